Background: an optimization exercise with open tools, aiming at small area, a short achievable clock period and few clock cycles per item. Do not read the settings as production practice. At most, simulation tests tie the RTL to the original design; equivalence was not proved. Runs are listed by start time; runs that overlapped did not see each other's results, and the first one shown may already differ from the original design. The series may have gaps, and a smaller design here may also do less where the tests do not look. Only the layout flow was run in runs 6 to 9, 11 and 14 to 18; the RTL was not checked for function there.

`design/flow/config.mk`:
```
export PLATFORM = sky130hd
export DESIGN_NAME = julia_pixel_engine
export DESIGN_NICKNAME = julia_pixel_engine
export VERILOG_FILES = /design/flow/design.v
export SDC_FILE = /design/flow/constraint.sdc
export NUM_CORES = 4
export LEC_CHECK = 0
export CAP_MARGIN = 20
export CORE_MARGIN = 2
export CORE_UTILIZATION = 40
export PLACE_DENSITY = 0.6
export SLEW_MARGIN = 20
```
`design/flow/constraint.sdc`:
```
create_clock -name core_clock -period 11.0 [get_ports {clk}]
set_input_delay 2.2000 -clock core_clock [delete_from_list [all_inputs] [get_ports {clk}]]
set_output_delay 2.2000 -clock core_clock [all_outputs]
set_load 0.01 [all_outputs]
```
`design/flow/design.v`:
```
module julia_pixel_engine #(
  parameter int H_RES    = 640,
  parameter int V_RES    = 480,
  parameter int MAX_ITER = 255,
  parameter int FRAC     = 12
) (
  input  logic        clk,
  input  logic        reset_n,
  input  logic        start,
  input  logic        abort,
  input  logic [15:0] c_re,
  input  logic [15:0] c_im,
  input  logic [15:0] re_start,
  input  logic [15:0] im_start,
  input  logic [15:0] step,
  output logic        draw,
  input  logic        draw_ready,
  output logic [9:0]  x,
  output logic [9:0]  y,
  output logic [7:0]  i,
  output logic        busy,
  output logic        frame_done
);
  typedef enum logic [2:0] {S_IDLE, S_INIT, S_ITER, S_EMIT, S_DONE} state_t;
  localparam logic [9:0]         X_LAST   = 10'(H_RES - 1);
  localparam logic [9:0]         Y_LAST   = 10'(V_RES - 1);
  localparam logic [7:0]         ITER_CAP = 8'(MAX_ITER);
  localparam logic signed [32:0] MAG_LIM  = 33'sd67108864;
  state_t state, state_nxt;
  logic signed [15:0] c_re_q, c_im_q, re0_q, step_q;
  logic signed [15:0] cur_re, cur_im, zr, zi;
  logic [7:0]         iter, i_q;
  logic [9:0]         x_q, y_q;
  logic signed [31:0] zr_sq, zi_sq, zr_zi;
  logic signed [32:0] mag, diff, twice;
  logic signed [17:0] re_sum, im_sum;
  logic               escape, last_pix, go, accept;
  function automatic logic signed [15:0] sat16(input logic signed [17:0] v);
    if (v > 18'sd32767)
      sat16 = 16'sh7FFF;
    else if (v < -18'sd32768)
      sat16 = 16'sh8000;
    else
      sat16 = v[15:0];
  endfunction
  assign zr_sq  = zr * zr;
  assign zi_sq  = zi * zi;
  assign zr_zi  = zr * zi;
  assign mag    = 33'(zr_sq) + 33'(zi_sq);
  assign diff   = 33'(zr_sq) - 33'(zi_sq);
  assign twice  = $signed({zr_zi, 1'b0});
  assign re_sum = 18'(diff >>> FRAC) + 18'(c_re_q);
  assign im_sum = 18'(twice >>> FRAC) + 18'(c_im_q);
  assign escape   = (mag > MAG_LIM) || (iter == ITER_CAP);
  assign last_pix = (x_q == X_LAST) && (y_q == Y_LAST);
  assign go       = (state == S_IDLE) && start && !abort;
  assign accept   = (state == S_EMIT) && draw_ready && !abort;
  always_ff @(posedge clk or negedge reset_n) begin
    if (!reset_n)
      state <= S_IDLE;
    else
      state <= state_nxt;
  end
  always_comb begin
    state_nxt = state;
    case (state)
      S_IDLE: if (go) state_nxt = S_INIT;
      S_INIT: state_nxt = S_ITER;
      S_ITER: if (escape) state_nxt = S_EMIT;
      S_EMIT: if (draw_ready) state_nxt = last_pix ? S_DONE : S_INIT;
      S_DONE: state_nxt = S_IDLE;
      default: state_nxt = S_IDLE;
    endcase
    if (abort)
      state_nxt = S_IDLE;
  end
  always_ff @(posedge clk or negedge reset_n) begin
    if (!reset_n) begin
      c_re_q <= '0;
      c_im_q <= '0;
      re0_q  <= '0;
      step_q <= '0;
      cur_re <= '0;
      cur_im <= '0;
      zr     <= '0;
      zi     <= '0;
      iter   <= '0;
      i_q    <= '0;
      x_q    <= '0;
      y_q    <= '0;
    end else begin
      if (go) begin
        c_re_q <= c_re;
        c_im_q <= c_im;
        re0_q  <= re_start;
        step_q <= step;
        cur_re <= re_start;
        cur_im <= im_start;
        x_q    <= '0;
        y_q    <= '0;
      end
      if (state == S_INIT) begin
        zr   <= cur_re;
        zi   <= cur_im;
        iter <= '0;
      end
      if (state == S_ITER) begin
        if (escape) begin
          i_q <= iter;
        end else begin
          zr   <= sat16(re_sum);
          zi   <= sat16(im_sum);
          iter <= iter + 8'd1;
        end
      end
      if (accept && !last_pix) begin
        if (x_q == X_LAST) begin
          x_q    <= '0;
          y_q    <= y_q + 10'd1;
          cur_re <= re0_q;
          cur_im <= cur_im - step_q;
        end else begin
          x_q    <= x_q + 10'd1;
          cur_re <= cur_re + step_q;
        end
      end
    end
  end
  assign draw       = (state == S_EMIT);
  assign busy       = (state != S_IDLE);
  assign frame_done = (state == S_DONE);
  assign x          = x_q;
  assign y          = y_q;
  assign i          = i_q;
endmodule
```
`design/flow/run.sh`:
```
#!/bin/bash
# synth_recipe.tcl (not shown) runs the flow's synth.tcl, then flattens the netlist and writes it again
# the make line also repeats each setting of config.mk as NAME=value (left out here)
make -C /OpenROAD-flow-scripts/flow DESIGN_CONFIG=/design/flow/config.mk WORK_HOME=/design/flow/orfs CLKGATE_MAP_FILE= SYNTH_SCRIPT=/design/flow/synth_recipe.tcl finish
```
==> flow_summary.ini, run 1 <==
[clocking]
cts.reportedPaths.clkPinSlew_ns = 0.08
cts_resized = 0
cts-root-buf = clkbuf_16
clockBufferDepth = 2
cts_setup_buffers = 0
insertion_delay_ns = 0.47
cts.sinks = 167
htreeDepth = 4
numCtsBuffers = 17
cts_hold_buffers = 0
cts_tree = built

[worst_setup_path]
critPathSlowestCell = dfrtp_1
cp.arrival_ns = 10.75
crit_required_ns = 11.31
crit_type = reg2reg
cp_num_buf_inv = 5
endpoint_kind = flip-flop
critPathMaxStageDelay_ns = 0.64
cp-start-kind = flip-flop
critPathMaxFanout = 13
cp_top_family = adder cells

[timing]
fmax_mhz = 95.8
finalSetupViolations = 0
final-hold-violation-count = 0
rsz0062_at_grt = no
layout_setup_ws_ns = 0.560
relSlewSlack = 0.297
fin_crit_sh = 0.949
tightestPinTransition_ns = 1.05
fin_crit_ns = 10.44
drv_slew = 0
fin_setup_tns_ns = 0
skew_ns = 0.0195

[synthesis]
syn_area_um2 = 39300
synth_fp_nets = 5672
synth_most_common_cell = inv_1
ys_async_sr_fraction = 1.00
syn_area_per_cell_um2 = 8.73
yosysSeqAreaShare = 0.106
synth_ff_type = dfrtp_1
synth_edf_count = 0
synth_top_area_share = 0.366
ys_warn_count = 1
syn_inst = 4498
synth-seq-cells = 167
synthTopCellsByArea = fa_1 (37%), ha_1 (12%), dfrtp_1 (11%)
ys_top_cells_by_count = inv_1 (1,017), fa_1 (717), nand2_1 (622)
synth_cell_type_count = 87
synth_largest_area_cell = fa_1

[route]
via_count = 29700
drt_iter0_markers = 1825
wl_per_cell_um = 17.5
viasPerCell = 5.08
ant_nets = 0
drt-total-wl_um = 102000
drcViolationCount = 0
first_pass_iters = 6

[floorplanning]
rows = 114
core_area_um2 = 97000
die_y_um = 317
io_pins = 116
start_util = 0.405
die-area_um2 = 101000
die_x_um = 317

[placed_design]
gp_congestion = 0.927
io_buffer_count = 115
hpwl_um = 84700
pre_cts_ws_ns = 0.417

[grt]
grt_pass1_vias = 30900
grt_pass1_wl_um = 168000
grt_max_degree = 93
antenna_found_initial = 4
grt.total_usage = 0.213
grt_overflow_total = 0

[layout]
area_delta_synth_final_pct = 8.82
antenna_cells = 0
nets = 5728
drive_above_1_share = 0.0401

[min_path]
hold_path.class = reg2reg

[outcome]
status = finished clean

[run]
maxCapViolCount = 0
## path summary, 6_finish.rpt
path | startpoint | end | slack (ns) | cells past startpoint
max in group asynchronous | reset_n | c_re_q[15] | 7.86 | 3
worst min-delay path | re0_q[14] | re0_q[14] | 0.48 | 2
worst min register to register | re0_q[14] | re0_q[14] | 0.48 | 2
worst max-delay path | zi[8] | zr[10] | 0.56 | 37
worst max register to register | zi[8] | zr[10] | 0.56 | 37
min in group asynchronous | reset_n | c_im_q[10] | 1.85 | 1
## state kept, by name, summed over array words and instances (netlist names)
register  count
c_im_q       16
c_re_q       16
cur_im       16
cur_re       16
re0_q        16
step_q       16
zi           16
zr           16
x_q          10
y_q          10
i_q           8
iter          8
state         3
## cells in the final DEF (no fill, tap or decap), types with 13 or more instances in the layout
cell type	instances
xnor2_1	145
inv_1	1017
ha_1	372
and2_1	183
nand2b_1	36
o21ai_0	138
nand2_1	622
nor3_1	26
nand3_1	38
o31ai_1	13
clkbuf_16	17
buf_4	86
a21o_1	53
xor2_1	54
o22ai_1	20
a211oi_1	42
and3_1	26
mux2i_1	16
dfrtp_1	156
clkdlybuf4s50_1	114
nor2_1	189
o21bai_1	17
nand4_1	21
a21boi_0	13
nor2b_1	25
fa_1	717
o21a_1	25
a21oi_1	157
## cells by family after synthesis
family                   Yosys count  synth area share
AND/OR/NAND/NOR                 1226             0.144
buffers and inverters           1187             0.114
adder cells (fa/ha/maj)         1089             0.484
AO/OA/AOI/OAI                    603             0.100
XOR/XNOR                         201            0.0448
flip-flops                       167             0.106
multiplexers                      25           0.00666
## per-stage QoR
stage	hold WS (ns)	cells	area, µm²	utilization
final	0.480	5842	42700	0.441
after CTS	0.479	5841	42700	0.440
after detailed placement	0.464	5810	42100	0.434
after global routing	0.503	5842	42700	0.441
after global placement	0.456	5810	42100	0.434
after floorplan	0.441	4498	39300	-
## worst reg2reg max path, delay by kind of cell, from the launching register on
kind / cells / cell delay, ns
buffers and inverters: 5 / 0.78
AOI/OAI and AO/OA: 13 / 2.58
and+or+nand+nor: 6 / 1.65
adders and majority gates: 9 / 3.88
DFF: 1 / 0.64
xor gates and xnor gates: 4 / 0.77
## layout make-up
cell class | instances | area, µm²
flip-flops and latches | 167 | 4190
clock buffers | 18 | 439
multi-input cells | 3144 | 30600
clock inverters | 13 | 151
fillers | 9541 | 54300
inverters | 1019 | 3820
well taps | 1276 | 1600
repair buffers | 205 | 1880
## layer usage
metal,vias to the layer above,wire length [µm],track usage
met1,14900,44400,0.288
met5,-,22,0
met4,4,3480,0.0663
met3,134,5220,0.0297
li1,14000,-,-
met2,712,48900,0.354
Testbench counts, summed over its fixed seeds: cycles 2,784,365, pixels 61,440.
Power of run 1 is not shown: default switching activity piles up to over one toggle a cycle in this logic, so the estimate is an artifact.
==> run 2, diff against run 1 <==
==> design/flow/design.v (replaced) <==
module julia_pixel_engine #(
  parameter int H_RES    = 640,
  parameter int V_RES    = 480,
  parameter int MAX_ITER = 255,
  parameter int FRAC     = 12
) (
  input  logic        clk,
  input  logic        reset_n,
  input  logic        start,
  input  logic        abort,
  input  logic [15:0] c_re,
  input  logic [15:0] c_im,
  input  logic [15:0] re_start,
  input  logic [15:0] im_start,
  input  logic [15:0] step,
  output logic        draw,
  input  logic        draw_ready,
  output logic [9:0]  x,
  output logic [9:0]  y,
  output logic [7:0]  i,
  output logic        busy,
  output logic        frame_done
);
  localparam logic [9:0] X_LAST   = 10'(H_RES - 1);
  localparam logic [9:0] Y_LAST   = 10'(V_RES - 1);
  localparam logic [7:0] ITER_CAP = 8'(MAX_ITER);
  logic busy_q, done_q, draw_q;
  logic run;
  assign run = busy_q & ~done_q;
  logic signed [15:0] cre_q, cim_q, re0_q, step_q;
  logic signed [15:0] cur_re, cur_im;
  logic [9:0]         xg;
  logic [9:0] xo, yo;
  logic [7:0] io;
  logic signed [14:0] zr1, zi1;
  logic signed [15:0] zs1;
  logic               big1, act1;
  logic [7:0]         it1;
  logic [1:0]         tg1;
  logic [26:0]        a2, b2;
  logic [28:0]        s2;
  logic               big2, act2;
  logic [7:0]         it2;
  logic [1:0]         tg2;
  logic [7:0] rb [4];
  logic [3:0] rv;
  logic [1:0] tag_a, tag_e;
  logic [2:0] outst;
  function automatic logic in_range18(input logic [17:0] v);
    in_range18 = (v[17:13] == 5'b00000) || (v[17:13] == 5'b11111) || (v == 18'd8192);
  endfunction
  function automatic logic in_range16(input logic [15:0] v);
    in_range16 = (v[15:13] == 3'b000) || (v[15:13] == 3'b111) || (v == 16'd8192);
  endfunction
  wire sqa_s = zr1[14];
  wire [13:0] sqa_u = zr1[13:0] ^ {14{sqa_s}};
  wire [28:0] sqa = {1'b0,1'b0,1'b0,1'b0,1'b0,1'b0,1'b0,1'b0,1'b0,1'b0,1'b0,1'b0,1'b0,1'b0,(sqa_u[0] & sqa_u[13]),(sqa_u[0] & sqa_u[12]),(sqa_u[0] & sqa_u[11]),(sqa_u[0] & sqa_u[10]),(sqa_u[0] & sqa_u[9]),(sqa_u[0] & sqa_u[8]),(sqa_u[0] & sqa_u[7]),(sqa_u[0] & sqa_u[6]),(sqa_u[0] & sqa_u[5]),(sqa_u[0] & sqa_u[4]),(sqa_u[0] & sqa_u[3]),(sqa_u[0] & sqa_u[2]),(sqa_u[0] & sqa_u[1]),1'b0,sqa_u[0]} + {1'b0,1'b0,1'b0,1'b0,1'b0,1'b0,1'b0,1'b0,1'b0,1'b0,1'b0,1'b0,1'b0,(sqa_u[1] & sqa_u[13]),(sqa_u[1] & sqa_u[12]),(sqa_u[1] & sqa_u[11]),(sqa_u[1] & sqa_u[10]),(sqa_u[1] & sqa_u[9]),(sqa_u[1] & sqa_u[8]),(sqa_u[1] & sqa_u[7]),(sqa_u[1] & sqa_u[6]),(sqa_u[1] & sqa_u[5]),(sqa_u[1] & sqa_u[4]),(sqa_u[1] & sqa_u[3]),(sqa_u[1] & sqa_u[2]),1'b0,sqa_u[1],1'b0,1'b0} + {1'b0,1'b0,1'b0,1'b0,1'b0,1'b0,1'b0,1'b0,1'b0,1'b0,1'b0,1'b0,(sqa_u[2] & sqa_u[13]),(sqa_u[2] & sqa_u[12]),(sqa_u[2] & sqa_u[11]),(sqa_u[2] & sqa_u[10]),(sqa_u[2] & sqa_u[9]),(sqa_u[2] & sqa_u[8]),(sqa_u[2] & sqa_u[7]),(sqa_u[2] & sqa_u[6]),(sqa_u[2] & sqa_u[5]),(sqa_u[2] & sqa_u[4]),(sqa_u[2] & sqa_u[3]),1'b0,sqa_u[2],1'b0,1'b0,1'b0,1'b0} + {1'b0,1'b0,1'b0,1'b0,1'b0,1'b0,1'b0,1'b0,1'b0,1'b0,1'b0,(sqa_u[3] & sqa_u[13]),(sqa_u[3] & sqa_u[12]),(sqa_u[3] & sqa_u[11]),(sqa_u[3] & sqa_u[10]),(sqa_u[3] & sqa_u[9]),(sqa_u[3] & sqa_u[8]),(sqa_u[3] & sqa_u[7]),(sqa_u[3] & sqa_u[6]),(sqa_u[3] & sqa_u[5]),(sqa_u[3] & sqa_u[4]),1'b0,sqa_u[3],1'b0,1'b0,1'b0,1'b0,1'b0,1'b0} + {1'b0,1'b0,1'b0,1'b0,1'b0,1'b0,1'b0,1'b0,1'b0,1'b0,(sqa_u[4] & sqa_u[13]),(sqa_u[4] & sqa_u[12]),(sqa_u[4] & sqa_u[11]),(sqa_u[4] & sqa_u[10]),(sqa_u[4] & sqa_u[9]),(sqa_u[4] & sqa_u[8]),(sqa_u[4] & sqa_u[7]),(sqa_u[4] & sqa_u[6]),(sqa_u[4] & sqa_u[5]),1'b0,sqa_u[4],1'b0,1'b0,1'b0,1'b0,1'b0,1'b0,1'b0,1'b0} + {1'b0,1'b0,1'b0,1'b0,1'b0,1'b0,1'b0,1'b0,1'b0,(sqa_u[5] & sqa_u[13]),(sqa_u[5] & sqa_u[12]),(sqa_u[5] & sqa_u[11]),(sqa_u[5] & sqa_u[10]),(sqa_u[5] & sqa_u[9]),(sqa_u[5] & sqa_u[8]),(sqa_u[5] & sqa_u[7]),(sqa_u[5] & sqa_u[6]),1'b0,sqa_u[5],1'b0,1'b0,1'b0,1'b0,1'b0,1'b0,1'b0,1'b0,1'b0,1'b0} + {1'b0,1'b0,1'b0,1'b0,1'b0,1'b0,1'b0,1'b0,(sqa_u[6] & sqa_u[13]),(sqa_u[6] & sqa_u[12]),(sqa_u[6] & sqa_u[11]),(sqa_u[6] & sqa_u[10]),(sqa_u[6] & sqa_u[9]),(sqa_u[6] & sqa_u[8]),(sqa_u[6] & sqa_u[7]),1'b0,sqa_u[6],1'b0,1'b0,1'b0,1'b0,1'b0,1'b0,1'b0,1'b0,1'b0,1'b0,1'b0,1'b0} + {1'b0,1'b0,1'b0,1'b0,1'b0,1'b0,1'b0,(sqa_u[7] & sqa_u[13]),(sqa_u[7] & sqa_u[12]),(sqa_u[7] & sqa_u[11]),(sqa_u[7] & sqa_u[10]),(sqa_u[7] & sqa_u[9]),(sqa_u[7] & sqa_u[8]),1'b0,sqa_u[7],1'b0,1'b0,1'b0,1'b0,1'b0,1'b0,1'b0,1'b0,1'b0,1'b0,1'b0,1'b0,1'b0,1'b0} + {1'b0,1'b0,1'b0,1'b0,1'b0,1'b0,(sqa_u[8] & sqa_u[13]),(sqa_u[8] & sqa_u[12]),(sqa_u[8] & sqa_u[11]),(sqa_u[8] & sqa_u[10]),(sqa_u[8] & sqa_u[9]),1'b0,sqa_u[8],1'b0,1'b0,1'b0,1'b0,1'b0,1'b0,1'b0,1'b0,1'b0,1'b0,1'b0,1'b0,1'b0,1'b0,1'b0,1'b0} + {1'b0,1'b0,1'b0,1'b0,1'b0,(sqa_u[9] & sqa_u[13]),(sqa_u[9] & sqa_u[12]),(sqa_u[9] & sqa_u[11]),(sqa_u[9] & sqa_u[10]),1'b0,sqa_u[9],1'b0,1'b0,1'b0,1'b0,1'b0,1'b0,1'b0,1'b0,1'b0,1'b0,1'b0,1'b0,1'b0,1'b0,1'b0,1'b0,1'b0,1'b0} + {1'b0,1'b0,1'b0,1'b0,(sqa_u[10] & sqa_u[13]),(sqa_u[10] & sqa_u[12]),(sqa_u[10] & sqa_u[11]),1'b0,sqa_u[10],1'b0,1'b0,1'b0,1'b0,1'b0,1'b0,1'b0,1'b0,1'b0,1'b0,1'b0,1'b0,1'b0,1'b0,1'b0,1'b0,1'b0,1'b0,1'b0,1'b0} + {1'b0,1'b0,1'b0,(sqa_u[11] & sqa_u[13]),(sqa_u[11] & sqa_u[12]),1'b0,sqa_u[11],1'b0,1'b0,1'b0,1'b0,1'b0,1'b0,1'b0,1'b0,1'b0,1'b0,1'b0,1'b0,1'b0,1'b0,1'b0,1'b0,1'b0,1'b0,1'b0,1'b0,1'b0,1'b0} + {1'b0,1'b0,(sqa_u[12] & sqa_u[13]),1'b0,sqa_u[12],1'b0,1'b0,1'b0,1'b0,1'b0,1'b0,1'b0,1'b0,1'b0,1'b0,1'b0,1'b0,1'b0,1'b0,1'b0,1'b0,1'b0,1'b0,1'b0,1'b0,1'b0,1'b0,1'b0,1'b0} + {1'b0,1'b0,sqa_u[13],1'b0,1'b0,1'b0,1'b0,1'b0,1'b0,1'b0,1'b0,1'b0,1'b0,1'b0,1'b0,1'b0,1'b0,1'b0,1'b0,1'b0,1'b0,1'b0,1'b0,1'b0,1'b0,1'b0,1'b0,1'b0,1'b0} + {1'b0,1'b0,1'b0,1'b0,1'b0,1'b0,1'b0,1'b0,1'b0,1'b0,1'b0,1'b0,1'b0,1'b0,(sqa_u[13] & sqa_s),(sqa_u[12] & sqa_s),(sqa_u[11] & sqa_s),(sqa_u[10] & sqa_s),(sqa_u[9] & sqa_s),(sqa_u[8] & sqa_s),(sqa_u[7] & sqa_s),(sqa_u[6] & sqa_s),(sqa_u[5] & sqa_s),(sqa_u[4] & sqa_s),(sqa_u[3] & sqa_s),(sqa_u[2] & sqa_s),(sqa_u[1] & sqa_s),(sqa_u[0] & sqa_s),sqa_s};
  wire sqb_s = zi1[14];
  wire [13:0] sqb_u = zi1[13:0] ^ {14{sqb_s}};
  wire [28:0] sqb = {1'b0,1'b0,1'b0,1'b0,1'b0,1'b0,1'b0,1'b0,1'b0,1'b0,1'b0,1'b0,1'b0,1'b0,(sqb_u[0] & sqb_u[13]),(sqb_u[0] & sqb_u[12]),(sqb_u[0] & sqb_u[11]),(sqb_u[0] & sqb_u[10]),(sqb_u[0] & sqb_u[9]),(sqb_u[0] & sqb_u[8]),(sqb_u[0] & sqb_u[7]),(sqb_u[0] & sqb_u[6]),(sqb_u[0] & sqb_u[5]),(sqb_u[0] & sqb_u[4]),(sqb_u[0] & sqb_u[3]),(sqb_u[0] & sqb_u[2]),(sqb_u[0] & sqb_u[1]),1'b0,sqb_u[0]} + {1'b0,1'b0,1'b0,1'b0,1'b0,1'b0,1'b0,1'b0,1'b0,1'b0,1'b0,1'b0,1'b0,(sqb_u[1] & sqb_u[13]),(sqb_u[1] & sqb_u[12]),(sqb_u[1] & sqb_u[11]),(sqb_u[1] & sqb_u[10]),(sqb_u[1] & sqb_u[9]),(sqb_u[1] & sqb_u[8]),(sqb_u[1] & sqb_u[7]),(sqb_u[1] & sqb_u[6]),(sqb_u[1] & sqb_u[5]),(sqb_u[1] & sqb_u[4]),(sqb_u[1] & sqb_u[3]),(sqb_u[1] & sqb_u[2]),1'b0,sqb_u[1],1'b0,1'b0} + {1'b0,1'b0,1'b0,1'b0,1'b0,1'b0,1'b0,1'b0,1'b0,1'b0,1'b0,1'b0,(sqb_u[2] & sqb_u[13]),(sqb_u[2] & sqb_u[12]),(sqb_u[2] & sqb_u[11]),(sqb_u[2] & sqb_u[10]),(sqb_u[2] & sqb_u[9]),(sqb_u[2] & sqb_u[8]),(sqb_u[2] & sqb_u[7]),(sqb_u[2] & sqb_u[6]),(sqb_u[2] & sqb_u[5]),(sqb_u[2] & sqb_u[4]),(sqb_u[2] & sqb_u[3]),1'b0,sqb_u[2],1'b0,1'b0,1'b0,1'b0} + {1'b0,1'b0,1'b0,1'b0,1'b0,1'b0,1'b0,1'b0,1'b0,1'b0,1'b0,(sqb_u[3] & sqb_u[13]),(sqb_u[3] & sqb_u[12]),(sqb_u[3] & sqb_u[11]),(sqb_u[3] & sqb_u[10]),(sqb_u[3] & sqb_u[9]),(sqb_u[3] & sqb_u[8]),(sqb_u[3] & sqb_u[7]),(sqb_u[3] & sqb_u[6]),(sqb_u[3] & sqb_u[5]),(sqb_u[3] & sqb_u[4]),1'b0,sqb_u[3],1'b0,1'b0,1'b0,1'b0,1'b0,1'b0} + {1'b0,1'b0,1'b0,1'b0,1'b0,1'b0,1'b0,1'b0,1'b0,1'b0,(sqb_u[4] & sqb_u[13]),(sqb_u[4] & sqb_u[12]),(sqb_u[4] & sqb_u[11]),(sqb_u[4] & sqb_u[10]),(sqb_u[4] & sqb_u[9]),(sqb_u[4] & sqb_u[8]),(sqb_u[4] & sqb_u[7]),(sqb_u[4] & sqb_u[6]),(sqb_u[4] & sqb_u[5]),1'b0,sqb_u[4],1'b0,1'b0,1'b0,1'b0,1'b0,1'b0,1'b0,1'b0} + {1'b0,1'b0,1'b0,1'b0,1'b0,1'b0,1'b0,1'b0,1'b0,(sqb_u[5] & sqb_u[13]),(sqb_u[5] & sqb_u[12]),(sqb_u[5] & sqb_u[11]),(sqb_u[5] & sqb_u[10]),(sqb_u[5] & sqb_u[9]),(sqb_u[5] & sqb_u[8]),(sqb_u[5] & sqb_u[7]),(sqb_u[5] & sqb_u[6]),1'b0,sqb_u[5],1'b0,1'b0,1'b0,1'b0,1'b0,1'b0,1'b0,1'b0,1'b0,1'b0} + {1'b0,1'b0,1'b0,1'b0,1'b0,1'b0,1'b0,1'b0,(sqb_u[6] & sqb_u[13]),(sqb_u[6] & sqb_u[12]),(sqb_u[6] & sqb_u[11]),(sqb_u[6] & sqb_u[10]),(sqb_u[6] & sqb_u[9]),(sqb_u[6] & sqb_u[8]),(sqb_u[6] & sqb_u[7]),1'b0,sqb_u[6],1'b0,1'b0,1'b0,1'b0,1'b0,1'b0,1'b0,1'b0,1'b0,1'b0,1'b0,1'b0} + {1'b0,1'b0,1'b0,1'b0,1'b0,1'b0,1'b0,(sqb_u[7] & sqb_u[13]),(sqb_u[7] & sqb_u[12]),(sqb_u[7] & sqb_u[11]),(sqb_u[7] & sqb_u[10]),(sqb_u[7] & sqb_u[9]),(sqb_u[7] & sqb_u[8]),1'b0,sqb_u[7],1'b0,1'b0,1'b0,1'b0,1'b0,1'b0,1'b0,1'b0,1'b0,1'b0,1'b0,1'b0,1'b0,1'b0} + {1'b0,1'b0,1'b0,1'b0,1'b0,1'b0,(sqb_u[8] & sqb_u[13]),(sqb_u[8] & sqb_u[12]),(sqb_u[8] & sqb_u[11]),(sqb_u[8] & sqb_u[10]),(sqb_u[8] & sqb_u[9]),1'b0,sqb_u[8],1'b0,1'b0,1'b0,1'b0,1'b0,1'b0,1'b0,1'b0,1'b0,1'b0,1'b0,1'b0,1'b0,1'b0,1'b0,1'b0} + {1'b0,1'b0,1'b0,1'b0,1'b0,(sqb_u[9] & sqb_u[13]),(sqb_u[9] & sqb_u[12]),(sqb_u[9] & sqb_u[11]),(sqb_u[9] & sqb_u[10]),1'b0,sqb_u[9],1'b0,1'b0,1'b0,1'b0,1'b0,1'b0,1'b0,1'b0,1'b0,1'b0,1'b0,1'b0,1'b0,1'b0,1'b0,1'b0,1'b0,1'b0} + {1'b0,1'b0,1'b0,1'b0,(sqb_u[10] & sqb_u[13]),(sqb_u[10] & sqb_u[12]),(sqb_u[10] & sqb_u[11]),1'b0,sqb_u[10],1'b0,1'b0,1'b0,1'b0,1'b0,1'b0,1'b0,1'b0,1'b0,1'b0,1'b0,1'b0,1'b0,1'b0,1'b0,1'b0,1'b0,1'b0,1'b0,1'b0} + {1'b0,1'b0,1'b0,(sqb_u[11] & sqb_u[13]),(sqb_u[11] & sqb_u[12]),1'b0,sqb_u[11],1'b0,1'b0,1'b0,1'b0,1'b0,1'b0,1'b0,1'b0,1'b0,1'b0,1'b0,1'b0,1'b0,1'b0,1'b0,1'b0,1'b0,1'b0,1'b0,1'b0,1'b0,1'b0} + {1'b0,1'b0,(sqb_u[12] & sqb_u[13]),1'b0,sqb_u[12],1'b0,1'b0,1'b0,1'b0,1'b0,1'b0,1'b0,1'b0,1'b0,1'b0,1'b0,1'b0,1'b0,1'b0,1'b0,1'b0,1'b0,1'b0,1'b0,1'b0,1'b0,1'b0,1'b0,1'b0} + {1'b0,1'b0,sqb_u[13],1'b0,1'b0,1'b0,1'b0,1'b0,1'b0,1'b0,1'b0,1'b0,1'b0,1'b0,1'b0,1'b0,1'b0,1'b0,1'b0,1'b0,1'b0,1'b0,1'b0,1'b0,1'b0,1'b0,1'b0,1'b0,1'b0} + {1'b0,1'b0,1'b0,1'b0,1'b0,1'b0,1'b0,1'b0,1'b0,1'b0,1'b0,1'b0,1'b0,1'b0,(sqb_u[13] & sqb_s),(sqb_u[12] & sqb_s),(sqb_u[11] & sqb_s),(sqb_u[10] & sqb_s),(sqb_u[9] & sqb_s),(sqb_u[8] & sqb_s),(sqb_u[7] & sqb_s),(sqb_u[6] & sqb_s),(sqb_u[5] & sqb_s),(sqb_u[4] & sqb_s),(sqb_u[3] & sqb_s),(sqb_u[2] & sqb_s),(sqb_u[1] & sqb_s),(sqb_u[0] & sqb_s),sqb_s};
  wire sqs_s = zs1[15];
  wire [14:0] sqs_u = zs1[14:0] ^ {15{sqs_s}};
  wire [30:0] sqs = {1'b0,1'b0,1'b0,1'b0,1'b0,1'b0,1'b0,1'b0,1'b0,1'b0,1'b0,1'b0,1'b0,1'b0,1'b0,(sqs_u[0] & sqs_u[14]),(sqs_u[0] & sqs_u[13]),(sqs_u[0] & sqs_u[12]),(sqs_u[0] & sqs_u[11]),(sqs_u[0] & sqs_u[10]),(sqs_u[0] & sqs_u[9]),(sqs_u[0] & sqs_u[8]),(sqs_u[0] & sqs_u[7]),(sqs_u[0] & sqs_u[6]),(sqs_u[0] & sqs_u[5]),(sqs_u[0] & sqs_u[4]),(sqs_u[0] & sqs_u[3]),(sqs_u[0] & sqs_u[2]),(sqs_u[0] & sqs_u[1]),1'b0,sqs_u[0]} + {1'b0,1'b0,1'b0,1'b0,1'b0,1'b0,1'b0,1'b0,1'b0,1'b0,1'b0,1'b0,1'b0,1'b0,(sqs_u[1] & sqs_u[14]),(sqs_u[1] & sqs_u[13]),(sqs_u[1] & sqs_u[12]),(sqs_u[1] & sqs_u[11]),(sqs_u[1] & sqs_u[10]),(sqs_u[1] & sqs_u[9]),(sqs_u[1] & sqs_u[8]),(sqs_u[1] & sqs_u[7]),(sqs_u[1] & sqs_u[6]),(sqs_u[1] & sqs_u[5]),(sqs_u[1] & sqs_u[4]),(sqs_u[1] & sqs_u[3]),(sqs_u[1] & sqs_u[2]),1'b0,sqs_u[1],1'b0,1'b0} + {1'b0,1'b0,1'b0,1'b0,1'b0,1'b0,1'b0,1'b0,1'b0,1'b0,1'b0,1'b0,1'b0,(sqs_u[2] & sqs_u[14]),(sqs_u[2] & sqs_u[13]),(sqs_u[2] & sqs_u[12]),(sqs_u[2] & sqs_u[11]),(sqs_u[2] & sqs_u[10]),(sqs_u[2] & sqs_u[9]),(sqs_u[2] & sqs_u[8]),(sqs_u[2] & sqs_u[7]),(sqs_u[2] & sqs_u[6]),(sqs_u[2] & sqs_u[5]),(sqs_u[2] & sqs_u[4]),(sqs_u[2] & sqs_u[3]),1'b0,sqs_u[2],1'b0,1'b0,1'b0,1'b0} + {1'b0,1'b0,1'b0,1'b0,1'b0,1'b0,1'b0,1'b0,1'b0,1'b0,1'b0,1'b0,(sqs_u[3] & sqs_u[14]),(sqs_u[3] & sqs_u[13]),(sqs_u[3] & sqs_u[12]),(sqs_u[3] & sqs_u[11]),(sqs_u[3] & sqs_u[10]),(sqs_u[3] & sqs_u[9]),(sqs_u[3] & sqs_u[8]),(sqs_u[3] & sqs_u[7]),(sqs_u[3] & sqs_u[6]),(sqs_u[3] & sqs_u[5]),(sqs_u[3] & sqs_u[4]),1'b0,sqs_u[3],1'b0,1'b0,1'b0,1'b0,1'b0,1'b0} + {1'b0,1'b0,1'b0,1'b0,1'b0,1'b0,1'b0,1'b0,1'b0,1'b0,1'b0,(sqs_u[4] & sqs_u[14]),(sqs_u[4] & sqs_u[13]),(sqs_u[4] & sqs_u[12]),(sqs_u[4] & sqs_u[11]),(sqs_u[4] & sqs_u[10]),(sqs_u[4] & sqs_u[9]),(sqs_u[4] & sqs_u[8]),(sqs_u[4] & sqs_u[7]),(sqs_u[4] & sqs_u[6]),(sqs_u[4] & sqs_u[5]),1'b0,sqs_u[4],1'b0,1'b0,1'b0,1'b0,1'b0,1'b0,1'b0,1'b0} + {1'b0,1'b0,1'b0,1'b0,1'b0,1'b0,1'b0,1'b0,1'b0,1'b0,(sqs_u[5] & sqs_u[14]),(sqs_u[5] & sqs_u[13]),(sqs_u[5] & sqs_u[12]),(sqs_u[5] & sqs_u[11]),(sqs_u[5] & sqs_u[10]),(sqs_u[5] & sqs_u[9]),(sqs_u[5] & sqs_u[8]),(sqs_u[5] & sqs_u[7]),(sqs_u[5] & sqs_u[6]),1'b0,sqs_u[5],1'b0,1'b0,1'b0,1'b0,1'b0,1'b0,1'b0,1'b0,1'b0,1'b0} + {1'b0,1'b0,1'b0,1'b0,1'b0,1'b0,1'b0,1'b0,1'b0,(sqs_u[6] & sqs_u[14]),(sqs_u[6] & sqs_u[13]),(sqs_u[6] & sqs_u[12]),(sqs_u[6] & sqs_u[11]),(sqs_u[6] & sqs_u[10]),(sqs_u[6] & sqs_u[9]),(sqs_u[6] & sqs_u[8]),(sqs_u[6] & sqs_u[7]),1'b0,sqs_u[6],1'b0,1'b0,1'b0,1'b0,1'b0,1'b0,1'b0,1'b0,1'b0,1'b0,1'b0,1'b0} + {1'b0,1'b0,1'b0,1'b0,1'b0,1'b0,1'b0,1'b0,(sqs_u[7] & sqs_u[14]),(sqs_u[7] & sqs_u[13]),(sqs_u[7] & sqs_u[12]),(sqs_u[7] & sqs_u[11]),(sqs_u[7] & sqs_u[10]),(sqs_u[7] & sqs_u[9]),(sqs_u[7] & sqs_u[8]),1'b0,sqs_u[7],1'b0,1'b0,1'b0,1'b0,1'b0,1'b0,1'b0,1'b0,1'b0,1'b0,1'b0,1'b0,1'b0,1'b0} + {1'b0,1'b0,1'b0,1'b0,1'b0,1'b0,1'b0,(sqs_u[8] & sqs_u[14]),(sqs_u[8] & sqs_u[13]),(sqs_u[8] & sqs_u[12]),(sqs_u[8] & sqs_u[11]),(sqs_u[8] & sqs_u[10]),(sqs_u[8] & sqs_u[9]),1'b0,sqs_u[8],1'b0,1'b0,1'b0,1'b0,1'b0,1'b0,1'b0,1'b0,1'b0,1'b0,1'b0,1'b0,1'b0,1'b0,1'b0,1'b0} + {1'b0,1'b0,1'b0,1'b0,1'b0,1'b0,(sqs_u[9] & sqs_u[14]),(sqs_u[9] & sqs_u[13]),(sqs_u[9] & sqs_u[12]),(sqs_u[9] & sqs_u[11]),(sqs_u[9] & sqs_u[10]),1'b0,sqs_u[9],1'b0,1'b0,1'b0,1'b0,1'b0,1'b0,1'b0,1'b0,1'b0,1'b0,1'b0,1'b0,1'b0,1'b0,1'b0,1'b0,1'b0,1'b0} + {1'b0,1'b0,1'b0,1'b0,1'b0,(sqs_u[10] & sqs_u[14]),(sqs_u[10] & sqs_u[13]),(sqs_u[10] & sqs_u[12]),(sqs_u[10] & sqs_u[11]),1'b0,sqs_u[10],1'b0,1'b0,1'b0,1'b0,1'b0,1'b0,1'b0,1'b0,1'b0,1'b0,1'b0,1'b0,1'b0,1'b0,1'b0,1'b0,1'b0,1'b0,1'b0,1'b0} + {1'b0,1'b0,1'b0,1'b0,(sqs_u[11] & sqs_u[14]),(sqs_u[11] & sqs_u[13]),(sqs_u[11] & sqs_u[12]),1'b0,sqs_u[11],1'b0,1'b0,1'b0,1'b0,1'b0,1'b0,1'b0,1'b0,1'b0,1'b0,1'b0,1'b0,1'b0,1'b0,1'b0,1'b0,1'b0,1'b0,1'b0,1'b0,1'b0,1'b0} + {1'b0,1'b0,1'b0,(sqs_u[12] & sqs_u[14]),(sqs_u[12] & sqs_u[13]),1'b0,sqs_u[12],1'b0,1'b0,1'b0,1'b0,1'b0,1'b0,1'b0,1'b0,1'b0,1'b0,1'b0,1'b0,1'b0,1'b0,1'b0,1'b0,1'b0,1'b0,1'b0,1'b0,1'b0,1'b0,1'b0,1'b0} + {1'b0,1'b0,(sqs_u[13] & sqs_u[14]),1'b0,sqs_u[13],1'b0,1'b0,1'b0,1'b0,1'b0,1'b0,1'b0,1'b0,1'b0,1'b0,1'b0,1'b0,1'b0,1'b0,1'b0,1'b0,1'b0,1'b0,1'b0,1'b0,1'b0,1'b0,1'b0,1'b0,1'b0,1'b0} + {1'b0,1'b0,sqs_u[14],1'b0,1'b0,1'b0,1'b0,1'b0,1'b0,1'b0,1'b0,1'b0,1'b0,1'b0,1'b0,1'b0,1'b0,1'b0,1'b0,1'b0,1'b0,1'b0,1'b0,1'b0,1'b0,1'b0,1'b0,1'b0,1'b0,1'b0,1'b0} + {1'b0,1'b0,1'b0,1'b0,1'b0,1'b0,1'b0,1'b0,1'b0,1'b0,1'b0,1'b0,1'b0,1'b0,1'b0,(sqs_u[14] & sqs_s),(sqs_u[13] & sqs_s),(sqs_u[12] & sqs_s),(sqs_u[11] & sqs_s),(sqs_u[10] & sqs_s),(sqs_u[9] & sqs_s),(sqs_u[8] & sqs_s),(sqs_u[7] & sqs_s),(sqs_u[6] & sqs_s),(sqs_u[5] & sqs_s),(sqs_u[4] & sqs_s),(sqs_u[3] & sqs_s),(sqs_u[2] & sqs_s),(sqs_u[1] & sqs_s),(sqs_u[0] & sqs_s),sqs_s};
  logic [27:0] mag;
  logic        mag_esc, esc;
  logic [29:0] re_full, im_full;
  logic [17:0] re_raw, im_raw;
  logic [15:0] zs_new;
  logic        big_new;
  assign mag     = {1'b0, a2} + {1'b0, b2};
  assign mag_esc = mag > 28'd67108864;
  assign esc     = big2 | mag_esc | (it2 == ITER_CAP);
  assign re_full = {3'b000, a2} - {3'b000, b2} + {{2{cre_q[15]}}, cre_q, 12'd0};
  assign im_full = {1'b0, s2} - {3'b000, a2} - {3'b000, b2} + {{2{cim_q[15]}}, cim_q, 12'd0};
  assign re_raw  = re_full[29:12];
  assign im_raw  = im_full[29:12];
  assign zs_new  = re_raw[15:0] + im_raw[15:0];
  assign big_new = ~in_range18(re_raw) | ~in_range18(im_raw);
  logic [15:0] zs0;
  logic        big0;
  assign zs0  = cur_re + cur_im;
  assign big0 = ~in_range16(cur_re) | ~in_range16(cur_im);
  logic y_free, assign_px, out_load, xfer, last_xy;
  assign y_free    = ~act2 | esc;
  assign assign_px = run & y_free & ~outst[2];
  assign xfer      = draw_q & draw_ready;
  assign last_xy   = (xo == X_LAST) && (yo == Y_LAST);
  assign out_load  = run & rv[tag_e] & (~draw_q | (draw_ready & ~last_xy));
  always_ff @(posedge clk or negedge reset_n) begin
    if (!reset_n) begin
      busy_q <= 1'b0;
      done_q <= 1'b0;
      draw_q <= 1'b0;
      act1   <= 1'b0;
      act2   <= 1'b0;
      rv     <= '0;
    end else begin
      if (!busy_q) begin
        busy_q <= start & ~abort;
        done_q <= 1'b0;
        draw_q <= 1'b0;
        act1   <= 1'b0;
        act2   <= 1'b0;
        rv     <= '0;
      end else if (abort || done_q) begin
        busy_q <= 1'b0;
        done_q <= 1'b0;
        draw_q <= 1'b0;
        act1   <= 1'b0;
        act2   <= 1'b0;
        rv     <= '0;
      end else begin
        act1 <= assign_px | (act2 & ~esc);
        act2 <= act1;
        if (xfer && last_xy) begin
          done_q <= 1'b1;
          draw_q <= 1'b0;
        end else if (out_load) begin
          draw_q <= 1'b1;
        end else if (xfer) begin
          draw_q <= 1'b0;
        end
        for (int k = 0; k < 4; k++) begin
          if (act2 && esc && tg2 == 2'(k))
            rv[k] <= 1'b1;
          else if (out_load && tag_e == 2'(k))
            rv[k] <= 1'b0;
        end
      end
    end
  end
  always_ff @(posedge clk) begin
    if (!busy_q) begin
      cre_q  <= c_re;
      cim_q  <= c_im;
      re0_q  <= re_start;
      step_q <= step;
      cur_re <= re_start;
      cur_im <= im_start;
      xg     <= '0;
      xo     <= '0;
      yo     <= '0;
      tag_a  <= '0;
      tag_e  <= '0;
      outst  <= '0;
    end else begin
      if (assign_px) begin
        tag_a <= tag_a + 2'd1;
        if (xg == X_LAST) begin
          xg     <= '0;
          cur_re <= re0_q;
          cur_im <= cur_im - step_q;
        end else begin
          xg     <= xg + 10'd1;
          cur_re <= cur_re + step_q;
        end
      end
      if (out_load) begin
        io    <= rb[tag_e];
        tag_e <= tag_e + 2'd1;
      end
      outst <= outst + 3'(assign_px) - 3'(out_load);
      if (xfer) begin
        if (xo == X_LAST) begin
          xo <= '0;
          yo <= yo + 10'd1;
        end else begin
          xo <= xo + 10'd1;
        end
      end
    end
    a2   <= sqa[26:0];
    b2   <= sqb[26:0];
    s2   <= sqs[28:0];
    big2 <= big1;
    it2  <= it1;
    tg2  <= tg1;
    if (assign_px) begin
      zr1  <= cur_re[14:0];
      zi1  <= cur_im[14:0];
      zs1  <= zs0;
      big1 <= big0;
      it1  <= '0;
      tg1  <= tag_a;
    end else begin
      zr1  <= re_raw[14:0];
      zi1  <= im_raw[14:0];
      zs1  <= zs_new;
      big1 <= big_new;
      it1  <= it2 + 8'd1;
      tg1  <= tg2;
    end
    if (act2 && esc)
      rb[tg2] <= it2;
  end
  assign draw       = draw_q;
  assign busy       = busy_q;
  assign frame_done = done_q;
  assign x          = xo;
  assign y          = yo;
  assign i          = io;
endmodule
==> run 2 against run 1 <==
  * Register-to-register slack better by 3.8 ns
  * Worst setup slack better by 3.8 ns
  * Utilization is 1.3 points higher
  * Critical endpoint is now b2[25]
  * Highest routed layer is now met4
==> flow_summary.ini, run 2 <==
[clocking]
cts-root-buf = clkbuf_16
insertion_delay_ns = 0.60
numCtsBuffers = 41
cts_hold_buffers = 0
cts.sinks = 330
cts_resized = 0
htreeDepth = 2
cts_setup_buffers = 0
clockBufferDepth = 3
cts.reportedPaths.clkPinSlew_ns = 0.07
cts_tree = built

[synthesis]
synth_cell_type_count = 89
synthTopCellsByArea = ha_1 (18%), fa_1 (17%), edfxtp_1 (13%)
ys_top_cells_by_count = ha_1 (449), inv_1 (422), nor2_1 (274)
yosysSeqAreaShare = 0.261
synthXorXnorAreaFrac = 0.0530
synth_ff_type = dfxtp_1
synth_most_common_cell = ha_1
syn_inst = 3137
ys_warn_count = 1
synth-compound-area-share = 0.107
syn_area_per_cell_um2 = 9.80
synth_fa_ha_area_frac = 0.353
synth_largest_area_cell = ha_1
syn_area_um2 = 30700
muxShareOfSynthArea = 0.0227
synth_fp_nets = 3931
synth_comb_area_leader = adder cells
ys_async_sr_fraction = 0.0273
synth_top_area_share = 0.183
synth_edf_count = 136
synth_simple_gate_area_frac = 0.142
synth-seq-cells = 330

[worst_setup_path]
cp.arrival_ns = 7.09
endpoint_kind = flip-flop
reg2reg_to = b2[25]
crit_type = reg2reg
ff2ff_path_depth = 20
r2r_slack_ns = 4.37
reg2reg_from = zi1[14]
cp-startpoint = zi1[14]
crit_required_ns = 11.46
critPathMaxStageDelay_ns = 0.69
critPathSlowestCell = dfxtp_1
endpoint = b2[25]
crit_top_cell = ha_1
crit_chain = ha_1 > or2_2 > fa_1 > fa_1 > inv_1 > ha_1 > ha_1 > ha_1 > a31oi_1 > o21bai_1 > a21oi_1 > nor2b_1 > o21a_1 > o41ai_2 > o211ai_1 > o41ai_1 > o21ai_0 > o41ai_1 > mux2i_1 > nand3_1
critPathMaxFanout = 15
cp-start-kind = flip-flop

[grt]
grt_max_degree = 67
grt_overflow_total = 0
grt_pass1_vias = 21600
grt_pass1_wl_um = 120000
grt.total_usage = 0.195
antenna_found_initial = 6

[layout]
seqCellArea_um2 = 8010
antenna_cells = 0
final_cells = 4287
area_delta_synth_final_pct = 12.2
nFillCells = 7275
mostFrequentLayoutCells = ha_1 (449), inv_1 (422), nor2_1 (273)
drive_above_1_share = 0.106
top_regs = rb (32), s2 (28)
largest_reg_flops = 32
nets = 4018
largest_register = rb
multiInputGateArea_um2 = 20800
layout_commonest_cell = ha_1

[timing]
drv_slew = 0
rsz0062_at_grt = no
fin_setup_tns_ns = 0
tightestPinTransition_ns = 0.863
layout_setup_ws_ns = 4.37
fin_crit_sh = 0.603
final-hold-violation-count = 0
relSlewSlack = 0.421
fin_crit_ns = 6.63
finalSetupViolations = 0
fmax_mhz = 151
skew_ns = 0.0353
hold_slack_ns = 0.320

[route]
ant_nets = 0
first_pass_iters = 5
wl_per_cell_um = 17.6
drcViolationCount = 0
viasPerCell = 5.07
drt_iter0_markers = 1151
drt-total-wl_um = 75400
via_count = 21700

[placed_design]
pre_cts_ws_ns = 4.45
io_buffer_count = 115
dp_cells = 4211
hpwl_um = 61000
gp_congestion = 0.885

[floorplanning]
io_pins = 116
die_x_um = 281
core_area_um2 = 75900
die-area_um2 = 79100
start_util = 0.405
die_y_um = 281
rows = 101

[min_path]
hold_path.class = reg2reg
hold_depth = 0

[run]
maxCapViolCount = 0

[outcome]
status = finished clean
==> run 2: stage by stage <==
stage	instance area, µm²	utilization
6_report	34500	0.454
5_1_grt	34500	0.454
4_1_cts	34500	0.454
3_5_place_dp	32900	0.434
3_3_place_gp	32900	0.434
2_1_floorplan	30700	-
==> run 2: worst max-delay path, delay by kind of cell (launching register included) <==
kind                       cells  cell delay, ns
buffers and inverters          1            0.04
and+or+nand+nor                3            0.53
DFF                            1            0.69
adders and majority gates      6            2.34
AOI/OAI and AO/OA              9            2.66
muxes                          1            0.24
==> run 2: cells by family after synthesis <==
logic type | after synthesis
adder cells (fa/ha/maj) | 710
XOR/XNOR | 181
multiplexers | 54
AND/OR/NAND/NOR | 861
AO/OA/AOI/OAI | 498
flip-flops | 330
buffers and inverters | 503
==> run 2: per-layer routing <==
| metal | vias to the layer above | wire length [µm] | GRT usage |
|---|---|---|---|
| met2 | 415 | 34600 | 0.317 |
| met3 | 76 | 3700 | 0.0249 |
| met4 | 0 | 1810 | 0.0485 |
| met1 | 10500 | 35400 | 0.275 |
| li1 | 10700 | - | - |
| met5 | - | 0 | 0 |
==> run 2: worst min-delay path by stage <==
stage,startpoint,end
floorplan,big1,big2
global placement,it1[4],it2[4]
detailed placement,big1,big2
CTS,big1,big2
global route,big1,big2
finish,big1,big2
==> run 2: final cells by class <==
type                       instances  share of cell area
multi-input combinational       2304               0.604
timing repair buffer             124              0.0354
tap                             1030              0.0374
clock inverter                    24              0.0109
inverter                         423              0.0461
clock buffer                      52              0.0337
sequential                       330               0.233
Testbench counts for the RTL of run 2, summed over its fixed seeds: cycles 2,683,077, pixels 61,440.
Power of run 2 is left out for the same reason.
--- run 3: outline of the changes from run 2 ---
design/flow/design.v: 202 -> 2209 lines; modules unchanged: 0
  julia_pixel_engine: edited, 202 -> 2209 lines, shown in part
==> module julia_pixel_engine, changes in run 3, first 80 of 2187 lines <==
@@ -26,2 +26,4 @@
   localparam logic [7:0] ITER_CAP = 8'(MAX_ITER);
+  localparam int         NRES     = 6;    
+  localparam int         TW       = 3;
   logic busy_q, done_q, draw_q;
@@ -29,21 +31,187 @@
   assign run = busy_q & ~done_q;
-  logic signed [15:0] cre_q, cim_q, re0_q, step_q;
-  logic signed [15:0] cur_re, cur_im;
-  logic [9:0]         xg;
-  logic [9:0] xo, yo;
-  logic [7:0] io;
-  logic signed [14:0] zr1, zi1;
-  logic signed [15:0] zs1;
-  logic               big1, act1;
-  logic [7:0]         it1;
-  logic [1:0]         tg1;
-  logic [26:0]        a2, b2;
-  logic [28:0]        s2;
-  logic               big2, act2;
-  logic [7:0]         it2;
-  logic [1:0]         tg2;
-  logic [7:0] rb [4];
-  logic [3:0] rv;
-  logic [1:0] tag_a, tag_e;
-  logic [2:0] outst;
+  logic [15:0] cre_q, cim_q, re0_q, step_q;
+  logic [15:0] cur_re, cur_im;
+  logic [9:0]  xg;
+  logic [9:0]  xo, yo;
+  logic [7:0]  io;
+  logic [14:0]   zr1, zi1;
+  logic          big1, act1;
+  logic [7:0]    it1;
+  logic [TW-1:0] tg1;
+  logic qa0_0;
+  logic qa1_0;
+  logic qa0_1;
+  logic qa0_2;
+  logic qa1_2;
+  logic qa0_3;
+  logic qa1_3;
+  logic qa0_4;
+  logic qa1_4;
+  logic qa0_5;
+  logic qa1_5;
+  logic qa0_6;
+  logic qa1_6;
+  logic qa0_7;
+  logic qa1_7;
+  logic qa0_8;
+  logic qa1_8;
+  logic qa0_9;
+  logic qa1_9;
+  logic qa0_10;
+  logic qa1_10;
+  logic qa0_11;
+  logic qa1_11;
+  logic qa0_12;
+  logic qa1_12;
+  logic qa0_13;
+  logic qa1_13;
+  logic qa0_14;
+  logic qa1_14;
+  logic qa0_15;
+  logic qa1_15;
+  logic qa0_16;
+  logic qa1_16;
+  logic qa0_17;
+  logic qa1_17;
+  logic qa0_18;
+  logic qa1_18;
+  logic qa0_19;
+  logic qa1_19;
+  logic qa0_20;
+  logic qa1_20;
+  logic qa0_21;
+  logic qa1_21;
+  logic qa0_22;
+  logic qa1_22;
==> run 3 against run 2 <==
  * Die area grew 10%
  * Synthesized cell count is 15% higher
  * Fmax up 37%
  * Synthesized area is 10% higher
  * Final cell count is 12% higher
  * Still clean
  * Non-clock buffer count increased by 27
  * Critical endpoint is now qp1_13
==> flow_summary.ini, run 3 <==
[outcome]
status = finished clean

[route]
wl_per_cell_um = 17.5
viasPerCell = 5.06
drt_iter0_markers = 1668
ant_nets = 0
via_count = 24400
drcViolationCount = 0
first_pass_iters = 6
drt-total-wl_um = 84500

[worst_setup_path]
cp-start-kind = flip-flop
cp.arrival_ns = 5.39
endpoint_kind = flip-flop
crit_type = reg2reg
crit_required_ns = 11.55
crit_chain = inv_1 > nor2_1 > nor3_1 > buf_4 > a22oi_1 > o21ai_0 > fa_1 > inv_1 > fa_1 > inv_1 > fa_1 > fa_1 > inv_1
critPathSlowestCell = dfxtp_1
critPathMaxStageDelay_ns = 0.90
critPathMaxFanout = 29

[synthesis]
synth_top_area_share = 0.208
synth_largest_area_cell = fa_1
syn_area_per_cell_um2 = 9.40
yosysSeqAreaShare = 0.325
ys_warn_count = 1
synth_cell_type_count = 75
syn_inst = 3610
synth-seq-cells = 472
synthTopCellsByArea = fa_1 (21%), dfxtp_1 (18%), edfxtp_1 (13%)
syn_area_um2 = 33900
synth_edf_count = 152
synth_most_common_cell = inv_1
ys_top_cells_by_count = inv_1 (686), fa_1 (353), nor2_1 (340)
synth_fp_nets = 4301
synth_ff_type = dfxtp_1
ys_async_sr_fraction = 0.0254

[layout]
antenna_cells = 0
post-route-util = 0.452
mostFrequentLayoutCells = inv_1 (686), fa_1 (353), nor2_1 (339)
layout_commonest_cell = inv_1
drive_above_1_share = 0.0543
area_delta_synth_final_pct = 11.8
largest_reg_flops = 48
largest_register = rb
top_regs = rb (48), im3 (18), re3 (18)
nets = 4330
stdcell_area_um2 = 37900

[clocking]
cts.reportedPaths.clkPinSlew_ns = 0.06
cts_hold_buffers = 0
cts_tree = built
numCtsBuffers = 54
htreeDepth = 2
cts.sinks = 472
insertion_delay_ns = 0.65
cts_resized = 0
clockBufferDepth = 3
cts_setup_buffers = 0
cts-root-buf = clkbuf_16

[grt]
grt.total_usage = 0.197
grt_max_degree = 62
grt_pass1_wl_um = 135000
grt_overflow_total = 0
grt_pass1_vias = 24100
antenna_found_initial = 2

[timing]
fmax_mhz = 207
fin_crit_sh = 0.440
rsz0062_at_grt = no
fin_crit_ns = 4.84
finalSetupViolations = 0
fin_setup_tns_ns = 0
skew_ns = 0.0615
relSlewSlack = 0.311
final-hold-violation-count = 0
drv_slew = 0
layout_setup_ws_ns = 6.16
tightestPinTransition_ns = 1.03

[floorplanning]
die_x_um = 295
die-area_um2 = 87200
core_area_um2 = 83800
start_util = 0.405
die_y_um = 295
io_pins = 116
rows = 106

[placed_design]
placed_area_um2 = 36100
hpwl_um = 62900
gp_congestion = 0.878
io_buffer_count = 115
pre_cts_ws_ns = 6.18

[run]
maxCapViolCount = 0

[min_path]
hold_path.class = reg2reg
-- run 3: logic make-up after synthesis --
family	after synthesis	share of synthesized area
buffers and inverters	877	0.0974
muxes	48	0.0180
and+or+nand+nor	826	0.107
adders and majority gates	606	0.302
xor gates and xnor gates	120	0.0310
AOI/OAI and AO/OA	661	0.119
DFF	472	0.325
-- run 3: cell type report --
class	instances	area, µm²
well taps	1134	1420
flip-flops and latches	472	11000
fillers	8043	45900
repair buffers	151	1420
multi-input cells	2261	19600
clock inverters	32	347
inverters	699	2630
clock buffers	70	1480
-- run 3: critical path, delay by kind of cell (launching register included) --
family          cells  cell delay (ns)
fa+ha+maj           4             1.96
buf+inv             5             0.93
flops               1             0.90
simple gates        2             0.66
compound gates      2             0.28
-- run 3: layer usage --
| metal | track usage | wire length (µm) |
|---|---|---|
| met5 | 0 | 0 |
| met2 | 0.313 | 37900 |
| met4 | 0.0586 | 2340 |
| met1 | 0.280 | 39200 |
| met3 | 0.0254 | 5090 |
-- run 3: path summary, 6_finish.rpt --
| check | depth (start not counted) | slack, ns | to | startpoint |
|---|---|---|---|---|
| worst max-delay path | 13 | 6.16 | qp1_13 | zi1[9] |
| worst min-delay path | 0 | 0.32 | tg3[0] | tg2[0] |
| worst max register to register | 13 | 6.16 | qp1_13 | zi1[9] |
| worst min register to register | 0 | 0.32 | tg3[0] | tg2[0] |
| max in group asynchronous | 1 | 8.68 | busy_q | reset_n |
| min in group asynchronous | 1 | 1.92 | rv[5] | reset_n |
-- run 3: stage by stage --
step / hold WS, ns / std cells
global placement: 0.310 / 4716
global route: 0.329 / 4819
CTS: 0.308 / 4818
finish: 0.316 / 4819
detailed placement: 0.313 / 4716
floorplan: 0.310 / 3610
Testbench counts for the RTL of run 3, summed over its fixed seeds: cycles 2,665,150, pixels 61,440.
Power of run 3 is left out for the same reason.
==> run 4, diff against run 3 <==
==> design/flow/flow/run.sh (new file) <==
#!/bin/bash
# Standard ORFS layout (standard.sh, unchanged synthesis), with the resizer's
# setup repair aimed below the clock period: repair_timing gets a setup margin so that
# it keeps improving paths after the 11 ns constraint is met.
set -euo pipefail
export SETUP_SLACK_MARGIN=7.2
bash standard.sh > flow_standard.log 2>&1
==> design/flow/standard.sh (new file) <==
#!/bin/bash
# synth_recipe.tcl (not shown) runs the flow's synth.tcl, then flattens the netlist and writes it again
# the make line also repeats each setting of config.mk as NAME=value (left out here)
make -C /OpenROAD-flow-scripts/flow DESIGN_CONFIG=/design/flow/config.mk WORK_HOME=/design/flow/orfs CLKGATE_MAP_FILE= SYNTH_SCRIPT=/design/flow/synth_recipe.tcl "${@:-finish}"
removed: design/flow/run.sh
==> run 4 against run 3 <==
  * Utilization increased by 2.2 points
  * Critical path depth increased by 4
  * Clock skew decreased by 0.019 ns
  * Fmax increased by 28%
  * Routed wire length increased by 6.4%
  * First-iteration DRC count increased by 35%
  * Global-route usage increased by 0.72 points
  * Count of clock-buffer cells in the layout increased by 5
  * Sequential share of layout area decreased by 1.2 points
  * Critical endpoint is now re3[16]
==> flow_summary.ini, run 4 <==
[floorplanning]
die_y_um = 295
die-area_um2 = 87200
die_x_um = 295
io_pins = 116
core_area_um2 = 83800
rows = 106
start_util = 0.405

[timing]
fin_crit_ns = 3.79
finalSetupViolations = 0
drv_slew = 0
skew_ns = 0.0424
relSlewSlack = 0.340
fin_setup_tns_ns = 0
tightestPinTransition_ns = 0.990
fin_crit_sh = 0.344
fmax_mhz = 264
final-hold-violation-count = 0
rsz0062_at_grt = yes

[worst_setup_path]
r2r_slack_ns = 7.21
reg2reg_from = qa1_14
critPathSlowestCell = fa_1
cp-start-kind = flip-flop
ff2ff_path_depth = 17
crit_top_cell = inv_2
endpoint = re3[16]
critPathMaxStageDelay_ns = 0.51
critPathMaxFanout = 5
crit_required_ns = 11.54
endpoint_kind = flip-flop
cp.arrival_ns = 4.33
crit_chain = inv_2 > fa_1 > inv_2 > fa_1 > inv_2 > fa_1 > inv_2 > ha_4 > a21o_1 > a21o_1 > a21oi_4 > nand3_2 > o21ai_2 > buf_6 > o21bai_4 > a211o_1 > xor2_1
cp-startpoint = qa1_14
crit_type = reg2reg
reg2reg_to = re3[16]

[synthesis]
synth_ff_type = dfxtp_1
syn_area_um2 = 33900
yosysSeqAreaShare = 0.325
synth_largest_area_cell = fa_1
ys_warn_count = 1
ys_async_sr_fraction = 0.0254
synthTopCellsByArea = fa_1 (21%), dfxtp_1 (18%), edfxtp_1 (13%)
synth_most_common_cell = inv_1
synth_top_area_share = 0.208
synth_cell_type_count = 75
ys_top_cells_by_count = inv_1 (686), fa_1 (353), nor2_1 (340)
syn_inst = 3610
syn_area_per_cell_um2 = 9.40
synth_fp_nets = 4301
synth_edf_count = 152
synth-seq-cells = 472

[route]
wl_met1_um = 40300
wl_met2_um = 40000
ant_nets = 0
first_pass_iters = 7
drt_iter0_markers = 2250
viasPerCell = 5.13
wl_per_cell_um = 18.3
met3_length_um = 6470
via_count = 25200
drt-total-wl_um = 89900
highest_layer = met5
drcViolationCount = 0

[grt]
antenna_found_initial = 1
grt_pass1_wl_um = 139000
grt_pass1_vias = 24800
grt.total_usage = 0.204
grt_overflow_total = 0
grt_max_degree = 62

[layout]
drive_above_1_share = 0.112
antenna_cells = 0
largest_register = rb
nets = 4420
layout_commonest_cell = inv_1
largest_reg_flops = 48
mostFrequentLayoutCells = inv_1 (666), fa_1 (350), nor2_1 (335)
area_delta_synth_final_pct = 17.3
top_regs = rb (48), im3 (18), re3 (18)
post-route-util = 0.475

[clocking]
cts_tree = built
numCtsBuffers = 55
cts.sinks = 472
htreeDepth = 2
cts-root-buf = clkbuf_16
clockBufferDepth = 3
insertion_delay_ns = 0.65
cts.reportedPaths.clkPinSlew_ns = 0.06

[placed_design]
io_buffer_count = 115
hpwl_um = 63300
gp_congestion = 0.860

[outcome]
status = finished clean

[min_path]
hold_path.class = reg2reg
hold_depth = 0

[run]
maxCapViolCount = 0
-- run 4: how the worst min path moves through the flow --
stage | start | to | slack (ns)
floorplan | big1 | big2 | 0.31
global placement | tg2[0] | tg3[0] | 0.31
detailed placement | it2[0] | it3[0] | 0.31
CTS | it1[4] | it2[4] | 0.33
global route | it2[7] | it3[7] | 0.33
finish | it1[2] | it2[2] | 0.33
-- run 4: layout make-up --
cell class,instances,area [µm²]
clock buffers,75,1660
repair buffers,239,2490
clock inverters,29,359
flip-flops and latches,472,11100
repair inverters,1,5.00
inverters,699,2710
well taps,1134,1420
fillers,7889,44000
multi-input cells,2261,20000
-- run 4: layer usage --
layer | vias up | global-route usage
li1 | 11900 | -
met4 | 2 | 0.0649
met3 | 164 | 0.0323
met5 | - | 0
met1 | 12200 | 0.285
met2 | 890 | 0.324
-- run 4: stage by stage --
step | hold WS, ns | setup WS, ns | area (µm²) | instances
after floorplan | 0.310 | 7.17 | 34000 | 3610
after global placement | 0.310 | 6.47 | 36100 | 4720
after detailed placement | 0.312 | 6.42 | 36100 | 4720
after CTS | 0.327 | 7.14 | 38900 | 4864
after global routing | 0.329 | 7.04 | 39800 | 4910
final | 0.326 | 7.21 | 39800 | 4910
-- run 4: what timing repair did --
action	4_1_cts	5_1_grt
hold buffers	0	0
gates resized for setup	137	104
cloned	3	11
setup endpoints to repair	135	61
pin swaps	16	26
hold endpoints to repair	0	0
setup buffers	37	35
-- run 4: worst max-delay path: cells and delay by family (launching register included) --
| family | cells | cell delay (ns) |
|---|---|---|
| xor gates and xnor gates | 1 | 0.14 |
| adders and majority gates | 4 | 1.72 |
| and+or+nand+nor | 1 | 0.09 |
| buffers and inverters | 5 | 0.32 |
| DFF | 1 | 0.35 |
| AOI/OAI and AO/OA | 6 | 1.06 |
-- run 4: logic make-up after synthesis --
group                    share of synthesized area
buffers and inverters                       0.0974
adder cells (fa/ha/maj)                      0.302
multiplexers                                0.0180
AND/OR/NAND/NOR                              0.107
AO/OA/AOI/OAI                                0.119
flip-flops                                   0.325
XOR/XNOR                                    0.0310
Power of run 4 is left out for the same reason.
==> run 5, diff against run 4 <==
--- a/design/flow/flow/run.sh
+++ b/design/flow/flow/run.sh
@@ -5,3 +5,3 @@
 set -euo pipefail
-export SETUP_SLACK_MARGIN=7.2
+export SETUP_SLACK_MARGIN=7.7
 bash standard.sh > flow_standard.log 2>&1
==> run 5 against run 4 <==
  * Sequential share of layout area down 1.8 points
  * Critical endpoint unchanged
  * Highest routed layer is now met4
  * Worst hold slack hardly changed
  * Synthesized cell count did not move
  * Clock skew grew 0.022 ns
  * Fmax is 0.13% lower
  * Final area up 7.9%
  * Worst setup slack got worse by 0.0049 ns
  * Synthesized area stayed put
  * Largest cell class unchanged
==> flow_summary.ini, run 5 <==
[outcome]
status = finished clean

[synthesis]
synthTopCellsByArea = fa_1 (21%), dfxtp_1 (18%), edfxtp_1 (13%)
synth_most_common_cell = inv_1
synth_cell_type_count = 75
synth_largest_area_cell = fa_1
syn_area_um2 = 33900
yosysSeqAreaShare = 0.325
syn_area_per_cell_um2 = 9.40
synth-seq-cells = 472
synth_top_area_share = 0.208
synth_ff_type = dfxtp_1
synth_fp_nets = 4301
ys_async_sr_fraction = 0.0254
ys_top_cells_by_count = inv_1 (686), fa_1 (353), nor2_1 (340)
ys_warn_count = 1
syn_inst = 3610
synth_edf_count = 152

[grt]
use_met3 = 0.0421
grtUsageMet2 = 0.350
grt_busiest_layer = met2
grt_pass1_wl_um = 150000
grt_util_met1 = 0.303
grt_max_degree = 57
grt_overflow_total = 0
grt.total_usage = 0.222
grt_pass1_vias = 26300
antenna_found_initial = 2

[layout]
largest_reg_flops = 48
stdcell_area_um2 = 42900
area_delta_synth_final_pct = 26.6
seqCellArea_um2 = 11200
largest_register = rb
mostFrequentLayoutCells = inv_1 (616), nor2_1 (295), fa_1 (278)
nFillCells = 7507
layout_commonest_cell = inv_1
multiInputGateArea_um2 = 21200
nets = 4589
top_regs = rb (48), im3 (18), re3 (18)
drive_above_1_share = 0.233
post-route-util = 0.512

[route]
ant_nets = 0
drt_iter0_markers = 2368
viasPerCell = 5.19
via_count = 26400
drt-total-wl_um = 97300
wl_per_cell_um = 19.1
first_pass_iters = 7
drcViolationCount = 0

[timing]
finalSetupViolations = 0
fmax_mhz = 264
final-hold-violation-count = 0
rsz0062_at_grt = yes
fin_setup_tns_ns = 0
tightestPinTransition_ns = 0.967
hold_slack_ns = 0.326
relSlewSlack = 0.339
fin_crit_sh = 0.345
skew_ns = 0.0645
fin_crit_ns = 3.79
drv_slew = 0

[placed_design]
io_buffer_count = 115
gp_congestion = 0.863
hpwl_um = 63600
placed_area_um2 = 36400

[min_path]
hold_path.class = reg2reg
min_from = it1[4]

[clocking]
cts-root-buf = clkbuf_16
cts.sinks = 472
cts.reportedPaths.clkPinSlew_ns = 0.06
clockBufferDepth = 3
insertion_delay_ns = 0.67
numCtsBuffers = 54
cts_tree = built
htreeDepth = 2

[worst_setup_path]
crit_type = reg2reg
reg2reg_from = qa0_14
cp-startpoint = qa0_14
cp.arrival_ns = 4.33
crit_required_ns = 11.53
endpoint_kind = flip-flop
critPathMaxFanout = 3
cp-start-kind = flip-flop

[floorplanning]
die_x_um = 295
die_y_um = 295
io_pins = 116
die-area_um2 = 87200
rows = 106
start_util = 0.405
core_area_um2 = 83800

[run]
maxCapViolCount = 0
-- run 5: final timing paths --
kind	to	slack (ns)	depth (start not counted)
worst max register to register	re3[16]	7.21	16
worst min register to register	it2[4]	0.33	0
worst max-delay path	re3[16]	7.21	16
min in group asynchronous	done_q	1.91	1
max in group asynchronous	busy_q	8.67	1
worst min-delay path	it2[4]	0.33	0
-- run 5: cells by family after synthesis --
logic type / share of synthesized area
buffers and inverters: 0.0974
AND/OR/NAND/NOR: 0.107
AO/OA/AOI/OAI: 0.119
adder cells (fa/ha/maj): 0.302
flip-flops: 0.325
XOR/XNOR: 0.0310
multiplexers: 0.0180
-- run 5: per-stage QoR --
stage          cells  worst slack (ns)
4_1_cts         5010              7.21
3_3_place_gp    4708              6.50
5_1_grt         5079              7.07
6_report        5079              7.21
3_5_place_dp    4708              6.43
2_1_floorplan   3610              7.27
-- run 5: routing by layer --
metal  vias to the layer above  part of all wire
li1                      12300                 -
met1                     12800              0.43
met2                      1037              0.45
met3                       277             0.082
met4                         0             0.042
met5                         -                 0
-- run 5: area by class of cell --
| class | instances | area share |
|---|---|---|
| sequential | 472 | 0.261 |
| inverter | 699 | 0.0645 |
| clock inverter | 39 | 0.00953 |
| timing repair buffer | 409 | 0.103 |
| antenna | 1 | 0.0000583 |
| clock buffer | 63 | 0.0340 |
| tap | 1134 | 0.0330 |
| multi-input combinational | 2262 | 0.495 |
-- run 5: repair_timing --
| item | in CTS | in global routing |
|---|---|---|
| cloned | 22 | 3 |
| setup endpoints to repair | 223 | 114 |
| pin swaps | 132 | 138 |
| hold buffers | 0 | 0 |
| hold endpoints to repair | 0 | 0 |
| setup buffers | 178 | 65 |
| resized for setup | 572 | 202 |
-- run 5: critical path, cell delays in order, from the launching register on --
cell	delay, ns
dfxtp_4	0.34
inv_2	0.03
fa_1	0.52
inv_1	0.05
fa_1	0.47
inv_1	0.05
fa_1	0.48
inv_2	0.05
ha_4	0.25
a21o_1	0.16
a21o_1	0.16
a21oi_2	0.19
nand3_1	0.12
o21ai_2	0.24
o21bai_2	0.10
a211o_1	0.33
xor2_1	0.15
Power of run 5 is left out for the same reason.
--- run 6: outline of the changes from run 5 ---
design/flow/design.v: 2209 -> 2777 lines; modules unchanged: 0
  julia_pixel_engine: edited, 2209 -> 2777 lines, shown in part
==> module julia_pixel_engine, changes in run 6, first 78 of 4342 lines <==
@@ -29,2 +29,3 @@
   logic busy_q, done_q, draw_q;
+  logic busy_o, draw_o;           
   logic run;
@@ -36,3 +37,37 @@
   logic [7:0]  io;
-  logic [14:0]   zr1, zi1;
+  logic [13:0]   ur1, ui1;       
+  logic          sr1, si1;       
+  logic          x01;            
+  logic bone0;
+  logic btwo0;
+  logic bneg0;
+  logic bnegx0;
+  logic bone1;
+  logic btwo1;
+  logic bneg1;
+  logic bnegx1;
+  logic bone2;
+  logic btwo2;
+  logic bneg2;
+  logic bnegx2;
+  logic bone3;
+  logic btwo3;
+  logic bneg3;
+  logic bnegx3;
+  logic bone4;
+  logic btwo4;
+  logic bneg4;
+  logic bnegx4;
+  logic bone5;
+  logic btwo5;
+  logic bneg5;
+  logic bnegx5;
+  logic bone6;
+  logic btwo6;
+  logic bneg6;
+  logic bnegx6;
+  logic bone7;
+  logic btwo7;
+  logic bneg7;
+  logic bnegx7;
   logic          big1, act1;
@@ -44,3 +79,2 @@
   logic qa0_2;
-  logic qa1_2;
   logic qa0_3;
@@ -94,2 +128,4 @@
   logic qa0_27;
+  logic qa1_27;
+  logic qa0_28;
   logic qb0_0;
@@ -225,1687 +261,2125 @@
   endfunction
-  wire s1_1 = zr1[0] ^ zr1[14];
-  wire s1_2 = zr1[1] ^ zr1[14];
-  wire s1_3 = zr1[2] ^ zr1[14];
-  wire s1_4 = zr1[3] ^ zr1[14];
-  wire s1_5 = zr1[4] ^ zr1[14];
-  wire s1_6 = zr1[5] ^ zr1[14];
-  wire s1_7 = zr1[6] ^ zr1[14];
-  wire s1_8 = zr1[7] ^ zr1[14];
-  wire s1_9 = zr1[8] ^ zr1[14];
-  wire s1_10 = zr1[9] ^ zr1[14];
-  wire s1_11 = zr1[10] ^ zr1[14];
-  wire s1_12 = zr1[11] ^ zr1[14];
-  wire s1_13 = zr1[12] ^ zr1[14];
-  wire s1_14 = zr1[13] ^ zr1[14];
-  wire s1_15 = s1_1 & s1_2;
-  wire s1_16 = s1_1 & s1_3;
-  wire s1_17 = s1_1 & s1_4;
-  wire s1_18 = s1_1 & s1_5;
-  wire s1_19 = s1_1 & s1_6;
-  wire s1_20 = s1_1 & s1_7;
-  wire s1_21 = s1_1 & s1_8;
-  wire s1_22 = s1_1 & s1_9;
-  wire s1_23 = s1_1 & s1_10;
-  wire s1_24 = s1_1 & s1_11;
--- a/design/flow/flow/run.sh
+++ b/design/flow/flow/run.sh
@@ -5,3 +5,3 @@
 set -euo pipefail
-export SETUP_SLACK_MARGIN=7.7
+export SETUP_SLACK_MARGIN=7.4
 bash standard.sh > flow_standard.log 2>&1
==> run 6 against run 5 <==
  * Via count is 16% lower
  * Synthesized cell count is 9.1% lower
  * Critical path depth did not move
  * Synthesized area up 0.27%
  * Non-clock buffer count shrank 239
  * Global-route usage down 2.9 points
  * Register-to-register slack worse by 0.13 ns
  * Critical endpoint is now re3[17]
  * Utilization is 4.6 points lower
  * Sequential share of layout area is 4.1 points higher
  * Sequential cell count is 33 higher
  * Fmax decreased by 3.4%
  * Critical path type unchanged
  * Die area grew 0.26%
==> flow_summary.ini, run 6 <==
[outcome]
status = finished clean

[worst_setup_path]
cp-start-kind = flip-flop
crit_type = reg2reg
critPathSlowestCell = fa_1
critPathMaxStageDelay_ns = 0.54
cp_top_family = adder cells
crit_required_ns = 11.51
critPathMaxFanout = 2
endpoint_kind = flip-flop
cp.arrival_ns = 4.44
cp_num_buf_inv = 3
crit_top_cell = fa_1
crit_chain = inv_2 > fa_1 > inv_2 > fa_1 > ha_4 > a21oi_2 > nor2_2 > a2111oi_4 > buf_4 > o21a_4 > nand2_4 > a32o_2 > nor4_4 > o41ai_2 > fa_1 > xnor2_1

[layout]
post-route-util = 0.466
top_regs = rb (48), im3 (18), re3 (18)
mostFrequentLayoutCells = inv_1 (601), fa_1 (376), dfxtp_1 (287)
layout_commonest_cell = inv_1
area_delta_synth_final_pct = 15.0
nFillCells = 7812
largest_register = rb
antenna_cells = 0
nets = 4043
seqCellArea_um2 = 11800
multiInputGateArea_um2 = 19800
drive_above_1_share = 0.0958
largest_reg_flops = 48

[synthesis]
synth_fa_ha_area_frac = 0.305
synth-seq-cells = 505
synth_fp_nets = 3962
yosysSeqAreaShare = 0.344
ys_warn_count = 1
ys_async_sr_fraction = 0.0277
synthTopCellsByArea = fa_1 (23%), dfxtp_1 (20%), edfxtp_1 (13%)
synth-compound-area-share = 0.0752
synth_comb_area_leader = adder cells
synth_cell_type_count = 72
synth_ff_type = dfxtp_1
synth_top_area_share = 0.228
synth_most_common_cell = inv_1
synth_simple_gate_area_frac = 0.102
syn_inst = 3281
synth_largest_area_cell = fa_1
synth_edf_count = 152
muxShareOfSynthArea = 0.0191
syn_area_per_cell_um2 = 10.4
synthXorXnorAreaFrac = 0.0695
ys_top_cells_by_count = inv_1 (609), fa_1 (387), dfxtp_1 (339)
syn_area_um2 = 34000

[grt]
antenna_found_initial = 1
grt.total_usage = 0.193
grt_overflow_total = 0
grt_pass1_wl_um = 130000
grt_max_degree = 111
grt_pass1_vias = 22900

[floorplanning]
rows = 106
io_pins = 116
die_x_um = 296
die_y_um = 296
die-area_um2 = 87400
core_area_um2 = 84000
start_util = 0.405

[timing]
fin_crit_sh = 0.357
layout_setup_ws_ns = 7.07
final-hold-violation-count = 0
hold_slack_ns = 0.326
relSlewSlack = 0.298
finalSetupViolations = 0
tightestPinTransition_ns = 1.05
fin_setup_tns_ns = 0
fin_crit_ns = 3.93
fmax_mhz = 255
drv_slew = 0
rsz0062_at_grt = yes
skew_ns = 0.0430

[clocking]
cts-root-buf = clkbuf_16
insertion_delay_ns = 0.66
cts.reportedPaths.clkPinSlew_ns = 0.06
cts_hold_buffers = 0
numCtsBuffers = 58
cts_tree = built
clockBufferDepth = 3
htreeDepth = 2
cts.sinks = 505

[placed_design]
hpwl_um = 60200
gp_congestion = 0.842
io_buffer_count = 115
pre_cts_ws_ns = 6.62

[route]
drt-total-wl_um = 82300
drcViolationCount = 0
via_count = 22100
ant_nets = 0
first_pass_iters = 5
viasPerCell = 4.85
drt_iter0_markers = 1266
wl_per_cell_um = 18.1

[run]
maxCapViolCount = 0

[min_path]
hold_path.class = reg2reg
run 6: changes by cell type in the layout (fill, tap and decap cells not counted), moves of 65 or more:
cell | before | now
a22oi_1 | 25 | 90
o21ai_0 | 130 | 26
fa_1 | 278 | 376
xnor2_1 | 58 | 146
a21oi_1 | 197 | 102
buf_4 | 193 | 46
nor2_1 | 295 | 128
and2_1 | 4 | 156
run 6: worst paths after layout:
path	from	endpoint	slack, ns	cells past startpoint
setup / recovery	qa0_5	re3[17]	7.07	16
hold / removal	it1[0]	it2[0]	0.33	0
setup reg to reg	qa0_5	re3[17]	7.07	16
hold reg to reg	it1[0]	it2[0]	0.33	0
max in group asynchronous	reset_n	busy_q	8.54	1
min in group asynchronous	reset_n	draw_q	1.96	1
run 6: area by class of cell:
cell class              count  area share
clock buffers              81      0.0449
well taps                1134      0.0363
multi-input cells        2013       0.507
inverters                 614      0.0591
clock inverters            29     0.00963
repair buffers            170      0.0410
flip-flops and latches    505       0.302
run 6: what timing repair did:
item                                    4_1_cts  5_1_grt
gates resized for setup                     140       53
endpoints found under the setup margin      149       29
setup buffers                                14       13
pin swaps                                    17       21
gates cloned                                  0        2
run 6: cells by family after synthesis:
family / count (synthesis)
buffers and inverters: 764
DFF: 505
and+or+nand+nor: 701
xor gates and xnor gates: 270
muxes: 50
AOI/OAI and AO/OA: 394
adders and majority gates: 597
run 6: layer usage:
| layer | up-vias | wire length (µm) | GRT usage |
|---|---|---|---|
| met5 | - | 13 | 0 |
| met1 | 11000 | 38000 | 0.268 |
| met2 | 454 | 38500 | 0.315 |
| met4 | 2 | 2300 | 0.0546 |
| li1 | 10500 | - | - |
| met3 | 110 | 3540 | 0.0264 |
run 6: worst register-to-register path, delay by kind of cell, from the launching register on:
kind | cells | cell delay (ns)
AOI/OAI and AO/OA | 5 | 1.02
and+or+nand+nor | 3 | 0.37
DFF | 1 | 0.34
adders and majority gates | 4 | 1.67
buffers and inverters | 3 | 0.28
xor gates and xnor gates | 1 | 0.13
run 6: stage by stage:
stage,std cells,instance area (µm²)
2_1_floorplan,3281,34000
3_3_place_gp,4406,36200
3_5_place_dp,4407,36200
4_1_cts,4531,38800
5_1_grt,4546,39100
6_report,4546,39100
Power of run 6 is left out for the same reason.
==> run 7, diff against run 6 <==
--- a/design/flow/flow/run.sh
+++ b/design/flow/flow/run.sh
@@ -5,3 +5,3 @@
 set -euo pipefail
-export SETUP_SLACK_MARGIN=7.4
+export SETUP_SLACK_MARGIN=7.7
 bash standard.sh > flow_standard.log 2>&1
==> run 7 against run 6 <==
  * Still clean on timing, DRC and antenna
  * Synthesized area unchanged
  * Clock skew increased by 0.0034 ns
  * Sequential cell count is the same
  * Sequential share of layout area down 0.23 points
  * Final cell count grew 0.75%
  * Critical endpoint is now re3[15]
==> flow_summary.ini, run 7 <==
[grt]
antenna_found_initial = 2
grt_pass1_vias = 23300
grt_max_degree = 112
grt.total_usage = 0.198
grt_pass1_wl_um = 133000
grt_overflow_total = 0

[floorplanning]
start_util = 0.405
die_x_um = 296
die_y_um = 296
die-area_um2 = 87400
core_area_um2 = 84000
io_pins = 116
rows = 106

[timing]
tightestPinTransition_ns = 1.06
fmax_mhz = 258
drv_slew = 0
fin_setup_tns_ns = 0
finalSetupViolations = 0
final-hold-violation-count = 0
fin_crit_sh = 0.352
relSlewSlack = 0.292
skew_ns = 0.0465
hold_slack_ns = 0.324
fin_crit_ns = 3.88
rsz0062_at_grt = yes

[clocking]
insertion_delay_ns = 0.65
htreeDepth = 2
cts.sinks = 505
cts.reportedPaths.clkPinSlew_ns = 0.06
cts-root-buf = clkbuf_16
clockBufferDepth = 3
numCtsBuffers = 58
cts_tree = built
cts_hold_buffers = 0

[synthesis]
synth_largest_area_cell = fa_1
synth_top_area_share = 0.228
syn_area_per_cell_um2 = 10.4
syn_inst = 3281
synthTopCellsByArea = fa_1 (23%), dfxtp_1 (20%), edfxtp_1 (13%)
synth_cell_type_count = 72
yosysSeqAreaShare = 0.344
synth-seq-cells = 505
ys_warn_count = 1
syn_area_um2 = 34000
synth_most_common_cell = inv_1
synth_ff_type = dfxtp_1
synth_edf_count = 152
ys_async_sr_fraction = 0.0277
ys_top_cells_by_count = inv_1 (609), fa_1 (387), dfxtp_1 (339)
synth_fp_nets = 3962

[route]
drt_iter0_markers = 1278
first_pass_iters = 5
via_count = 22400
ant_nets = 0
drcViolationCount = 0
viasPerCell = 4.90
wl_per_cell_um = 18.3
drt-total-wl_um = 84000

[min_path]
min_from = it2[6]
hold_path.class = reg2reg
min_to = it3[6]
hold_depth = 0

[worst_setup_path]
cp.arrival_ns = 4.40
reg2reg_from = qa1_5
cp-start-kind = flip-flop
reg2reg_to = re3[15]
crit_type = reg2reg
r2r_slack_ns = 7.12
ff2ff_path_depth = 16
endpoint_kind = flip-flop
critPathMaxFanout = 2
crit_required_ns = 11.52
cp-startpoint = qa1_5

[layout]
nFillCells = 7772
antenna_cells = 0
top_regs = rb (48), im3 (18), re3 (18)
largest_reg_flops = 48
mostFrequentLayoutCells = inv_1 (577), fa_1 (362), dfxtp_1 (242)
layout_commonest_cell = inv_1
largest_register = rb
nets = 4080
multiInputGateArea_um2 = 20000
drive_above_1_share = 0.144
area_delta_synth_final_pct = 16.9
seqCellArea_um2 = 11900

[outcome]
status = finished clean

[placed_design]
io_buffer_count = 115
gp_congestion = 0.843
hpwl_um = 60100

[run]
maxCapViolCount = 0
==> run 7: changes by cell type in the layout (fill, tap and decap cells not counted), sizes merged, moves of 2 or more <==
cell	previous run	this run
buf	54	122
clkbuf	82	72
clkdlybuf4s15	6	0
clkinv	20	22
clkinvlp	2	8
dlygate4sd2	25	0
==> run 7: layer usage <==
layer / vias to the layer above / wire length [µm] / global-route usage / share of wire
met3: 107 / 4510 / 0.0347 / 0.054
li1: 10600 / - / - / -
met5: - / 13 / 0 / 0.00015
met1: 11200 / 37900 / 0.271 / 0.45
met4: 2 / 1960 / 0.0479 / 0.023
met2: 517 / 39600 / 0.326 / 0.47
==> run 7: kinds of logic (layout without fill, tap and decap cells) <==
logic type               after synthesis  after routing  synth area share
buffers and inverters                764            928            0.0848
AND/OR/NAND/NOR                      701            702             0.102
AO/OA/AOI/OAI                        394            394            0.0752
adder cells (fa/ha/maj)              597            597             0.305
flip-flops                           505            505             0.344
multiplexers                          50             50            0.0191
XOR/XNOR                             270            270            0.0695
==> run 7: timing repair <==
item	in CTS	in global routing
cloned	2	0
resized for setup	324	91
setup buffers	54	14
pin swaps	74	67
setup endpoints to repair	243	121
==> run 7: worst max path at each step <==
stage / to / slack [ns] / depth (start not counted)
6_report: re3[15] / 7.12 / 16
5_1_grt: re3[17] / 6.99 / 16
4_1_cts: re3[14] / 7.00 / 15
3_5_place_dp: rv[3] / 6.61 / 8
3_3_place_gp: tag_e[2] / 6.68 / 8
2_1_floorplan: re3[17] / 7.43 / 15
==> run 7: critical path: stages, from the launching register on <==
cell       delay [ns]
dfxtp_2          0.34
inv_2            0.04
fa_1             0.54
inv_2            0.04
fa_1             0.58
ha_4             0.22
a21oi_2          0.14
nor2_2           0.06
a2111oi_4        0.27
buf_4            0.20
o21a_4           0.16
nand2_4          0.06
a32o_2           0.30
nor4_4           0.20
nor3_2           0.08
fa_2             0.36
xor2_1           0.15
==> run 7: cell type report <==
cell class              count  area share
multi-input cells        2013       0.504
clock inverters            35     0.00916
flip-flops and latches    505       0.300
clock buffers              72      0.0411
inverters                 614      0.0584
repair buffers            207      0.0518
well taps                1134      0.0357
==> run 7: stage by stage <==
step,std cells,setup slack (ns),cell area [µm²],utilization
2_1_floorplan,3281,7.43,34200,-
3_3_place_gp,4403,6.68,36300,0.433
3_5_place_dp,4403,6.61,36300,0.433
4_1_cts,4566,7.00,39300,0.468
5_1_grt,4580,6.99,39800,0.474
6_report,4580,7.12,39800,0.474
Power of run 7 is left out for the same reason.
==> run 8, diff against run 7 <==
--- a/design/flow/design.v
+++ b/design/flow/design.v
@@ -246,2 +246,7 @@
   logic          mesc3, big3, act3;
+  logic [17:0]   reh3;           
+  logic [17:1]   rep3;
+  logic          rec3;
+  logic          mp3, mg3, mq3, mc3;    
+  logic          cap2, cap3;     
   logic [7:0]    it3;
@@ -1475,4 +1480,3 @@
   wire s1_1213 = s1_878 & 1'b1;
-  logic [17:0] re2, im2;
-  logic        mesc2;
+  logic [17:0] im2;
   wire s2_1 = qa0_0 ^ qa1_0;
@@ -1958,428 +1962,406 @@
   wire s2_481 = s2_433 & s2_431;
-  wire s2_482 = s2_436 | (s2_437 & s2_434);
-  wire s2_483 = s2_437 & s2_435;
-  wire s2_484 = s2_440 | (s2_441 & s2_438);
-  wire s2_485 = s2_441 & s2_439;
-  wire s2_486 = s2_444 | (s2_445 & s2_442);
-  wire s2_487 = s2_445 & s2_443;
-  wire s2_488 = s2_448 | (s2_449 & s2_446);
-  wire s2_489 = s2_449 & s2_447;
-  wire s2_490 = s2_452 | (s2_453 & s2_450);
-  wire s2_491 = s2_453 & s2_451;
-  wire s2_492 = s2_456 | (s2_457 & s2_454);
-  wire s2_493 = s2_457 & s2_455;
-  wire s2_494 = s2_460 | (s2_461 & s2_458);
-  wire s2_495 = s2_461 & s2_459;
-  wire s2_496 = s2_464 | (s2_465 & s2_462);
-  wire s2_497 = s2_465 & s2_463;
-  wire s2_498 = s2_472 | (s2_473 & s2_470);
-  wire s2_499 = s2_473 & s2_471;
-  wire s2_500 = s2_476 | (s2_477 & s2_474);
-  wire s2_501 = s2_477 & s2_475;
-  wire s2_502 = s2_480 | (s2_481 & s2_478);
-  wire s2_503 = s2_481 & s2_479;
-  wire s2_504 = s2_484 | (s2_485 & s2_482);
-  wire s2_505 = s2_485 & s2_483;
-  wire s2_506 = s2_488 | (s2_489 & s2_486);
-  wire s2_507 = s2_489 & s2_487;
-  wire s2_508 = s2_492 | (s2_493 & s2_490);
-  wire s2_509 = s2_493 & s2_491;
-  wire s2_510 = s2_496 | (s2_497 & s2_494);
-  wire s2_511 = s2_497 & s2_495;
-  wire s2_512 = s2_500 | (s2_501 & s2_498);
-  wire s2_513 = s2_501 & s2_499;
-  wire s2_514 = s2_504 | (s2_505 & s2_502);
-  wire s2_515 = s2_505 & s2_503;
-  wire s2_516 = s2_508 | (s2_509 & s2_506);
-  wire s2_517 = s2_509 & s2_507;
-  wire s2_518 = s2_514 | (s2_515 & s2_512);
-  wire s2_519 = s2_515 & s2_513;
-  wire s2_520 = s2_516 | (s2_517 & s2_518);
-  wire s2_521 = s2_517 & s2_519;
-  wire s2_522 = s2_502 | (s2_503 & s2_512);
-  wire s2_523 = s2_503 & s2_513;
-  wire s2_524 = s2_506 | (s2_507 & s2_518);
-  wire s2_525 = s2_507 & s2_519;
-  wire s2_526 = s2_510 | (s2_511 & s2_520);
-  wire s2_527 = s2_511 & s2_521;
-  wire s2_528 = s2_474 | (s2_475 & s2_498);
-  wire s2_529 = s2_475 & s2_499;
-  wire s2_530 = s2_478 | (s2_479 & s2_512);
-  wire s2_531 = s2_479 & s2_513;
-  wire s2_532 = s2_482 | (s2_483 & s2_522);
-  wire s2_533 = s2_483 & s2_523;
-  wire s2_534 = s2_486 | (s2_487 & s2_518);
-  wire s2_535 = s2_487 & s2_519;
-  wire s2_536 = s2_490 | (s2_491 & s2_524);
-  wire s2_537 = s2_491 & s2_525;
-  wire s2_538 = s2_494 | (s2_495 & s2_520);
-  wire s2_539 = s2_495 & s2_521;
-  wire s2_540 = s2_414 | (s2_415 & s2_470);
-  wire s2_541 = s2_415 & s2_471;
-  wire s2_542 = s2_418 | (s2_419 & s2_498);
-  wire s2_543 = s2_419 & s2_499;
-  wire s2_544 = s2_422 | (s2_423 & s2_528);
-  wire s2_545 = s2_423 & s2_529;
-  wire s2_546 = s2_426 | (s2_427 & s2_512);
-  wire s2_547 = s2_427 & s2_513;
-  wire s2_548 = s2_430 | (s2_431 & s2_530);
-  wire s2_549 = s2_431 & s2_531;
-  wire s2_550 = s2_434 | (s2_435 & s2_522);
-  wire s2_551 = s2_435 & s2_523;
-  wire s2_552 = s2_438 | (s2_439 & s2_532);
-  wire s2_553 = s2_439 & s2_533;
-  wire s2_554 = s2_442 | (s2_443 & s2_518);
-  wire s2_555 = s2_443 & s2_519;
-  wire s2_556 = s2_446 | (s2_447 & s2_534);
-  wire s2_557 = s2_447 & s2_535;
-  wire s2_558 = s2_450 | (s2_451 & s2_524);
-  wire s2_559 = s2_451 & s2_525;
-  wire s2_560 = s2_454 | (s2_455 & s2_536);
-  wire s2_561 = s2_455 & s2_537;
-  wire s2_562 = s2_458 | (s2_459 & s2_520);
-  wire s2_563 = s2_459 & s2_521;
-  wire s2_564 = s2_462 | (s2_463 & s2_538);
-  wire s2_565 = s2_463 & s2_539;
-  wire s2_566 = s2_466 | (s2_467 & s2_526);
-  wire s2_567 = s2_467 & s2_527;
-  wire s2_568 = s2_435 ^ s2_522;
-  wire s2_569 = s2_437 ^ s2_550;
-  wire s2_570 = s2_439 ^ s2_532;
-  wire s2_571 = s2_441 ^ s2_552;
-  wire s2_572 = s2_443 ^ s2_518;
-  wire s2_573 = s2_445 ^ s2_554;
-  wire s2_574 = s2_447 ^ s2_534;
-  wire s2_575 = s2_449 ^ s2_556;
-  wire s2_576 = s2_451 ^ s2_524;
-  wire s2_577 = s2_453 ^ s2_558;
-  wire s2_578 = s2_455 ^ s2_536;
-  wire s2_579 = s2_457 ^ s2_560;
-  wire s2_580 = s2_459 ^ s2_520;
-  wire s2_581 = s2_461 ^ s2_562;
-  wire s2_582 = s2_463 ^ s2_538;
-  wire s2_583 = s2_465 ^ s2_564;
-  wire s2_584 = s2_467 ^ s2_526;
-  wire s2_585 = s2_469 ^ s2_566;
-  wire s2_586 = qp0_1 & qp1_1;
-  wire s2_587 = qp0_1 ^ qp1_1;
-  wire s2_588 = qp0_3 & qp1_3;
-  wire s2_589 = qp0_3 ^ qp1_3;
-  wire s2_590 = qp0_4 & qp1_4;
-  wire s2_591 = qp0_4 ^ qp1_4;
-  wire s2_592 = qp0_5 & qp1_5;
-  wire s2_593 = qp0_5 ^ qp1_5;
-  wire s2_594 = qp0_6 & qp1_6;
-  wire s2_595 = qp0_6 ^ qp1_6;
-  wire s2_596 = qp0_7 & qp1_7;
-  wire s2_597 = qp0_7 ^ qp1_7;
-  wire s2_598 = qp0_8 & qp1_8;
-  wire s2_599 = qp0_8 ^ qp1_8;
-  wire s2_600 = qp0_9 & qp1_9;
-  wire s2_601 = qp0_9 ^ qp1_9;
-  wire s2_602 = qp0_10 & qp1_10;
-  wire s2_603 = qp0_10 ^ qp1_10;
-  wire s2_604 = qp0_11 & qp1_11;
-  wire s2_605 = qp0_11 ^ qp1_11;
-  wire s2_606 = qp0_12 & qp1_12;
-  wire s2_607 = qp0_12 ^ qp1_12;
-  wire s2_608 = qp0_13 & qp1_13;
-  wire s2_609 = qp0_13 ^ qp1_13;
-  wire s2_610 = qp0_14 & qp1_14;
-  wire s2_611 = qp0_14 ^ qp1_14;
-  wire s2_612 = qp0_15 & qp1_15;
-  wire s2_613 = qp0_15 ^ qp1_15;
-  wire s2_614 = qp0_16 & qp1_16;
-  wire s2_615 = qp0_16 ^ qp1_16;
-  wire s2_616 = qp0_17 & qp1_17;
-  wire s2_617 = qp0_17 ^ qp1_17;
-  wire s2_618 = qp0_18 & qp1_18;
-  wire s2_619 = qp0_18 ^ qp1_18;
-  wire s2_620 = qp0_19 & qp1_19;
-  wire s2_621 = qp0_19 ^ qp1_19;
-  wire s2_622 = qp0_20 & qp1_20;
-  wire s2_623 = qp0_20 ^ qp1_20;
-  wire s2_624 = qp0_21 & qp1_21;
-  wire s2_625 = qp0_21 ^ qp1_21;
-  wire s2_626 = qp0_22 & qp1_22;
-  wire s2_627 = qp0_22 ^ qp1_22;
-  wire s2_628 = qp0_23 & qp1_23;
-  wire s2_629 = qp0_23 ^ qp1_23;
-  wire s2_630 = qp0_24 & qp1_24;
-  wire s2_631 = qp0_24 ^ qp1_24;
-  wire s2_632 = qp0_25 & qp1_25;
-  wire s2_633 = qp0_25 ^ qp1_25;
-  wire s2_634 = qp0_26 & qp1_26;
-  wire s2_635 = qp0_26 ^ qp1_26;
-  wire s2_636 = qp0_27 & qp1_27;
-  wire s2_637 = qp0_27 ^ qp1_27;
-  wire s2_638 = qp0_28 & qp1_28;
-  wire s2_639 = qp0_28 ^ qp1_28;
-  wire s2_640 = qp0_29 & qp1_29;
-  wire s2_641 = qp0_29 ^ qp1_29;
-  wire s2_642 = s2_586 | (s2_587 & 1'b0);
-  wire s2_643 = s2_587 & 1'b0;
-  wire s2_644 = s2_588 | (s2_589 & 1'b0);
-  wire s2_645 = s2_589 & qp0_2;
-  wire s2_646 = s2_592 | (s2_593 & s2_590);
-  wire s2_647 = s2_593 & s2_591;
-  wire s2_648 = s2_596 | (s2_597 & s2_594);
-  wire s2_649 = s2_597 & s2_595;
-  wire s2_650 = s2_600 | (s2_601 & s2_598);
-  wire s2_651 = s2_601 & s2_599;
-  wire s2_652 = s2_604 | (s2_605 & s2_602);
-  wire s2_653 = s2_605 & s2_603;
-  wire s2_654 = s2_608 | (s2_609 & s2_606);
-  wire s2_655 = s2_609 & s2_607;
-  wire s2_656 = s2_612 | (s2_613 & s2_610);
-  wire s2_657 = s2_613 & s2_611;
-  wire s2_658 = s2_616 | (s2_617 & s2_614);
-  wire s2_659 = s2_617 & s2_615;
-  wire s2_660 = s2_620 | (s2_621 & s2_618);
-  wire s2_661 = s2_621 & s2_619;
-  wire s2_662 = s2_624 | (s2_625 & s2_622);
-  wire s2_663 = s2_625 & s2_623;
-  wire s2_664 = s2_628 | (s2_629 & s2_626);
-  wire s2_665 = s2_629 & s2_627;
-  wire s2_666 = s2_632 | (s2_633 & s2_630);
-  wire s2_667 = s2_633 & s2_631;
-  wire s2_668 = s2_636 | (s2_637 & s2_634);
-  wire s2_669 = s2_637 & s2_635;
-  wire s2_670 = s2_644 | (s2_645 & s2_642);
-  wire s2_671 = s2_645 & s2_643;
-  wire s2_672 = s2_648 | (s2_649 & s2_646);
-  wire s2_673 = s2_649 & s2_647;
-  wire s2_674 = s2_652 | (s2_653 & s2_650);
-  wire s2_675 = s2_653 & s2_651;
-  wire s2_676 = s2_656 | (s2_657 & s2_654);
-  wire s2_677 = s2_657 & s2_655;
-  wire s2_678 = s2_660 | (s2_661 & s2_658);
-  wire s2_679 = s2_661 & s2_659;
-  wire s2_680 = s2_664 | (s2_665 & s2_662);
-  wire s2_681 = s2_665 & s2_663;
-  wire s2_682 = s2_668 | (s2_669 & s2_666);
-  wire s2_683 = s2_669 & s2_667;
-  wire s2_684 = s2_672 | (s2_673 & s2_670);
-  wire s2_685 = s2_673 & s2_671;
-  wire s2_686 = s2_676 | (s2_677 & s2_674);
-  wire s2_687 = s2_677 & s2_675;
-  wire s2_688 = s2_680 | (s2_681 & s2_678);
-  wire s2_689 = s2_681 & s2_679;
-  wire s2_690 = s2_686 | (s2_687 & s2_684);
-  wire s2_691 = s2_687 & s2_685;
-  wire s2_692 = s2_688 | (s2_689 & s2_690);
-  wire s2_693 = s2_689 & s2_691;
-  wire s2_694 = s2_674 | (s2_675 & s2_684);
-  wire s2_695 = s2_675 & s2_685;
-  wire s2_696 = s2_678 | (s2_679 & s2_690);
-  wire s2_697 = s2_679 & s2_691;
-  wire s2_698 = s2_682 | (s2_683 & s2_692);
-  wire s2_699 = s2_683 & s2_693;
-  wire s2_700 = s2_646 | (s2_647 & s2_670);
-  wire s2_701 = s2_647 & s2_671;
-  wire s2_702 = s2_650 | (s2_651 & s2_684);
-  wire s2_703 = s2_651 & s2_685;
-  wire s2_704 = s2_654 | (s2_655 & s2_694);
-  wire s2_705 = s2_655 & s2_695;
-  wire s2_706 = s2_658 | (s2_659 & s2_690);
-  wire s2_707 = s2_659 & s2_691;
-  wire s2_708 = s2_662 | (s2_663 & s2_696);
-  wire s2_709 = s2_663 & s2_697;
-  wire s2_710 = s2_666 | (s2_667 & s2_692);
-  wire s2_711 = s2_667 & s2_693;
-  wire s2_712 = 1'b0 | (qp0_2 & s2_642);
-  wire s2_713 = qp0_2 & s2_643;
-  wire s2_714 = s2_590 | (s2_591 & s2_670);
-  wire s2_715 = s2_591 & s2_671;
-  wire s2_716 = s2_594 | (s2_595 & s2_700);
-  wire s2_717 = s2_595 & s2_701;
-  wire s2_718 = s2_598 | (s2_599 & s2_684);
-  wire s2_719 = s2_599 & s2_685;
-  wire s2_720 = s2_602 | (s2_603 & s2_702);
-  wire s2_721 = s2_603 & s2_703;
-  wire s2_722 = s2_606 | (s2_607 & s2_694);
-  wire s2_723 = s2_607 & s2_695;
-  wire s2_724 = s2_610 | (s2_611 & s2_704);
-  wire s2_725 = s2_611 & s2_705;
-  wire s2_726 = s2_614 | (s2_615 & s2_690);
-  wire s2_727 = s2_615 & s2_691;
-  wire s2_728 = s2_618 | (s2_619 & s2_706);
-  wire s2_729 = s2_619 & s2_707;
-  wire s2_730 = s2_622 | (s2_623 & s2_696);
-  wire s2_731 = s2_623 & s2_697;
-  wire s2_732 = s2_626 | (s2_627 & s2_708);
-  wire s2_733 = s2_627 & s2_709;
-  wire s2_734 = s2_630 | (s2_631 & s2_692);
-  wire s2_735 = s2_631 & s2_693;
-  wire s2_736 = s2_634 | (s2_635 & s2_710);
-  wire s2_737 = s2_635 & s2_711;
-  wire s2_738 = s2_638 | (s2_639 & s2_698);
-  wire s2_739 = s2_639 & s2_699;
-  wire s2_740 = s2_607 ^ s2_694;
-  wire s2_741 = s2_609 ^ s2_722;
-  wire s2_742 = s2_611 ^ s2_704;
-  wire s2_743 = s2_613 ^ s2_724;
-  wire s2_744 = s2_615 ^ s2_690;
-  wire s2_745 = s2_617 ^ s2_726;
-  wire s2_746 = s2_619 ^ s2_706;
-  wire s2_747 = s2_621 ^ s2_728;
-  wire s2_748 = s2_623 ^ s2_696;
-  wire s2_749 = s2_625 ^ s2_730;
-  wire s2_750 = s2_627 ^ s2_708;
-  wire s2_751 = s2_629 ^ s2_732;
-  wire s2_752 = s2_631 ^ s2_692;
-  wire s2_753 = s2_633 ^ s2_734;
-  wire s2_754 = s2_635 ^ s2_710;
-  wire s2_755 = s2_637 ^ s2_736;
-  wire s2_756 = s2_639 ^ s2_698;
-  wire s2_757 = s2_641 ^ s2_738;
-  wire s2_758 = s2_327 & 1'b1;
-  wire s2_759 = s2_327 ^ 1'b1;
-  wire s2_760 = s2_328 & s2_330;
-  wire s2_761 = s2_328 ^ s2_330;
-  wire s2_762 = s2_331 & s2_333;
-  wire s2_763 = s2_331 ^ s2_333;
-  wire s2_764 = s2_334 & s2_336;
-  wire s2_765 = s2_334 ^ s2_336;
-  wire s2_766 = s2_337 & s2_339;
-  wire s2_767 = s2_337 ^ s2_339;
-  wire s2_768 = s2_340 & s2_342;
-  wire s2_769 = s2_340 ^ s2_342;
-  wire s2_770 = s2_343 & s2_345;
-  wire s2_771 = s2_343 ^ s2_345;
-  wire s2_772 = s2_346 & s2_348;
-  wire s2_773 = s2_346 ^ s2_348;
-  wire s2_774 = s2_349 & s2_351;
-  wire s2_775 = s2_349 ^ s2_351;
-  wire s2_776 = s2_352 & s2_354;
-  wire s2_777 = s2_352 ^ s2_354;
-  wire s2_778 = s2_355 & s2_357;
-  wire s2_779 = s2_355 ^ s2_357;
-  wire s2_780 = s2_358 & s2_360;
-  wire s2_781 = s2_358 ^ s2_360;
-  wire s2_782 = s2_361 & s2_363;
-  wire s2_783 = s2_361 ^ s2_363;
-  wire s2_784 = s2_364 & s2_366;
-  wire s2_785 = s2_364 ^ s2_366;
-  wire s2_786 = s2_367 & s2_369;
-  wire s2_787 = s2_367 ^ s2_369;
-  wire s2_788 = s2_370 & s2_372;
-  wire s2_789 = s2_370 ^ s2_372;
-  wire s2_790 = s2_373 & s2_375;
-  wire s2_791 = s2_373 ^ s2_375;
-  wire s2_792 = s2_376 & s2_378;
-  wire s2_793 = s2_376 ^ s2_378;
-  wire s2_794 = s2_379 & s2_381;
-  wire s2_795 = s2_379 ^ s2_381;
-  wire s2_796 = s2_382 & s2_384;
-  wire s2_797 = s2_382 ^ s2_384;
-  wire s2_798 = s2_385 & s2_387;
-  wire s2_799 = s2_385 ^ s2_387;
-  wire s2_800 = s2_388 & s2_390;
-  wire s2_801 = s2_388 ^ s2_390;
-  wire s2_802 = s2_391 & s2_393;
-  wire s2_803 = s2_391 ^ s2_393;
-  wire s2_804 = s2_394 & s2_396;
-  wire s2_805 = s2_394 ^ s2_396;
-  wire s2_806 = s2_397 & s2_399;
-  wire s2_807 = s2_397 ^ s2_399;
-  wire s2_808 = s2_400 & s2_402;
-  wire s2_809 = s2_400 ^ s2_402;
-  wire s2_810 = s2_403 & s2_405;
-  wire s2_811 = s2_403 ^ s2_405;
-  wire s2_812 = s2_406 & s2_408;
-  wire s2_813 = s2_406 ^ s2_408;
-  wire s2_814 = s2_760 | (s2_761 & s2_758);
-  wire s2_815 = s2_761 & s2_759;
-  wire s2_816 = s2_764 | (s2_765 & s2_762);
-  wire s2_817 = s2_765 & s2_763;
-  wire s2_818 = s2_768 | (s2_769 & s2_766);
-  wire s2_819 = s2_769 & s2_767;
-  wire s2_820 = s2_772 | (s2_773 & s2_770);
-  wire s2_821 = s2_773 & s2_771;
-  wire s2_822 = s2_776 | (s2_777 & s2_774);
-  wire s2_823 = s2_777 & s2_775;
-  wire s2_824 = s2_780 | (s2_781 & s2_778);
-  wire s2_825 = s2_781 & s2_779;
-  wire s2_826 = s2_784 | (s2_785 & s2_782);
-  wire s2_827 = s2_785 & s2_783;
-  wire s2_828 = s2_788 | (s2_789 & s2_786);
-  wire s2_829 = s2_789 & s2_787;
-  wire s2_830 = s2_792 | (s2_793 & s2_790);
-  wire s2_831 = s2_793 & s2_791;
-  wire s2_832 = s2_796 | (s2_797 & s2_794);
-  wire s2_833 = s2_797 & s2_795;
-  wire s2_834 = s2_800 | (s2_801 & s2_798);
-  wire s2_835 = s2_801 & s2_799;
-  wire s2_836 = s2_804 | (s2_805 & s2_802);
-  wire s2_837 = s2_805 & s2_803;
-  wire s2_838 = s2_808 | (s2_809 & s2_806);
-  wire s2_839 = s2_809 & s2_807;
-  wire s2_840 = s2_816 | (s2_817 & s2_814);
-  wire s2_841 = s2_817 & s2_815;
-  wire s2_842 = s2_820 | (s2_821 & s2_818);
-  wire s2_843 = s2_821 & s2_819;
-  wire s2_844 = s2_824 | (s2_825 & s2_822);
-  wire s2_845 = s2_825 & s2_823;
-  wire s2_846 = s2_828 | (s2_829 & s2_826);
-  wire s2_847 = s2_829 & s2_827;
-  wire s2_848 = s2_832 | (s2_833 & s2_830);
-  wire s2_849 = s2_833 & s2_831;
-  wire s2_850 = s2_836 | (s2_837 & s2_834);
-  wire s2_851 = s2_837 & s2_835;
-  wire s2_852 = s2_842 | (s2_843 & s2_840);
-  wire s2_853 = s2_843 & s2_841;
-  wire s2_854 = s2_846 | (s2_847 & s2_844);
-  wire s2_855 = s2_847 & s2_845;
-  wire s2_856 = s2_850 | (s2_851 & s2_848);
-  wire s2_857 = s2_851 & s2_849;
-  wire s2_858 = s2_854 | (s2_855 & s2_852);
-  wire s2_859 = s2_855 & s2_853;
-  wire s2_860 = s2_856 | (s2_857 & s2_858);
-  wire s2_861 = s2_857 & s2_859;
-  wire s2_862 = s2_844 | (s2_845 & s2_852);
-  wire s2_863 = s2_845 & s2_853;
-  wire s2_864 = s2_848 | (s2_849 & s2_858);
-  wire s2_865 = s2_849 & s2_859;
-  wire s2_866 = s2_818 | (s2_819 & s2_840);
-  wire s2_867 = s2_819 & s2_841;
-  wire s2_868 = s2_822 | (s2_823 & s2_852);
-  wire s2_869 = s2_823 & s2_853;
-  wire s2_870 = s2_826 | (s2_827 & s2_862);
-  wire s2_871 = s2_827 & s2_863;
-  wire s2_872 = s2_830 | (s2_831 & s2_858);
-  wire s2_873 = s2_831 & s2_859;
-  wire s2_874 = s2_834 | (s2_835 & s2_864);
-  wire s2_875 = s2_835 & s2_865;
-  wire s2_876 = s2_838 | (s2_839 & s2_860);
-  wire s2_877 = s2_839 & s2_861;
-  wire s2_878 = s2_762 | (s2_763 & s2_814);
-  wire s2_879 = s2_763 & s2_815;
-  wire s2_880 = s2_766 | (s2_767 & s2_840);
-  wire s2_881 = s2_767 & s2_841;
-  wire s2_882 = s2_770 | (s2_771 & s2_866);
-  wire s2_883 = s2_771 & s2_867;
-  wire s2_884 = s2_774 | (s2_775 & s2_852);
-  wire s2_885 = s2_775 & s2_853;
-  wire s2_886 = s2_778 | (s2_779 & s2_868);
-  wire s2_887 = s2_779 & s2_869;
-  wire s2_888 = s2_782 | (s2_783 & s2_862);
-  wire s2_889 = s2_783 & s2_863;
-  wire s2_890 = s2_786 | (s2_787 & s2_870);
-  wire s2_891 = s2_787 & s2_871;
-  wire s2_892 = s2_790 | (s2_791 & s2_858);
-  wire s2_893 = s2_791 & s2_859;
-  wire s2_894 = s2_794 | (s2_795 & s2_872);
-  wire s2_895 = s2_795 & s2_873;
-  wire s2_896 = s2_798 | (s2_799 & s2_864);
-  wire s2_897 = s2_799 & s2_865;
-  wire s2_898 = s2_802 | (s2_803 & s2_874);
-  wire s2_899 = s2_803 & s2_875;
-  wire s2_900 = s2_806 | (s2_807 & s2_860);
-  wire s2_901 = s2_807 & s2_861;
-  wire s2_902 = s2_810 | (s2_811 & s2_876);
-  wire s2_903 = s2_811 & s2_877;
-  wire s2_904 = s2_813 ^ s2_902;
-  assign re2   = {s2_585, s2_584, s2_583, s2_582, s2_581, s2_580, s2_579, s2_578, s2_577, s2_576, s2_575, s2_574, s2_573, s2_572, s2_571, s2_570, s2_569, s2_568};
-  assign im2   = {s2_757, s2_756, s2_755, s2_754, s2_753, s2_752, s2_751, s2_750, s2_749, s2_748, s2_747, s2_746, s2_745, s2_744, s2_743, s2_742, s2_741, s2_740};
-  assign mesc2 = ~s2_904;
+  wire s2_482 = s2_472 | (s2_473 & s2_470);
+  wire s2_483 = s2_473 & s2_471;
+  wire s2_484 = s2_476 | (s2_477 & s2_474);
+  wire s2_485 = s2_477 & s2_475;
+  wire s2_486 = s2_480 | (s2_481 & s2_478);
+  wire s2_487 = s2_481 & s2_479;
+  wire s2_488 = s2_484 | (s2_485 & s2_482);
+  wire s2_489 = s2_485 & s2_483;
+  wire s2_490 = s2_486 | (s2_487 & s2_488);
+  wire s2_491 = s2_487 & s2_489;
+  wire s2_492 = s2_474 | (s2_475 & s2_482);
+  wire s2_493 = s2_475 & s2_483;
+  wire s2_494 = s2_478 | (s2_479 & s2_488);
+  wire s2_495 = s2_479 & s2_489;
+  wire s2_496 = s2_414 | (s2_415 & s2_470);
+  wire s2_497 = s2_415 & s2_471;
+  wire s2_498 = s2_418 | (s2_419 & s2_482);
+  wire s2_499 = s2_419 & s2_483;
+  wire s2_500 = s2_422 | (s2_423 & s2_492);
+  wire s2_501 = s2_423 & s2_493;
+  wire s2_502 = s2_426 | (s2_427 & s2_488);
+  wire s2_503 = s2_427 & s2_489;
+  wire s2_504 = s2_430 | (s2_431 & s2_494);
+  wire s2_505 = s2_431 & s2_495;
+  wire s2_506 = s2_436 | (s2_437 & s2_434);
+  wire s2_507 = s2_437 & s2_435;
+  wire s2_508 = s2_440 | (s2_441 & s2_438);
+  wire s2_509 = s2_441 & s2_439;
+  wire s2_510 = s2_444 | (s2_445 & s2_442);
+  wire s2_511 = s2_445 & s2_443;
+  wire s2_512 = s2_448 | (s2_449 & s2_446);
+  wire s2_513 = s2_449 & s2_447;
+  wire s2_514 = s2_452 | (s2_453 & s2_450);
+  wire s2_515 = s2_453 & s2_451;
+  wire s2_516 = s2_456 | (s2_457 & s2_454);
+  wire s2_517 = s2_457 & s2_455;
+  wire s2_518 = s2_460 | (s2_461 & s2_458);
+  wire s2_519 = s2_461 & s2_459;
+  wire s2_520 = s2_464 | (s2_465 & s2_462);
+  wire s2_521 = s2_465 & s2_463;
+  wire s2_522 = s2_508 | (s2_509 & s2_506);
+  wire s2_523 = s2_509 & s2_507;
+  wire s2_524 = s2_512 | (s2_513 & s2_510);
+  wire s2_525 = s2_513 & s2_511;
+  wire s2_526 = s2_516 | (s2_517 & s2_514);
+  wire s2_527 = s2_517 & s2_515;
+  wire s2_528 = s2_520 | (s2_521 & s2_518);
+  wire s2_529 = s2_521 & s2_519;
+  wire s2_530 = s2_524 | (s2_525 & s2_522);
+  wire s2_531 = s2_525 & s2_523;
+  wire s2_532 = s2_528 | (s2_529 & s2_526);
+  wire s2_533 = s2_529 & s2_527;
+  wire s2_534 = s2_532 | (s2_533 & s2_530);
+  wire s2_535 = s2_533 & s2_531;
+  wire s2_536 = s2_526 | (s2_527 & s2_530);
+  wire s2_537 = s2_527 & s2_531;
+  wire s2_538 = s2_510 | (s2_511 & s2_522);
+  wire s2_539 = s2_511 & s2_523;
+  wire s2_540 = s2_514 | (s2_515 & s2_530);
+  wire s2_541 = s2_515 & s2_531;
+  wire s2_542 = s2_518 | (s2_519 & s2_536);
+  wire s2_543 = s2_519 & s2_537;
+  wire s2_544 = s2_438 | (s2_439 & s2_506);
+  wire s2_545 = s2_439 & s2_507;
+  wire s2_546 = s2_442 | (s2_443 & s2_522);
+  wire s2_547 = s2_443 & s2_523;
+  wire s2_548 = s2_446 | (s2_447 & s2_538);
+  wire s2_549 = s2_447 & s2_539;
+  wire s2_550 = s2_450 | (s2_451 & s2_530);
+  wire s2_551 = s2_451 & s2_531;
+  wire s2_552 = s2_454 | (s2_455 & s2_540);
+  wire s2_553 = s2_455 & s2_541;
+  wire s2_554 = s2_458 | (s2_459 & s2_536);
+  wire s2_555 = s2_459 & s2_537;
+  wire s2_556 = s2_462 | (s2_463 & s2_542);
+  wire s2_557 = s2_463 & s2_543;
+  wire s2_558 = s2_466 | (s2_467 & s2_534);
+  wire s2_559 = s2_467 & s2_535;
+  wire s2_560 = s2_437 ^ s2_434;
+  wire s2_561 = s2_439 ^ s2_506;
+  wire s2_562 = s2_441 ^ s2_544;
+  wire s2_563 = s2_443 ^ s2_522;
+  wire s2_564 = s2_445 ^ s2_546;
+  wire s2_565 = s2_447 ^ s2_538;
+  wire s2_566 = s2_449 ^ s2_548;
+  wire s2_567 = s2_451 ^ s2_530;
+  wire s2_568 = s2_453 ^ s2_550;
+  wire s2_569 = s2_455 ^ s2_540;
+  wire s2_570 = s2_457 ^ s2_552;
+  wire s2_571 = s2_459 ^ s2_536;
+  wire s2_572 = s2_461 ^ s2_554;
+  wire s2_573 = s2_463 ^ s2_542;
+  wire s2_574 = s2_465 ^ s2_556;
+  wire s2_575 = s2_467 ^ s2_534;
+  wire s2_576 = s2_469 ^ s2_558;
+  wire s2_577 = qp0_1 & qp1_1;
+  wire s2_578 = qp0_1 ^ qp1_1;
+  wire s2_579 = qp0_3 & qp1_3;
+  wire s2_580 = qp0_3 ^ qp1_3;
+  wire s2_581 = qp0_4 & qp1_4;
+  wire s2_582 = qp0_4 ^ qp1_4;
+  wire s2_583 = qp0_5 & qp1_5;
+  wire s2_584 = qp0_5 ^ qp1_5;
+  wire s2_585 = qp0_6 & qp1_6;
+  wire s2_586 = qp0_6 ^ qp1_6;
+  wire s2_587 = qp0_7 & qp1_7;
+  wire s2_588 = qp0_7 ^ qp1_7;
+  wire s2_589 = qp0_8 & qp1_8;
+  wire s2_590 = qp0_8 ^ qp1_8;
+  wire s2_591 = qp0_9 & qp1_9;
+  wire s2_592 = qp0_9 ^ qp1_9;
+  wire s2_593 = qp0_10 & qp1_10;
+  wire s2_594 = qp0_10 ^ qp1_10;
+  wire s2_595 = qp0_11 & qp1_11;
+  wire s2_596 = qp0_11 ^ qp1_11;
+  wire s2_597 = qp0_12 & qp1_12;
+  wire s2_598 = qp0_12 ^ qp1_12;
+  wire s2_599 = qp0_13 & qp1_13;
+  wire s2_600 = qp0_13 ^ qp1_13;
+  wire s2_601 = qp0_14 & qp1_14;
+  wire s2_602 = qp0_14 ^ qp1_14;
+  wire s2_603 = qp0_15 & qp1_15;
+  wire s2_604 = qp0_15 ^ qp1_15;
+  wire s2_605 = qp0_16 & qp1_16;
+  wire s2_606 = qp0_16 ^ qp1_16;
+  wire s2_607 = qp0_17 & qp1_17;
+  wire s2_608 = qp0_17 ^ qp1_17;
+  wire s2_609 = qp0_18 & qp1_18;
+  wire s2_610 = qp0_18 ^ qp1_18;
+  wire s2_611 = qp0_19 & qp1_19;
+  wire s2_612 = qp0_19 ^ qp1_19;
+  wire s2_613 = qp0_20 & qp1_20;
+  wire s2_614 = qp0_20 ^ qp1_20;
+  wire s2_615 = qp0_21 & qp1_21;
+  wire s2_616 = qp0_21 ^ qp1_21;
+  wire s2_617 = qp0_22 & qp1_22;
+  wire s2_618 = qp0_22 ^ qp1_22;
+  wire s2_619 = qp0_23 & qp1_23;
+  wire s2_620 = qp0_23 ^ qp1_23;
+  wire s2_621 = qp0_24 & qp1_24;
+  wire s2_622 = qp0_24 ^ qp1_24;
+  wire s2_623 = qp0_25 & qp1_25;
+  wire s2_624 = qp0_25 ^ qp1_25;
+  wire s2_625 = qp0_26 & qp1_26;
+  wire s2_626 = qp0_26 ^ qp1_26;
+  wire s2_627 = qp0_27 & qp1_27;
+  wire s2_628 = qp0_27 ^ qp1_27;
+  wire s2_629 = qp0_28 & qp1_28;
+  wire s2_630 = qp0_28 ^ qp1_28;
+  wire s2_631 = qp0_29 & qp1_29;
+  wire s2_632 = qp0_29 ^ qp1_29;
+  wire s2_633 = s2_577 | (s2_578 & 1'b0);
+  wire s2_634 = s2_578 & 1'b0;
+  wire s2_635 = s2_579 | (s2_580 & 1'b0);
+  wire s2_636 = s2_580 & qp0_2;
+  wire s2_637 = s2_583 | (s2_584 & s2_581);
+  wire s2_638 = s2_584 & s2_582;
+  wire s2_639 = s2_587 | (s2_588 & s2_585);
+  wire s2_640 = s2_588 & s2_586;
+  wire s2_641 = s2_591 | (s2_592 & s2_589);
+  wire s2_642 = s2_592 & s2_590;
+  wire s2_643 = s2_595 | (s2_596 & s2_593);
+  wire s2_644 = s2_596 & s2_594;
+  wire s2_645 = s2_599 | (s2_600 & s2_597);
+  wire s2_646 = s2_600 & s2_598;
+  wire s2_647 = s2_603 | (s2_604 & s2_601);
+  wire s2_648 = s2_604 & s2_602;
+  wire s2_649 = s2_607 | (s2_608 & s2_605);
+  wire s2_650 = s2_608 & s2_606;
+  wire s2_651 = s2_611 | (s2_612 & s2_609);
+  wire s2_652 = s2_612 & s2_610;
+  wire s2_653 = s2_615 | (s2_616 & s2_613);
+  wire s2_654 = s2_616 & s2_614;
+  wire s2_655 = s2_619 | (s2_620 & s2_617);
+  wire s2_656 = s2_620 & s2_618;
+  wire s2_657 = s2_623 | (s2_624 & s2_621);
+  wire s2_658 = s2_624 & s2_622;
+  wire s2_659 = s2_627 | (s2_628 & s2_625);
+  wire s2_660 = s2_628 & s2_626;
+  wire s2_661 = s2_635 | (s2_636 & s2_633);
+  wire s2_662 = s2_636 & s2_634;
+  wire s2_663 = s2_639 | (s2_640 & s2_637);
+  wire s2_664 = s2_640 & s2_638;
+  wire s2_665 = s2_643 | (s2_644 & s2_641);
+  wire s2_666 = s2_644 & s2_642;
+  wire s2_667 = s2_647 | (s2_648 & s2_645);
+  wire s2_668 = s2_648 & s2_646;
+  wire s2_669 = s2_651 | (s2_652 & s2_649);
+  wire s2_670 = s2_652 & s2_650;
+  wire s2_671 = s2_655 | (s2_656 & s2_653);
+  wire s2_672 = s2_656 & s2_654;
+  wire s2_673 = s2_659 | (s2_660 & s2_657);
+  wire s2_674 = s2_660 & s2_658;
+  wire s2_675 = s2_663 | (s2_664 & s2_661);
+  wire s2_676 = s2_664 & s2_662;
+  wire s2_677 = s2_667 | (s2_668 & s2_665);
+  wire s2_678 = s2_668 & s2_666;
+  wire s2_679 = s2_671 | (s2_672 & s2_669);
+  wire s2_680 = s2_672 & s2_670;
+  wire s2_681 = s2_677 | (s2_678 & s2_675);
+  wire s2_682 = s2_678 & s2_676;
+  wire s2_683 = s2_679 | (s2_680 & s2_681);
+  wire s2_684 = s2_680 & s2_682;
+  wire s2_685 = s2_665 | (s2_666 & s2_675);
+  wire s2_686 = s2_666 & s2_676;
+  wire s2_687 = s2_669 | (s2_670 & s2_681);
+  wire s2_688 = s2_670 & s2_682;
+  wire s2_689 = s2_673 | (s2_674 & s2_683);
+  wire s2_690 = s2_674 & s2_684;
+  wire s2_691 = s2_637 | (s2_638 & s2_661);
+  wire s2_692 = s2_638 & s2_662;
+  wire s2_693 = s2_641 | (s2_642 & s2_675);
+  wire s2_694 = s2_642 & s2_676;
+  wire s2_695 = s2_645 | (s2_646 & s2_685);
+  wire s2_696 = s2_646 & s2_686;
+  wire s2_697 = s2_649 | (s2_650 & s2_681);
+  wire s2_698 = s2_650 & s2_682;
+  wire s2_699 = s2_653 | (s2_654 & s2_687);
+  wire s2_700 = s2_654 & s2_688;
+  wire s2_701 = s2_657 | (s2_658 & s2_683);
+  wire s2_702 = s2_658 & s2_684;
+  wire s2_703 = 1'b0 | (qp0_2 & s2_633);
+  wire s2_704 = qp0_2 & s2_634;
+  wire s2_705 = s2_581 | (s2_582 & s2_661);
+  wire s2_706 = s2_582 & s2_662;
+  wire s2_707 = s2_585 | (s2_586 & s2_691);
+  wire s2_708 = s2_586 & s2_692;
+  wire s2_709 = s2_589 | (s2_590 & s2_675);
+  wire s2_710 = s2_590 & s2_676;
+  wire s2_711 = s2_593 | (s2_594 & s2_693);
+  wire s2_712 = s2_594 & s2_694;
+  wire s2_713 = s2_597 | (s2_598 & s2_685);
+  wire s2_714 = s2_598 & s2_686;
+  wire s2_715 = s2_601 | (s2_602 & s2_695);
+  wire s2_716 = s2_602 & s2_696;
+  wire s2_717 = s2_605 | (s2_606 & s2_681);
+  wire s2_718 = s2_606 & s2_682;
+  wire s2_719 = s2_609 | (s2_610 & s2_697);
+  wire s2_720 = s2_610 & s2_698;
+  wire s2_721 = s2_613 | (s2_614 & s2_687);
+  wire s2_722 = s2_614 & s2_688;
+  wire s2_723 = s2_617 | (s2_618 & s2_699);
+  wire s2_724 = s2_618 & s2_700;
+  wire s2_725 = s2_621 | (s2_622 & s2_683);
+  wire s2_726 = s2_622 & s2_684;
+  wire s2_727 = s2_625 | (s2_626 & s2_701);
+  wire s2_728 = s2_626 & s2_702;
+  wire s2_729 = s2_629 | (s2_630 & s2_689);
+  wire s2_730 = s2_630 & s2_690;
+  wire s2_731 = s2_598 ^ s2_685;
+  wire s2_732 = s2_600 ^ s2_713;
+  wire s2_733 = s2_602 ^ s2_695;
+  wire s2_734 = s2_604 ^ s2_715;
+  wire s2_735 = s2_606 ^ s2_681;
+  wire s2_736 = s2_608 ^ s2_717;
+  wire s2_737 = s2_610 ^ s2_697;
+  wire s2_738 = s2_612 ^ s2_719;
+  wire s2_739 = s2_614 ^ s2_687;
+  wire s2_740 = s2_616 ^ s2_721;
+  wire s2_741 = s2_618 ^ s2_699;
+  wire s2_742 = s2_620 ^ s2_723;
+  wire s2_743 = s2_622 ^ s2_683;
+  wire s2_744 = s2_624 ^ s2_725;
+  wire s2_745 = s2_626 ^ s2_701;
+  wire s2_746 = s2_628 ^ s2_727;
+  wire s2_747 = s2_630 ^ s2_689;
+  wire s2_748 = s2_632 ^ s2_729;
+  wire s2_749 = s2_327 & 1'b1;
+  wire s2_750 = s2_327 ^ 1'b1;
+  wire s2_751 = s2_328 & s2_330;
+  wire s2_752 = s2_328 ^ s2_330;
+  wire s2_753 = s2_331 & s2_333;
+  wire s2_754 = s2_331 ^ s2_333;
+  wire s2_755 = s2_334 & s2_336;
+  wire s2_756 = s2_334 ^ s2_336;
+  wire s2_757 = s2_337 & s2_339;
+  wire s2_758 = s2_337 ^ s2_339;
+  wire s2_759 = s2_340 & s2_342;
+  wire s2_760 = s2_340 ^ s2_342;
+  wire s2_761 = s2_343 & s2_345;
+  wire s2_762 = s2_343 ^ s2_345;
+  wire s2_763 = s2_346 & s2_348;
+  wire s2_764 = s2_346 ^ s2_348;
+  wire s2_765 = s2_349 & s2_351;
+  wire s2_766 = s2_349 ^ s2_351;
+  wire s2_767 = s2_352 & s2_354;
+  wire s2_768 = s2_352 ^ s2_354;
+  wire s2_769 = s2_355 & s2_357;
+  wire s2_770 = s2_355 ^ s2_357;
+  wire s2_771 = s2_358 & s2_360;
+  wire s2_772 = s2_358 ^ s2_360;
+  wire s2_773 = s2_361 & s2_363;
+  wire s2_774 = s2_361 ^ s2_363;
+  wire s2_775 = s2_364 & s2_366;
+  wire s2_776 = s2_364 ^ s2_366;
+  wire s2_777 = s2_367 & s2_369;
+  wire s2_778 = s2_367 ^ s2_369;
+  wire s2_779 = s2_370 & s2_372;
+  wire s2_780 = s2_370 ^ s2_372;
+  wire s2_781 = s2_373 & s2_375;
+  wire s2_782 = s2_373 ^ s2_375;
+  wire s2_783 = s2_376 & s2_378;
+  wire s2_784 = s2_376 ^ s2_378;
+  wire s2_785 = s2_379 & s2_381;
+  wire s2_786 = s2_379 ^ s2_381;
+  wire s2_787 = s2_382 & s2_384;
+  wire s2_788 = s2_382 ^ s2_384;
+  wire s2_789 = s2_385 & s2_387;
+  wire s2_790 = s2_385 ^ s2_387;
+  wire s2_791 = s2_388 & s2_390;
+  wire s2_792 = s2_388 ^ s2_390;
+  wire s2_793 = s2_391 & s2_393;
+  wire s2_794 = s2_391 ^ s2_393;
+  wire s2_795 = s2_394 & s2_396;
+  wire s2_796 = s2_394 ^ s2_396;
+  wire s2_797 = s2_397 & s2_399;
+  wire s2_798 = s2_397 ^ s2_399;
+  wire s2_799 = s2_400 & s2_402;
+  wire s2_800 = s2_400 ^ s2_402;
+  wire s2_801 = s2_403 & s2_405;
+  wire s2_802 = s2_403 ^ s2_405;
+  wire s2_803 = s2_406 & s2_408;
+  wire s2_804 = s2_406 ^ s2_408;
+  wire s2_805 = s2_751 | (s2_752 & s2_749);
+  wire s2_806 = s2_752 & s2_750;
+  wire s2_807 = s2_755 | (s2_756 & s2_753);
+  wire s2_808 = s2_756 & s2_754;
+  wire s2_809 = s2_759 | (s2_760 & s2_757);
+  wire s2_810 = s2_760 & s2_758;
+  wire s2_811 = s2_763 | (s2_764 & s2_761);
+  wire s2_812 = s2_764 & s2_762;
+  wire s2_813 = s2_767 | (s2_768 & s2_765);
+  wire s2_814 = s2_768 & s2_766;
+  wire s2_815 = s2_771 | (s2_772 & s2_769);
+  wire s2_816 = s2_772 & s2_770;
+  wire s2_817 = s2_807 | (s2_808 & s2_805);
+  wire s2_818 = s2_808 & s2_806;
+  wire s2_819 = s2_811 | (s2_812 & s2_809);
+  wire s2_820 = s2_812 & s2_810;
+  wire s2_821 = s2_815 | (s2_816 & s2_813);
+  wire s2_822 = s2_816 & s2_814;
+  wire s2_823 = s2_819 | (s2_820 & s2_817);
+  wire s2_824 = s2_820 & s2_818;
+  wire s2_825 = s2_821 | (s2_822 & s2_823);
+  wire s2_826 = s2_822 & s2_824;
+  wire s2_827 = s2_809 | (s2_810 & s2_817);
+  wire s2_828 = s2_810 & s2_818;
+  wire s2_829 = s2_813 | (s2_814 & s2_823);
+  wire s2_830 = s2_814 & s2_824;
+  wire s2_831 = s2_753 | (s2_754 & s2_805);
+  wire s2_832 = s2_754 & s2_806;
+  wire s2_833 = s2_757 | (s2_758 & s2_817);
+  wire s2_834 = s2_758 & s2_818;
+  wire s2_835 = s2_761 | (s2_762 & s2_827);
+  wire s2_836 = s2_762 & s2_828;
+  wire s2_837 = s2_765 | (s2_766 & s2_823);
+  wire s2_838 = s2_766 & s2_824;
+  wire s2_839 = s2_769 | (s2_770 & s2_829);
+  wire s2_840 = s2_770 & s2_830;
+  wire s2_841 = s2_775 | (s2_776 & s2_773);
+  wire s2_842 = s2_776 & s2_774;
+  wire s2_843 = s2_779 | (s2_780 & s2_777);
+  wire s2_844 = s2_780 & s2_778;
+  wire s2_845 = s2_783 | (s2_784 & s2_781);
+  wire s2_846 = s2_784 & s2_782;
+  wire s2_847 = s2_787 | (s2_788 & s2_785);
+  wire s2_848 = s2_788 & s2_786;
+  wire s2_849 = s2_791 | (s2_792 & s2_789);
+  wire s2_850 = s2_792 & s2_790;
+  wire s2_851 = s2_795 | (s2_796 & s2_793);
+  wire s2_852 = s2_796 & s2_794;
+  wire s2_853 = s2_799 | (s2_800 & s2_797);
+  wire s2_854 = s2_800 & s2_798;
+  wire s2_855 = s2_843 | (s2_844 & s2_841);
+  wire s2_856 = s2_844 & s2_842;
+  wire s2_857 = s2_847 | (s2_848 & s2_845);
+  wire s2_858 = s2_848 & s2_846;
+  wire s2_859 = s2_851 | (s2_852 & s2_849);
+  wire s2_860 = s2_852 & s2_850;
+  wire s2_861 = s2_857 | (s2_858 & s2_855);
+  wire s2_862 = s2_858 & s2_856;
+  wire s2_863 = s2_859 | (s2_860 & s2_861);
+  wire s2_864 = s2_860 & s2_862;
+  wire s2_865 = s2_845 | (s2_846 & s2_855);
+  wire s2_866 = s2_846 & s2_856;
+  wire s2_867 = s2_849 | (s2_850 & s2_861);
+  wire s2_868 = s2_850 & s2_862;
+  wire s2_869 = s2_853 | (s2_854 & s2_863);
+  wire s2_870 = s2_854 & s2_864;
+  wire s2_871 = s2_777 | (s2_778 & s2_841);
+  wire s2_872 = s2_778 & s2_842;
+  wire s2_873 = s2_781 | (s2_782 & s2_855);
+  wire s2_874 = s2_782 & s2_856;
+  wire s2_875 = s2_785 | (s2_786 & s2_865);
+  wire s2_876 = s2_786 & s2_866;
+  wire s2_877 = s2_789 | (s2_790 & s2_861);
+  wire s2_878 = s2_790 & s2_862;
+  wire s2_879 = s2_793 | (s2_794 & s2_867);
+  wire s2_880 = s2_794 & s2_868;
+  wire s2_881 = s2_797 | (s2_798 & s2_863);
+  wire s2_882 = s2_798 & s2_864;
+  wire s2_883 = s2_801 | (s2_802 & s2_869);
+  wire s2_884 = s2_802 & s2_870;
+  assign im2   = {s2_748, s2_747, s2_746, s2_745, s2_744, s2_743, s2_742, s2_741, s2_740, s2_739, s2_738, s2_737, s2_736, s2_735, s2_734, s2_733, s2_732, s2_731};
   logic       big_new, esc, fin;
@@ -2387,3 +2369,5 @@
   assign big_new = ~in_range18(re3) | ~in_range18(im3);
-  assign esc     = big3 | mesc3 | (it3 == ITER_CAP);
+  assign re3   = reh3 ^ ({rep3, 1'b1} & {18{rec3}});
+  assign mesc3 = ~(mp3 ^ (mg3 | (mq3 & mc3)));
+  assign esc     = big3 | mesc3 | cap3;
   assign it_inc  = it3 + 8'd1;
@@ -2445,4 +2429,4 @@
   logic [TW:0] outst_up, outst_dn;
-  assign outst_up = outst + (TW+1)'(assign_px);
-  assign outst_dn = outst_up - 1'b1;
+  assign outst_up = outst + 1'b1;
+  assign outst_dn = outst - 1'b1;
   always_ff @(posedge clk or negedge reset_n) begin
@@ -2536,3 +2520,6 @@
       end
-      outst <= out_load ? outst_dn : outst_up;
+      if (assign_px && !out_load)
+        outst <= outst_up;
+      else if (out_load && !assign_px)
+        outst <= outst_dn;
       if (xfer) begin
@@ -2715,5 +2702,45 @@
     tg2  <= tg1;
-    re3   <= re2;
+    reh3[0] <= s2_435;
+    reh3[1] <= s2_560;
+    rep3[1] <= s2_435;
+    reh3[2] <= s2_561;
+    rep3[2] <= s2_507;
+    reh3[3] <= s2_562;
+    rep3[3] <= s2_545;
+    reh3[4] <= s2_563;
+    rep3[4] <= s2_523;
+    reh3[5] <= s2_564;
+    rep3[5] <= s2_547;
+    reh3[6] <= s2_565;
+    rep3[6] <= s2_539;
+    reh3[7] <= s2_566;
+    rep3[7] <= s2_549;
+    reh3[8] <= s2_567;
+    rep3[8] <= s2_531;
+    reh3[9] <= s2_568;
+    rep3[9] <= s2_551;
+    reh3[10] <= s2_569;
+    rep3[10] <= s2_541;
+    reh3[11] <= s2_570;
+    rep3[11] <= s2_553;
+    reh3[12] <= s2_571;
+    rep3[12] <= s2_537;
+    reh3[13] <= s2_572;
+    rep3[13] <= s2_555;
+    reh3[14] <= s2_573;
+    rep3[14] <= s2_543;
+    reh3[15] <= s2_574;
+    rep3[15] <= s2_557;
+    reh3[16] <= s2_575;
+    rep3[16] <= s2_535;
+    reh3[17] <= s2_576;
+    rep3[17] <= s2_559;
+    rec3 <= s2_490;
+    mp3 <= s2_804;
+    mg3 <= s2_883;
+    mq3 <= s2_884;
+    mc3 <= s2_825;
     im3   <= im2;
-    mesc3 <= mesc2;
+    cap2  <= (it1 == ITER_CAP);
+    cap3  <= cap2;
     big3  <= big2;
--- a/design/flow/flow/run.sh
+++ b/design/flow/flow/run.sh
@@ -5,3 +5,3 @@
 set -euo pipefail
-export SETUP_SLACK_MARGIN=7.7
+export SETUP_SLACK_MARGIN=7.6
 bash standard.sh > flow_standard.log 2>&1
==> run 8 against run 7 <==
  * Worst setup slack worse by 0.10 ns
  * Final cell count is 2.5% higher
  * Synthesized area is 2.9% higher
  * Count of clock-buffer cells in the layout is 4 higher
  * Global-route usage is 0.83 points lower
  * Fmax is 2.6% lower
  * Sequential cell count is 22 higher
  * Critical endpoint is now reh3[16]
  * Highest routed layer is now met4
==> flow_summary.ini, run 8 <==
[synthesis]
ys_async_sr_fraction = 0.0266
syn_area_um2 = 35000
synth_cell_type_count = 78
ys_warn_count = 1
synth_fp_nets = 4072
synth_ff_type = dfxtp_1
yosysSeqAreaShare = 0.347
synth-seq-cells = 527
synth_top_area_share = 0.219
syn_inst = 3394
synth_most_common_cell = inv_1
synth_edf_count = 152
synth_largest_area_cell = fa_1
syn_area_per_cell_um2 = 10.3
ys_top_cells_by_count = inv_1 (631), fa_1 (382), dfxtp_1 (361)
synthTopCellsByArea = fa_1 (22%), dfxtp_1 (21%), edfxtp_1 (13%)

[timing]
rsz0062_at_grt = yes
relSlewSlack = 0.288
skew_ns = 0.0278
fin_crit_ns = 3.98
fin_crit_sh = 0.362
fin_setup_tns_ns = 0
drv_slew = 0
finalSetupViolations = 0
tightestPinTransition_ns = 1.07
final-hold-violation-count = 0
fmax_mhz = 251

[min_path]
hold_depth = 0
min_to = big3
min_from = big2
hold_path.class = reg2reg

[layout]
mostFrequentLayoutCells = inv_1 (617), fa_1 (364), dfxtp_1 (295)
largest_register = rb
drive_above_1_share = 0.116
seqCellArea_um2 = 12300
nets = 4171
area_delta_synth_final_pct = 14.2
largest_reg_flops = 48
nFillCells = 8201
multiInputGateArea_um2 = 20300
top_regs = rb (48), im3 (18)
layout_commonest_cell = inv_1

[floorplanning]
rows = 108
die-area_um2 = 89900
die_y_um = 300
die_x_um = 300
core_area_um2 = 86800
io_pins = 116
start_util = 0.403

[clocking]
cts-root-buf = clkbuf_16
numCtsBuffers = 57
insertion_delay_ns = 0.63
clockBufferDepth = 3
htreeDepth = 2
cts_tree = built
cts.reportedPaths.clkPinSlew_ns = 0.06
cts.sinks = 527

[worst_setup_path]
ff2ff_path_depth = 15
critPathMaxFanout = 2
reg2reg_from = qa1_12
cp-start-kind = flip-flop
cp.arrival_ns = 4.53
endpoint_kind = flip-flop
reg2reg_to = reh3[16]
crit_type = reg2reg
cp-startpoint = qa1_12
r2r_slack_ns = 7.02
crit_required_ns = 11.55

[route]
drt-total-wl_um = 83600
drcViolationCount = 0
viasPerCell = 4.89
via_count = 23000
ant_nets = 0
wl_per_cell_um = 17.8
drt_iter0_markers = 1464
first_pass_iters = 5

[grt]
grt.total_usage = 0.190
grt_max_degree = 94
grt_pass1_wl_um = 133000
grt_overflow_total = 0
grt_pass1_vias = 23600
antenna_found_initial = 2

[placed_design]
io_buffer_count = 115
hpwl_um = 61900
gp_congestion = 0.846

[outcome]
status = finished clean

[run]
maxCapViolCount = 0
-- run 8: changes by cell type after synthesis, moves of 10 or more --
cell,change
o21ai_1,-46
o21ai_0,+54
nor2_1,+13
a21oi_1,+16
xnor2_1,+23
and3_1,+17
inv_1,+22
dfxtp_1,+22
clkbuf_1,-10
-- run 8: what timing repair did --
item	CTS	global route
pin swaps	30	34
resized for setup	239	66
hold endpoints to repair	0	0
cloned	3	0
setup endpoints to repair	262	51
setup buffers	24	18
hold buffers	0	0
-- run 8: cell families after synthesis --
kind of cell,Yosys count,share of synthesized area
muxes,49,0.0181
adders and majority gates,594,0.294
AOI/OAI and AO/OA,430,0.0800
buffers and inverters,786,0.0853
xor gates and xnor gates,285,0.0715
and+or+nand+nor,723,0.104
DFF,527,0.347
-- run 8: worst max path at each step --
stage,to,cells past startpoint
floorplan,outst[3],11
global placement,tag_a[1],14
detailed placement,tag_a[1],14
CTS,reh3[16],15
global route,reh3[16],15
finish,reh3[16],15
-- run 8: stage by stage --
step / util / instance area [µm²] / cells / worst slack, ns / hold slack (ns)
after floorplan: - / 35100 / 3394 / 7.25 / 0.310
after global placement: 0.430 / 37300 / 4544 / 6.09 / 0.310
after detailed placement: 0.430 / 37300 / 4544 / 6.02 / 0.312
after CTS: 0.457 / 39700 / 4676 / 7.03 / 0.319
after global routing: 0.461 / 40000 / 4694 / 6.93 / 0.325
final: 0.461 / 40000 / 4696 / 7.02 / 0.323
-- run 8: final cells by class --
type | instances | share of cell area
clock inverters | 29 | 0.00557
clock buffers | 76 | 0.0411
inverters | 638 | 0.0602
flip-flops and latches | 527 | 0.307
repair buffers | 188 | 0.0433
diodes | 2 | 0.000125
well taps | 1155 | 0.0361
multi-input cells | 2081 | 0.507
-- run 8: layer usage --
layer  global-route usage  part of all wire
met1                0.260              0.45
met2                0.315              0.47
met3               0.0230             0.049
met4               0.0543             0.026
met5                    0                 0
-- run 8: critical path: stages, from the launching register on --
cell and delay, ns:
dfxtp_2 0.34, inv_2 0.05, fa_1 0.55, fa_1 0.42, ha_2 0.20, fa_2 0.37, a21o_1 0.17, a21o_1 0.18
a21o_1 0.19, a31o_2 0.25, a41oi_2 0.22, a21oi_2 0.10, nand3_1 0.09, nand2_2 0.07, a31o_2 0.21, fa_2 0.51
Power of run 8 is left out for the same reason.
==> run 9, diff against run 8 <==
--- a/design/flow/design.v
+++ b/design/flow/design.v
@@ -1962,406 +1962,438 @@
   wire s2_481 = s2_433 & s2_431;
-  wire s2_482 = s2_472 | (s2_473 & s2_470);
-  wire s2_483 = s2_473 & s2_471;
-  wire s2_484 = s2_476 | (s2_477 & s2_474);
-  wire s2_485 = s2_477 & s2_475;
-  wire s2_486 = s2_480 | (s2_481 & s2_478);
-  wire s2_487 = s2_481 & s2_479;
-  wire s2_488 = s2_484 | (s2_485 & s2_482);
-  wire s2_489 = s2_485 & s2_483;
-  wire s2_490 = s2_486 | (s2_487 & s2_488);
-  wire s2_491 = s2_487 & s2_489;
-  wire s2_492 = s2_474 | (s2_475 & s2_482);
-  wire s2_493 = s2_475 & s2_483;
-  wire s2_494 = s2_478 | (s2_479 & s2_488);
-  wire s2_495 = s2_479 & s2_489;
-  wire s2_496 = s2_414 | (s2_415 & s2_470);
-  wire s2_497 = s2_415 & s2_471;
-  wire s2_498 = s2_418 | (s2_419 & s2_482);
-  wire s2_499 = s2_419 & s2_483;
-  wire s2_500 = s2_422 | (s2_423 & s2_492);
-  wire s2_501 = s2_423 & s2_493;
-  wire s2_502 = s2_426 | (s2_427 & s2_488);
-  wire s2_503 = s2_427 & s2_489;
-  wire s2_504 = s2_430 | (s2_431 & s2_494);
-  wire s2_505 = s2_431 & s2_495;
-  wire s2_506 = s2_436 | (s2_437 & s2_434);
-  wire s2_507 = s2_437 & s2_435;
-  wire s2_508 = s2_440 | (s2_441 & s2_438);
-  wire s2_509 = s2_441 & s2_439;
-  wire s2_510 = s2_444 | (s2_445 & s2_442);
-  wire s2_511 = s2_445 & s2_443;
-  wire s2_512 = s2_448 | (s2_449 & s2_446);
-  wire s2_513 = s2_449 & s2_447;
-  wire s2_514 = s2_452 | (s2_453 & s2_450);
-  wire s2_515 = s2_453 & s2_451;
-  wire s2_516 = s2_456 | (s2_457 & s2_454);
-  wire s2_517 = s2_457 & s2_455;
-  wire s2_518 = s2_460 | (s2_461 & s2_458);
-  wire s2_519 = s2_461 & s2_459;
-  wire s2_520 = s2_464 | (s2_465 & s2_462);
-  wire s2_521 = s2_465 & s2_463;
-  wire s2_522 = s2_508 | (s2_509 & s2_506);
-  wire s2_523 = s2_509 & s2_507;
-  wire s2_524 = s2_512 | (s2_513 & s2_510);
-  wire s2_525 = s2_513 & s2_511;
-  wire s2_526 = s2_516 | (s2_517 & s2_514);
-  wire s2_527 = s2_517 & s2_515;
-  wire s2_528 = s2_520 | (s2_521 & s2_518);
-  wire s2_529 = s2_521 & s2_519;
-  wire s2_530 = s2_524 | (s2_525 & s2_522);
-  wire s2_531 = s2_525 & s2_523;
-  wire s2_532 = s2_528 | (s2_529 & s2_526);
-  wire s2_533 = s2_529 & s2_527;
-  wire s2_534 = s2_532 | (s2_533 & s2_530);
-  wire s2_535 = s2_533 & s2_531;
-  wire s2_536 = s2_526 | (s2_527 & s2_530);
-  wire s2_537 = s2_527 & s2_531;
-  wire s2_538 = s2_510 | (s2_511 & s2_522);
-  wire s2_539 = s2_511 & s2_523;
-  wire s2_540 = s2_514 | (s2_515 & s2_530);
-  wire s2_541 = s2_515 & s2_531;
-  wire s2_542 = s2_518 | (s2_519 & s2_536);
-  wire s2_543 = s2_519 & s2_537;
-  wire s2_544 = s2_438 | (s2_439 & s2_506);
-  wire s2_545 = s2_439 & s2_507;
-  wire s2_546 = s2_442 | (s2_443 & s2_522);
-  wire s2_547 = s2_443 & s2_523;
-  wire s2_548 = s2_446 | (s2_447 & s2_538);
-  wire s2_549 = s2_447 & s2_539;
-  wire s2_550 = s2_450 | (s2_451 & s2_530);
-  wire s2_551 = s2_451 & s2_531;
-  wire s2_552 = s2_454 | (s2_455 & s2_540);
-  wire s2_553 = s2_455 & s2_541;
-  wire s2_554 = s2_458 | (s2_459 & s2_536);
-  wire s2_555 = s2_459 & s2_537;
-  wire s2_556 = s2_462 | (s2_463 & s2_542);
-  wire s2_557 = s2_463 & s2_543;
-  wire s2_558 = s2_466 | (s2_467 & s2_534);
-  wire s2_559 = s2_467 & s2_535;
-  wire s2_560 = s2_437 ^ s2_434;
-  wire s2_561 = s2_439 ^ s2_506;
-  wire s2_562 = s2_441 ^ s2_544;
-  wire s2_563 = s2_443 ^ s2_522;
-  wire s2_564 = s2_445 ^ s2_546;
-  wire s2_565 = s2_447 ^ s2_538;
-  wire s2_566 = s2_449 ^ s2_548;
-  wire s2_567 = s2_451 ^ s2_530;
-  wire s2_568 = s2_453 ^ s2_550;
-  wire s2_569 = s2_455 ^ s2_540;
-  wire s2_570 = s2_457 ^ s2_552;
-  wire s2_571 = s2_459 ^ s2_536;
-  wire s2_572 = s2_461 ^ s2_554;
-  wire s2_573 = s2_463 ^ s2_542;
-  wire s2_574 = s2_465 ^ s2_556;
-  wire s2_575 = s2_467 ^ s2_534;
-  wire s2_576 = s2_469 ^ s2_558;
-  wire s2_577 = qp0_1 & qp1_1;
-  wire s2_578 = qp0_1 ^ qp1_1;
-  wire s2_579 = qp0_3 & qp1_3;
-  wire s2_580 = qp0_3 ^ qp1_3;
-  wire s2_581 = qp0_4 & qp1_4;
-  wire s2_582 = qp0_4 ^ qp1_4;
-  wire s2_583 = qp0_5 & qp1_5;
-  wire s2_584 = qp0_5 ^ qp1_5;
-  wire s2_585 = qp0_6 & qp1_6;
-  wire s2_586 = qp0_6 ^ qp1_6;
-  wire s2_587 = qp0_7 & qp1_7;
-  wire s2_588 = qp0_7 ^ qp1_7;
-  wire s2_589 = qp0_8 & qp1_8;
-  wire s2_590 = qp0_8 ^ qp1_8;
-  wire s2_591 = qp0_9 & qp1_9;
-  wire s2_592 = qp0_9 ^ qp1_9;
-  wire s2_593 = qp0_10 & qp1_10;
-  wire s2_594 = qp0_10 ^ qp1_10;
-  wire s2_595 = qp0_11 & qp1_11;
-  wire s2_596 = qp0_11 ^ qp1_11;
-  wire s2_597 = qp0_12 & qp1_12;
-  wire s2_598 = qp0_12 ^ qp1_12;
-  wire s2_599 = qp0_13 & qp1_13;
-  wire s2_600 = qp0_13 ^ qp1_13;
-  wire s2_601 = qp0_14 & qp1_14;
-  wire s2_602 = qp0_14 ^ qp1_14;
-  wire s2_603 = qp0_15 & qp1_15;
-  wire s2_604 = qp0_15 ^ qp1_15;
-  wire s2_605 = qp0_16 & qp1_16;
-  wire s2_606 = qp0_16 ^ qp1_16;
-  wire s2_607 = qp0_17 & qp1_17;
-  wire s2_608 = qp0_17 ^ qp1_17;
-  wire s2_609 = qp0_18 & qp1_18;
-  wire s2_610 = qp0_18 ^ qp1_18;
-  wire s2_611 = qp0_19 & qp1_19;
-  wire s2_612 = qp0_19 ^ qp1_19;
-  wire s2_613 = qp0_20 & qp1_20;
-  wire s2_614 = qp0_20 ^ qp1_20;
-  wire s2_615 = qp0_21 & qp1_21;
-  wire s2_616 = qp0_21 ^ qp1_21;
-  wire s2_617 = qp0_22 & qp1_22;
-  wire s2_618 = qp0_22 ^ qp1_22;
-  wire s2_619 = qp0_23 & qp1_23;
-  wire s2_620 = qp0_23 ^ qp1_23;
-  wire s2_621 = qp0_24 & qp1_24;
-  wire s2_622 = qp0_24 ^ qp1_24;
-  wire s2_623 = qp0_25 & qp1_25;
-  wire s2_624 = qp0_25 ^ qp1_25;
-  wire s2_625 = qp0_26 & qp1_26;
-  wire s2_626 = qp0_26 ^ qp1_26;
-  wire s2_627 = qp0_27 & qp1_27;
-  wire s2_628 = qp0_27 ^ qp1_27;
-  wire s2_629 = qp0_28 & qp1_28;
-  wire s2_630 = qp0_28 ^ qp1_28;
-  wire s2_631 = qp0_29 & qp1_29;
-  wire s2_632 = qp0_29 ^ qp1_29;
-  wire s2_633 = s2_577 | (s2_578 & 1'b0);
-  wire s2_634 = s2_578 & 1'b0;
-  wire s2_635 = s2_579 | (s2_580 & 1'b0);
-  wire s2_636 = s2_580 & qp0_2;
-  wire s2_637 = s2_583 | (s2_584 & s2_581);
-  wire s2_638 = s2_584 & s2_582;
-  wire s2_639 = s2_587 | (s2_588 & s2_585);
-  wire s2_640 = s2_588 & s2_586;
-  wire s2_641 = s2_591 | (s2_592 & s2_589);
-  wire s2_642 = s2_592 & s2_590;
-  wire s2_643 = s2_595 | (s2_596 & s2_593);
-  wire s2_644 = s2_596 & s2_594;
-  wire s2_645 = s2_599 | (s2_600 & s2_597);
-  wire s2_646 = s2_600 & s2_598;
-  wire s2_647 = s2_603 | (s2_604 & s2_601);
-  wire s2_648 = s2_604 & s2_602;
-  wire s2_649 = s2_607 | (s2_608 & s2_605);
-  wire s2_650 = s2_608 & s2_606;
-  wire s2_651 = s2_611 | (s2_612 & s2_609);
-  wire s2_652 = s2_612 & s2_610;
-  wire s2_653 = s2_615 | (s2_616 & s2_613);
-  wire s2_654 = s2_616 & s2_614;
-  wire s2_655 = s2_619 | (s2_620 & s2_617);
-  wire s2_656 = s2_620 & s2_618;
-  wire s2_657 = s2_623 | (s2_624 & s2_621);
-  wire s2_658 = s2_624 & s2_622;
-  wire s2_659 = s2_627 | (s2_628 & s2_625);
-  wire s2_660 = s2_628 & s2_626;
-  wire s2_661 = s2_635 | (s2_636 & s2_633);
-  wire s2_662 = s2_636 & s2_634;
-  wire s2_663 = s2_639 | (s2_640 & s2_637);
-  wire s2_664 = s2_640 & s2_638;
-  wire s2_665 = s2_643 | (s2_644 & s2_641);
-  wire s2_666 = s2_644 & s2_642;
-  wire s2_667 = s2_647 | (s2_648 & s2_645);
-  wire s2_668 = s2_648 & s2_646;
-  wire s2_669 = s2_651 | (s2_652 & s2_649);
-  wire s2_670 = s2_652 & s2_650;
-  wire s2_671 = s2_655 | (s2_656 & s2_653);
-  wire s2_672 = s2_656 & s2_654;
-  wire s2_673 = s2_659 | (s2_660 & s2_657);
-  wire s2_674 = s2_660 & s2_658;
-  wire s2_675 = s2_663 | (s2_664 & s2_661);
-  wire s2_676 = s2_664 & s2_662;
-  wire s2_677 = s2_667 | (s2_668 & s2_665);
-  wire s2_678 = s2_668 & s2_666;
-  wire s2_679 = s2_671 | (s2_672 & s2_669);
-  wire s2_680 = s2_672 & s2_670;
-  wire s2_681 = s2_677 | (s2_678 & s2_675);
-  wire s2_682 = s2_678 & s2_676;
-  wire s2_683 = s2_679 | (s2_680 & s2_681);
-  wire s2_684 = s2_680 & s2_682;
-  wire s2_685 = s2_665 | (s2_666 & s2_675);
-  wire s2_686 = s2_666 & s2_676;
-  wire s2_687 = s2_669 | (s2_670 & s2_681);
-  wire s2_688 = s2_670 & s2_682;
-  wire s2_689 = s2_673 | (s2_674 & s2_683);
-  wire s2_690 = s2_674 & s2_684;
-  wire s2_691 = s2_637 | (s2_638 & s2_661);
-  wire s2_692 = s2_638 & s2_662;
-  wire s2_693 = s2_641 | (s2_642 & s2_675);
-  wire s2_694 = s2_642 & s2_676;
-  wire s2_695 = s2_645 | (s2_646 & s2_685);
-  wire s2_696 = s2_646 & s2_686;
-  wire s2_697 = s2_649 | (s2_650 & s2_681);
-  wire s2_698 = s2_650 & s2_682;
-  wire s2_699 = s2_653 | (s2_654 & s2_687);
-  wire s2_700 = s2_654 & s2_688;
-  wire s2_701 = s2_657 | (s2_658 & s2_683);
-  wire s2_702 = s2_658 & s2_684;
-  wire s2_703 = 1'b0 | (qp0_2 & s2_633);
-  wire s2_704 = qp0_2 & s2_634;
-  wire s2_705 = s2_581 | (s2_582 & s2_661);
-  wire s2_706 = s2_582 & s2_662;
-  wire s2_707 = s2_585 | (s2_586 & s2_691);
-  wire s2_708 = s2_586 & s2_692;
-  wire s2_709 = s2_589 | (s2_590 & s2_675);
-  wire s2_710 = s2_590 & s2_676;
-  wire s2_711 = s2_593 | (s2_594 & s2_693);
-  wire s2_712 = s2_594 & s2_694;
-  wire s2_713 = s2_597 | (s2_598 & s2_685);
-  wire s2_714 = s2_598 & s2_686;
-  wire s2_715 = s2_601 | (s2_602 & s2_695);
-  wire s2_716 = s2_602 & s2_696;
-  wire s2_717 = s2_605 | (s2_606 & s2_681);
-  wire s2_718 = s2_606 & s2_682;
-  wire s2_719 = s2_609 | (s2_610 & s2_697);
-  wire s2_720 = s2_610 & s2_698;
-  wire s2_721 = s2_613 | (s2_614 & s2_687);
-  wire s2_722 = s2_614 & s2_688;
-  wire s2_723 = s2_617 | (s2_618 & s2_699);
-  wire s2_724 = s2_618 & s2_700;
-  wire s2_725 = s2_621 | (s2_622 & s2_683);
-  wire s2_726 = s2_622 & s2_684;
-  wire s2_727 = s2_625 | (s2_626 & s2_701);
-  wire s2_728 = s2_626 & s2_702;
-  wire s2_729 = s2_629 | (s2_630 & s2_689);
-  wire s2_730 = s2_630 & s2_690;
-  wire s2_731 = s2_598 ^ s2_685;
-  wire s2_732 = s2_600 ^ s2_713;
-  wire s2_733 = s2_602 ^ s2_695;
-  wire s2_734 = s2_604 ^ s2_715;
-  wire s2_735 = s2_606 ^ s2_681;
-  wire s2_736 = s2_608 ^ s2_717;
-  wire s2_737 = s2_610 ^ s2_697;
-  wire s2_738 = s2_612 ^ s2_719;
-  wire s2_739 = s2_614 ^ s2_687;
-  wire s2_740 = s2_616 ^ s2_721;
-  wire s2_741 = s2_618 ^ s2_699;
-  wire s2_742 = s2_620 ^ s2_723;
-  wire s2_743 = s2_622 ^ s2_683;
-  wire s2_744 = s2_624 ^ s2_725;
-  wire s2_745 = s2_626 ^ s2_701;
-  wire s2_746 = s2_628 ^ s2_727;
-  wire s2_747 = s2_630 ^ s2_689;
-  wire s2_748 = s2_632 ^ s2_729;
-  wire s2_749 = s2_327 & 1'b1;
-  wire s2_750 = s2_327 ^ 1'b1;
-  wire s2_751 = s2_328 & s2_330;
-  wire s2_752 = s2_328 ^ s2_330;
-  wire s2_753 = s2_331 & s2_333;
-  wire s2_754 = s2_331 ^ s2_333;
-  wire s2_755 = s2_334 & s2_336;
-  wire s2_756 = s2_334 ^ s2_336;
-  wire s2_757 = s2_337 & s2_339;
-  wire s2_758 = s2_337 ^ s2_339;
-  wire s2_759 = s2_340 & s2_342;
-  wire s2_760 = s2_340 ^ s2_342;
-  wire s2_761 = s2_343 & s2_345;
-  wire s2_762 = s2_343 ^ s2_345;
-  wire s2_763 = s2_346 & s2_348;
-  wire s2_764 = s2_346 ^ s2_348;
-  wire s2_765 = s2_349 & s2_351;
-  wire s2_766 = s2_349 ^ s2_351;
-  wire s2_767 = s2_352 & s2_354;
-  wire s2_768 = s2_352 ^ s2_354;
-  wire s2_769 = s2_355 & s2_357;
-  wire s2_770 = s2_355 ^ s2_357;
-  wire s2_771 = s2_358 & s2_360;
-  wire s2_772 = s2_358 ^ s2_360;
-  wire s2_773 = s2_361 & s2_363;
-  wire s2_774 = s2_361 ^ s2_363;
-  wire s2_775 = s2_364 & s2_366;
-  wire s2_776 = s2_364 ^ s2_366;
-  wire s2_777 = s2_367 & s2_369;
-  wire s2_778 = s2_367 ^ s2_369;
-  wire s2_779 = s2_370 & s2_372;
-  wire s2_780 = s2_370 ^ s2_372;
-  wire s2_781 = s2_373 & s2_375;
-  wire s2_782 = s2_373 ^ s2_375;
-  wire s2_783 = s2_376 & s2_378;
-  wire s2_784 = s2_376 ^ s2_378;
-  wire s2_785 = s2_379 & s2_381;
-  wire s2_786 = s2_379 ^ s2_381;
-  wire s2_787 = s2_382 & s2_384;
-  wire s2_788 = s2_382 ^ s2_384;
-  wire s2_789 = s2_385 & s2_387;
-  wire s2_790 = s2_385 ^ s2_387;
-  wire s2_791 = s2_388 & s2_390;
-  wire s2_792 = s2_388 ^ s2_390;
-  wire s2_793 = s2_391 & s2_393;
-  wire s2_794 = s2_391 ^ s2_393;
-  wire s2_795 = s2_394 & s2_396;
-  wire s2_796 = s2_394 ^ s2_396;
-  wire s2_797 = s2_397 & s2_399;
-  wire s2_798 = s2_397 ^ s2_399;
-  wire s2_799 = s2_400 & s2_402;
-  wire s2_800 = s2_400 ^ s2_402;
-  wire s2_801 = s2_403 & s2_405;
-  wire s2_802 = s2_403 ^ s2_405;
-  wire s2_803 = s2_406 & s2_408;
-  wire s2_804 = s2_406 ^ s2_408;
-  wire s2_805 = s2_751 | (s2_752 & s2_749);
-  wire s2_806 = s2_752 & s2_750;
-  wire s2_807 = s2_755 | (s2_756 & s2_753);
-  wire s2_808 = s2_756 & s2_754;
-  wire s2_809 = s2_759 | (s2_760 & s2_757);
-  wire s2_810 = s2_760 & s2_758;
-  wire s2_811 = s2_763 | (s2_764 & s2_761);
-  wire s2_812 = s2_764 & s2_762;
-  wire s2_813 = s2_767 | (s2_768 & s2_765);
-  wire s2_814 = s2_768 & s2_766;
-  wire s2_815 = s2_771 | (s2_772 & s2_769);
-  wire s2_816 = s2_772 & s2_770;
-  wire s2_817 = s2_807 | (s2_808 & s2_805);
-  wire s2_818 = s2_808 & s2_806;
-  wire s2_819 = s2_811 | (s2_812 & s2_809);
-  wire s2_820 = s2_812 & s2_810;
-  wire s2_821 = s2_815 | (s2_816 & s2_813);
-  wire s2_822 = s2_816 & s2_814;
-  wire s2_823 = s2_819 | (s2_820 & s2_817);
-  wire s2_824 = s2_820 & s2_818;
-  wire s2_825 = s2_821 | (s2_822 & s2_823);
-  wire s2_826 = s2_822 & s2_824;
-  wire s2_827 = s2_809 | (s2_810 & s2_817);
-  wire s2_828 = s2_810 & s2_818;
-  wire s2_829 = s2_813 | (s2_814 & s2_823);
-  wire s2_830 = s2_814 & s2_824;
-  wire s2_831 = s2_753 | (s2_754 & s2_805);
-  wire s2_832 = s2_754 & s2_806;
-  wire s2_833 = s2_757 | (s2_758 & s2_817);
-  wire s2_834 = s2_758 & s2_818;
-  wire s2_835 = s2_761 | (s2_762 & s2_827);
-  wire s2_836 = s2_762 & s2_828;
-  wire s2_837 = s2_765 | (s2_766 & s2_823);
-  wire s2_838 = s2_766 & s2_824;
-  wire s2_839 = s2_769 | (s2_770 & s2_829);
-  wire s2_840 = s2_770 & s2_830;
-  wire s2_841 = s2_775 | (s2_776 & s2_773);
-  wire s2_842 = s2_776 & s2_774;
-  wire s2_843 = s2_779 | (s2_780 & s2_777);
-  wire s2_844 = s2_780 & s2_778;
-  wire s2_845 = s2_783 | (s2_784 & s2_781);
-  wire s2_846 = s2_784 & s2_782;
-  wire s2_847 = s2_787 | (s2_788 & s2_785);
-  wire s2_848 = s2_788 & s2_786;
-  wire s2_849 = s2_791 | (s2_792 & s2_789);
-  wire s2_850 = s2_792 & s2_790;
-  wire s2_851 = s2_795 | (s2_796 & s2_793);
-  wire s2_852 = s2_796 & s2_794;
-  wire s2_853 = s2_799 | (s2_800 & s2_797);
-  wire s2_854 = s2_800 & s2_798;
-  wire s2_855 = s2_843 | (s2_844 & s2_841);
-  wire s2_856 = s2_844 & s2_842;
-  wire s2_857 = s2_847 | (s2_848 & s2_845);
-  wire s2_858 = s2_848 & s2_846;
-  wire s2_859 = s2_851 | (s2_852 & s2_849);
-  wire s2_860 = s2_852 & s2_850;
-  wire s2_861 = s2_857 | (s2_858 & s2_855);
-  wire s2_862 = s2_858 & s2_856;
-  wire s2_863 = s2_859 | (s2_860 & s2_861);
-  wire s2_864 = s2_860 & s2_862;
-  wire s2_865 = s2_845 | (s2_846 & s2_855);
-  wire s2_866 = s2_846 & s2_856;
-  wire s2_867 = s2_849 | (s2_850 & s2_861);
-  wire s2_868 = s2_850 & s2_862;
-  wire s2_869 = s2_853 | (s2_854 & s2_863);
-  wire s2_870 = s2_854 & s2_864;
-  wire s2_871 = s2_777 | (s2_778 & s2_841);
-  wire s2_872 = s2_778 & s2_842;
-  wire s2_873 = s2_781 | (s2_782 & s2_855);
-  wire s2_874 = s2_782 & s2_856;
-  wire s2_875 = s2_785 | (s2_786 & s2_865);
-  wire s2_876 = s2_786 & s2_866;
-  wire s2_877 = s2_789 | (s2_790 & s2_861);
-  wire s2_878 = s2_790 & s2_862;
-  wire s2_879 = s2_793 | (s2_794 & s2_867);
-  wire s2_880 = s2_794 & s2_868;
-  wire s2_881 = s2_797 | (s2_798 & s2_863);
-  wire s2_882 = s2_798 & s2_864;
-  wire s2_883 = s2_801 | (s2_802 & s2_869);
-  wire s2_884 = s2_802 & s2_870;
-  assign im2   = {s2_748, s2_747, s2_746, s2_745, s2_744, s2_743, s2_742, s2_741, s2_740, s2_739, s2_738, s2_737, s2_736, s2_735, s2_734, s2_733, s2_732, s2_731};
+  wire s2_482 = s2_414 | (s2_415 & s2_470);
+  wire s2_483 = s2_415 & s2_471;
+  wire s2_484 = s2_472 | (s2_473 & s2_470);
+  wire s2_485 = s2_473 & s2_471;
+  wire s2_486 = s2_422 | (s2_423 & s2_474);
+  wire s2_487 = s2_423 & s2_475;
+  wire s2_488 = s2_476 | (s2_477 & s2_474);
+  wire s2_489 = s2_477 & s2_475;
+  wire s2_490 = s2_430 | (s2_431 & s2_478);
+  wire s2_491 = s2_431 & s2_479;
+  wire s2_492 = s2_480 | (s2_481 & s2_478);
+  wire s2_493 = s2_481 & s2_479;
+  wire s2_494 = s2_418 | (s2_419 & s2_484);
+  wire s2_495 = s2_419 & s2_485;
+  wire s2_496 = s2_474 | (s2_475 & s2_484);
+  wire s2_497 = s2_475 & s2_485;
+  wire s2_498 = s2_486 | (s2_487 & s2_484);
+  wire s2_499 = s2_487 & s2_485;
+  wire s2_500 = s2_488 | (s2_489 & s2_484);
+  wire s2_501 = s2_489 & s2_485;
+  wire s2_502 = s2_426 | (s2_427 & s2_500);
+  wire s2_503 = s2_427 & s2_501;
+  wire s2_504 = s2_478 | (s2_479 & s2_500);
+  wire s2_505 = s2_479 & s2_501;
+  wire s2_506 = s2_490 | (s2_491 & s2_500);
+  wire s2_507 = s2_491 & s2_501;
+  wire s2_508 = s2_492 | (s2_493 & s2_500);
+  wire s2_509 = s2_493 & s2_501;
+  wire s2_510 = s2_436 | (s2_437 & s2_434);
+  wire s2_511 = s2_437 & s2_435;
+  wire s2_512 = s2_440 | (s2_441 & s2_438);
+  wire s2_513 = s2_441 & s2_439;
+  wire s2_514 = s2_444 | (s2_445 & s2_442);
+  wire s2_515 = s2_445 & s2_443;
+  wire s2_516 = s2_448 | (s2_449 & s2_446);
+  wire s2_517 = s2_449 & s2_447;
+  wire s2_518 = s2_452 | (s2_453 & s2_450);
+  wire s2_519 = s2_453 & s2_451;
+  wire s2_520 = s2_456 | (s2_457 & s2_454);
+  wire s2_521 = s2_457 & s2_455;
+  wire s2_522 = s2_460 | (s2_461 & s2_458);
+  wire s2_523 = s2_461 & s2_459;
+  wire s2_524 = s2_464 | (s2_465 & s2_462);
+  wire s2_525 = s2_465 & s2_463;
+  wire s2_526 = s2_438 | (s2_439 & s2_510);
+  wire s2_527 = s2_439 & s2_511;
+  wire s2_528 = s2_512 | (s2_513 & s2_510);
+  wire s2_529 = s2_513 & s2_511;
+  wire s2_530 = s2_446 | (s2_447 & s2_514);
+  wire s2_531 = s2_447 & s2_515;
+  wire s2_532 = s2_516 | (s2_517 & s2_514);
+  wire s2_533 = s2_517 & s2_515;
+  wire s2_534 = s2_454 | (s2_455 & s2_518);
+  wire s2_535 = s2_455 & s2_519;
+  wire s2_536 = s2_520 | (s2_521 & s2_518);
+  wire s2_537 = s2_521 & s2_519;
+  wire s2_538 = s2_462 | (s2_463 & s2_522);
+  wire s2_539 = s2_463 & s2_523;
+  wire s2_540 = s2_524 | (s2_525 & s2_522);
+  wire s2_541 = s2_525 & s2_523;
+  wire s2_542 = s2_442 | (s2_443 & s2_528);
+  wire s2_543 = s2_443 & s2_529;
+  wire s2_544 = s2_514 | (s2_515 & s2_528);
+  wire s2_545 = s2_515 & s2_529;
+  wire s2_546 = s2_530 | (s2_531 & s2_528);
+  wire s2_547 = s2_531 & s2_529;
+  wire s2_548 = s2_532 | (s2_533 & s2_528);
+  wire s2_549 = s2_533 & s2_529;
+  wire s2_550 = s2_458 | (s2_459 & s2_536);
+  wire s2_551 = s2_459 & s2_537;
+  wire s2_552 = s2_522 | (s2_523 & s2_536);
+  wire s2_553 = s2_523 & s2_537;
+  wire s2_554 = s2_538 | (s2_539 & s2_536);
+  wire s2_555 = s2_539 & s2_537;
+  wire s2_556 = s2_540 | (s2_541 & s2_536);
+  wire s2_557 = s2_541 & s2_537;
+  wire s2_558 = s2_450 | (s2_451 & s2_548);
+  wire s2_559 = s2_451 & s2_549;
+  wire s2_560 = s2_518 | (s2_519 & s2_548);
+  wire s2_561 = s2_519 & s2_549;
+  wire s2_562 = s2_534 | (s2_535 & s2_548);
+  wire s2_563 = s2_535 & s2_549;
+  wire s2_564 = s2_536 | (s2_537 & s2_548);
+  wire s2_565 = s2_537 & s2_549;
+  wire s2_566 = s2_550 | (s2_551 & s2_548);
+  wire s2_567 = s2_551 & s2_549;
+  wire s2_568 = s2_552 | (s2_553 & s2_548);
+  wire s2_569 = s2_553 & s2_549;
+  wire s2_570 = s2_554 | (s2_555 & s2_548);
+  wire s2_571 = s2_555 & s2_549;
+  wire s2_572 = s2_556 | (s2_557 & s2_548);
+  wire s2_573 = s2_557 & s2_549;
+  wire s2_574 = s2_466 | (s2_467 & s2_572);
+  wire s2_575 = s2_467 & s2_573;
+  wire s2_576 = s2_437 ^ s2_434;
+  wire s2_577 = s2_439 ^ s2_510;
+  wire s2_578 = s2_441 ^ s2_526;
+  wire s2_579 = s2_443 ^ s2_528;
+  wire s2_580 = s2_445 ^ s2_542;
+  wire s2_581 = s2_447 ^ s2_544;
+  wire s2_582 = s2_449 ^ s2_546;
+  wire s2_583 = s2_451 ^ s2_548;
+  wire s2_584 = s2_453 ^ s2_558;
+  wire s2_585 = s2_455 ^ s2_560;
+  wire s2_586 = s2_457 ^ s2_562;
+  wire s2_587 = s2_459 ^ s2_564;
+  wire s2_588 = s2_461 ^ s2_566;
+  wire s2_589 = s2_463 ^ s2_568;
+  wire s2_590 = s2_465 ^ s2_570;
+  wire s2_591 = s2_467 ^ s2_572;
+  wire s2_592 = s2_469 ^ s2_574;
+  wire s2_593 = qp0_1 & qp1_1;
+  wire s2_594 = qp0_1 ^ qp1_1;
+  wire s2_595 = qp0_3 & qp1_3;
+  wire s2_596 = qp0_3 ^ qp1_3;
+  wire s2_597 = qp0_4 & qp1_4;
+  wire s2_598 = qp0_4 ^ qp1_4;
+  wire s2_599 = qp0_5 & qp1_5;
+  wire s2_600 = qp0_5 ^ qp1_5;
+  wire s2_601 = qp0_6 & qp1_6;
+  wire s2_602 = qp0_6 ^ qp1_6;
+  wire s2_603 = qp0_7 & qp1_7;
+  wire s2_604 = qp0_7 ^ qp1_7;
+  wire s2_605 = qp0_8 & qp1_8;
+  wire s2_606 = qp0_8 ^ qp1_8;
+  wire s2_607 = qp0_9 & qp1_9;
+  wire s2_608 = qp0_9 ^ qp1_9;
+  wire s2_609 = qp0_10 & qp1_10;
+  wire s2_610 = qp0_10 ^ qp1_10;
+  wire s2_611 = qp0_11 & qp1_11;
+  wire s2_612 = qp0_11 ^ qp1_11;
+  wire s2_613 = qp0_12 & qp1_12;
+  wire s2_614 = qp0_12 ^ qp1_12;
+  wire s2_615 = qp0_13 & qp1_13;
+  wire s2_616 = qp0_13 ^ qp1_13;
+  wire s2_617 = qp0_14 & qp1_14;
+  wire s2_618 = qp0_14 ^ qp1_14;
+  wire s2_619 = qp0_15 & qp1_15;
+  wire s2_620 = qp0_15 ^ qp1_15;
+  wire s2_621 = qp0_16 & qp1_16;
+  wire s2_622 = qp0_16 ^ qp1_16;
+  wire s2_623 = qp0_17 & qp1_17;
+  wire s2_624 = qp0_17 ^ qp1_17;
+  wire s2_625 = qp0_18 & qp1_18;
+  wire s2_626 = qp0_18 ^ qp1_18;
+  wire s2_627 = qp0_19 & qp1_19;
+  wire s2_628 = qp0_19 ^ qp1_19;
+  wire s2_629 = qp0_20 & qp1_20;
+  wire s2_630 = qp0_20 ^ qp1_20;
+  wire s2_631 = qp0_21 & qp1_21;
+  wire s2_632 = qp0_21 ^ qp1_21;
+  wire s2_633 = qp0_22 & qp1_22;
+  wire s2_634 = qp0_22 ^ qp1_22;
+  wire s2_635 = qp0_23 & qp1_23;
+  wire s2_636 = qp0_23 ^ qp1_23;
+  wire s2_637 = qp0_24 & qp1_24;
+  wire s2_638 = qp0_24 ^ qp1_24;
+  wire s2_639 = qp0_25 & qp1_25;
+  wire s2_640 = qp0_25 ^ qp1_25;
+  wire s2_641 = qp0_26 & qp1_26;
+  wire s2_642 = qp0_26 ^ qp1_26;
+  wire s2_643 = qp0_27 & qp1_27;
+  wire s2_644 = qp0_27 ^ qp1_27;
+  wire s2_645 = qp0_28 & qp1_28;
+  wire s2_646 = qp0_28 ^ qp1_28;
+  wire s2_647 = qp0_29 & qp1_29;
+  wire s2_648 = qp0_29 ^ qp1_29;
+  wire s2_649 = s2_593 | (s2_594 & 1'b0);
+  wire s2_650 = s2_594 & 1'b0;
+  wire s2_651 = s2_595 | (s2_596 & 1'b0);
+  wire s2_652 = s2_596 & qp0_2;
+  wire s2_653 = s2_599 | (s2_600 & s2_597);
+  wire s2_654 = s2_600 & s2_598;
+  wire s2_655 = s2_603 | (s2_604 & s2_601);
+  wire s2_656 = s2_604 & s2_602;
+  wire s2_657 = s2_607 | (s2_608 & s2_605);
+  wire s2_658 = s2_608 & s2_606;
+  wire s2_659 = s2_611 | (s2_612 & s2_609);
+  wire s2_660 = s2_612 & s2_610;
+  wire s2_661 = s2_615 | (s2_616 & s2_613);
+  wire s2_662 = s2_616 & s2_614;
+  wire s2_663 = s2_619 | (s2_620 & s2_617);
+  wire s2_664 = s2_620 & s2_618;
+  wire s2_665 = s2_623 | (s2_624 & s2_621);
+  wire s2_666 = s2_624 & s2_622;
+  wire s2_667 = s2_627 | (s2_628 & s2_625);
+  wire s2_668 = s2_628 & s2_626;
+  wire s2_669 = s2_631 | (s2_632 & s2_629);
+  wire s2_670 = s2_632 & s2_630;
+  wire s2_671 = s2_635 | (s2_636 & s2_633);
+  wire s2_672 = s2_636 & s2_634;
+  wire s2_673 = s2_639 | (s2_640 & s2_637);
+  wire s2_674 = s2_640 & s2_638;
+  wire s2_675 = s2_643 | (s2_644 & s2_641);
+  wire s2_676 = s2_644 & s2_642;
+  wire s2_677 = s2_651 | (s2_652 & s2_649);
+  wire s2_678 = s2_652 & s2_650;
+  wire s2_679 = s2_655 | (s2_656 & s2_653);
+  wire s2_680 = s2_656 & s2_654;
+  wire s2_681 = s2_659 | (s2_660 & s2_657);
+  wire s2_682 = s2_660 & s2_658;
+  wire s2_683 = s2_663 | (s2_664 & s2_661);
+  wire s2_684 = s2_664 & s2_662;
+  wire s2_685 = s2_667 | (s2_668 & s2_665);
+  wire s2_686 = s2_668 & s2_666;
+  wire s2_687 = s2_671 | (s2_672 & s2_669);
+  wire s2_688 = s2_672 & s2_670;
+  wire s2_689 = s2_675 | (s2_676 & s2_673);
+  wire s2_690 = s2_676 & s2_674;
+  wire s2_691 = s2_679 | (s2_680 & s2_677);
+  wire s2_692 = s2_680 & s2_678;
+  wire s2_693 = s2_683 | (s2_684 & s2_681);
+  wire s2_694 = s2_684 & s2_682;
+  wire s2_695 = s2_687 | (s2_688 & s2_685);
+  wire s2_696 = s2_688 & s2_686;
+  wire s2_697 = s2_693 | (s2_694 & s2_691);
+  wire s2_698 = s2_694 & s2_692;
+  wire s2_699 = s2_695 | (s2_696 & s2_697);
+  wire s2_700 = s2_696 & s2_698;
+  wire s2_701 = s2_681 | (s2_682 & s2_691);
+  wire s2_702 = s2_682 & s2_692;
+  wire s2_703 = s2_685 | (s2_686 & s2_697);
+  wire s2_704 = s2_686 & s2_698;
+  wire s2_705 = s2_689 | (s2_690 & s2_699);
+  wire s2_706 = s2_690 & s2_700;
+  wire s2_707 = s2_653 | (s2_654 & s2_677);
+  wire s2_708 = s2_654 & s2_678;
+  wire s2_709 = s2_657 | (s2_658 & s2_691);
+  wire s2_710 = s2_658 & s2_692;
+  wire s2_711 = s2_661 | (s2_662 & s2_701);
+  wire s2_712 = s2_662 & s2_702;
+  wire s2_713 = s2_665 | (s2_666 & s2_697);
+  wire s2_714 = s2_666 & s2_698;
+  wire s2_715 = s2_669 | (s2_670 & s2_703);
+  wire s2_716 = s2_670 & s2_704;
+  wire s2_717 = s2_673 | (s2_674 & s2_699);
+  wire s2_718 = s2_674 & s2_700;
+  wire s2_719 = 1'b0 | (qp0_2 & s2_649);
+  wire s2_720 = qp0_2 & s2_650;
+  wire s2_721 = s2_597 | (s2_598 & s2_677);
+  wire s2_722 = s2_598 & s2_678;
+  wire s2_723 = s2_601 | (s2_602 & s2_707);
+  wire s2_724 = s2_602 & s2_708;
+  wire s2_725 = s2_605 | (s2_606 & s2_691);
+  wire s2_726 = s2_606 & s2_692;
+  wire s2_727 = s2_609 | (s2_610 & s2_709);
+  wire s2_728 = s2_610 & s2_710;
+  wire s2_729 = s2_613 | (s2_614 & s2_701);
+  wire s2_730 = s2_614 & s2_702;
+  wire s2_731 = s2_617 | (s2_618 & s2_711);
+  wire s2_732 = s2_618 & s2_712;
+  wire s2_733 = s2_621 | (s2_622 & s2_697);
+  wire s2_734 = s2_622 & s2_698;
+  wire s2_735 = s2_625 | (s2_626 & s2_713);
+  wire s2_736 = s2_626 & s2_714;
+  wire s2_737 = s2_629 | (s2_630 & s2_703);
+  wire s2_738 = s2_630 & s2_704;
+  wire s2_739 = s2_633 | (s2_634 & s2_715);
+  wire s2_740 = s2_634 & s2_716;
+  wire s2_741 = s2_637 | (s2_638 & s2_699);
+  wire s2_742 = s2_638 & s2_700;
+  wire s2_743 = s2_641 | (s2_642 & s2_717);
+  wire s2_744 = s2_642 & s2_718;
+  wire s2_745 = s2_645 | (s2_646 & s2_705);
+  wire s2_746 = s2_646 & s2_706;
+  wire s2_747 = s2_614 ^ s2_701;
+  wire s2_748 = s2_616 ^ s2_729;
+  wire s2_749 = s2_618 ^ s2_711;
+  wire s2_750 = s2_620 ^ s2_731;
+  wire s2_751 = s2_622 ^ s2_697;
+  wire s2_752 = s2_624 ^ s2_733;
+  wire s2_753 = s2_626 ^ s2_713;
+  wire s2_754 = s2_628 ^ s2_735;
+  wire s2_755 = s2_630 ^ s2_703;
+  wire s2_756 = s2_632 ^ s2_737;
+  wire s2_757 = s2_634 ^ s2_715;
+  wire s2_758 = s2_636 ^ s2_739;
+  wire s2_759 = s2_638 ^ s2_699;
+  wire s2_760 = s2_640 ^ s2_741;
+  wire s2_761 = s2_642 ^ s2_717;
+  wire s2_762 = s2_644 ^ s2_743;
+  wire s2_763 = s2_646 ^ s2_705;
+  wire s2_764 = s2_648 ^ s2_745;
+  wire s2_765 = s2_327 & 1'b1;
+  wire s2_766 = s2_327 ^ 1'b1;
+  wire s2_767 = s2_328 & s2_330;
+  wire s2_768 = s2_328 ^ s2_330;
+  wire s2_769 = s2_331 & s2_333;
+  wire s2_770 = s2_331 ^ s2_333;
+  wire s2_771 = s2_334 & s2_336;
+  wire s2_772 = s2_334 ^ s2_336;
+  wire s2_773 = s2_337 & s2_339;
+  wire s2_774 = s2_337 ^ s2_339;
+  wire s2_775 = s2_340 & s2_342;
+  wire s2_776 = s2_340 ^ s2_342;
+  wire s2_777 = s2_343 & s2_345;
+  wire s2_778 = s2_343 ^ s2_345;
+  wire s2_779 = s2_346 & s2_348;
+  wire s2_780 = s2_346 ^ s2_348;
+  wire s2_781 = s2_349 & s2_351;
+  wire s2_782 = s2_349 ^ s2_351;
+  wire s2_783 = s2_352 & s2_354;
+  wire s2_784 = s2_352 ^ s2_354;
+  wire s2_785 = s2_355 & s2_357;
+  wire s2_786 = s2_355 ^ s2_357;
+  wire s2_787 = s2_358 & s2_360;
+  wire s2_788 = s2_358 ^ s2_360;
+  wire s2_789 = s2_361 & s2_363;
+  wire s2_790 = s2_361 ^ s2_363;
+  wire s2_791 = s2_364 & s2_366;
+  wire s2_792 = s2_364 ^ s2_366;
+  wire s2_793 = s2_367 & s2_369;
+  wire s2_794 = s2_367 ^ s2_369;
+  wire s2_795 = s2_370 & s2_372;
+  wire s2_796 = s2_370 ^ s2_372;
+  wire s2_797 = s2_373 & s2_375;
+  wire s2_798 = s2_373 ^ s2_375;
+  wire s2_799 = s2_376 & s2_378;
+  wire s2_800 = s2_376 ^ s2_378;
+  wire s2_801 = s2_379 & s2_381;
+  wire s2_802 = s2_379 ^ s2_381;
+  wire s2_803 = s2_382 & s2_384;
+  wire s2_804 = s2_382 ^ s2_384;
+  wire s2_805 = s2_385 & s2_387;
+  wire s2_806 = s2_385 ^ s2_387;
+  wire s2_807 = s2_388 & s2_390;
+  wire s2_808 = s2_388 ^ s2_390;
+  wire s2_809 = s2_391 & s2_393;
+  wire s2_810 = s2_391 ^ s2_393;
+  wire s2_811 = s2_394 & s2_396;
+  wire s2_812 = s2_394 ^ s2_396;
+  wire s2_813 = s2_397 & s2_399;
+  wire s2_814 = s2_397 ^ s2_399;
+  wire s2_815 = s2_400 & s2_402;
+  wire s2_816 = s2_400 ^ s2_402;
+  wire s2_817 = s2_403 & s2_405;
+  wire s2_818 = s2_403 ^ s2_405;
+  wire s2_819 = s2_406 & s2_408;
+  wire s2_820 = s2_406 ^ s2_408;
+  wire s2_821 = s2_767 | (s2_768 & s2_765);
+  wire s2_822 = s2_768 & s2_766;
+  wire s2_823 = s2_771 | (s2_772 & s2_769);
+  wire s2_824 = s2_772 & s2_770;
+  wire s2_825 = s2_775 | (s2_776 & s2_773);
+  wire s2_826 = s2_776 & s2_774;
+  wire s2_827 = s2_779 | (s2_780 & s2_777);
+  wire s2_828 = s2_780 & s2_778;
+  wire s2_829 = s2_783 | (s2_784 & s2_781);
+  wire s2_830 = s2_784 & s2_782;
+  wire s2_831 = s2_787 | (s2_788 & s2_785);
+  wire s2_832 = s2_788 & s2_786;
+  wire s2_833 = s2_769 | (s2_770 & s2_821);
+  wire s2_834 = s2_770 & s2_822;
+  wire s2_835 = s2_823 | (s2_824 & s2_821);
+  wire s2_836 = s2_824 & s2_822;
+  wire s2_837 = s2_777 | (s2_778 & s2_825);
+  wire s2_838 = s2_778 & s2_826;
+  wire s2_839 = s2_827 | (s2_828 & s2_825);
+  wire s2_840 = s2_828 & s2_826;
+  wire s2_841 = s2_785 | (s2_786 & s2_829);
+  wire s2_842 = s2_786 & s2_830;
+  wire s2_843 = s2_831 | (s2_832 & s2_829);
+  wire s2_844 = s2_832 & s2_830;
+  wire s2_845 = s2_773 | (s2_774 & s2_835);
+  wire s2_846 = s2_774 & s2_836;
+  wire s2_847 = s2_825 | (s2_826 & s2_835);
+  wire s2_848 = s2_826 & s2_836;
+  wire s2_849 = s2_837 | (s2_838 & s2_835);
+  wire s2_850 = s2_838 & s2_836;
+  wire s2_851 = s2_839 | (s2_840 & s2_835);
+  wire s2_852 = s2_840 & s2_836;
+  wire s2_853 = s2_781 | (s2_782 & s2_851);
+  wire s2_854 = s2_782 & s2_852;
+  wire s2_855 = s2_829 | (s2_830 & s2_851);
+  wire s2_856 = s2_830 & s2_852;
+  wire s2_857 = s2_841 | (s2_842 & s2_851);
+  wire s2_858 = s2_842 & s2_852;
+  wire s2_859 = s2_843 | (s2_844 & s2_851);
+  wire s2_860 = s2_844 & s2_852;
+  wire s2_861 = s2_791 | (s2_792 & s2_789);
+  wire s2_862 = s2_792 & s2_790;
+  wire s2_863 = s2_795 | (s2_796 & s2_793);
+  wire s2_864 = s2_796 & s2_794;
+  wire s2_865 = s2_799 | (s2_800 & s2_797);
+  wire s2_866 = s2_800 & s2_798;
+  wire s2_867 = s2_803 | (s2_804 & s2_801);
+  wire s2_868 = s2_804 & s2_802;
+  wire s2_869 = s2_807 | (s2_808 & s2_805);
+  wire s2_870 = s2_808 & s2_806;
+  wire s2_871 = s2_811 | (s2_812 & s2_809);
+  wire s2_872 = s2_812 & s2_810;
+  wire s2_873 = s2_815 | (s2_816 & s2_813);
+  wire s2_874 = s2_816 & s2_814;
+  wire s2_875 = s2_793 | (s2_794 & s2_861);
+  wire s2_876 = s2_794 & s2_862;
+  wire s2_877 = s2_863 | (s2_864 & s2_861);
+  wire s2_878 = s2_864 & s2_862;
+  wire s2_879 = s2_801 | (s2_802 & s2_865);
+  wire s2_880 = s2_802 & s2_866;
+  wire s2_881 = s2_867 | (s2_868 & s2_865);
+  wire s2_882 = s2_868 & s2_866;
+  wire s2_883 = s2_809 | (s2_810 & s2_869);
+  wire s2_884 = s2_810 & s2_870;
+  wire s2_885 = s2_871 | (s2_872 & s2_869);
+  wire s2_886 = s2_872 & s2_870;
+  wire s2_887 = s2_817 | (s2_818 & s2_873);
+  wire s2_888 = s2_818 & s2_874;
+  wire s2_889 = s2_797 | (s2_798 & s2_877);
+  wire s2_890 = s2_798 & s2_878;
+  wire s2_891 = s2_865 | (s2_866 & s2_877);
+  wire s2_892 = s2_866 & s2_878;
+  wire s2_893 = s2_879 | (s2_880 & s2_877);
+  wire s2_894 = s2_880 & s2_878;
+  wire s2_895 = s2_881 | (s2_882 & s2_877);
+  wire s2_896 = s2_882 & s2_878;
+  wire s2_897 = s2_813 | (s2_814 & s2_885);
+  wire s2_898 = s2_814 & s2_886;
+  wire s2_899 = s2_873 | (s2_874 & s2_885);
+  wire s2_900 = s2_874 & s2_886;
+  wire s2_901 = s2_887 | (s2_888 & s2_885);
+  wire s2_902 = s2_888 & s2_886;
+  wire s2_903 = s2_805 | (s2_806 & s2_895);
+  wire s2_904 = s2_806 & s2_896;
+  wire s2_905 = s2_869 | (s2_870 & s2_895);
+  wire s2_906 = s2_870 & s2_896;
+  wire s2_907 = s2_883 | (s2_884 & s2_895);
+  wire s2_908 = s2_884 & s2_896;
+  wire s2_909 = s2_885 | (s2_886 & s2_895);
+  wire s2_910 = s2_886 & s2_896;
+  wire s2_911 = s2_897 | (s2_898 & s2_895);
+  wire s2_912 = s2_898 & s2_896;
+  wire s2_913 = s2_899 | (s2_900 & s2_895);
+  wire s2_914 = s2_900 & s2_896;
+  wire s2_915 = s2_901 | (s2_902 & s2_895);
+  wire s2_916 = s2_902 & s2_896;
+  assign im2   = {s2_764, s2_763, s2_762, s2_761, s2_760, s2_759, s2_758, s2_757, s2_756, s2_755, s2_754, s2_753, s2_752, s2_751, s2_750, s2_749, s2_748, s2_747};
   logic       big_new, esc, fin;
@@ -2703,41 +2735,41 @@
     reh3[0] <= s2_435;
-    reh3[1] <= s2_560;
+    reh3[1] <= s2_576;
     rep3[1] <= s2_435;
-    reh3[2] <= s2_561;
-    rep3[2] <= s2_507;
-    reh3[3] <= s2_562;
-    rep3[3] <= s2_545;
-    reh3[4] <= s2_563;
-    rep3[4] <= s2_523;
-    reh3[5] <= s2_564;
-    rep3[5] <= s2_547;
-    reh3[6] <= s2_565;
-    rep3[6] <= s2_539;
-    reh3[7] <= s2_566;
-    rep3[7] <= s2_549;
-    reh3[8] <= s2_567;
-    rep3[8] <= s2_531;
-    reh3[9] <= s2_568;
-    rep3[9] <= s2_551;
-    reh3[10] <= s2_569;
-    rep3[10] <= s2_541;
-    reh3[11] <= s2_570;
-    rep3[11] <= s2_553;
-    reh3[12] <= s2_571;
-    rep3[12] <= s2_537;
-    reh3[13] <= s2_572;
-    rep3[13] <= s2_555;
-    reh3[14] <= s2_573;
-    rep3[14] <= s2_543;
-    reh3[15] <= s2_574;
-    rep3[15] <= s2_557;
-    reh3[16] <= s2_575;
-    rep3[16] <= s2_535;
-    reh3[17] <= s2_576;
-    rep3[17] <= s2_559;
-    rec3 <= s2_490;
-    mp3 <= s2_804;
-    mg3 <= s2_883;
-    mq3 <= s2_884;
-    mc3 <= s2_825;
+    reh3[2] <= s2_577;
+    rep3[2] <= s2_511;
+    reh3[3] <= s2_578;
+    rep3[3] <= s2_527;
+    reh3[4] <= s2_579;
+    rep3[4] <= s2_529;
+    reh3[5] <= s2_580;
+    rep3[5] <= s2_543;
+    reh3[6] <= s2_581;
+    rep3[6] <= s2_545;
+    reh3[7] <= s2_582;
+    rep3[7] <= s2_547;
+    reh3[8] <= s2_583;
+    rep3[8] <= s2_549;
+    reh3[9] <= s2_584;
+    rep3[9] <= s2_559;
+    reh3[10] <= s2_585;
+    rep3[10] <= s2_561;
+    reh3[11] <= s2_586;
+    rep3[11] <= s2_563;
+    reh3[12] <= s2_587;
+    rep3[12] <= s2_565;
+    reh3[13] <= s2_588;
+    rep3[13] <= s2_567;
+    reh3[14] <= s2_589;
+    rep3[14] <= s2_569;
+    reh3[15] <= s2_590;
+    rep3[15] <= s2_571;
+    reh3[16] <= s2_591;
+    rep3[16] <= s2_573;
+    reh3[17] <= s2_592;
+    rep3[17] <= s2_575;
+    rec3 <= s2_508;
+    mp3 <= s2_820;
+    mg3 <= s2_915;
+    mq3 <= s2_916;
+    mc3 <= s2_859;
     im3   <= im2;
==> run 9 against run 8 <==
  * Synthesized area barely moved
  * Via count rose by 0.83%
  * Critical path depth rose by 2
  * Synthesized cell count rose by 0.41%
  * First-iteration DRC count fell by 9.4%
  * Clock skew rose by 0.014 ns
  * Sequential cell count did not move
  * Die area barely moved
  * Count of clock-buffer cells in the layout rose by 2
  * Highest routed layer unchanged
  * Routed wire length fell by 0.73%
==> flow_summary.ini, run 9 <==
[clocking]
cts_hold_buffers = 0
cts.sinks = 527
clockBufferDepth = 3
cts.reportedPaths.clkPinSlew_ns = 0.06
cts-root-buf = clkbuf_16
cts_tree = built
insertion_delay_ns = 0.64
htreeDepth = 2
numCtsBuffers = 58

[synthesis]
synth_edf_count = 152
synth_cell_type_count = 80
synth_ff_type = dfxtp_1
ys_warn_count = 1
synth-seq-cells = 527
synth_top_area_share = 0.218
synth_fp_nets = 4085
syn_area_per_cell_um2 = 10.3
synthTopCellsByArea = fa_1 (22%), dfxtp_1 (21%), edfxtp_1 (13%)
synth_most_common_cell = inv_1
yosysSeqAreaShare = 0.347
synth_largest_area_cell = fa_1
ys_async_sr_fraction = 0.0266
syn_area_um2 = 35000
ys_top_cells_by_count = inv_1 (618), fa_1 (381), dfxtp_1 (361)
syn_inst = 3408

[timing]
skew_ns = 0.0417
final-hold-violation-count = 0
fin_setup_tns_ns = 0
finalSetupViolations = 0
hold_slack_ns = 0.326
relSlewSlack = 0.294
fmax_mhz = 262
tightestPinTransition_ns = 1.06
fin_crit_sh = 0.348
rsz0062_at_grt = yes
drv_slew = 0
fin_crit_ns = 3.82

[worst_setup_path]
reg2reg_to = reh3[17]
reg2reg_from = qa1_12
crit_chain = inv_2 > fa_1 > inv_1 > fa_1 > inv_2 > ha_4 > fa_2 > a21o_1 > a21o_1 > a21oi_2 > o21ai_2 > a21oi_4 > a311oi_2 > o21ai_2 > nand2b_1 > fa_2 > xnor2_1
critPathMaxFanout = 3
cp.arrival_ns = 4.36
critPathSlowestCell = fa_1
r2r_slack_ns = 7.18
crit_type = reg2reg
ff2ff_path_depth = 17
crit_required_ns = 11.53
endpoint_kind = flip-flop
cp-start-kind = flip-flop
critPathMaxStageDelay_ns = 0.54

[route]
drt-total-wl_um = 83000
wl_per_cell_um = 17.6
via_count = 23200
drcViolationCount = 0
drt_iter0_markers = 1326
first_pass_iters = 5
viasPerCell = 4.91
ant_nets = 0

[floorplanning]
rows = 108
core_area_um2 = 86800
start_util = 0.404
die-area_um2 = 89900
io_pins = 116
die_y_um = 300
die_x_um = 300

[outcome]
status = finished clean

[grt]
grt_pass1_wl_um = 132000
grt_max_degree = 83
grt_pass1_vias = 23800
antenna_found_initial = 3
grt_overflow_total = 0
grt.total_usage = 0.187

[layout]
drive_above_1_share = 0.119
area_delta_synth_final_pct = 15.4
mostFrequentLayoutCells = inv_1 (609), fa_1 (362), dfxtp_1 (299)
layout_commonest_cell = inv_1
largest_reg_flops = 48
nets = 4196
largest_register = rb
top_regs = rb (48), im3 (18)

[run]
maxCapViolCount = 0

[placed_design]
hpwl_um = 59400
io_buffer_count = 115
gp_congestion = 0.844

[min_path]
min_to = tg3[0]
hold_depth = 0
hold_path.class = reg2reg
min_from = tg2[0]
-- run 9: cell types whose count changed after synthesis, sizes merged, moves of 5 or more --
cell	delta
xnor2	-6
a21oi	-5
inv	-17
clkbuf	+7
nand2	+29
and3	-11
o22ai	+7
xor2	+7
-- run 9: routing by layer --
metal  track usage  up-vias  part of all wire
met5             0        -                 0
met2         0.315      523              0.48
met4        0.0339        0             0.018
met1         0.261    11500              0.46
li1              -    11000                 -
met3        0.0225       98             0.048
-- run 9: critical path: cells and delay by family, from the launching register on --
kind | cells | cell delay, ns
buf+inv | 3 | 0.14
fa+ha+maj | 5 | 1.90
compound gates | 7 | 1.12
flops | 1 | 0.33
xor+xnor | 1 | 0.12
simple gates | 1 | 0.10
-- run 9: repair_timing --
action                                  CTS  global route
cloned                                    3             2
pin swaps                                36            23
gates resized for setup                 258            66
endpoints found under the setup margin  253           103
endpoints found under the hold margin     0             0
setup buffers                            45            12
-- run 9: kinds of logic (layout without fill, tap and decap cells) --
kind of cell,count (synthesis),count (layout),share of synthesized area
AOI/OAI and AO/OA,431,431,0.0790
xor gates and xnor gates,286,286,0.0715
adders and majority gates,593,593,0.293
buffers and inverters,778,935,0.0853
DFF,527,527,0.347
muxes,48,48,0.0180
other,0,1,0
and+or+nand+nor,745,745,0.106
-- run 9: how the worst max path moves through the flow --
stage          slack [ns]        to  startpoint
4_1_cts              7.17  reh3[17]      qa1_12
3_5_place_dp         6.39  outst[3]  draw_ready
6_report             7.18  reh3[17]      qa1_12
5_1_grt              7.03  reh3[17]      qa1_12
3_3_place_gp         6.39  outst[3]  draw_ready
2_1_floorplan        7.19  outst[3]  draw_ready
-- run 9: through the flow --
| step | worst slack, ns | area, µm² | instances | util |
|---|---|---|---|---|
| final | 7.18 | 40400 | 4721 | 0.466 |
| after global routing | 7.03 | 40400 | 4720 | 0.466 |
| after CTS | 7.17 | 40000 | 4706 | 0.462 |
| after detailed placement | 6.39 | 37300 | 4552 | 0.430 |
| after global placement | 6.39 | 37300 | 4552 | 0.430 |
| after floorplan | 7.19 | 35200 | 3408 | - |
-- run 9: layout make-up --
cell class,instances,area (µm²)
Inverter,622,2370
Antenna cell,1,2.50
Fill cell,8197,46300
Tap cell,1155,1450
Clock buffer,78,1710
Multi-Input combinational cell,2103,20300
Timing Repair Buffer,207,1940
Clock inverter,28,335
Sequential cell,527,12300
Power of run 9 is left out for the same reason.
==> run 10, diff against run 9 <==
==> design/flow/design.v: back to that of run 3 <==
==> design/flow/flow/run.sh (replaced) <==
#!/bin/bash
# Standard ORFS layout (standard.sh, unchanged synthesis), with the resizer's
# setup repair aimed below the clock period: repair_timing gets a setup margin so that
# it keeps improving paths after the 11 ns constraint is met. The make output goes to
# flow_standard.log here; ORFS's own per-step logs are under orfs/logs.
set -euo pipefail
export SETUP_SLACK_MARGIN=7.2
bash standard.sh > flow_standard.log 2>&1
==> run 10 against run 9 <==
  * Die area fell by 3.1%
  * Clock skew rose by 0.00063 ns
  * Final area is 1.6% lower
  * Sequential cell count fell by 55
  * Global-route usage up 1.7 points
==> flow_summary.ini, run 10 <==
[clocking]
numCtsBuffers = 55
htreeDepth = 2
clockBufferDepth = 3
cts.sinks = 472
insertion_delay_ns = 0.65
cts_tree = built
cts-root-buf = clkbuf_16
cts.reportedPaths.clkPinSlew_ns = 0.06

[floorplanning]
die_y_um = 295
die-area_um2 = 87200
io_pins = 116
rows = 106
die_x_um = 295
core_area_um2 = 83800
start_util = 0.405

[grt]
grt_pass1_wl_um = 139000
grt_max_degree = 62
grt_pass1_vias = 24800
grt_busiest_layer = met2
use_met3 = 0.0323
grt.total_usage = 0.204
grt_overflow_total = 0
grtUsageMet2 = 0.324
antenna_found_initial = 1
grt_util_met1 = 0.285

[timing]
final-hold-violation-count = 0
drv_slew = 0
skew_ns = 0.0424
relSlewSlack = 0.340
fin_setup_tns_ns = 0
rsz0062_at_grt = yes
hold_slack_ns = 0.326
fin_crit_sh = 0.344
fmax_mhz = 264
finalSetupViolations = 0
tightestPinTransition_ns = 0.990
fin_crit_ns = 3.79

[run]
maxCapViolCount = 0

[route]
viasPerCell = 5.13
drcViolationCount = 0
ant_nets = 0
drt-total-wl_um = 89900
first_pass_iters = 7
via_count = 25200
wl_per_cell_um = 18.3
drt_iter0_markers = 2250

[synthesis]
ys_top_cells_by_count = inv_1 (686), fa_1 (353), nor2_1 (340)
synthXorXnorAreaFrac = 0.0310
synth_most_common_cell = inv_1
ys_async_sr_fraction = 0.0254
yosysSeqAreaShare = 0.325
synth-compound-area-share = 0.119
synth_simple_gate_area_frac = 0.107
synth_fp_nets = 4301
ys_warn_count = 1
syn_area_per_cell_um2 = 9.40
synth_top_area_share = 0.208
muxShareOfSynthArea = 0.0180
synth_fa_ha_area_frac = 0.302
synth_largest_area_cell = fa_1
syn_inst = 3610
synthTopCellsByArea = fa_1 (21%), dfxtp_1 (18%), edfxtp_1 (13%)
synth_cell_type_count = 75
synth_ff_type = dfxtp_1
synth_edf_count = 152
synth-seq-cells = 472
syn_area_um2 = 33900
synth_comb_area_leader = adder cells

[min_path]
hold_path.class = reg2reg

[outcome]
status = finished clean

[layout]
mostFrequentLayoutCells = inv_1 (666), fa_1 (350), nor2_1 (335)
layout_commonest_cell = inv_1
largest_register = rb
nFillCells = 7889
post-route-util = 0.475
stdcell_area_um2 = 39800
antenna_cells = 0
area_delta_synth_final_pct = 17.3
largest_reg_flops = 48
drive_above_1_share = 0.112
nets = 4420
top_regs = rb (48), im3 (18), re3 (18)

[placed_design]
placed_area_um2 = 36100
hpwl_um = 63300
io_buffer_count = 115
gp_congestion = 0.860

[worst_setup_path]
cp-start-kind = flip-flop
crit_required_ns = 11.54
cp.arrival_ns = 4.33
endpoint_kind = flip-flop
crit_type = reg2reg
r2r_slack_ns = 7.21
critPathMaxFanout = 5
run 10: cell types whose count changed after synthesis, moves of 28 or more:
cell and change:
ha_1 +42, and2_1 -152, a21oi_1 +106, clkbuf_1 +32, dfxtp_1 -53, a22oi_1 -61
xnor2_1 -103, o21ai_0 +81, inv_1 +68, nor2_1 +193, or2_2 +31, xor2_1 -63
fa_1 -28
run 10: final timing paths:
| kind | startpoint | endpoint | cells past startpoint |
|---|---|---|---|
| min | it1[2] | it2[2] | 0 |
| max in group asynchronous | reset_n | busy_q | 1 |
| max reg2reg | qa1_14 | re3[16] | 17 |
| max | qa1_14 | re3[16] | 17 |
| min in group asynchronous | reset_n | done_q | 1 |
| min reg2reg | it1[2] | it2[2] | 0 |
run 10: kinds of logic (layout without fill, tap and decap cells):
| kind of cell | after synthesis | in the layout |
|---|---|---|
| compound gates | 661 | 661 |
| xor+xnor | 120 | 120 |
| simple gates | 826 | 826 |
| fa+ha+maj | 606 | 606 |
| mux | 48 | 48 |
| buf+inv | 877 | 1043 |
| flops | 472 | 472 |
run 10: routing by layer:
layer | vias to the layer above | routed length, µm
met5 | - | 13
met4 | 2 | 3080
met3 | 164 | 6470
met2 | 890 | 40000
met1 | 12200 | 40300
li1 | 11900 | -
run 10: repair_timing:
item / CTS / global route
setup endpoints to repair: 135 / 61
setup buffers: 37 / 35
gates cloned: 3 / 11
resized for setup: 137 / 104
hold buffers: 0 / 0
pin swaps: 16 / 26
run 10: metrics by stage:
stage	worst slack, ns	std cells
2_1_floorplan	7.17	3610
4_1_cts	7.14	4864
5_1_grt	7.04	4910
3_5_place_dp	6.42	4720
6_report	7.21	4910
3_3_place_gp	6.47	4720
run 10: layout make-up:
cell class	instances	area, µm²	share of cell area
clock buffer	75	1660	0.0417
clock inverter	29	359	0.00903
inverter	699	2710	0.0681
multi-input combinational	2261	20000	0.504
sequential	472	11100	0.279
tap	1134	1420	0.0357
timing repair buffer	239	2490	0.0625
timing repair inverter	1	5.00	0.000126
run 10: worst max-delay path, stage by stage (launching register included):
cell	delay, ns
dfxtp_4	0.35
inv_2	0.04
fa_1	0.51
inv_2	0.04
fa_1	0.51
inv_2	0.04
fa_1	0.49
inv_2	0.05
ha_4	0.21
a21o_1	0.17
a21o_1	0.20
a21oi_4	0.19
nand3_2	0.09
o21ai_2	0.15
buf_6	0.15
o21bai_4	0.06
a211o_1	0.29
xor2_1	0.14
Testbench counts for the RTL of run 10, summed over its fixed seeds: cycles 2,665,150, pixels 61,440.
Power of run 10 is left out for the same reason.
--- run 11: outline of the changes from run 10 ---
design/flow/design.v: 2209 -> 2537 lines; modules unchanged: 0
  julia_pixel_engine: edited, 2209 -> 2537 lines, shown in part
==> module julia_pixel_engine, changes in run 11, first 79 of 4110 lines <==
@@ -29,2 +29,3 @@
   logic busy_q, done_q, draw_q;
+  logic busy_o, draw_o;           
   logic run;
@@ -36,3 +37,37 @@
   logic [7:0]  io;
-  logic [14:0]   zr1, zi1;
+  logic [13:0]   ur1, ui1;       
+  logic          sr1, si1;       
+  logic          x01;            
+  logic bone0;
+  logic btwo0;
+  logic bneg0;
+  logic bnegx0;
+  logic bone1;
+  logic btwo1;
+  logic bneg1;
+  logic bnegx1;
+  logic bone2;
+  logic btwo2;
+  logic bneg2;
+  logic bnegx2;
+  logic bone3;
+  logic btwo3;
+  logic bneg3;
+  logic bnegx3;
+  logic bone4;
+  logic btwo4;
+  logic bneg4;
+  logic bnegx4;
+  logic bone5;
+  logic btwo5;
+  logic bneg5;
+  logic bnegx5;
+  logic bone6;
+  logic btwo6;
+  logic bneg6;
+  logic bnegx6;
+  logic bone7;
+  logic btwo7;
+  logic bneg7;
+  logic bnegx7;
   logic          big1, act1;
@@ -44,3 +79,2 @@
   logic qa0_2;
-  logic qa1_2;
   logic qa0_3;
@@ -94,2 +128,4 @@
   logic qa0_27;
+  logic qa1_27;
+  logic qa0_28;
   logic qb0_0;
@@ -210,2 +246,5 @@
   logic          mesc3, big3, act3;
+  logic [17:0]   reh3;
+  logic          mp3;
+  logic          cap2, cap3;     
   logic [7:0]    it3;
@@ -225,1687 +264,1875 @@
   endfunction
-  wire s1_1 = zr1[0] ^ zr1[14];
-  wire s1_2 = zr1[1] ^ zr1[14];
-  wire s1_3 = zr1[2] ^ zr1[14];
-  wire s1_4 = zr1[3] ^ zr1[14];
-  wire s1_5 = zr1[4] ^ zr1[14];
-  wire s1_6 = zr1[5] ^ zr1[14];
-  wire s1_7 = zr1[6] ^ zr1[14];
-  wire s1_8 = zr1[7] ^ zr1[14];
-  wire s1_9 = zr1[8] ^ zr1[14];
-  wire s1_10 = zr1[9] ^ zr1[14];
-  wire s1_11 = zr1[10] ^ zr1[14];
-  wire s1_12 = zr1[11] ^ zr1[14];
-  wire s1_13 = zr1[12] ^ zr1[14];
-  wire s1_14 = zr1[13] ^ zr1[14];
-  wire s1_15 = s1_1 & s1_2;
-  wire s1_16 = s1_1 & s1_3;
-  wire s1_17 = s1_1 & s1_4;
-  wire s1_18 = s1_1 & s1_5;
-  wire s1_19 = s1_1 & s1_6;
==> design/flow/flow/run.sh (replaced) <==
#!/bin/bash
# Standard ORFS layout (standard.sh, unchanged synthesis), with the resizer's
# setup repair aimed below the clock period: repair_timing gets a setup margin so that
# it keeps improving paths after the 11 ns constraint is met.
set -euo pipefail
export SETUP_SLACK_MARGIN=7.6
bash standard.sh > flow_standard.log 2>&1
==> run 11 against run 10 <==
  * Sequential share of layout area increased by 2.8 points
  * Worst setup slack gained 0.00078 ns
  * Final cell count is 7.1% lower
  * Final area is 2.5% lower
  * Global-route usage is 2.0 points lower
  * Critical path type unchanged
  * Highest routed layer is now met4
==> flow_summary.ini, run 11 <==
[outcome]
status = finished clean

[timing]
finalSetupViolations = 0
relSlewSlack = 0.314
fin_crit_ns = 3.79
final-hold-violation-count = 0
fin_crit_sh = 0.344
skew_ns = 0.0526
fmax_mhz = 264
fin_setup_tns_ns = 0
rsz0062_at_grt = yes
tightestPinTransition_ns = 1.03
drv_slew = 0

[worst_setup_path]
ff2ff_path_depth = 18
crit_chain = xnor2_4 > xnor2_2 > buf_4 > nor2_1 > a21oi_1 > inv_1 > ha_1 > nand4_1 > a2111oi_4 > buf_4 > o311ai_4 > o211a_4 > o21ai_4 > a211o_1 > a21o_1 > a21oi_2 > fa_2 > inv_2
crit_type = reg2reg
reg2reg_from = qa1_10
cp-startpoint = qa1_10
reg2reg_to = reh3[16]
r2r_slack_ns = 7.21
critPathMaxFanout = 4
critPathSlowestCell = fa_2
cp.depth = 18
critPathMaxStageDelay_ns = 0.47
cp.arrival_ns = 4.39
cp_num_buf_inv = 4
cp-start-kind = flip-flop
endpoint_kind = flip-flop
crit_top_cell = buf_4
cp_top_family = compound AO/OA/AOI/OAI gates
crit_required_ns = 11.60

[clocking]
cts_tree = built
insertion_delay_ns = 0.66
cts-root-buf = clkbuf_16
clockBufferDepth = 3
cts.sinks = 507
cts.reportedPaths.clkPinSlew_ns = 0.06
numCtsBuffers = 56
htreeDepth = 2

[grt]
grt.total_usage = 0.184
grt_max_degree = 113
grt_util_met1 = 0.254
grtUsageMet2 = 0.300
antenna_found_initial = 3
use_met3 = 0.0303
grt_overflow_total = 0
grt_busiest_layer = met2
grt_pass1_vias = 22800
grt_pass1_wl_um = 125000

[route]
ant_nets = 0
wl_per_cell_um = 17.2
viasPerCell = 4.95
first_pass_iters = 5
drcViolationCount = 0
drt_iter0_markers = 1142
drt-total-wl_um = 78500
via_count = 22600

[layout]
seqCellArea_um2 = 11900
largest_reg_flops = 48
drive_above_1_share = 0.130
top_regs = rb (48), im3 (18), reh3 (18)
nFillCells = 7583
largest_register = rb
layout_commonest_cell = inv_1
area_delta_synth_final_pct = 17.0
multiInputGateArea_um2 = 20100
antenna_cells = 0
nets = 3990
mostFrequentLayoutCells = inv_1 (391), nand2_1 (285), dfxtp_1 (271)

[floorplanning]
die_x_um = 292
die-area_um2 = 85200
die_y_um = 292
core_area_um2 = 82100
rows = 105
start_util = 0.404
io_pins = 116

[synthesis]
syn_inst = 3314
synth_most_common_cell = inv_1
ys_warn_count = 1
synth_edf_count = 152
synth_fp_nets = 3860
syn_area_per_cell_um2 = 10.0
synth-seq-cells = 507
synth_ff_type = dfxtp_1
synth_cell_type_count = 69
synth_largest_area_cell = dfxtp_1
ys_async_sr_fraction = 0.0276
synth_top_area_share = 0.206
yosysSeqAreaShare = 0.354
synthTopCellsByArea = dfxtp_1 (21%), fa_1 (15%), edfxtp_1 (14%)
syn_area_um2 = 33200
ys_top_cells_by_count = inv_1 (396), dfxtp_1 (341), nand2_1 (288)

[placed_design]
gp_congestion = 0.821
io_buffer_count = 115
hpwl_um = 56000

[min_path]
min_from = tg1[0]
hold_depth = 0
hold_path.class = reg2reg
min_to = tg2[0]

[run]
maxCapViolCount = 0
## run 11: timing repair
item                       4_1_cts  5_1_grt
hold buffers                     0        0
gates cloned                     0        2
setup buffers                   32       44
gates resized for setup        266      123
pin swaps                       30       63
setup endpoints to repair      194       72
## run 11: worst register-to-register path, stage by stage (launching register included)
cell and delay [ns]:
dfxtp_2 0.34, xnor2_4 0.15, xnor2_2 0.26, buf_4 0.16
nor2_1 0.04, a21oi_1 0.12, inv_1 0.05, ha_1 0.31
nand4_1 0.21, a2111oi_4 0.05, buf_4 0.17, o311ai_4 0.38
o211a_4 0.24, o21ai_4 0.07, a211o_1 0.35, a21o_1 0.18
a21oi_2 0.16, fa_2 0.47, inv_2 0.06
## run 11: area by class of cell
cell class | count | share of cell area
sequential | 507 | 0.307
timing repair buffer | 222 | 0.0520
inverter | 400 | 0.0388
tap | 1070 | 0.0345
clock buffer | 79 | 0.0422
multi-input combinational | 2257 | 0.518
clock inverter | 26 | 0.00751
## run 11: how the worst max path moves through the flow
stage | to | slack (ns)
after floorplan | outst[3] | 7.12
after global placement | outst[3] | 6.40
after detailed placement | outst[3] | 6.40
after CTS | reh3[16] | 7.20
after global routing | reh3[16] | 7.03
final | reh3[16] | 7.21
## run 11: cells by family (layout without fill, tap and decap cells)
group | after synthesis | in the layout | share of synthesized area
simple gates | 792 | 792 | 0.116
xor+xnor | 431 | 431 | 0.114
compound gates | 472 | 472 | 0.0876
flops | 507 | 507 | 0.354
fa+ha+maj | 506 | 506 | 0.244
buf+inv | 550 | 727 | 0.0632
mux | 56 | 56 | 0.0215
## run 11: stage by stage
step / std cells / worst slack [ns] / util / hold WS (ns) / area (µm²)
after CTS: 4515 / 7.20 / 0.461 / 0.327 / 37900
after global placement: 4378 / 6.40 / 0.431 / 0.310 / 35400
after floorplan: 3314 / 7.12 / - / 0.310 / 33300
after detailed placement: 4378 / 6.40 / 0.431 / 0.312 / 35400
after global routing: 4561 / 7.03 / 0.473 / 0.331 / 38800
final: 4561 / 7.21 / 0.473 / 0.323 / 38800
## run 11: per-layer routing
metal	wire (µm)	vias to the layer above
met4	1860	0
met2	36200	422
met5	0	-
li1	-	11100
met3	3890	98
met1	36500	11000
Power of run 11 is left out for the same reason.
==> run 12, diff against run 11 <==
--- a/design/flow/design.v
+++ b/design/flow/design.v
@@ -2142,6 +2142,191 @@
   assign mesc3 = ~mp3;
-  assign esc     = big3 | mesc3 | cap3;
+  assign esc     = big3 | mesc3;
   assign it_inc  = it3 + 8'd1;
-  assign fin = esc | big_new;
+  assign fin = esc | big_new | cap3;
   assign cnt = esc ? it3 : it_inc;
+  logic [15:0] re_step, im_step;
+  wire g_1 = cur_re[0] & step_q[0];
+  wire g_2 = cur_re[0] ^ step_q[0];
+  wire g_3 = cur_re[1] & step_q[1];
+  wire g_4 = cur_re[1] ^ step_q[1];
+  wire g_5 = cur_re[2] & step_q[2];
+  wire g_6 = cur_re[2] ^ step_q[2];
+  wire g_7 = cur_re[3] & step_q[3];
+  wire g_8 = cur_re[3] ^ step_q[3];
+  wire g_9 = cur_re[4] & step_q[4];
+  wire g_10 = cur_re[4] ^ step_q[4];
+  wire g_11 = cur_re[5] & step_q[5];
+  wire g_12 = cur_re[5] ^ step_q[5];
+  wire g_13 = cur_re[6] & step_q[6];
+  wire g_14 = cur_re[6] ^ step_q[6];
+  wire g_15 = cur_re[7] & step_q[7];
+  wire g_16 = cur_re[7] ^ step_q[7];
+  wire g_17 = cur_re[8] & step_q[8];
+  wire g_18 = cur_re[8] ^ step_q[8];
+  wire g_19 = cur_re[9] & step_q[9];
+  wire g_20 = cur_re[9] ^ step_q[9];
+  wire g_21 = cur_re[10] & step_q[10];
+  wire g_22 = cur_re[10] ^ step_q[10];
+  wire g_23 = cur_re[11] & step_q[11];
+  wire g_24 = cur_re[11] ^ step_q[11];
+  wire g_25 = cur_re[12] & step_q[12];
+  wire g_26 = cur_re[12] ^ step_q[12];
+  wire g_27 = cur_re[13] & step_q[13];
+  wire g_28 = cur_re[13] ^ step_q[13];
+  wire g_29 = cur_re[14] & step_q[14];
+  wire g_30 = cur_re[14] ^ step_q[14];
+  wire g_31 = cur_re[15] & step_q[15];
+  wire g_32 = cur_re[15] ^ step_q[15];
+  wire g_33 = g_3 | (g_4 & g_1);
+  wire g_34 = g_4 & g_2;
+  wire g_35 = g_7 | (g_8 & g_5);
+  wire g_36 = g_8 & g_6;
+  wire g_37 = g_11 | (g_12 & g_9);
+  wire g_38 = g_12 & g_10;
+  wire g_39 = g_15 | (g_16 & g_13);
+  wire g_40 = g_16 & g_14;
+  wire g_41 = g_19 | (g_20 & g_17);
+  wire g_42 = g_20 & g_18;
+  wire g_43 = g_23 | (g_24 & g_21);
+  wire g_44 = g_24 & g_22;
+  wire g_45 = g_27 | (g_28 & g_25);
+  wire g_46 = g_28 & g_26;
+  wire g_47 = g_35 | (g_36 & g_33);
+  wire g_48 = g_36 & g_34;
+  wire g_49 = g_39 | (g_40 & g_37);
+  wire g_50 = g_40 & g_38;
+  wire g_51 = g_43 | (g_44 & g_41);
+  wire g_52 = g_44 & g_42;
+  wire g_53 = g_49 | (g_50 & g_47);
+  wire g_54 = g_50 & g_48;
+  wire g_55 = g_51 | (g_52 & g_53);
+  wire g_56 = g_52 & g_54;
+  wire g_57 = g_37 | (g_38 & g_47);
+  wire g_58 = g_38 & g_48;
+  wire g_59 = g_41 | (g_42 & g_53);
+  wire g_60 = g_42 & g_54;
+  wire g_61 = g_45 | (g_46 & g_55);
+  wire g_62 = g_46 & g_56;
+  wire g_63 = g_5 | (g_6 & g_33);
+  wire g_64 = g_6 & g_34;
+  wire g_65 = g_9 | (g_10 & g_47);
+  wire g_66 = g_10 & g_48;
+  wire g_67 = g_13 | (g_14 & g_57);
+  wire g_68 = g_14 & g_58;
+  wire g_69 = g_17 | (g_18 & g_53);
+  wire g_70 = g_18 & g_54;
+  wire g_71 = g_21 | (g_22 & g_59);
+  wire g_72 = g_22 & g_60;
+  wire g_73 = g_25 | (g_26 & g_55);
+  wire g_74 = g_26 & g_56;
+  wire g_75 = g_29 | (g_30 & g_61);
+  wire g_76 = g_30 & g_62;
+  wire g_77 = g_4 ^ g_1;
+  wire g_78 = g_6 ^ g_33;
+  wire g_79 = g_8 ^ g_63;
+  wire g_80 = g_10 ^ g_47;
+  wire g_81 = g_12 ^ g_65;
+  wire g_82 = g_14 ^ g_57;
+  wire g_83 = g_16 ^ g_67;
+  wire g_84 = g_18 ^ g_53;
+  wire g_85 = g_20 ^ g_69;
+  wire g_86 = g_22 ^ g_59;
+  wire g_87 = g_24 ^ g_71;
+  wire g_88 = g_26 ^ g_55;
+  wire g_89 = g_28 ^ g_73;
+  wire g_90 = g_30 ^ g_61;
+  wire g_91 = g_32 ^ g_75;
+  wire g_92 = ~cur_im[0] & step_q[0];
+  wire g_93 = ~cur_im[0] ^ step_q[0];
+  wire g_94 = ~cur_im[1] & step_q[1];
+  wire g_95 = ~cur_im[1] ^ step_q[1];
+  wire g_96 = ~cur_im[2] & step_q[2];
+  wire g_97 = ~cur_im[2] ^ step_q[2];
+  wire g_98 = ~cur_im[3] & step_q[3];
+  wire g_99 = ~cur_im[3] ^ step_q[3];
+  wire g_100 = ~cur_im[4] & step_q[4];
+  wire g_101 = ~cur_im[4] ^ step_q[4];
+  wire g_102 = ~cur_im[5] & step_q[5];
+  wire g_103 = ~cur_im[5] ^ step_q[5];
+  wire g_104 = ~cur_im[6] & step_q[6];
+  wire g_105 = ~cur_im[6] ^ step_q[6];
+  wire g_106 = ~cur_im[7] & step_q[7];
+  wire g_107 = ~cur_im[7] ^ step_q[7];
+  wire g_108 = ~cur_im[8] & step_q[8];
+  wire g_109 = ~cur_im[8] ^ step_q[8];
+  wire g_110 = ~cur_im[9] & step_q[9];
+  wire g_111 = ~cur_im[9] ^ step_q[9];
+  wire g_112 = ~cur_im[10] & step_q[10];
+  wire g_113 = ~cur_im[10] ^ step_q[10];
+  wire g_114 = ~cur_im[11] & step_q[11];
+  wire g_115 = ~cur_im[11] ^ step_q[11];
+  wire g_116 = ~cur_im[12] & step_q[12];
+  wire g_117 = ~cur_im[12] ^ step_q[12];
+  wire g_118 = ~cur_im[13] & step_q[13];
+  wire g_119 = ~cur_im[13] ^ step_q[13];
+  wire g_120 = ~cur_im[14] & step_q[14];
+  wire g_121 = ~cur_im[14] ^ step_q[14];
+  wire g_122 = ~cur_im[15] & step_q[15];
+  wire g_123 = ~cur_im[15] ^ step_q[15];
+  wire g_124 = g_94 | (g_95 & g_92);
+  wire g_125 = g_95 & g_93;
+  wire g_126 = g_98 | (g_99 & g_96);
+  wire g_127 = g_99 & g_97;
+  wire g_128 = g_102 | (g_103 & g_100);
+  wire g_129 = g_103 & g_101;
+  wire g_130 = g_106 | (g_107 & g_104);
+  wire g_131 = g_107 & g_105;
+  wire g_132 = g_110 | (g_111 & g_108);
+  wire g_133 = g_111 & g_109;
+  wire g_134 = g_114 | (g_115 & g_112);
+  wire g_135 = g_115 & g_113;
+  wire g_136 = g_118 | (g_119 & g_116);
+  wire g_137 = g_119 & g_117;
+  wire g_138 = g_126 | (g_127 & g_124);
+  wire g_139 = g_127 & g_125;
+  wire g_140 = g_130 | (g_131 & g_128);
+  wire g_141 = g_131 & g_129;
+  wire g_142 = g_134 | (g_135 & g_132);
+  wire g_143 = g_135 & g_133;
+  wire g_144 = g_140 | (g_141 & g_138);
+  wire g_145 = g_141 & g_139;
+  wire g_146 = g_142 | (g_143 & g_144);
+  wire g_147 = g_143 & g_145;
+  wire g_148 = g_128 | (g_129 & g_138);
+  wire g_149 = g_129 & g_139;
+  wire g_150 = g_132 | (g_133 & g_144);
+  wire g_151 = g_133 & g_145;
+  wire g_152 = g_136 | (g_137 & g_146);
+  wire g_153 = g_137 & g_147;
+  wire g_154 = g_96 | (g_97 & g_124);
+  wire g_155 = g_97 & g_125;
+  wire g_156 = g_100 | (g_101 & g_138);
+  wire g_157 = g_101 & g_139;
+  wire g_158 = g_104 | (g_105 & g_148);
+  wire g_159 = g_105 & g_149;
+  wire g_160 = g_108 | (g_109 & g_144);
+  wire g_161 = g_109 & g_145;
+  wire g_162 = g_112 | (g_113 & g_150);
+  wire g_163 = g_113 & g_151;
+  wire g_164 = g_116 | (g_117 & g_146);
+  wire g_165 = g_117 & g_147;
+  wire g_166 = g_120 | (g_121 & g_152);
+  wire g_167 = g_121 & g_153;
+  wire g_168 = g_95 ^ g_92;
+  wire g_169 = g_97 ^ g_124;
+  wire g_170 = g_99 ^ g_154;
+  wire g_171 = g_101 ^ g_138;
+  wire g_172 = g_103 ^ g_156;
+  wire g_173 = g_105 ^ g_148;
+  wire g_174 = g_107 ^ g_158;
+  wire g_175 = g_109 ^ g_144;
+  wire g_176 = g_111 ^ g_160;
+  wire g_177 = g_113 ^ g_150;
+  wire g_178 = g_115 ^ g_162;
+  wire g_179 = g_117 ^ g_146;
+  wire g_180 = g_119 ^ g_164;
+  wire g_181 = g_121 ^ g_152;
+  wire g_182 = g_123 ^ g_166;
+  assign re_step = {g_91, g_90, g_89, g_88, g_87, g_86, g_85, g_84, g_83, g_82, g_81, g_80, g_79, g_78, g_77, g_2};
+  assign im_step = ~{g_182, g_181, g_180, g_179, g_178, g_177, g_176, g_175, g_174, g_173, g_172, g_171, g_170, g_169, g_168, g_93};
   logic big0;
@@ -2281,6 +2466,6 @@
           cur_re <= re0_q;
-          cur_im <= cur_im - step_q;
+          cur_im <= im_step;
         end else begin
           xg     <= xg + 10'd1;
-          cur_re <= cur_re + step_q;
+          cur_re <= re_step;
         end
@@ -2476,3 +2661,3 @@
     im3   <= im2;
-    cap2  <= (it1 == ITER_CAP);
+    cap2  <= (it1 == ITER_CAP - 8'd1);
     cap3  <= cap2;
--- a/design/flow/flow/run.sh
+++ b/design/flow/flow/run.sh
@@ -3,3 +3,4 @@
 # setup repair aimed below the clock period: repair_timing gets a setup margin so that
-# it keeps improving paths after the 11 ns constraint is met.
+# it keeps improving paths after the 11 ns constraint is met. The make output goes to
+# flow_standard.log here; ORFS's own per-step logs are under orfs/logs.
 set -euo pipefail
--- a/design/flow/config.mk
+++ b/design/flow/config.mk
@@ -9,4 +9,4 @@
 export CORE_MARGIN = 2
-export CORE_UTILIZATION = 40
-export PLACE_DENSITY = 0.6
+export CORE_UTILIZATION = 55
+export PLACE_DENSITY = 0.75
 export SLEW_MARGIN = 20
==> run 12 against run 11 <==
  * Synthesized cell count decreased by 2.2%
  * Final cell count decreased by 8.7%
  * Final area decreased by 1.3%
  * Global-route usage increased by 7.5 points
  * Sequential cell count unchanged
  * Clock skew decreased by 0.029 ns
  * Largest cell class unchanged
  * Register-to-register slack improved by 0.15 ns
  * Utilization increased by 17 points
  * Die area decreased by 27%
  * Still clean
  * First-iteration DRC count increased by 51%
  * Critical endpoint unchanged
  * Fmax increased by 4.2%
==> flow_summary.ini, run 12 <==
[min_path]
min_from = it2[2]
hold_depth = 0
hold_path.class = reg2reg

[floorplanning]
die_x_um = 249
die_y_um = 249
start_util = 0.558
rows = 89
core_area_um2 = 59100
io_pins = 116
die-area_um2 = 62000

[route]
drcViolationCount = 0
wl_met2_um = 39200
wl_per_cell_um = 19.2
wl_met1_um = 31700
viasPerCell = 5.59
met3_length_um = 6030
ant_nets = 0
drt_iter0_markers = 1727
via_count = 23300
drt-total-wl_um = 80000
highest_layer = met5
first_pass_iters = 6

[placed_design]
pre_cts_ws_ns = 6.30
gp_congestion = 0.878
hpwl_um = 56100
io_buffer_count = 115

[outcome]
status = finished clean

[worst_setup_path]
crit_type = reg2reg
ff2ff_path_depth = 15
endpoint_kind = flip-flop
cp.arrival_ns = 4.16
critPathMaxStageDelay_ns = 0.54
reg2reg_from = qa1_7
critPathSlowestCell = fa_2
cp-startpoint = qa1_7
crit_chain = nand2b_4 > nor2b_4 > xnor2_4 > xor2_2 > xor2_1 > ha_1 > nand4_1 > a211oi_4 > o2111ai_4 > a21oi_4 > a221oi_4 > o21ai_2 > a31oi_2 > fa_2 > inv_1
critPathMaxFanout = 4
crit_required_ns = 11.52
cp-start-kind = flip-flop

[clocking]
clockBufferDepth = 3
cts-root-buf = clkbuf_16
cts.reportedPaths.clkPinSlew_ns = 0.06
numCtsBuffers = 53
insertion_delay_ns = 0.63
cts_tree = built
cts.sinks = 507
htreeDepth = 2

[grt]
antenna_found_initial = 4
grt_max_degree = 113
grt.total_usage = 0.259
grt_pass1_vias = 24400
grt_overflow_total = 0
grt_pass1_wl_um = 129000

[timing]
skew_ns = 0.0240
tightestPinTransition_ns = 0.974
layout_setup_ws_ns = 7.36
fin_crit_sh = 0.331
fmax_mhz = 275
rsz0062_at_grt = yes
fin_setup_tns_ns = 0
hold_slack_ns = 0.329
relSlewSlack = 0.350
final-hold-violation-count = 0
drv_slew = 0
fin_crit_ns = 3.64
finalSetupViolations = 0

[synthesis]
ys_async_sr_fraction = 0.0276
synth_ff_type = dfxtp_1
synth_fa_ha_area_frac = 0.253
syn_area_per_cell_um2 = 10.2
synth_fp_nets = 3797
synth_simple_gate_area_frac = 0.111
synthTopCellsByArea = dfxtp_1 (21%), fa_1 (16%), edfxtp_1 (14%)
synth_largest_area_cell = dfxtp_1
synth-compound-area-share = 0.0835
yosysSeqAreaShare = 0.356
syn_inst = 3241
muxShareOfSynthArea = 0.0216
ys_warn_count = 1
synth_top_area_share = 0.207
synth_cell_type_count = 70
synthXorXnorAreaFrac = 0.112
synth-seq-cells = 507
synth_comb_area_leader = adder cells
synth_edf_count = 152
syn_area_um2 = 33000
synth_most_common_cell = inv_1
ys_top_cells_by_count = inv_1 (385), dfxtp_1 (341), nand2_1 (288)

[layout]
top_regs = rb (48), im3 (18), reh3 (18)
drive_above_1_share = 0.143
largest_reg_flops = 48
layout_commonest_cell = inv_1
area_delta_synth_final_pct = 16.0
mostFrequentLayoutCells = inv_1 (380), nand2_1 (287), dfxtp_1 (277)
nets = 3902
largest_register = rb
post-route-util = 0.647

[run]
maxCapViolCount = 0
## run 12: changes by cell type after synthesis, sizes merged, moves of 7 or more
| cell | delta |
|---|---|
| a21oi | -27 |
| nor2b | -10 |
| and3 | -8 |
| or3 | -7 |
| nor3 | -9 |
| o21ai | -14 |
| fa | +14 |
| inv | -10 |
| xor2 | -13 |
| nor2 | -7 |
| buf | +8 |
| a21o | +12 |
## run 12: layout make-up
cell class                 count  area (µm²)
fill                        4431       20800
multi-input combinational   2193       20200
sequential                   507       11900
timing repair buffer         203        1860
inverter                     388        1470
clock buffer                  60        1400
tap                          773         967
clock inverter                39         487
antenna                        2        5.00
## run 12: worst paths after layout
kind                       slack (ns)       end
max                              7.36  reh3[16]
min                              0.33    it3[2]
max reg2reg                      7.36  reh3[16]
min reg2reg                      0.33    it3[2]
max in group asynchronous        8.46    done_q
min in group asynchronous        2.01    busy_o
## run 12: cells by family after synthesis
| group | after synthesis |
|---|---|
| XOR/XNOR | 422 |
| buffers and inverters | 543 |
| adder cells (fa/ha/maj) | 518 |
| AO/OA/AOI/OAI | 439 |
| multiplexers | 57 |
| flip-flops | 507 |
| AND/OR/NAND/NOR | 755 |
## run 12: repair_timing
action,in CTS,in global routing
hold buffers,0,0
setup buffers,47,15
resized for setup,295,88
pin swaps,72,63
cloned,6,0
endpoints found under the setup margin,197,72
## run 12: per-stage QoR
step | instances | area (µm²)
final | 4165 | 38300
after CTS | 4148 | 37700
after global placement | 3996 | 34900
after global routing | 4164 | 38300
after detailed placement | 3996 | 34900
after floorplan | 3241 | 33300
## run 12: routing by layer
metal / up-vias / track usage
met2: 888 / 0.440
met3: 189 / 0.0503
li1: 10700 / -
met5: - / 0
met1: 11400 / 0.326
met4: 6 / 0.0994
## run 12: critical path, delay by kind of cell (launching register included)
family          cells  cell delay (ns)
compound gates      6             1.27
fa+ha+maj           2             0.90
simple gates        3             0.52
xor+xnor            3             0.48
flops               1             0.34
buf+inv             1             0.03
Testbench counts for the RTL of run 12, summed over its fixed seeds: cycles 2,658,186, pixels 61,440.
Power of run 12 is left out for the same reason.
==> run 13, diff against run 12 <==
--- a/design/flow/config.mk
+++ b/design/flow/config.mk
@@ -9,4 +9,4 @@
 export CORE_MARGIN = 2
-export CORE_UTILIZATION = 55
-export PLACE_DENSITY = 0.75
+export CORE_UTILIZATION = 40
+export PLACE_DENSITY = 0.6
 export SLEW_MARGIN = 20
==> run 13 against run 12 <==
  * Still clean on timing, DRC and antenna
  * Count of clock-buffer cells in the layout grew 17
  * First-iteration DRC count shrank 23%
  * Sequential cell count stayed put
==> flow_summary.ini, run 13 <==
[synthesis]
synth_ff_type = dfxtp_1
syn_area_um2 = 33000
yosysSeqAreaShare = 0.356
ys_warn_count = 1
ys_top_cells_by_count = inv_1 (385), dfxtp_1 (341), nand2_1 (288)
syn_area_per_cell_um2 = 10.2
synthXorXnorAreaFrac = 0.112
ys_async_sr_fraction = 0.0276
synthTopCellsByArea = dfxtp_1 (21%), fa_1 (16%), edfxtp_1 (14%)
muxShareOfSynthArea = 0.0216
synth_cell_type_count = 70
synth_fa_ha_area_frac = 0.253
synth-seq-cells = 507
synth_comb_area_leader = adder cells
synth_most_common_cell = inv_1
synth-compound-area-share = 0.0835
syn_inst = 3241
synth_largest_area_cell = dfxtp_1
synth_edf_count = 152
synth_top_area_share = 0.207
synth_simple_gate_area_frac = 0.111
synth_fp_nets = 3797

[timing]
hold_slack_ns = 0.326
rsz0062_at_grt = yes
drv_slew = 0
final-hold-violation-count = 0
skew_ns = 0.0344
fin_setup_tns_ns = 0
fin_crit_ns = 3.60
finalSetupViolations = 0
fin_crit_sh = 0.327
tightestPinTransition_ns = 1.02
relSlewSlack = 0.319
fmax_mhz = 278

[clocking]
cts.reportedPaths.clkPinSlew_ns = 0.06
clockBufferDepth = 3
cts_hold_buffers = 0
insertion_delay_ns = 0.65
htreeDepth = 2
cts-root-buf = clkbuf_16
cts.sinks = 507
cts_tree = built
numCtsBuffers = 56

[worst_setup_path]
ff2ff_path_depth = 15
critPathMaxStageDelay_ns = 0.47
r2r_slack_ns = 7.40
crit_type = reg2reg
endpoint_kind = flip-flop
cp_top_family = compound AO/OA/AOI/OAI gates
cp-start-kind = flip-flop
critPathSlowestCell = fa_2
cp_num_buf_inv = 1
reg2reg_to = reh3[16]
critPathMaxFanout = 3
crit_chain = xnor2_4 > xnor2_2 > xor2_2 > xor2_1 > ha_1 > and4_4 > and2_4 > a22o_4 > o2111ai_4 > a21oi_4 > a221oi_2 > o21ai_2 > a31oi_2 > fa_2 > inv_1
crit_required_ns = 11.58
cp.arrival_ns = 4.18
reg2reg_from = qa0_11

[layout]
layout_commonest_cell = inv_1
nets = 3928
antenna_cells = 0
largest_register = rb
drive_above_1_share = 0.147
stdcell_area_um2 = 38800
largest_reg_flops = 48
seqCellArea_um2 = 11900
post-route-util = 0.475
top_regs = rb (48), im3 (18), reh3 (18)
mostFrequentLayoutCells = inv_1 (376), nand2_1 (287), dfxtp_1 (274)
area_delta_synth_final_pct = 17.7
multiInputGateArea_um2 = 20200
nFillCells = 7527

[route]
drt_iter0_markers = 1337
ant_nets = 0
wl_per_cell_um = 17.7
viasPerCell = 4.96
first_pass_iters = 5
via_count = 22300
drcViolationCount = 0
drt-total-wl_um = 79300

[grt]
grt_pass1_wl_um = 128000
antenna_found_initial = 4
grt.total_usage = 0.191
grt_max_degree = 94
grt_overflow_total = 0
grt_pass1_vias = 22900

[floorplanning]
rows = 105
die_x_um = 291
start_util = 0.403
io_pins = 116
die-area_um2 = 84800
die_y_um = 291
core_area_um2 = 81800

[placed_design]
gp_congestion = 0.811
placed_area_um2 = 35300
io_buffer_count = 115
hpwl_um = 56600

[outcome]
status = finished clean

[min_path]
hold_path.class = reg2reg
hold_depth = 0
min_to = it3[6]
min_from = it2[6]

[run]
maxCapViolCount = 0
[run 13: cell counts after synthesis]
Identical to the previous run, type by type.
[run 13: through the flow]
step / std cells / setup slack [ns]
finish: 4490 / 7.40
global route: 4490 / 7.21
CTS: 4457 / 7.38
detailed placement: 4296 / 6.32
global placement: 4296 / 6.35
floorplan: 3241 / 7.20
[run 13: timing repair]
item                       CTS  global route
setup buffers               52            31
cloned                       3             2
hold endpoints to repair     0             0
gates resized for setup    296            95
pin swaps                   71            79
setup endpoints to repair  230            69
[run 13: per-layer routing]
| metal | wire length [µm] | share of wire | up-vias | global-route usage |
|---|---|---|---|---|
| met1 | 36700 | 0.46 | 10900 | 0.266 |
| met4 | 1610 | 0.020 | 4 | 0.0464 |
| met3 | 3530 | 0.044 | 101 | 0.0266 |
| met5 | 27 | 0.00034 | - | 0 |
| li1 | - | - | 10800 | - |
| met2 | 37500 | 0.47 | 417 | 0.312 |
[run 13: worst reg2reg max path, cell delays in order (launching register included)]
cell	delay, ns
dfxtp_4	0.36
xnor2_4	0.14
xnor2_2	0.20
xor2_2	0.19
xor2_1	0.20
ha_1	0.29
and4_4	0.21
and2_4	0.15
a22o_4	0.24
o2111ai_4	0.26
a21oi_4	0.12
a221oi_2	0.34
o21ai_2	0.11
a31oi_2	0.22
fa_2	0.47
inv_1	0.06
[run 13: worst max path at each step]
stage | startpoint | slack, ns | to | depth (start not counted)
detailed placement | reh3[14] | 6.32 | outst[3] | 15
finish | qa0_11 | 7.40 | reh3[16] | 15
floorplan | draw_ready | 7.20 | outst[3] | 11
CTS | qa0_11 | 7.38 | reh3[16] | 15
global placement | reh3[14] | 6.35 | outst[3] | 15
global route | qa1_15 | 7.21 | reh3[16] | 15
[run 13: cell type report]
type,instances,area share
clock inverters,29,0.00792
multi-input cells,2193,0.520
clock buffers,77,0.0424
inverters,388,0.0381
flip-flops and latches,507,0.306
well taps,1070,0.0345
repair buffers,226,0.0515
[run 13: logic make-up after synthesis]
| kind of cell | count (synthesis) |
|---|---|
| DFF | 507 |
| xor gates and xnor gates | 422 |
| AOI/OAI and AO/OA | 439 |
| muxes | 57 |
| adders and majority gates | 518 |
| and+or+nand+nor | 755 |
| buffers and inverters | 543 |
Power of run 13 is left out for the same reason.
==> run 14, diff against run 13 <==
--- a/design/flow/design.v
+++ b/design/flow/design.v
@@ -254,3 +254,4 @@
   logic [TW-1:0]   tag_a, tag_e;
-  logic [TW:0]     outst;
+  logic [TW:0]     outst;          
+  logic            ol_q;           
   function automatic logic in_range18(input logic [17:0] v);
@@ -1701,438 +1702,540 @@
   wire s2_469 = s2_163 ^ 1'b1;
-  wire s2_470 = s2_412 | (s2_413 & s2_410);
+  wire s2_470 = s2_413 ? s2_410 : s2_412;
   wire s2_471 = s2_413 & s2_411;
-  wire s2_472 = s2_416 | (s2_417 & s2_414);
+  wire s2_472 = s2_417 ? s2_414 : s2_416;
   wire s2_473 = s2_417 & s2_415;
-  wire s2_474 = s2_420 | (s2_421 & s2_418);
+  wire s2_474 = s2_421 ? s2_418 : s2_420;
   wire s2_475 = s2_421 & s2_419;
-  wire s2_476 = s2_424 | (s2_425 & s2_422);
+  wire s2_476 = s2_425 ? s2_422 : s2_424;
   wire s2_477 = s2_425 & s2_423;
-  wire s2_478 = s2_428 | (s2_429 & s2_426);
+  wire s2_478 = s2_429 ? s2_426 : s2_428;
   wire s2_479 = s2_429 & s2_427;
-  wire s2_480 = s2_432 | (s2_433 & s2_430);
+  wire s2_480 = s2_433 ? s2_430 : s2_432;
   wire s2_481 = s2_433 & s2_431;
-  wire s2_482 = s2_436 | (s2_437 & s2_434);
+  wire s2_482 = s2_437 ? s2_434 : s2_436;
   wire s2_483 = s2_437 & s2_435;
-  wire s2_484 = s2_440 | (s2_441 & s2_438);
+  wire s2_484 = s2_441 ? s2_438 : s2_440;
   wire s2_485 = s2_441 & s2_439;
-  wire s2_486 = s2_444 | (s2_445 & s2_442);
+  wire s2_486 = s2_445 ? s2_442 : s2_444;
   wire s2_487 = s2_445 & s2_443;
-  wire s2_488 = s2_448 | (s2_449 & s2_446);
+  wire s2_488 = s2_449 ? s2_446 : s2_448;
   wire s2_489 = s2_449 & s2_447;
-  wire s2_490 = s2_452 | (s2_453 & s2_450);
+  wire s2_490 = s2_453 ? s2_450 : s2_452;
   wire s2_491 = s2_453 & s2_451;
-  wire s2_492 = s2_456 | (s2_457 & s2_454);
+  wire s2_492 = s2_457 ? s2_454 : s2_456;
   wire s2_493 = s2_457 & s2_455;
-  wire s2_494 = s2_460 | (s2_461 & s2_458);
+  wire s2_494 = s2_461 ? s2_458 : s2_460;
   wire s2_495 = s2_461 & s2_459;
-  wire s2_496 = s2_464 | (s2_465 & s2_462);
+  wire s2_496 = s2_465 ? s2_462 : s2_464;
   wire s2_497 = s2_465 & s2_463;
-  wire s2_498 = s2_472 | (s2_473 & s2_470);
-  wire s2_499 = s2_473 & s2_471;
-  wire s2_500 = s2_476 | (s2_477 & s2_474);
-  wire s2_501 = s2_477 & s2_475;
-  wire s2_502 = s2_480 | (s2_481 & s2_478);
-  wire s2_503 = s2_481 & s2_479;
-  wire s2_504 = s2_484 | (s2_485 & s2_482);
-  wire s2_505 = s2_485 & s2_483;
-  wire s2_506 = s2_488 | (s2_489 & s2_486);
-  wire s2_507 = s2_489 & s2_487;
-  wire s2_508 = s2_492 | (s2_493 & s2_490);
-  wire s2_509 = s2_493 & s2_491;
-  wire s2_510 = s2_496 | (s2_497 & s2_494);
-  wire s2_511 = s2_497 & s2_495;
-  wire s2_512 = s2_500 | (s2_501 & s2_498);
-  wire s2_513 = s2_501 & s2_499;
-  wire s2_514 = s2_504 | (s2_505 & s2_502);
-  wire s2_515 = s2_505 & s2_503;
-  wire s2_516 = s2_508 | (s2_509 & s2_506);
-  wire s2_517 = s2_509 & s2_507;
-  wire s2_518 = s2_514 | (s2_515 & s2_512);
-  wire s2_519 = s2_515 & s2_513;
-  wire s2_520 = s2_516 | (s2_517 & s2_518);
-  wire s2_521 = s2_517 & s2_519;
-  wire s2_522 = s2_502 | (s2_503 & s2_512);
-  wire s2_523 = s2_503 & s2_513;
-  wire s2_524 = s2_506 | (s2_507 & s2_518);
-  wire s2_525 = s2_507 & s2_519;
-  wire s2_526 = s2_510 | (s2_511 & s2_520);
-  wire s2_527 = s2_511 & s2_521;
-  wire s2_528 = s2_474 | (s2_475 & s2_498);
-  wire s2_529 = s2_475 & s2_499;
-  wire s2_530 = s2_478 | (s2_479 & s2_512);
-  wire s2_531 = s2_479 & s2_513;
-  wire s2_532 = s2_482 | (s2_483 & s2_522);
-  wire s2_533 = s2_483 & s2_523;
-  wire s2_534 = s2_486 | (s2_487 & s2_518);
-  wire s2_535 = s2_487 & s2_519;
-  wire s2_536 = s2_490 | (s2_491 & s2_524);
-  wire s2_537 = s2_491 & s2_525;
-  wire s2_538 = s2_494 | (s2_495 & s2_520);
-  wire s2_539 = s2_495 & s2_521;
-  wire s2_540 = s2_414 | (s2_415 & s2_470);
-  wire s2_541 = s2_415 & s2_471;
-  wire s2_542 = s2_418 | (s2_419 & s2_498);
-  wire s2_543 = s2_419 & s2_499;
-  wire s2_544 = s2_422 | (s2_423 & s2_528);
-  wire s2_545 = s2_423 & s2_529;
-  wire s2_546 = s2_426 | (s2_427 & s2_512);
-  wire s2_547 = s2_427 & s2_513;
-  wire s2_548 = s2_430 | (s2_431 & s2_530);
-  wire s2_549 = s2_431 & s2_531;
-  wire s2_550 = s2_434 | (s2_435 & s2_522);
-  wire s2_551 = s2_435 & s2_523;
-  wire s2_552 = s2_438 | (s2_439 & s2_532);
-  wire s2_553 = s2_439 & s2_533;
-  wire s2_554 = s2_442 | (s2_443 & s2_518);
-  wire s2_555 = s2_443 & s2_519;
-  wire s2_556 = s2_446 | (s2_447 & s2_534);
-  wire s2_557 = s2_447 & s2_535;
-  wire s2_558 = s2_450 | (s2_451 & s2_524);
-  wire s2_559 = s2_451 & s2_525;
-  wire s2_560 = s2_454 | (s2_455 & s2_536);
-  wire s2_561 = s2_455 & s2_537;
-  wire s2_562 = s2_458 | (s2_459 & s2_520);
-  wire s2_563 = s2_459 & s2_521;
-  wire s2_564 = s2_462 | (s2_463 & s2_538);
-  wire s2_565 = s2_463 & s2_539;
-  wire s2_566 = s2_466 | (s2_467 & s2_526);
-  wire s2_567 = s2_467 & s2_527;
-  wire s2_568 = s2_435 ^ s2_522;
-  wire s2_569 = s2_437 ^ s2_550;
-  wire s2_570 = s2_439 ^ s2_532;
-  wire s2_571 = s2_441 ^ s2_552;
-  wire s2_572 = s2_443 ^ s2_518;
-  wire s2_573 = s2_445 ^ s2_554;
-  wire s2_574 = s2_447 ^ s2_534;
-  wire s2_575 = s2_449 ^ s2_556;
-  wire s2_576 = s2_451 ^ s2_524;
-  wire s2_577 = s2_453 ^ s2_558;
-  wire s2_578 = s2_455 ^ s2_536;
-  wire s2_579 = s2_457 ^ s2_560;
-  wire s2_580 = s2_459 ^ s2_520;
-  wire s2_581 = s2_461 ^ s2_562;
-  wire s2_582 = s2_463 ^ s2_538;
-  wire s2_583 = s2_465 ^ s2_564;
-  wire s2_584 = s2_467 ^ s2_526;
-  wire s2_585 = s2_469 ^ s2_566;
-  wire s2_586 = qp0_1 & qp1_1;
-  wire s2_587 = qp0_1 ^ qp1_1;
-  wire s2_588 = qp0_3 & qp1_3;
-  wire s2_589 = qp0_3 ^ qp1_3;
-  wire s2_590 = qp0_4 & qp1_4;
-  wire s2_591 = qp0_4 ^ qp1_4;
-  wire s2_592 = qp0_5 & qp1_5;
-  wire s2_593 = qp0_5 ^ qp1_5;
-  wire s2_594 = qp0_6 & qp1_6;
-  wire s2_595 = qp0_6 ^ qp1_6;
-  wire s2_596 = qp0_7 & qp1_7;
-  wire s2_597 = qp0_7 ^ qp1_7;
-  wire s2_598 = qp0_8 & qp1_8;
-  wire s2_599 = qp0_8 ^ qp1_8;
-  wire s2_600 = qp0_9 & qp1_9;
-  wire s2_601 = qp0_9 ^ qp1_9;
-  wire s2_602 = qp0_10 & qp1_10;
-  wire s2_603 = qp0_10 ^ qp1_10;
-  wire s2_604 = qp0_11 & qp1_11;
-  wire s2_605 = qp0_11 ^ qp1_11;
-  wire s2_606 = qp0_12 & qp1_12;
-  wire s2_607 = qp0_12 ^ qp1_12;
-  wire s2_608 = qp0_13 & qp1_13;
-  wire s2_609 = qp0_13 ^ qp1_13;
-  wire s2_610 = qp0_14 & qp1_14;
-  wire s2_611 = qp0_14 ^ qp1_14;
-  wire s2_612 = qp0_15 & qp1_15;
-  wire s2_613 = qp0_15 ^ qp1_15;
-  wire s2_614 = qp0_16 & qp1_16;
-  wire s2_615 = qp0_16 ^ qp1_16;
-  wire s2_616 = qp0_17 & qp1_17;
-  wire s2_617 = qp0_17 ^ qp1_17;
-  wire s2_618 = qp0_18 & qp1_18;
-  wire s2_619 = qp0_18 ^ qp1_18;
-  wire s2_620 = qp0_19 & qp1_19;
-  wire s2_621 = qp0_19 ^ qp1_19;
-  wire s2_622 = qp0_20 & qp1_20;
-  wire s2_623 = qp0_20 ^ qp1_20;
-  wire s2_624 = qp0_21 & qp1_21;
-  wire s2_625 = qp0_21 ^ qp1_21;
-  wire s2_626 = qp0_22 & qp1_22;
-  wire s2_627 = qp0_22 ^ qp1_22;
-  wire s2_628 = qp0_23 & qp1_23;
-  wire s2_629 = qp0_23 ^ qp1_23;
-  wire s2_630 = qp0_24 & qp1_24;
-  wire s2_631 = qp0_24 ^ qp1_24;
-  wire s2_632 = qp0_25 & qp1_25;
-  wire s2_633 = qp0_25 ^ qp1_25;
-  wire s2_634 = qp0_26 & qp1_26;
-  wire s2_635 = qp0_26 ^ qp1_26;
-  wire s2_636 = qp0_27 & qp1_27;
-  wire s2_637 = qp0_27 ^ qp1_27;
-  wire s2_638 = qp0_28 & qp1_28;
-  wire s2_639 = qp0_28 ^ qp1_28;
-  wire s2_640 = qp0_29 & qp1_29;
-  wire s2_641 = qp0_29 ^ qp1_29;
-  wire s2_642 = s2_586 | (s2_587 & 1'b0);
-  wire s2_643 = s2_587 & 1'b0;
-  wire s2_644 = s2_588 | (s2_589 & 1'b0);
-  wire s2_645 = s2_589 & qp0_2;
-  wire s2_646 = s2_592 | (s2_593 & s2_590);
-  wire s2_647 = s2_593 & s2_591;
-  wire s2_648 = s2_596 | (s2_597 & s2_594);
-  wire s2_649 = s2_597 & s2_595;
-  wire s2_650 = s2_600 | (s2_601 & s2_598);
-  wire s2_651 = s2_601 & s2_599;
-  wire s2_652 = s2_604 | (s2_605 & s2_602);
-  wire s2_653 = s2_605 & s2_603;
-  wire s2_654 = s2_608 | (s2_609 & s2_606);
-  wire s2_655 = s2_609 & s2_607;
-  wire s2_656 = s2_612 | (s2_613 & s2_610);
-  wire s2_657 = s2_613 & s2_611;
-  wire s2_658 = s2_616 | (s2_617 & s2_614);
-  wire s2_659 = s2_617 & s2_615;
-  wire s2_660 = s2_620 | (s2_621 & s2_618);
-  wire s2_661 = s2_621 & s2_619;
-  wire s2_662 = s2_624 | (s2_625 & s2_622);
-  wire s2_663 = s2_625 & s2_623;
-  wire s2_664 = s2_628 | (s2_629 & s2_626);
-  wire s2_665 = s2_629 & s2_627;
-  wire s2_666 = s2_632 | (s2_633 & s2_630);
-  wire s2_667 = s2_633 & s2_631;
-  wire s2_668 = s2_636 | (s2_637 & s2_634);
-  wire s2_669 = s2_637 & s2_635;
-  wire s2_670 = s2_644 | (s2_645 & s2_642);
-  wire s2_671 = s2_645 & s2_643;
-  wire s2_672 = s2_648 | (s2_649 & s2_646);
-  wire s2_673 = s2_649 & s2_647;
-  wire s2_674 = s2_652 | (s2_653 & s2_650);
-  wire s2_675 = s2_653 & s2_651;
-  wire s2_676 = s2_656 | (s2_657 & s2_654);
-  wire s2_677 = s2_657 & s2_655;
-  wire s2_678 = s2_660 | (s2_661 & s2_658);
-  wire s2_679 = s2_661 & s2_659;
-  wire s2_680 = s2_664 | (s2_665 & s2_662);
-  wire s2_681 = s2_665 & s2_663;
-  wire s2_682 = s2_668 | (s2_669 & s2_666);
-  wire s2_683 = s2_669 & s2_667;
-  wire s2_684 = s2_672 | (s2_673 & s2_670);
-  wire s2_685 = s2_673 & s2_671;
-  wire s2_686 = s2_676 | (s2_677 & s2_674);
-  wire s2_687 = s2_677 & s2_675;
-  wire s2_688 = s2_680 | (s2_681 & s2_678);
-  wire s2_689 = s2_681 & s2_679;
-  wire s2_690 = s2_686 | (s2_687 & s2_684);
-  wire s2_691 = s2_687 & s2_685;
-  wire s2_692 = s2_688 | (s2_689 & s2_690);
-  wire s2_693 = s2_689 & s2_691;
-  wire s2_694 = s2_674 | (s2_675 & s2_684);
-  wire s2_695 = s2_675 & s2_685;
-  wire s2_696 = s2_678 | (s2_679 & s2_690);
-  wire s2_697 = s2_679 & s2_691;
-  wire s2_698 = s2_682 | (s2_683 & s2_692);
-  wire s2_699 = s2_683 & s2_693;
-  wire s2_700 = s2_646 | (s2_647 & s2_670);
-  wire s2_701 = s2_647 & s2_671;
-  wire s2_702 = s2_650 | (s2_651 & s2_684);
-  wire s2_703 = s2_651 & s2_685;
-  wire s2_704 = s2_654 | (s2_655 & s2_694);
-  wire s2_705 = s2_655 & s2_695;
-  wire s2_706 = s2_658 | (s2_659 & s2_690);
-  wire s2_707 = s2_659 & s2_691;
-  wire s2_708 = s2_662 | (s2_663 & s2_696);
-  wire s2_709 = s2_663 & s2_697;
-  wire s2_710 = s2_666 | (s2_667 & s2_692);
-  wire s2_711 = s2_667 & s2_693;
-  wire s2_712 = 1'b0 | (qp0_2 & s2_642);
-  wire s2_713 = qp0_2 & s2_643;
-  wire s2_714 = s2_590 | (s2_591 & s2_670);
-  wire s2_715 = s2_591 & s2_671;
-  wire s2_716 = s2_594 | (s2_595 & s2_700);
-  wire s2_717 = s2_595 & s2_701;
-  wire s2_718 = s2_598 | (s2_599 & s2_684);
-  wire s2_719 = s2_599 & s2_685;
-  wire s2_720 = s2_602 | (s2_603 & s2_702);
-  wire s2_721 = s2_603 & s2_703;
-  wire s2_722 = s2_606 | (s2_607 & s2_694);
-  wire s2_723 = s2_607 & s2_695;
-  wire s2_724 = s2_610 | (s2_611 & s2_704);
-  wire s2_725 = s2_611 & s2_705;
-  wire s2_726 = s2_614 | (s2_615 & s2_690);
-  wire s2_727 = s2_615 & s2_691;
-  wire s2_728 = s2_618 | (s2_619 & s2_706);
-  wire s2_729 = s2_619 & s2_707;
-  wire s2_730 = s2_622 | (s2_623 & s2_696);
-  wire s2_731 = s2_623 & s2_697;
-  wire s2_732 = s2_626 | (s2_627 & s2_708);
-  wire s2_733 = s2_627 & s2_709;
-  wire s2_734 = s2_630 | (s2_631 & s2_692);
-  wire s2_735 = s2_631 & s2_693;
-  wire s2_736 = s2_634 | (s2_635 & s2_710);
-  wire s2_737 = s2_635 & s2_711;
-  wire s2_738 = s2_638 | (s2_639 & s2_698);
-  wire s2_739 = s2_639 & s2_699;
-  wire s2_740 = s2_607 ^ s2_694;
-  wire s2_741 = s2_609 ^ s2_722;
-  wire s2_742 = s2_611 ^ s2_704;
-  wire s2_743 = s2_613 ^ s2_724;
-  wire s2_744 = s2_615 ^ s2_690;
-  wire s2_745 = s2_617 ^ s2_726;
-  wire s2_746 = s2_619 ^ s2_706;
-  wire s2_747 = s2_621 ^ s2_728;
-  wire s2_748 = s2_623 ^ s2_696;
-  wire s2_749 = s2_625 ^ s2_730;
-  wire s2_750 = s2_627 ^ s2_708;
-  wire s2_751 = s2_629 ^ s2_732;
-  wire s2_752 = s2_631 ^ s2_692;
-  wire s2_753 = s2_633 ^ s2_734;
-  wire s2_754 = s2_635 ^ s2_710;
-  wire s2_755 = s2_637 ^ s2_736;
-  wire s2_756 = s2_639 ^ s2_698;
-  wire s2_757 = s2_641 ^ s2_738;
-  wire s2_758 = s2_327 & 1'b1;
-  wire s2_759 = s2_327 ^ 1'b1;
-  wire s2_760 = s2_328 & s2_330;
-  wire s2_761 = s2_328 ^ s2_330;
-  wire s2_762 = s2_331 & s2_333;
-  wire s2_763 = s2_331 ^ s2_333;
-  wire s2_764 = s2_334 & s2_336;
-  wire s2_765 = s2_334 ^ s2_336;
-  wire s2_766 = s2_337 & s2_339;
-  wire s2_767 = s2_337 ^ s2_339;
-  wire s2_768 = s2_340 & s2_342;
-  wire s2_769 = s2_340 ^ s2_342;
-  wire s2_770 = s2_343 & s2_345;
-  wire s2_771 = s2_343 ^ s2_345;
-  wire s2_772 = s2_346 & s2_348;
-  wire s2_773 = s2_346 ^ s2_348;
-  wire s2_774 = s2_349 & s2_351;
-  wire s2_775 = s2_349 ^ s2_351;
-  wire s2_776 = s2_352 & s2_354;
-  wire s2_777 = s2_352 ^ s2_354;
-  wire s2_778 = s2_355 & s2_357;
-  wire s2_779 = s2_355 ^ s2_357;
-  wire s2_780 = s2_358 & s2_360;
-  wire s2_781 = s2_358 ^ s2_360;
-  wire s2_782 = s2_361 & s2_363;
-  wire s2_783 = s2_361 ^ s2_363;
-  wire s2_784 = s2_364 & s2_366;
-  wire s2_785 = s2_364 ^ s2_366;
-  wire s2_786 = s2_367 & s2_369;
-  wire s2_787 = s2_367 ^ s2_369;
-  wire s2_788 = s2_370 & s2_372;
-  wire s2_789 = s2_370 ^ s2_372;
-  wire s2_790 = s2_373 & s2_375;
-  wire s2_791 = s2_373 ^ s2_375;
-  wire s2_792 = s2_376 & s2_378;
-  wire s2_793 = s2_376 ^ s2_378;
-  wire s2_794 = s2_379 & s2_381;
-  wire s2_795 = s2_379 ^ s2_381;
-  wire s2_796 = s2_382 & s2_384;
-  wire s2_797 = s2_382 ^ s2_384;
-  wire s2_798 = s2_385 & s2_387;
-  wire s2_799 = s2_385 ^ s2_387;
-  wire s2_800 = s2_388 & s2_390;
-  wire s2_801 = s2_388 ^ s2_390;
-  wire s2_802 = s2_391 & s2_393;
-  wire s2_803 = s2_391 ^ s2_393;
-  wire s2_804 = s2_394 & s2_396;
-  wire s2_805 = s2_394 ^ s2_396;
-  wire s2_806 = s2_397 & s2_399;
-  wire s2_807 = s2_397 ^ s2_399;
-  wire s2_808 = s2_400 & s2_402;
-  wire s2_809 = s2_400 ^ s2_402;
-  wire s2_810 = s2_403 & s2_405;
-  wire s2_811 = s2_403 ^ s2_405;
-  wire s2_812 = s2_406 & s2_408;
-  wire s2_813 = s2_406 ^ s2_408;
-  wire s2_814 = s2_760 | (s2_761 & s2_758);
-  wire s2_815 = s2_761 & s2_759;
-  wire s2_816 = s2_764 | (s2_765 & s2_762);
-  wire s2_817 = s2_765 & s2_763;
-  wire s2_818 = s2_768 | (s2_769 & s2_766);
-  wire s2_819 = s2_769 & s2_767;
-  wire s2_820 = s2_772 | (s2_773 & s2_770);
-  wire s2_821 = s2_773 & s2_771;
-  wire s2_822 = s2_776 | (s2_777 & s2_774);
-  wire s2_823 = s2_777 & s2_775;
-  wire s2_824 = s2_780 | (s2_781 & s2_778);
-  wire s2_825 = s2_781 & s2_779;
-  wire s2_826 = s2_784 | (s2_785 & s2_782);
-  wire s2_827 = s2_785 & s2_783;
-  wire s2_828 = s2_788 | (s2_789 & s2_786);
-  wire s2_829 = s2_789 & s2_787;
-  wire s2_830 = s2_792 | (s2_793 & s2_790);
-  wire s2_831 = s2_793 & s2_791;
-  wire s2_832 = s2_796 | (s2_797 & s2_794);
-  wire s2_833 = s2_797 & s2_795;
-  wire s2_834 = s2_800 | (s2_801 & s2_798);
-  wire s2_835 = s2_801 & s2_799;
-  wire s2_836 = s2_804 | (s2_805 & s2_802);
-  wire s2_837 = s2_805 & s2_803;
-  wire s2_838 = s2_808 | (s2_809 & s2_806);
-  wire s2_839 = s2_809 & s2_807;
-  wire s2_840 = s2_816 | (s2_817 & s2_814);
-  wire s2_841 = s2_817 & s2_815;
-  wire s2_842 = s2_820 | (s2_821 & s2_818);
-  wire s2_843 = s2_821 & s2_819;
-  wire s2_844 = s2_824 | (s2_825 & s2_822);
-  wire s2_845 = s2_825 & s2_823;
-  wire s2_846 = s2_828 | (s2_829 & s2_826);
-  wire s2_847 = s2_829 & s2_827;
-  wire s2_848 = s2_832 | (s2_833 & s2_830);
-  wire s2_849 = s2_833 & s2_831;
-  wire s2_850 = s2_836 | (s2_837 & s2_834);
-  wire s2_851 = s2_837 & s2_835;
-  wire s2_852 = s2_842 | (s2_843 & s2_840);
-  wire s2_853 = s2_843 & s2_841;
-  wire s2_854 = s2_846 | (s2_847 & s2_844);
-  wire s2_855 = s2_847 & s2_845;
-  wire s2_856 = s2_850 | (s2_851 & s2_848);
-  wire s2_857 = s2_851 & s2_849;
-  wire s2_858 = s2_854 | (s2_855 & s2_852);
-  wire s2_859 = s2_855 & s2_853;
-  wire s2_860 = s2_856 | (s2_857 & s2_858);
-  wire s2_861 = s2_857 & s2_859;
-  wire s2_862 = s2_844 | (s2_845 & s2_852);
-  wire s2_863 = s2_845 & s2_853;
-  wire s2_864 = s2_848 | (s2_849 & s2_858);
-  wire s2_865 = s2_849 & s2_859;
-  wire s2_866 = s2_818 | (s2_819 & s2_840);
-  wire s2_867 = s2_819 & s2_841;
-  wire s2_868 = s2_822 | (s2_823 & s2_852);
-  wire s2_869 = s2_823 & s2_853;
-  wire s2_870 = s2_826 | (s2_827 & s2_862);
-  wire s2_871 = s2_827 & s2_863;
-  wire s2_872 = s2_830 | (s2_831 & s2_858);
-  wire s2_873 = s2_831 & s2_859;
-  wire s2_874 = s2_834 | (s2_835 & s2_864);
-  wire s2_875 = s2_835 & s2_865;
-  wire s2_876 = s2_838 | (s2_839 & s2_860);
-  wire s2_877 = s2_839 & s2_861;
-  wire s2_878 = s2_762 | (s2_763 & s2_814);
-  wire s2_879 = s2_763 & s2_815;
-  wire s2_880 = s2_766 | (s2_767 & s2_840);
-  wire s2_881 = s2_767 & s2_841;
-  wire s2_882 = s2_770 | (s2_771 & s2_866);
-  wire s2_883 = s2_771 & s2_867;
-  wire s2_884 = s2_774 | (s2_775 & s2_852);
-  wire s2_885 = s2_775 & s2_853;
-  wire s2_886 = s2_778 | (s2_779 & s2_868);
-  wire s2_887 = s2_779 & s2_869;
-  wire s2_888 = s2_782 | (s2_783 & s2_862);
-  wire s2_889 = s2_783 & s2_863;
-  wire s2_890 = s2_786 | (s2_787 & s2_870);
-  wire s2_891 = s2_787 & s2_871;
-  wire s2_892 = s2_790 | (s2_791 & s2_858);
-  wire s2_893 = s2_791 & s2_859;
-  wire s2_894 = s2_794 | (s2_795 & s2_872);
-  wire s2_895 = s2_795 & s2_873;
-  wire s2_896 = s2_798 | (s2_799 & s2_864);
-  wire s2_897 = s2_799 & s2_865;
-  wire s2_898 = s2_802 | (s2_803 & s2_874);
-  wire s2_899 = s2_803 & s2_875;
-  wire s2_900 = s2_806 | (s2_807 & s2_860);
-  wire s2_901 = s2_807 & s2_861;
-  wire s2_902 = s2_810 | (s2_811 & s2_876);
-  wire s2_903 = s2_811 & s2_877;
-  wire s2_904 = s2_813 ^ s2_902;
-  assign im2   = {s2_757, s2_756, s2_755, s2_754, s2_753, s2_752, s2_751, s2_750, s2_749, s2_748, s2_747, s2_746, s2_745, s2_744, s2_743, s2_742, s2_741, s2_740};
+  wire s2_498 = s2_415 ? s2_470 : s2_414;
+  wire s2_499 = s2_415 & s2_471;
+  wire s2_500 = s2_473 ? s2_470 : s2_472;
+  wire s2_501 = s2_473 & s2_471;
+  wire s2_502 = s2_423 ? s2_474 : s2_422;
+  wire s2_503 = s2_423 & s2_475;
+  wire s2_504 = s2_477 ? s2_474 : s2_476;
+  wire s2_505 = s2_477 & s2_475;
+  wire s2_506 = s2_431 ? s2_478 : s2_430;
+  wire s2_507 = s2_431 & s2_479;
+  wire s2_508 = s2_481 ? s2_478 : s2_480;
+  wire s2_509 = s2_481 & s2_479;
+  wire s2_510 = s2_439 ? s2_482 : s2_438;
+  wire s2_511 = s2_439 & s2_483;
+  wire s2_512 = s2_485 ? s2_482 : s2_484;
+  wire s2_513 = s2_485 & s2_483;
+  wire s2_514 = s2_447 ? s2_486 : s2_446;
+  wire s2_515 = s2_447 & s2_487;
+  wire s2_516 = s2_489 ? s2_486 : s2_488;
+  wire s2_517 = s2_489 & s2_487;
+  wire s2_518 = s2_455 ? s2_490 : s2_454;
+  wire s2_519 = s2_455 & s2_491;
+  wire s2_520 = s2_493 ? s2_490 : s2_492;
+  wire s2_521 = s2_493 & s2_491;
+  wire s2_522 = s2_463 ? s2_494 : s2_462;
+  wire s2_523 = s2_463 & s2_495;
+  wire s2_524 = s2_497 ? s2_494 : s2_496;
+  wire s2_525 = s2_497 & s2_495;
+  wire s2_526 = s2_419 ? s2_500 : s2_418;
+  wire s2_527 = s2_419 & s2_501;
+  wire s2_528 = s2_475 ? s2_500 : s2_474;
+  wire s2_529 = s2_475 & s2_501;
+  wire s2_530 = s2_503 ? s2_500 : s2_502;
+  wire s2_531 = s2_503 & s2_501;
+  wire s2_532 = s2_505 ? s2_500 : s2_504;
+  wire s2_533 = s2_505 & s2_501;
+  wire s2_534 = s2_435 ? s2_508 : s2_434;
+  wire s2_535 = s2_435 & s2_509;
+  wire s2_536 = s2_483 ? s2_508 : s2_482;
+  wire s2_537 = s2_483 & s2_509;
+  wire s2_538 = s2_511 ? s2_508 : s2_510;
+  wire s2_539 = s2_511 & s2_509;
+  wire s2_540 = s2_513 ? s2_508 : s2_512;
+  wire s2_541 = s2_513 & s2_509;
+  wire s2_542 = s2_451 ? s2_516 : s2_450;
+  wire s2_543 = s2_451 & s2_517;
+  wire s2_544 = s2_491 ? s2_516 : s2_490;
+  wire s2_545 = s2_491 & s2_517;
+  wire s2_546 = s2_519 ? s2_516 : s2_518;
+  wire s2_547 = s2_519 & s2_517;
+  wire s2_548 = s2_521 ? s2_516 : s2_520;
+  wire s2_549 = s2_521 & s2_517;
+  wire s2_550 = s2_467 ? s2_524 : s2_466;
+  wire s2_551 = s2_467 & s2_525;
+  wire s2_552 = s2_427 ? s2_532 : s2_426;
+  wire s2_553 = s2_427 & s2_533;
+  wire s2_554 = s2_479 ? s2_532 : s2_478;
+  wire s2_555 = s2_479 & s2_533;
+  wire s2_556 = s2_507 ? s2_532 : s2_506;
+  wire s2_557 = s2_507 & s2_533;
+  wire s2_558 = s2_509 ? s2_532 : s2_508;
+  wire s2_559 = s2_509 & s2_533;
+  wire s2_560 = s2_535 ? s2_532 : s2_534;
+  wire s2_561 = s2_535 & s2_533;
+  wire s2_562 = s2_537 ? s2_532 : s2_536;
+  wire s2_563 = s2_537 & s2_533;
+  wire s2_564 = s2_539 ? s2_532 : s2_538;
+  wire s2_565 = s2_539 & s2_533;
+  wire s2_566 = s2_541 ? s2_532 : s2_540;
+  wire s2_567 = s2_541 & s2_533;
+  wire s2_568 = s2_459 ? s2_548 : s2_458;
+  wire s2_569 = s2_459 & s2_549;
+  wire s2_570 = s2_495 ? s2_548 : s2_494;
+  wire s2_571 = s2_495 & s2_549;
+  wire s2_572 = s2_523 ? s2_548 : s2_522;
+  wire s2_573 = s2_523 & s2_549;
+  wire s2_574 = s2_525 ? s2_548 : s2_524;
+  wire s2_575 = s2_525 & s2_549;
+  wire s2_576 = s2_551 ? s2_548 : s2_550;
+  wire s2_577 = s2_551 & s2_549;
+  wire s2_578 = s2_443 ? s2_566 : s2_442;
+  wire s2_579 = s2_443 & s2_567;
+  wire s2_580 = s2_487 ? s2_566 : s2_486;
+  wire s2_581 = s2_487 & s2_567;
+  wire s2_582 = s2_515 ? s2_566 : s2_514;
+  wire s2_583 = s2_515 & s2_567;
+  wire s2_584 = s2_517 ? s2_566 : s2_516;
+  wire s2_585 = s2_517 & s2_567;
+  wire s2_586 = s2_543 ? s2_566 : s2_542;
+  wire s2_587 = s2_543 & s2_567;
+  wire s2_588 = s2_545 ? s2_566 : s2_544;
+  wire s2_589 = s2_545 & s2_567;
+  wire s2_590 = s2_547 ? s2_566 : s2_546;
+  wire s2_591 = s2_547 & s2_567;
+  wire s2_592 = s2_549 ? s2_566 : s2_548;
+  wire s2_593 = s2_549 & s2_567;
+  wire s2_594 = s2_569 ? s2_566 : s2_568;
+  wire s2_595 = s2_569 & s2_567;
+  wire s2_596 = s2_571 ? s2_566 : s2_570;
+  wire s2_597 = s2_571 & s2_567;
+  wire s2_598 = s2_573 ? s2_566 : s2_572;
+  wire s2_599 = s2_573 & s2_567;
+  wire s2_600 = s2_575 ? s2_566 : s2_574;
+  wire s2_601 = s2_575 & s2_567;
+  wire s2_602 = s2_577 ? s2_566 : s2_576;
+  wire s2_603 = s2_577 & s2_567;
+  wire s2_604 = s2_558 ? ~s2_435 : s2_435;
+  wire s2_605 = s2_560 ? ~s2_437 : s2_437;
+  wire s2_606 = s2_562 ? ~s2_439 : s2_439;
+  wire s2_607 = s2_564 ? ~s2_441 : s2_441;
+  wire s2_608 = s2_566 ? ~s2_443 : s2_443;
+  wire s2_609 = s2_578 ? ~s2_445 : s2_445;
+  wire s2_610 = s2_580 ? ~s2_447 : s2_447;
+  wire s2_611 = s2_582 ? ~s2_449 : s2_449;
+  wire s2_612 = s2_584 ? ~s2_451 : s2_451;
+  wire s2_613 = s2_586 ? ~s2_453 : s2_453;
+  wire s2_614 = s2_588 ? ~s2_455 : s2_455;
+  wire s2_615 = s2_590 ? ~s2_457 : s2_457;
+  wire s2_616 = s2_592 ? ~s2_459 : s2_459;
+  wire s2_617 = s2_594 ? ~s2_461 : s2_461;
+  wire s2_618 = s2_596 ? ~s2_463 : s2_463;
+  wire s2_619 = s2_598 ? ~s2_465 : s2_465;
+  wire s2_620 = s2_600 ? ~s2_467 : s2_467;
+  wire s2_621 = s2_602 ? ~s2_469 : s2_469;
+  wire s2_622 = qp0_1 & qp1_1;
+  wire s2_623 = qp0_1 ^ qp1_1;
+  wire s2_624 = qp0_3 & qp1_3;
+  wire s2_625 = qp0_3 ^ qp1_3;
+  wire s2_626 = qp0_4 & qp1_4;
+  wire s2_627 = qp0_4 ^ qp1_4;
+  wire s2_628 = qp0_5 & qp1_5;
+  wire s2_629 = qp0_5 ^ qp1_5;
+  wire s2_630 = qp0_6 & qp1_6;
+  wire s2_631 = qp0_6 ^ qp1_6;
+  wire s2_632 = qp0_7 & qp1_7;
+  wire s2_633 = qp0_7 ^ qp1_7;
+  wire s2_634 = qp0_8 & qp1_8;
+  wire s2_635 = qp0_8 ^ qp1_8;
+  wire s2_636 = qp0_9 & qp1_9;
+  wire s2_637 = qp0_9 ^ qp1_9;
+  wire s2_638 = qp0_10 & qp1_10;
+  wire s2_639 = qp0_10 ^ qp1_10;
+  wire s2_640 = qp0_11 & qp1_11;
+  wire s2_641 = qp0_11 ^ qp1_11;
+  wire s2_642 = qp0_12 & qp1_12;
+  wire s2_643 = qp0_12 ^ qp1_12;
+  wire s2_644 = qp0_13 & qp1_13;
+  wire s2_645 = qp0_13 ^ qp1_13;
+  wire s2_646 = qp0_14 & qp1_14;
+  wire s2_647 = qp0_14 ^ qp1_14;
+  wire s2_648 = qp0_15 & qp1_15;
+  wire s2_649 = qp0_15 ^ qp1_15;
+  wire s2_650 = qp0_16 & qp1_16;
+  wire s2_651 = qp0_16 ^ qp1_16;
+  wire s2_652 = qp0_17 & qp1_17;
+  wire s2_653 = qp0_17 ^ qp1_17;
+  wire s2_654 = qp0_18 & qp1_18;
+  wire s2_655 = qp0_18 ^ qp1_18;
+  wire s2_656 = qp0_19 & qp1_19;
+  wire s2_657 = qp0_19 ^ qp1_19;
+  wire s2_658 = qp0_20 & qp1_20;
+  wire s2_659 = qp0_20 ^ qp1_20;
+  wire s2_660 = qp0_21 & qp1_21;
+  wire s2_661 = qp0_21 ^ qp1_21;
+  wire s2_662 = qp0_22 & qp1_22;
+  wire s2_663 = qp0_22 ^ qp1_22;
+  wire s2_664 = qp0_23 & qp1_23;
+  wire s2_665 = qp0_23 ^ qp1_23;
+  wire s2_666 = qp0_24 & qp1_24;
+  wire s2_667 = qp0_24 ^ qp1_24;
+  wire s2_668 = qp0_25 & qp1_25;
+  wire s2_669 = qp0_25 ^ qp1_25;
+  wire s2_670 = qp0_26 & qp1_26;
+  wire s2_671 = qp0_26 ^ qp1_26;
+  wire s2_672 = qp0_27 & qp1_27;
+  wire s2_673 = qp0_27 ^ qp1_27;
+  wire s2_674 = qp0_28 & qp1_28;
+  wire s2_675 = qp0_28 ^ qp1_28;
+  wire s2_676 = qp0_29 & qp1_29;
+  wire s2_677 = qp0_29 ^ qp1_29;
+  wire s2_678 = s2_623 ? 1'b0 : s2_622;
+  wire s2_679 = s2_623 & 1'b0;
+  wire s2_680 = s2_625 ? 1'b0 : s2_624;
+  wire s2_681 = s2_625 & qp0_2;
+  wire s2_682 = s2_629 ? s2_626 : s2_628;
+  wire s2_683 = s2_629 & s2_627;
+  wire s2_684 = s2_633 ? s2_630 : s2_632;
+  wire s2_685 = s2_633 & s2_631;
+  wire s2_686 = s2_637 ? s2_634 : s2_636;
+  wire s2_687 = s2_637 & s2_635;
+  wire s2_688 = s2_641 ? s2_638 : s2_640;
+  wire s2_689 = s2_641 & s2_639;
+  wire s2_690 = s2_645 ? s2_642 : s2_644;
+  wire s2_691 = s2_645 & s2_643;
+  wire s2_692 = s2_649 ? s2_646 : s2_648;
+  wire s2_693 = s2_649 & s2_647;
+  wire s2_694 = s2_653 ? s2_650 : s2_652;
+  wire s2_695 = s2_653 & s2_651;
+  wire s2_696 = s2_657 ? s2_654 : s2_656;
+  wire s2_697 = s2_657 & s2_655;
+  wire s2_698 = s2_661 ? s2_658 : s2_660;
+  wire s2_699 = s2_661 & s2_659;
+  wire s2_700 = s2_665 ? s2_662 : s2_664;
+  wire s2_701 = s2_665 & s2_663;
+  wire s2_702 = s2_669 ? s2_666 : s2_668;
+  wire s2_703 = s2_669 & s2_667;
+  wire s2_704 = s2_673 ? s2_670 : s2_672;
+  wire s2_705 = s2_673 & s2_671;
+  wire s2_706 = qp0_2 ? s2_678 : 1'b0;
+  wire s2_707 = qp0_2 & s2_679;
+  wire s2_708 = s2_681 ? s2_678 : s2_680;
+  wire s2_709 = s2_681 & s2_679;
+  wire s2_710 = s2_631 ? s2_682 : s2_630;
+  wire s2_711 = s2_631 & s2_683;
+  wire s2_712 = s2_685 ? s2_682 : s2_684;
+  wire s2_713 = s2_685 & s2_683;
+  wire s2_714 = s2_639 ? s2_686 : s2_638;
+  wire s2_715 = s2_639 & s2_687;
+  wire s2_716 = s2_689 ? s2_686 : s2_688;
+  wire s2_717 = s2_689 & s2_687;
+  wire s2_718 = s2_647 ? s2_690 : s2_646;
+  wire s2_719 = s2_647 & s2_691;
+  wire s2_720 = s2_693 ? s2_690 : s2_692;
+  wire s2_721 = s2_693 & s2_691;
+  wire s2_722 = s2_655 ? s2_694 : s2_654;
+  wire s2_723 = s2_655 & s2_695;
+  wire s2_724 = s2_697 ? s2_694 : s2_696;
+  wire s2_725 = s2_697 & s2_695;
+  wire s2_726 = s2_663 ? s2_698 : s2_662;
+  wire s2_727 = s2_663 & s2_699;
+  wire s2_728 = s2_701 ? s2_698 : s2_700;
+  wire s2_729 = s2_701 & s2_699;
+  wire s2_730 = s2_671 ? s2_702 : s2_670;
+  wire s2_731 = s2_671 & s2_703;
+  wire s2_732 = s2_705 ? s2_702 : s2_704;
+  wire s2_733 = s2_705 & s2_703;
+  wire s2_734 = s2_627 ? s2_708 : s2_626;
+  wire s2_735 = s2_627 & s2_709;
+  wire s2_736 = s2_683 ? s2_708 : s2_682;
+  wire s2_737 = s2_683 & s2_709;
+  wire s2_738 = s2_711 ? s2_708 : s2_710;
+  wire s2_739 = s2_711 & s2_709;
+  wire s2_740 = s2_713 ? s2_708 : s2_712;
+  wire s2_741 = s2_713 & s2_709;
+  wire s2_742 = s2_643 ? s2_716 : s2_642;
+  wire s2_743 = s2_643 & s2_717;
+  wire s2_744 = s2_691 ? s2_716 : s2_690;
+  wire s2_745 = s2_691 & s2_717;
+  wire s2_746 = s2_719 ? s2_716 : s2_718;
+  wire s2_747 = s2_719 & s2_717;
+  wire s2_748 = s2_721 ? s2_716 : s2_720;
+  wire s2_749 = s2_721 & s2_717;
+  wire s2_750 = s2_659 ? s2_724 : s2_658;
+  wire s2_751 = s2_659 & s2_725;
+  wire s2_752 = s2_699 ? s2_724 : s2_698;
+  wire s2_753 = s2_699 & s2_725;
+  wire s2_754 = s2_727 ? s2_724 : s2_726;
+  wire s2_755 = s2_727 & s2_725;
+  wire s2_756 = s2_729 ? s2_724 : s2_728;
+  wire s2_757 = s2_729 & s2_725;
+  wire s2_758 = s2_675 ? s2_732 : s2_674;
+  wire s2_759 = s2_675 & s2_733;
+  wire s2_760 = s2_635 ? s2_740 : s2_634;
+  wire s2_761 = s2_635 & s2_741;
+  wire s2_762 = s2_687 ? s2_740 : s2_686;
+  wire s2_763 = s2_687 & s2_741;
+  wire s2_764 = s2_715 ? s2_740 : s2_714;
+  wire s2_765 = s2_715 & s2_741;
+  wire s2_766 = s2_717 ? s2_740 : s2_716;
+  wire s2_767 = s2_717 & s2_741;
+  wire s2_768 = s2_743 ? s2_740 : s2_742;
+  wire s2_769 = s2_743 & s2_741;
+  wire s2_770 = s2_745 ? s2_740 : s2_744;
+  wire s2_771 = s2_745 & s2_741;
+  wire s2_772 = s2_747 ? s2_740 : s2_746;
+  wire s2_773 = s2_747 & s2_741;
+  wire s2_774 = s2_749 ? s2_740 : s2_748;
+  wire s2_775 = s2_749 & s2_741;
+  wire s2_776 = s2_667 ? s2_756 : s2_666;
+  wire s2_777 = s2_667 & s2_757;
+  wire s2_778 = s2_703 ? s2_756 : s2_702;
+  wire s2_779 = s2_703 & s2_757;
+  wire s2_780 = s2_731 ? s2_756 : s2_730;
+  wire s2_781 = s2_731 & s2_757;
+  wire s2_782 = s2_733 ? s2_756 : s2_732;
+  wire s2_783 = s2_733 & s2_757;
+  wire s2_784 = s2_759 ? s2_756 : s2_758;
+  wire s2_785 = s2_759 & s2_757;
+  wire s2_786 = s2_651 ? s2_774 : s2_650;
+  wire s2_787 = s2_651 & s2_775;
+  wire s2_788 = s2_695 ? s2_774 : s2_694;
+  wire s2_789 = s2_695 & s2_775;
+  wire s2_790 = s2_723 ? s2_774 : s2_722;
+  wire s2_791 = s2_723 & s2_775;
+  wire s2_792 = s2_725 ? s2_774 : s2_724;
+  wire s2_793 = s2_725 & s2_775;
+  wire s2_794 = s2_751 ? s2_774 : s2_750;
+  wire s2_795 = s2_751 & s2_775;
+  wire s2_796 = s2_753 ? s2_774 : s2_752;
+  wire s2_797 = s2_753 & s2_775;
+  wire s2_798 = s2_755 ? s2_774 : s2_754;
+  wire s2_799 = s2_755 & s2_775;
+  wire s2_800 = s2_757 ? s2_774 : s2_756;
+  wire s2_801 = s2_757 & s2_775;
+  wire s2_802 = s2_777 ? s2_774 : s2_776;
+  wire s2_803 = s2_777 & s2_775;
+  wire s2_804 = s2_779 ? s2_774 : s2_778;
+  wire s2_805 = s2_779 & s2_775;
+  wire s2_806 = s2_781 ? s2_774 : s2_780;
+  wire s2_807 = s2_781 & s2_775;
+  wire s2_808 = s2_783 ? s2_774 : s2_782;
+  wire s2_809 = s2_783 & s2_775;
+  wire s2_810 = s2_785 ? s2_774 : s2_784;
+  wire s2_811 = s2_785 & s2_775;
+  wire s2_812 = s2_766 ? ~s2_643 : s2_643;
+  wire s2_813 = s2_768 ? ~s2_645 : s2_645;
+  wire s2_814 = s2_770 ? ~s2_647 : s2_647;
+  wire s2_815 = s2_772 ? ~s2_649 : s2_649;
+  wire s2_816 = s2_774 ? ~s2_651 : s2_651;
+  wire s2_817 = s2_786 ? ~s2_653 : s2_653;
+  wire s2_818 = s2_788 ? ~s2_655 : s2_655;
+  wire s2_819 = s2_790 ? ~s2_657 : s2_657;
+  wire s2_820 = s2_792 ? ~s2_659 : s2_659;
+  wire s2_821 = s2_794 ? ~s2_661 : s2_661;
+  wire s2_822 = s2_796 ? ~s2_663 : s2_663;
+  wire s2_823 = s2_798 ? ~s2_665 : s2_665;
+  wire s2_824 = s2_800 ? ~s2_667 : s2_667;
+  wire s2_825 = s2_802 ? ~s2_669 : s2_669;
+  wire s2_826 = s2_804 ? ~s2_671 : s2_671;
+  wire s2_827 = s2_806 ? ~s2_673 : s2_673;
+  wire s2_828 = s2_808 ? ~s2_675 : s2_675;
+  wire s2_829 = s2_810 ? ~s2_677 : s2_677;
+  wire s2_830 = s2_327 & 1'b1;
+  wire s2_831 = s2_327 ^ 1'b1;
+  wire s2_832 = s2_328 & s2_330;
+  wire s2_833 = s2_328 ^ s2_330;
+  wire s2_834 = s2_331 & s2_333;
+  wire s2_835 = s2_331 ^ s2_333;
+  wire s2_836 = s2_334 & s2_336;
+  wire s2_837 = s2_334 ^ s2_336;
+  wire s2_838 = s2_337 & s2_339;
+  wire s2_839 = s2_337 ^ s2_339;
+  wire s2_840 = s2_340 & s2_342;
+  wire s2_841 = s2_340 ^ s2_342;
+  wire s2_842 = s2_343 & s2_345;
+  wire s2_843 = s2_343 ^ s2_345;
+  wire s2_844 = s2_346 & s2_348;
+  wire s2_845 = s2_346 ^ s2_348;
+  wire s2_846 = s2_349 & s2_351;
+  wire s2_847 = s2_349 ^ s2_351;
+  wire s2_848 = s2_352 & s2_354;
+  wire s2_849 = s2_352 ^ s2_354;
+  wire s2_850 = s2_355 & s2_357;
+  wire s2_851 = s2_355 ^ s2_357;
+  wire s2_852 = s2_358 & s2_360;
+  wire s2_853 = s2_358 ^ s2_360;
+  wire s2_854 = s2_361 & s2_363;
+  wire s2_855 = s2_361 ^ s2_363;
+  wire s2_856 = s2_364 & s2_366;
+  wire s2_857 = s2_364 ^ s2_366;
+  wire s2_858 = s2_367 & s2_369;
+  wire s2_859 = s2_367 ^ s2_369;
+  wire s2_860 = s2_370 & s2_372;
+  wire s2_861 = s2_370 ^ s2_372;
+  wire s2_862 = s2_373 & s2_375;
+  wire s2_863 = s2_373 ^ s2_375;
+  wire s2_864 = s2_376 & s2_378;
+  wire s2_865 = s2_376 ^ s2_378;
+  wire s2_866 = s2_379 & s2_381;
+  wire s2_867 = s2_379 ^ s2_381;
+  wire s2_868 = s2_382 & s2_384;
+  wire s2_869 = s2_382 ^ s2_384;
+  wire s2_870 = s2_385 & s2_387;
+  wire s2_871 = s2_385 ^ s2_387;
+  wire s2_872 = s2_388 & s2_390;
+  wire s2_873 = s2_388 ^ s2_390;
+  wire s2_874 = s2_391 & s2_393;
+  wire s2_875 = s2_391 ^ s2_393;
+  wire s2_876 = s2_394 & s2_396;
+  wire s2_877 = s2_394 ^ s2_396;
+  wire s2_878 = s2_397 & s2_399;
+  wire s2_879 = s2_397 ^ s2_399;
+  wire s2_880 = s2_400 & s2_402;
+  wire s2_881 = s2_400 ^ s2_402;
+  wire s2_882 = s2_403 & s2_405;
+  wire s2_883 = s2_403 ^ s2_405;
+  wire s2_884 = s2_406 & s2_408;
+  wire s2_885 = s2_406 ^ s2_408;
+  wire s2_886 = s2_833 ? s2_830 : s2_832;
+  wire s2_887 = s2_833 & s2_831;
+  wire s2_888 = s2_837 ? s2_834 : s2_836;
+  wire s2_889 = s2_837 & s2_835;
+  wire s2_890 = s2_841 ? s2_838 : s2_840;
+  wire s2_891 = s2_841 & s2_839;
+  wire s2_892 = s2_845 ? s2_842 : s2_844;
+  wire s2_893 = s2_845 & s2_843;
+  wire s2_894 = s2_849 ? s2_846 : s2_848;
+  wire s2_895 = s2_849 & s2_847;
+  wire s2_896 = s2_853 ? s2_850 : s2_852;
+  wire s2_897 = s2_853 & s2_851;
+  wire s2_898 = s2_857 ? s2_854 : s2_856;
+  wire s2_899 = s2_857 & s2_855;
+  wire s2_900 = s2_861 ? s2_858 : s2_860;
+  wire s2_901 = s2_861 & s2_859;
+  wire s2_902 = s2_865 ? s2_862 : s2_864;
+  wire s2_903 = s2_865 & s2_863;
+  wire s2_904 = s2_869 ? s2_866 : s2_868;
+  wire s2_905 = s2_869 & s2_867;
+  wire s2_906 = s2_873 ? s2_870 : s2_872;
+  wire s2_907 = s2_873 & s2_871;
+  wire s2_908 = s2_877 ? s2_874 : s2_876;
+  wire s2_909 = s2_877 & s2_875;
+  wire s2_910 = s2_881 ? s2_878 : s2_880;
+  wire s2_911 = s2_881 & s2_879;
+  wire s2_912 = s2_835 ? s2_886 : s2_834;
+  wire s2_913 = s2_835 & s2_887;
+  wire s2_914 = s2_889 ? s2_886 : s2_888;
+  wire s2_915 = s2_889 & s2_887;
+  wire s2_916 = s2_843 ? s2_890 : s2_842;
+  wire s2_917 = s2_843 & s2_891;
+  wire s2_918 = s2_893 ? s2_890 : s2_892;
+  wire s2_919 = s2_893 & s2_891;
+  wire s2_920 = s2_851 ? s2_894 : s2_850;
+  wire s2_921 = s2_851 & s2_895;
+  wire s2_922 = s2_897 ? s2_894 : s2_896;
+  wire s2_923 = s2_897 & s2_895;
+  wire s2_924 = s2_859 ? s2_898 : s2_858;
+  wire s2_925 = s2_859 & s2_899;
+  wire s2_926 = s2_901 ? s2_898 : s2_900;
+  wire s2_927 = s2_901 & s2_899;
+  wire s2_928 = s2_867 ? s2_902 : s2_866;
+  wire s2_929 = s2_867 & s2_903;
+  wire s2_930 = s2_905 ? s2_902 : s2_904;
+  wire s2_931 = s2_905 & s2_903;
+  wire s2_932 = s2_875 ? s2_906 : s2_874;
+  wire s2_933 = s2_875 & s2_907;
+  wire s2_934 = s2_909 ? s2_906 : s2_908;
+  wire s2_935 = s2_909 & s2_907;
+  wire s2_936 = s2_883 ? s2_910 : s2_882;
+  wire s2_937 = s2_883 & s2_911;
+  wire s2_938 = s2_839 ? s2_914 : s2_838;
+  wire s2_939 = s2_839 & s2_915;
+  wire s2_940 = s2_891 ? s2_914 : s2_890;
+  wire s2_941 = s2_891 & s2_915;
+  wire s2_942 = s2_917 ? s2_914 : s2_916;
+  wire s2_943 = s2_917 & s2_915;
+  wire s2_944 = s2_919 ? s2_914 : s2_918;
+  wire s2_945 = s2_919 & s2_915;
+  wire s2_946 = s2_855 ? s2_922 : s2_854;
+  wire s2_947 = s2_855 & s2_923;
+  wire s2_948 = s2_899 ? s2_922 : s2_898;
+  wire s2_949 = s2_899 & s2_923;
+  wire s2_950 = s2_925 ? s2_922 : s2_924;
+  wire s2_951 = s2_925 & s2_923;
+  wire s2_952 = s2_927 ? s2_922 : s2_926;
+  wire s2_953 = s2_927 & s2_923;
+  wire s2_954 = s2_871 ? s2_930 : s2_870;
+  wire s2_955 = s2_871 & s2_931;
+  wire s2_956 = s2_907 ? s2_930 : s2_906;
+  wire s2_957 = s2_907 & s2_931;
+  wire s2_958 = s2_933 ? s2_930 : s2_932;
+  wire s2_959 = s2_933 & s2_931;
+  wire s2_960 = s2_935 ? s2_930 : s2_934;
+  wire s2_961 = s2_935 & s2_931;
+  wire s2_962 = s2_847 ? s2_944 : s2_846;
+  wire s2_963 = s2_847 & s2_945;
+  wire s2_964 = s2_895 ? s2_944 : s2_894;
+  wire s2_965 = s2_895 & s2_945;
+  wire s2_966 = s2_921 ? s2_944 : s2_920;
+  wire s2_967 = s2_921 & s2_945;
+  wire s2_968 = s2_923 ? s2_944 : s2_922;
+  wire s2_969 = s2_923 & s2_945;
+  wire s2_970 = s2_947 ? s2_944 : s2_946;
+  wire s2_971 = s2_947 & s2_945;
+  wire s2_972 = s2_949 ? s2_944 : s2_948;
+  wire s2_973 = s2_949 & s2_945;
+  wire s2_974 = s2_951 ? s2_944 : s2_950;
+  wire s2_975 = s2_951 & s2_945;
+  wire s2_976 = s2_953 ? s2_944 : s2_952;
+  wire s2_977 = s2_953 & s2_945;
+  wire s2_978 = s2_879 ? s2_960 : s2_878;
+  wire s2_979 = s2_879 & s2_961;
+  wire s2_980 = s2_911 ? s2_960 : s2_910;
+  wire s2_981 = s2_911 & s2_961;
+  wire s2_982 = s2_937 ? s2_960 : s2_936;
+  wire s2_983 = s2_937 & s2_961;
+  wire s2_984 = s2_863 ? s2_976 : s2_862;
+  wire s2_985 = s2_863 & s2_977;
+  wire s2_986 = s2_903 ? s2_976 : s2_902;
+  wire s2_987 = s2_903 & s2_977;
+  wire s2_988 = s2_929 ? s2_976 : s2_928;
+  wire s2_989 = s2_929 & s2_977;
+  wire s2_990 = s2_931 ? s2_976 : s2_930;
+  wire s2_991 = s2_931 & s2_977;
+  wire s2_992 = s2_955 ? s2_976 : s2_954;
+  wire s2_993 = s2_955 & s2_977;
+  wire s2_994 = s2_957 ? s2_976 : s2_956;
+  wire s2_995 = s2_957 & s2_977;
+  wire s2_996 = s2_959 ? s2_976 : s2_958;
+  wire s2_997 = s2_959 & s2_977;
+  wire s2_998 = s2_961 ? s2_976 : s2_960;
+  wire s2_999 = s2_961 & s2_977;
+  wire s2_1000 = s2_979 ? s2_976 : s2_978;
+  wire s2_1001 = s2_979 & s2_977;
+  wire s2_1002 = s2_981 ? s2_976 : s2_980;
+  wire s2_1003 = s2_981 & s2_977;
+  wire s2_1004 = s2_983 ? s2_976 : s2_982;
+  wire s2_1005 = s2_983 & s2_977;
+  wire s2_1006 = s2_1004 ? ~s2_885 : s2_885;
+  assign im2   = {s2_829, s2_828, s2_827, s2_826, s2_825, s2_824, s2_823, s2_822, s2_821, s2_820, s2_819, s2_818, s2_817, s2_816, s2_815, s2_814, s2_813, s2_812};
   logic       big_new, esc, fin;
@@ -2460,2 +2563,3 @@
       outst  <= '0;
+      ol_q   <= 1'b0;
     end else begin
@@ -2476,5 +2580,6 @@
       end
-      if (assign_px && !out_load)
+      ol_q <= out_load;
+      if (assign_px && !ol_q)
         outst <= outst_up;
-      else if (out_load && !assign_px)
+      else if (ol_q && !assign_px)
         outst <= outst_dn;
@@ -2658,4 +2763,4 @@
     tg2  <= tg1;
-    reh3 <= {s2_585, s2_584, s2_583, s2_582, s2_581, s2_580, s2_579, s2_578, s2_577, s2_576, s2_575, s2_574, s2_573, s2_572, s2_571, s2_570, s2_569, s2_568};
-    mp3 <= s2_904;
+    reh3 <= {s2_621, s2_620, s2_619, s2_618, s2_617, s2_616, s2_615, s2_614, s2_613, s2_612, s2_611, s2_610, s2_609, s2_608, s2_607, s2_606, s2_605, s2_604};
+    mp3 <= s2_1006;
     im3   <= im2;
==> run 14 against run 13 <==
  * Register-to-register slack lost 0.09 ns
  * Worst setup slack lost 0.086 ns
  * Largest cell class unchanged
  * Sequential cell count grew 1
  * Fmax shrank 2.3%
  * Clock skew shrank 0.010 ns
  * Worst hold slack gained 0.0018 ns
  * Routed wire length shrank 1.7%
==> flow_summary.ini, run 14 <==
[worst_setup_path]
cp-startpoint = step_q[0]
cp_top_family = compound AO/OA/AOI/OAI gates
cp.depth = 15
cp-start-kind = flip-flop
reg2reg_from = step_q[0]
cp.arrival_ns = 4.06
cp_num_buf_inv = 1
crit_type = reg2reg
critPathSlowestCell = edfxtp_1
critPathMaxStageDelay_ns = 0.41
endpoint = cur_im[15]
endpoint_kind = flip-flop
ff2ff_path_depth = 15
crit_required_ns = 11.37
crit_chain = buf_6 > ha_4 > fa_2 > a21o_1 > a21o_1 > a21o_1 > a21o_1 > a21o_1 > a211o_1 > a21o_1 > a21o_1 > a31o_1 > fa_2 > xnor2_1 > mux2_2
reg2reg_to = cur_im[15]
crit_top_cell = a21o_1
r2r_slack_ns = 7.32
critPathMaxFanout = 2

[route]
via_count = 22300
drt_iter0_markers = 1108
drcViolationCount = 0
wl_per_cell_um = 17.3
first_pass_iters = 5
viasPerCell = 4.96
drt-total-wl_um = 77900
ant_nets = 0

[timing]
finalSetupViolations = 0
tightestPinTransition_ns = 1.02
fin_setup_tns_ns = 0
skew_ns = 0.0243
drv_slew = 0
final-hold-violation-count = 0
fin_crit_sh = 0.335
rsz0062_at_grt = yes
fin_crit_ns = 3.68
fmax_mhz = 271
relSlewSlack = 0.323

[synthesis]
ys_top_cells_by_count = inv_1 (381), dfxtp_1 (342), xnor2_1 (277)
synthTopCellsByArea = dfxtp_1 (21%), fa_1 (15%), edfxtp_1 (14%)
ys_warn_count = 1
synth_largest_area_cell = dfxtp_1
ys_async_sr_fraction = 0.0276
syn_area_um2 = 33200
syn_inst = 3261
synth_edf_count = 152
yosysSeqAreaShare = 0.355
synth_ff_type = dfxtp_1
synth-seq-cells = 508
synth_cell_type_count = 78
syn_area_per_cell_um2 = 10.2
synth_most_common_cell = inv_1
synth_fp_nets = 3804
synth_top_area_share = 0.207

[placed_design]
gp_congestion = 0.826
io_buffer_count = 115
hpwl_um = 55800

[clocking]
cts-root-buf = clkbuf_16
insertion_delay_ns = 0.64
cts.reportedPaths.clkPinSlew_ns = 0.06
numCtsBuffers = 54
cts_hold_buffers = 0
cts_tree = built
cts.sinks = 508
clockBufferDepth = 3
htreeDepth = 2

[layout]
largest_reg_flops = 48
nets = 3927
nFillCells = 7530
top_regs = rb (48), im3 (18), reh3 (18)
mostFrequentLayoutCells = inv_1 (375), dfxtp_1 (276), nand2_1 (257)
drive_above_1_share = 0.139
largest_register = rb
area_delta_synth_final_pct = 16.6
layout_commonest_cell = inv_1
post-route-util = 0.471

[grt]
grt_max_degree = 110
grt_pass1_vias = 22600
grt_pass1_wl_um = 125000
grt.total_usage = 0.185
grt_overflow_total = 0
antenna_found_initial = 2

[floorplanning]
io_pins = 116
die-area_um2 = 85200
rows = 105
core_area_um2 = 82100
die_y_um = 292
start_util = 0.404
die_x_um = 292

[min_path]
hold_depth = 0
hold_path.class = reg2reg

[run]
maxCapViolCount = 0

[outcome]
status = finished clean
run 14: cell families (layout without fill, tap and decap cells):
logic type | after synthesis | count (layout) | share of synthesized area
flops | 508 | 508 | 0.355
buf+inv | 541 | 707 | 0.0621
fa+ha+maj | 513 | 513 | 0.246
simple gates | 753 | 754 | 0.110
compound gates | 424 | 424 | 0.0810
mux | 83 | 83 | 0.0299
xor+xnor | 439 | 439 | 0.116
other cells | 0 | 1 | 0
run 14: how the worst min path moves through the flow:
stage,from,end,slack [ns]
2_1_floorplan,big1,big2,0.31
3_3_place_gp,tg1[2],tg2[2],0.31
3_5_place_dp,it2[6],it3[6],0.31
4_1_cts,it2[5],it3[5],0.33
5_1_grt,big1,big2,0.33
6_report,tg2[1],tg3[1],0.33
run 14: metrics by stage:
stage | hold WS (ns) | instance area (µm²) | worst slack [ns] | std cells
floorplan | 0.310 | 33300 | 7.39 | 3261
global placement | 0.311 | 35300 | 6.54 | 4314
detailed placement | 0.312 | 35300 | 6.49 | 4314
CTS | 0.327 | 37900 | 7.28 | 4467
global route | 0.333 | 38600 | 7.13 | 4498
finish | 0.327 | 38600 | 7.32 | 4499
run 14: cell type report:
class / instances / area, µm² / share of cell area
multi-input cells: 2213 / 20100 / 0.521
inverters: 384 / 1450 / 0.0376
repair buffers: 223 / 1970 / 0.0511
well taps: 1070 / 1340 / 0.0346
flip-flops and latches: 508 / 11900 / 0.308
diodes: 1 / 2.50 / 0.0000648
clock buffers: 75 / 1580 / 0.0409
clock inverters: 25 / 273 / 0.00706
run 14: repair_timing:
| action | in CTS | in global routing |
|---|---|---|
| cloned | 2 | 0 |
| setup endpoints to repair | 218 | 59 |
| pin swaps | 50 | 66 |
| setup buffers | 51 | 31 |
| resized for setup | 255 | 115 |
run 14: metal layers:
layer  share of wire  routed length, µm  GRT usage  up-vias
met3           0.050               3940     0.0284       86
li1                -                  -          -    10900
met1            0.46              36000      0.255    10900
met2            0.47              36300      0.302      466
met4           0.021               1640     0.0526        2
met5         0.00023                 18          0        -
Power of run 14 is left out for the same reason.
## Run 15: large edit since run 14, in outline
design/flow/design.v: 2827 -> 2862 lines; modules unchanged: 0
  julia_pixel_engine: edited, 2827 -> 2862 lines, shown in part
==> module julia_pixel_engine, changes in run 15, first 34 of 1822 lines <==
@@ -998,236 +998,212 @@
   wire s1_732 = (1'b0) ^ bnegx7;
-  wire s1_733 = s1_619 ^ s1_633;
-  wire s1_734 = s1_619 & s1_633;
-  wire s1_735 = ~s1_620 ^ s1_634 ^ s1_648;
-  wire s1_736 = (~s1_620 & s1_634) | (~s1_620 & s1_648) | (s1_634 & s1_648);
-  wire s1_737 = s1_635 ^ s1_649;
-  wire s1_738 = s1_635 & s1_649;
-  wire s1_739 = s1_615 ^ s1_629;
-  wire s1_740 = s1_615 & s1_629;
-  wire s1_741 = s1_616 ^ s1_630 ^ s1_644;
-  wire s1_742 = (s1_616 & s1_630) | (s1_616 & s1_644) | (s1_630 & s1_644);
-  wire s1_743 = s1_617 ^ s1_631 ^ s1_645;
-  wire s1_744 = (s1_617 & s1_631) | (s1_617 & s1_645) | (s1_631 & s1_645);
-  wire s1_745 = s1_659 ^ s1_673 ^ s1_687;
-  wire s1_746 = (s1_659 & s1_673) | (s1_659 & s1_687) | (s1_673 & s1_687);
-  wire s1_747 = s1_618 ^ s1_632 ^ s1_646;
-  wire s1_748 = (s1_618 & s1_632) | (s1_618 & s1_646) | (s1_632 & s1_646);
-  wire s1_749 = s1_660 ^ s1_674 ^ s1_688;
-  wire s1_750 = (s1_660 & s1_674) | (s1_660 & s1_688) | (s1_674 & s1_688);
-  wire s1_751 = s1_733 ^ s1_647 ^ s1_661;
-  wire s1_752 = (s1_733 & s1_647) | (s1_733 & s1_661) | (s1_647 & s1_661);
-  wire s1_753 = s1_675 ^ s1_689 ^ s1_703;
-  wire s1_754 = (s1_675 & s1_689) | (s1_675 & s1_703) | (s1_689 & s1_703);
-  wire s1_755 = s1_717 ^ bneg7;
-  wire s1_756 = s1_717 & bneg7;
-  wire s1_757 = s1_734 ^ s1_735 ^ s1_662;
-  wire s1_758 = (s1_734 & s1_735) | (s1_734 & s1_662) | (s1_735 & s1_662);
-  wire s1_759 = s1_676 ^ s1_690 ^ s1_704;
-  wire s1_760 = (s1_676 & s1_690) | (s1_676 & s1_704) | (s1_690 & s1_704);
-  wire s1_761 = s1_718 ^ cim_q[4] ^ 1'b1;
-  wire s1_762 = (s1_718 & cim_q[4]) | (s1_718 & 1'b1) | (cim_q[4] & 1'b1);
-  wire s1_763 = s1_736 ^ s1_737 ^ s1_663;
-  wire s1_764 = (s1_736 & s1_737) | (s1_736 & s1_663) | (s1_737 & s1_663);
==> run 15 against run 14 <==
  * Sequential share of layout area shrank 0.42 points
  * Worst setup slack gained 0.24 ns
  * Utilization shrank 0.24 points
  * Still clean on timing, DRC and antenna
  * Highest routed layer is now met4
==> flow_summary.ini, run 15 <==
[clocking]
numCtsBuffers = 56
htreeDepth = 2
cts.sinks = 508
insertion_delay_ns = 0.65
cts.reportedPaths.clkPinSlew_ns = 0.06
cts_hold_buffers = 0
clockBufferDepth = 3
cts-root-buf = clkbuf_16
cts_tree = built

[synthesis]
syn_inst = 3364
synth_cell_type_count = 68
synth_fp_nets = 3899
synth_most_common_cell = inv_1
synth_edf_count = 152
ys_warn_count = 1
synthTopCellsByArea = dfxtp_1 (20%), fa_1 (14%), edfxtp_1 (14%)
ys_async_sr_fraction = 0.0276
synth_largest_area_cell = dfxtp_1
yosysSeqAreaShare = 0.350
syn_area_per_cell_um2 = 9.98
synth-seq-cells = 508
ys_top_cells_by_count = inv_1 (391), dfxtp_1 (342), xnor2_1 (317)
synth_top_area_share = 0.204
syn_area_um2 = 33600
synth_ff_type = dfxtp_1

[placed_design]
io_buffer_count = 115
placed_area_um2 = 35700
gp_congestion = 0.830
hpwl_um = 57900
dp_cells = 4429
pre_cts_ws_ns = 5.97

[worst_setup_path]
crit_chain = ha_2 > fa_2 > a21o_1 > a21o_1 > a21o_1 > a31o_4 > a211oi_2 > nor2_1 > nor4_2 > buf_4 > nor3_2 > fa_2 > xnor2_2 > a21oi_1 > mux2_4
cp.arrival_ns = 3.85
critPathSlowestCell = edfxtp_1
endpoint_kind = flip-flop
cp_num_buf_inv = 1
critPathMaxFanout = 2
cp_top_family = compound AO/OA/AOI/OAI gates
crit_type = reg2reg
critPathMaxStageDelay_ns = 0.42
crit_required_ns = 11.40
cp-start-kind = flip-flop
crit_top_cell = a21o_1

[grt]
grt_max_degree = 94
grt.total_usage = 0.190
grt_overflow_total = 0
antenna_found_initial = 2
grt_pass1_wl_um = 130000
grt_pass1_vias = 23500

[layout]
largest_reg_flops = 48
final_cells = 4612
mostFrequentLayoutCells = inv_1 (387), dfxtp_1 (293), xnor2_1 (292)
nFillCells = 7799
layout_commonest_cell = inv_1
nets = 4018
largest_register = rb
stdcell_area_um2 = 39100
drive_above_1_share = 0.131
area_delta_synth_final_pct = 16.4
top_regs = rb (48), im3 (18), reh3 (18)

[route]
drt-total-wl_um = 80900
ant_nets = 0
drcViolationCount = 0
drt_iter0_markers = 1263
viasPerCell = 5.02
first_pass_iters = 5
wl_per_cell_um = 17.5
via_count = 23200

[run]
maxCapViolCount = 0

[timing]
final-hold-violation-count = 0
fmax_mhz = 290
drv_slew = 0
fin_setup_tns_ns = 0
relSlewSlack = 0.320
finalSetupViolations = 0
layout_setup_ws_ns = 7.55
fin_crit_ns = 3.45
fin_crit_sh = 0.314
tightestPinTransition_ns = 1.02
skew_ns = 0.0439
rsz0062_at_grt = yes

[floorplanning]
die_y_um = 294
io_pins = 116
core_area_um2 = 83400
die_x_um = 294
die-area_um2 = 86200
start_util = 0.402
rows = 106

[outcome]
status = finished clean

[min_path]
hold_path.class = reg2reg
## run 15: cell count changes after synthesis, sizes merged, moves of 10 or more
cell	change
xnor2	+40
or3	+12
nand2	+21
o21ai	+16
mux2i	-10
maj3	+15
xor2	-15
nor2	+17
inv	+13
and3	-13
fa	-17
## run 15: stage by stage
stage,hold WS (ns),utilization
after detailed placement,0.312,0.428
after CTS,0.324,0.456
after floorplan,0.310,-
final,0.324,0.468
after global placement,0.311,0.428
after global routing,0.330,0.468
## run 15: layer usage
metal / routed length (µm) / global-route usage / vias up
met1: 36700 / 0.260 / 11300
met4: 2160 / 0.0523 / 0
met3: 4300 / 0.0316 / 131
met5: 0 / 0 / -
met2: 37800 / 0.311 / 493
li1: - / - / 11300
## run 15: cells by family after synthesis
| family | share of synthesized area |
|---|---|
| AND/OR/NAND/NOR | 0.118 |
| adder cells (fa/ha/maj) | 0.241 |
| AO/OA/AOI/OAI | 0.0810 |
| flip-flops | 0.350 |
| buffers and inverters | 0.0637 |
| XOR/XNOR | 0.121 |
| multiplexers | 0.0257 |
## run 15: layout make-up
| class | instances | area (µm²) | area share |
|---|---|---|---|
| Sequential cell | 508 | 11900 | 0.304 |
| Clock buffer | 73 | 1620 | 0.0415 |
| Multi-Input combinational cell | 2305 | 20500 | 0.525 |
| Timing Repair Buffer | 215 | 1820 | 0.0467 |
| Antenna cell | 2 | 5.00 | 0.000128 |
| Tap cell | 1080 | 1350 | 0.0346 |
| Inverter | 396 | 1500 | 0.0385 |
| Timing Repair inverter | 1 | 8.76 | 0.000224 |
| Clock inverter | 32 | 378 | 0.00967 |
## run 15: worst paths after layout
check / from / endpoint / depth (start not counted) / slack [ns]
setup reg to reg: cur_re[0] / cur_re[13] / 15 / 7.55
hold reg to reg: tg1[1] / tg2[1] / 0 / 0.32
max in group asynchronous: reset_n / busy_q / 1 / 8.51
hold / removal: tg1[1] / tg2[1] / 0 / 0.32
setup / recovery: cur_re[0] / cur_re[13] / 15 / 7.55
min in group asynchronous: reset_n / draw_o / 1 / 1.98
## run 15: what timing repair did
item,4_1_cts,5_1_grt
gates resized for setup,210,130
setup buffers,26,46
endpoints found under the setup margin,246,63
cloned,2,1
pin swaps,30,61
Power of run 15 is left out for the same reason.
## Run 16: large edit since run 15, in outline
design/flow/design.v: 2862 -> 2861 lines; modules unchanged: 0
  julia_pixel_engine: edited, 2862 -> 2861 lines, shown in part
==> module julia_pixel_engine as of run 16, first 76 of 2861 lines <==
module julia_pixel_engine #(
  parameter int H_RES    = 640,
  parameter int V_RES    = 480,
  parameter int MAX_ITER = 255,
  parameter int FRAC     = 12
) (
  input  logic        clk,
  input  logic        reset_n,
  input  logic        start,
  input  logic        abort,
  input  logic [15:0] c_re,
  input  logic [15:0] c_im,
  input  logic [15:0] re_start,
  input  logic [15:0] im_start,
  input  logic [15:0] step,
  output logic        draw,
  input  logic        draw_ready,
  output logic [9:0]  x,
  output logic [9:0]  y,
  output logic [7:0]  i,
  output logic        busy,
  output logic        frame_done
);
  localparam logic [9:0] X_LAST   = 10'(H_RES - 1);
  localparam logic [9:0] Y_LAST   = 10'(V_RES - 1);
  localparam logic [7:0] ITER_CAP = 8'(MAX_ITER);
  localparam int         NRES     = 6;    
  localparam int         TW       = 3;
  logic busy_q, done_q, draw_q;
  logic busy_o, draw_o;           
  logic run;
  assign run = busy_q & ~done_q;
  logic [15:0] cre_q, cim_q, re0_q, step_q;
  logic [15:0] cur_re, cur_im;
  logic [9:0]  xg;
  logic [9:0]  xo, yo;
  logic [7:0]  io;
  logic [13:0]   ur1, ui1;       
  logic          sr1, si1;       
  logic          x01;            
  logic bone0;
  logic btwo0;
  logic bneg0;
  logic bnegx0;
  logic bone1;
  logic btwo1;
  logic bneg1;
  logic bnegx1;
  logic bone2;
  logic btwo2;
  logic bneg2;
  logic bnegx2;
  logic bone3;
  logic btwo3;
  logic bneg3;
  logic bnegx3;
  logic bone4;
  logic btwo4;
  logic bneg4;
  logic bnegx4;
  logic bone5;
  logic btwo5;
  logic bneg5;
  logic bnegx5;
  logic bone6;
  logic btwo6;
  logic bneg6;
  logic bnegx6;
  logic bone7;
  logic btwo7;
  logic bneg7;
  logic bnegx7;
  logic          big1, act1;
  logic [7:0]    it1;
  logic [TW-1:0] tg1;
  logic qa0_0;
==> run 16 against run 15 <==
  * Via count grew 1.4%
  * Sequential share of layout area down 0.18 points
  * Synthesized cell count grew 1.5%
  * Clock skew is 0.0038 ns lower
  * Utilization up 0.32 points
  * Worst hold slack got worse by 0.0044 ns
  * Worst setup slack lost 0.073 ns
  * Final area grew 0.83%
  * Die area is 0.46% higher
  * Global-route usage decreased by 0.18 points
  * Fmax down 2.1%
==> flow_summary.ini, run 16 <==
[outcome]
status = finished clean

[timing]
rsz0062_at_grt = yes
final-hold-violation-count = 0
fin_crit_ns = 3.52
fin_crit_sh = 0.320
skew_ns = 0.0401
relSlewSlack = 0.283
fin_setup_tns_ns = 0
fmax_mhz = 284
tightestPinTransition_ns = 1.07
drv_slew = 0
finalSetupViolations = 0

[route]
via_count = 23500
drcViolationCount = 0
first_pass_iters = 6
viasPerCell = 5.05
ant_nets = 0
wl_per_cell_um = 17.6
drt-total-wl_um = 81600
drt_iter0_markers = 1278

[grt]
grt_pass1_wl_um = 128000
antenna_found_initial = 8
grt_overflow_total = 0
grt.total_usage = 0.188
grt_pass1_vias = 23200
grt_max_degree = 61

[placed_design]
gp_congestion = 0.823
io_buffer_count = 115
hpwl_um = 58200

[synthesis]
synth_fp_nets = 3938
syn_inst = 3413
yosysSeqAreaShare = 0.349
ys_warn_count = 1
ys_top_cells_by_count = inv_1 (370), dfxtp_1 (342), xnor2_1 (317)
synth_most_common_cell = inv_1
synth-seq-cells = 508
synth_ff_type = dfxtp_1
synthTopCellsByArea = dfxtp_1 (20%), edfxtp_1 (14%), fa_1 (13%)
syn_area_um2 = 33700
syn_area_per_cell_um2 = 9.88
synth_cell_type_count = 74
synth_top_area_share = 0.203
ys_async_sr_fraction = 0.0276
synth_edf_count = 152
synth_largest_area_cell = dfxtp_1

[floorplanning]
start_util = 0.404
rows = 106
core_area_um2 = 83600
die-area_um2 = 86600
io_pins = 116
die_x_um = 294
die_y_um = 294

[layout]
drive_above_1_share = 0.131
area_delta_synth_final_pct = 16.8
nets = 4043
nFillCells = 7891
largest_reg_flops = 48
seqCellArea_um2 = 11900
multiInputGateArea_um2 = 20800
mostFrequentLayoutCells = inv_1 (366), nand2_1 (304), xnor2_1 (285)
antenna_cells = 0
layout_commonest_cell = inv_1
largest_register = rb
top_regs = rb (48), im3 (18), reh3 (18)

[clocking]
cts_tree = built
numCtsBuffers = 59
clockBufferDepth = 3
cts.reportedPaths.clkPinSlew_ns = 0.06
insertion_delay_ns = 0.64
htreeDepth = 2
cts.sinks = 508
cts-root-buf = clkbuf_16
cts_hold_buffers = 0

[worst_setup_path]
critPathMaxFanout = 10
crit_required_ns = 11.56
cp-start-kind = flip-flop
cp.arrival_ns = 4.08
endpoint_kind = flip-flop
crit_type = reg2reg
cp-startpoint = im3[1]
reg2reg_from = im3[1]

[min_path]
hold_path.class = reg2reg
min_from = it2[7]

[run]
maxCapViolCount = 0
## run 16: changes by cell type in the layout (fill, tap and decap cells not counted), moves of 9 or more
cell / change
o21a_1: +9
dfxtp_2: +13
a21o_1: -9
inv_1: -21
dfxtp_1: -16
nand2_1: +23
maj3_1: -12
xor2_1: +14
buf_4: -15
o21ai_0: +51
mux2i_1: +9
o21ai_1: -13
a21oi_1: -11
## run 16: worst max-delay path, stage by stage (launching register included)
cell and delay [ns]:
dfxtp_4 0.39, nor4_4 0.27, nand4_1 0.18, a2111oi_4 0.34, o21ai_2 0.16, or4b_4 0.53
nand2b_4 0.11, clkinv_4 0.06, buf_16 0.13, ha_4 0.15, inv_2 0.07, ha_1 0.22
a21o_1 0.16, a21oi_2 0.14, xnor2_1 0.08, or3_1 0.30, a21oi_1 0.14
## run 16: timing repair
item,4_1_cts,5_1_grt
setup buffers,35,21
hold endpoints to repair,0,0
endpoints found under the setup margin,215,50
gates resized for setup,234,122
pin swaps,24,45
cloned,6,0
## run 16: final cells by class
cell class,count,share of cell area
Multi-Input combinational cell,2374,0.529
Sequential cell,508,0.302
Timing Repair Buffer,199,0.0455
Clock buffer,80,0.0454
Inverter,376,0.0361
Tap cell,1080,0.0343
Clock inverter,32,0.00797
## run 16: routing by layer
layer	GRT usage	routed length, µm	vias up
met1	0.255	37100	11400
met3	0.0321	4320	118
met4	0.0495	2060	6
li1	-	-	11400
met2	0.310	38100	493
met5	0	44	-
## run 16: logic make-up after synthesis
logic type / after synthesis / share of synthesized area
multiplexers: 80 / 0.0283
AO/OA/AOI/OAI: 475 / 0.0867
buffers and inverters: 533 / 0.0607
adder cells (fa/ha/maj): 499 / 0.231
XOR/XNOR: 478 / 0.124
flip-flops: 508 / 0.349
AND/OR/NAND/NOR: 840 / 0.121
## run 16: path summary, 6_finish.rpt
check / endpoint / slack, ns / depth (start not counted)
worst min register to register: it3[7] / 0.32 / 0
worst max register to register: outst[3] / 7.48 / 16
worst max-delay path: outst[3] / 7.48 / 16
max in group asynchronous: busy_q / 8.51 / 1
worst min-delay path: it3[7] / 0.32 / 0
min in group asynchronous: act1 / 2.00 / 1
## run 16: metrics by stage
stage                     setup WS [ns]  std cells  utilization  area [µm²]  hold WS, ns
after detailed placement           6.18       4475        0.429       35900        0.312
final                              7.48       4649        0.471       39400        0.320
after global routing               7.32       4649        0.471       39400        0.324
after global placement             6.22       4475        0.429       35900        0.310
after CTS                          7.42       4628        0.462       38600        0.324
after floorplan                    7.41       3413            -       33800        0.310
Power of run 16 is left out for the same reason.
==> run 17, diff against run 16 <==
--- a/design/flow/flow/run.sh
+++ b/design/flow/flow/run.sh
@@ -6,3 +6,3 @@
 set -euo pipefail
-export SETUP_SLACK_MARGIN=7.6
+export SETUP_SLACK_MARGIN=7.8
 bash standard.sh > flow_standard.log 2>&1
==> run 17 against run 16 <==
  * Clock skew down 0.019 ns
  * Worst setup slack better by 0.14 ns
  * Register-to-register slack better by 0.14 ns
  * Utilization up 1.6 points
  * Via count up 1.5%
  * Synthesized area unchanged
  * Synthesized cell count unchanged
==> flow_summary.ini, run 17 <==
[route]
wl_per_cell_um = 17.7
viasPerCell = 5.06
drt-total-wl_um = 83300
via_count = 23900
drcViolationCount = 0
drt_iter0_markers = 1415
first_pass_iters = 5
ant_nets = 0

[synthesis]
synth_fp_nets = 3938
syn_inst = 3413
ys_async_sr_fraction = 0.0276
synth-seq-cells = 508
yosysSeqAreaShare = 0.349
syn_area_per_cell_um2 = 9.88
synth_largest_area_cell = dfxtp_1
synth_ff_type = dfxtp_1
synthTopCellsByArea = dfxtp_1 (20%), edfxtp_1 (14%), fa_1 (13%)
synth_cell_type_count = 74
syn_area_um2 = 33700
synth_most_common_cell = inv_1
synth_top_area_share = 0.203
synth_edf_count = 152
ys_top_cells_by_count = inv_1 (370), dfxtp_1 (342), xnor2_1 (317)
ys_warn_count = 1

[layout]
largest_register = rb
antenna_cells = 0
drive_above_1_share = 0.168
mostFrequentLayoutCells = inv_1 (363), nand2_1 (302), xnor2_1 (279)
top_regs = rb (48), im3 (18), reh3 (18)
area_delta_synth_final_pct = 20.7
final_cells = 4710
nets = 4103
largest_reg_flops = 48
layout_commonest_cell = inv_1

[floorplanning]
core_area_um2 = 83600
rows = 106
die-area_um2 = 86600
start_util = 0.404
io_pins = 116
die_x_um = 294
die_y_um = 294

[timing]
fin_setup_tns_ns = 0
fmax_mhz = 296
finalSetupViolations = 0
fin_crit_ns = 3.38
drv_slew = 0
relSlewSlack = 0.302
fin_crit_sh = 0.308
rsz0062_at_grt = yes
tightestPinTransition_ns = 1.05
skew_ns = 0.0211
final-hold-violation-count = 0

[min_path]
hold_path.class = reg2reg
hold_depth = 0

[clocking]
cts-root-buf = clkbuf_16
cts.reportedPaths.clkPinSlew_ns = 0.06
cts.sinks = 508
htreeDepth = 2
numCtsBuffers = 60
clockBufferDepth = 3
cts_tree = built
insertion_delay_ns = 0.64

[placed_design]
hpwl_um = 57500
dp_cells = 4479
gp_congestion = 0.810
io_buffer_count = 115

[worst_setup_path]
crit_type = reg2reg
cp-start-kind = flip-flop
crit_chain = nor4_4 > nand4_1 > a2111oi_4 > o21ai_2 > or4b_4 > nand2b_4 > clkinv_4 > ha_4 > inv_4 > ha_4 > a21o_1 > a21oi_2 > xnor2_1 > or3_1 > a21oi_1
critPathSlowestCell = or4b_4
cp.arrival_ns = 3.94
ff2ff_path_depth = 15
crit_required_ns = 11.56
critPathMaxFanout = 2
endpoint_kind = flip-flop
critPathMaxStageDelay_ns = 0.58
crit_top_cell = ha_4

[grt]
grt_pass1_vias = 24200
grt_max_degree = 111
grt.total_usage = 0.193
grt_overflow_total = 0
grt_pass1_wl_um = 132000
antenna_found_initial = 6

[run]
maxCapViolCount = 0

[outcome]
status = finished clean
run 17: cell counts after synthesis:
Identical to the previous run, type by type.
run 17: cells by family after synthesis:
group,after synthesis,synth area share
AOI/OAI and AO/OA,475,0.0867
xor gates and xnor gates,478,0.124
muxes,80,0.0283
and+or+nand+nor,840,0.121
DFF,508,0.349
buffers and inverters,533,0.0607
adders and majority gates,499,0.231
run 17: layout make-up:
type                            count  area (µm²)
Clock buffer                       82        1870
Timing Repair Buffer              258        2420
Sequential cell                   508       12000
Multi-Input combinational cell   2374       21200
Inverter                          376        1430
Fill cell                        7639       42800
Tap cell                         1080        1350
Clock inverter                     32         469
run 17: routing by layer:
metal / vias up / track usage / wire [µm]
met4: 8 / 0.0605 / 2200
met3: 135 / 0.0311 / 4690
met2: 553 / 0.316 / 39200
met5: - / 0 / 45
met1: 11600 / 0.260 / 37100
li1: 11600 / - / -
run 17: path summary, 6_finish.rpt:
kind	startpoint	end	slack, ns
setup reg to reg	im3[9]	outst[3]	7.62
hold / removal	big1	big2	0.32
hold reg to reg	big1	big2	0.32
max in group asynchronous	reset_n	busy_q	8.56
setup / recovery	im3[9]	outst[3]	7.62
min in group asynchronous	reset_n	rv[5]	1.97
run 17: repair_timing:
| item | 4_1_cts | 5_1_grt |
|---|---|---|
| hold buffers | 0 | 0 |
| pin swaps | 60 | 81 |
| setup buffers | 70 | 41 |
| gates resized for setup | 339 | 170 |
| setup endpoints to repair | 245 | 154 |
| gates cloned | 3 | 3 |
run 17: per-stage QoR:
step	hold WS, ns	utilization	setup slack [ns]	instance area, µm²
2_1_floorplan	0.310	-	7.41	33900
3_3_place_gp	0.311	0.430	6.67	35900
3_5_place_dp	0.313	0.430	6.65	35900
4_1_cts	0.318	0.474	7.56	39600
5_1_grt	0.333	0.487	7.43	40700
6_report	0.321	0.487	7.62	40700
run 17: critical path, delay by kind of cell (launching register included):
family / cells / cell delay [ns]
flip-flops: 1 / 0.35
adder cells (fa/ha/maj): 2 / 0.35
XOR/XNOR: 1 / 0.08
AO/OA/AOI/OAI: 5 / 0.94
AND/OR/NAND/NOR: 5 / 1.48
buffers and inverters: 2 / 0.11
Power of run 17 is left out for the same reason.
==> run 18, diff against run 17 <==
--- a/design/flow/design.v
+++ b/design/flow/design.v
@@ -254,4 +254,3 @@
   logic [TW-1:0]   tag_a, tag_e;
-  logic [TW:0]     outst;          
-  logic            ol_q;           
+  logic [NRES-1:0] sb;             
   function automatic logic in_range18(input logic [17:0] v);
@@ -2517,3 +2516,3 @@
   assign y_free    = ~act3 | fin;
-  assign assign_px = run & y_free & (outst != (TW+1)'(NRES));
+  assign assign_px = run & y_free & ~sb[tag_a];
   assign xfer      = draw_q & draw_ready;
@@ -2521,5 +2520,2 @@
   assign out_load  = run & rv[tag_e] & (~draw_q | (draw_ready & ~last_xy));
-  logic [TW:0] outst_up, outst_dn;
-  assign outst_up = outst + 1'b1;
-  assign outst_dn = outst - 1'b1;
   always_ff @(posedge clk or negedge reset_n) begin
@@ -2535,2 +2531,3 @@
       rv     <= '0;
+      sb     <= '0;
     end else begin
@@ -2554,2 +2551,3 @@
         rv     <= '0;
+        sb     <= '0;
       end else if (abort || done_q) begin
@@ -2562,2 +2560,3 @@
         rv     <= '0;
+        sb     <= '0;
       end else begin
@@ -2579,2 +2578,6 @@
             rv[k] <= 1'b0;
+          if (assign_px && tag_a == TW'(k))
+            sb[k] <= 1'b1;
+          else if (out_load && tag_e == TW'(k))
+            sb[k] <= 1'b0;
         end
@@ -2596,4 +2599,2 @@
       tag_e  <= '0;
-      outst  <= '0;
-      ol_q   <= 1'b0;
     end else begin
@@ -2614,7 +2615,2 @@
       end
-      ol_q <= out_load;
-      if (assign_px && !ol_q)
-        outst <= outst_up;
-      else if (ol_q && !assign_px)
-        outst <= outst_dn;
       if (xfer) begin
--- a/design/flow/flow/run.sh
+++ b/design/flow/flow/run.sh
@@ -6,3 +6,3 @@
 set -euo pipefail
-export SETUP_SLACK_MARGIN=7.8
+export SETUP_SLACK_MARGIN=7.6
 bash standard.sh > flow_standard.log 2>&1
==> run 18 against run 17 <==
  * Still clean
  * Count of clock-buffer cells in the layout is 7 lower
  * Fmax down 1.7%
  * Die area fell by 0.54%
  * Final area is 4.4% lower
  * Via count decreased by 3.0%
==> flow_summary.ini, run 18 <==
[synthesis]
synth_top_area_share = 0.201
synth_ff_type = dfxtp_1
syn_area_per_cell_um2 = 9.91
ys_async_sr_fraction = 0.0393
synth_most_common_cell = inv_1
synth-compound-area-share = 0.0880
muxShareOfSynthArea = 0.0251
synth_largest_area_cell = dfxtp_1
synthXorXnorAreaFrac = 0.126
yosysSeqAreaShare = 0.352
syn_area_um2 = 33500
synth_fp_nets = 3905
synth_edf_count = 152
synth_simple_gate_area_frac = 0.118
synth_cell_type_count = 78
synth_comb_area_leader = adder cells
syn_inst = 3383
ys_warn_count = 1
synth-seq-cells = 509
synth_fa_ha_area_frac = 0.231
synthTopCellsByArea = dfxtp_1 (20%), edfxtp_1 (14%), fa_1 (13%)
ys_top_cells_by_count = inv_1 (370), dfxtp_1 (337), xnor2_1 (323)

[route]
wl_per_cell_um = 17.1
drt-total-wl_um = 79100
ant_nets = 0
via_count = 23100
drcViolationCount = 0
drt_iter0_markers = 1354
viasPerCell = 5.00
first_pass_iters = 5

[layout]
layout_commonest_cell = inv_1
largest_register = rb
nets = 4022
top_regs = rb (48), im3 (18), reh3 (18)
antenna_cells = 0
largest_reg_flops = 48
mostFrequentLayoutCells = inv_1 (366), nand2_1 (301), xnor2_1 (291)
drive_above_1_share = 0.124
area_delta_synth_final_pct = 16.1
final_cells = 4625

[timing]
rsz0062_at_grt = yes
final-hold-violation-count = 0
hold_slack_ns = 0.323
tightestPinTransition_ns = 0.993
fmax_mhz = 291
relSlewSlack = 0.336
drv_slew = 0
finalSetupViolations = 0
fin_setup_tns_ns = 0
skew_ns = 0.0335
fin_crit_sh = 0.313
layout_setup_ws_ns = 7.56
fin_crit_ns = 3.44

[worst_setup_path]
critPathMaxStageDelay_ns = 0.38
critPathSlowestCell = o31ai_4
crit_chain = xnor2_2 > xnor2_2 > xor2_1 > xor2_1 > ha_1 > or3b_4 > o2111ai_4 > a21oi_4 > o211ai_1 > a21oi_4 > a21oi_4 > o31ai_4 > a31oi_4 > nor2_2 > xor2_1
cp-start-kind = flip-flop
endpoint_kind = flip-flop
cp.arrival_ns = 4.02
cp_num_buf_inv = 0
crit_required_ns = 11.58
critPathMaxFanout = 4
cp_top_family = compound AO/OA/AOI/OAI gates
crit_type = reg2reg

[placed_design]
pre_cts_ws_ns = 6.68
hpwl_um = 57400
io_buffer_count = 115
dp_cells = 4452
gp_congestion = 0.838

[outcome]
status = finished clean

[clocking]
clockBufferDepth = 3
cts.reportedPaths.clkPinSlew_ns = 0.06
htreeDepth = 2
cts_tree = built
insertion_delay_ns = 0.64
cts.sinks = 509
numCtsBuffers = 55
cts-root-buf = clkbuf_16

[grt]
grt_overflow_total = 0
grt_util_met1 = 0.253
grt.total_usage = 0.184
grtUsageMet2 = 0.305
antenna_found_initial = 3
grt_pass1_vias = 23000
grt_max_degree = 91
use_met3 = 0.0218
grt_pass1_wl_um = 126000
grt_busiest_layer = met2

[floorplanning]
rows = 106
die_x_um = 294
core_area_um2 = 83300
start_util = 0.403
io_pins = 116
die-area_um2 = 86200
die_y_um = 294

[run]
maxCapViolCount = 0

[min_path]
hold_path.class = reg2reg
run 18: path summary, 6_finish.rpt:
| kind | endpoint | cells past startpoint | slack [ns] | start |
|---|---|---|---|---|
| hold reg to reg | tg3[0] | 0 | 0.32 | tg2[0] |
| max in group asynchronous | busy_q | 1 | 8.23 | reset_n |
| hold / removal | tg3[0] | 0 | 0.32 | tg2[0] |
| min in group asynchronous | rv[3] | 1 | 2.10 | reset_n |
| setup / recovery | reh3[16] | 15 | 7.56 | qa1_9 |
| setup reg to reg | reh3[16] | 15 | 7.56 | qa1_9 |
run 18: layout make-up:
class,count,area (µm²)
fillers,7765,44400
well taps,1080,1350
clock inverters,27,300
multi-input cells,2343,20500
flip-flops and latches,509,11900
inverters,376,1420
repair buffers,215,1840
clock buffers,75,1640
run 18: per-layer routing:
metal / vias to the layer above / part of all wire
li1: 11300 / -
met1: 11300 / 0.46
met2: 429 / 0.47
met3: 101 / 0.040
met4: 0 / 0.026
met5: - / 0
run 18: kinds of logic (layout without fill, tap and decap cells):
| logic type | Yosys count | count (layout) |
|---|---|---|
| mux | 69 | 69 |
| compound gates | 467 | 467 |
| simple gates | 830 | 830 |
| fa+ha+maj | 496 | 496 |
| buf+inv | 531 | 693 |
| xor+xnor | 481 | 481 |
| flops | 509 | 509 |
run 18: timing repair:
item / CTS / global route
endpoints found under the setup margin: 165 / 144
gates resized for setup: 225 / 119
pin swaps: 20 / 62
hold endpoints to repair: 0 / 0
hold buffers: 0 / 0
setup buffers: 36 / 35
run 18: through the flow:
step                      utilization  area [µm²]
after detailed placement        0.428       35700
final                           0.468       38900
after global placement          0.428       35700
after global routing            0.468       38900
after floorplan                     -       33600
after CTS                       0.458       38200
run 18: worst register-to-register path, cell delays in order (launching register included):
cell and delay [ns]:
dfxtp_2 0.34, xnor2_2 0.21, xnor2_2 0.15, xor2_1 0.26, xor2_1 0.18, ha_1 0.26
or3b_4 0.25, o2111ai_4 0.11, a21oi_4 0.16, o211ai_1 0.23, a21oi_4 0.31, a21oi_4 0.11
o31ai_4 0.38, a31oi_4 0.15, nor2_2 0.14, xor2_1 0.14
Power of run 18 is left out for the same reason.
--- run 19: outline of the changes from run 18 ---
design/flow/design.v: 2857 -> 2882 lines; modules unchanged: 0
  julia_pixel_engine: edited, 2857 -> 2882 lines, shown in part
==> module julia_pixel_engine as of run 19, first 76 of 2882 lines <==
module julia_pixel_engine #(
  parameter int H_RES    = 640,
  parameter int V_RES    = 480,
  parameter int MAX_ITER = 255,
  parameter int FRAC     = 12
) (
  input  logic        clk,
  input  logic        reset_n,
  input  logic        start,
  input  logic        abort,
  input  logic [15:0] c_re,
  input  logic [15:0] c_im,
  input  logic [15:0] re_start,
  input  logic [15:0] im_start,
  input  logic [15:0] step,
  output logic        draw,
  input  logic        draw_ready,
  output logic [9:0]  x,
  output logic [9:0]  y,
  output logic [7:0]  i,
  output logic        busy,
  output logic        frame_done
);
  localparam logic [9:0] X_LAST   = 10'(H_RES - 1);
  localparam logic [9:0] Y_LAST   = 10'(V_RES - 1);
  localparam logic [7:0] ITER_CAP = 8'(MAX_ITER);
  localparam int         NRES     = 6;    
  localparam int         TW       = 3;
  logic busy_q, done_q, draw_q;
  logic busy_o, draw_o;           
  logic run;
  assign run = busy_q & ~done_q;
  logic [15:0] cre_q, cim_q, re0_q, step_q;
  logic [15:0] cur_re, cur_im;
  logic [9:0]  xg;
  logic [9:0]  xo, yo;
  logic [7:0]  io;
  logic [13:0]   ur1, ui1;       
  logic          sr1, si1;       
  logic          x01;            
  logic bone0;
  logic btwo0;
  logic bneg0;
  logic bnegx0;
  logic bone1;
  logic btwo1;
  logic bneg1;
  logic bnegx1;
  logic bone2;
  logic btwo2;
  logic bneg2;
  logic bnegx2;
  logic bone3;
  logic btwo3;
  logic bneg3;
  logic bnegx3;
  logic bone4;
  logic btwo4;
  logic bneg4;
  logic bnegx4;
  logic bone5;
  logic btwo5;
  logic bneg5;
  logic bnegx5;
  logic bone6;
  logic btwo6;
  logic bneg6;
  logic bnegx6;
  logic bone7;
  logic btwo7;
  logic bneg7;
  logic bnegx7;
  logic          big1, act1;
  logic [7:0]    it1;
  logic [TW-1:0] tg1;
  logic qa0_0;
==> run 19 against run 18 <==
  * Fmax increased by 1.3%
  * Highest routed layer is now met5
  * Critical path depth decreased by 1
  * Clock skew decreased by 0.0049 ns
  * Sequential cell count unchanged
  * Global-route usage increased by 0.21 points
  * Routed wire length increased by 0.86%
  * Die area increased by 0.49%
  * Final area decreased by 0.93%
  * Worst hold slack improved by 0.0024 ns
  * Still clean on timing, DRC and antenna
  * Sequential share of layout area increased by 0.32 points
==> flow_summary.ini, run 19 <==
[synthesis]
ys_top_cells_by_count = inv_1 (367), dfxtp_1 (337), xnor2_1 (323)
ys_async_sr_fraction = 0.0393
synth_fp_nets = 3939
syn_area_um2 = 33700
synth_ff_type = dfxtp_1
synth_cell_type_count = 84
synth_top_area_share = 0.200
ys_warn_count = 1
synth-seq-cells = 509
yosysSeqAreaShare = 0.350
synth_edf_count = 152
synth_largest_area_cell = dfxtp_1
syn_area_per_cell_um2 = 9.88
syn_inst = 3413
synthTopCellsByArea = dfxtp_1 (20%), edfxtp_1 (14%), fa_1 (13%)
synth_most_common_cell = inv_1

[clocking]
cts_tree = built
cts.sinks = 509
insertion_delay_ns = 0.63
cts.reportedPaths.clkPinSlew_ns = 0.06
htreeDepth = 2
numCtsBuffers = 57
clockBufferDepth = 3
cts_hold_buffers = 0
cts-root-buf = clkbuf_16

[floorplanning]
rows = 106
io_pins = 116
die_y_um = 294
core_area_um2 = 83600
die_x_um = 294
die-area_um2 = 86600
start_util = 0.403

[grt]
antenna_found_initial = 1
grt.total_usage = 0.186
grt_pass1_vias = 23100
grt_overflow_total = 0
grt_max_degree = 103
grt_pass1_wl_um = 127000

[worst_setup_path]
critPathMaxFanout = 4
crit_required_ns = 11.51
reg2reg_from = qb0_5
r2r_slack_ns = 7.60
ff2ff_path_depth = 14
endpoint = reh3[17]
cp-start-kind = flip-flop
reg2reg_to = reh3[17]
cp-startpoint = qb0_5
crit_type = reg2reg
endpoint_kind = flip-flop
cp.arrival_ns = 3.91

[route]
via_count = 23300
wl_per_cell_um = 17.2
ant_nets = 0
viasPerCell = 5.03
drt_iter0_markers = 1436
drcViolationCount = 0
drt-total-wl_um = 79800
first_pass_iters = 5

[timing]
finalSetupViolations = 0
fmax_mhz = 294
skew_ns = 0.0285
fin_crit_sh = 0.309
rsz0062_at_grt = yes
fin_setup_tns_ns = 0
tightestPinTransition_ns = 1.01
drv_slew = 0
fin_crit_ns = 3.40
relSlewSlack = 0.324
final-hold-violation-count = 0

[layout]
mostFrequentLayoutCells = inv_1 (367), nand2_1 (305), xnor2_1 (293)
nets = 4026
drive_above_1_share = 0.107
largest_reg_flops = 48
top_regs = rb (48), im3 (18), reh3 (18)
layout_commonest_cell = inv_1
post-route-util = 0.462
largest_register = rb
antenna_cells = 0
area_delta_synth_final_pct = 14.5

[min_path]
hold_path.class = reg2reg

[placed_design]
io_buffer_count = 115
gp_congestion = 0.828
hpwl_um = 57800

[outcome]
status = finished clean

[run]
maxCapViolCount = 0
## run 19: how the worst min path moves through the flow
stage,endpoint,cells after the start,slack [ns],from
final,it3[0],0,0.33,it2[0]
after global routing,it3[0],0,0.33,it2[0]
after CTS,it3[2],0,0.33,it2[2]
after detailed placement,it3[2],0,0.31,it2[2]
after global placement,tg2[2],0,0.31,tg1[2]
after floorplan,big2,0,0.31,big1
## run 19: area by class of cell
cell class	count	area (µm²)
clock buffer	84	1660
clock inverter	23	250
fill	7838	45000
inverter	373	1410
multi-input combinational	2372	20400
sequential	509	11900
tap	1080	1350
timing repair buffer	187	1590
## run 19: metal layers
layer  track usage  vias to the layer above  routed length [µm]
met5             0                        -                  13
met4        0.0462                        2                1740
met3        0.0244                      106                3530
met2         0.302                      465               37100
met1         0.262                    11300               37400
li1              -                    11400                   -
## run 19: repair_timing
item,in CTS,in global routing
setup buffers,25,12
pin swaps,10,30
gates resized for setup,192,104
cloned,0,0
endpoints found under the setup margin,165,72
## run 19: critical path: stages (launching register included)
cell	delay, ns
dfxtp_2	0.35
xnor2_4	0.15
xnor2_2	0.29
xor2_2	0.23
xor2_2	0.11
ha_4	0.31
nand2_4	0.05
a2111oi_4	0.37
a211oi_4	0.10
buf_6	0.15
nor3_4	0.18
o31a_1	0.23
o211ai_1	0.20
a2111o_1	0.45
o211a_1	0.11
## run 19: cell families (layout without fill, tap and decap cells)
logic type	Yosys count	after routing	synth area share
xor gates and xnor gates	475	475	0.123
and+or+nand+nor	867	867	0.123
adders and majority gates	498	498	0.230
muxes	62	62	0.0224
buffers and inverters	532	667	0.0614
DFF	509	509	0.350
AOI/OAI and AO/OA	470	470	0.0893
## run 19: stage by stage
step	hold WS, ns	instance area [µm²]	setup WS [ns]	std cells
global route	0.331	38600	7.42	4628
detailed placement	0.312	35800	6.76	4484
floorplan	0.310	33700	7.37	3413
global placement	0.311	35800	6.77	4484
CTS	0.326	38100	7.54	4616
finish	0.326	38600	7.60	4628
Testbench counts for the RTL of run 19, summed over its fixed seeds: cycles 2,658,186, pixels 61,440.
Power of run 19 is left out for the same reason.
==> run 20, diff against run 19 <==
--- a/design/flow/flow/run.sh
+++ b/design/flow/flow/run.sh
@@ -6,3 +6,3 @@
 set -euo pipefail
-export SETUP_SLACK_MARGIN=7.6
+export SETUP_SLACK_MARGIN=7.7
 bash standard.sh > flow_standard.log 2>&1
==> run 20 against run 19 <==
  * Global-route usage hardly changed
  * Fmax hardly changed
  * Count of clock-buffer cells in the layout is 3 lower
  * Clock skew is 0.0020 ns higher
  * Final area is 0.63% higher
  * Synthesized cell count stayed put
  * Critical endpoint is now reh3[16]
  * Worst hold slack worse by 0.0011 ns
  * Sequential share of layout area is 0.16 points lower
  * Utilization is 0.29 points higher
  * Via count is 0.34% lower
  * Critical path depth is 1 lower
  * Non-clock buffer count is 10 higher
  * Highest routed layer unchanged
==> flow_summary.ini, run 20 <==
[synthesis]
synth_top_area_share = 0.200
synth_most_common_cell = inv_1
ys_top_cells_by_count = inv_1 (367), dfxtp_1 (337), xnor2_1 (323)
synth_largest_area_cell = dfxtp_1
synth_fp_nets = 3939
synth_edf_count = 152
synthTopCellsByArea = dfxtp_1 (20%), edfxtp_1 (14%), fa_1 (13%)
syn_area_per_cell_um2 = 9.88
synth_ff_type = dfxtp_1
syn_area_um2 = 33700
yosysSeqAreaShare = 0.350
ys_async_sr_fraction = 0.0393
synth-seq-cells = 509
syn_inst = 3413
ys_warn_count = 1
synth_cell_type_count = 84

[layout]
post-route-util = 0.465
nets = 4036
layout_commonest_cell = inv_1
mostFrequentLayoutCells = inv_1 (366), nand2_1 (306), xnor2_1 (298)
drive_above_1_share = 0.113
top_regs = rb (48), im3 (18), reh3 (18)
area_delta_synth_final_pct = 15.2
largest_register = rb
antenna_cells = 0
stdcell_area_um2 = 38800
largest_reg_flops = 48

[timing]
tightestPinTransition_ns = 0.942
hold_slack_ns = 0.325
fin_crit_sh = 0.309
drv_slew = 0
skew_ns = 0.0306
final-hold-violation-count = 0
relSlewSlack = 0.371
finalSetupViolations = 0
fin_crit_ns = 3.40
fin_setup_tns_ns = 0
rsz0062_at_grt = yes
fmax_mhz = 294

[grt]
use_met3 = 0.0269
grt_pass1_vias = 23200
grt_util_met1 = 0.263
grt_busiest_layer = met2
grt.total_usage = 0.186
grt_max_degree = 98
grtUsageMet2 = 0.301
grt_overflow_total = 0
antenna_found_initial = 1
grt_pass1_wl_um = 128000

[clocking]
cts_hold_buffers = 0
clockBufferDepth = 3
htreeDepth = 2
numCtsBuffers = 57
cts_tree = built
cts-root-buf = clkbuf_16
insertion_delay_ns = 0.63
cts.sinks = 509
cts.reportedPaths.clkPinSlew_ns = 0.06

[placed_design]
hpwl_um = 57700
gp_congestion = 0.844
io_buffer_count = 115
placed_area_um2 = 35800

[route]
via_count = 23200
drt-total-wl_um = 79300
wl_per_cell_um = 17.1
drt_iter0_markers = 1418
viasPerCell = 5.00
first_pass_iters = 5
ant_nets = 0
drcViolationCount = 0

[worst_setup_path]
crit_required_ns = 11.54
endpoint_kind = flip-flop
cp.arrival_ns = 3.94
cp-start-kind = flip-flop
crit_type = reg2reg
critPathMaxFanout = 4

[floorplanning]
die_y_um = 294
core_area_um2 = 83600
rows = 106
die-area_um2 = 86600
start_util = 0.403
die_x_um = 294
io_pins = 116

[run]
maxCapViolCount = 0

[outcome]
status = finished clean

[min_path]
hold_path.class = reg2reg
==> run 20: cell count changes in the layout (fill, tap and decap cells not counted), sizes merged <==
cell and change:
buf +10, clkbuf -3, clkinvlp +1, dlygate4sd2 +1, dlymetal6s2s -1, inv +1
==> run 20: per-layer routing <==
layer / vias to the layer above / wire (µm)
li1: 11400 / -
met1: 11300 / 37900
met2: 459 / 36400
met3: 89 / 3620
met4: 2 / 1350
met5: - / 13
==> run 20: final cells by class <==
class                           instances  area [µm²]
Clock buffer                           81        1670
Clock inverter                         25         265
Fill cell                            7895       44700
Inverter                              373        1400
Multi-Input combinational cell       2372       20400
Sequential cell                       509       11900
Tap cell                             1080        1350
Timing Repair Buffer                  197        1790
==> run 20: cell families after synthesis <==
group           count (synthesis)  share of synthesized area
compound gates                470                     0.0893
xor+xnor                      475                      0.123
simple gates                  867                      0.123
fa+ha+maj                     498                      0.230
buf+inv                       532                     0.0614
flops                         509                      0.350
mux                            62                     0.0224
==> run 20: per-stage QoR <==
step	worst slack (ns)	cells
2_1_floorplan	7.37	3413
3_3_place_gp	6.79	4476
3_5_place_dp	6.78	4476
4_1_cts	7.57	4618
5_1_grt	7.42	4637
6_report	7.60	4637
==> run 20: repair_timing <==
item / CTS / global route
endpoints found under the hold margin: 0 / 0
resized for setup: 277 / 54
pin swaps: 31 / 24
setup buffers: 36 / 19
setup endpoints to repair: 198 / 123
==> run 20: path summary, 6_finish.rpt <==
kind / to / from / slack (ns) / cells past startpoint
max in group asynchronous: busy_q / reset_n / 9.09 / 1
min in group asynchronous: busy_o / reset_n / 1.54 / 1
min: tg2[2] / tg1[2] / 0.32 / 0
min reg2reg: tg2[2] / tg1[2] / 0.32 / 0
max: reh3[16] / qa1_3 / 7.60 / 13
max reg2reg: reh3[16] / qa1_3 / 7.60 / 13
==> run 20: critical path, stage by stage (launching register included) <==
cell and delay, ns:
dfxtp_2 0.32, ha_4 0.27, mux2i_2 0.18, maj3_2 0.35
ha_4 0.28, nand2_2 0.06, a2111oi_4 0.38, a211oi_4 0.12
buf_12 0.15, nor3_4 0.20, o31a_1 0.26, o211ai_1 0.21
a2111o_1 0.46, o211ai_1 0.08
Power of run 20 is left out for the same reason.
==> run 21, diff against run 20 <==
--- a/design/flow/flow/run.sh
+++ b/design/flow/flow/run.sh
@@ -6,3 +6,5 @@
 set -euo pipefail
-export SETUP_SLACK_MARGIN=7.7
+export SETUP_SLACK_MARGIN=7.6
+# port buffers: a plain buffer instead of the delay cell buffer_ports picks by default
+export BUFFER_PORTS_ARGS="-buffer_cell sky130_fd_sc_hd__buf_2"
 bash standard.sh > flow_standard.log 2>&1
==> run 21 against run 20 <==
  * Utilization decreased by 1.0 points
  * First-iteration DRC count decreased by 11%
  * Critical path depth unchanged
  * Non-clock buffer count decreased by 24
  * Fmax decreased by 1.4%
  * Die area unchanged
  * Sequential share of layout area increased by 0.54 points
  * Worst hold slack got worse by 0.00064 ns
  * Routed wire length decreased by 1.1%
  * Count of clock-buffer cells in the layout decreased by 17
  * Global-route usage decreased by 0.28 points
  * Synthesized cell count unchanged
  * Critical endpoint is now reh3[17]
  * Largest cell class unchanged
  * Highest routed layer unchanged
==> flow_summary.ini, run 21 <==
[timing]
rsz0062_at_grt = yes
skew_ns = 0.0168
fin_crit_ns = 3.45
tightestPinTransition_ns = 0.973
layout_setup_ws_ns = 7.55
hold_slack_ns = 0.324
finalSetupViolations = 0
drv_slew = 0
fin_setup_tns_ns = 0
fin_crit_sh = 0.314
relSlewSlack = 0.350
fmax_mhz = 290
final-hold-violation-count = 0

[worst_setup_path]
critPathMaxFanout = 7
endpoint_kind = flip-flop
crit_required_ns = 11.53
reg2reg_to = reh3[17]
critPathMaxStageDelay_ns = 0.42
reg2reg_from = qa1_17
cp-startpoint = qa1_17
cp_num_buf_inv = 0
cp-start-kind = flip-flop
critPathSlowestCell = a2111o_1
crit_chain = xnor2_1 > xnor2_2 > xor2_2 > xor2_1 > ha_2 > nor3b_2 > o2bb2ai_1 > nand2_1 > nor3_4 > o31a_1 > o211ai_1 > a2111o_1 > o211a_1
cp.arrival_ns = 3.98
cp_top_family = compound AO/OA/AOI/OAI gates
crit_type = reg2reg
r2r_slack_ns = 7.55
ff2ff_path_depth = 13

[synthesis]
synth_top_area_share = 0.200
synth_cell_type_count = 84
ys_top_cells_by_count = inv_1 (367), dfxtp_1 (337), xnor2_1 (323)
ys_async_sr_fraction = 0.0393
synth_edf_count = 152
yosysSeqAreaShare = 0.350
syn_inst = 3413
synth_most_common_cell = inv_1
ys_warn_count = 1
synth_fp_nets = 3939
synth_ff_type = dfxtp_1
syn_area_um2 = 33700
synth_largest_area_cell = dfxtp_1
syn_area_per_cell_um2 = 9.88
synthTopCellsByArea = dfxtp_1 (20%), edfxtp_1 (14%), fa_1 (13%)
synth-seq-cells = 509

[placed_design]
pre_cts_ws_ns = 6.85
gp_congestion = 0.843
io_buffer_count = 115
hpwl_um = 57100

[floorplanning]
start_util = 0.403
die-area_um2 = 86600
die_y_um = 294
rows = 106
io_pins = 116
core_area_um2 = 83600
die_x_um = 294

[min_path]
hold_path.class = reg2reg
min_to = it3[3]
hold_depth = 0
min_from = it2[3]

[outcome]
status = finished clean

[route]
via_count = 23200
viasPerCell = 5.03
wl_per_cell_um = 17.0
first_pass_iters = 5
drt_iter0_markers = 1264
drcViolationCount = 0
drt-total-wl_um = 78400
ant_nets = 0

[clocking]
cts.sinks = 509
cts_hold_buffers = 0
cts-root-buf = clkbuf_16
clockBufferDepth = 3
cts_tree = built
numCtsBuffers = 55
insertion_delay_ns = 0.63
htreeDepth = 2
cts.reportedPaths.clkPinSlew_ns = 0.06

[layout]
largest_register = rb
layout_commonest_cell = inv_1
nets = 4010
area_delta_synth_final_pct = 12.7
mostFrequentLayoutCells = inv_1 (367), nand2_1 (306), xnor2_1 (301)
top_regs = rb (48), im3 (18), reh3 (18)
antenna_cells = 0
drive_above_1_share = 0.122
largest_reg_flops = 48

[grt]
grt_overflow_total = 0
grt_pass1_wl_um = 126000
grt.total_usage = 0.183
grt_max_degree = 102
grt_pass1_vias = 23000
antenna_found_initial = 1

[run]
maxCapViolCount = 0
[run 21: changes by cell type in the layout (fill, tap and decap cells not counted), moves of 5 or more]
| cell | before | now |
|---|---|---|
| clkinvlp_4 | 1 | 7 |
| clkdlybuf4s50_1 | 82 | 0 |
| bufinv_16 | 4 | 10 |
| buf_4 | 70 | 51 |
| clkbuf_8 | 9 | 2 |
| inv_4 | 1 | 6 |
| dfxtp_1 | 274 | 290 |
| clkbuf_1 | 10 | 5 |
| dfxtp_4 | 19 | 4 |
| buf_6 | 31 | 5 |
| buf_2 | 11 | 114 |
[run 21: worst max path at each step]
stage               cells after the start  slack, ns  endpoint
finish                                 13       7.55  reh3[17]
global placement                       13       6.86  reh3[17]
floorplan                               9       7.37     yo[9]
CTS                                    14       7.56  reh3[17]
detailed placement                     13       6.85  reh3[17]
global route                           13       7.37  reh3[17]
[run 21: worst reg2reg max path, delay by kind of cell, from the launching register on]
| kind | cells | cell delay [ns] |
|---|---|---|
| AO/OA/AOI/OAI | 5 | 1.24 |
| XOR/XNOR | 4 | 0.84 |
| AND/OR/NAND/NOR | 3 | 0.60 |
| flip-flops | 1 | 0.34 |
| adder cells (fa/ha/maj) | 1 | 0.34 |
[run 21: cells by family (layout without fill, tap and decap cells)]
family,Yosys count,in the layout,share of synthesized area
compound gates,470,470,0.0893
mux,62,62,0.0224
simple gates,867,867,0.123
flops,509,509,0.350
buf+inv,532,649,0.0614
xor+xnor,475,475,0.123
fa+ha+maj,498,498,0.230
[run 21: timing repair]
| action | in CTS | in global routing |
|---|---|---|
| gates resized for setup | 59 | 75 |
| setup endpoints to repair | 129 | 85 |
| setup buffers | 7 | 16 |
| cloned | 0 | 0 |
| pin swaps | 9 | 23 |
[run 21: cell type report]
cell class	instances	area, µm²
multi-input combinational	2372	20300
timing repair buffer	173	1050
clock buffer	64	1470
tap	1080	1350
fill	7990	45600
clock inverter	39	504
sequential	509	11900
inverter	373	1410
[run 21: metrics by stage]
| stage | utilization | instances | instance area (µm²) |
|---|---|---|---|
| 6_report | 0.454 | 4610 | 38000 |
| 5_1_grt | 0.454 | 4610 | 38000 |
| 4_1_cts | 0.449 | 4594 | 37500 |
| 3_3_place_gp | 0.422 | 4484 | 35300 |
| 2_1_floorplan | - | 3413 | 33700 |
| 3_5_place_dp | 0.422 | 4484 | 35300 |
[run 21: layer usage]
layer	GRT usage	share of wire
met1	0.257	0.47
met4	0.0449	0.023
met2	0.297	0.46
met3	0.0238	0.047
met5	0	0.00017
Power of run 21 is left out for the same reason.
==> run 22, diff against run 21 <==
--- a/design/flow/flow/run.sh
+++ b/design/flow/flow/run.sh
@@ -8,3 +8,3 @@
 # port buffers: a plain buffer instead of the delay cell buffer_ports picks by default
-export BUFFER_PORTS_ARGS="-buffer_cell sky130_fd_sc_hd__buf_2"
+export BUFFER_PORTS_ARGS="-buffer_cell sky130_fd_sc_hd__buf_1"
 bash standard.sh > flow_standard.log 2>&1
==> run 22 against run 21 <==
  * Clock skew increased by 0.0019 ns
  * Non-clock buffer count decreased by 6
  * Synthesized area unchanged
  * Sequential share of layout area increased by 0.11 points
  * Final area decreased by 0.40%
  * Worst hold slack got worse by 0.0014 ns
  * Routed wire length decreased by 0.12%
  * Worst setup slack improved by 0.021 ns
  * Die area unchanged
  * Register-to-register slack improved by 0.02 ns
  * Synthesized cell count unchanged
  * Final cell count about the same
  * Critical path type unchanged
  * Largest cell class unchanged
  * Highest routed layer unchanged
==> flow_summary.ini, run 22 <==
[synthesis]
synth_top_area_share = 0.200
syn_area_per_cell_um2 = 9.88
synth_edf_count = 152
ys_top_cells_by_count = inv_1 (367), dfxtp_1 (337), xnor2_1 (323)
synth_ff_type = dfxtp_1
synthTopCellsByArea = dfxtp_1 (20%), edfxtp_1 (14%), fa_1 (13%)
synth_largest_area_cell = dfxtp_1
synth_cell_type_count = 84
syn_area_um2 = 33700
synth_fp_nets = 3939
ys_warn_count = 1
synth_most_common_cell = inv_1
yosysSeqAreaShare = 0.350
ys_async_sr_fraction = 0.0393
syn_inst = 3413
synth-seq-cells = 509

[floorplanning]
core_area_um2 = 83600
start_util = 0.403
die_y_um = 294
die-area_um2 = 86600
rows = 106
die_x_um = 294
io_pins = 116

[layout]
largest_reg_flops = 48
mostFrequentLayoutCells = inv_1 (367), nand2_1 (305), xnor2_1 (298)
area_delta_synth_final_pct = 12.2
stdcell_area_um2 = 37800
top_regs = rb (48), im3 (18), reh3 (18)
layout_commonest_cell = inv_1
drive_above_1_share = 0.0913
nFillCells = 8007
largest_register = rb
post-route-util = 0.453
nets = 4005

[timing]
tightestPinTransition_ns = 0.997
rsz0062_at_grt = yes
final-hold-violation-count = 0
fmax_mhz = 292
fin_crit_ns = 3.43
hold_slack_ns = 0.323
relSlewSlack = 0.334
fin_setup_tns_ns = 0
finalSetupViolations = 0
fin_crit_sh = 0.312
drv_slew = 0
skew_ns = 0.0187

[worst_setup_path]
cp.arrival_ns = 3.94
endpoint_kind = flip-flop
critPathSlowestCell = o211ai_1
ff2ff_path_depth = 14
critPathMaxFanout = 4
crit_type = reg2reg
cp-start-kind = flip-flop
crit_chain = xnor2_2 > xnor2_2 > xor2_2 > xor2_1 > ha_1 > and4_4 > o221ai_2 > a211oi_4 > buf_12 > nor3_4 > o31a_1 > o211ai_1 > a21oi_2 > o211a_1
crit_top_cell = xnor2_2
cp.depth = 14
cp_top_family = compound AO/OA/AOI/OAI gates
crit_required_ns = 11.51
critPathMaxStageDelay_ns = 0.37
cp_num_buf_inv = 1

[route]
ant_nets = 0
first_pass_iters = 5
wl_per_cell_um = 17.0
via_count = 23100
drcViolationCount = 0
viasPerCell = 5.00
drt_iter0_markers = 1411
drt-total-wl_um = 78300

[clocking]
cts_hold_buffers = 0
clockBufferDepth = 3
cts_tree = built
cts.sinks = 509
insertion_delay_ns = 0.62
numCtsBuffers = 56
cts.reportedPaths.clkPinSlew_ns = 0.06
htreeDepth = 2
cts-root-buf = clkbuf_16

[grt]
antenna_found_initial = 5
grt_pass1_vias = 22800
grt_overflow_total = 0
grt_max_degree = 101
grt_pass1_wl_um = 126000
grt.total_usage = 0.183

[placed_design]
gp_congestion = 0.846
io_buffer_count = 115
placed_area_um2 = 35100
hpwl_um = 57100

[min_path]
hold_path.class = reg2reg
hold_depth = 0

[outcome]
status = finished clean

[run]
maxCapViolCount = 0
-- run 22: metal layers --
metal	GRT usage	vias up	part of all wire
met1	0.256	11100	0.47
met3	0.0292	88	0.053
met4	0.0437	4	0.020
met2	0.297	495	0.46
met5	0	-	0.00034
li1	-	11400	-
-- run 22: through the flow --
| step | cells | setup slack [ns] |
|---|---|---|
| floorplan | 3413 | 7.37 |
| global placement | 4484 | 6.89 |
| detailed placement | 4484 | 6.86 |
| CTS | 4598 | 7.56 |
| global route | 4607 | 7.37 |
| finish | 4609 | 7.57 |
-- run 22: kinds of logic after synthesis --
kind of cell    after synthesis  synth area share
compound gates              470            0.0893
flops                       509             0.350
buf+inv                     532            0.0614
mux                          62            0.0224
xor+xnor                    475             0.123
fa+ha+maj                   498             0.230
simple gates                867             0.123
-- run 22: area by class of cell --
type	count	area, µm²	area share
Multi-Input combinational cell	2372	20300	0.536
Sequential cell	509	11900	0.314
Clock buffer	76	1580	0.0418
Inverter	373	1410	0.0372
Tap cell	1080	1350	0.0357
Timing Repair Buffer	167	883	0.0234
Clock inverter	30	435	0.0115
Antenna cell	2	5.00	0.000132
-- run 22: what timing repair did --
action	in CTS	in global routing
endpoints found under the hold margin	0	0
resized for setup	65	81
pin swaps	11	17
endpoints found under the setup margin	118	107
setup buffers	8	9
-- run 22: final timing paths --
check                        start        to  slack [ns]
min                         it2[0]    it3[0]        0.32
min in group asynchronous  reset_n    done_q        1.54
max in group asynchronous  reset_n    busy_q        9.21
min reg2reg                 it2[0]    it3[0]        0.32
max                         qa1_10  reh3[17]        7.57
max reg2reg                 qa1_10  reh3[17]        7.57
Power of run 22 is left out for the same reason.
==> run 23, diff against run 22 <==
--- a/design/flow/config.mk
+++ b/design/flow/config.mk
@@ -9,4 +9,4 @@
 export CORE_MARGIN = 2
-export CORE_UTILIZATION = 40
-export PLACE_DENSITY = 0.6
+export CORE_UTILIZATION = 60
+export PLACE_DENSITY = 0.75
 export SLEW_MARGIN = 20
==> run 23 against run 22 <==
  * Clock skew rose by 0.033 ns
  * Sequential cell count unchanged
  * Worst hold slack gained 0.0037 ns
  * First-iteration DRC count rose by 34%
  * Via count up 5.0%
  * Critical path depth up 1
  * Fmax shrank 1.5%
  * Die area decreased by 33%
  * Final cell count down 7.2%
  * Synthesized cell count unchanged
  * Non-clock buffer count rose by 6
  * Highest routed layer is now met4
==> flow_summary.ini, run 23 <==
[outcome]
status = finished clean

[clocking]
htreeDepth = 2
cts_tree = built
cts.reportedPaths.clkPinSlew_ns = 0.06
cts_hold_buffers = 0
insertion_delay_ns = 0.63
numCtsBuffers = 55
cts-root-buf = clkbuf_16
cts.sinks = 509
clockBufferDepth = 3

[min_path]
min_to = it3[3]
hold_path.class = reg2reg
hold_depth = 0
min_from = it2[3]

[grt]
grt.total_usage = 0.272
antenna_found_initial = 1
grt_pass1_wl_um = 125000
grt_overflow_total = 0
grt_pass1_vias = 24800
grt_max_degree = 115

[timing]
drv_slew = 0
skew_ns = 0.0515
tightestPinTransition_ns = 0.936
rsz0062_at_grt = yes
fin_setup_tns_ns = 0
relSlewSlack = 0.375
fin_crit_sh = 0.317
final-hold-violation-count = 0
fmax_mhz = 287
fin_crit_ns = 3.48
layout_setup_ws_ns = 7.52
finalSetupViolations = 0

[synthesis]
synth_most_common_cell = inv_1
synth_fa_ha_area_frac = 0.230
ys_top_cells_by_count = inv_1 (367), dfxtp_1 (337), xnor2_1 (323)
synth_simple_gate_area_frac = 0.123
syn_area_per_cell_um2 = 9.88
synthTopCellsByArea = dfxtp_1 (20%), edfxtp_1 (14%), fa_1 (13%)
ys_warn_count = 1
synth_comb_area_leader = adder cells
synthXorXnorAreaFrac = 0.123
yosysSeqAreaShare = 0.350
syn_area_um2 = 33700
synth-compound-area-share = 0.0893
synth_cell_type_count = 84
synth-seq-cells = 509
synth_top_area_share = 0.200
syn_inst = 3413
ys_async_sr_fraction = 0.0393
synth_ff_type = dfxtp_1
muxShareOfSynthArea = 0.0224
synth_largest_area_cell = dfxtp_1
synth_fp_nets = 3939
synth_edf_count = 152

[layout]
largest_register = rb
mostFrequentLayoutCells = inv_1 (366), nand2_1 (307), xnor2_1 (299)
top_regs = rb (48), im3 (18), reh3 (18)
antenna_cells = 0
nets = 4010
area_delta_synth_final_pct = 11.1
nFillCells = 4126
stdcell_area_um2 = 37400
layout_commonest_cell = inv_1
largest_reg_flops = 48
drive_above_1_share = 0.0929

[route]
drcViolationCount = 0
first_pass_iters = 7
drt_iter0_markers = 1884
wl_per_cell_um = 18.6
ant_nets = 0
via_count = 24200
viasPerCell = 5.66
drt-total-wl_um = 79400

[worst_setup_path]
endpoint_kind = flip-flop
cp-start-kind = flip-flop
cp.arrival_ns = 4.04
critPathMaxFanout = 4
ff2ff_path_depth = 15
crit_type = reg2reg
r2r_slack_ns = 7.52
reg2reg_from = qa1_8
crit_required_ns = 11.56
reg2reg_to = reh3[12]

[placed_design]
hpwl_um = 56900
gp_congestion = 0.900
io_buffer_count = 115
pre_cts_ws_ns = 7.10
placed_area_um2 = 34600

[floorplanning]
die_y_um = 241
core_area_um2 = 55300
rows = 86
start_util = 0.609
die-area_um2 = 58100
die_x_um = 241
io_pins = 116

[run]
maxCapViolCount = 0
[run 23: worst max path at each step]
stage	from	to
after detailed placement	qa0_11	reh3[17]
final	qa1_8	reh3[12]
after global routing	qa0_16	reh3[17]
after floorplan	draw_ready	yo[9]
after CTS	qa0_3	reh3[17]
after global placement	draw_ready	yo[9]
[run 23: routing by layer]
metal	part of all wire	global-route usage	wire (µm)
met2	0.49	0.468	38800
met1	0.41	0.350	32900
met4	0.036	0.0982	2890
met3	0.061	0.0385	4810
met5	0	0	0
[run 23: cells by family (layout without fill, tap and decap cells)]
| group | after synthesis | after routing |
|---|---|---|
| AO/OA/AOI/OAI | 470 | 470 |
| XOR/XNOR | 475 | 475 |
| adder cells (fa/ha/maj) | 498 | 498 |
| buffers and inverters | 532 | 650 |
| flip-flops | 509 | 509 |
| multiplexers | 62 | 62 |
| AND/OR/NAND/NOR | 867 | 867 |
[run 23: worst max-delay path: stages (launching register included)]
cell	delay, ns
dfxtp_2	0.34
xnor2_2	0.15
xnor2_2	0.30
xor2_2	0.14
xor2_1	0.18
ha_1	0.33
and4_4	0.27
o221ai_4	0.13
a211oi_4	0.37
nor3_4	0.08
o31a_1	0.34
buf_4	0.15
buf_4	0.12
mux2_4	0.27
a21boi_2	0.14
xnor2_1	0.12
[run 23: per-stage QoR]
| step | instances | utilization | hold slack, ns |
|---|---|---|---|
| final | 4279 | 0.677 | 0.326 |
| after global routing | 4279 | 0.677 | 0.328 |
| after CTS | 4252 | 0.664 | 0.326 |
| after detailed placement | 4142 | 0.626 | 0.312 |
| after global placement | 4142 | 0.626 | 0.311 |
| after floorplan | 3413 | - | 0.310 |
[run 23: repair_timing]
item / in CTS / in global routing
setup buffers: 6 / 26
pin swaps: 8 / 35
gates cloned: 0 / 0
endpoints found under the setup margin: 98 / 98
resized for setup: 54 / 99
[run 23: cell type report]
cell class	count	area [µm²]	area share
clock buffer	77	1590	0.0425
clock inverter	27	337	0.00899
inverter	373	1410	0.0376
multi-input combinational	2372	20300	0.544
sequential	509	11900	0.318
tap	748	936	0.0250
timing repair buffer	173	922	0.0246
Power of run 23 is left out for the same reason.
==> run 24, diff against run 23 <==
--- a/design/flow/config.mk
+++ b/design/flow/config.mk
@@ -7,6 +7,6 @@
 export LEC_CHECK = 0
-export CAP_MARGIN = 20
+export CAP_MARGIN = 5
 export CORE_MARGIN = 2
-export CORE_UTILIZATION = 60
-export PLACE_DENSITY = 0.75
-export SLEW_MARGIN = 20
+export CORE_UTILIZATION = 40
+export PLACE_DENSITY = 0.6
+export SLEW_MARGIN = 5
==> run 24 against run 23 <==
  * Utilization shrank 22 points
  * Non-clock buffer count down 6
  * Fmax grew 1.5%
  * Die area increased by 49%
  * Still clean on timing, DRC and antenna
  * First-iteration DRC count decreased by 25%
  * Register-to-register slack improved by 0.05 ns
  * Synthesized cell count unchanged
  * Worst hold slack lost 0.0037 ns
==> flow_summary.ini, run 24 <==
[grt]
grt_overflow_total = 0
grt.total_usage = 0.183
grt_pass1_wl_um = 126000
grt_pass1_vias = 22800
antenna_found_initial = 5
grt_max_degree = 101

[layout]
area_delta_synth_final_pct = 12.2
top_regs = rb (48), im3 (18), reh3 (18)
largest_reg_flops = 48
mostFrequentLayoutCells = inv_1 (367), nand2_1 (305), xnor2_1 (298)
multiInputGateArea_um2 = 20300
seqCellArea_um2 = 11900
drive_above_1_share = 0.0913
largest_register = rb
nFillCells = 8007
layout_commonest_cell = inv_1
nets = 4005

[clocking]
insertion_delay_ns = 0.62
cts.reportedPaths.clkPinSlew_ns = 0.06
cts-root-buf = clkbuf_16
clockBufferDepth = 3
cts.sinks = 509
htreeDepth = 2
cts_hold_buffers = 0
numCtsBuffers = 56
cts_tree = built

[worst_setup_path]
cp.depth = 14
crit_required_ns = 11.51
cp.arrival_ns = 3.94
cp-startpoint = qa1_10
endpoint = reh3[17]
critPathSlowestCell = o211ai_1
reg2reg_to = reh3[17]
endpoint_kind = flip-flop
cp-start-kind = flip-flop
cp_top_family = compound AO/OA/AOI/OAI gates
r2r_slack_ns = 7.57
reg2reg_from = qa1_10
cp_num_buf_inv = 1
ff2ff_path_depth = 14
crit_chain = xnor2_2 > xnor2_2 > xor2_2 > xor2_1 > ha_1 > and4_4 > o221ai_2 > a211oi_4 > buf_12 > nor3_4 > o31a_1 > o211ai_1 > a21oi_2 > o211a_1
crit_type = reg2reg
critPathMaxFanout = 4
crit_top_cell = xnor2_2
critPathMaxStageDelay_ns = 0.37

[timing]
tightestPinTransition_ns = 0.997
final-hold-violation-count = 0
fin_crit_ns = 3.43
skew_ns = 0.0187
fmax_mhz = 292
fin_crit_sh = 0.312
relSlewSlack = 0.334
finalSetupViolations = 0
rsz0062_at_grt = yes
fin_setup_tns_ns = 0
drv_slew = 0

[floorplanning]
io_pins = 116
die-area_um2 = 86600
core_area_um2 = 83600
start_util = 0.403
rows = 106
die_x_um = 294
die_y_um = 294

[min_path]
min_from = it2[0]
hold_path.class = reg2reg

[route]
drt_iter0_markers = 1411
wl_met1_um = 36500
first_pass_iters = 5
drcViolationCount = 0
via_count = 23100
met3_length_um = 4140
wl_met2_um = 36100
ant_nets = 0
highest_layer = met5
wl_per_cell_um = 17.0
viasPerCell = 5.00
drt-total-wl_um = 78300

[synthesis]
synth_top_area_share = 0.200
syn_area_um2 = 33700
synthTopCellsByArea = dfxtp_1 (20%), edfxtp_1 (14%), fa_1 (13%)
synth_largest_area_cell = dfxtp_1
synth_most_common_cell = inv_1
synth_ff_type = dfxtp_1
synth_edf_count = 152
syn_inst = 3413
syn_area_per_cell_um2 = 9.88
synth_cell_type_count = 84
synth_fp_nets = 3939
yosysSeqAreaShare = 0.350
synth-seq-cells = 509
ys_async_sr_fraction = 0.0393
ys_top_cells_by_count = inv_1 (367), dfxtp_1 (337), xnor2_1 (323)
ys_warn_count = 1

[placed_design]
io_buffer_count = 115
gp_congestion = 0.846
hpwl_um = 57100

[outcome]
status = finished clean

[run]
maxCapViolCount = 0
run 24: cell counts after synthesis:
No cell type changed its count.
run 24: final cells by class:
| cell class | count | area share |
|---|---|---|
| antenna | 2 | 0.000132 |
| clock inverter | 30 | 0.0115 |
| inverter | 373 | 0.0372 |
| timing repair buffer | 167 | 0.0234 |
| tap | 1080 | 0.0357 |
| sequential | 509 | 0.314 |
| clock buffer | 76 | 0.0418 |
| multi-input combinational | 2372 | 0.536 |
run 24: per-layer routing:
metal | GRT usage | up-vias
met5 | 0 | -
met4 | 0.0437 | 4
met3 | 0.0292 | 88
met2 | 0.297 | 495
met1 | 0.256 | 11100
li1 | - | 11400
run 24: what timing repair did:
| action | CTS | global route |
|---|---|---|
| resized for setup | 65 | 81 |
| setup endpoints to repair | 118 | 107 |
| setup buffers | 8 | 9 |
| endpoints found under the hold margin | 0 | 0 |
| pin swaps | 11 | 17 |
run 24: worst min-delay path by stage:
stage | cells after the start | slack (ns) | end
final | 0 | 0.32 | it3[0]
after global routing | 0 | 0.33 | it3[0]
after CTS | 0 | 0.33 | it3[0]
after detailed placement | 0 | 0.31 | it3[4]
after global placement | 0 | 0.31 | it3[3]
after floorplan | 0 | 0.31 | big2
run 24: cell families (layout without fill, tap and decap cells):
logic type,after synthesis,in the layout,share of synthesized area
and+or+nand+nor,867,867,0.123
xor gates and xnor gates,475,475,0.123
DFF,509,509,0.350
other,0,2,0
muxes,62,62,0.0224
buffers and inverters,532,646,0.0614
AOI/OAI and AO/OA,470,470,0.0893
adders and majority gates,498,498,0.230
run 24: metrics by stage:
| step | instances | worst slack (ns) | instance area [µm²] | hold WS [ns] | util |
|---|---|---|---|---|---|
| global route | 4607 | 7.37 | 37800 | 0.328 | 0.453 |
| detailed placement | 4484 | 6.86 | 35100 | 0.312 | 0.420 |
| global placement | 4484 | 6.89 | 35100 | 0.310 | 0.420 |
| finish | 4609 | 7.57 | 37800 | 0.323 | 0.453 |
| floorplan | 3413 | 7.37 | 33700 | 0.310 | - |
| CTS | 4598 | 7.56 | 37400 | 0.326 | 0.448 |
Power of run 24 is left out for the same reason.
==> run 25, diff against run 24 <==
--- a/design/flow/config.mk
+++ b/design/flow/config.mk
@@ -7,6 +7,7 @@
 export LEC_CHECK = 0
-export CAP_MARGIN = 5
+export CAP_MARGIN = 20
 export CORE_MARGIN = 2
 export CORE_UTILIZATION = 40
+export CTS_BUF_LIST = sky130_fd_sc_hd__clkbuf_4 sky130_fd_sc_hd__clkbuf_8
 export PLACE_DENSITY = 0.6
-export SLEW_MARGIN = 5
+export SLEW_MARGIN = 20
==> run 25 against run 24 <==
  * Final area is 1.2% higher
  * Fmax is 1.1% lower
  * Non-clock buffer count is 28 higher
  * Count of clock-buffer cells in the layout is 52 higher
  * First-iteration DRC count is 5.9% lower
  * Critical path depth stayed put
==> flow_summary.ini, run 25 <==
[outcome]
status = finished clean

[worst_setup_path]
cp.depth = 14
critPathMaxFanout = 4
cp-startpoint = qa0_11
crit_chain = xnor2_2 > xnor2_2 > xor2_2 > xor2_1 > ha_1 > and4_4 > o221ai_4 > a211oi_4 > buf_12 > nor3_4 > o31a_1 > o211ai_1 > a21oi_2 > o211a_1
cp_num_buf_inv = 1
reg2reg_from = qa0_11
cp.arrival_ns = 4.06
cp_top_family = compound AO/OA/AOI/OAI gates
ff2ff_path_depth = 14
r2r_slack_ns = 7.53
endpoint_kind = flip-flop
reg2reg_to = reh3[17]
critPathMaxStageDelay_ns = 0.38
crit_required_ns = 11.60
critPathSlowestCell = o211ai_1
endpoint = reh3[17]
crit_type = reg2reg
crit_top_cell = xnor2_2
cp-start-kind = flip-flop

[clocking]
cts_tree = built
cts.reportedPaths.clkPinSlew_ns = 0.06
numCtsBuffers = 88
cts-root-buf = clkbuf_8
htreeDepth = 3
insertion_delay_ns = 0.70
clockBufferDepth = 3
cts.sinks = 509

[grt]
grt_pass1_vias = 23300
grt_pass1_wl_um = 127000
grt.total_usage = 0.186
antenna_found_initial = 6
grt_overflow_total = 0
grt_max_degree = 101

[floorplanning]
io_pins = 116
rows = 106
core_area_um2 = 83600
die_x_um = 294
die-area_um2 = 86600
start_util = 0.403
die_y_um = 294

[synthesis]
synth_most_common_cell = inv_1
synth_edf_count = 152
ys_async_sr_fraction = 0.0393
synth_largest_area_cell = dfxtp_1
synth_top_area_share = 0.200
synthTopCellsByArea = dfxtp_1 (20%), edfxtp_1 (14%), fa_1 (13%)
synth-seq-cells = 509
syn_area_per_cell_um2 = 9.88
synth_ff_type = dfxtp_1
syn_area_um2 = 33700
yosysSeqAreaShare = 0.350
ys_warn_count = 1
syn_inst = 3413
synth_fp_nets = 3939
synth_cell_type_count = 84
ys_top_cells_by_count = inv_1 (367), dfxtp_1 (337), xnor2_1 (323)

[layout]
area_delta_synth_final_pct = 13.6
mostFrequentLayoutCells = inv_1 (367), nand2_1 (305), xnor2_1 (298)
largest_reg_flops = 48
layout_commonest_cell = inv_1
drive_above_1_share = 0.122
nets = 4065
top_regs = rb (48), im3 (18), reh3 (18)
largest_register = rb

[min_path]
hold_path.class = reg2reg

[route]
drt_iter0_markers = 1328
met3_length_um = 4150
ant_nets = 0
wl_met2_um = 36100
wl_per_cell_um = 16.9
drt-total-wl_um = 79400
via_count = 23400
viasPerCell = 4.99
first_pass_iters = 7
drcViolationCount = 0
highest_layer = met5
wl_met1_um = 36900

[timing]
fin_crit_ns = 3.47
drv_slew = 0
final-hold-violation-count = 0
relSlewSlack = 0.381
fin_setup_tns_ns = 0
fmax_mhz = 288
rsz0062_at_grt = yes
finalSetupViolations = 0
tightestPinTransition_ns = 0.927
fin_crit_sh = 0.315
skew_ns = 0.0329

[placed_design]
hpwl_um = 57100
gp_congestion = 0.846
io_buffer_count = 115

[run]
maxCapViolCount = 0
==> run 25: final cells by class <==
| type | count | area (µm²) |
|---|---|---|
| antenna | 1 | 2.50 |
| clock buffer | 128 | 1620 |
| clock inverter | 33 | 399 |
| fill | 8008 | 45300 |
| inverter | 373 | 1410 |
| multi-input combinational | 2372 | 20300 |
| sequential | 509 | 11900 |
| tap | 1080 | 1350 |
| timing repair buffer | 195 | 1240 |
==> run 25: kinds of logic after synthesis <==
| group | Yosys count | synth area share |
|---|---|---|
| XOR/XNOR | 475 | 0.123 |
| buffers and inverters | 532 | 0.0614 |
| AO/OA/AOI/OAI | 470 | 0.0893 |
| adder cells (fa/ha/maj) | 498 | 0.230 |
| flip-flops | 509 | 0.350 |
| multiplexers | 62 | 0.0224 |
| AND/OR/NAND/NOR | 867 | 0.123 |
==> run 25: layer usage <==
metal,track usage,vias up
met3,0.0311,138
met2,0.297,537
met5,0,-
met4,0.0628,4
met1,0.256,11200
li1,-,11500
==> run 25: what timing repair did <==
item / in CTS / in global routing
pin swaps: 10 / 30
setup buffers: 28 / 17
resized for setup: 117 / 90
hold buffers: 0 / 0
gates cloned: 0 / 0
setup endpoints to repair: 135 / 114
==> run 25: worst min-delay path by stage <==
stage          startpoint  slack [ns]  cells past startpoint      to
2_1_floorplan        big1        0.31                      0    big2
3_3_place_gp       it2[3]        0.31                      0  it3[3]
3_5_place_dp       it2[4]        0.31                      0  it3[4]
4_1_cts            it2[0]        0.32                      0  it3[0]
5_1_grt            it2[0]        0.33                      0  it3[0]
6_report           it2[2]        0.33                      0  it3[2]
==> run 25: through the flow <==
step | std cells | setup WS (ns) | util | hold slack, ns | cell area, µm²
finish | 4691 | 7.53 | 0.458 | 0.325 | 38300
CTS | 4673 | 7.48 | 0.452 | 0.325 | 37700
global route | 4691 | 7.37 | 0.458 | 0.329 | 38300
detailed placement | 4484 | 6.86 | 0.420 | 0.312 | 35100
global placement | 4484 | 6.89 | 0.420 | 0.310 | 35100
floorplan | 3413 | 7.37 | - | 0.310 | 33700
==> run 25: worst register-to-register path, cell delays in order (launching register included) <==
cell and delay, ns:
dfxtp_1 0.34, xnor2_2 0.16, xnor2_2 0.27, xor2_2 0.13, xor2_1 0.18, ha_1 0.33
and4_4 0.26, o221ai_4 0.11, a211oi_4 0.27, buf_12 0.16, nor3_4 0.05, o31a_1 0.36
o211ai_1 0.38, a21oi_2 0.14, o211a_1 0.24
Power of run 25 is left out for the same reason.
==> run 26, diff against run 25 <==
--- a/design/flow/flow/run.sh
+++ b/design/flow/flow/run.sh
@@ -9,2 +9,4 @@
 export BUFFER_PORTS_ARGS="-buffer_cell sky130_fd_sc_hd__buf_1"
+# clock tree: the standard options, without the dummy loads CTS adds to balance its leaves
+export CTS_ARGS="-sink_clustering_enable -repair_clock_nets -dont_use_dummy_load"
 bash standard.sh > flow_standard.log 2>&1
--- a/design/flow/config.mk
+++ b/design/flow/config.mk
@@ -10,3 +10,2 @@
 export CORE_UTILIZATION = 40
-export CTS_BUF_LIST = sky130_fd_sc_hd__clkbuf_4 sky130_fd_sc_hd__clkbuf_8
 export PLACE_DENSITY = 0.6
==> run 26 against run 25 <==
  * Count of clock-buffer cells in the layout is 72 lower
  * Worst setup slack worse by 0.11 ns
  * Synthesized cell count stayed put
  * Sequential share of layout area is 0.67 points higher
  * Worst hold slack worse by 0.0063 ns
  * Utilization is 1.1 points lower
  * Global-route usage is 0.34 points lower
  * Critical endpoint is now reh3[16]
  * Synthesized area stayed put
  * Highest routed layer unchanged
  * Register-to-register slack worse by 0.11 ns
  * Final cell count is 2.7% lower
  * Routed wire length is 1.5% lower
  * Fmax is 3.0% lower
==> flow_summary.ini, run 26 <==
[floorplanning]
start_util = 0.403
die-area_um2 = 86600
rows = 106
core_area_um2 = 83600
die_x_um = 294
io_pins = 116
die_y_um = 294

[placed_design]
hpwl_um = 57100
gp_congestion = 0.846
io_buffer_count = 115

[synthesis]
synth_fp_nets = 3939
synth_largest_area_cell = dfxtp_1
ys_warn_count = 1
ys_top_cells_by_count = inv_1 (367), dfxtp_1 (337), xnor2_1 (323)
syn_area_um2 = 33700
synth_edf_count = 152
ys_async_sr_fraction = 0.0393
synthTopCellsByArea = dfxtp_1 (20%), edfxtp_1 (14%), fa_1 (13%)
syn_area_per_cell_um2 = 9.88
synth_most_common_cell = inv_1
synth-seq-cells = 509
yosysSeqAreaShare = 0.350
synth_top_area_share = 0.200
synth_cell_type_count = 84
syn_inst = 3413
synth_ff_type = dfxtp_1

[worst_setup_path]
cp_top_family = compound AO/OA/AOI/OAI gates
endpoint_kind = flip-flop
crit_chain = ha_4 > xor2_4 > xnor2_2 > xnor2_1 > ha_1 > nor2_2 > a2111oi_4 > a211oi_4 > buf_12 > nor3_4 > o31a_1 > o211ai_1 > buf_4 > buf_4 > a2111o_1 > o211ai_1
crit_type = reg2reg
cp_num_buf_inv = 3
cp-start-kind = flip-flop
critPathMaxFanout = 4
critPathMaxStageDelay_ns = 0.40
cp.arrival_ns = 4.11
critPathSlowestCell = a2111oi_4
crit_required_ns = 11.54

[run]
maxCapViolCount = 0

[grt]
grt.total_usage = 0.183
antenna_found_initial = 5
grt_pass1_vias = 22800
grt_pass1_wl_um = 125000
grt_max_degree = 101
grt_overflow_total = 0

[route]
drt-total-wl_um = 78200
drcViolationCount = 0
viasPerCell = 5.04
drt_iter0_markers = 1384
first_pass_iters = 6
wl_per_cell_um = 17.1
ant_nets = 0
via_count = 23000

[layout]
post-route-util = 0.447
antenna_cells = 0
multiInputGateArea_um2 = 20400
largest_reg_flops = 48
nets = 4012
drive_above_1_share = 0.0847
seqCellArea_um2 = 11900
nFillCells = 8064
area_delta_synth_final_pct = 10.8
top_regs = rb (48), im3 (18), reh3 (18)
layout_commonest_cell = inv_1
mostFrequentLayoutCells = inv_1 (367), nand2_1 (305), xnor2_1 (295)
largest_register = rb

[outcome]
status = finished clean

[timing]
fmax_mhz = 280
skew_ns = 0.0490
fin_crit_ns = 3.57
rsz0062_at_grt = yes
final-hold-violation-count = 0
relSlewSlack = 0.358
finalSetupViolations = 0
drv_slew = 0
fin_crit_sh = 0.325
tightestPinTransition_ns = 0.961
fin_setup_tns_ns = 0

[clocking]
cts.reportedPaths.clkPinSlew_ns = 0.06
cts.sinks = 509
insertion_delay_ns = 0.62
numCtsBuffers = 56
cts-root-buf = clkbuf_16
cts_tree = built
clockBufferDepth = 3
htreeDepth = 2

[min_path]
hold_path.class = reg2reg
==> run 26: routing by layer <==
layer	track usage	share of wire	vias to the layer above	routed length, µm
met3	0.0295	0.052	104	4100
met1	0.254	0.47	11100	36500
met5	0	0.00035	-	27
met4	0.0474	0.024	4	1910
li1	-	-	11300	-
met2	0.296	0.46	499	35700
==> run 26: layout make-up <==
type | instances | share of cell area
multi-input cells | 2372 | 0.546
flip-flops and latches | 509 | 0.318
inverters | 373 | 0.0377
clock buffers | 56 | 0.0375
well taps | 1080 | 0.0362
repair buffers | 174 | 0.0251
==> run 26: cell families after synthesis <==
family          synth area share
flops                      0.350
buf+inv                   0.0614
fa+ha+maj                  0.230
xor+xnor                   0.123
compound gates            0.0893
simple gates               0.123
mux                       0.0224
==> run 26: timing repair <==
| action | CTS | global route |
|---|---|---|
| pin swaps | 13 | 21 |
| hold buffers | 0 | 0 |
| setup buffers | 8 | 16 |
| setup endpoints to repair | 118 | 88 |
| hold endpoints to repair | 0 | 0 |
| gates cloned | 0 | 0 |
| resized for setup | 66 | 85 |
==> run 26: path summary, 6_finish.rpt <==
kind	startpoint	to	slack, ns	depth (start not counted)
setup / recovery	qa0_3	reh3[16]	7.43	16
hold / removal	it2[0]	it3[0]	0.32	0
setup reg to reg	qa0_3	reh3[16]	7.43	16
hold reg to reg	it2[0]	it3[0]	0.32	0
max in group asynchronous	reset_n	busy_q	9.21	2
min in group asynchronous	reset_n	done_q	1.55	2
==> run 26: worst register-to-register path, delay by kind of cell, from the launching register on <==
kind / cells / cell delay, ns
flip-flops: 1 / 0.33
XOR/XNOR: 3 / 0.46
AO/OA/AOI/OAI: 6 / 1.38
AND/OR/NAND/NOR: 2 / 0.26
buffers and inverters: 3 / 0.47
adder cells (fa/ha/maj): 2 / 0.64
==> run 26: per-stage QoR <==
step / instances / area (µm²) / hold WS (ns) / setup slack [ns]
floorplan: 3413 / 33700 / 0.310 / 7.37
global placement: 4484 / 35100 / 0.310 / 6.89
detailed placement: 4484 / 35100 / 0.312 / 6.86
CTS: 4548 / 36800 / 0.321 / 7.52
global route: 4564 / 37300 / 0.323 / 7.29
finish: 4564 / 37300 / 0.319 / 7.43
Power of run 26 is left out for the same reason.

afterwards: timing with drivers on the ports:
Ports are ideal in the flow. The routed layouts listed here were re-timed in OpenROAD. Step 1 assumes that a clkbuf_16 drives the clock port and a buf_2 every other input. Step 2, shift: input delay + t, output delay - t, t = (earliest + latest rising clock arrival at the registers) / 2. This alone moves slack from input paths to output paths. Three values: ideal, step 1, step 2; two values: the first two.
| run | shift t [ns] | setup slack, ns | hold slack, ns | slew at the worst register clock pin (ns) |
|---|---|---|---|---|
| run 1 | 0.506 | 0.560 / 0.560 / 0.560 | 0.480 / 0.480 / 0.480 | 0.08 / 0.08 |
| run 2 | 0.647 | 4.371 / 4.371 / 4.371 | 0.320 / 0.320 / 0.320 | 0.07 / 0.07 |
| run 3 | 0.689 | 6.162 / 6.162 / 6.162 | 0.316 / 0.316 / 0.316 | 0.07 / 0.07 |
| run 4 | 0.703 | 7.211 / 7.207 / 6.979 | 0.326 / 0.326 / 0.326 | 0.07 / 0.07 |
| run 5 | 0.696 | 7.206 / 7.206 / 7.092 | 0.326 / 0.326 / 0.326 | 0.07 / 0.07 |
| run 6 | 0.703 | 7.074 / 7.074 / 6.814 | 0.326 / 0.326 / 0.326 | 0.07 / 0.07 |
| run 7 | 0.699 | 7.124 / 7.124 / 7.124 | 0.324 / 0.324 / 0.324 | 0.07 / 0.07 |
| run 8 | 0.685 | 7.022 / 7.022 / 6.973 | 0.323 / 0.323 / 0.323 | 0.07 / 0.07 |
| run 9 | 0.684 | 7.177 / 7.177 / 6.932 | 0.326 / 0.326 / 0.326 | 0.07 / 0.07 |
| run 10 | 0.703 | 7.211 / 7.207 / 6.979 | 0.326 / 0.326 / 0.326 | 0.07 / 0.07 |
| run 11 | 0.697 | 7.212 / 7.212 / 6.915 | 0.323 / 0.323 / 0.323 | 0.07 / 0.07 |
| run 12 | 0.682 | 7.363 / 7.363 / 6.833 | 0.329 / 0.329 / 0.329 | 0.07 / 0.07 |
| run 13 | 0.694 | 7.402 / 7.402 / 6.949 | 0.326 / 0.326 / 0.326 | 0.07 / 0.07 |
| run 14 | 0.687 | 7.316 / 7.316 / 7.083 | 0.327 / 0.327 / 0.327 | 0.07 / 0.07 |
| run 15 | 0.699 | 7.551 / 7.542 / 7.154 | 0.324 / 0.324 / 0.324 | 0.07 / 0.07 |
| run 16 | 0.690 | 7.478 / 7.478 / 7.086 | 0.320 / 0.320 / 0.320 | 0.07 / 0.07 |
| run 17 | 0.697 | 7.617 / 7.568 / 7.271 | 0.321 / 0.321 / 0.321 | 0.07 / 0.07 |
| run 18 | 0.695 | 7.558 / 7.554 / 7.004 | 0.323 / 0.323 / 0.323 | 0.07 / 0.07 |
| run 19 | 0.689 | 7.602 / 7.576 / 7.212 | 0.326 / 0.326 / 0.326 | 0.07 / 0.07 |
| run 20 | 0.679 | 7.599 / 7.559 / 7.129 | 0.325 / 0.325 / 0.325 | 0.06 / 0.06 |
| run 21 | 0.691 | 7.550 / 7.548 / 7.204 | 0.324 / 0.324 / 0.324 | 0.07 / 0.07 |
| run 22 | 0.673 | 7.571 / 7.571 / 7.140 | 0.323 / 0.323 / 0.323 | 0.06 / 0.06 |
| run 23 | 0.673 | 7.518 / 7.518 / 7.103 | 0.326 / 0.326 / 0.326 | 0.07 / 0.07 |
| run 24 | 0.673 | 7.571 / 7.571 / 7.140 | 0.323 / 0.323 / 0.323 | 0.06 / 0.06 |
| run 25 | 0.753 | 7.533 / 7.506 / 7.131 | 0.325 / 0.325 / 0.325 | 0.07 / 0.07 |
| run 26 | 0.655 | 7.427 / 7.427 / 7.150 | 0.319 / 0.319 / 0.319 | 0.06 / 0.06 |
After both steps setup and hold are still met in every run listed. For run 18, which loses most, drivers alone change the setup slack by -0.004 ns; drivers and shift together by -0.554 ns.
